Context: an optimization exercise on an open-source flow, tuned for small area. The choices shown serve that exercise and are no tape-out recipe. At most, simulation tests tie the RTL to the original design; equivalence was not proved. Order is by start time. A run may have started before the one above it ended, and the first run may already hold edits. Some runs may be left out. An edit can pass the tests and still lose a function that they never use. Only the layout flow was run in runs 3, 4, 8 to 10 and 25; the RTL was not checked for function there. Power is estimated from default activity; no workload was simulated.

**flow/run.sh**
```bash
#!/bin/bash
# synth_recipe.tcl (not shown) runs the flow's synth.tcl, then flattens the netlist and writes it again
# the make line also repeats each setting of config.mk as NAME=value (left out here)
make -C /OpenROAD-flow-scripts/flow DESIGN_CONFIG=/design/flow/config.mk WORK_HOME=/design/flow/orfs CLKGATE_MAP_FILE= SYNTH_SCRIPT=/design/flow/synth_recipe.tcl finish
```
**flow/config.mk**
```make
export PLATFORM = sky130hd
export DESIGN_NAME = pdm_capture_pipeline
export DESIGN_NICKNAME = pdm_capture_pipeline
export VERILOG_FILES = /design/flow/design.v
export SDC_FILE = /design/flow/constraint.sdc
export NUM_CORES = 4
export LEC_CHECK = 0
export CAP_MARGIN = 20
export CORE_MARGIN = 2
export CORE_UTILIZATION = 40
export SLEW_MARGIN = 20
```
**flow/constraint.sdc**
```tcl
create_clock -name core_clock -period 11.0 [get_ports {clk_i}]
set_input_delay 2.2000 -clock core_clock [delete_from_list [all_inputs] [get_ports {clk_i}]]
set_output_delay 2.2000 -clock core_clock [all_outputs]
set_load 0.01 [all_outputs]
```
**flow/design.v**
```verilog
module pdm_capture_pipeline #(
  parameter int CHANNELS   = 4,
  parameter int CIC_ORDER  = 3,
  parameter int CIC_DELAY  = 1,
  parameter int ACC_WIDTH  = 32,
  parameter int PCM_WIDTH  = 16,
  parameter int FIFO_DEPTH = 8,
  localparam int CH_W  = (CHANNELS > 1) ? $clog2(CHANNELS) : 1,
  localparam int CNT_W = $clog2(FIFO_DEPTH) + 1
) (
  input  logic                 clk_i,
  input  logic                 rst_n_i,
  input  logic                 clk_en_i,
  input  logic                 pdm_i,
  input  logic                 pdm_valid_i,
  input  logic [CH_W-1:0]      pdm_channel_i,
  input  logic [6:0]           decimation_i,
  input  logic [4:0]           norm_shift_i,
  input  logic [15:0]          gain_i,
  output logic [PCM_WIDTH-1:0] pcm_o,
  output logic [CH_W-1:0]      pcm_channel_o,
  output logic                 pcm_valid_o,
  input  logic                 pcm_ready_i,
  output logic [CNT_W-1:0]     fifo_count_o,
  output logic                 overflow_o,
  input  logic                 clear_overflow_i
);
  localparam int AW     = CNT_W - 1;
  localparam int PROD_W = PCM_WIDTH + 16;
  localparam logic signed [PCM_WIDTH-1:0] P_MAX = {1'b0, {(PCM_WIDTH-1){1'b1}}};
  localparam logic signed [PCM_WIDTH-1:0] P_MIN = {1'b1, {(PCM_WIDTH-1){1'b0}}};
  localparam logic signed [ACC_WIDTH-1:0] S_MAX = ACC_WIDTH'(P_MAX);
  localparam logic signed [ACC_WIDTH-1:0] S_MIN = ACC_WIDTH'(P_MIN);
  localparam logic signed [PROD_W-1:0]    G_MAX = PROD_W'(P_MAX);
  localparam logic signed [PROD_W-1:0]    G_MIN = PROD_W'(P_MIN);
  localparam logic signed [PROD_W-1:0]    RND   = PROD_W'(16384);
  logic [CIC_ORDER-1:0][ACC_WIDTH-1:0]                r_integ [CHANNELS];
  logic [6:0]                                         r_cnt   [CHANNELS];
  logic [CIC_ORDER-1:0][CIC_DELAY-1:0][ACC_WIDTH-1:0] r_hist  [CHANNELS];
  logic                        r_s1_valid, r_s2_valid, r_s3_valid, r_s4_valid;
  logic [ACC_WIDTH-1:0]        r_s1_data, r_s2_data;
  logic signed [PCM_WIDTH-1:0] r_s3_data, r_s4_data;
  logic [CH_W-1:0]             r_s1_ch, r_s2_ch, r_s3_ch, r_s4_ch;
  logic                                w_hit, w_dec_done;
  logic [6:0]                          w_cnt_cur, w_r;
  logic [CIC_ORDER-1:0][ACC_WIDTH-1:0] w_integ_cur, w_integ_nxt;
  always_comb begin
    w_hit       = 1'b0;
    w_integ_cur = '0;
    w_cnt_cur   = '0;
    for (int c = 0; c < CHANNELS; c++) begin
      if (pdm_channel_i == CH_W'(c)) begin
        w_hit       = pdm_valid_i & clk_en_i;
        w_integ_cur = r_integ[c];
        w_cnt_cur   = r_cnt[c];
      end
    end
    w_integ_nxt[0] = w_integ_cur[0] + (pdm_i ? ACC_WIDTH'(1) : {ACC_WIDTH{1'b1}});
    for (int k = 1; k < CIC_ORDER; k++) begin
      w_integ_nxt[k] = w_integ_cur[k] + w_integ_nxt[k-1];
    end
    w_r        = (decimation_i < 7'd2) ? 7'd2 : decimation_i;
    w_dec_done = (w_cnt_cur >= w_r - 7'd1);
  end
  always_ff @(posedge clk_i or negedge rst_n_i) begin
    if (!rst_n_i) begin
      for (int c = 0; c < CHANNELS; c++) begin
        r_integ[c] <= '0;
        r_cnt[c]   <= '0;
      end
      r_s1_valid <= 1'b0;
      r_s1_data  <= '0;
      r_s1_ch    <= '0;
    end else if (!clk_en_i) begin
      for (int c = 0; c < CHANNELS; c++) begin
        r_integ[c] <= '0;
        r_cnt[c]   <= '0;
      end
      r_s1_valid <= 1'b0;
    end else begin
      r_s1_valid <= w_hit & w_dec_done;
      if (w_hit & w_dec_done) begin
        r_s1_data <= w_integ_nxt[CIC_ORDER-1];
        r_s1_ch   <= pdm_channel_i;
      end
      for (int c = 0; c < CHANNELS; c++) begin
        if (w_hit && (pdm_channel_i == CH_W'(c))) begin
          r_integ[c] <= w_integ_nxt;
          r_cnt[c]   <= w_dec_done ? 7'd0 : w_cnt_cur + 7'd1;
        end
      end
    end
  end
  logic [CIC_ORDER-1:0][CIC_DELAY-1:0][ACC_WIDTH-1:0] w_hist_cur;
  logic [CIC_ORDER-1:0][ACC_WIDTH-1:0]                w_comb_in;
  logic [ACC_WIDTH-1:0]                               w_comb_v;
  always_comb begin
    w_hist_cur = '0;
    for (int c = 0; c < CHANNELS; c++) begin
      if (r_s1_ch == CH_W'(c)) w_hist_cur = r_hist[c];
    end
    w_comb_v = r_s1_data;
    for (int k = 0; k < CIC_ORDER; k++) begin
      w_comb_in[k] = w_comb_v;
      w_comb_v     = w_comb_v - w_hist_cur[k][CIC_DELAY-1];
    end
  end
  always_ff @(posedge clk_i or negedge rst_n_i) begin
    if (!rst_n_i) begin
      for (int c = 0; c < CHANNELS; c++) r_hist[c] <= '0;
      r_s2_valid <= 1'b0;
      r_s2_data  <= '0;
      r_s2_ch    <= '0;
    end else if (!clk_en_i) begin
      for (int c = 0; c < CHANNELS; c++) r_hist[c] <= '0;
      r_s2_valid <= 1'b0;
    end else begin
      r_s2_valid <= r_s1_valid;
      if (r_s1_valid) begin
        r_s2_data <= w_comb_v;
        r_s2_ch   <= r_s1_ch;
        for (int c = 0; c < CHANNELS; c++) begin
          if (r_s1_ch == CH_W'(c)) begin
            for (int k = 0; k < CIC_ORDER; k++) begin
              r_hist[c][k][0] <= w_comb_in[k];
              for (int j = 1; j < CIC_DELAY; j++) r_hist[c][k][j] <= r_hist[c][k][j-1];
            end
          end
        end
      end
    end
  end
  logic signed [ACC_WIDTH-1:0] w_shifted;
  logic signed [PCM_WIDTH-1:0] w_norm, w_gained;
  logic signed [PROD_W-1:0]    w_prod, w_round;
  always_comb begin
    w_shifted = $signed(r_s2_data) >>> norm_shift_i;
    if (w_shifted > S_MAX)      w_norm = P_MAX;
    else if (w_shifted < S_MIN) w_norm = P_MIN;
    else                        w_norm = w_shifted[PCM_WIDTH-1:0];
    w_prod  = r_s3_data * $signed(gain_i);
    w_round = (w_prod + RND) >>> 15;
    if (w_round > G_MAX)      w_gained = P_MAX;
    else if (w_round < G_MIN) w_gained = P_MIN;
    else                      w_gained = w_round[PCM_WIDTH-1:0];
  end
  always_ff @(posedge clk_i or negedge rst_n_i) begin
    if (!rst_n_i) begin
      r_s3_valid <= 1'b0;
      r_s3_data  <= '0;
      r_s3_ch    <= '0;
      r_s4_valid <= 1'b0;
      r_s4_data  <= '0;
      r_s4_ch    <= '0;
    end else if (!clk_en_i) begin
      r_s3_valid <= 1'b0;
      r_s4_valid <= 1'b0;
    end else begin
      r_s3_valid <= r_s2_valid;
      r_s4_valid <= r_s3_valid;
      if (r_s2_valid) begin
        r_s3_data <= w_norm;
        r_s3_ch   <= r_s2_ch;
      end
      if (r_s3_valid) begin
        r_s4_data <= w_gained;
        r_s4_ch   <= r_s3_ch;
      end
    end
  end
  logic [PCM_WIDTH-1:0] r_mem    [FIFO_DEPTH];
  logic [CH_W-1:0]      r_mem_ch [FIFO_DEPTH];
  logic [AW:0]          r_wr, r_rd;
  logic                 r_overflow;
  logic [CNT_W-1:0]     w_count;
  logic                 w_empty, w_full, w_pop, w_push, w_drop;
  always_comb begin
    w_count = r_wr - r_rd;
    w_empty = (w_count == '0);
    w_full  = (w_count == CNT_W'(FIFO_DEPTH));
    w_pop   = !w_empty && pcm_ready_i;
    w_push  = r_s4_valid && (!w_full || w_pop);
    w_drop  = r_s4_valid && w_full && !w_pop;
  end
  always_ff @(posedge clk_i) begin
    if (w_push) begin
      r_mem[r_wr[AW-1:0]]    <= r_s4_data;
      r_mem_ch[r_wr[AW-1:0]] <= r_s4_ch;
    end
  end
  always_ff @(posedge clk_i or negedge rst_n_i) begin
    if (!rst_n_i) begin
      r_wr       <= '0;
      r_rd       <= '0;
      r_overflow <= 1'b0;
    end else begin
      if (w_push) r_wr <= r_wr + 1'b1;
      if (w_pop)  r_rd <= r_rd + 1'b1;
      if (w_drop)                r_overflow <= 1'b1;
      else if (clear_overflow_i) r_overflow <= 1'b0;
    end
  end
  assign pcm_valid_o   = !w_empty;
  assign pcm_o         = w_empty ? '0 : r_mem[r_rd[AW-1:0]];
  assign pcm_channel_o = w_empty ? '0 : r_mem_ch[r_rd[AW-1:0]];
  assign fifo_count_o  = w_count;
  assign overflow_o    = r_overflow;
endmodule
```
==> run summary, run 1 <==
Run status
The run finished with no timing, DRC or antenna violations.

Cells and area
The number of nets in the layout is 7,384. Once layout is complete, the cells apart from fillers number 9,110. The finished cells cover 74,500 µm². Of the cells placed in the final design, the portion with a size suffix greater than 1 is 0.0858. The register area is 27,200 µm². The final antenna diode count is 0. Compared with the post-synthesis result, the final layout area differs by 9.29%. Summing all multi-input logic gate instances after layout gives 37,700 µm². At the end of the flow the core is filled with cells to 0.440.

The number of inserted filler cells in the final layout is 16.0k.

Clock tree
In this run the number of H-tree levels came out at 3. The number of clock sinks is 1,057. Buffers inserted during clock tree synthesis total 110. In this run the post-CTS setup repair buffer count came out at 0.

The number of buffers added to fix hold violations after cts is 0. At the later pin of the worst-skew pair, clock insertion delay measures 0.76 ns. The maximum number of buffers from clock root to sink is 3. Once the clock tree was built, the resizer swapped 0 gates to a different size.

After clock tree synthesis, the clock-pin slew on the worst setup and hold paths is 0.06 ns. The root buffer cell is sky130_fd_sc_hd__clkbuf_16. TritonCTS built the clock tree.

Setup path
The worst flop-to-flop path endpoint is r_s2_data[31]$_DFFE_PN0P_. The worst path buffer plus inverter count is 2. The maximum single-stage delay on the critical path is 0.70 ns. In this run the register-to-register setup slack is 1.80 ns. Along the worst path, the maximum fanout reaches 18. Data on the critical path is required at its endpoint by 11.67 ns. The cell count of the worst reg-to-reg path is 32. Grouping stages by cell kind, the critical path spends the most delay in compound AO/OA/AOI/OAI gates. Data arrives at the worst endpoint at 10.43 ns. The class of the most critical setup path is in2reg.

The standard cell with the maximum stage delay on the critical path is sky130_fd_sc_hd__a311oi_1. In this run the critical register-to-register path is launched from r_s1_ch[0]$_DFFE_PN0P_. The endpoint type of the worst setup path is a flip-flop. Counting stages on the worst path, the most repeated cell is sky130_fd_sc_hd__a21oi_1.

The type of element launching the critical path is an input port.

STA
In this run the tightest slew margin relative to its limit is 0.276. The smallest clock period supported by the final layout is computed as 9.76 ns. The count of endpoints failing hold in the final timing report is 0. The worst slack on hold paths is 0.490 ns. After routing, the total negative slack on setup checks comes to 0 ns. Setup repair after global routing left no endpoint under its margin. In the post-route analysis, the smallest setup slack over all paths is 1.24 ns. The number of max-slew violations in the final report is 0. The final count of negative-setup-slack endpoints is 0. At the pin with the least slew margin, the transition time is 1.08 ns. The worst-case clock skew is 0.0369 ns. The achievable frequency is 102 MHz. The part of the cycle the worst path needs is 0.887.

Logic synthesis
The Yosys step of the flow raised 4 warnings. The fraction of the yosys area taken by sequential cells is 0.398. Among all flip-flop cells after synthesis, the most frequent one is sky130_fd_sc_hd__dfrtp_1. The async set or reset register ratio after synthesis is 0.864. The synthesized design spends more area on one cell type than any other, namely sky130_fd_sc_hd__dfrtp_1. Of the post-synthesis cell area, the dominant cell type holds 0.335. The net count of the mapped netlist is 7,549. Synthesis handed over a netlist of 6,967 instances. The flip-flop and latch count after synthesis is 1,057. The post-synthesis instance area is 68,200 µm². The count of flip-flops with a built-in enable after synthesis is 144. Yosys attributes the largest share of cell area to sky130_fd_sc_hd__dfrtp_1 (34%), sky130_fd_sc_hd__nand2_1 (9.2%), sky130_fd_sc_hd__mux4_2 (8.2%). The synthesized area per cell is 9.79 µm². The number of distinct library cells after synthesis is 82.

Die
The floorplan die area is 174,000 µm². The I/O pin count is 61. The floorplan step set the die width to 417 µm. The floorplan has 151 rows.

The initial core utilization is 0.403. The y dimension of the die is 417 µm. The core region is 169,000 µm².

Route
The detailed router's first-iteration violation count is 3,830. The number of vias per cell after detailed routing is 5.45. For this run, the detailed router's first-pass iteration total came to 6. The via total after detailed routing is 49.6k. The DRC violation count after routing is 0. In this run the remaining antenna-violating nets after routing total 0. The total wirelength of the detailed-routed design is 178,000 µm. The routed length per instance is 19.5 µm.

Min path
The count of cells along the worst hold path is 1. The tightest min-delay check is of the reg2reg type. The worst-case hold path end point is r_wr[3]$_DFFE_PN0P_. The startpoint of the lowest-slack hold path is r_wr[3]$_DFFE_PN0P_.

Placed design
The placement-stage worst setup slack is 0.626 ns. The total placed cells including tap cells is 8,908. Port buffering added 60 buffers.

The placer congestion estimate is 0.885. Once detailed placement completed, the half-perimeter wirelength came to 114,000 µm. After detailed placement, the total cell area comes to 70,700 µm².

Power and ir drop
The final total power is 15.7 mW. IR analysis of the VDD net gives a maximum drop of 259 µV. The total power divided by cell area is 211 nW/µm². The static leakage is 33.1 nW.

Global route
In the global route stage, overall resource usage came out at 0.206. The pin count of the biggest net entering global routing is 235. The first-pass GRT wire length is 287,000 µm. The initial antenna violation count came to 0. Summed over all layers, the global routing overflow is 0. The via count of the first global-routing pass is 50.1k.

Flow run
The tool flagged a number of max-cap violations equal to 0.
[routing by layer]
| metal | track usage | part of all wire | up-vias | wire length (µm) |
|---|---|---|---|---|
| met5 | 0 | 0 | - | 0 |
| met4 | 0.0527 | 0.021 | 0 | 3680 |
| met3 | 0.0218 | 0.039 | 201 | 6890 |
| met2 | 0.343 | 0.48 | 999 | 85600 |
| met1 | 0.286 | 0.46 | 25129 | 81700 |
| li1 | - | - | 23315 | - |
[cell families (layout without fill, tap and decap cells)]
kind of cell               after synthesis  in the layout  synth area share
buffers and inverters                  903            828            0.0501
adders and majority gates              545            545             0.130
DFF                                   1057           1057             0.398
xor gates and xnor gates               208            208            0.0273
muxes                                  296            296            0.0896
AOI/OAI and AO/OA                     1549           1549             0.155
and+or+nand+nor                       2409           2409             0.150
[layout by cell type (no fill, tap or decap), types with 64 or more instances in the layout]
cell                        synthesis  final
sky130_fd_sc_hd__a21boi_0         553    553
sky130_fd_sc_hd__a21o_1           121    121
sky130_fd_sc_hd__a21oi_1          209    208
sky130_fd_sc_hd__and2_1           214    214
sky130_fd_sc_hd__buf_4              4     65
sky130_fd_sc_hd__clkbuf_16          0    110
sky130_fd_sc_hd__dfrtp_1          913    910
sky130_fd_sc_hd__edfxtp_1         144    144
sky130_fd_sc_hd__fa_1             269    269
sky130_fd_sc_hd__ha_1             276    276
sky130_fd_sc_hd__inv_1            490    490
sky130_fd_sc_hd__mux4_2           249    249
sky130_fd_sc_hd__nand2_1         1680   1679
sky130_fd_sc_hd__nand3_1          134    132
sky130_fd_sc_hd__nor2_1           180    177
sky130_fd_sc_hd__o211a_1           64     64
sky130_fd_sc_hd__o21ai_0          330    330
sky130_fd_sc_hd__xnor2_1          147    147
[final cells by class]
type,count,area share
multi-input cells,5007,0.506
clock buffers,152,0.0424
clock inverters,50,0.00851
inverters,495,0.0249
well taps,2218,0.0372
flip-flops and latches,1057,0.365
repair buffers,131,0.0162
[worst max-delay path by stage]
stage | startpoint | to | slack [ns] | cells after the start
floorplan | pdm_channel_i[0] | r_integ[1][95]$_DFFE_PN0P_ | 0.87 | 32
global placement | gain_i[1] | r_s4_data[4]$_DFFE_PN0P_ | 0.77 | 23
detailed placement | gain_i[2] | r_s4_data[4]$_DFFE_PN0P_ | 0.63 | 23
CTS | gain_i[1] | r_s4_data[4]$_DFFE_PN0P_ | 1.40 | 23
global route | pdm_i | r_integ[1][95]$_DFFE_PN0P_ | 0.60 | 29
finish | pdm_i | r_integ[0][95]$_DFFE_PN0P_ | 1.24 | 29
[state kept, by name, indices dropped and copies added (netlist names), 2 cells and up]
signal / flops
r_s1_data: 32
r_s4_data: 16
r_mem_ch: 16
r_s2_ch: 2
r_hist: 384
r_integ: 384
r_s4_ch: 2
r_mem: 128
r_s3_ch: 2
r_wr: 4
r_cnt: 28
r_s3_data: 16
r_s2_data: 32
r_rd: 4
r_s1_ch: 2
[synthesized netlist by cell type (all sizes together) (47+ instances only)]
| cell type | number |
|---|---|
| o211a | 64 |
| o21ai | 342 |
| nand3 | 135 |
| and2 | 214 |
| mux4 | 249 |
| a21oi | 210 |
| o21a | 47 |
| buf | 64 |
| xnor2 | 151 |
| a21boi | 561 |
| inv | 491 |
| nor2 | 180 |
| nand2 | 1680 |
| ha | 276 |
| a21o | 121 |
| fa | 269 |
| edfxtp | 144 |
| xor2 | 57 |
| clkbuf | 344 |
| dfrtp | 913 |
[report_power, final]
| group | internal, mW | total, mW | switching [mW] | leakage [nW] |
|---|---|---|---|---|
| Sequential | 4.12 | 4.30 | 0.180 | 14.2 |
| Combinational | 2.81 | 7.53 | 4.72 | 17.0 |
| Clock | 2.29 | 3.92 | 1.63 | 1.89 |
| Total | 9.22 | 15.7 | 6.53 | 33.1 |
[worst reg2reg max path: cells and delay by family (launching register included)]
| family | cells | cell delay (ns) |
|---|---|---|
| AOI/OAI and AO/OA | 15 | 3.46 |
| and+or+nand+nor | 7 | 0.83 |
| xor gates and xnor gates | 3 | 1.48 |
| DFF | 1 | 0.91 |
| buffers and inverters | 3 | 0.68 |
| muxes | 1 | 0.58 |
| adders and majority gates | 3 | 1.13 |
==> run 2: changes to the inputs <==
==> flow/design.v (replaced) <==
module pdm_capture_pipeline #(
  parameter int CHANNELS   = 4,
  parameter int CIC_ORDER  = 3,
  parameter int CIC_DELAY  = 1,
  parameter int ACC_WIDTH  = 32,
  parameter int PCM_WIDTH  = 16,
  parameter int FIFO_DEPTH = 8,
  localparam int CH_W  = (CHANNELS > 1) ? $clog2(CHANNELS) : 1,
  localparam int CNT_W = $clog2(FIFO_DEPTH) + 1
) (
  input  logic                 clk_i,
  input  logic                 rst_n_i,
  input  logic                 clk_en_i,
  input  logic                 pdm_i,
  input  logic                 pdm_valid_i,
  input  logic [CH_W-1:0]      pdm_channel_i,
  input  logic [6:0]           decimation_i,
  input  logic [4:0]           norm_shift_i,
  input  logic [15:0]          gain_i,
  output logic [PCM_WIDTH-1:0] pcm_o,
  output logic [CH_W-1:0]      pcm_channel_o,
  output logic                 pcm_valid_o,
  input  logic                 pcm_ready_i,
  output logic [CNT_W-1:0]     fifo_count_o,
  output logic                 overflow_o,
  input  logic                 clear_overflow_i
);
  localparam int AW  = CNT_W - 1;
  localparam int SW  = 22;   
  localparam int P2W = 20;   
  logic [SW-1:0]  r_y   [CHANNELS];
  logic [SW-1:0]  r_p1  [CHANNELS];
  logic [P2W-1:0] r_p2  [CHANNELS];
  logic [6:0]     r_cnt [CHANNELS];
  logic [CHANNELS-1:0] r_live;
  logic            r_s1_valid, r_s2_valid, r_s3_valid, r_s4_valid;
  logic [SW-1:0]   r_s1_data, r_s2_data;
  logic [15:0]     r_s3_data, r_s4_data;
  logic [CH_W-1:0] r_s1_ch, r_s2_ch, r_s3_ch, r_s4_ch;
  logic            w_live, w_hit, w_done;
  logic [6:0]      w_i, w_r, w_na, w_nc;
  logic [SW-1:0]   w_y, w_p1, w_sa, w_sb;
  logic [P2W-1:0]  w_p2, w_sc;
  logic [12:0]     w_wa, w_wc;
  logic [13:0]     w_rr, w_wb;
  always_comb begin
    w_live = 1'b0;
    w_y    = '0;
    w_p1   = '0;
    w_p2   = '0;
    w_i    = '0;
    for (int c = 0; c < CHANNELS; c++) begin
      if (pdm_channel_i == CH_W'(c)) begin
        w_live = r_live[c];
        w_y    = r_y[c];
        w_p1   = r_p1[c];
        w_p2   = r_p2[c];
        w_i    = r_cnt[c];
      end
    end
    if (!w_live) begin
      w_y  = '0;
      w_p1 = '0;
      w_i  = '0;
    end
    if (w_i < 7'd3) w_p2 = '0;
    w_hit  = pdm_valid_i & clk_en_i;
    w_r    = (decimation_i < 7'd2) ? 7'd2 : decimation_i;
    w_done = (w_i >= w_r - 7'd1);
    w_na   = w_r - w_i;
    w_nc   = w_i - 7'd1;
    w_wa   = 13'((14'(w_na) * (14'(w_na) + 14'd1)) >> 1);
    w_wc   = 13'((14'(w_nc) * 14'(w_i)) >> 1);   
    w_rr   = 14'(w_r) * 14'(w_r);
    w_wb   = w_rr - 14'(w_wa) - 14'(w_wc);
    w_sa   = pdm_i ? w_y  + SW'(w_wa)  : w_y  - SW'(w_wa);
    w_sb   = pdm_i ? w_p1 + SW'(w_wb)  : w_p1 - SW'(w_wb);
    w_sc   = pdm_i ? w_p2 + P2W'(w_wc) : w_p2 - P2W'(w_wc);
  end
  always_ff @(posedge clk_i or negedge rst_n_i) begin
    if (!rst_n_i) begin
      r_live     <= '0;
      r_s1_valid <= 1'b0;
    end else if (!clk_en_i) begin
      r_live     <= '0;
      r_s1_valid <= 1'b0;
    end else begin
      r_s1_valid <= w_hit & w_done;
      for (int c = 0; c < CHANNELS; c++)
        if (w_hit && (pdm_channel_i == CH_W'(c))) r_live[c] <= 1'b1;
    end
  end
  always_ff @(posedge clk_i) begin
    r_s1_data <= w_sa;
    r_s1_ch   <= pdm_channel_i;
    for (int c = 0; c < CHANNELS; c++) begin
      if (w_hit && (pdm_channel_i == CH_W'(c))) begin
        r_y[c]   <= w_done ? w_sb : w_sa;
        r_p1[c]  <= w_done ? SW'($signed(w_sc)) : w_sb;
        r_p2[c]  <= w_sc;
        r_cnt[c] <= w_done ? 7'd0 : w_i + 7'd1;
      end
    end
  end
  logic signed [SW-1:0] w_shifted;
  logic [15:0]          w_norm, w_gained;
  logic signed [31:0]   w_prod, w_round;
  always_comb begin
    w_shifted = $signed(r_s2_data) >>> norm_shift_i;
    if (w_shifted[SW-1:15] == '0 || w_shifted[SW-1:15] == '1) w_norm = w_shifted[15:0];
    else w_norm = w_shifted[SW-1] ? 16'h8000 : 16'h7FFF;
    w_prod  = $signed(r_s3_data) * $signed(gain_i);
    w_round = (w_prod + 32'sd16384) >>> 15;
    if (r_s3_data == 16'h8000 && gain_i == 16'h8000) w_gained = 16'h7FFF;
    else w_gained = w_round[15:0];
  end
  always_ff @(posedge clk_i or negedge rst_n_i) begin
    if (!rst_n_i) begin
      r_s2_valid <= 1'b0;
      r_s3_valid <= 1'b0;
      r_s4_valid <= 1'b0;
    end else begin
      r_s2_valid <= clk_en_i & r_s1_valid;
      r_s3_valid <= clk_en_i & r_s2_valid;
      r_s4_valid <= clk_en_i & r_s3_valid;
    end
  end
  always_ff @(posedge clk_i) begin
    r_s2_data <= r_s1_data;
    r_s2_ch   <= r_s1_ch;
    r_s3_data <= w_norm;
    r_s3_ch   <= r_s2_ch;
    r_s4_data <= w_gained;
    r_s4_ch   <= r_s3_ch;
  end
  logic [15:0]      r_mem    [FIFO_DEPTH];
  logic [CH_W-1:0]  r_mem_ch [FIFO_DEPTH];
  logic [AW:0]      r_wr, r_rd;
  logic             r_overflow;
  logic [CNT_W-1:0] w_count;
  logic             w_empty, w_full, w_pop, w_push, w_drop;
  always_comb begin
    w_count = r_wr - r_rd;
    w_empty = (w_count == '0);
    w_full  = (w_count == CNT_W'(FIFO_DEPTH));
    w_pop   = !w_empty && pcm_ready_i;
    w_push  = r_s4_valid && (!w_full || w_pop);
    w_drop  = r_s4_valid && w_full && !w_pop;
  end
  always_ff @(posedge clk_i) begin
    if (w_push) begin
      r_mem[r_wr[AW-1:0]]    <= r_s4_data;
      r_mem_ch[r_wr[AW-1:0]] <= r_s4_ch;
    end
  end
  always_ff @(posedge clk_i or negedge rst_n_i) begin
    if (!rst_n_i) begin
      r_wr       <= '0;
      r_rd       <= '0;
      r_overflow <= 1'b0;
    end else begin
      if (w_push) r_wr <= r_wr + 1'b1;
      if (w_pop)  r_rd <= r_rd + 1'b1;
      if (w_drop)                r_overflow <= 1'b1;
      else if (clear_overflow_i) r_overflow <= 1'b0;
    end
  end
  assign pcm_valid_o   = !w_empty;
  assign pcm_o         = w_empty ? '0 : r_mem[r_rd[AW-1:0]];
  assign pcm_channel_o = w_empty ? '0 : r_mem_ch[r_rd[AW-1:0]];
  assign fifo_count_o  = w_count;
  assign overflow_o    = r_overflow;
endmodule
==> run summary, run 2 <==
STA
The slack of the critical path was -2.66 ns (-3.90 ns). The slew of the pin with the lowest slew margin is 0.997 ns (-0.0808 ns). The worst slack on hold paths is 0.304 ns (-0.186 ns). The count of endpoints failing hold in the final timing report is 0 (unchanged). Setup repair after global routing could not meet its margin everywhere. The number of max-slew violations in the final report is 0 (unchanged). The final count of negative-setup-slack endpoints is 136 (+136).

The clock period minus final worst setup slack is 13.66 ns (+3.90 ns). The relative max-transition margin is 0.331 (+0.0546). The achievable frequency is 73.2 MHz (-29%). The worst-case clock skew is 0.0447 ns (+0.00775 ns). The part of the cycle the worst path needs is 1.24 (+0.354).

Route
The sum of met3 wire segment lengths after detailed routing is 3810 µm (-45%). The DRC violation count after routing is 0 (unchanged). The routed length per instance came to 18.5 µm (-5.4%).

The uppermost layer routed is met5. The met1 wire length was 41,200 µm (-50%). The iteration count of the initial detailed-routing pass was 5 (-1). The number of vias per cell after detailed routing was 5.11 (-6.1%). The via total after detailed routing is 26.4k (-47%).

The remaining number of nets flagged by the antenna check after routing is 0 (unchanged). The detailed router's first-iteration violation count came to 1,390 (-64%). The detailed-routed wire length on met2 is 47,700 µm (-44%).

The total wirelength of the detailed-routed design came to 95,200 µm (-46%).

Logic synthesis
The dominant cell by count in the synthesized netlist is sky130_fd_sc_hd__inv_1. The number of distinct library cells after synthesis is 75 (-8.5%). The commonest cells after synthesis are sky130_fd_sc_hd__inv_1 (476), sky130_fd_sc_hd__edfxtp_1 (428), sky130_fd_sc_hd__nand2_1 (363). The synthesized area per cell is 11.5 µm² (+18%). The fraction of synthesized cell area in xor and xnor cells is 0.0372 (+0.00987). The dominant cell type by area after synthesis is sky130_fd_sc_hd__edfxtp_1. The flip-flop and latch count after synthesis is 529 (-50%). The simple-gate share of the synthesized area is 0.115 (-0.0356). The multiplexer share of the synthesized area came to 0.0818 (-0.00778).

The fraction of the yosys area taken by sequential cells was 0.379 (-0.0193). Yosys attributes the largest share of cell area to sky130_fd_sc_hd__edfxtp_1 (33%), sky130_fd_sc_hd__fa_1 (18%), sky130_fd_sc_hd__ha_1 (8.7%). The share of Yosys cell area claimed by the top area cell type was 0.326 (-0.00932). The async set or reset register ratio after synthesis is 0.0321 (-0.832). The post-synthesis share of cell area spent on full adders, half adders and majority gates is 0.263 (+0.134).

The number of warnings printed during yosys synthesis is 5 (+1). The post-synthesis instance area is 39,500 µm² (-42%). The count of flip-flops with a built-in enable after synthesis is 428 (+200%). The largest family of logic cells by synthesized area is adder cells.

The complex-gate fraction of the synthesized area is 0.0656 (-0.0891). For this run, the leading register cell type out of synthesis is sky130_fd_sc_hd__edfxtp_1. The net count of the mapped netlist is 4,081 (-46%).

The synthesized instance count was 3,422 (-51%).

Cells and area
The register with the most flip-flops in the layout has 128 of them. The most common library cell in the layout ignoring fill and taps is sky130_fd_sc_hd__inv_1. The share of post-route cells with drive strength above 1 is 0.220 (+0.135).

The final antenna diode count is 0 (unchanged). In the layout the commonest cells are sky130_fd_sc_hd__inv_1 (468), sky130_fd_sc_hd__edfxtp_1 (428), sky130_fd_sc_hd__buf_4 (395). The growth of design area from synthesis to finish is 20.1%. The finished layout cell area came to 47,400 µm² (-36%).

The number of nets in the layout is 4,481 (-39%).

Global route
The first-pass GRT wire length came to 154,000 µm (-46%). The overall fraction of global-route tracks in use is 0.192 (-0.0135). The overflow left after global routing is 0 (unchanged). The initial antenna violation count came to 1 (+1). The pin count of the biggest net entering global routing is 56 (-76%). The via count of the first global-routing pass is 28.2k (-44%).

Die
The y dimension of the die was 318 µm (-24%). The area of the core region is 98,100 µm² (-42%). The initial core utilization is 0.402 (-0.000729). The floorplan die area is 101,000 µm² (-42%). The I/O pin count is 61 (unchanged). The number of rows created at floorplan is 115 (-24%). The die boundary width came to 318 µm (-24%).

Setup path
The type of element launching the critical path is an input port. The data arrival time of the worst path is 14.10 ns (+3.67 ns). The start point of the critical path is decimation_i[4]. The beginning of the worst register-to-register path is r_live[1]$_DFFE_PN0P_. The class of the most critical setup path is in2reg. The top fanout value on the critical path is 5 (-13). The most numerous cell type found on the critical path is sky130_fd_sc_hd__fa_1.

The maximum single-stage delay on the critical path is 0.54 ns (-0.16 ns). STA classifies the critical path endpoint as a flip-flop. The standard cell with the maximum stage delay on the critical path is sky130_fd_sc_hd__fa_1. The data required time at the worst endpoint is 11.45 ns (-0.22 ns).

Placed design
The HPWL reported at the end of detailed placement is 70,900 µm (-38%). The placement-stage worst setup slack is -3.75 ns (-4.38 ns). The placer congestion estimate was 0.885 (about the same).

The number of I/O port buffers is 60 (unchanged). The area of placed instances came to 44,400 µm² (-37%).

Run status
A clean result was blocked by negative setup slack. The run finished, with violations left.

Clock tree
The clock-pin slew reported for the worst setup and hold paths after clock tree synthesis came to 0.06 ns (about the same). The root buffer cell is sky130_fd_sc_hd__clkbuf_16. The number of buffers added to fix hold violations after cts is 0 (unchanged). The CTS tree is done. The count of H-tree levels built during CTS is 2 (-1). The insertion delay to the later sink of the worst-skew pair is 0.65 ns (-0.11 ns). The maximum number of buffers from clock root to sink was 3 (unchanged). The number of buffers created by CTS came to 56 (-49%). The number of clock sinks is 529 (-50%).

Flow run
The max capacitance violation total came to 0 (unchanged).

Min path
The path class of the tightest hold or removal check is reg2reg. The startpoint of the lowest-slack hold path is r_s1_data[9]$_DFF_P_.
[run 2: cell count changes after synthesis, sizes merged, moves of 84 or more]
cell,previous run,this run
clkbuf,344,106
nand3,135,25
edfxtp,144,428
a21oi,210,111
a21boi,561,5
dfrtp,913,17
mux4,249,121
dfxtp,0,84
o21ai,342,72
nand2,1680,364
[run 2: metal layers]
metal / vias to the layer above / track usage
li1: 12453 / -
met4: 2 / 0.0495
met2: 467 / 0.341
met5: - / 0
met3: 122 / 0.0217
met1: 13316 / 0.250
[run 2: per-stage QoR]
step | instances | setup TNS (ns) | util
after CTS | 5135 | -257.17 | 0.475
after floorplan | 3422 | -288.32 | -
final | 5154 | -258.47 | 0.483
after global routing | 5154 | -313.86 | 0.483
after detailed placement | 5026 | -419.11 | 0.452
after global placement | 5026 | -406.01 | 0.452
[run 2: worst max-delay path: cells and delay by family]
kind	cells	cell delay, ns
compound gates	9	1.83
xor+xnor	5	0.86
fa+ha+maj	14	5.23
buf+inv	8	0.40
mux	1	0.25
simple gates	16	3.30
[run 2: cells by family (layout without fill, tap and decap cells)]
| group | Yosys count | count (layout) |
|---|---|---|
| simple gates | 935 | 935 |
| fa+ha+maj | 622 | 622 |
| buf+inv | 608 | 1053 |
| flops | 529 | 529 |
| compound gates | 400 | 400 |
| mux | 168 | 168 |
| xor+xnor | 160 | 160 |
[run 2: repair_timing]
item,CTS,global route
cloned,0,0
setup endpoints to repair,152,158
gates resized for setup,59,110
setup buffers,6,19
pin swaps,33,49
[run 2: worst paths after layout]
check | depth (start not counted) | slack, ns | to
setup / recovery | 53 | -2.66 | r_p1[3][21]$_DFFE_PP_
hold / removal | 0 | 0.30 | r_s2_data[9]$_DFF_P_
setup reg to reg | 51 | -1.03 | r_p1[3][21]$_DFFE_PP_
hold reg to reg | 0 | 0.30 | r_s2_data[9]$_DFF_P_
max in group asynchronous | 1 | 8.41 | r_rd[0]$_DFFE_PN0P_
min in group asynchronous | 1 | 2.03 | r_rd[2]$_DFFE_PN0P_
[run 2: layout make-up]
type                            instances  area (µm²)
Fill cell                            8800       50800
Multi-Input combinational cell       2285       23300
Sequential cell                       529       15000
Timing Repair Buffer                  466        3690
Inverter                              484        1820
Tap cell                             1287        1610
Clock buffer                           67        1520
Clock inverter                         36         445
Power of run 2 is left out: the tool's default activity adds up to more than one toggle a clock period on the data nets, which glitch-free logic cannot reach.
==> run 3: changes to the inputs <==
--- a/flow/design.v
+++ b/flow/design.v
@@ -33,11 +33,13 @@
   logic [P2W-1:0] r_p2  [CHANNELS];
   logic [6:0]     r_cnt [CHANNELS];
   logic [CHANNELS-1:0] r_live;
-  logic            r_s1_valid, r_s2_valid, r_s3_valid, r_s4_valid;
-  logic [SW-1:0]   r_s1_data, r_s2_data;
+  logic            r_in_valid, r_in_bit;
+  logic [CH_W-1:0] r_in_ch;
+  logic            r_s2_valid, r_s3_valid, r_s4_valid;
+  logic [SW-1:0]   r_s2_data;
   logic [15:0]     r_s3_data, r_s4_data;
-  logic [CH_W-1:0] r_s1_ch, r_s2_ch, r_s3_ch, r_s4_ch;
-  logic            w_live, w_hit, w_done;
+  logic [CH_W-1:0] r_s2_ch, r_s3_ch, r_s4_ch;
+  logic            w_live, w_done, w_nx;
   logic [6:0]      w_i, w_r, w_na, w_nc;
   logic [SW-1:0]   w_y, w_p1, w_sa, w_sb;
   logic [P2W-1:0]  w_p2, w_sc;
@@ -50,7 +52,7 @@
     w_p2   = '0;
     w_i    = '0;
     for (int c = 0; c < CHANNELS; c++) begin
-      if (pdm_channel_i == CH_W'(c)) begin
+      if (r_in_ch == CH_W'(c)) begin
         w_live = r_live[c];
         w_y    = r_y[c];
         w_p1   = r_p1[c];
@@ -64,37 +66,42 @@
       w_i  = '0;
     end
     if (w_i < 7'd3) w_p2 = '0;
-    w_hit  = pdm_valid_i & clk_en_i;
     w_r    = (decimation_i < 7'd2) ? 7'd2 : decimation_i;
-    w_done = (w_i >= w_r - 7'd1);
     w_na   = w_r - w_i;
+    w_done = (w_na == 7'd1);
     w_nc   = w_i - 7'd1;
     w_wa   = 13'((14'(w_na) * (14'(w_na) + 14'd1)) >> 1);
     w_wc   = 13'((14'(w_nc) * 14'(w_i)) >> 1);   
     w_rr   = 14'(w_r) * 14'(w_r);
     w_wb   = w_rr - 14'(w_wa) - 14'(w_wc);
-    w_sa   = pdm_i ? w_y  + SW'(w_wa)  : w_y  - SW'(w_wa);
-    w_sb   = pdm_i ? w_p1 + SW'(w_wb)  : w_p1 - SW'(w_wb);
-    w_sc   = pdm_i ? w_p2 + P2W'(w_wc) : w_p2 - P2W'(w_wc);
+    w_nx   = ~r_in_bit;
+    w_sa   = w_y  + (SW'(w_wa) ^ {SW{w_nx}}) + SW'(w_nx);
+    w_sb   = w_p1 + (SW'(w_wb) ^ {SW{w_nx}}) + SW'(w_nx);
+    w_sc   = w_p2 + (P2W'(w_wc) ^ {P2W{w_nx}}) + P2W'(w_nx);
   end
   always_ff @(posedge clk_i or negedge rst_n_i) begin
     if (!rst_n_i) begin
       r_live     <= '0;
-      r_s1_valid <= 1'b0;
+      r_in_valid <= 1'b0;
+      r_s2_valid <= 1'b0;
     end else if (!clk_en_i) begin
       r_live     <= '0;
-      r_s1_valid <= 1'b0;
+      r_in_valid <= 1'b0;
+      r_s2_valid <= 1'b0;
     end else begin
-      r_s1_valid <= w_hit & w_done;
+      r_in_valid <= pdm_valid_i;
+      r_s2_valid <= r_in_valid & w_done;
       for (int c = 0; c < CHANNELS; c++)
-        if (w_hit && (pdm_channel_i == CH_W'(c))) r_live[c] <= 1'b1;
+        if (r_in_valid && (r_in_ch == CH_W'(c))) r_live[c] <= 1'b1;
     end
   end
   always_ff @(posedge clk_i) begin
-    r_s1_data <= w_sa;
-    r_s1_ch   <= pdm_channel_i;
+    r_in_bit  <= pdm_i;
+    r_in_ch   <= pdm_channel_i;
+    r_s2_data <= w_sa;
+    r_s2_ch   <= r_in_ch;
     for (int c = 0; c < CHANNELS; c++) begin
-      if (w_hit && (pdm_channel_i == CH_W'(c))) begin
+      if (r_in_valid && (r_in_ch == CH_W'(c))) begin
         r_y[c]   <= w_done ? w_sb : w_sa;
         r_p1[c]  <= w_done ? SW'($signed(w_sc)) : w_sb;
         r_p2[c]  <= w_sc;
@@ -104,30 +111,971 @@
   end
   logic signed [SW-1:0] w_shifted;
   logic [15:0]          w_norm, w_gained;
-  logic signed [31:0]   w_prod, w_round;
+  logic [15:0]          w_round;
+  logic m_0;
+  logic m_1;
+  logic m_2;
+  logic m_3;
+  logic m_4;
+  logic m_5;
+  logic m_6;
+  logic m_7;
+  logic m_8;
+  logic m_9;
+  logic m_10;
+  logic m_11;
+  logic m_12;
+  logic m_13;
+  logic m_14;
+  logic m_15;
+  logic m_16;
+  logic m_17;
+  logic m_18;
+  logic m_19;
+  logic m_20;
+  logic m_21;
+  logic m_22;
+  logic m_23;
+  logic m_24;
+  logic m_25;
+  logic m_26;
+  logic m_27;
+  logic m_28;
+  logic m_29;
+  logic m_30;
+  logic m_31;
+  logic m_32;
+  logic m_33;
+  logic m_34;
+  logic m_35;
+  logic m_36;
+  logic m_37;
+  logic m_38;
+  logic m_39;
+  logic m_40;
+  logic m_41;
+  logic m_42;
+  logic m_43;
+  logic m_44;
+  logic m_45;
+  logic m_46;
+  logic m_47;
+  logic m_48;
+  logic m_49;
+  logic m_50;
+  logic m_51;
+  logic m_52;
+  logic m_53;
+  logic m_54;
+  logic m_55;
+  logic m_56;
+  logic m_57;
+  logic m_58;
+  logic m_59;
+  logic m_60;
+  logic m_61;
+  logic m_62;
+  logic m_63;
+  logic m_64;
+  logic m_65;
+  logic m_66;
+  logic m_67;
+  logic m_68;
+  logic m_69;
+  logic m_70;
+  logic m_71;
+  logic m_72;
+  logic m_73;
+  logic m_74;
+  logic m_75;
+  logic m_76;
+  logic m_77;
+  logic m_78;
+  logic m_79;
+  logic m_80;
+  logic m_81;
+  logic m_82;
+  logic m_83;
+  logic m_84;
+  logic m_85;
+  logic m_86;
+  logic m_87;
+  logic m_88;
+  logic m_89;
+  logic m_90;
+  logic m_91;
+  logic m_92;
+  logic m_93;
+  logic m_94;
+  logic m_95;
+  logic m_96;
+  logic m_97;
+  logic m_98;
+  logic m_99;
+  logic m_100;
+  logic m_101;
+  logic m_102;
+  logic m_103;
+  logic m_104;
+  logic m_105;
+  logic m_106;
+  logic m_107;
+  logic m_108;
+  logic m_109;
+  logic m_110;
+  logic m_111;
+  logic m_112;
+  logic m_113;
+  logic m_114;
+  logic m_115;
+  logic m_116;
+  logic m_117;
+  logic m_118;
+  logic m_119;
+  logic m_120;
+  logic m_121;
+  logic m_122;
+  logic m_123;
+  logic m_124;
+  logic m_125;
+  logic m_126;
+  logic m_127;
+  logic m_128;
+  logic m_129;
+  logic m_130;
+  logic m_131;
+  logic m_132;
+  logic m_133;
+  logic m_134;
+  logic m_135;
+  logic m_136;
+  logic m_137;
+  logic m_138;
+  logic m_139;
+  logic m_140;
+  logic m_141;
+  logic m_142;
+  logic m_143;
+  logic m_144;
+  logic m_145;
+  logic m_146;
+  logic m_147;
+  logic m_148;
+  logic m_149;
+  logic m_150;
+  logic m_151;
+  logic m_152;
+  logic m_153;
+  logic m_154;
+  logic m_155;
+  logic m_156;
+  logic m_157;
+  logic m_158;
+  logic m_159;
+  logic m_160;
+  logic m_161;
+  logic m_162;
+  logic m_163;
+  logic m_164;
+  logic m_165;
+  logic m_166;
+  logic m_167;
+  logic m_168;
+  logic m_169;
+  logic m_170;
+  logic m_171;
+  logic m_172;
+  logic m_173;
+  logic m_174;
+  logic m_175;
+  logic m_176;
+  logic m_177;
+  logic m_178;
+  logic m_179;
+  logic m_180;
+  logic m_181;
+  logic m_182;
+  logic m_183;
+  logic m_184;
+  logic m_185;
+  logic m_186;
+  logic m_187;
+  logic m_188;
+  logic m_189;
+  logic m_190;
+  logic m_191;
+  logic m_192;
+  logic m_193;
+  logic m_194;
+  logic m_195;
+  logic m_196;
+  logic m_197;
+  logic m_198;
+  logic m_199;
+  logic m_200;
+  logic m_201;
+  logic m_202;
+  logic m_203;
+  logic m_204;
+  logic m_205;
+  logic m_206;
+  logic m_207;
+  logic m_208;
+  logic m_209;
+  logic m_210;
+  logic m_211;
+  logic m_212;
+  logic m_213;
+  logic m_214;
+  logic m_215;
+  logic m_216;
+  logic m_217;
+  logic m_218;
+  logic m_219;
+  logic m_220;
+  logic m_221;
+  logic m_222;
+  logic m_223;
+  logic m_224;
+  logic m_225;
+  logic m_226;
+  logic m_227;
+  logic m_228;
+  logic m_229;
+  logic m_230;
+  logic m_231;
+  logic m_232;
+  logic m_233;
+  logic m_234;
+  logic m_235;
+  logic m_236;
+  logic m_237;
+  logic m_238;
+  logic m_239;
+  logic m_240;
+  logic m_241;
+  logic m_242;
+  logic m_243;
+  logic m_244;
+  logic m_245;
+  logic m_246;
+  logic m_247;
+  logic m_248;
+  logic m_249;
+  logic m_250;
+  logic m_251;
+  logic m_252;
+  logic m_253;
+  logic m_254;
+  logic m_255;
+  logic m_256;
+  logic m_257;
+  logic m_258;
+  logic m_259;
+  logic m_260;
+  logic m_261;
+  logic m_262;
+  logic m_263;
+  logic m_264;
+  logic m_265;
+  logic m_266;
+  logic m_267;
+  logic m_268;
+  logic m_269;
+  logic m_270;
+  logic m_271;
+  logic m_272;
+  logic m_273;
+  logic m_274;
+  logic m_275;
+  logic m_276;
+  logic m_277;
+  logic m_278;
+  logic m_279;
+  logic m_280;
+  logic m_281;
+  logic m_282;
+  logic m_283;
+  logic m_284;
+  logic m_285;
+  logic m_286;
+  logic m_287;
+  logic m_288;
+  logic m_289;
+  logic m_290;
+  logic m_291;
+  logic m_292;
+  logic m_293;
+  logic m_294;
+  logic m_295;
+  logic m_296;
+  logic m_297;
+  logic m_298;
+  logic m_299;
+  logic m_300;
+  logic m_301;
+  logic m_302;
+  logic m_303;
+  logic m_304;
+  logic m_305;
+  logic m_306;
+  logic m_307;
+  logic m_308;
+  logic m_309;
+  logic m_310;
+  logic m_311;
+  logic m_312;
+  logic m_313;
+  logic m_314;
+  logic m_315;
+  logic m_316;
+  logic m_317;
+  logic m_318;
+  logic m_319;
+  logic m_320;
+  logic m_321;
+  logic m_322;
+  logic m_323;
+  logic m_324;
+  logic m_325;
+  logic m_326;
+  logic m_327;
+  logic m_328;
+  logic m_329;
+  logic m_330;
+  logic m_331;
+  logic m_332;
+  logic m_333;
+  logic m_334;
+  logic m_335;
+  logic m_336;
+  logic m_337;
+  logic m_338;
+  logic m_339;
+  logic m_340;
+  logic m_341;
+  logic m_342;
+  logic m_343;
+  logic m_344;
+  logic m_345;
+  logic m_346;
+  logic m_347;
+  logic m_348;
+  logic m_349;
+  logic m_350;
+  logic m_351;
+  logic m_352;
+  logic m_353;
+  logic m_354;
+  logic m_355;
+  logic m_356;
+  logic m_357;
+  logic m_358;
+  logic m_359;
+  logic m_360;
+  logic m_361;
+  logic m_362;
+  logic m_363;
+  logic m_364;
+  logic m_365;
+  logic m_366;
+  logic m_367;
+  logic m_368;
+  logic m_369;
+  logic m_370;
+  logic m_371;
+  logic m_372;
+  logic m_373;
+  logic m_374;
+  logic m_375;
+  logic m_376;
+  logic m_377;
+  logic m_378;
+  logic m_379;
+  logic m_380;
+  logic m_381;
+  logic m_382;
+  logic m_383;
+  logic m_384;
+  logic m_385;
+  logic m_386;
+  logic m_387;
+  logic m_388;
+  logic m_389;
+  logic m_390;
+  logic m_391;
+  logic m_392;
+  logic m_393;
+  logic m_394;
+  logic m_395;
+  logic m_396;
+  logic m_397;
+  logic m_398;
+  logic m_399;
+  logic m_400;
+  logic m_401;
+  logic m_402;
+  logic m_403;
+  logic m_404;
+  logic m_405;
+  logic m_406;
+  logic m_407;
+  logic m_408;
+  logic m_409;
+  logic m_410;
+  logic m_411;
+  logic m_412;
+  logic m_413;
+  logic m_414;
+  logic m_415;
+  logic m_416;
+  logic m_417;
+  logic m_418;
+  logic m_419;
+  logic m_420;
+  logic m_421;
+  logic m_422;
+  logic m_423;
+  logic m_424;
+  logic m_425;
+  logic m_426;
+  logic m_427;
+  logic m_428;
+  logic m_429;
+  logic m_430;
+  logic m_431;
+  logic m_432;
+  logic m_433;
+  logic m_434;
+  logic m_435;
+  logic m_436;
+  logic m_437;
+  logic m_438;
+  logic m_439;
+  logic m_440;
+  logic m_441;
+  logic m_442;
+  logic m_443;
+  logic m_444;
+  logic m_445;
+  logic m_446;
+  logic m_447;
+  logic m_448;
+  logic m_449;
+  logic m_450;
+  logic m_451;
+  logic m_452;
+  logic m_453;
+  logic m_454;
+  logic m_455;
+  logic m_456;
+  logic m_457;
+  logic m_458;
+  logic m_459;
+  logic m_460;
+  logic m_461;
+  logic m_462;
+  logic m_463;
+  logic m_464;
+  logic m_465;
+  logic m_466;
+  logic m_467;
+  logic m_468;
+  logic m_469;
+  logic [30:0] m_row0;
+  logic [30:0] m_row1;
+  logic [30:0] m_sum;
+  assign m_0 = r_s3_data[0] ^ 1'b0;
+  assign m_1 = (r_s3_data[1] & ~r_s3_data[0] & ~1'b0) | (~r_s3_data[1] & r_s3_data[0] & 1'b0);
+  assign m_2 = (m_0 & gain_i[0]) ^ r_s3_data[1];
+  assign m_3 = ((m_0 & gain_i[1]) | (m_1 & gain_i[0])) ^ r_s3_data[1];
+  assign m_4 = ((m_0 & gain_i[2]) | (m_1 & gain_i[1])) ^ r_s3_data[1];
+  assign m_5 = ((m_0 & gain_i[3]) | (m_1 & gain_i[2])) ^ r_s3_data[1];
+  assign m_6 = ((m_0 & gain_i[4]) | (m_1 & gain_i[3])) ^ r_s3_data[1];
+  assign m_7 = ((m_0 & gain_i[5]) | (m_1 & gain_i[4])) ^ r_s3_data[1];
+  assign m_8 = ((m_0 & gain_i[6]) | (m_1 & gain_i[5])) ^ r_s3_data[1];
+  assign m_9 = ((m_0 & gain_i[7]) | (m_1 & gain_i[6])) ^ r_s3_data[1];
+  assign m_10 = ((m_0 & gain_i[8]) | (m_1 & gain_i[7])) ^ r_s3_data[1];
+  assign m_11 = ((m_0 & gain_i[9]) | (m_1 & gain_i[8])) ^ r_s3_data[1];
+  assign m_12 = ((m_0 & gain_i[10]) | (m_1 & gain_i[9])) ^ r_s3_data[1];
+  assign m_13 = ((m_0 & gain_i[11]) | (m_1 & gain_i[10])) ^ r_s3_data[1];
+  assign m_14 = ((m_0 & gain_i[12]) | (m_1 & gain_i[11])) ^ r_s3_data[1];
+  assign m_15 = ((m_0 & gain_i[13]) | (m_1 & gain_i[12])) ^ r_s3_data[1];
+  assign m_16 = ((m_0 & gain_i[14]) | (m_1 & gain_i[13])) ^ r_s3_data[1];
+  assign m_17 = ((m_0 & gain_i[15]) | (m_1 & gain_i[14])) ^ r_s3_data[1];
+  assign m_18 = ~(((m_0 & gain_i[15]) | (m_1 & gain_i[15])) ^ r_s3_data[1]);
+  assign m_19 = r_s3_data[2] ^ r_s3_data[1];
+  assign m_20 = (r_s3_data[3] & ~r_s3_data[2] & ~r_s3_data[1]) | (~r_s3_data[3] & r_s3_data[2] & r_s3_data[1]);
+  assign m_21 = (m_19 & gain_i[0]) ^ r_s3_data[3];
+  assign m_22 = ((m_19 & gain_i[1]) | (m_20 & gain_i[0])) ^ r_s3_data[3];
+  assign m_23 = ((m_19 & gain_i[2]) | (m_20 & gain_i[1])) ^ r_s3_data[3];
+  assign m_24 = ((m_19 & gain_i[3]) | (m_20 & gain_i[2])) ^ r_s3_data[3];
+  assign m_25 = ((m_19 & gain_i[4]) | (m_20 & gain_i[3])) ^ r_s3_data[3];
+  assign m_26 = ((m_19 & gain_i[5]) | (m_20 & gain_i[4])) ^ r_s3_data[3];
+  assign m_27 = ((m_19 & gain_i[6]) | (m_20 & gain_i[5])) ^ r_s3_data[3];
+  assign m_28 = ((m_19 & gain_i[7]) | (m_20 & gain_i[6])) ^ r_s3_data[3];
+  assign m_29 = ((m_19 & gain_i[8]) | (m_20 & gain_i[7])) ^ r_s3_data[3];
+  assign m_30 = ((m_19 & gain_i[9]) | (m_20 & gain_i[8])) ^ r_s3_data[3];
+  assign m_31 = ((m_19 & gain_i[10]) | (m_20 & gain_i[9])) ^ r_s3_data[3];
+  assign m_32 = ((m_19 & gain_i[11]) | (m_20 & gain_i[10])) ^ r_s3_data[3];
+  assign m_33 = ((m_19 & gain_i[12]) | (m_20 & gain_i[11])) ^ r_s3_data[3];
+  assign m_34 = ((m_19 & gain_i[13]) | (m_20 & gain_i[12])) ^ r_s3_data[3];
+  assign m_35 = ((m_19 & gain_i[14]) | (m_20 & gain_i[13])) ^ r_s3_data[3];
+  assign m_36 = ((m_19 & gain_i[15]) | (m_20 & gain_i[14])) ^ r_s3_data[3];
+  assign m_37 = ~(((m_19 & gain_i[15]) | (m_20 & gain_i[15])) ^ r_s3_data[3]);
+  assign m_38 = r_s3_data[4] ^ r_s3_data[3];
+  assign m_39 = (r_s3_data[5] & ~r_s3_data[4] & ~r_s3_data[3]) | (~r_s3_data[5] & r_s3_data[4] & r_s3_data[3]);
+  assign m_40 = (m_38 & gain_i[0]) ^ r_s3_data[5];
+  assign m_41 = ((m_38 & gain_i[1]) | (m_39 & gain_i[0])) ^ r_s3_data[5];
+  assign m_42 = ((m_38 & gain_i[2]) | (m_39 & gain_i[1])) ^ r_s3_data[5];
+  assign m_43 = ((m_38 & gain_i[3]) | (m_39 & gain_i[2])) ^ r_s3_data[5];
+  assign m_44 = ((m_38 & gain_i[4]) | (m_39 & gain_i[3])) ^ r_s3_data[5];
+  assign m_45 = ((m_38 & gain_i[5]) | (m_39 & gain_i[4])) ^ r_s3_data[5];
+  assign m_46 = ((m_38 & gain_i[6]) | (m_39 & gain_i[5])) ^ r_s3_data[5];
+  assign m_47 = ((m_38 & gain_i[7]) | (m_39 & gain_i[6])) ^ r_s3_data[5];
+  assign m_48 = ((m_38 & gain_i[8]) | (m_39 & gain_i[7])) ^ r_s3_data[5];
+  assign m_49 = ((m_38 & gain_i[9]) | (m_39 & gain_i[8])) ^ r_s3_data[5];
+  assign m_50 = ((m_38 & gain_i[10]) | (m_39 & gain_i[9])) ^ r_s3_data[5];
+  assign m_51 = ((m_38 & gain_i[11]) | (m_39 & gain_i[10])) ^ r_s3_data[5];
+  assign m_52 = ((m_38 & gain_i[12]) | (m_39 & gain_i[11])) ^ r_s3_data[5];
+  assign m_53 = ((m_38 & gain_i[13]) | (m_39 & gain_i[12])) ^ r_s3_data[5];
+  assign m_54 = ((m_38 & gain_i[14]) | (m_39 & gain_i[13])) ^ r_s3_data[5];
+  assign m_55 = ((m_38 & gain_i[15]) | (m_39 & gain_i[14])) ^ r_s3_data[5];
+  assign m_56 = ~(((m_38 & gain_i[15]) | (m_39 & gain_i[15])) ^ r_s3_data[5]);
+  assign m_57 = r_s3_data[6] ^ r_s3_data[5];
+  assign m_58 = (r_s3_data[7] & ~r_s3_data[6] & ~r_s3_data[5]) | (~r_s3_data[7] & r_s3_data[6] & r_s3_data[5]);
+  assign m_59 = (m_57 & gain_i[0]) ^ r_s3_data[7];
+  assign m_60 = ((m_57 & gain_i[1]) | (m_58 & gain_i[0])) ^ r_s3_data[7];
+  assign m_61 = ((m_57 & gain_i[2]) | (m_58 & gain_i[1])) ^ r_s3_data[7];
+  assign m_62 = ((m_57 & gain_i[3]) | (m_58 & gain_i[2])) ^ r_s3_data[7];
+  assign m_63 = ((m_57 & gain_i[4]) | (m_58 & gain_i[3])) ^ r_s3_data[7];
+  assign m_64 = ((m_57 & gain_i[5]) | (m_58 & gain_i[4])) ^ r_s3_data[7];
+  assign m_65 = ((m_57 & gain_i[6]) | (m_58 & gain_i[5])) ^ r_s3_data[7];
+  assign m_66 = ((m_57 & gain_i[7]) | (m_58 & gain_i[6])) ^ r_s3_data[7];
+  assign m_67 = ((m_57 & gain_i[8]) | (m_58 & gain_i[7])) ^ r_s3_data[7];
+  assign m_68 = ((m_57 & gain_i[9]) | (m_58 & gain_i[8])) ^ r_s3_data[7];
+  assign m_69 = ((m_57 & gain_i[10]) | (m_58 & gain_i[9])) ^ r_s3_data[7];
+  assign m_70 = ((m_57 & gain_i[11]) | (m_58 & gain_i[10])) ^ r_s3_data[7];
+  assign m_71 = ((m_57 & gain_i[12]) | (m_58 & gain_i[11])) ^ r_s3_data[7];
+  assign m_72 = ((m_57 & gain_i[13]) | (m_58 & gain_i[12])) ^ r_s3_data[7];
+  assign m_73 = ((m_57 & gain_i[14]) | (m_58 & gain_i[13])) ^ r_s3_data[7];
+  assign m_74 = ((m_57 & gain_i[15]) | (m_58 & gain_i[14])) ^ r_s3_data[7];
+  assign m_75 = ~(((m_57 & gain_i[15]) | (m_58 & gain_i[15])) ^ r_s3_data[7]);
+  assign m_76 = r_s3_data[8] ^ r_s3_data[7];
+  assign m_77 = (r_s3_data[9] & ~r_s3_data[8] & ~r_s3_data[7]) | (~r_s3_data[9] & r_s3_data[8] & r_s3_data[7]);
+  assign m_78 = (m_76 & gain_i[0]) ^ r_s3_data[9];
+  assign m_79 = ((m_76 & gain_i[1]) | (m_77 & gain_i[0])) ^ r_s3_data[9];
+  assign m_80 = ((m_76 & gain_i[2]) | (m_77 & gain_i[1])) ^ r_s3_data[9];
+  assign m_81 = ((m_76 & gain_i[3]) | (m_77 & gain_i[2])) ^ r_s3_data[9];
+  assign m_82 = ((m_76 & gain_i[4]) | (m_77 & gain_i[3])) ^ r_s3_data[9];
+  assign m_83 = ((m_76 & gain_i[5]) | (m_77 & gain_i[4])) ^ r_s3_data[9];
+  assign m_84 = ((m_76 & gain_i[6]) | (m_77 & gain_i[5])) ^ r_s3_data[9];
+  assign m_85 = ((m_76 & gain_i[7]) | (m_77 & gain_i[6])) ^ r_s3_data[9];
+  assign m_86 = ((m_76 & gain_i[8]) | (m_77 & gain_i[7])) ^ r_s3_data[9];
+  assign m_87 = ((m_76 & gain_i[9]) | (m_77 & gain_i[8])) ^ r_s3_data[9];
+  assign m_88 = ((m_76 & gain_i[10]) | (m_77 & gain_i[9])) ^ r_s3_data[9];
+  assign m_89 = ((m_76 & gain_i[11]) | (m_77 & gain_i[10])) ^ r_s3_data[9];
+  assign m_90 = ((m_76 & gain_i[12]) | (m_77 & gain_i[11])) ^ r_s3_data[9];
+  assign m_91 = ((m_76 & gain_i[13]) | (m_77 & gain_i[12])) ^ r_s3_data[9];
+  assign m_92 = ((m_76 & gain_i[14]) | (m_77 & gain_i[13])) ^ r_s3_data[9];
+  assign m_93 = ((m_76 & gain_i[15]) | (m_77 & gain_i[14])) ^ r_s3_data[9];
+  assign m_94 = ~(((m_76 & gain_i[15]) | (m_77 & gain_i[15])) ^ r_s3_data[9]);
+  assign m_95 = r_s3_data[10] ^ r_s3_data[9];
+  assign m_96 = (r_s3_data[11] & ~r_s3_data[10] & ~r_s3_data[9]) | (~r_s3_data[11] & r_s3_data[10] & r_s3_data[9]);
+  assign m_97 = (m_95 & gain_i[0]) ^ r_s3_data[11];
+  assign m_98 = ((m_95 & gain_i[1]) | (m_96 & gain_i[0])) ^ r_s3_data[11];
+  assign m_99 = ((m_95 & gain_i[2]) | (m_96 & gain_i[1])) ^ r_s3_data[11];
+  assign m_100 = ((m_95 & gain_i[3]) | (m_96 & gain_i[2])) ^ r_s3_data[11];
+  assign m_101 = ((m_95 & gain_i[4]) | (m_96 & gain_i[3])) ^ r_s3_data[11];
+  assign m_102 = ((m_95 & gain_i[5]) | (m_96 & gain_i[4])) ^ r_s3_data[11];
+  assign m_103 = ((m_95 & gain_i[6]) | (m_96 & gain_i[5])) ^ r_s3_data[11];
+  assign m_104 = ((m_95 & gain_i[7]) | (m_96 & gain_i[6])) ^ r_s3_data[11];
+  assign m_105 = ((m_95 & gain_i[8]) | (m_96 & gain_i[7])) ^ r_s3_data[11];
+  assign m_106 = ((m_95 & gain_i[9]) | (m_96 & gain_i[8])) ^ r_s3_data[11];
+  assign m_107 = ((m_95 & gain_i[10]) | (m_96 & gain_i[9])) ^ r_s3_data[11];
+  assign m_108 = ((m_95 & gain_i[11]) | (m_96 & gain_i[10])) ^ r_s3_data[11];
+  assign m_109 = ((m_95 & gain_i[12]) | (m_96 & gain_i[11])) ^ r_s3_data[11];
+  assign m_110 = ((m_95 & gain_i[13]) | (m_96 & gain_i[12])) ^ r_s3_data[11];
+  assign m_111 = ((m_95 & gain_i[14]) | (m_96 & gain_i[13])) ^ r_s3_data[11];
+  assign m_112 = ((m_95 & gain_i[15]) | (m_96 & gain_i[14])) ^ r_s3_data[11];
+  assign m_113 = ~(((m_95 & gain_i[15]) | (m_96 & gain_i[15])) ^ r_s3_data[11]);
+  assign m_114 = r_s3_data[12] ^ r_s3_data[11];
+  assign m_115 = (r_s3_data[13] & ~r_s3_data[12] & ~r_s3_data[11]) | (~r_s3_data[13] & r_s3_data[12] & r_s3_data[11]);
+  assign m_116 = (m_114 & gain_i[0]) ^ r_s3_data[13];
+  assign m_117 = ((m_114 & gain_i[1]) | (m_115 & gain_i[0])) ^ r_s3_data[13];
+  assign m_118 = ((m_114 & gain_i[2]) | (m_115 & gain_i[1])) ^ r_s3_data[13];
+  assign m_119 = ((m_114 & gain_i[3]) | (m_115 & gain_i[2])) ^ r_s3_data[13];
+  assign m_120 = ((m_114 & gain_i[4]) | (m_115 & gain_i[3])) ^ r_s3_data[13];
+  assign m_121 = ((m_114 & gain_i[5]) | (m_115 & gain_i[4])) ^ r_s3_data[13];
+  assign m_122 = ((m_114 & gain_i[6]) | (m_115 & gain_i[5])) ^ r_s3_data[13];
+  assign m_123 = ((m_114 & gain_i[7]) | (m_115 & gain_i[6])) ^ r_s3_data[13];
+  assign m_124 = ((m_114 & gain_i[8]) | (m_115 & gain_i[7])) ^ r_s3_data[13];
+  assign m_125 = ((m_114 & gain_i[9]) | (m_115 & gain_i[8])) ^ r_s3_data[13];
+  assign m_126 = ((m_114 & gain_i[10]) | (m_115 & gain_i[9])) ^ r_s3_data[13];
+  assign m_127 = ((m_114 & gain_i[11]) | (m_115 & gain_i[10])) ^ r_s3_data[13];
+  assign m_128 = ((m_114 & gain_i[12]) | (m_115 & gain_i[11])) ^ r_s3_data[13];
+  assign m_129 = ((m_114 & gain_i[13]) | (m_115 & gain_i[12])) ^ r_s3_data[13];
+  assign m_130 = ((m_114 & gain_i[14]) | (m_115 & gain_i[13])) ^ r_s3_data[13];
+  assign m_131 = ((m_114 & gain_i[15]) | (m_115 & gain_i[14])) ^ r_s3_data[13];
+  assign m_132 = ~(((m_114 & gain_i[15]) | (m_115 & gain_i[15])) ^ r_s3_data[13]);
+  assign m_133 = r_s3_data[14] ^ r_s3_data[13];
+  assign m_134 = (r_s3_data[15] & ~r_s3_data[14] & ~r_s3_data[13]) | (~r_s3_data[15] & r_s3_data[14] & r_s3_data[13]);
+  assign m_135 = (m_133 & gain_i[0]) ^ r_s3_data[15];
+  assign m_136 = ((m_133 & gain_i[1]) | (m_134 & gain_i[0])) ^ r_s3_data[15];
+  assign m_137 = ((m_133 & gain_i[2]) | (m_134 & gain_i[1])) ^ r_s3_data[15];
+  assign m_138 = ((m_133 & gain_i[3]) | (m_134 & gain_i[2])) ^ r_s3_data[15];
+  assign m_139 = ((m_133 & gain_i[4]) | (m_134 & gain_i[3])) ^ r_s3_data[15];
+  assign m_140 = ((m_133 & gain_i[5]) | (m_134 & gain_i[4])) ^ r_s3_data[15];
+  assign m_141 = ((m_133 & gain_i[6]) | (m_134 & gain_i[5])) ^ r_s3_data[15];
+  assign m_142 = ((m_133 & gain_i[7]) | (m_134 & gain_i[6])) ^ r_s3_data[15];
+  assign m_143 = ((m_133 & gain_i[8]) | (m_134 & gain_i[7])) ^ r_s3_data[15];
+  assign m_144 = ((m_133 & gain_i[9]) | (m_134 & gain_i[8])) ^ r_s3_data[15];
+  assign m_145 = ((m_133 & gain_i[10]) | (m_134 & gain_i[9])) ^ r_s3_data[15];
+  assign m_146 = ((m_133 & gain_i[11]) | (m_134 & gain_i[10])) ^ r_s3_data[15];
+  assign m_147 = ((m_133 & gain_i[12]) | (m_134 & gain_i[11])) ^ r_s3_data[15];
+  assign m_148 = ((m_133 & gain_i[13]) | (m_134 & gain_i[12])) ^ r_s3_data[15];
+  assign m_149 = ((m_133 & gain_i[14]) | (m_134 & gain_i[13])) ^ r_s3_data[15];
+  assign m_150 = ((m_133 & gain_i[15]) | (m_134 & gain_i[14])) ^ r_s3_data[15];
+  assign m_151 = ~(((m_133 & gain_i[15]) | (m_134 & gain_i[15])) ^ r_s3_data[15]);
+  assign m_152 = m_16 ^ m_33;
+  assign m_153 = m_16 & m_33;
+  assign m_154 = m_12 ^ m_29;
+  assign m_155 = m_12 & m_29;
+  assign m_156 = m_13 ^ m_30;
+  assign m_157 = m_13 & m_30;
+  assign m_158 = m_14 ^ m_31;
+  assign m_159 = m_158 ^ m_48;
+  assign m_160 = (m_14 & m_31) | (m_48 & m_158);
+  assign m_161 = m_65 ^ m_82;
+  assign m_162 = m_65 & m_82;
+  assign m_163 = m_15 ^ m_32;
+  assign m_164 = m_163 ^ m_49;
+  assign m_165 = (m_15 & m_32) | (m_49 & m_163);
+  assign m_166 = m_66 ^ m_83;
+  assign m_167 = m_66 & m_83;
+  assign m_168 = m_50 ^ m_67;
+  assign m_169 = m_168 ^ m_84;
+  assign m_170 = (m_50 & m_67) | (m_84 & m_168);
+  assign m_171 = m_101 ^ m_118;
+  assign m_172 = m_171 ^ m_135;
+  assign m_173 = (m_101 & m_118) | (m_135 & m_171);
+  assign m_174 = r_s3_data[15] ^ 1'b1;
+  assign m_175 = r_s3_data[15] & 1'b1;
+  assign m_176 = m_17 ^ m_34;
+  assign m_177 = m_176 ^ m_51;
+  assign m_178 = (m_17 & m_34) | (m_51 & m_176);
+  assign m_179 = m_68 ^ m_85;
+  assign m_180 = m_179 ^ m_102;
+  assign m_181 = (m_68 & m_85) | (m_102 & m_179);
+  assign m_182 = m_119 ^ m_136;
+  assign m_183 = m_182 ^ m_153;
+  assign m_184 = (m_119 & m_136) | (m_153 & m_182);
+  assign m_185 = m_18 ^ m_35;
+  assign m_186 = m_185 ^ m_52;
+  assign m_187 = (m_18 & m_35) | (m_52 & m_185);
+  assign m_188 = m_69 ^ m_86;
+  assign m_189 = m_188 ^ m_103;
+  assign m_190 = (m_69 & m_86) | (m_103 & m_188);
+  assign m_191 = m_120 ^ m_137;
+  assign m_192 = m_191 ^ 1'b1;
+  assign m_193 = (m_120 & m_137) | (1'b1 & m_191);
+  assign m_194 = m_36 ^ m_53;
+  assign m_195 = m_194 ^ m_70;
+  assign m_196 = (m_36 & m_53) | (m_70 & m_194);
+  assign m_197 = m_87 ^ m_104;
+  assign m_198 = m_197 ^ m_121;
+  assign m_199 = (m_87 & m_104) | (m_121 & m_197);
+  assign m_200 = m_138 ^ 1'b1;
+  assign m_201 = m_138 & 1'b1;
+  assign m_202 = m_37 ^ m_54;
+  assign m_203 = m_202 ^ m_71;
+  assign m_204 = (m_37 & m_54) | (m_71 & m_202);
+  assign m_205 = m_88 ^ m_105;
+  assign m_206 = m_205 ^ m_122;
+  assign m_207 = (m_88 & m_105) | (m_122 & m_205);
+  assign m_208 = m_55 ^ m_72;
+  assign m_209 = m_208 ^ m_89;
+  assign m_210 = (m_55 & m_72) | (m_89 & m_208);
+  assign m_211 = m_106 ^ m_123;
+  assign m_212 = m_106 & m_123;
+  assign m_213 = m_56 ^ m_73;
+  assign m_214 = m_213 ^ m_90;
+  assign m_215 = (m_56 & m_73) | (m_90 & m_213);
+  assign m_216 = m_74 ^ m_91;
+  assign m_217 = m_74 & m_91;
+  assign m_218 = m_8 ^ m_25;
+  assign m_219 = m_8 & m_25;
+  assign m_220 = m_9 ^ m_26;
+  assign m_221 = m_9 & m_26;
+  assign m_222 = m_10 ^ m_27;
+  assign m_223 = m_222 ^ m_44;
+  assign m_224 = (m_10 & m_27) | (m_44 & m_222);
+  assign m_225 = m_61 ^ m_78;
+  assign m_226 = m_61 & m_78;
+  assign m_227 = m_11 ^ m_28;
+  assign m_228 = m_227 ^ m_45;
+  assign m_229 = (m_11 & m_28) | (m_45 & m_227);
+  assign m_230 = m_62 ^ m_79;
+  assign m_231 = m_62 & m_79;
+  assign m_232 = m_46 ^ m_63;
+  assign m_233 = m_232 ^ m_80;
+  assign m_234 = (m_46 & m_63) | (m_80 & m_232);
+  assign m_235 = m_97 ^ r_s3_data[11];
+  assign m_236 = m_235 ^ m_154;
+  assign m_237 = (m_97 & r_s3_data[11]) | (m_154 & m_235);
+  assign m_238 = m_47 ^ m_64;
+  assign m_239 = m_238 ^ m_81;
+  assign m_240 = (m_47 & m_64) | (m_81 & m_238);
+  assign m_241 = m_98 ^ m_155;
+  assign m_242 = m_241 ^ m_156;
+  assign m_243 = (m_98 & m_155) | (m_156 & m_241);
+  assign m_244 = m_99 ^ m_116;
+  assign m_245 = m_244 ^ r_s3_data[13];
+  assign m_246 = (m_99 & m_116) | (r_s3_data[13] & m_244);
+  assign m_247 = m_157 ^ m_159;
+  assign m_248 = m_247 ^ m_161;
+  assign m_249 = (m_157 & m_159) | (m_161 & m_247);
+  assign m_250 = m_100 ^ m_117;
+  assign m_251 = m_250 ^ m_160;
+  assign m_252 = (m_100 & m_117) | (m_160 & m_250);
+  assign m_253 = m_162 ^ m_164;
+  assign m_254 = m_253 ^ m_166;
+  assign m_255 = (m_162 & m_164) | (m_166 & m_253);
+  assign m_256 = m_152 ^ m_165;
+  assign m_257 = m_256 ^ m_167;
+  assign m_258 = (m_152 & m_165) | (m_167 & m_256);
+  assign m_259 = m_169 ^ m_172;
+  assign m_260 = m_259 ^ m_174;
+  assign m_261 = (m_169 & m_172) | (m_174 & m_259);
+  assign m_262 = m_170 ^ m_173;
+  assign m_263 = m_262 ^ m_175;
+  assign m_264 = (m_170 & m_173) | (m_175 & m_262);
+  assign m_265 = m_177 ^ m_180;
+  assign m_266 = m_265 ^ m_183;
+  assign m_267 = (m_177 & m_180) | (m_183 & m_265);
+  assign m_268 = m_178 ^ m_181;
+  assign m_269 = m_268 ^ m_184;
+  assign m_270 = (m_178 & m_181) | (m_184 & m_268);
+  assign m_271 = m_186 ^ m_189;
+  assign m_272 = m_271 ^ m_192;
+  assign m_273 = (m_186 & m_189) | (m_192 & m_271);
+  assign m_274 = m_187 ^ m_190;
+  assign m_275 = m_274 ^ m_193;
+  assign m_276 = (m_187 & m_190) | (m_193 & m_274);
+  assign m_277 = m_195 ^ m_198;
+  assign m_278 = m_277 ^ m_200;
+  assign m_279 = (m_195 & m_198) | (m_200 & m_277);
+  assign m_280 = m_139 ^ m_196;
+  assign m_281 = m_280 ^ m_199;
+  assign m_282 = (m_139 & m_196) | (m_199 & m_280);
+  assign m_283 = m_201 ^ m_203;
+  assign m_284 = m_283 ^ m_206;
+  assign m_285 = (m_201 & m_203) | (m_206 & m_283);
+  assign m_286 = m_140 ^ 1'b1;
+  assign m_287 = m_286 ^ m_204;
+  assign m_288 = (m_140 & 1'b1) | (m_204 & m_286);
+  assign m_289 = m_207 ^ m_209;
+  assign m_290 = m_289 ^ m_211;
+  assign m_291 = (m_207 & m_209) | (m_211 & m_289);
+  assign m_292 = m_107 ^ m_124;
+  assign m_293 = m_292 ^ m_141;
+  assign m_294 = (m_107 & m_124) | (m_141 & m_292);
+  assign m_295 = m_210 ^ m_212;
+  assign m_296 = m_295 ^ m_214;
+  assign m_297 = (m_210 & m_212) | (m_214 & m_295);
+  assign m_298 = m_108 ^ m_125;
+  assign m_299 = m_298 ^ m_142;
+  assign m_300 = (m_108 & m_125) | (m_142 & m_298);
+  assign m_301 = 1'b1 ^ m_215;
+  assign m_302 = m_301 ^ m_216;
+  assign m_303 = (1'b1 & m_215) | (m_216 & m_301);
+  assign m_304 = m_75 ^ m_92;
+  assign m_305 = m_304 ^ m_109;
+  assign m_306 = (m_75 & m_92) | (m_109 & m_304);
+  assign m_307 = m_126 ^ m_143;
+  assign m_308 = m_307 ^ m_217;
+  assign m_309 = (m_126 & m_143) | (m_217 & m_307);
+  assign m_310 = m_93 ^ m_110;
+  assign m_311 = m_310 ^ m_127;
+  assign m_312 = (m_93 & m_110) | (m_127 & m_310);
+  assign m_313 = m_144 ^ 1'b1;
+  assign m_314 = m_144 & 1'b1;
+  assign m_315 = m_94 ^ m_111;
+  assign m_316 = m_315 ^ m_128;
+  assign m_317 = (m_94 & m_111) | (m_128 & m_315);
+  assign m_318 = m_112 ^ m_129;
+  assign m_319 = m_112 & m_129;
+  assign m_320 = m_6 ^ m_23;
+  assign m_321 = m_6 & m_23;
+  assign m_322 = m_7 ^ m_24;
+  assign m_323 = m_7 & m_24;
+  assign m_324 = m_42 ^ m_59;
+  assign m_325 = m_324 ^ r_s3_data[7];
+  assign m_326 = (m_42 & m_59) | (r_s3_data[7] & m_324);
+  assign m_327 = m_43 ^ m_60;
+  assign m_328 = m_327 ^ m_219;
+  assign m_329 = (m_43 & m_60) | (m_219 & m_327);
+  assign m_330 = r_s3_data[9] ^ m_221;
+  assign m_331 = m_330 ^ m_223;
+  assign m_332 = (r_s3_data[9] & m_221) | (m_223 & m_330);
+  assign m_333 = m_224 ^ m_226;
+  assign m_334 = m_333 ^ m_228;
+  assign m_335 = (m_224 & m_226) | (m_228 & m_333);
+  assign m_336 = m_229 ^ m_231;
+  assign m_337 = m_336 ^ m_233;
+  assign m_338 = (m_229 & m_231) | (m_233 & m_336);
+  assign m_339 = m_234 ^ m_237;
+  assign m_340 = m_339 ^ m_239;
+  assign m_341 = (m_234 & m_237) | (m_239 & m_339);
+  assign m_342 = m_240 ^ m_243;
+  assign m_343 = m_342 ^ m_245;
+  assign m_344 = (m_240 & m_243) | (m_245 & m_342);
+  assign m_345 = m_246 ^ m_249;
+  assign m_346 = m_345 ^ m_251;
+  assign m_347 = (m_246 & m_249) | (m_251 & m_345);
+  assign m_348 = m_252 ^ m_255;
+  assign m_349 = m_348 ^ m_257;
+  assign m_350 = (m_252 & m_255) | (m_257 & m_348);
+  assign m_351 = m_258 ^ m_261;
+  assign m_352 = m_351 ^ m_263;
+  assign m_353 = (m_258 & m_261) | (m_263 & m_351);
+  assign m_354 = m_264 ^ m_267;
+  assign m_355 = m_354 ^ m_269;
+  assign m_356 = (m_264 & m_267) | (m_269 & m_354);
+  assign m_357 = m_270 ^ m_273;
+  assign m_358 = m_357 ^ m_275;
+  assign m_359 = (m_270 & m_273) | (m_275 & m_357);
+  assign m_360 = m_276 ^ m_279;
+  assign m_361 = m_360 ^ m_281;
+  assign m_362 = (m_276 & m_279) | (m_281 & m_360);
+  assign m_363 = m_282 ^ m_285;
+  assign m_364 = m_363 ^ m_287;
+  assign m_365 = (m_282 & m_285) | (m_287 & m_363);
+  assign m_366 = m_288 ^ m_291;
+  assign m_367 = m_366 ^ m_293;
+  assign m_368 = (m_288 & m_291) | (m_293 & m_366);
+  assign m_369 = m_294 ^ m_297;
+  assign m_370 = m_369 ^ m_299;
+  assign m_371 = (m_294 & m_297) | (m_299 & m_369);
+  assign m_372 = m_300 ^ m_303;
+  assign m_373 = m_372 ^ m_305;
+  assign m_374 = (m_300 & m_303) | (m_305 & m_372);
+  assign m_375 = m_306 ^ m_309;
+  assign m_376 = m_375 ^ m_311;
+  assign m_377 = (m_306 & m_309) | (m_311 & m_375);
+  assign m_378 = m_145 ^ m_312;
+  assign m_379 = m_378 ^ m_314;
+  assign m_380 = (m_145 & m_312) | (m_314 & m_378);
+  assign m_381 = m_146 ^ 1'b1;
+  assign m_382 = m_381 ^ m_317;
+  assign m_383 = (m_146 & 1'b1) | (m_317 & m_381);
+  assign m_384 = m_113 ^ m_130;
+  assign m_385 = m_384 ^ m_147;
+  assign m_386 = (m_113 & m_130) | (m_147 & m_384);
+  assign m_387 = m_131 ^ m_148;
+  assign m_388 = m_131 & m_148;
+  assign m_389 = m_4 ^ m_21;
+  assign m_390 = m_4 & m_21;
+  assign m_391 = m_5 ^ m_22;
+  assign m_392 = m_5 & m_22;
+  assign m_393 = m_40 ^ r_s3_data[5];
+  assign m_394 = m_393 ^ m_320;
+  assign m_395 = (m_40 & r_s3_data[5]) | (m_320 & m_393);
+  assign m_396 = m_41 ^ m_321;
+  assign m_397 = m_396 ^ m_322;
+  assign m_398 = (m_41 & m_321) | (m_322 & m_396);
+  assign m_399 = m_218 ^ m_323;
+  assign m_400 = m_399 ^ m_325;
+  assign m_401 = (m_218 & m_323) | (m_325 & m_399);
+  assign m_402 = m_220 ^ m_326;
+  assign m_403 = m_402 ^ m_328;
+  assign m_404 = (m_220 & m_326) | (m_328 & m_402);
+  assign m_405 = m_225 ^ m_329;
+  assign m_406 = m_405 ^ m_331;
+  assign m_407 = (m_225 & m_329) | (m_331 & m_405);
+  assign m_408 = m_230 ^ m_332;
+  assign m_409 = m_408 ^ m_334;
+  assign m_410 = (m_230 & m_332) | (m_334 & m_408);
+  assign m_411 = m_236 ^ m_335;
+  assign m_412 = m_411 ^ m_337;
+  assign m_413 = (m_236 & m_335) | (m_337 & m_411);
+  assign m_414 = m_242 ^ m_338;
+  assign m_415 = m_414 ^ m_340;
+  assign m_416 = (m_242 & m_338) | (m_340 & m_414);
+  assign m_417 = m_248 ^ m_341;
+  assign m_418 = m_417 ^ m_343;
+  assign m_419 = (m_248 & m_341) | (m_343 & m_417);
+  assign m_420 = m_254 ^ m_344;
+  assign m_421 = m_420 ^ m_346;
+  assign m_422 = (m_254 & m_344) | (m_346 & m_420);
+  assign m_423 = m_260 ^ m_347;
+  assign m_424 = m_423 ^ m_349;
+  assign m_425 = (m_260 & m_347) | (m_349 & m_423);
+  assign m_426 = m_266 ^ m_350;
+  assign m_427 = m_426 ^ m_352;
+  assign m_428 = (m_266 & m_350) | (m_352 & m_426);
+  assign m_429 = m_272 ^ m_353;
+  assign m_430 = m_429 ^ m_355;
+  assign m_431 = (m_272 & m_353) | (m_355 & m_429);
+  assign m_432 = m_278 ^ m_356;
+  assign m_433 = m_432 ^ m_358;
+  assign m_434 = (m_278 & m_356) | (m_358 & m_432);
+  assign m_435 = m_284 ^ m_359;
+  assign m_436 = m_435 ^ m_361;
+  assign m_437 = (m_284 & m_359) | (m_361 & m_435);
+  assign m_438 = m_290 ^ m_362;
+  assign m_439 = m_438 ^ m_364;
+  assign m_440 = (m_290 & m_362) | (m_364 & m_438);
+  assign m_441 = m_296 ^ m_365;
+  assign m_442 = m_441 ^ m_367;
+  assign m_443 = (m_296 & m_365) | (m_367 & m_441);
+  assign m_444 = m_302 ^ m_368;
+  assign m_445 = m_444 ^ m_370;
+  assign m_446 = (m_302 & m_368) | (m_370 & m_444);
+  assign m_447 = m_308 ^ m_371;
+  assign m_448 = m_447 ^ m_373;
+  assign m_449 = (m_308 & m_371) | (m_373 & m_447);
+  assign m_450 = m_313 ^ m_374;
+  assign m_451 = m_450 ^ m_376;
+  assign m_452 = (m_313 & m_374) | (m_376 & m_450);
+  assign m_453 = m_316 ^ m_377;
+  assign m_454 = m_453 ^ m_379;
+  assign m_455 = (m_316 & m_377) | (m_379 & m_453);
+  assign m_456 = m_318 ^ m_380;
+  assign m_457 = m_456 ^ m_382;
+  assign m_458 = (m_318 & m_380) | (m_382 & m_456);
+  assign m_459 = m_319 ^ m_383;
+  assign m_460 = m_459 ^ m_385;
+  assign m_461 = (m_319 & m_383) | (m_385 & m_459);
+  assign m_462 = 1'b1 ^ m_386;
+  assign m_463 = m_462 ^ m_387;
+  assign m_464 = (1'b1 & m_386) | (m_387 & m_462);
+  assign m_465 = m_132 ^ m_149;
+  assign m_466 = m_465 ^ m_388;
+  assign m_467 = (m_132 & m_149) | (m_388 & m_465);
+  assign m_468 = m_150 ^ 1'b1;
+  assign m_469 = m_150 & 1'b1;
+  assign m_row0 = {m_151, m_467, m_464, m_461, m_458, m_455, m_452, m_449, m_446, m_443, m_440, m_437, m_434, m_431, m_428, m_425, m_422, m_419, m_416, m_413, m_410, m_407, m_404, m_401, m_398, m_395, m_392, m_390, r_s3_data[3], m_3, m_2};
+  assign m_row1 = {m_469, m_468, m_466, m_463, m_460, m_457, m_454, m_451, m_448, m_445, m_442, m_439, m_436, m_433, m_430, m_427, m_424, m_421, m_418, m_415, m_412, m_409, m_406, m_403, m_400, m_397, m_394, m_391, m_389, 1'b0, r_s3_data[1]};
+  assign m_sum = m_row0 + m_row1;
+  assign w_round = {m_sum[30], m_sum[29], m_sum[28], m_sum[27], m_sum[26], m_sum[25], m_sum[24], m_sum[23], m_sum[22], m_sum[21], m_sum[20], m_sum[19], m_sum[18], m_sum[17], m_sum[16], m_sum[15]};
   always_comb begin
     w_shifted = $signed(r_s2_data) >>> norm_shift_i;
     if (w_shifted[SW-1:15] == '0 || w_shifted[SW-1:15] == '1) w_norm = w_shifted[15:0];
     else w_norm = w_shifted[SW-1] ? 16'h8000 : 16'h7FFF;
-    w_prod  = $signed(r_s3_data) * $signed(gain_i);
-    w_round = (w_prod + 32'sd16384) >>> 15;
     if (r_s3_data == 16'h8000 && gain_i == 16'h8000) w_gained = 16'h7FFF;
-    else w_gained = w_round[15:0];
+    else w_gained = w_round;
   end
   always_ff @(posedge clk_i or negedge rst_n_i) begin
     if (!rst_n_i) begin
-      r_s2_valid <= 1'b0;
       r_s3_valid <= 1'b0;
       r_s4_valid <= 1'b0;
     end else begin
-      r_s2_valid <= clk_en_i & r_s1_valid;
       r_s3_valid <= clk_en_i & r_s2_valid;
       r_s4_valid <= clk_en_i & r_s3_valid;
     end
   end
   always_ff @(posedge clk_i) begin
-    r_s2_data <= r_s1_data;
-    r_s2_ch   <= r_s1_ch;
     r_s3_data <= w_norm;
     r_s3_ch   <= r_s2_ch;
     r_s4_data <= w_gained;
==> run summary, run 3 <==
Run status
The run finished, with violations left. The reasons given for failing layout checks are negative setup slack.

Setup path
By instance count, the cell type seen most on the critical path is sky130_fd_sc_hd__fa_1. The slowest stage of the critical path is the sky130_fd_sc_hd__fa_1 cell. The setup path with the least slack is of type in2reg. The cell count of the worst reg-to-reg path is 46 (-9.8%). In this run the critical register-to-register path is captured at r_p1[0][21]$_DFFE_PP_. The data arrival time of the worst path was 12.78 ns (-1.32 ns). The beginning of the worst register-to-register path is r_in_ch[0]$_DFF_P_. The maximum single-stage delay on the critical path is 0.56 ns (+0.02 ns). The start point of the critical path is decimation_i[4]. The worst setup path is captured at a flip-flop.

STA classifies the critical path startpoint as an input port. The data required time at the worst endpoint is 11.35 ns (-0.10 ns). The reg2reg setup slack is -0.59 ns (+0.44 ns). The top fanout value on the critical path is 4 (-1).

Logic synthesis
The synthesized instance count came to 3,426 (+0.12%). The fraction of the yosys area taken by sequential cells was 0.397 (+0.0183). The dominant cell by count in the synthesized netlist is sky130_fd_sc_hd__edfxtp_1. The synthesized area per cell was 10.7 µm² (-7.4%). The most used flip-flop cell after synthesis is sky130_fd_sc_hd__edfxtp_1. The count of flip-flops with a built-in enable after synthesis is 428 (unchanged). The flip-flop and latch count after synthesis was 508 (-4.0%). The number of distinct library cells after synthesis is 82 (+9.3%).

The async set or reset register ratio after synthesis is 0.0335 (+0.00133). The number of warnings printed during yosys synthesis was 5 (unchanged). The biggest area contributor in the post-synthesis netlist is sky130_fd_sc_hd__edfxtp_1. The net count of the mapped netlist is 3,870 (-5.2%). The post-synthesis instance area is 36,600 µm² (-7.3%). In the synthesized netlist, the cells that appear most often are sky130_fd_sc_hd__edfxtp_1 (428), sky130_fd_sc_hd__nand2_1 (347), sky130_fd_sc_hd__inv_1 (309). Yosys attributes the largest share of cell area to sky130_fd_sc_hd__edfxtp_1 (35%), sky130_fd_sc_hd__fa_1 (9.7%), sky130_fd_sc_hd__ha_1 (7.8%).

The share of Yosys cell area claimed by the top area cell type came to 0.351 (+0.0256).

Placed design
The HPWL reported at the end of detailed placement is 63,800 µm (-10%). The number of I/O port buffers was 60 (unchanged). The placer congestion estimate is 0.844 (-4.6%). The total placed cells including tap cells is 4,705 (-6.4%).

Min path
The startpoint identified for the worst hold timing path is r_s2_ch[0]$_DFF_P_. The count of cells along the worst hold path is 0 (unchanged). The path type of the worst min-delay path is reg2reg.

The path with the worst hold slack has its endpoint at r_s3_ch[0]$_DFF_P_.

Global route
The initial antenna violation count is 0 (-1). The first-pass GRT wire length was 148,000 µm (-4.1%). The overall fraction of global-route tracks in use is 0.198 (+0.00594). The via count of the first global-routing pass is 26.0k (-7.8%). The pin count of the biggest net entering global routing is 74 (+32%). The overflow left after global routing is 0 (unchanged).

STA
The worst-case clock skew is 0.0399 ns (-0.00481 ns). The count of endpoints failing hold in the final timing report is 0 (unchanged). The final count of negative-setup-slack endpoints is 120 (-12%).

Setup repair after global routing could not meet its margin everywhere. The setup TNS after final layout is -105.31 ns (+153.16 ns). The slew of the pin with the lowest slew margin came to 1.00 ns (+0.00245 ns). The slack of the critical path is -1.43 ns (+1.23 ns).

The number of max-slew violations in the final report came to 0 (unchanged). The achievable frequency came to 80.5 MHz (+9.9%). The relative max-transition margin is 0.334 (+0.00283). The clock period minus final worst setup slack is 12.43 ns (-1.23 ns). The part of the cycle the worst path needs came to 1.13 (-0.112).

Cells and area
The flip-flop count of the largest register, all copies and words added came to 128 (unchanged). The number of inserted filler cells in the final layout is 8,234 (-6.4%). In the layout the commonest cells are sky130_fd_sc_hd__edfxtp_1 (428), sky130_fd_sc_hd__nand2_1 (326), sky130_fd_sc_hd__inv_1 (292). The register area is 14,600 µm² (-2.7%).

The library cell used most frequently in the layout, excluding fill and tap cells, is sky130_fd_sc_hd__edfxtp_1. The combined area of the multi-input logic cells is 21,000 µm² (-10%). The number of nets in the layout was 4,053 (-9.6%).

Relative to the synthesized area, the layout overhead comes to 17.4%. The final cell utilization of the core was 0.476 (-0.00723). The number of non-filler instances in the completed layout is 4,829 (-6.3%).

The share of post-route cells with drive strength above 1 is 0.196 (-0.0240).

Route
The detailed router's first-iteration violation count is 1,931 (+39%). The DRC violation count after routing is 0 (unchanged). The routed length per instance is 19.2 µm (+4.2%). The remaining number of nets flagged by the antenna check after routing is 0 (unchanged). The via total after detailed routing is 26.3k (-0.049%). The number of vias per cell after detailed routing is 5.46 (+6.7%). The total wirelength of the detailed-routed design is 92,900 µm (-2.4%). The iteration count of the initial detailed-routing pass is 5 (unchanged).

Die
The initial core utilization came to 0.405 (+0.00308). The y dimension of the die is 306 µm (-3.7%). The number of rows created at floorplan is 110 (-4.3%). The I/O pin count came to 61 (unchanged).

The floorplan die area is 93,900 µm² (-7.2%). The die boundary width is 306 µm (-3.7%). The area of the core region is 90,300 µm² (-8.0%).

Clock tree
The root buffer cell is sky130_fd_sc_hd__clkbuf_16. The maximum number of buffers from clock root to sink is 3 (unchanged). The clock-pin slew reported for the worst setup and hold paths after clock tree synthesis is 0.06 ns (about the same). The number of clock sinks came to 508 (-4.0%). The number of buffers created by CTS is 51 (-8.9%). TritonCTS built the clock tree. The count of H-tree levels built during CTS is 2 (unchanged).

The insertion delay to the later sink of the worst-skew pair was 0.61 ns (-0.04 ns). The number of buffers added to fix hold violations after cts is 0 (unchanged).

Flow run
The max capacitance violation total is 0 (unchanged).
run 3: cell types whose count changed in the layout (fill, tap and decap cells not counted), moves of 77 or more:
cell and change:
sky130_fd_sc_hd__nor2_1 +118, sky130_fd_sc_hd__fa_1 -168, sky130_fd_sc_hd__o21ai_0 +77, sky130_fd_sc_hd__buf_4 -121, sky130_fd_sc_hd__and2_1 -86, sky130_fd_sc_hd__inv_1 -176, sky130_fd_sc_hd__a21oi_1 +111
run 3: final cells by class:
cell class,count,share of cell area
Antenna cell,1,0.0000583
Timing Repair Buffer,357,0.0677
Sequential cell,508,0.339
Clock inverter,39,0.0123
Inverter,312,0.0274
Tap cell,1176,0.0343
Multi-Input combinational cell,2379,0.489
Clock buffer,57,0.0305
run 3: worst max-delay path by stage:
stage	end	slack, ns	cells past startpoint
floorplan	r_y[0][20]$_DFFE_PP_	-1.60	44
global placement	r_y[0][20]$_DFFE_PP_	-2.47	46
detailed placement	r_y[1][20]$_DFFE_PP_	-2.52	46
CTS	r_y[1][21]$_DFFE_PP_	-1.40	47
global route	r_y[0][21]$_DFFE_PP_	-1.80	49
finish	r_p1[0][21]$_DFFE_PP_	-1.43	47
run 3: cell families after synthesis:
kind of cell | after synthesis | share of synthesized area
adders and majority gates | 420 | 0.179
and+or+nand+nor | 905 | 0.111
xor gates and xnor gates | 172 | 0.0418
DFF | 508 | 0.397
AOI/OAI and AO/OA | 696 | 0.121
buffers and inverters | 539 | 0.0562
muxes | 186 | 0.0932
run 3: critical path, delay by kind of cell:
| kind | cells | cell delay (ns) |
|---|---|---|
| and+or+nand+nor | 9 | 1.93 |
| adders and majority gates | 15 | 5.75 |
| xor gates and xnor gates | 1 | 0.16 |
| buffers and inverters | 10 | 0.65 |
| AOI/OAI and AO/OA | 10 | 1.71 |
| muxes | 2 | 0.36 |
run 3: through the flow:
stage / hold WS (ns) / area [µm²] / setup slack (ns)
after floorplan: 0.310 / 36900 / -1.60
after global placement: 0.312 / 40200 / -2.47
after detailed placement: 0.312 / 40200 / -2.52
after CTS: 0.327 / 42400 / -1.40
after global routing: 0.337 / 42900 / -1.80
final: 0.326 / 42900 / -1.43
run 3: metal layers:
metal  track usage  up-vias  routed length (µm)  share of wire
li1              -    12514                   -              -
met5             0        -                   0              0
met2         0.328      636               43900           0.47
met3        0.0220       95                4610          0.050
met1         0.283    13102               42900           0.46
met4        0.0367        0                1510          0.016
run 3: timing repair:
| item | in CTS | in global routing |
|---|---|---|
| gates resized for setup | 98 | 81 |
| setup buffers | 14 | 22 |
| pin swaps | 60 | 53 |
| endpoints found under the setup margin | 128 | 130 |
Power of run 3 is left out for the same reason.
==> run 4: changes to the inputs <==
--- a/flow/config.mk
+++ b/flow/config.mk
@@ -5,6 +5,7 @@
 export SDC_FILE = /design/flow/constraint.sdc
 export NUM_CORES = 4
 export LEC_CHECK = 0
+export ABC_AREA = 1
 export CAP_MARGIN = 20
 export CORE_MARGIN = 2
 export CORE_UTILIZATION = 40
==> run summary, run 4 <==
Setup path
The cell family contributing the most delay on the critical path is adder cells. The data required time at the worst endpoint is 11.38 ns (+0.03 ns). The startpoint identified for the worst register-to-register timing path is r_in_ch[1]$_DFF_P_. The data arrival time of the worst path is 11.81 ns (-0.97 ns). For this design, the slowest cell found on the critical path is sky130_fd_sc_hd__fa_1.

The worst setup path is launched from an input port. The maximum single-stage delay on the critical path came to 0.57 ns (about the same). STA classifies the critical path endpoint as a flip-flop. The most critical setup path has its startpoint at decimation_i[5]. The class of the most critical setup path is in2reg. The top fanout value on the critical path is 4 (unchanged). The worst path buffer plus inverter count came to 10 (unchanged). Among the stages of the critical path, the cell type that occurs most often is sky130_fd_sc_hd__fa_1.

Flow run
The max capacitance violation total is 0 (unchanged).

Global route
The pin count of the biggest net entering global routing is 75 (+1.4%). The first-pass GRT wire length is 149,000 µm (+0.96%). The initial antenna violation count was 1 (+1). The overall fraction of global-route tracks in use is 0.208 (+0.0101). The via count of the first global-routing pass was 27.0k (+3.9%). The overflow left after global routing is 0 (unchanged).

Logic synthesis
Summed over all instances, the cell type with the most area after synthesis is sky130_fd_sc_hd__edfxtp_1. Sorting the synthesized cells by area gives the leading types as sky130_fd_sc_hd__edfxtp_1 (36%), sky130_fd_sc_hd__fa_1 (10%), sky130_fd_sc_hd__ha_1 (8.1%). The count of flip-flops with a built-in enable after synthesis is 428 (unchanged). The most used flip-flop cell after synthesis is sky130_fd_sc_hd__edfxtp_1. The fraction of the yosys area taken by sequential cells is 0.411 (+0.0137). The post-synthesis instance area is 35,400 µm² (-3.3%). The number of warnings printed during yosys synthesis is 5 (unchanged). The net count of the mapped netlist is 4,223 (+9.1%). The async set or reset register ratio after synthesis is 0.0335 (unchanged). The number of distinct library cells after synthesis came to 60 (-27%). The share of Yosys cell area claimed by the top area cell type is 0.363 (+0.0121).

The flip-flop and latch count after synthesis is 508 (unchanged). The synthesized area per cell is 9.36 µm² (-12%). The synthesized instance count came to 3,779 (+10%). By count the netlist is led by sky130_fd_sc_hd__nand2_1 (722), sky130_fd_sc_hd__inv_1 (458), sky130_fd_sc_hd__edfxtp_1 (428). The most common cell in the synthesized netlist is sky130_fd_sc_hd__nand2_1.

STA
Setup repair after global routing could not meet its margin everywhere. The final count of negative-setup-slack endpoints was 100 (-17%). The number of max-slew violations in the final report came to 0 (unchanged). The worst-case clock skew came to 0.0504 ns (+0.0105 ns).

The relative max-transition margin came to 0.251 (-0.0824). The clock period minus final worst setup slack came to 11.43 ns (-0.997 ns). The slew of the pin with the lowest slew margin is 1.12 ns (+0.124 ns).

The count of endpoints failing hold in the final timing report was 0 (unchanged). The achievable frequency is 87.5 MHz (+8.7%). The slack of the critical path came to -0.432 ns (+0.997 ns). The setup TNS after final layout is -30.76 ns (+74.54 ns). The part of the cycle the worst path needs is 1.04 (-0.0907). The worst slack on hold paths was 0.325 ns (-0.00111 ns).

Min path
The startpoint of the lowest-slack hold path is r_s3_ch[1]$_DFF_P_. The path type of the worst min-delay path is reg2reg.

Die
The I/O pin count is 61 (unchanged). The area of the core region is 88,000 µm² (-2.6%). The initial core utilization was 0.402 (-0.00314). The floorplan die area is 90,800 µm² (-3.3%). The die boundary width is 301 µm (-1.7%). The y dimension of the die is 301 µm (-1.7%). The number of rows created at floorplan was 109 (-0.91%).

Route
The remaining number of nets flagged by the antenna check after routing came to 0 (unchanged). The iteration count of the initial detailed-routing pass is 7 (+2). The total wirelength of the detailed-routed design was 94,100 µm (+1.3%). The met1 wire length is 41,000 µm (-4.5%).

The detailed router's first-iteration violation count was 1,933 (+0.10%). The routed length per instance was 18.2 µm (-5.2%). The detailed-routed wire length on met2 is 45,900 µm (+4.6%). Signal routing reaches up to met4. The via total after detailed routing came to 27.3k (+3.5%).

The sum of met3 wire segment lengths after detailed routing was 4590 µm (-0.39%). The DRC violation count after routing came to 0 (unchanged). The number of vias per cell after detailed routing is 5.28 (-3.2%).

Cells and area
The area growth from synthesis to layout is 16.4%. The final cell utilization of the core is 0.468 (-0.00745). The number of nets in the layout was 4,394 (+8.4%). The flip-flop count of the largest register, all copies and words added is 128 (unchanged).

The share of post-route cells with drive strength above 1 was 0.135 (-0.0612). The library cells used most frequently in the layout, excluding fill and tap cells, are sky130_fd_sc_hd__nand2_1 (684), sky130_fd_sc_hd__inv_1 (438), sky130_fd_sc_hd__edfxtp_1 (428). The most common library cell in the layout ignoring fill and taps is sky130_fd_sc_hd__nand2_1.

Placed design
The HPWL reported at the end of detailed placement came to 65,500 µm (+2.8%). The placer congestion estimate was 0.913 (+8.2%). The placement-stage worst setup slack is -1.69 ns (+0.837 ns). The number of I/O port buffers is 60 (unchanged).

Run status
The layout checks failed on negative setup slack. The run finished, with violations left.

Clock tree
The maximum number of buffers from clock root to sink is 3 (unchanged). The insertion delay to the later sink of the worst-skew pair came to 0.64 ns (+0.03 ns). The number of buffers created by CTS is 57 (+12%). The root buffer cell chosen for the clock tree is sky130_fd_sc_hd__clkbuf_16. The clock-pin slew reported for the worst setup and hold paths after clock tree synthesis came to 0.06 ns (about the same). The number of clock sinks is 508 (unchanged). The count of H-tree levels built during CTS is 2 (unchanged). The CTS tree is done.
[run 4: changes by cell type after synthesis, sizes merged, moves of 47 or more]
cell,before,now
nand2,347,733
xor2,49,216
inv,310,469
mux4,118,0
o22ai,54,133
nand3,30,103
xnor2,122,52
and2,71,9
o21ai,158,216
a221oi,55,8
[run 4: cells by family after synthesis]
| kind of cell | share of synthesized area |
|---|---|
| buffers and inverters | 0.0693 |
| XOR/XNOR | 0.0674 |
| multiplexers | 0.00170 |
| AO/OA/AOI/OAI | 0.128 |
| AND/OR/NAND/NOR | 0.141 |
| adder cells (fa/ha/maj) | 0.182 |
| flip-flops | 0.411 |
[run 4: worst register-to-register path, delay by kind of cell (launching register included)]
family,cells,cell delay (ns)
buffers and inverters,10,0.77
and+or+nand+nor,17,1.63
AOI/OAI and AO/OA,7,1.02
adders and majority gates,14,5.95
xor gates and xnor gates,5,0.83
DFF,1,0.43
[run 4: area by class of cell]
class	count	area, µm²
tap	1165	1460
clock inverter	33	367
fill	8304	46800
multi-input combinational	2631	19200
clock buffer	73	1550
inverter	482	1820
antenna	1	2.50
sequential	508	14500
timing repair buffer	270	2230
[run 4: final timing paths]
path | slack (ns) | depth (start not counted) | end
setup / recovery | -0.43 | 50 | r_y[0][18]$_DFFE_PP_
hold / removal | 0.33 | 0 | r_s4_ch[1]$_DFF_P_
setup reg to reg | 0.14 | 53 | r_y[0][18]$_DFFE_PP_
hold reg to reg | 0.33 | 0 | r_s4_ch[1]$_DFF_P_
max in group asynchronous | 8.38 | 1 | r_rd[0]$_DFFE_PN0P_
min in group asynchronous | 2.04 | 1 | r_wr[2]$_DFFE_PN0P_
[run 4: metrics by stage]
stage | instances | area (µm²)
after detailed placement | 5028 | 38400
after global routing | 5162 | 41200
after CTS | 5149 | 40700
final | 5163 | 41200
after global placement | 5028 | 38400
after floorplan | 3779 | 35600
[run 4: layer usage]
layer	track usage	vias up
li1	-	13145
met1	0.276	13277
met2	0.359	687
met3	0.0218	148
met4	0.0612	0
met5	0	-
[run 4: timing repair]
action                     in CTS  in global routing
gates cloned                    0                  0
gates resized for setup        94                 80
setup buffers                  15                 18
pin swaps                      79                 63
setup endpoints to repair     132                136
hold buffers                    0                  0
Power of run 4 is left out for the same reason.
==> run 5: too many edits to list; what changed since run 4 <==
flow/design.v: 1121 -> 1971 lines; modules unchanged: 0
  pdm_capture_pipeline: edited, 1121 -> 1961 lines, shown in part
  fa_cell: new, 10 lines
==> module pdm_capture_pipeline, changes in run 5, first 57 of 1807 lines <==
@@ -33,79 +33,1198 @@
   logic [P2W-1:0] r_p2  [CHANNELS];
   logic [6:0]     r_cnt [CHANNELS];
   logic [CHANNELS-1:0] r_live;
-  logic            r_in_valid, r_in_bit;
-  logic [CH_W-1:0] r_in_ch;
+  logic [CHANNELS-1:0] r_in_sel;
+  logic            r_in_bit, w_in_valid;
+  logic [6:0]      r_i, r_na;
+  logic [CH_W-1:0] w_in_ch;
   logic            r_s2_valid, r_s3_valid, r_s4_valid;
   logic [SW-1:0]   r_s2_data;
   logic [15:0]     r_s3_data, r_s4_data;
   logic [CH_W-1:0] r_s2_ch, r_s3_ch, r_s4_ch;
-  logic            w_live, w_done, w_nx;
-  logic [6:0]      w_i, w_r, w_na, w_nc;
+  logic            w_done, w_nx, w_same, w_live;
+  logic [6:0]      w_r, w_i1, w_cnt, w_i_nxt, w_na_nxt;
   logic [SW-1:0]   w_y, w_p1, w_sa, w_sb;
   logic [P2W-1:0]  w_p2, w_sc;
-  logic [12:0]     w_wa, w_wc;
-  logic [13:0]     w_rr, w_wb;
   always_comb begin
+    w_y  = '0;
+    w_p1 = '0;
+    w_p2 = '0;
+    w_in_ch = '0;
+    for (int c = 0; c < CHANNELS; c++) begin
+      if (r_in_sel[c] & r_live[c]) begin
+        w_y  = w_y  | r_y[c];
+        w_p1 = w_p1 | r_p1[c];
+      end
+      if (r_in_sel[c]) begin
+        w_p2    = w_p2 | r_p2[c];
+        w_in_ch = w_in_ch | CH_W'(c);
+      end
+    end
+    w_in_valid = |r_in_sel;
+    if (r_i < 7'd3) w_p2 = '0;
+    w_done = (r_na == 7'd1);
+    w_nx   = ~r_in_bit;
+    w_i1   = r_i + 7'd1;
+    w_r    = (decimation_i < 7'd2) ? 7'd2 : decimation_i;
+    w_same = 1'b0;
     w_live = 1'b0;
-    w_y    = '0;
-    w_p1   = '0;
-    w_p2   = '0;
-    w_i    = '0;
+    w_cnt  = '0;
     for (int c = 0; c < CHANNELS; c++) begin
-      if (r_in_ch == CH_W'(c)) begin
+      if (pdm_channel_i == CH_W'(c)) begin
+        w_same = r_in_sel[c];
         w_live = r_live[c];
-        w_y    = r_y[c];
-        w_p1   = r_p1[c];
==> module fa_cell as of run 5 <==
module fa_cell (
  input  logic a,
  input  logic b,
  input  logic c,
  output logic s,
  output logic co
);
  assign s  = a ^ b ^ c;
  assign co = (a & b) | (c & (a ^ b));
endmodule
--- a/flow/config.mk
+++ b/flow/config.mk
@@ -10,3 +10,5 @@
 export CORE_MARGIN = 2
 export CORE_UTILIZATION = 40
 export SLEW_MARGIN = 20
+export SYNTH_HIERARCHICAL = 1
+export SYNTH_MINIMUM_KEEP_SIZE = 0
==> run summary, run 5 <==
Placed design
The placer congestion estimate is 0.864 (-5.4%). The HPWL reported at the end of detailed placement is 53,800 µm (-18%). The number of I/O port buffers is 60 (unchanged). The placement-stage worst setup slack is 0.432 ns (+2.12 ns). The total placed cells including tap cells is 4,047 (-20%).

Cells and area
The number of non-filler instances in the completed layout is 4,153 (-20%). The number of nets in the layout is 3,461 (-21%). The top cell types in the final layout, fill and taps aside, are sky130_fd_sc_hd__nand2_1 (631), sky130_fd_sc_hd__edfxtp_1 (428), sky130_fd_sc_hd__inv_1 (244). The share of post-route cells with drive strength above 1 is 0.0647 (-0.0704). The final antenna diode count is 0 (-1).

The flip-flop count of the largest register, all copies and words added is 128 (unchanged). The most common library cell in the layout ignoring fill and taps is sky130_fd_sc_hd__nand2_1. Compared with the post-synthesis result, the final layout area differs by 10.7%.

Setup path
The data arrival time of the worst path is 10.59 ns (-1.22 ns). The start point of the critical path is r_na[0]$_DFF_P_. The cell count of the worst reg-to-reg path is 33 (-38%). The endpoint type of the worst setup path is a flip-flop.

The type of element launching the critical path is a flip-flop. The beginning of the worst register-to-register path is r_na[0]$_DFF_P_. The data required time at the worst endpoint is 11.33 ns (-0.05 ns). The worst path buffer plus inverter count is 5 (-5). The most numerous cell type found on the critical path is sky130_fd_sc_hd__fa_1. The end of the critical path is r_p1[0][21]$_DFFE_PP_. The worst setup path is of the reg2reg kind. The worst register-to-register path ends at r_p1[0][21]$_DFFE_PP_.

The family of cells with the greatest summed delay on the critical path is adder cells. The maximum single-stage delay on the critical path is 0.60 ns (+0.03 ns). The standard cell with the maximum stage delay on the critical path is sky130_fd_sc_hd__fa_1. The top fanout value on the critical path is 8 (+4).

The reg2reg setup slack is 0.74 ns (+0.60 ns). The number of cells on the critical path is 33 (-34%).

Logic synthesis
The number of distinct library cells after synthesis is 54 (-10%). The fraction of the yosys area taken by sequential cells is 0.457 (+0.0455). The synthesized area per cell was 10.7 µm² (+14%). The net count of the mapped netlist is 3,457 (-18%). The flip-flop and latch count after synthesis is 523 (+3.0%). Sorting the synthesized cells by area gives the leading types as sky130_fd_sc_hd__edfxtp_1 (40%), sky130_fd_sc_hd__fa_1 (15%), sky130_fd_sc_hd__nand2_1 (7.3%). The dominant cell by count in the synthesized netlist is sky130_fd_sc_hd__nand2_1. The synthesized instance count is 3,041 (-20%). The post-synthesis instance area was 32,500 µm² (-8.0%).

The number of warnings printed during yosys synthesis is 11 (+6). The count of flip-flops with a built-in enable after synthesis is 428 (unchanged). Ranked by instance count, the synthesized netlist is headed by sky130_fd_sc_hd__nand2_1 (631), sky130_fd_sc_hd__edfxtp_1 (428), sky130_fd_sc_hd__inv_1 (244). The share of Yosys cell area claimed by the top area cell type came to 0.395 (+0.0316). The async set or reset register ratio after synthesis is 0.0382 (+0.00478). The commonest register cell after synthesis is sky130_fd_sc_hd__edfxtp_1.

The dominant cell type by area after synthesis is sky130_fd_sc_hd__edfxtp_1.

Route
The iteration count of the initial detailed-routing pass was 5 (-2). The number of vias per cell after detailed routing is 5.36 (+1.6%). The remaining number of nets flagged by the antenna check after routing is 0 (unchanged). The routed length per instance is 19.3 µm (+6.0%). The via total after detailed routing is 22.3k (-18%). The detailed router's first-iteration violation count is 1,641 (-15%). The total wirelength of the detailed-routed design is 80,200 µm (-15%). The DRC violation count after routing came to 0 (unchanged).

Clock tree
The count of buffers added by post-CTS timing repair for setup is 0 (-15). Clock tree synthesis selected as its root buffer the cell sky130_fd_sc_hd__clkbuf_16. The count of H-tree levels built during CTS is 2 (unchanged). The insertion delay to the later sink of the worst-skew pair came to 0.62 ns (-0.02 ns). The number of buffers created by CTS is 56 (-1.8%).

The post-cts resize count came to 0 (-100%). The clock-pin slew reported for the worst setup and hold paths after clock tree synthesis came to 0.06 ns (about the same). The number of buffers added to fix hold violations after cts was 0 (unchanged). The number of clock sinks is 523 (+3.0%). The CTS tree is done.

The maximum number of buffers from clock root to sink is 3 (unchanged).

Die
The area of the core region is 80,500 µm² (-8.4%). The y dimension of the die was 289 µm (-4.0%). The number of rows created at floorplan is 104 (-4.6%). The initial core utilization is 0.404 (+0.00189). The die boundary width came to 289 µm (-4.0%). The I/O pin count is 61 (unchanged). The floorplan die area is 83,600 µm² (-7.9%).

STA
The part of the cycle the worst path needs was 0.933 (-0.107). The achievable frequency is 97.5 MHz (+11%). The clock period minus final worst setup slack is 10.26 ns (-1.17 ns). The setup TNS after final layout came to 0 ns (+30.76 ns). The relative max-transition margin is 0.302 (+0.0505). The number of max-slew violations in the final report came to 0 (unchanged). The worst-case clock skew is 0.0250 ns (-0.0254 ns).

The count of endpoints failing hold in the final timing report was 0 (unchanged). The final count of negative-setup-slack endpoints is 0 (-100%). The slack of the critical path came to 0.741 ns (+1.17 ns). Setup repair after global routing left no endpoint under its margin. The worst slack on hold paths was 0.325 ns (+0.0000700 ns).

The slew of the pin with the lowest slew margin was 1.05 ns (-0.0757 ns).

Min path
The startpoint of the lowest-slack hold path is r_s3_ch[1]$_DFF_P_. The path type of the worst min-delay path is reg2reg.

Global route
The initial antenna violation count was 1 (unchanged). The first-pass GRT wire length was 128,000 µm (-14%). The via count of the first global-routing pass is 22.8k (-16%). The overflow left after global routing is 0 (unchanged).

The pin count of the biggest net entering global routing is 76 (+1.3%). The overall fraction of global-route tracks in use was 0.195 (-0.0131).

Run status
The run finished with no timing, DRC or antenna violations.

Flow run
The max capacitance violation total is 0 (unchanged).
run 5: per-stage QoR:
step / cell area [µm²] / utilization
floorplan: 32500 / -
global placement: 34200 / 0.425
detailed placement: 34200 / 0.425
CTS: 36000 / 0.447
global route: 36000 / 0.447
finish: 36000 / 0.447
run 5: metal layers:
metal	wire length, µm	part of all wire	track usage
met2	39400	0.49	0.339
met3	4020	0.050	0.0222
met4	1430	0.018	0.0438
met1	35400	0.44	0.262
met5	0	0	0
run 5: final cells by class:
type                    count  area [µm²]
fillers                  7555       44500
multi-input cells        2082       16000
flip-flops and latches    523       14900
clock buffers              69        1530
well taps                1060        1330
inverters                 272        1020
repair buffers            110         976
clock inverters            37         278
run 5: cell families after synthesis:
logic type,synth area share
fa+ha+maj,0.201
flops,0.457
xor+xnor,0.0590
simple gates,0.121
buf+inv,0.0525
mux,0.00750
compound gates,0.102
run 5: worst min path at each step:
| stage | to | cells past startpoint |
|---|---|---|
| after floorplan | r_s3_ch[0]$_DFF_P_ | 0 |
| after global placement | r_s3_ch[1]$_DFF_P_ | 0 |
| after detailed placement | r_s4_ch[0]$_DFF_P_ | 0 |
| after CTS | r_s4_ch[1]$_DFF_P_ | 0 |
| after global routing | r_s4_ch[1]$_DFF_P_ | 0 |
| final | r_s4_ch[1]$_DFF_P_ | 0 |
run 5: per-module statistics from Yosys (local to each module, per instance):
module | cells | area [µm²] | flip-flops and latches | copies in the design
fa_cell | 1 | 20.0 | 0 | 239
pdm_capture_pipeline | 2802 | 27800 | 523 | 1
Power of run 5 is left out for the same reason.
==> run 6: changes to the inputs <==
--- a/flow/config.mk
+++ b/flow/config.mk
@@ -8,7 +8,8 @@
 export ABC_AREA = 1
 export CAP_MARGIN = 20
 export CORE_MARGIN = 2
-export CORE_UTILIZATION = 40
+export CORE_UTILIZATION = 55
+export CTS_BUF_LIST = sky130_fd_sc_hd__clkbuf_4 sky130_fd_sc_hd__clkbuf_8
 export SLEW_MARGIN = 20
 export SYNTH_HIERARCHICAL = 1
 export SYNTH_MINIMUM_KEEP_SIZE = 0
==> run summary, run 6 <==
Run status
The flow ran to the end and the layout has no timing, DRC or antenna violations.

Clock tree
The count of buffers added by post-CTS timing repair for setup is 0 (unchanged). TritonCTS built the clock tree. The clock-pin slew reported for the worst setup and hold paths after clock tree synthesis is 0.06 ns (about the same).

The maximum number of buffers from clock root to sink is 3 (unchanged). The post-cts resize count is 0 (unchanged). The number of clock sinks came to 523 (unchanged). The root buffer cell is sky130_fd_sc_hd__clkbuf_8. The number of buffers created by CTS came to 86 (+54%). The number of buffers added to fix hold violations after cts is 0 (unchanged).

The count of H-tree levels built during CTS came to 3 (+1). The insertion delay to the later sink of the worst-skew pair is 0.69 ns (+0.07 ns).

Logic synthesis
The number of warnings printed during yosys synthesis is 11 (unchanged). The count of flip-flops with a built-in enable after synthesis is 428 (unchanged). The flip-flop and latch count after synthesis is 523 (unchanged). The dominant cell type by area after synthesis is sky130_fd_sc_hd__edfxtp_1. The async set or reset register ratio after synthesis came to 0.0382 (unchanged). The post-synthesis instance area was 32,500 µm² (unchanged). The dominant cell by count in the synthesized netlist is sky130_fd_sc_hd__nand2_1. After synthesis, the cell types taking the most area are sky130_fd_sc_hd__edfxtp_1 (40%), sky130_fd_sc_hd__fa_1 (15%), sky130_fd_sc_hd__nand2_1 (7.3%). The synthesized area per cell is 10.7 µm² (unchanged).

The synthesized instance count was 3,041 (unchanged). The commonest register cell after synthesis is sky130_fd_sc_hd__edfxtp_1. The share of Yosys cell area claimed by the top area cell type is 0.395 (unchanged).

Counting instances in the post-synthesis netlist gives the leading cell types as sky130_fd_sc_hd__nand2_1 (631), sky130_fd_sc_hd__edfxtp_1 (428), sky130_fd_sc_hd__inv_1 (244). The number of distinct library cells after synthesis is 54 (unchanged). The net count of the mapped netlist is 3,457 (unchanged). The fraction of the yosys area taken by sequential cells is 0.457 (unchanged).

Global route
The overall fraction of global-route tracks in use is 0.271 (+0.0761). The first-pass GRT wire length was 127,000 µm (-0.93%). The via count of the first global-routing pass is 22.8k (+0.092%).

The initial antenna violation count was 2 (+1). The pin count of the biggest net entering global routing is 102 (+34%). The overflow left after global routing came to 0 (unchanged).

Placed design
The number of I/O port buffers is 60 (unchanged). The placer congestion estimate is 0.901 (+4.2%). The HPWL reported at the end of detailed placement is 55,600 µm (+3.3%).

Route
The routed length per instance came to 20.8 µm (+7.5%). The via total after detailed routing is 22.7k (+1.8%). The number of vias per cell after detailed routing came to 5.79 (+7.9%).

The iteration count of the initial detailed-routing pass is 6 (+1). The total wirelength of the detailed-routed design is 81,300 µm (+1.4%). The remaining number of nets flagged by the antenna check after routing is 0 (unchanged). The DRC violation count after routing is 0 (unchanged). The detailed router's first-iteration violation count is 1,616 (-1.5%).

STA
The number of max-slew violations in the final report is 0 (unchanged). The clock period minus final worst setup slack is 10.32 ns (+0.0627 ns). The count of endpoints failing hold in the final timing report came to 0 (unchanged). The part of the cycle the worst path needs is 0.938 (+0.00570). The setup TNS after final layout is 0 ns (unchanged).

Setup repair after global routing left no endpoint under its margin. The slew of the pin with the lowest slew margin is 1.14 ns (+0.0928 ns). The relative max-transition margin is 0.239 (-0.0629). The final count of negative-setup-slack endpoints was 0 (unchanged). The achievable frequency came to 96.9 MHz (-0.61%).

The worst-case clock skew is 0.0644 ns (+0.0395 ns).

Die
The I/O pin count is 61 (unchanged). The number of rows created at floorplan is 89 (-14%). The floorplan die area was 61,100 µm² (-27%).

The area of the core region came to 58,800 µm² (-27%). The initial core utilization was 0.553 (+0.149). The y dimension of the die is 247 µm (-15%). The die boundary width is 247 µm (-15%).

Cells and area
The share of post-route cells with drive strength above 1 is 0.0789 (+0.0142). Leaving out fill and tap cells, the most frequent cells in the layout are sky130_fd_sc_hd__nand2_1 (631), sky130_fd_sc_hd__edfxtp_1 (428), sky130_fd_sc_hd__inv_1 (244). The flip-flop count of the largest register, all copies and words added was 128 (unchanged). The number of nets in the layout is 3,489 (+0.81%). The number of inserted filler cells in the final layout is 4,897 (-35%). The growth of design area from synthesis to finish is 9.51%. The library cell used most frequently in the layout, excluding fill and tap cells, is sky130_fd_sc_hd__nand2_1.

Setup path
In this design, the critical path's most frequently occurring cell is sky130_fd_sc_hd__fa_1. The data required time at the worst endpoint is 11.37 ns (+0.04 ns). The endpoint type of the worst setup path is a flip-flop. The top fanout value on the critical path came to 8 (unchanged).

For this design, the slowest cell found on the critical path is sky130_fd_sc_hd__fa_1. STA classifies the critical path startpoint as a flip-flop. The maximum single-stage delay on the critical path is 0.58 ns (-0.02 ns).

The class of the most critical setup path is reg2reg. The data arrival time of the worst path came to 10.69 ns (+0.10 ns).

Flow run
The max capacitance violation total came to 0 (unchanged).

Min path
The path type of the worst min-delay path is reg2reg.
[run 6: changes by cell type in the layout (fill, tap and decap cells not counted), moves of 2 or more]
cell	change
sky130_fd_sc_hd__inv_6	-4
sky130_fd_sc_hd__clkbuf_4	+38
sky130_fd_sc_hd__clkbuf_2	-2
sky130_fd_sc_hd__clkbuf_8	+91
sky130_fd_sc_hd__nor2_1	+6
sky130_fd_sc_hd__clkbuf_16	-58
sky130_fd_sc_hd__inv_12	+3
sky130_fd_sc_hd__buf_4	-3
sky130_fd_sc_hd__clkbuf_1	-5
sky130_fd_sc_hd__nor2_2	-6
sky130_fd_sc_hd__clkinv_4	-2
sky130_fd_sc_hd__clkinv_2	-10
[run 6: worst paths after layout]
check | end | cells after the start | from | slack (ns)
worst max-delay path | r_y[3][21]$_DFFE_PP_ | 31 | r_na[0]$_DFF_P_ | 0.68
worst min-delay path | r_s4_ch[0]$_DFF_P_ | 0 | r_s3_ch[0]$_DFF_P_ | 0.33
worst max register to register | r_y[3][21]$_DFFE_PP_ | 31 | r_na[0]$_DFF_P_ | 0.68
worst min register to register | r_s4_ch[0]$_DFF_P_ | 0 | r_s3_ch[0]$_DFF_P_ | 0.33
max in group asynchronous | r_rd[0]$_DFFE_PN0P_ | 1 | rst_n_i | 9.11
min in group asynchronous | r_in_sel[1]$_DFF_PN0_ | 1 | rst_n_i | 1.46
[run 6: per-module statistics from Yosys (local to each module, per instance)]
module | cells inside | flip-flops and latches | times used | cell area [µm²]
fa_cell | 1 | 0 | 239 | 20.0
pdm_capture_pipeline | 2802 | 523 | 1 | 27800
[run 6: layout make-up]
cell class	count	area (µm²)	area share
multi-input cells	2082	16000	0.449
flip-flops and latches	523	14900	0.417
clock buffers	133	1590	0.0445
inverters	272	1020	0.0287
repair buffers	108	968	0.0272
well taps	773	967	0.0271
clock inverters	25	220	0.00618
diodes	1	2.50	0.0000702
[run 6: worst max-delay path, delay by kind of cell (launching register included)]
| family | cells | cell delay [ns] |
|---|---|---|
| multiplexers | 1 | 0.16 |
| adder cells (fa/ha/maj) | 22 | 8.65 |
| AND/OR/NAND/NOR | 4 | 0.32 |
| XOR/XNOR | 1 | 0.20 |
| flip-flops | 1 | 0.46 |
| buffers and inverters | 3 | 0.24 |
[run 6: stage by stage]
step	instance area, µm²	util	worst slack (ns)	hold slack [ns]	std cells
after detailed placement	33800	0.575	0.360	0.312	3758
after floorplan	32500	-	1.21	0.310	3041
after CTS	35600	0.606	0.637	0.327	3916
after global routing	35600	0.606	0.229	0.335	3917
final	35600	0.606	0.678	0.325	3917
after global placement	33800	0.575	0.517	0.316	3758
[run 6: routing by layer]
| metal | wire length (µm) | GRT usage | vias up |
|---|---|---|---|
| met5 | 0 | 0 | - |
| met4 | 2870 | 0.109 | 0 |
| met3 | 4080 | 0.0314 | 156 |
| met2 | 40500 | 0.458 | 681 |
| met1 | 33900 | 0.358 | 11255 |
| li1 | - | - | 10585 |
[run 6: cells by family after synthesis]
| logic type | count (synthesis) | share of synthesized area |
|---|---|---|
| AO/OA/AOI/OAI | 505 | 0.102 |
| XOR/XNOR | 219 | 0.0590 |
| adder cells (fa/ha/maj) | 379 | 0.201 |
| buffers and inverters | 436 | 0.0525 |
| flip-flops | 523 | 0.457 |
| multiplexers | 23 | 0.00750 |
| AND/OR/NAND/NOR | 956 | 0.121 |
Power of run 6 is left out for the same reason.
==> run 7: changes to the inputs <==
--- a/flow/design.v
+++ b/flow/design.v
@@ -1228,8 +1228,11 @@
       end
     end
   end
-  logic signed [SW-1:0] w_shifted;
+  logic [SW-1:0]        w_sh4, w_sh3, w_sh2;
+  logic [16:0]          w_sh1;
+  logic [15:0]          w_sh0;
   logic [15:0]          w_norm, w_gained;
+  logic                 w_ovf;
   logic [15:0]          w_round;
   logic m_0;
   logic m_1;
@@ -1605,9 +1608,69 @@
   logic m_371;
   logic m_372;
   logic m_373;
-  logic [30:0] m_374;
-  logic [30:0] m_375;
-  logic [30:0] m_376;
+  logic m_374;
+  logic m_375;
+  logic m_376;
+  logic m_377;
+  logic m_378;
+  logic m_379;
+  logic m_380;
+  logic m_381;
+  logic m_382;
+  logic m_383;
+  logic m_384;
+  logic m_385;
+  logic m_386;
+  logic m_387;
+  logic m_388;
+  logic m_389;
+  logic m_390;
+  logic m_391;
+  logic m_392;
+  logic m_393;
+  logic m_394;
+  logic m_395;
+  logic m_396;
+  logic m_397;
+  logic m_398;
+  logic m_399;
+  logic m_400;
+  logic m_401;
+  logic m_402;
+  logic m_403;
+  logic m_404;
+  logic m_405;
+  logic m_406;
+  logic m_407;
+  logic m_408;
+  logic m_409;
+  logic m_410;
+  logic m_411;
+  logic m_412;
+  logic m_413;
+  logic m_414;
+  logic m_415;
+  logic m_416;
+  logic m_417;
+  logic m_418;
+  logic m_419;
+  logic m_420;
+  logic m_421;
+  logic m_422;
+  logic m_423;
+  logic m_424;
+  logic m_425;
+  logic m_426;
+  logic m_427;
+  logic m_428;
+  logic m_429;
+  logic m_430;
+  logic m_431;
+  logic m_432;
+  logic m_433;
+  logic m_434;
+  logic m_435;
+  logic m_436;
   assign m_0 = r_s3_data[0] ^ 1'b0;
   assign m_1 = (r_s3_data[1] & ~r_s3_data[0] & ~1'b0) | (~r_s3_data[1] & r_s3_data[0] & 1'b0);
   assign m_2 = (m_0 & gain_i[0]) ^ r_s3_data[1];
@@ -1895,14 +1958,62 @@
   assign m_370 = m_316 | m_317;
   fa_cell u_m_371 (.a(m_132), .b(m_149), .c(m_318), .s(m_371), .co(m_372));
   assign m_373 = ~m_150;
-  assign m_374 = {m_151, m_372, m_370, m_368, m_366, m_364, m_362, m_360, m_358, m_356, m_354, m_352, m_350, m_348, m_346, m_344, m_342, m_340, m_338, m_336, m_334, m_332, m_330, m_328, m_326, m_324, m_322, m_320, r_s3_data[3], m_3, m_2};
-  assign m_375 = {m_150, m_373, m_371, m_369, m_367, m_365, m_363, m_361, m_359, m_357, m_355, m_353, m_351, m_349, m_347, m_345, m_343, m_341, m_339, m_337, m_335, m_333, m_331, m_329, m_327, m_325, m_323, m_321, m_319, 1'b0, r_s3_data[1]};
-  assign m_376 = m_374 + m_375;
-  assign w_round = {m_376[30], m_376[29], m_376[28], m_376[27], m_376[26], m_376[25], m_376[24], m_376[23], m_376[22], m_376[21], m_376[20], m_376[19], m_376[18], m_376[17], m_376[16], m_376[15]};
+  assign m_374 = m_2 & r_s3_data[1];
+  assign m_375 = m_3 & m_374;
+  assign m_376 = (r_s3_data[3] & m_319) | (m_375 & (r_s3_data[3] | m_319));
+  assign m_377 = (m_320 & m_321) | (m_376 & (m_320 | m_321));
+  assign m_378 = (m_322 & m_323) | (m_377 & (m_322 | m_323));
+  assign m_379 = (m_324 & m_325) | (m_378 & (m_324 | m_325));
+  assign m_380 = (m_326 & m_327) | (m_379 & (m_326 | m_327));
+  assign m_381 = (m_328 & m_329) | (m_380 & (m_328 | m_329));
+  assign m_382 = (m_330 & m_331) | (m_381 & (m_330 | m_331));
+  assign m_383 = (m_332 & m_333) | (m_382 & (m_332 | m_333));
+  assign m_384 = (m_334 & m_335) | (m_383 & (m_334 | m_335));
+  assign m_385 = (m_336 & m_337) | (m_384 & (m_336 | m_337));
+  assign m_386 = (m_338 & m_339) | (m_385 & (m_338 | m_339));
+  assign m_387 = (m_340 & m_341) | (m_386 & (m_340 | m_341));
+  assign m_388 = (m_342 & m_343) | (m_387 & (m_342 | m_343));
+  fa_cell u_m_389 (.a(m_344), .b(m_345), .c(m_388), .s(m_389), .co(m_390));
+  fa_cell u_m_391 (.a(m_346), .b(m_347), .c(m_390), .s(m_391), .co(m_392));
+  fa_cell u_m_393 (.a(m_348), .b(m_349), .c(m_392), .s(m_393), .co(m_394));
+  fa_cell u_m_395 (.a(m_350), .b(m_351), .c(m_394), .s(m_395), .co(m_396));
+  fa_cell u_m_397 (.a(m_352), .b(m_353), .c(m_396), .s(m_397), .co(m_398));
+  fa_cell u_m_399 (.a(m_354), .b(m_355), .c(m_398), .s(m_399), .co(m_400));
+  fa_cell u_m_401 (.a(m_356), .b(m_357), .c(m_400), .s(m_401), .co(m_402));
+  fa_cell u_m_403 (.a(m_358), .b(m_359), .c(m_402), .s(m_403), .co(m_404));
+  fa_cell u_m_405 (.a(m_360), .b(m_361), .c(m_404), .s(m_405), .co(m_406));
+  fa_cell u_m_407 (.a(m_362), .b(m_363), .c(m_406), .s(m_407), .co(m_408));
+  assign m_409 = m_364 ^ m_365;
+  assign m_410 = m_364 & m_365;
+  fa_cell u_m_411 (.a(m_366), .b(m_367), .c(m_410), .s(m_411), .co(m_412));
+  fa_cell u_m_413 (.a(m_368), .b(m_369), .c(m_412), .s(m_413), .co(m_414));
+  fa_cell u_m_415 (.a(m_370), .b(m_371), .c(m_414), .s(m_415), .co(m_416));
+  fa_cell u_m_417 (.a(m_372), .b(m_373), .c(m_416), .s(m_417), .co(m_418));
+  assign m_419 = m_151 ^ m_150 ^ m_418;
+  assign m_420 = ~(m_364 ^ m_365);
+  assign m_421 = m_364 | m_365;
+  fa_cell u_m_422 (.a(m_366), .b(m_367), .c(m_421), .s(m_422), .co(m_423));
+  fa_cell u_m_424 (.a(m_368), .b(m_369), .c(m_423), .s(m_424), .co(m_425));
+  fa_cell u_m_426 (.a(m_370), .b(m_371), .c(m_425), .s(m_426), .co(m_427));
+  fa_cell u_m_428 (.a(m_372), .b(m_373), .c(m_427), .s(m_428), .co(m_429));
+  assign m_430 = m_151 ^ m_150 ^ m_429;
+  assign m_431 = m_408 ? m_420 : m_409;
+  assign m_432 = m_408 ? m_422 : m_411;
+  assign m_433 = m_408 ? m_424 : m_413;
+  assign m_434 = m_408 ? m_426 : m_415;
+  assign m_435 = m_408 ? m_428 : m_417;
+  assign m_436 = m_408 ? m_430 : m_419;
+  assign w_round = {m_436, m_435, m_434, m_433, m_432, m_431, m_407, m_405, m_403, m_401, m_399, m_397, m_395, m_393, m_391, m_389};
   always_comb begin
-    w_shifted = $signed(r_s2_data) >>> norm_shift_i;
-    if (w_shifted[SW-1:15] == '0 || w_shifted[SW-1:15] == '1) w_norm = w_shifted[15:0];
-    else w_norm = w_shifted[SW-1] ? 16'h8000 : 16'h7FFF;
+    w_sh4 = norm_shift_i[4] ? {{16{r_s2_data[SW-1]}}, r_s2_data[SW-1:16]} : r_s2_data;
+    w_sh3 = norm_shift_i[3] ? {{8{w_sh4[SW-1]}}, w_sh4[SW-1:8]} : w_sh4;
+    w_sh2 = norm_shift_i[2] ? {{4{w_sh3[SW-1]}}, w_sh3[SW-1:4]} : w_sh3;
+    w_sh1 = norm_shift_i[1] ? w_sh2[18:2] : w_sh2[16:0];
+    w_sh0 = norm_shift_i[0] ? w_sh1[16:1] : w_sh1[15:0];
+    w_ovf = 1'b0;
+    for (int k = 0; k < SW - 16; k++)
+      if ((r_s2_data[15+k] != r_s2_data[SW-1]) && (norm_shift_i <= 5'(k))) w_ovf = 1'b1;
+    w_norm = w_ovf ? {r_s2_data[SW-1], {15{~r_s2_data[SW-1]}}} : w_sh0;
     if (r_s3_data == 16'h8000 && gain_i == 16'h8000) w_gained = 16'h7FFF;
     else w_gained = w_round;
   end
--- a/flow/config.mk
+++ b/flow/config.mk
@@ -8,8 +8,7 @@
 export ABC_AREA = 1
 export CAP_MARGIN = 20
 export CORE_MARGIN = 2
-export CORE_UTILIZATION = 55
-export CTS_BUF_LIST = sky130_fd_sc_hd__clkbuf_4 sky130_fd_sc_hd__clkbuf_8
+export CORE_UTILIZATION = 40
 export SLEW_MARGIN = 20
 export SYNTH_HIERARCHICAL = 1
 export SYNTH_MINIMUM_KEEP_SIZE = 0
==> run summary, run 7 <==
Clock tree
The number of buffers added to fix hold violations after cts is 0 (unchanged). The maximum number of buffers from clock root to sink was 3 (unchanged). The clock-pin slew reported for the worst setup and hold paths after clock tree synthesis came to 0.07 ns (about the same). The insertion delay to the later sink of the worst-skew pair came to 0.61 ns (-0.08 ns). The number of clock sinks is 523 (unchanged). The count of buffers added by post-CTS timing repair for setup came to 0 (unchanged). The count of H-tree levels built during CTS is 2 (-1). The root buffer cell is sky130_fd_sc_hd__clkbuf_16. The number of buffers created by CTS was 52 (-40%). TritonCTS built the clock tree. The post-cts resize count is 0 (unchanged).

Logic synthesis
The share of Yosys cell area claimed by the top area cell type is 0.407 (+0.0123). The fraction of synthesized cell area in xor and xnor cells is 0.0616 (+0.00263). The synthesized instance count is 2,782 (-8.5%). The post-synthesis instance area came to 31,600 µm² (-3.0%). The simple-gate share of the synthesized area came to 0.0999 (-0.0211).

Of all cell types, the one taking the most synthesized area is sky130_fd_sc_hd__edfxtp_1. The async set or reset register ratio after synthesis is 0.0382 (unchanged). The synthesized area per cell is 11.3 µm² (+6.0%). The flip-flop and latch count after synthesis is 523 (unchanged). The multiplexer share of the synthesized area is 0.00678 (-0.000718).

The post-synthesis share of cell area spent on full adders, half adders and majority gates came to 0.209 (+0.00739). Sorting the synthesized cells by how often they occur yields sky130_fd_sc_hd__nand2_1 (528), sky130_fd_sc_hd__edfxtp_1 (428), sky130_fd_sc_hd__fa_1 (259). In the synthesized netlist the dominant register cell turns out to be sky130_fd_sc_hd__edfxtp_1. The fraction of the yosys area taken by sequential cells was 0.471 (+0.0142). The dominant cell by count in the synthesized netlist is sky130_fd_sc_hd__nand2_1. The number of distinct library cells after synthesis is 63 (+17%). The net count of the mapped netlist came to 3,190 (-7.7%). The complex-gate fraction of the synthesized area came to 0.0989 (-0.00324). By area, the combinational part of the netlist is dominated by adder cells. The count of flip-flops with a built-in enable after synthesis came to 428 (unchanged). Sorting the synthesized cells by area gives the leading types as sky130_fd_sc_hd__edfxtp_1 (41%), sky130_fd_sc_hd__fa_1 (16%), sky130_fd_sc_hd__nand2_1 (6.3%). The number of warnings printed during yosys synthesis is 11 (unchanged).

Global route
The overall fraction of global-route tracks in use is 0.185 (-0.0857). The pin count of the biggest net entering global routing is 76 (-25%). The via count of the first global-routing pass is 21.5k (-5.6%). The overflow left after global routing is 0 (unchanged). The first-pass GRT wire length is 120,000 µm (-6.0%). The initial antenna violation count is 0 (-2).

STA
The slew of the pin with the lowest slew margin is 1.01 ns (-0.134 ns). The final count of negative-setup-slack endpoints was 0 (unchanged). The worst-case clock skew is 0.0292 ns (-0.0353 ns). Setup repair after global routing left no endpoint under its margin.

The number of max-slew violations in the final report is 0 (unchanged). The achievable frequency is 96.6 MHz (-0.29%). The setup TNS after final layout was 0 ns (unchanged).

The clock period minus final worst setup slack is 10.35 ns (+0.0300 ns). The relative max-transition margin is 0.329 (+0.0902). The slack of the critical path is 0.648 ns (-0.0300 ns). The count of endpoints failing hold in the final timing report is 0 (unchanged).

The part of the cycle the worst path needs is 0.941 (+0.00272).

Setup path
The family of cells with the greatest summed delay on the critical path is adder cells. In this run the worst setup path begins at r_na[0]$_DFF_P_. The worst flop-to-flop path endpoint is r_p1[2][21]$_DFFE_PP_. The maximum single-stage delay on the critical path is 0.61 ns (+0.03 ns).

The cell count of the worst reg-to-reg path is 30 (-3.2%). The reg2reg setup slack is 0.65 ns (-0.03 ns). The class of the most critical setup path is reg2reg.

The worst path buffer plus inverter count was 4 (+1). The cell type with the highest occurrence count on the critical path is sky130_fd_sc_hd__fa_1. The data required time at the worst endpoint is 11.38 ns (about the same). The number of cells on the critical path came to 30 (-3.2%). The most critical setup path has its endpoint at r_p1[2][21]$_DFFE_PP_.

The startpoint identified for the worst register-to-register timing path is r_na[0]$_DFF_P_. The data arrival time of the worst path came to 10.73 ns (+0.04 ns). On the critical path, the stage with the largest delay is an instance of sky130_fd_sc_hd__fa_1. The type of element launching the critical path is a flip-flop. The top fanout value on the critical path is 8 (unchanged). The worst setup path is captured at a flip-flop.

Die
The floorplan die area is 81,100 µm² (+33%). The initial core utilization is 0.406 (-0.147). The number of rows created at floorplan was 102 (+15%).

The y dimension of the die is 285 µm (+15%). The I/O pin count is 61 (unchanged). The area of the core region is 77,700 µm² (+32%). The die boundary width is 285 µm (+15%).

Cells and area
The share of post-route cells with drive strength above 1 is 0.0746 (-0.00435). In the layout the commonest cells are sky130_fd_sc_hd__nand2_1 (528), sky130_fd_sc_hd__edfxtp_1 (428), sky130_fd_sc_hd__fa_1 (259). The final antenna diode count is 0 (-1).

The flip-flop count of the largest register, all copies and words added is 128 (unchanged). The library cell used most frequently in the layout, excluding fill and tap cells, is sky130_fd_sc_hd__nand2_1. The number of nets in the layout came to 3,195 (-8.4%).

Compared with the post-synthesis result, the final layout area differs by 11.1%.

Placed design
The HPWL reported at the end of detailed placement was 51,300 µm (-7.7%). The number of I/O port buffers is 60 (unchanged). The placement-stage worst setup slack is 0.466 ns (+0.107 ns).

The placer congestion estimate is 0.913 (+1.4%).

Route
The total wirelength of the detailed-routed design is 75,200 µm (-7.5%). The number of vias per cell after detailed routing is 5.34 (-7.8%). The detailed router's first-iteration violation count is 1,581 (-2.2%).

The via total after detailed routing is 20.7k (-8.9%). The iteration count of the initial detailed-routing pass is 6 (unchanged). The routed length per instance was 19.4 µm (-6.4%). The DRC violation count after routing was 0 (unchanged). The remaining number of nets flagged by the antenna check after routing is 0 (unchanged).

Flow run
The max capacitance violation total is 0 (unchanged).

Min path
The path type of the worst min-delay path is reg2reg. The startpoint of the lowest-slack hold path is r_s2_ch[0]$_SDFF_PP1_.

Run status
The flow ran to the end and the layout has no timing, DRC or antenna violations.
run 7: through the flow:
step	instances	hold slack [ns]	util	instance area, µm²
5_1_grt	3870	0.347	0.451	35100
6_report	3870	0.327	0.451	35100
2_1_floorplan	2782	0.310	-	31600
4_1_cts	3870	0.327	0.451	35100
3_3_place_gp	3772	0.311	0.427	33200
3_5_place_dp	3773	0.312	0.427	33200
run 7: kinds of logic (layout without fill, tap and decap cells):
| kind of cell | count (synthesis) | after routing |
|---|---|---|
| and+or+nand+nor | 762 | 762 |
| buffers and inverters | 419 | 467 |
| DFF | 523 | 523 |
| xor gates and xnor gates | 221 | 221 |
| muxes | 20 | 20 |
| adders and majority gates | 371 | 371 |
| AOI/OAI and AO/OA | 466 | 466 |
run 7: final cells by class:
type | instances | area (µm²)
fill | 7043 | 42700
multi-input combinational | 1840 | 15000
sequential | 523 | 14900
clock buffer | 72 | 1530
tap | 1040 | 1300
timing repair buffer | 118 | 1060
inverter | 252 | 947
clock inverter | 25 | 317
run 7: how the worst min path moves through the flow:
stage / end / slack [ns] / depth (start not counted)
floorplan: r_s3_ch[0]$_DFF_P_ / 0.31 / 0
global placement: r_s4_ch[0]$_DFF_P_ / 0.31 / 0
detailed placement: r_s4_ch[1]$_DFF_P_ / 0.31 / 0
CTS: r_s4_ch[1]$_DFF_P_ / 0.33 / 0
global route: r_s4_ch[0]$_DFF_P_ / 0.35 / 0
finish: r_s3_ch[0]$_DFF_P_ / 0.33 / 0
run 7: metal layers:
layer	vias to the layer above	wire, µm	global-route usage
met2	617	37000	0.316
met5	-	0	0
met4	0	2000	0.0550
met1	10346	32000	0.246
met3	121	4260	0.0258
li1	9569	-	-
run 7: modules after synthesis (local to each module, per instance):
| module | cells | cell area, µm² | times used | flip-flops and latches |
|---|---|---|---|---|
| fa_cell | 1 | 20.0 | 257 | 0 |
| pdm_capture_pipeline | 2525 | 26400 | 1 | 523 |
Power of run 7 is not shown: the default activity estimate is doubtful for this run.
==> run 8: changes to the inputs <==
--- a/flow/design.v
+++ b/flow/design.v
@@ -637,565 +637,433 @@
   logic c_553;
   logic c_554;
   logic c_555;
-  logic c_556;
-  logic c_557;
-  logic c_558;
-  logic c_559;
-  logic c_560;
-  logic c_561;
-  logic c_562;
-  logic c_563;
-  logic c_564;
-  logic c_565;
-  logic c_566;
-  logic c_567;
-  logic c_568;
-  logic c_569;
-  logic c_570;
-  logic c_571;
-  logic c_572;
-  logic c_573;
-  logic c_574;
-  logic c_575;
-  logic c_576;
-  logic c_577;
-  logic c_578;
-  logic c_579;
-  logic c_580;
-  logic c_581;
-  logic c_582;
-  logic c_583;
-  logic c_584;
-  logic c_585;
-  logic c_586;
-  logic c_587;
-  logic c_588;
-  logic c_589;
-  logic c_590;
-  logic c_591;
-  logic c_592;
-  logic c_593;
-  logic c_594;
-  logic c_595;
-  logic c_596;
-  logic c_597;
-  logic c_598;
-  logic c_599;
-  logic c_600;
-  logic c_601;
-  logic c_602;
-  logic c_603;
-  logic c_604;
-  logic c_605;
-  logic c_606;
-  logic c_607;
-  logic c_608;
-  logic c_609;
-  logic c_610;
-  logic c_611;
-  logic c_612;
-  logic c_613;
-  logic c_614;
-  logic c_615;
-  logic c_616;
-  logic c_617;
-  logic c_618;
-  logic c_619;
-  logic c_620;
-  logic c_621;
-  logic c_622;
-  logic c_623;
-  logic c_624;
-  logic c_625;
-  logic c_626;
-  logic c_627;
-  logic c_628;
-  logic c_629;
-  logic c_630;
-  logic c_631;
-  assign c_0 = r_na[0] & r_na[1];
-  assign c_1 = r_na[0] & r_na[2];
-  assign c_2 = r_na[0] & r_na[3];
-  assign c_3 = r_na[0] & r_na[4];
-  assign c_4 = r_na[0] & r_na[5];
-  assign c_5 = r_na[0] & r_na[6];
-  assign c_6 = r_na[1] & r_na[2];
-  assign c_7 = r_na[1] & r_na[3];
-  assign c_8 = r_na[1] & r_na[4];
-  assign c_9 = r_na[1] & r_na[5];
-  assign c_10 = r_na[1] & r_na[6];
-  assign c_11 = r_na[2] & r_na[3];
-  assign c_12 = r_na[2] & r_na[4];
-  assign c_13 = r_na[2] & r_na[5];
-  assign c_14 = r_na[2] & r_na[6];
-  assign c_15 = r_na[3] & r_na[4];
-  assign c_16 = r_na[3] & r_na[5];
-  assign c_17 = r_na[3] & r_na[6];
-  assign c_18 = r_na[4] & r_na[5];
-  assign c_19 = r_na[4] & r_na[6];
-  assign c_20 = r_na[5] & r_na[6];
-  assign c_21 = c_4 ^ c_8;
-  assign c_22 = c_4 & c_8;
-  assign c_23 = c_2 ^ c_6;
-  assign c_24 = c_2 & c_6;
-  assign c_25 = c_3 ^ c_7;
-  assign c_26 = c_3 & c_7;
-  fa_cell u_c_27 (.a(c_11), .b(r_na[3]), .c(r_na[6]), .s(c_27), .co(c_28));
-  fa_cell u_c_29 (.a(c_5), .b(c_9), .c(c_12), .s(c_29), .co(c_30));
-  fa_cell u_c_31 (.a(c_10), .b(c_13), .c(c_15), .s(c_31), .co(c_32));
-  assign c_33 = c_0 ^ r_na[1];
-  assign c_34 = c_0 & r_na[1];
-  assign c_35 = c_1 ^ r_na[3];
-  assign c_36 = c_1 & r_na[3];
-  fa_cell u_c_37 (.a(r_na[2]), .b(r_na[4]), .c(c_23), .s(c_37), .co(c_38));
-  fa_cell u_c_39 (.a(r_na[5]), .b(c_24), .c(c_25), .s(c_39), .co(c_40));
-  fa_cell u_c_41 (.a(c_21), .b(c_26), .c(c_27), .s(c_41), .co(c_42));
-  fa_cell u_c_43 (.a(c_22), .b(c_28), .c(c_29), .s(c_43), .co(c_44));
-  fa_cell u_c_45 (.a(r_na[4]), .b(c_30), .c(c_31), .s(c_45), .co(c_46));
-  fa_cell u_c_47 (.a(c_14), .b(c_16), .c(c_32), .s(c_47), .co(c_48));
-  fa_cell u_c_49 (.a(c_17), .b(c_18), .c(r_na[5]), .s(c_49), .co(c_50));
-  assign c_51 = r_na[0] ^ r_na[1];
-  assign c_52 = r_na[0] & r_na[1];
-  fa_cell u_c_53 (.a(r_na[2]), .b(c_33), .c(c_52), .s(c_53), .co(c_54));
-  fa_cell u_c_55 (.a(c_34), .b(c_35), .c(c_54), .s(c_55), .co(c_56));
-  fa_cell u_c_57 (.a(c_36), .b(c_37), .c(c_56), .s(c_57), .co(c_58));
-  fa_cell u_c_59 (.a(c_38), .b(c_39), .c(c_58), .s(c_59), .co(c_60));
-  fa_cell u_c_61 (.a(c_40), .b(c_41), .c(c_60), .s(c_61), .co(c_62));
-  fa_cell u_c_63 (.a(c_42), .b(c_43), .c(c_62), .s(c_63), .co(c_64));
-  fa_cell u_c_65 (.a(c_44), .b(c_45), .c(c_64), .s(c_65), .co(c_66));
-  fa_cell u_c_67 (.a(c_46), .b(c_47), .c(c_66), .s(c_67), .co(c_68));
-  fa_cell u_c_69 (.a(c_48), .b(c_49), .c(c_68), .s(c_69), .co(c_70));
-  fa_cell u_c_71 (.a(c_19), .b(c_50), .c(c_70), .s(c_71), .co(c_72));
-  fa_cell u_c_73 (.a(c_20), .b(r_na[6]), .c(c_72), .s(c_73), .co(c_74));
-  assign c_75 = r_i[0] & r_i[1];
-  assign c_76 = r_i[0] & r_i[2];
-  assign c_77 = r_i[0] & r_i[3];
-  assign c_78 = r_i[0] & r_i[4];
-  assign c_79 = r_i[0] & r_i[5];
-  assign c_80 = r_i[0] & r_i[6];
-  assign c_81 = r_i[1] & r_i[2];
-  assign c_82 = r_i[1] & r_i[3];
-  assign c_83 = r_i[1] & r_i[4];
-  assign c_84 = r_i[1] & r_i[5];
-  assign c_85 = r_i[1] & r_i[6];
-  assign c_86 = r_i[2] & r_i[3];
-  assign c_87 = r_i[2] & r_i[4];
-  assign c_88 = r_i[2] & r_i[5];
-  assign c_89 = r_i[2] & r_i[6];
-  assign c_90 = r_i[3] & r_i[4];
-  assign c_91 = r_i[3] & r_i[5];
-  assign c_92 = r_i[3] & r_i[6];
-  assign c_93 = r_i[4] & r_i[5];
-  assign c_94 = r_i[4] & r_i[6];
-  assign c_95 = r_i[5] & r_i[6];
-  assign c_96 = c_79 ^ c_83;
-  assign c_97 = c_79 & c_83;
-  assign c_98 = c_80 ^ c_84;
-  assign c_99 = c_80 & c_84;
-  fa_cell u_c_100 (.a(c_85), .b(c_88), .c(c_90), .s(c_100), .co(c_101));
-  assign c_102 = c_77 ^ c_81;
-  assign c_103 = c_77 & c_81;
-  assign c_104 = c_78 ^ c_82;
-  assign c_105 = c_78 & c_82;
-  fa_cell u_c_106 (.a(c_86), .b(r_i[3]), .c(~r_i[6]), .s(c_106), .co(c_107));
-  assign c_108 = ~(c_87 ^ c_97);
-  assign c_109 = c_87 | c_97;
-  assign c_110 = ~(r_i[4] ^ c_99);
-  assign c_111 = r_i[4] | c_99;
-  assign c_112 = ~(c_89 ^ c_91);
-  assign c_113 = c_89 | c_91;
-  fa_cell u_c_114 (.a(c_92), .b(c_93), .c(r_i[5]), .s(c_114), .co(c_115));
-  assign c_116 = c_75 ^ r_i[1];
-  assign c_117 = c_75 & r_i[1];
-  assign c_118 = c_76 ^ ~r_i[3];
-  assign c_119 = c_76 & ~r_i[3];
-  fa_cell u_c_120 (.a(r_i[2]), .b(~r_i[4]), .c(c_102), .s(c_120), .co(c_121));
-  fa_cell u_c_122 (.a(~r_i[5]), .b(c_103), .c(c_104), .s(c_122), .co(c_123));
-  fa_cell u_c_124 (.a(c_96), .b(c_105), .c(c_106), .s(c_124), .co(c_125));
-  fa_cell u_c_126 (.a(c_98), .b(c_107), .c(c_108), .s(c_126), .co(c_127));
-  fa_cell u_c_128 (.a(c_100), .b(c_109), .c(c_110), .s(c_128), .co(c_129));
-  fa_cell u_c_130 (.a(c_101), .b(c_111), .c(c_112), .s(c_130), .co(c_131));
-  assign c_132 = ~(c_113 ^ c_114);
-  assign c_133 = c_113 | c_114;
-  assign c_134 = ~(c_94 ^ c_115);
-  assign c_135 = c_94 | c_115;
-  assign c_136 = ~(c_95 ^ r_i[6]);
-  assign c_137 = c_95 | r_i[6];
-  assign c_138 = ~~r_i[1];
-  fa_cell u_c_139 (.a(~r_i[2]), .b(c_116), .c(~r_i[1]), .s(c_139), .co(c_140));
-  fa_cell u_c_141 (.a(c_117), .b(c_118), .c(c_140), .s(c_141), .co(c_142));
-  fa_cell u_c_143 (.a(c_119), .b(c_120), .c(c_142), .s(c_143), .co(c_144));
-  fa_cell u_c_145 (.a(c_121), .b(c_122), .c(c_144), .s(c_145), .co(c_146));
-  fa_cell u_c_147 (.a(c_123), .b(c_124), .c(c_146), .s(c_147), .co(c_148));
-  fa_cell u_c_149 (.a(c_125), .b(c_126), .c(c_148), .s(c_149), .co(c_150));
-  fa_cell u_c_151 (.a(c_127), .b(c_128), .c(c_150), .s(c_151), .co(c_152));
-  fa_cell u_c_153 (.a(c_129), .b(c_130), .c(c_152), .s(c_153), .co(c_154));
-  fa_cell u_c_155 (.a(c_131), .b(c_132), .c(c_154), .s(c_155), .co(c_156));
-  fa_cell u_c_157 (.a(c_133), .b(c_134), .c(c_156), .s(c_157), .co(c_158));
-  fa_cell u_c_159 (.a(c_135), .b(c_136), .c(c_158), .s(c_159), .co(c_160));
-  assign c_161 = 1'b1 ^ c_137 ^ c_160;
-  assign c_162 = c_51 ^ w_nx;
-  assign c_163 = c_53 ^ w_nx;
-  assign c_164 = c_55 ^ w_nx;
-  assign c_165 = c_57 ^ w_nx;
-  assign c_166 = c_59 ^ w_nx;
-  assign c_167 = c_61 ^ w_nx;
-  assign c_168 = c_63 ^ w_nx;
-  assign c_169 = c_65 ^ w_nx;
-  assign c_170 = c_67 ^ w_nx;
-  assign c_171 = c_69 ^ w_nx;
-  assign c_172 = c_71 ^ w_nx;
-  assign c_173 = c_73 ^ w_nx;
-  assign c_174 = c_74 ^ w_nx;
-  assign c_175 = w_y[0] ^ c_162;
-  assign c_176 = w_y[0] & c_162;
-  assign c_177 = w_y[1] ^ c_163;
-  assign c_178 = w_y[1] & c_163;
-  assign c_179 = w_y[2] ^ c_164;
-  assign c_180 = w_y[2] & c_164;
-  assign c_181 = w_y[3] ^ c_165;
-  assign c_182 = w_y[3] & c_165;
-  assign c_183 = w_y[4] ^ c_166;
-  assign c_184 = w_y[4] & c_166;
-  assign c_185 = w_y[5] ^ c_167;
-  assign c_186 = w_y[5] & c_167;
-  assign c_187 = w_y[6] ^ c_168;
-  assign c_188 = w_y[6] & c_168;
-  assign c_189 = w_y[7] ^ c_169;
-  assign c_190 = w_y[7] & c_169;
-  assign c_191 = w_y[8] ^ c_170;
-  assign c_192 = w_y[8] & c_170;
-  assign c_193 = w_y[9] ^ c_171;
-  assign c_194 = w_y[9] & c_171;
-  assign c_195 = w_y[10] ^ c_172;
-  assign c_196 = w_y[10] & c_172;
-  assign c_197 = w_y[11] ^ c_173;
-  assign c_198 = w_y[11] & c_173;
-  assign c_199 = w_y[12] ^ c_174;
-  assign c_200 = w_y[12] & c_174;
-  assign c_201 = w_y[13] ^ w_nx;
-  assign c_202 = w_y[13] & w_nx;
-  assign c_203 = w_y[14] ^ w_nx;
-  assign c_204 = w_y[14] & w_nx;
-  assign c_205 = w_y[15] ^ w_nx;
-  assign c_206 = w_y[15] & w_nx;
-  assign c_207 = w_y[16] ^ w_nx;
-  assign c_208 = w_y[16] & w_nx;
-  assign c_209 = w_y[17] ^ w_nx;
-  assign c_210 = w_y[17] & w_nx;
-  assign c_211 = w_y[18] ^ w_nx;
-  assign c_212 = w_y[18] & w_nx;
-  assign c_213 = w_y[19] ^ w_nx;
-  assign c_214 = w_y[19] & w_nx;
-  assign c_215 = w_y[20] ^ w_nx;
-  assign c_216 = w_y[20] & w_nx;
-  assign c_217 = w_y[21] ^ w_nx;
-  assign c_218 = w_y[21] & w_nx;
-  assign c_219 = w_nx ^ c_175;
-  assign c_220 = w_nx & c_175;
-  fa_cell u_c_221 (.a(c_176), .b(c_177), .c(c_220), .s(c_221), .co(c_222));
-  fa_cell u_c_223 (.a(c_178), .b(c_179), .c(c_222), .s(c_223), .co(c_224));
-  fa_cell u_c_225 (.a(c_180), .b(c_181), .c(c_224), .s(c_225), .co(c_226));
-  fa_cell u_c_227 (.a(c_182), .b(c_183), .c(c_226), .s(c_227), .co(c_228));
-  fa_cell u_c_229 (.a(c_184), .b(c_185), .c(c_228), .s(c_229), .co(c_230));
-  fa_cell u_c_231 (.a(c_186), .b(c_187), .c(c_230), .s(c_231), .co(c_232));
-  fa_cell u_c_233 (.a(c_188), .b(c_189), .c(c_232), .s(c_233), .co(c_234));
-  fa_cell u_c_235 (.a(c_190), .b(c_191), .c(c_234), .s(c_235), .co(c_236));
-  fa_cell u_c_237 (.a(c_192), .b(c_193), .c(c_236), .s(c_237), .co(c_238));
-  fa_cell u_c_239 (.a(c_194), .b(c_195), .c(c_238), .s(c_239), .co(c_240));
-  fa_cell u_c_241 (.a(c_196), .b(c_197), .c(c_240), .s(c_241), .co(c_242));
-  fa_cell u_c_243 (.a(c_198), .b(c_199), .c(c_242), .s(c_243), .co(c_244));
-  fa_cell u_c_245 (.a(c_200), .b(c_201), .c(c_244), .s(c_245), .co(c_246));
-  assign c_247 = c_202 ^ c_203;
-  assign c_248 = c_202 & c_203;
-  fa_cell u_c_249 (.a(c_204), .b(c_205), .c(c_248), .s(c_249), .co(c_250));
-  fa_cell u_c_251 (.a(c_206), .b(c_207), .c(c_250), .s(c_251), .co(c_252));
-  fa_cell u_c_253 (.a(c_208), .b(c_209), .c(c_252), .s(c_253), .co(c_254));
-  fa_cell u_c_255 (.a(c_210), .b(c_211), .c(c_254), .s(c_255), .co(c_256));
-  fa_cell u_c_257 (.a(c_212), .b(c_213), .c(c_256), .s(c_257), .co(c_258));
-  fa_cell u_c_259 (.a(c_214), .b(c_215), .c(c_258), .s(c_259), .co(c_260));
-  assign c_261 = c_216 ^ c_217 ^ c_260;
-  assign c_262 = ~(c_202 ^ c_203);
-  assign c_263 = c_202 | c_203;
-  fa_cell u_c_264 (.a(c_204), .b(c_205), .c(c_263), .s(c_264), .co(c_265));
-  fa_cell u_c_266 (.a(c_206), .b(c_207), .c(c_265), .s(c_266), .co(c_267));
-  fa_cell u_c_268 (.a(c_208), .b(c_209), .c(c_267), .s(c_268), .co(c_269));
-  fa_cell u_c_270 (.a(c_210), .b(c_211), .c(c_269), .s(c_270), .co(c_271));
-  fa_cell u_c_272 (.a(c_212), .b(c_213), .c(c_271), .s(c_272), .co(c_273));
-  fa_cell u_c_274 (.a(c_214), .b(c_215), .c(c_273), .s(c_274), .co(c_275));
-  assign c_276 = c_216 ^ c_217 ^ c_275;
-  assign c_277 = c_246 ? c_262 : c_247;
-  assign c_278 = c_246 ? c_264 : c_249;
-  assign c_279 = c_246 ? c_266 : c_251;
-  assign c_280 = c_246 ? c_268 : c_253;
-  assign c_281 = c_246 ? c_270 : c_255;
-  assign c_282 = c_246 ? c_272 : c_257;
-  assign c_283 = c_246 ? c_274 : c_259;
-  assign c_284 = c_246 ? c_276 : c_261;
-  assign w_sa = {c_284, c_283, c_282, c_281, c_280, c_279, c_278, c_277, c_245, c_243, c_241, c_239, c_237, c_235, c_233, c_231, c_229, c_227, c_225, c_223, c_221, c_219};
-  assign c_285 = c_138 ^ w_nx;
-  assign c_286 = c_139 ^ w_nx;
-  assign c_287 = c_141 ^ w_nx;
-  assign c_288 = c_143 ^ w_nx;
-  assign c_289 = c_145 ^ w_nx;
-  assign c_290 = c_147 ^ w_nx;
-  assign c_291 = c_149 ^ w_nx;
-  assign c_292 = c_151 ^ w_nx;
-  assign c_293 = c_153 ^ w_nx;
-  assign c_294 = c_155 ^ w_nx;
-  assign c_295 = c_157 ^ w_nx;
-  assign c_296 = c_159 ^ w_nx;
-  assign c_297 = c_161 ^ w_nx;
-  assign c_298 = w_p2[0] ^ c_285;
-  assign c_299 = w_p2[0] & c_285;
-  assign c_300 = w_p2[1] ^ c_286;
-  assign c_301 = w_p2[1] & c_286;
-  assign c_302 = w_p2[2] ^ c_287;
-  assign c_303 = w_p2[2] & c_287;
-  assign c_304 = w_p2[3] ^ c_288;
-  assign c_305 = w_p2[3] & c_288;
-  assign c_306 = w_p2[4] ^ c_289;
-  assign c_307 = w_p2[4] & c_289;
-  assign c_308 = w_p2[5] ^ c_290;
-  assign c_309 = w_p2[5] & c_290;
-  assign c_310 = w_p2[6] ^ c_291;
-  assign c_311 = w_p2[6] & c_291;
-  assign c_312 = w_p2[7] ^ c_292;
-  assign c_313 = w_p2[7] & c_292;
-  assign c_314 = w_p2[8] ^ c_293;
-  assign c_315 = w_p2[8] & c_293;
-  assign c_316 = w_p2[9] ^ c_294;
-  assign c_317 = w_p2[9] & c_294;
-  assign c_318 = w_p2[10] ^ c_295;
-  assign c_319 = w_p2[10] & c_295;
-  assign c_320 = w_p2[11] ^ c_296;
-  assign c_321 = w_p2[11] & c_296;
-  assign c_322 = w_p2[12] ^ c_297;
-  assign c_323 = w_p2[12] & c_297;
-  assign c_324 = w_p2[13] ^ w_nx;
-  assign c_325 = w_p2[13] & w_nx;
-  assign c_326 = w_p2[14] ^ w_nx;
-  assign c_327 = w_p2[14] & w_nx;
-  assign c_328 = w_p2[15] ^ w_nx;
-  assign c_329 = w_p2[15] & w_nx;
-  assign c_330 = w_p2[16] ^ w_nx;
-  assign c_331 = w_p2[16] & w_nx;
-  assign c_332 = w_p2[17] ^ w_nx;
-  assign c_333 = w_p2[17] & w_nx;
-  assign c_334 = w_p2[18] ^ w_nx;
-  assign c_335 = w_p2[18] & w_nx;
-  assign c_336 = w_p2[19] ^ w_nx;
-  assign c_337 = w_p2[19] & w_nx;
-  assign c_338 = w_nx ^ c_298;
-  assign c_339 = w_nx & c_298;
-  fa_cell u_c_340 (.a(c_299), .b(c_300), .c(c_339), .s(c_340), .co(c_341));
-  fa_cell u_c_342 (.a(c_301), .b(c_302), .c(c_341), .s(c_342), .co(c_343));
-  fa_cell u_c_344 (.a(c_303), .b(c_304), .c(c_343), .s(c_344), .co(c_345));
-  fa_cell u_c_346 (.a(c_305), .b(c_306), .c(c_345), .s(c_346), .co(c_347));
-  fa_cell u_c_348 (.a(c_307), .b(c_308), .c(c_347), .s(c_348), .co(c_349));
-  fa_cell u_c_350 (.a(c_309), .b(c_310), .c(c_349), .s(c_350), .co(c_351));
-  fa_cell u_c_352 (.a(c_311), .b(c_312), .c(c_351), .s(c_352), .co(c_353));
-  fa_cell u_c_354 (.a(c_313), .b(c_314), .c(c_353), .s(c_354), .co(c_355));
-  fa_cell u_c_356 (.a(c_315), .b(c_316), .c(c_355), .s(c_356), .co(c_357));
-  fa_cell u_c_358 (.a(c_317), .b(c_318), .c(c_357), .s(c_358), .co(c_359));
-  fa_cell u_c_360 (.a(c_319), .b(c_320), .c(c_359), .s(c_360), .co(c_361));
-  fa_cell u_c_362 (.a(c_321), .b(c_322), .c(c_361), .s(c_362), .co(c_363));
-  assign c_364 = c_323 ^ c_324;
-  assign c_365 = c_323 & c_324;
-  fa_cell u_c_366 (.a(c_325), .b(c_326), .c(c_365), .s(c_366), .co(c_367));
-  fa_cell u_c_368 (.a(c_327), .b(c_328), .c(c_367), .s(c_368), .co(c_369));
-  fa_cell u_c_370 (.a(c_329), .b(c_330), .c(c_369), .s(c_370), .co(c_371));
-  fa_cell u_c_372 (.a(c_331), .b(c_332), .c(c_371), .s(c_372), .co(c_373));
-  fa_cell u_c_374 (.a(c_333), .b(c_334), .c(c_373), .s(c_374), .co(c_375));
-  assign c_376 = c_335 ^ c_336 ^ c_375;
-  assign c_377 = ~(c_323 ^ c_324);
-  assign c_378 = c_323 | c_324;
-  fa_cell u_c_379 (.a(c_325), .b(c_326), .c(c_378), .s(c_379), .co(c_380));
-  fa_cell u_c_381 (.a(c_327), .b(c_328), .c(c_380), .s(c_381), .co(c_382));
-  fa_cell u_c_383 (.a(c_329), .b(c_330), .c(c_382), .s(c_383), .co(c_384));
-  fa_cell u_c_385 (.a(c_331), .b(c_332), .c(c_384), .s(c_385), .co(c_386));
-  fa_cell u_c_387 (.a(c_333), .b(c_334), .c(c_386), .s(c_387), .co(c_388));
-  assign c_389 = c_335 ^ c_336 ^ c_388;
-  assign c_390 = c_363 ? c_377 : c_364;
-  assign c_391 = c_363 ? c_379 : c_366;
-  assign c_392 = c_363 ? c_381 : c_368;
-  assign c_393 = c_363 ? c_383 : c_370;
-  assign c_394 = c_363 ? c_385 : c_372;
-  assign c_395 = c_363 ? c_387 : c_374;
-  assign c_396 = c_363 ? c_389 : c_376;
-  assign w_sc = {c_396, c_395, c_394, c_393, c_392, c_391, c_390, c_362, c_360, c_358, c_356, c_354, c_352, c_350, c_348, c_346, c_344, c_342, c_340, c_338};
-  assign c_397 = w_p1[0] ^ w_nx;
-  assign c_398 = w_p1[1] ^ w_nx;
-  assign c_399 = w_p1[2] ^ w_nx;
-  assign c_400 = w_p1[3] ^ w_nx;
-  assign c_401 = w_p1[4] ^ w_nx;
-  assign c_402 = w_p1[5] ^ w_nx;
-  assign c_403 = w_p1[6] ^ w_nx;
-  assign c_404 = w_p1[7] ^ w_nx;
-  assign c_405 = w_p1[8] ^ w_nx;
-  assign c_406 = w_p1[9] ^ w_nx;
-  assign c_407 = w_p1[10] ^ w_nx;
-  assign c_408 = w_p1[11] ^ w_nx;
-  assign c_409 = w_p1[12] ^ w_nx;
-  assign c_410 = w_p1[13] ^ w_nx;
-  assign c_411 = w_p1[14] ^ w_nx;
-  assign c_412 = w_p1[15] ^ w_nx;
-  assign c_413 = w_p1[16] ^ w_nx;
-  assign c_414 = w_p1[17] ^ w_nx;
-  assign c_415 = w_p1[18] ^ w_nx;
-  assign c_416 = w_p1[19] ^ w_nx;
-  assign c_417 = w_p1[20] ^ w_nx;
-  assign c_418 = w_p1[21] ^ w_nx;
-  assign c_419 = w_r[0] & w_r[1];
-  assign c_420 = w_r[0] & w_r[2];
-  assign c_421 = w_r[0] & w_r[3];
-  assign c_422 = w_r[0] & w_r[4];
-  assign c_423 = w_r[0] & w_r[5];
-  assign c_424 = w_r[0] & w_r[6];
-  assign c_425 = w_r[1] & w_r[2];
-  assign c_426 = w_r[1] & w_r[3];
-  assign c_427 = w_r[1] & w_r[4];
-  assign c_428 = w_r[1] & w_r[5];
-  assign c_429 = w_r[1] & w_r[6];
-  assign c_430 = w_r[2] & w_r[3];
-  assign c_431 = w_r[2] & w_r[4];
-  assign c_432 = w_r[2] & w_r[5];
-  assign c_433 = w_r[2] & w_r[6];
-  assign c_434 = w_r[3] & w_r[4];
-  assign c_435 = w_r[3] & w_r[5];
-  assign c_436 = w_r[3] & w_r[6];
-  assign c_437 = w_r[4] & w_r[5];
-  assign c_438 = w_r[4] & w_r[6];
-  assign c_439 = w_r[5] & w_r[6];
-  assign c_440 = c_403 ^ c_423;
-  assign c_441 = c_403 & c_423;
-  assign c_442 = c_404 ^ c_424;
-  assign c_443 = c_404 & c_424;
-  fa_cell u_c_444 (.a(c_405), .b(c_429), .c(c_432), .s(c_444), .co(c_445));
-  assign c_446 = c_399 ^ c_419;
-  assign c_447 = c_399 & c_419;
-  assign c_448 = c_400 ^ c_420;
-  assign c_449 = c_400 & c_420;
-  fa_cell u_c_450 (.a(c_401), .b(c_421), .c(c_425), .s(c_450), .co(c_451));
-  assign c_452 = w_r[2] ^ ~c_59;
-  assign c_453 = w_r[2] & ~c_59;
-  fa_cell u_c_454 (.a(c_402), .b(c_422), .c(c_426), .s(c_454), .co(c_455));
-  assign c_456 = ~c_61 ^ ~c_147;
-  assign c_457 = ~c_61 & ~c_147;
-  fa_cell u_c_458 (.a(c_427), .b(c_430), .c(w_r[3]), .s(c_458), .co(c_459));
-  fa_cell u_c_460 (.a(~c_63), .b(~c_149), .c(c_440), .s(c_460), .co(c_461));
-  fa_cell u_c_462 (.a(c_428), .b(c_431), .c(~c_65), .s(c_462), .co(c_463));
-  fa_cell u_c_464 (.a(~c_151), .b(c_441), .c(c_442), .s(c_464), .co(c_465));
-  fa_cell u_c_466 (.a(c_434), .b(w_r[4]), .c(~c_67), .s(c_466), .co(c_467));
-  fa_cell u_c_468 (.a(~c_153), .b(c_443), .c(c_444), .s(c_468), .co(c_469));
-  fa_cell u_c_470 (.a(c_406), .b(c_433), .c(c_435), .s(c_470), .co(c_471));
-  fa_cell u_c_472 (.a(~c_69), .b(~c_155), .c(c_445), .s(c_472), .co(c_473));
-  fa_cell u_c_474 (.a(c_407), .b(c_436), .c(c_437), .s(c_474), .co(c_475));
-  fa_cell u_c_476 (.a(w_r[5]), .b(~c_71), .c(~c_157), .s(c_476), .co(c_477));
-  fa_cell u_c_478 (.a(c_408), .b(c_438), .c(~c_73), .s(c_478), .co(c_479));
-  fa_cell u_c_480 (.a(c_409), .b(c_439), .c(w_r[6]), .s(c_480), .co(c_481));
-  assign c_482 = c_397 ^ w_r[0];
-  assign c_483 = c_397 & w_r[0];
-  fa_cell u_c_484 (.a(c_398), .b(~c_53), .c(~c_139), .s(c_484), .co(c_485));
-  fa_cell u_c_486 (.a(w_r[1]), .b(~c_55), .c(~c_141), .s(c_486), .co(c_487));
-  fa_cell u_c_488 (.a(~c_57), .b(~c_143), .c(c_447), .s(c_488), .co(c_489));
-  fa_cell u_c_490 (.a(~c_145), .b(c_449), .c(c_450), .s(c_490), .co(c_491));
-  fa_cell u_c_492 (.a(c_451), .b(c_453), .c(c_454), .s(c_492), .co(c_493));
-  fa_cell u_c_494 (.a(c_455), .b(c_457), .c(c_458), .s(c_494), .co(c_495));
-  fa_cell u_c_496 (.a(c_459), .b(c_461), .c(c_462), .s(c_496), .co(c_497));
-  fa_cell u_c_498 (.a(c_463), .b(c_465), .c(c_466), .s(c_498), .co(c_499));
-  fa_cell u_c_500 (.a(c_467), .b(c_469), .c(c_470), .s(c_500), .co(c_501));
-  fa_cell u_c_502 (.a(c_471), .b(c_473), .c(c_474), .s(c_502), .co(c_503));
-  fa_cell u_c_504 (.a(~c_159), .b(c_475), .c(c_477), .s(c_504), .co(c_505));
-  fa_cell u_c_506 (.a(~c_74), .b(~c_161), .c(c_479), .s(c_506), .co(c_507));
-  assign c_508 = ~c_51 ^ ~c_138;
-  assign c_509 = ~c_51 & ~c_138;
-  assign c_510 = ~(c_483 ^ c_484);
-  assign c_511 = c_483 | c_484;
-  fa_cell u_c_512 (.a(c_446), .b(c_485), .c(c_486), .s(c_512), .co(c_513));
-  fa_cell u_c_514 (.a(c_448), .b(c_487), .c(c_488), .s(c_514), .co(c_515));
-  fa_cell u_c_516 (.a(c_452), .b(c_489), .c(c_490), .s(c_516), .co(c_517));
-  fa_cell u_c_518 (.a(c_456), .b(c_491), .c(c_492), .s(c_518), .co(c_519));
-  fa_cell u_c_520 (.a(c_460), .b(c_493), .c(c_494), .s(c_520), .co(c_521));
-  fa_cell u_c_522 (.a(c_464), .b(c_495), .c(c_496), .s(c_522), .co(c_523));
-  fa_cell u_c_524 (.a(c_468), .b(c_497), .c(c_498), .s(c_524), .co(c_525));
-  fa_cell u_c_526 (.a(c_472), .b(c_499), .c(c_500), .s(c_526), .co(c_527));
-  fa_cell u_c_528 (.a(c_476), .b(c_501), .c(c_502), .s(c_528), .co(c_529));
-  fa_cell u_c_530 (.a(c_478), .b(c_503), .c(c_504), .s(c_530), .co(c_531));
-  fa_cell u_c_532 (.a(c_480), .b(c_505), .c(c_506), .s(c_532), .co(c_533));
-  fa_cell u_c_534 (.a(c_410), .b(c_481), .c(c_507), .s(c_534), .co(c_535));
-  assign c_536 = ~c_411;
-  assign c_537 = ~c_412;
-  assign c_538 = ~c_413;
-  assign c_539 = ~c_414;
-  assign c_540 = ~c_415;
-  assign c_541 = ~c_416;
-  assign c_542 = ~c_417;
-  assign c_543 = ~c_418;
-  assign c_544 = c_482 ^ c_508;
-  assign c_545 = c_482 & c_508;
-  fa_cell u_c_546 (.a(c_509), .b(c_510), .c(c_545), .s(c_546), .co(c_547));
-  fa_cell u_c_548 (.a(c_511), .b(c_512), .c(c_547), .s(c_548), .co(c_549));
-  fa_cell u_c_550 (.a(c_513), .b(c_514), .c(c_549), .s(c_550), .co(c_551));
-  fa_cell u_c_552 (.a(c_515), .b(c_516), .c(c_551), .s(c_552), .co(c_553));
-  fa_cell u_c_554 (.a(c_517), .b(c_518), .c(c_553), .s(c_554), .co(c_555));
-  fa_cell u_c_556 (.a(c_519), .b(c_520), .c(c_555), .s(c_556), .co(c_557));
-  fa_cell u_c_558 (.a(c_521), .b(c_522), .c(c_557), .s(c_558), .co(c_559));
-  fa_cell u_c_560 (.a(c_523), .b(c_524), .c(c_559), .s(c_560), .co(c_561));
-  fa_cell u_c_562 (.a(c_525), .b(c_526), .c(c_561), .s(c_562), .co(c_563));
-  fa_cell u_c_564 (.a(c_527), .b(c_528), .c(c_563), .s(c_564), .co(c_565));
-  fa_cell u_c_566 (.a(c_529), .b(c_530), .c(c_565), .s(c_566), .co(c_567));
-  fa_cell u_c_568 (.a(c_531), .b(c_532), .c(c_567), .s(c_568), .co(c_569));
-  fa_cell u_c_570 (.a(c_533), .b(c_534), .c(c_569), .s(c_570), .co(c_571));
-  assign c_572 = c_535 ^ c_536;
-  assign c_573 = c_535 & c_536;
-  fa_cell u_c_574 (.a(c_411), .b(c_537), .c(c_573), .s(c_574), .co(c_575));
-  fa_cell u_c_576 (.a(c_412), .b(c_538), .c(c_575), .s(c_576), .co(c_577));
-  fa_cell u_c_578 (.a(c_413), .b(c_539), .c(c_577), .s(c_578), .co(c_579));
-  fa_cell u_c_580 (.a(c_414), .b(c_540), .c(c_579), .s(c_580), .co(c_581));
-  fa_cell u_c_582 (.a(c_415), .b(c_541), .c(c_581), .s(c_582), .co(c_583));
-  fa_cell u_c_584 (.a(c_416), .b(c_542), .c(c_583), .s(c_584), .co(c_585));
-  assign c_586 = c_417 ^ c_543 ^ c_585;
-  assign c_587 = ~(c_535 ^ c_536);
-  assign c_588 = c_535 | c_536;
-  fa_cell u_c_589 (.a(c_411), .b(c_537), .c(c_588), .s(c_589), .co(c_590));
-  fa_cell u_c_591 (.a(c_412), .b(c_538), .c(c_590), .s(c_591), .co(c_592));
-  fa_cell u_c_593 (.a(c_413), .b(c_539), .c(c_592), .s(c_593), .co(c_594));
-  fa_cell u_c_595 (.a(c_414), .b(c_540), .c(c_594), .s(c_595), .co(c_596));
-  fa_cell u_c_597 (.a(c_415), .b(c_541), .c(c_596), .s(c_597), .co(c_598));
-  fa_cell u_c_599 (.a(c_416), .b(c_542), .c(c_598), .s(c_599), .co(c_600));
-  assign c_601 = c_417 ^ c_543 ^ c_600;
-  assign c_602 = c_571 ? c_587 : c_572;
-  assign c_603 = c_571 ? c_589 : c_574;
-  assign c_604 = c_571 ? c_591 : c_576;
-  assign c_605 = c_571 ? c_593 : c_578;
-  assign c_606 = c_571 ? c_595 : c_580;
-  assign c_607 = c_571 ? c_597 : c_582;
-  assign c_608 = c_571 ? c_599 : c_584;
-  assign c_609 = c_571 ? c_601 : c_586;
-  assign c_610 = c_544 ^ w_nx;
-  assign c_611 = c_546 ^ w_nx;
-  assign c_612 = c_548 ^ w_nx;
-  assign c_613 = c_550 ^ w_nx;
-  assign c_614 = c_552 ^ w_nx;
-  assign c_615 = c_554 ^ w_nx;
-  assign c_616 = c_556 ^ w_nx;
-  assign c_617 = c_558 ^ w_nx;
-  assign c_618 = c_560 ^ w_nx;
-  assign c_619 = c_562 ^ w_nx;
-  assign c_620 = c_564 ^ w_nx;
-  assign c_621 = c_566 ^ w_nx;
-  assign c_622 = c_568 ^ w_nx;
-  assign c_623 = c_570 ^ w_nx;
-  assign c_624 = c_602 ^ w_nx;
-  assign c_625 = c_603 ^ w_nx;
-  assign c_626 = c_604 ^ w_nx;
-  assign c_627 = c_605 ^ w_nx;
-  assign c_628 = c_606 ^ w_nx;
-  assign c_629 = c_607 ^ w_nx;
-  assign c_630 = c_608 ^ w_nx;
-  assign c_631 = c_609 ^ w_nx;
-  assign w_sb = {c_631, c_630, c_629, c_628, c_627, c_626, c_625, c_624, c_623, c_622, c_621, c_620, c_619, c_618, c_617, c_616, c_615, c_614, c_613, c_612, c_611, c_610};
+  assign c_0 = ~(r_na[0] & r_na[1]);
+  assign c_1 = ~(r_na[0] & r_na[2]);
+  assign c_2 = ~(r_na[0] & r_na[3]);
+  assign c_3 = ~(r_na[0] & r_na[4]);
+  assign c_4 = ~(r_na[0] & r_na[5]);
+  assign c_5 = ~(r_na[0] & r_na[6]);
+  assign c_6 = ~(r_na[1] & r_na[2]);
+  assign c_7 = ~(r_na[1] & r_na[3]);
+  assign c_8 = ~(r_na[1] & r_na[4]);
+  assign c_9 = ~(r_na[1] & r_na[5]);
+  assign c_10 = ~(r_na[1] & r_na[6]);
+  assign c_11 = ~(r_na[2] & r_na[3]);
+  assign c_12 = ~(r_na[2] & r_na[4]);
+  assign c_13 = ~(r_na[2] & r_na[5]);
+  assign c_14 = ~(r_na[2] & r_na[6]);
+  assign c_15 = ~(r_na[3] & r_na[4]);
+  assign c_16 = ~(r_na[3] & r_na[5]);
+  assign c_17 = ~(r_na[3] & r_na[6]);
+  assign c_18 = ~(r_na[4] & r_na[5]);
+  assign c_19 = ~(r_na[4] & r_na[6]);
+  assign c_20 = ~(r_na[5] & r_na[6]);
+  assign c_21 = c_2 ^ c_6;
+  assign c_22 = c_2 & c_6;
+  assign c_23 = c_3 ^ c_7;
+  assign c_24 = c_3 & c_7;
+  fa_cell u_c_25 (.a(c_4), .b(c_8), .c(c_11), .s(c_25), .co(c_26));
+  assign c_27 = ~r_na[3] ^ ~r_na[6];
+  assign c_28 = ~r_na[3] & ~r_na[6];
+  assign c_29 = c_5 ^ c_9;
+  assign c_30 = c_5 & c_9;
+  assign c_31 = c_10 ^ c_13;
+  assign c_32 = c_10 & c_13;
+  assign c_33 = c_0 ^ ~r_na[1];
+  assign c_34 = c_0 & ~r_na[1];
+  assign c_35 = c_1 ^ ~r_na[3];
+  assign c_36 = c_1 & ~r_na[3];
+  assign c_37 = ~(~r_na[2] ^ ~r_na[4]);
+  assign c_38 = ~r_na[2] | ~r_na[4];
+  assign c_39 = ~(~r_na[5] ^ c_22);
+  assign c_40 = ~r_na[5] | c_22;
+  assign c_41 = ~(c_24 ^ c_25);
+  assign c_42 = c_24 | c_25;
+  fa_cell u_c_43 (.a(c_12), .b(c_26), .c(c_28), .s(c_43), .co(c_44));
+  fa_cell u_c_45 (.a(c_15), .b(~r_na[4]), .c(c_30), .s(c_45), .co(c_46));
+  assign c_47 = c_14 ^ c_16;
+  assign c_48 = c_14 & c_16;
+  assign c_49 = c_17 ^ c_18;
+  assign c_50 = c_17 & c_18;
+  assign c_51 = ~r_na[0] ^ ~r_na[1];
+  assign c_52 = ~r_na[0] & ~r_na[1];
+  assign c_53 = ~(~r_na[2] ^ c_33);
+  assign c_54 = ~r_na[2] | c_33;
+  assign c_55 = ~(c_34 ^ c_35);
+  assign c_56 = c_34 | c_35;
+  fa_cell u_c_57 (.a(c_21), .b(c_36), .c(c_37), .s(c_57), .co(c_58));
+  fa_cell u_c_59 (.a(c_23), .b(c_38), .c(c_39), .s(c_59), .co(c_60));
+  fa_cell u_c_61 (.a(c_27), .b(c_40), .c(c_41), .s(c_61), .co(c_62));
+  fa_cell u_c_63 (.a(c_29), .b(c_42), .c(c_43), .s(c_63), .co(c_64));
+  fa_cell u_c_65 (.a(c_31), .b(c_44), .c(c_45), .s(c_65), .co(c_66));
+  fa_cell u_c_67 (.a(c_32), .b(c_46), .c(c_47), .s(c_67), .co(c_68));
+  fa_cell u_c_69 (.a(~r_na[5]), .b(c_48), .c(c_49), .s(c_69), .co(c_70));
+  assign c_71 = c_19 ^ c_50;
+  assign c_72 = c_19 & c_50;
+  assign c_73 = c_20 ^ ~r_na[6];
+  assign c_74 = c_20 & ~r_na[6];
+  assign c_75 = ~c_51;
+  fa_cell u_c_76 (.a(c_52), .b(c_53), .c(c_51), .s(c_76), .co(c_77));
+  fa_cell u_c_78 (.a(c_54), .b(c_55), .c(c_77), .s(c_78), .co(c_79));
+  fa_cell u_c_80 (.a(c_56), .b(c_57), .c(c_79), .s(c_80), .co(c_81));
+  fa_cell u_c_82 (.a(c_58), .b(c_59), .c(c_81), .s(c_82), .co(c_83));
+  fa_cell u_c_84 (.a(c_60), .b(c_61), .c(c_83), .s(c_84), .co(c_85));
+  fa_cell u_c_86 (.a(c_62), .b(c_63), .c(c_85), .s(c_86), .co(c_87));
+  fa_cell u_c_88 (.a(c_64), .b(c_65), .c(c_87), .s(c_88), .co(c_89));
+  fa_cell u_c_90 (.a(c_66), .b(c_67), .c(c_89), .s(c_90), .co(c_91));
+  fa_cell u_c_92 (.a(c_68), .b(c_69), .c(c_91), .s(c_92), .co(c_93));
+  fa_cell u_c_94 (.a(c_70), .b(c_71), .c(c_93), .s(c_94), .co(c_95));
+  fa_cell u_c_96 (.a(c_72), .b(c_73), .c(c_95), .s(c_96), .co(c_97));
+  assign c_98 = c_74 ^ c_97;
+  assign c_99 = ~(r_i[0] & r_i[1]);
+  assign c_100 = ~(r_i[0] & r_i[2]);
+  assign c_101 = ~(r_i[0] & r_i[3]);
+  assign c_102 = ~(r_i[0] & r_i[4]);
+  assign c_103 = ~(r_i[0] & r_i[5]);
+  assign c_104 = ~(r_i[0] & r_i[6]);
+  assign c_105 = ~(r_i[1] & r_i[2]);
+  assign c_106 = ~(r_i[1] & r_i[3]);
+  assign c_107 = ~(r_i[1] & r_i[4]);
+  assign c_108 = ~(r_i[1] & r_i[5]);
+  assign c_109 = ~(r_i[1] & r_i[6]);
+  assign c_110 = ~(r_i[2] & r_i[3]);
+  assign c_111 = ~(r_i[2] & r_i[4]);
+  assign c_112 = ~(r_i[2] & r_i[5]);
+  assign c_113 = ~(r_i[2] & r_i[6]);
+  assign c_114 = ~(r_i[3] & r_i[4]);
+  assign c_115 = ~(r_i[3] & r_i[5]);
+  assign c_116 = ~(r_i[3] & r_i[6]);
+  assign c_117 = ~(r_i[4] & r_i[5]);
+  assign c_118 = ~(r_i[4] & r_i[6]);
+  assign c_119 = ~(r_i[5] & r_i[6]);
+  assign c_120 = c_101 ^ c_105;
+  assign c_121 = c_101 & c_105;
+  assign c_122 = c_102 ^ c_106;
+  assign c_123 = c_102 & c_106;
+  fa_cell u_c_124 (.a(c_103), .b(c_107), .c(c_110), .s(c_124), .co(c_125));
+  assign c_126 = ~r_i[3] ^ r_i[6];
+  assign c_127 = ~r_i[3] & r_i[6];
+  fa_cell u_c_128 (.a(c_104), .b(c_108), .c(c_111), .s(c_128), .co(c_129));
+  assign c_130 = c_109 ^ c_112;
+  assign c_131 = c_109 & c_112;
+  assign c_132 = c_99 ^ ~r_i[1];
+  assign c_133 = c_99 & ~r_i[1];
+  assign c_134 = c_100 ^ r_i[3];
+  assign c_135 = c_100 & r_i[3];
+  assign c_136 = ~(~r_i[2] ^ r_i[4]);
+  assign c_137 = ~r_i[2] | r_i[4];
+  assign c_138 = ~(r_i[5] ^ c_121);
+  assign c_139 = r_i[5] | c_121;
+  assign c_140 = ~(c_123 ^ c_124);
+  assign c_141 = c_123 | c_124;
+  assign c_142 = ~(c_125 ^ c_127);
+  assign c_143 = c_125 | c_127;
+  fa_cell u_c_144 (.a(c_114), .b(~r_i[4]), .c(c_129), .s(c_144), .co(c_145));
+  assign c_146 = c_113 ^ c_115;
+  assign c_147 = c_113 & c_115;
+  assign c_148 = c_116 ^ c_117;
+  assign c_149 = c_116 & c_117;
+  assign c_150 = ~r_i[2];
+  assign c_151 = ~(c_133 ^ c_134);
+  assign c_152 = c_133 | c_134;
+  fa_cell u_c_153 (.a(c_120), .b(c_135), .c(c_136), .s(c_153), .co(c_154));
+  fa_cell u_c_155 (.a(c_122), .b(c_137), .c(c_138), .s(c_155), .co(c_156));
+  fa_cell u_c_157 (.a(c_126), .b(c_139), .c(c_140), .s(c_157), .co(c_158));
+  fa_cell u_c_159 (.a(c_128), .b(c_141), .c(c_142), .s(c_159), .co(c_160));
+  fa_cell u_c_161 (.a(c_130), .b(c_143), .c(c_144), .s(c_161), .co(c_162));
+  fa_cell u_c_163 (.a(c_131), .b(c_145), .c(c_146), .s(c_163), .co(c_164));
+  fa_cell u_c_165 (.a(~r_i[5]), .b(c_147), .c(c_148), .s(c_165), .co(c_166));
+  assign c_167 = c_118 ^ c_149;
+  assign c_168 = c_118 & c_149;
+  assign c_169 = c_119 ^ ~r_i[6];
+  assign c_170 = c_119 & ~r_i[6];
+  assign c_171 = ~r_i[1];
+  fa_cell u_c_172 (.a(c_132), .b(c_150), .c(r_i[1]), .s(c_172), .co(c_173));
+  fa_cell u_c_174 (.a(r_i[2]), .b(c_151), .c(c_173), .s(c_174), .co(c_175));
+  fa_cell u_c_176 (.a(c_152), .b(c_153), .c(c_175), .s(c_176), .co(c_177));
+  fa_cell u_c_178 (.a(c_154), .b(c_155), .c(c_177), .s(c_178), .co(c_179));
+  fa_cell u_c_180 (.a(c_156), .b(c_157), .c(c_179), .s(c_180), .co(c_181));
+  fa_cell u_c_182 (.a(c_158), .b(c_159), .c(c_181), .s(c_182), .co(c_183));
+  fa_cell u_c_184 (.a(c_160), .b(c_161), .c(c_183), .s(c_184), .co(c_185));
+  fa_cell u_c_186 (.a(c_162), .b(c_163), .c(c_185), .s(c_186), .co(c_187));
+  fa_cell u_c_188 (.a(c_164), .b(c_165), .c(c_187), .s(c_188), .co(c_189));
+  fa_cell u_c_190 (.a(c_166), .b(c_167), .c(c_189), .s(c_190), .co(c_191));
+  fa_cell u_c_192 (.a(c_168), .b(c_169), .c(c_191), .s(c_192), .co(c_193));
+  assign c_194 = c_170 ^ c_193;
+  assign c_195 = c_75 ^ r_in_bit;
+  assign c_196 = c_76 ^ r_in_bit;
+  assign c_197 = c_78 ^ r_in_bit;
+  assign c_198 = c_80 ^ r_in_bit;
+  assign c_199 = c_82 ^ r_in_bit;
+  assign c_200 = c_84 ^ r_in_bit;
+  assign c_201 = c_86 ^ r_in_bit;
+  assign c_202 = c_88 ^ r_in_bit;
+  assign c_203 = c_90 ^ r_in_bit;
+  assign c_204 = c_92 ^ r_in_bit;
+  assign c_205 = c_94 ^ r_in_bit;
+  assign c_206 = c_96 ^ r_in_bit;
+  assign c_207 = c_98 ^ r_in_bit;
+  fa_cell u_c_208 (.a(w_y[0]), .b(c_195), .c(w_nx), .s(c_208), .co(c_209));
+  fa_cell u_c_210 (.a(w_y[1]), .b(c_196), .c(c_209), .s(c_210), .co(c_211));
+  fa_cell u_c_212 (.a(w_y[2]), .b(c_197), .c(c_211), .s(c_212), .co(c_213));
+  fa_cell u_c_214 (.a(w_y[3]), .b(c_198), .c(c_213), .s(c_214), .co(c_215));
+  fa_cell u_c_216 (.a(w_y[4]), .b(c_199), .c(c_215), .s(c_216), .co(c_217));
+  fa_cell u_c_218 (.a(w_y[5]), .b(c_200), .c(c_217), .s(c_218), .co(c_219));
+  fa_cell u_c_220 (.a(w_y[6]), .b(c_201), .c(c_219), .s(c_220), .co(c_221));
+  fa_cell u_c_222 (.a(w_y[7]), .b(c_202), .c(c_221), .s(c_222), .co(c_223));
+  fa_cell u_c_224 (.a(w_y[8]), .b(c_203), .c(c_223), .s(c_224), .co(c_225));
+  fa_cell u_c_226 (.a(w_y[9]), .b(c_204), .c(c_225), .s(c_226), .co(c_227));
+  fa_cell u_c_228 (.a(w_y[10]), .b(c_205), .c(c_227), .s(c_228), .co(c_229));
+  fa_cell u_c_230 (.a(w_y[11]), .b(c_206), .c(c_229), .s(c_230), .co(c_231));
+  fa_cell u_c_232 (.a(w_y[12]), .b(c_207), .c(c_231), .s(c_232), .co(c_233));
+  assign c_234 = c_233 ^ w_nx;
+  assign c_235 = ~w_y[13];
+  assign c_236 = w_y[13] ^ w_nx;
+  assign c_237 = c_234 ? c_235 : w_y[13];
+  assign c_238 = w_y[14] ^ c_236;
+  assign c_239 = c_236 & (w_y[14] ^ w_nx);
+  assign c_240 = c_234 ? c_238 : w_y[14];
+  assign c_241 = w_y[15] ^ c_239;
+  assign c_242 = c_239 & (w_y[15] ^ w_nx);
+  assign c_243 = c_234 ? c_241 : w_y[15];
+  assign c_244 = w_y[16] ^ c_242;
+  assign c_245 = c_242 & (w_y[16] ^ w_nx);
+  assign c_246 = c_234 ? c_244 : w_y[16];
+  assign c_247 = w_y[17] ^ c_245;
+  assign c_248 = c_245 & (w_y[17] ^ w_nx);
+  assign c_249 = c_234 ? c_247 : w_y[17];
+  assign c_250 = w_y[18] ^ c_248;
+  assign c_251 = c_248 & (w_y[18] ^ w_nx);
+  assign c_252 = c_234 ? c_250 : w_y[18];
+  assign c_253 = w_y[19] ^ c_251;
+  assign c_254 = c_251 & (w_y[19] ^ w_nx);
+  assign c_255 = c_234 ? c_253 : w_y[19];
+  assign c_256 = w_y[20] ^ c_254;
+  assign c_257 = c_254 & (w_y[20] ^ w_nx);
+  assign c_258 = c_234 ? c_256 : w_y[20];
+  assign c_259 = w_y[21] ^ c_257;
+  assign c_260 = c_234 ? c_259 : w_y[21];
+  assign w_sa = {c_260, c_258, c_255, c_252, c_249, c_246, c_243, c_240, c_237, c_232, c_230, c_228, c_226, c_224, c_222, c_220, c_218, c_216, c_214, c_212, c_210, c_208};
+  assign c_261 = c_171 ^ r_in_bit;
+  assign c_262 = c_172 ^ r_in_bit;
+  assign c_263 = c_174 ^ r_in_bit;
+  assign c_264 = c_176 ^ r_in_bit;
+  assign c_265 = c_178 ^ r_in_bit;
+  assign c_266 = c_180 ^ r_in_bit;
+  assign c_267 = c_182 ^ r_in_bit;
+  assign c_268 = c_184 ^ r_in_bit;
+  assign c_269 = c_186 ^ r_in_bit;
+  assign c_270 = c_188 ^ r_in_bit;
+  assign c_271 = c_190 ^ r_in_bit;
+  assign c_272 = c_192 ^ r_in_bit;
+  assign c_273 = c_194 ^ r_in_bit;
+  fa_cell u_c_274 (.a(w_p2[0]), .b(c_261), .c(w_nx), .s(c_274), .co(c_275));
+  fa_cell u_c_276 (.a(w_p2[1]), .b(c_262), .c(c_275), .s(c_276), .co(c_277));
+  fa_cell u_c_278 (.a(w_p2[2]), .b(c_263), .c(c_277), .s(c_278), .co(c_279));
+  fa_cell u_c_280 (.a(w_p2[3]), .b(c_264), .c(c_279), .s(c_280), .co(c_281));
+  fa_cell u_c_282 (.a(w_p2[4]), .b(c_265), .c(c_281), .s(c_282), .co(c_283));
+  fa_cell u_c_284 (.a(w_p2[5]), .b(c_266), .c(c_283), .s(c_284), .co(c_285));
+  fa_cell u_c_286 (.a(w_p2[6]), .b(c_267), .c(c_285), .s(c_286), .co(c_287));
+  fa_cell u_c_288 (.a(w_p2[7]), .b(c_268), .c(c_287), .s(c_288), .co(c_289));
+  fa_cell u_c_290 (.a(w_p2[8]), .b(c_269), .c(c_289), .s(c_290), .co(c_291));
+  fa_cell u_c_292 (.a(w_p2[9]), .b(c_270), .c(c_291), .s(c_292), .co(c_293));
+  fa_cell u_c_294 (.a(w_p2[10]), .b(c_271), .c(c_293), .s(c_294), .co(c_295));
+  fa_cell u_c_296 (.a(w_p2[11]), .b(c_272), .c(c_295), .s(c_296), .co(c_297));
+  fa_cell u_c_298 (.a(w_p2[12]), .b(c_273), .c(c_297), .s(c_298), .co(c_299));
+  assign c_300 = c_299 ^ w_nx;
+  assign c_301 = ~w_p2[13];
+  assign c_302 = w_p2[13] ^ w_nx;
+  assign c_303 = c_300 ? c_301 : w_p2[13];
+  assign c_304 = w_p2[14] ^ c_302;
+  assign c_305 = c_302 & (w_p2[14] ^ w_nx);
+  assign c_306 = c_300 ? c_304 : w_p2[14];
+  assign c_307 = w_p2[15] ^ c_305;
+  assign c_308 = c_305 & (w_p2[15] ^ w_nx);
+  assign c_309 = c_300 ? c_307 : w_p2[15];
+  assign c_310 = w_p2[16] ^ c_308;
+  assign c_311 = c_308 & (w_p2[16] ^ w_nx);
+  assign c_312 = c_300 ? c_310 : w_p2[16];
+  assign c_313 = w_p2[17] ^ c_311;
+  assign c_314 = c_311 & (w_p2[17] ^ w_nx);
+  assign c_315 = c_300 ? c_313 : w_p2[17];
+  assign c_316 = w_p2[18] ^ c_314;
+  assign c_317 = c_314 & (w_p2[18] ^ w_nx);
+  assign c_318 = c_300 ? c_316 : w_p2[18];
+  assign c_319 = w_p2[19] ^ c_317;
+  assign c_320 = c_300 ? c_319 : w_p2[19];
+  assign w_sc = {c_320, c_318, c_315, c_312, c_309, c_306, c_303, c_298, c_296, c_294, c_292, c_290, c_288, c_286, c_284, c_282, c_280, c_278, c_276, c_274};
+  assign c_321 = w_p1[0] ^ w_nx;
+  assign c_322 = w_p1[1] ^ w_nx;
+  assign c_323 = w_p1[2] ^ w_nx;
+  assign c_324 = w_p1[3] ^ w_nx;
+  assign c_325 = w_p1[4] ^ w_nx;
+  assign c_326 = w_p1[5] ^ w_nx;
+  assign c_327 = w_p1[6] ^ w_nx;
+  assign c_328 = w_p1[7] ^ w_nx;
+  assign c_329 = w_p1[8] ^ w_nx;
+  assign c_330 = w_p1[9] ^ w_nx;
+  assign c_331 = w_p1[10] ^ w_nx;
+  assign c_332 = w_p1[11] ^ w_nx;
+  assign c_333 = w_p1[12] ^ w_nx;
+  assign c_334 = w_p1[13] ^ w_nx;
+  assign c_335 = w_p1[14] ^ w_nx;
+  assign c_336 = w_p1[15] ^ w_nx;
+  assign c_337 = w_p1[16] ^ w_nx;
+  assign c_338 = w_p1[17] ^ w_nx;
+  assign c_339 = w_p1[18] ^ w_nx;
+  assign c_340 = w_p1[19] ^ w_nx;
+  assign c_341 = w_p1[20] ^ w_nx;
+  assign c_342 = w_p1[21] ^ w_nx;
+  assign c_343 = w_r[0] & w_r[1];
+  assign c_344 = w_r[0] & w_r[2];
+  assign c_345 = w_r[0] & w_r[3];
+  assign c_346 = w_r[0] & w_r[4];
+  assign c_347 = w_r[0] & w_r[5];
+  assign c_348 = w_r[0] & w_r[6];
+  assign c_349 = w_r[1] & w_r[2];
+  assign c_350 = w_r[1] & w_r[3];
+  assign c_351 = w_r[1] & w_r[4];
+  assign c_352 = w_r[1] & w_r[5];
+  assign c_353 = w_r[1] & w_r[6];
+  assign c_354 = w_r[2] & w_r[3];
+  assign c_355 = w_r[2] & w_r[4];
+  assign c_356 = w_r[2] & w_r[5];
+  assign c_357 = w_r[2] & w_r[6];
+  assign c_358 = w_r[3] & w_r[4];
+  assign c_359 = w_r[3] & w_r[5];
+  assign c_360 = w_r[3] & w_r[6];
+  assign c_361 = w_r[4] & w_r[5];
+  assign c_362 = w_r[4] & w_r[6];
+  assign c_363 = w_r[5] & w_r[6];
+  assign c_364 = c_327 ^ c_347;
+  assign c_365 = c_327 & c_347;
+  assign c_366 = c_328 ^ c_348;
+  assign c_367 = c_328 & c_348;
+  fa_cell u_c_368 (.a(c_329), .b(c_353), .c(c_356), .s(c_368), .co(c_369));
+  assign c_370 = c_323 ^ c_343;
+  assign c_371 = c_323 & c_343;
+  assign c_372 = c_324 ^ c_344;
+  assign c_373 = c_324 & c_344;
+  fa_cell u_c_374 (.a(c_325), .b(c_345), .c(c_349), .s(c_374), .co(c_375));
+  assign c_376 = w_r[2] ^ c_82;
+  assign c_377 = w_r[2] & c_82;
+  fa_cell u_c_378 (.a(c_326), .b(c_346), .c(c_350), .s(c_378), .co(c_379));
+  assign c_380 = c_84 ^ c_180;
+  assign c_381 = c_84 & c_180;
+  fa_cell u_c_382 (.a(c_351), .b(c_354), .c(w_r[3]), .s(c_382), .co(c_383));
+  fa_cell u_c_384 (.a(c_86), .b(c_182), .c(c_364), .s(c_384), .co(c_385));
+  fa_cell u_c_386 (.a(c_352), .b(c_355), .c(c_88), .s(c_386), .co(c_387));
+  fa_cell u_c_388 (.a(c_184), .b(c_365), .c(c_366), .s(c_388), .co(c_389));
+  fa_cell u_c_390 (.a(c_358), .b(w_r[4]), .c(c_90), .s(c_390), .co(c_391));
+  fa_cell u_c_392 (.a(c_186), .b(c_367), .c(c_368), .s(c_392), .co(c_393));
+  fa_cell u_c_394 (.a(c_330), .b(c_357), .c(c_359), .s(c_394), .co(c_395));
+  fa_cell u_c_396 (.a(c_92), .b(c_188), .c(c_369), .s(c_396), .co(c_397));
+  fa_cell u_c_398 (.a(c_331), .b(c_360), .c(c_361), .s(c_398), .co(c_399));
+  fa_cell u_c_400 (.a(w_r[5]), .b(c_94), .c(c_190), .s(c_400), .co(c_401));
+  fa_cell u_c_402 (.a(c_332), .b(c_362), .c(c_96), .s(c_402), .co(c_403));
+  fa_cell u_c_404 (.a(c_333), .b(c_363), .c(w_r[6]), .s(c_404), .co(c_405));
+  assign c_406 = c_321 ^ w_r[0];
+  assign c_407 = c_321 & w_r[0];
+  fa_cell u_c_408 (.a(c_322), .b(c_76), .c(c_172), .s(c_408), .co(c_409));
+  fa_cell u_c_410 (.a(w_r[1]), .b(c_78), .c(c_174), .s(c_410), .co(c_411));
+  fa_cell u_c_412 (.a(c_80), .b(c_176), .c(c_371), .s(c_412), .co(c_413));
+  fa_cell u_c_414 (.a(c_178), .b(c_373), .c(c_374), .s(c_414), .co(c_415));
+  fa_cell u_c_416 (.a(c_375), .b(c_377), .c(c_378), .s(c_416), .co(c_417));
+  fa_cell u_c_418 (.a(c_379), .b(c_381), .c(c_382), .s(c_418), .co(c_419));
+  fa_cell u_c_420 (.a(c_383), .b(c_385), .c(c_386), .s(c_420), .co(c_421));
+  fa_cell u_c_422 (.a(c_387), .b(c_389), .c(c_390), .s(c_422), .co(c_423));
+  fa_cell u_c_424 (.a(c_391), .b(c_393), .c(c_394), .s(c_424), .co(c_425));
+  fa_cell u_c_426 (.a(c_395), .b(c_397), .c(c_398), .s(c_426), .co(c_427));
+  fa_cell u_c_428 (.a(c_192), .b(c_399), .c(c_401), .s(c_428), .co(c_429));
+  fa_cell u_c_430 (.a(c_98), .b(c_194), .c(c_403), .s(c_430), .co(c_431));
+  assign c_432 = c_75 ^ c_171;
+  assign c_433 = c_75 & c_171;
+  assign c_434 = ~(c_407 ^ c_408);
+  assign c_435 = c_407 | c_408;
+  fa_cell u_c_436 (.a(c_370), .b(c_409), .c(c_410), .s(c_436), .co(c_437));
+  fa_cell u_c_438 (.a(c_372), .b(c_411), .c(c_412), .s(c_438), .co(c_439));
+  fa_cell u_c_440 (.a(c_376), .b(c_413), .c(c_414), .s(c_440), .co(c_441));
+  fa_cell u_c_442 (.a(c_380), .b(c_415), .c(c_416), .s(c_442), .co(c_443));
+  fa_cell u_c_444 (.a(c_384), .b(c_417), .c(c_418), .s(c_444), .co(c_445));
+  fa_cell u_c_446 (.a(c_388), .b(c_419), .c(c_420), .s(c_446), .co(c_447));
+  fa_cell u_c_448 (.a(c_392), .b(c_421), .c(c_422), .s(c_448), .co(c_449));
+  fa_cell u_c_450 (.a(c_396), .b(c_423), .c(c_424), .s(c_450), .co(c_451));
+  fa_cell u_c_452 (.a(c_400), .b(c_425), .c(c_426), .s(c_452), .co(c_453));
+  fa_cell u_c_454 (.a(c_402), .b(c_427), .c(c_428), .s(c_454), .co(c_455));
+  fa_cell u_c_456 (.a(c_404), .b(c_429), .c(c_430), .s(c_456), .co(c_457));
+  fa_cell u_c_458 (.a(c_334), .b(c_405), .c(c_431), .s(c_458), .co(c_459));
+  assign c_460 = ~c_335;
+  assign c_461 = ~c_336;
+  assign c_462 = ~c_337;
+  assign c_463 = ~c_338;
+  assign c_464 = ~c_339;
+  assign c_465 = ~c_340;
+  assign c_466 = ~c_341;
+  assign c_467 = ~c_342;
+  assign c_468 = c_406 ^ c_432;
+  assign c_469 = c_406 & c_432;
+  fa_cell u_c_470 (.a(c_433), .b(c_434), .c(c_469), .s(c_470), .co(c_471));
+  fa_cell u_c_472 (.a(c_435), .b(c_436), .c(c_471), .s(c_472), .co(c_473));
+  fa_cell u_c_474 (.a(c_437), .b(c_438), .c(c_473), .s(c_474), .co(c_475));
+  fa_cell u_c_476 (.a(c_439), .b(c_440), .c(c_475), .s(c_476), .co(c_477));
+  fa_cell u_c_478 (.a(c_441), .b(c_442), .c(c_477), .s(c_478), .co(c_479));
+  fa_cell u_c_480 (.a(c_443), .b(c_444), .c(c_479), .s(c_480), .co(c_481));
+  fa_cell u_c_482 (.a(c_445), .b(c_446), .c(c_481), .s(c_482), .co(c_483));
+  fa_cell u_c_484 (.a(c_447), .b(c_448), .c(c_483), .s(c_484), .co(c_485));
+  fa_cell u_c_486 (.a(c_449), .b(c_450), .c(c_485), .s(c_486), .co(c_487));
+  fa_cell u_c_488 (.a(c_451), .b(c_452), .c(c_487), .s(c_488), .co(c_489));
+  fa_cell u_c_490 (.a(c_453), .b(c_454), .c(c_489), .s(c_490), .co(c_491));
+  fa_cell u_c_492 (.a(c_455), .b(c_456), .c(c_491), .s(c_492), .co(c_493));
+  fa_cell u_c_494 (.a(c_457), .b(c_458), .c(c_493), .s(c_494), .co(c_495));
+  assign c_496 = c_459 ^ c_460;
+  assign c_497 = c_459 & c_460;
+  fa_cell u_c_498 (.a(c_335), .b(c_461), .c(c_497), .s(c_498), .co(c_499));
+  fa_cell u_c_500 (.a(c_336), .b(c_462), .c(c_499), .s(c_500), .co(c_501));
+  fa_cell u_c_502 (.a(c_337), .b(c_463), .c(c_501), .s(c_502), .co(c_503));
+  fa_cell u_c_504 (.a(c_338), .b(c_464), .c(c_503), .s(c_504), .co(c_505));
+  fa_cell u_c_506 (.a(c_339), .b(c_465), .c(c_505), .s(c_506), .co(c_507));
+  fa_cell u_c_508 (.a(c_340), .b(c_466), .c(c_507), .s(c_508), .co(c_509));
+  assign c_510 = c_341 ^ c_467 ^ c_509;
+  assign c_511 = ~(c_459 ^ c_460);
+  assign c_512 = c_459 | c_460;
+  fa_cell u_c_513 (.a(c_335), .b(c_461), .c(c_512), .s(c_513), .co(c_514));
+  fa_cell u_c_515 (.a(c_336), .b(c_462), .c(c_514), .s(c_515), .co(c_516));
+  fa_cell u_c_517 (.a(c_337), .b(c_463), .c(c_516), .s(c_517), .co(c_518));
+  fa_cell u_c_519 (.a(c_338), .b(c_464), .c(c_518), .s(c_519), .co(c_520));
+  fa_cell u_c_521 (.a(c_339), .b(c_465), .c(c_520), .s(c_521), .co(c_522));
+  fa_cell u_c_523 (.a(c_340), .b(c_466), .c(c_522), .s(c_523), .co(c_524));
+  assign c_525 = c_341 ^ c_467 ^ c_524;
+  assign c_526 = c_495 ? c_511 : c_496;
+  assign c_527 = c_495 ? c_513 : c_498;
+  assign c_528 = c_495 ? c_515 : c_500;
+  assign c_529 = c_495 ? c_517 : c_502;
+  assign c_530 = c_495 ? c_519 : c_504;
+  assign c_531 = c_495 ? c_521 : c_506;
+  assign c_532 = c_495 ? c_523 : c_508;
+  assign c_533 = c_495 ? c_525 : c_510;
+  assign c_534 = c_468 ^ w_nx;
+  assign c_535 = c_470 ^ w_nx;
+  assign c_536 = c_472 ^ w_nx;
+  assign c_537 = c_474 ^ w_nx;
+  assign c_538 = c_476 ^ w_nx;
+  assign c_539 = c_478 ^ w_nx;
+  assign c_540 = c_480 ^ w_nx;
+  assign c_541 = c_482 ^ w_nx;
+  assign c_542 = c_484 ^ w_nx;
+  assign c_543 = c_486 ^ w_nx;
+  assign c_544 = c_488 ^ w_nx;
+  assign c_545 = c_490 ^ w_nx;
+  assign c_546 = c_492 ^ w_nx;
+  assign c_547 = c_494 ^ w_nx;
+  assign c_548 = c_526 ^ w_nx;
+  assign c_549 = c_527 ^ w_nx;
+  assign c_550 = c_528 ^ w_nx;
+  assign c_551 = c_529 ^ w_nx;
+  assign c_552 = c_530 ^ w_nx;
+  assign c_553 = c_531 ^ w_nx;
+  assign c_554 = c_532 ^ w_nx;
+  assign c_555 = c_533 ^ w_nx;
+  assign w_sb = {c_555, c_554, c_553, c_552, c_551, c_550, c_549, c_548, c_547, c_546, c_545, c_544, c_543, c_542, c_541, c_540, c_539, c_538, c_537, c_536, c_535, c_534};
   always_ff @(posedge clk_i or negedge rst_n_i) begin
     if (!rst_n_i) begin
       r_live     <= '0;
--- a/flow/config.mk
+++ b/flow/config.mk
@@ -9,6 +9,9 @@
 export CAP_MARGIN = 20
 export CORE_MARGIN = 2
 export CORE_UTILIZATION = 40
+export CTS_BUF_LIST = sky130_fd_sc_hd__clkbuf_8
+export CTS_CLUSTER_DIAMETER = 60
+export CTS_CLUSTER_SIZE = 16
 export SLEW_MARGIN = 20
 export SYNTH_HIERARCHICAL = 1
 export SYNTH_MINIMUM_KEEP_SIZE = 0
==> run summary, run 8 <==
Cells and area
The flip-flop count of the largest register, all copies and words added is 128 (unchanged). The share of post-route cells with drive strength above 1 came to 0.0614 (-0.0132). Relative to the synthesized area, the layout overhead comes to 7.95%. The library cell used most frequently in the layout, excluding fill and tap cells, is sky130_fd_sc_hd__nand2_1.

Leaving out fill and tap cells, the most frequent cells in the layout are sky130_fd_sc_hd__nand2_1 (625), sky130_fd_sc_hd__edfxtp_1 (428), sky130_fd_sc_hd__fa_1 (239). The number of inserted filler cells in the final layout is 7,289 (+3.5%). The final cell utilization of the core was 0.434 (-0.0177). The number of nets in the layout was 3,164 (-0.97%).

The number of non-filler instances in the completed layout came to 3,877 (+0.18%).

Route
The DRC violation count after routing is 0 (unchanged). The total wirelength of the detailed-routed design is 74,000 µm (-1.5%). The iteration count of the initial detailed-routing pass came to 6 (unchanged).

The detailed router's first-iteration violation count is 1,443 (-8.7%). The routed length per instance is 19.1 µm (-1.7%). The via total after detailed routing is 20.4k (-1.2%). The number of vias per cell after detailed routing is 5.27 (-1.3%).

The remaining number of nets flagged by the antenna check after routing was 0 (unchanged).

Setup path
The type of element launching the critical path is a flip-flop. The worst path buffer plus inverter count came to 5 (+1). The maximum single-stage delay on the critical path is 0.56 ns (-0.05 ns). The cell type with the highest occurrence count on the critical path is sky130_fd_sc_hd__fa_1. The data arrival time of the worst path is 10.87 ns (+0.14 ns). The data required time at the worst endpoint is 11.36 ns (-0.02 ns). The standard cell with the maximum stage delay on the critical path is sky130_fd_sc_hd__fa_1.

The worst setup path is captured at a flip-flop. The class of the most critical setup path is reg2reg. In this design, the largest share of critical-path delay is due to adder cells. The top fanout value on the critical path is 8 (unchanged).

Clock tree
The count of buffers added by post-CTS timing repair for setup is 0 (unchanged). The number of clock sinks is 523 (unchanged). The number of buffers created by CTS is 42 (-19%). The CTS tree is done. The insertion delay to the later sink of the worst-skew pair came to 0.65 ns (+0.04 ns). The maximum number of buffers from clock root to sink is 3 (unchanged). The clock-pin slew reported for the worst setup and hold paths after clock tree synthesis is 0.10 ns (+0.03 ns).

The number of buffers added to fix hold violations after cts is 0 (unchanged). The root buffer cell is sky130_fd_sc_hd__clkbuf_8. The count of H-tree levels built during CTS came to 2 (unchanged).

STA
The setup TNS after final layout is 0 ns (unchanged). The worst-case clock skew is 0.0356 ns (+0.00642 ns). Setup repair after global routing left no endpoint under its margin.

The slew of the pin with the lowest slew margin is 0.987 ns (-0.0195 ns). The clock period minus final worst setup slack was 10.51 ns (+0.160 ns). The relative max-transition margin was 0.341 (+0.0121). The count of endpoints failing hold in the final timing report is 0 (unchanged). The achievable frequency is 95.1 MHz (-1.5%). The part of the cycle the worst path needs is 0.956 (+0.0146). The final count of negative-setup-slack endpoints was 0 (unchanged).

The number of max-slew violations in the final report is 0 (unchanged).

Logic synthesis
The async set or reset register ratio after synthesis was 0.0382 (unchanged). In the synthesized netlist the dominant register cell turns out to be sky130_fd_sc_hd__edfxtp_1. The synthesized instance count is 2,803 (+0.75%). The synthesized area per cell is 11.0 µm² (-2.6%). The number of warnings printed during yosys synthesis is 11 (unchanged). By area the synthesized netlist is led by sky130_fd_sc_hd__edfxtp_1 (42%), sky130_fd_sc_hd__fa_1 (15%), sky130_fd_sc_hd__nand2_1 (7.6%). Yosys instantiated no cell more often than sky130_fd_sc_hd__nand2_1. The net count of the mapped netlist is 3,162 (-0.88%). The number of distinct library cells after synthesis is 55 (-13%). The flip-flop and latch count after synthesis is 523 (unchanged). The count of flip-flops with a built-in enable after synthesis was 428 (unchanged).

The fraction of the yosys area taken by sequential cells came to 0.480 (+0.00908). The largest total area in the synthesized netlist belongs to sky130_fd_sc_hd__edfxtp_1. Counting instances in the post-synthesis netlist gives the leading cell types as sky130_fd_sc_hd__nand2_1 (625), sky130_fd_sc_hd__edfxtp_1 (428), sky130_fd_sc_hd__fa_1 (239).

The share of Yosys cell area claimed by the top area cell type is 0.415 (+0.00785). The post-synthesis instance area came to 31,000 µm² (-1.9%).

Die
The initial core utilization is 0.402 (-0.00438). The number of rows created at floorplan was 102 (unchanged). The area of the core region is 77,100 µm² (-0.82%).

The die boundary width is 282 µm (-0.94%). The floorplan die area is 79,600 µm² (-1.9%). The I/O pin count came to 61 (unchanged). The y dimension of the die is 282 µm (-0.94%).

Global route
met2 is the most crowded layer. The met2 usage is 0.326 (+0.0102). The first-pass GRT wire length is 117,000 µm (-1.9%). The met1 track demand over resource in global routing was 0.252 (+0.00579). The initial antenna violation count is 1 (+1). The via count of the first global-routing pass is 20.9k (-2.6%).

The pin count of the biggest net entering global routing was 75 (-1.3%). The overall fraction of global-route tracks in use is 0.188 (+0.00250). The met3 track utilization from global routing is 0.0208 (-0.00495). The overflow left after global routing is 0 (unchanged).

Placed design
The total placed cells including tap cells is 3,801 (+0.74%). The placer congestion estimate is 0.893 (-2.2%). The number of I/O port buffers is 60 (unchanged).

The HPWL reported at the end of detailed placement is 50,800 µm (-1.1%).

Run status
The flow ran to the end and the layout has no timing, DRC or antenna violations.

Min path
The path type of the worst min-delay path is reg2reg.

Flow run
The max capacitance violation total is 0 (unchanged).
==> run 8: logic make-up (layout without fill, tap and decap cells) <==
logic type                 Yosys count  after routing  share of synthesized area
other                                0              1                          0
AOI/OAI and AO/OA                  467            467                     0.0991
muxes                                8              8                    0.00259
buffers and inverters              389            422                     0.0511
adders and majority gates          322            322                      0.188
DFF                                523            523                      0.480
and+or+nand+nor                    868            868                      0.115
xor gates and xnor gates           226            226                     0.0647
==> run 8: modules after synthesis, one instance, submodules excluded <==
module / copies in the design / cell area (µm²) / flops+latches
fa_cell: 237 / 20.0 / 0
pdm_capture_pipeline: 1 / 26200 / 523
==> run 8: final timing paths <==
path	from	end	slack, ns	depth (start not counted)
setup reg to reg	r_na[0]$_DFF_P_	r_p1[3][21]$_DFFE_PP_	0.49	33
hold / removal	r_s3_ch[1]$_DFF_P_	r_s4_ch[1]$_DFF_P_	0.34	0
max in group asynchronous	rst_n_i	r_rd[0]$_DFFE_PN0P_	9.04	1
min in group asynchronous	rst_n_i	r_in_sel[1]$_DFF_PN0_	1.54	1
setup / recovery	r_na[0]$_DFF_P_	r_p1[3][21]$_DFFE_PP_	0.49	33
hold reg to reg	r_s3_ch[1]$_DFF_P_	r_s4_ch[1]$_DFF_P_	0.34	0
==> run 8: metal layers <==
layer,wire [µm],vias to the layer above
met5,0,-
met4,1580,0
met3,3370,103
met2,36700,533
met1,32400,10229
li1,-,9549
==> run 8: cell type report <==
cell class              instances  area [µm²]  share of cell area
inverters                     233         875              0.0262
flip-flops and latches        523       14900               0.445
diodes                          1        2.50           0.0000749
repair buffers                114        1000              0.0300
clock inverters                31         213             0.00637
multi-input cells            1891       14500               0.435
well taps                    1040        1300              0.0389
clock buffers                  44         606              0.0181
==> run 8: stage by stage <==
step	setup slack, ns	hold slack (ns)	area [µm²]
6_report	0.488	0.338	33400
5_1_grt	0.0588	0.346	33400
4_1_cts	0.414	0.340	33400
3_5_place_dp	0.434	0.317	32600
3_3_place_gp	0.598	0.315	32600
2_1_floorplan	0.940	0.310	31000
==> run 8: what timing repair did <==
item,in CTS,in global routing
endpoints found under the setup margin,0,4
hold endpoints to repair,0,0
gates resized for setup,0,2
Power of run 8 is not shown: default switching activity piles up to over one toggle a cycle in this logic, so the estimate is an artifact.
==> run 9: changes to the inputs <==
--- a/flow/config.mk
+++ b/flow/config.mk
@@ -9,9 +9,9 @@
 export CAP_MARGIN = 20
 export CORE_MARGIN = 2
 export CORE_UTILIZATION = 40
-export CTS_BUF_LIST = sky130_fd_sc_hd__clkbuf_8
-export CTS_CLUSTER_DIAMETER = 60
-export CTS_CLUSTER_SIZE = 16
+export CTS_BUF_LIST = sky130_fd_sc_hd__clkbuf_16
+export CTS_CLUSTER_DIAMETER = 100
+export CTS_CLUSTER_SIZE = 30
 export SLEW_MARGIN = 20
 export SYNTH_HIERARCHICAL = 1
 export SYNTH_MINIMUM_KEEP_SIZE = 0
==> run summary, run 9 <==
Route
The iteration count of the initial detailed-routing pass is 5 (-1). The DRC violation count after routing is 0 (unchanged). The detailed router's first-iteration violation count was 1,564 (+8.4%). The number of vias per cell after detailed routing came to 5.28 (+0.28%). The routed length per instance came to 19.1 µm (about the same). The total wirelength of the detailed-routed design was 73,400 µm (-0.88%). The remaining number of nets flagged by the antenna check after routing is 0 (unchanged). The via total after detailed routing came to 20.3k (-0.54%).

Die
The y dimension of the die is 282 µm (unchanged). The floorplan die area is 79,600 µm² (unchanged). The number of rows created at floorplan came to 102 (unchanged). The I/O pin count is 61 (unchanged). The area of the core region is 77,100 µm² (unchanged). The die boundary width is 282 µm (unchanged). The initial core utilization is 0.402 (unchanged).

Placed design
The placer congestion estimate is 0.893 (unchanged). The HPWL reported at the end of detailed placement is 50,800 µm (unchanged). The number of I/O port buffers is 60 (unchanged).

Logic synthesis
The count of flip-flops with a built-in enable after synthesis is 428 (unchanged). sky130_fd_sc_hd__edfxtp_1 takes more of the synthesized area than any other cell. Among all flip-flop cells after synthesis, the most frequent one is sky130_fd_sc_hd__edfxtp_1.

The commonest cells after synthesis are sky130_fd_sc_hd__nand2_1 (625), sky130_fd_sc_hd__edfxtp_1 (428), sky130_fd_sc_hd__fa_1 (239). By instance count, the leading cell after synthesis is sky130_fd_sc_hd__nand2_1. The fraction of the yosys area taken by sequential cells is 0.480 (unchanged).

The synthesized instance count came to 2,803 (unchanged). The flip-flop and latch count after synthesis is 523 (unchanged). The number of warnings printed during yosys synthesis is 11 (unchanged). By area the synthesized netlist is led by sky130_fd_sc_hd__edfxtp_1 (42%), sky130_fd_sc_hd__fa_1 (15%), sky130_fd_sc_hd__nand2_1 (7.6%).

The share of Yosys cell area claimed by the top area cell type is 0.415 (unchanged). The number of distinct library cells after synthesis was 55 (unchanged). The net count of the mapped netlist is 3,162 (unchanged). The synthesized area per cell is 11.0 µm² (unchanged). The post-synthesis instance area is 31,000 µm² (unchanged).

The async set or reset register ratio after synthesis is 0.0382 (unchanged).

Clock tree
The number of buffers added to fix hold violations after cts is 0 (unchanged). The maximum number of buffers from clock root to sink came to 3 (unchanged). The root buffer cell is sky130_fd_sc_hd__clkbuf_16. The clock-pin slew reported for the worst setup and hold paths after clock tree synthesis is 0.11 ns (about the same). The number of clock sinks is 523 (unchanged). The number of buffers created by CTS was 24 (-43%). The post-cts resize count is 0 (unchanged). The count of buffers added by post-CTS timing repair for setup is 0 (unchanged). The count of H-tree levels built during CTS is 1 (-1).

The insertion delay to the later sink of the worst-skew pair was 0.59 ns (-0.06 ns). TritonCTS built the clock tree.

STA
The final count of negative-setup-slack endpoints came to 0 (unchanged). The achievable frequency is 94.6 MHz (-0.56%). The worst-case clock skew is 0.0269 ns (-0.00865 ns). Setup repair after global routing left no endpoint under its margin.

The count of endpoints failing hold in the final timing report came to 0 (unchanged). The number of max-slew violations in the final report came to 0 (unchanged). The relative max-transition margin is 0.348 (+0.00678).

The setup TNS after final layout came to 0 ns (unchanged). The clock period minus final worst setup slack is 10.57 ns (+0.0595 ns). The slew of the pin with the lowest slew margin is 0.979 ns (-0.00882 ns).

The part of the cycle the worst path needs is 0.961 (+0.00541).

Cells and area
The number of inserted filler cells in the final layout was 7,280 (-0.12%). Leaving out fill and tap cells, the most frequent cell in the layout is sky130_fd_sc_hd__nand2_1. The number of nets in the layout came to 3,146 (-0.57%). The share of post-route cells with drive strength above 1 was 0.0549 (-0.00645). The flip-flop count of the largest register, all copies and words added is 128 (unchanged).

The growth of design area from synthesis to finish came to 7.88% (about the same). Leaving out fill and tap cells, the most frequent cells in the layout are sky130_fd_sc_hd__nand2_1 (625), sky130_fd_sc_hd__edfxtp_1 (428), sky130_fd_sc_hd__fa_1 (239). The final antenna diode count is 0 (-1).

Min path
The tightest min-delay check is of the reg2reg type. The count of cells along the worst hold path is 0 (unchanged). The worst hold path begins at r_s3_ch[1]$_DFF_P_. For hold timing, the worst endpoint is r_s4_ch[1]$_DFF_P_.

Setup path
The maximum single-stage delay on the critical path is 0.57 ns (about the same). The standard cell with the maximum stage delay on the critical path is sky130_fd_sc_hd__fa_1. The data required time at the worst endpoint came to 11.32 ns (-0.04 ns).

The top fanout value on the critical path came to 9 (+1). The type of element launching the critical path is a flip-flop. The cell type with the highest occurrence count on the critical path is sky130_fd_sc_hd__fa_1. The reg2reg setup slack was 0.43 ns (-0.06 ns). The critical path in this run is classified as reg2reg.

The data arrival time of the worst path is 10.89 ns (+0.02 ns). The beginning of the worst register-to-register path is r_na[1]$_DFF_P_. The endpoint type of the worst setup path is a flip-flop.

The cell count of the worst reg-to-reg path is 32 (-3.0%). The endpoint identified for the worst register-to-register timing path is r_p1[2][21]$_DFFE_PP_.

Global route
The first-pass GRT wire length is 117,000 µm (-0.72%). The pin count of the biggest net entering global routing is 75 (unchanged). The overall fraction of global-route tracks in use is 0.186 (-0.00241). The initial antenna violation count came to 0 (-1). The overflow left after global routing is 0 (unchanged). The via count of the first global-routing pass came to 20.8k (-0.88%).

Flow run
The max capacitance violation total is 0 (unchanged).

Run status
The run finished with no timing, DRC or antenna violations.
==> run 9: cell counts after synthesis <==
Identical to the previous run, type by type.
==> run 9: cell type report <==
class                      count  area, µm²  share of cell area
tap                         1040       1300              0.0390
multi-input combinational   1891      14500               0.435
clock inverter                18        150             0.00450
clock buffer                  26        651              0.0195
timing repair buffer         114       1000              0.0300
sequential                   523      14900               0.445
inverter                     233        875              0.0262
==> run 9: worst max-delay path, delay by kind of cell, from the launching register on <==
kind	cells	cell delay [ns]
adder cells (fa/ha/maj)	23	8.83
flip-flops	1	0.50
AND/OR/NAND/NOR	3	0.47
buffers and inverters	4	0.23
multiplexers	1	0.18
XOR/XNOR	1	0.10
==> run 9: logic make-up (layout without fill, tap and decap cells) <==
group,after synthesis,after routing,share of synthesized area
compound gates,467,467,0.0991
xor+xnor,226,226,0.0647
fa+ha+maj,322,322,0.188
buf+inv,389,391,0.0511
flops,523,523,0.480
mux,8,8,0.00259
simple gates,868,868,0.115
==> run 9: how the worst max path moves through the flow <==
stage                                      from                     to  slack [ns]  cells past startpoint
after floorplan           r_in_sel[1]$_DFF_PN0_  r_p1[0][21]$_DFFE_PP_        0.94                     30
after global placement          decimation_i[6]  r_p1[2][21]$_DFFE_PP_        0.60                     24
after detailed placement        decimation_i[6]  r_p1[2][21]$_DFFE_PP_        0.43                     25
after CTS                       r_na[1]$_DFF_P_  r_p1[2][21]$_DFFE_PP_        0.45                     32
after global routing            r_na[0]$_DFF_P_  r_p1[0][21]$_DFFE_PP_        0.02                     33
final                           r_na[1]$_DFF_P_  r_p1[2][21]$_DFFE_PP_        0.43                     32
==> run 9: per-layer routing <==
layer,up-vias,global-route usage,wire (µm),share of wire
met5,-,0,0,0
met3,92,0.0169,2910,0.040
met1,10193,0.251,32300,0.44
met2,507,0.327,36700,0.50
li1,9511,-,-,-
met4,0,0.0360,1500,0.020
==> run 9: through the flow <==
step	util	cell area, µm²	hold WS (ns)	worst slack (ns)	cells
floorplan	-	31000	0.310	0.940	2803
global placement	0.423	32600	0.315	0.598	3801
detailed placement	0.423	32600	0.317	0.434	3801
CTS	0.433	33400	0.343	0.446	3845
global route	0.433	33400	0.354	0.0226	3845
finish	0.433	33400	0.339	0.428	3845
==> run 9: Yosys stat by module (local to each module, per instance) <==
module                flops+latches  cell area (µm²)  cells  copies in the design
fa_cell                           0             20.0      1                   237
pdm_capture_pipeline            523            26200   2566                     1
Power of run 9 is left out for the same reason.
==> run 10: changes to the inputs <==
==> flow/config.mk (replaced) <==
export PLATFORM = sky130hd
export DESIGN_NAME = pdm_capture_pipeline
export DESIGN_NICKNAME = pdm_capture_pipeline
export VERILOG_FILES = /design/flow/design.v
export SDC_FILE = /design/flow/constraint.sdc
export NUM_CORES = 4
export LEC_CHECK = 0
export ABC_AREA = 1
export CAP_MARGIN = 5
export CORE_MARGIN = 2
export CORE_UTILIZATION = 60
export CTS_BUF_LIST = sky130_fd_sc_hd__clkbuf_8
export CTS_CLUSTER_DIAMETER = 60
export CTS_CLUSTER_SIZE = 16
export SLEW_MARGIN = 5
export SYNTH_HIERARCHICAL = 1
export SYNTH_MINIMUM_KEEP_SIZE = 0
==> run summary, run 10 <==
Run status
The run finished with no timing, DRC or antenna violations.

Clock tree
TritonCTS built the clock tree. The number of buffers created by CTS is 44 (+83%). The number of clock sinks came to 523 (unchanged). The number of buffers added to fix hold violations after cts is 0 (unchanged).

The count of H-tree levels built during CTS is 2 (+1). The insertion delay to the later sink of the worst-skew pair is 0.67 ns (+0.08 ns). The tree is rooted in a sky130_fd_sc_hd__clkbuf_8. The post-cts resize count came to 0 (unchanged). The maximum number of buffers from clock root to sink is 3 (unchanged).

The count of buffers added by post-CTS timing repair for setup came to 0 (unchanged). The clock-pin slew reported for the worst setup and hold paths after clock tree synthesis is 0.10 ns (about the same).

Setup path
The endpoint type of the worst setup path is a flip-flop. By startpoint and endpoint, the worst setup path is classified as reg2reg. The data arrival time of the worst path was 10.90 ns (about the same). The type of element launching the critical path is a flip-flop. The data required time at the worst endpoint is 11.39 ns (+0.07 ns). The maximum single-stage delay on the critical path is 0.54 ns (-0.03 ns). The standard cell with the maximum stage delay on the critical path is sky130_fd_sc_hd__fa_1. In this design, the critical path's most frequently occurring cell is sky130_fd_sc_hd__fa_1. The top fanout value on the critical path is 9 (unchanged).

Route
The remaining number of nets flagged by the antenna check after routing was 0 (unchanged). The routed length per instance is 20.6 µm (+7.8%). The number of vias per cell after detailed routing was 5.81 (+10%). The via total after detailed routing is 20.4k (+0.62%). The total wirelength of the detailed-routed design is 72,400 µm (-1.4%). The DRC violation count after routing is 0 (unchanged).

The iteration count of the initial detailed-routing pass was 8 (+3). The detailed router's first-iteration violation count is 1,793 (+15%).

Cells and area
From synthesis to final layout, the design area changed by 6.65%. The number of inserted filler cells in the final layout is 3,993 (-45%). The share of post-route cells with drive strength above 1 is 0.0617 (+0.00678). The flip-flop count of the largest register, all copies and words added came to 128 (unchanged).

The number of non-filler instances in the completed layout is 3,518 (-8.5%). The number of nets in the layout is 3,163 (+0.54%). The combined area of the multi-input logic cells was 14,500 µm² (about the same). The register area was 14,900 µm² (unchanged). The most common library cell in the layout ignoring fill and taps is sky130_fd_sc_hd__nand2_1. The top cell types in the final layout, fill and taps aside, are sky130_fd_sc_hd__nand2_1 (625), sky130_fd_sc_hd__edfxtp_1 (428), sky130_fd_sc_hd__fa_1 (239).

Die
The y dimension of the die is 231 µm (-18%). The initial core utilization is 0.605 (+0.203). The number of rows created at floorplan is 83 (-19%). The area of the core region is 51,200 µm² (-34%). The floorplan die area is 53,400 µm² (-33%).

The die boundary width was 231 µm (-18%). The I/O pin count is 61 (unchanged).

Logic synthesis
The post-synthesis instance area came to 31,000 µm² (unchanged). The number of distinct library cells after synthesis came to 55 (unchanged). The dominant cell by count in the synthesized netlist is sky130_fd_sc_hd__nand2_1. In the synthesized netlist, the cells that appear most often are sky130_fd_sc_hd__nand2_1 (625), sky130_fd_sc_hd__edfxtp_1 (428), sky130_fd_sc_hd__fa_1 (239). The flip-flop and latch count after synthesis is 523 (unchanged).

The fraction of the yosys area taken by sequential cells is 0.480 (unchanged). The count of flip-flops with a built-in enable after synthesis is 428 (unchanged). The synthesized area per cell was 11.0 µm² (unchanged). The net count of the mapped netlist is 3,162 (unchanged). The share of Yosys cell area claimed by the top area cell type is 0.415 (unchanged). The synthesized instance count is 2,803 (unchanged). The async set or reset register ratio after synthesis is 0.0382 (unchanged). By area the synthesized netlist is led by sky130_fd_sc_hd__edfxtp_1 (42%), sky130_fd_sc_hd__fa_1 (15%), sky130_fd_sc_hd__nand2_1 (7.6%). For this run, the leading register cell type out of synthesis is sky130_fd_sc_hd__edfxtp_1. The biggest area contributor in the post-synthesis netlist is sky130_fd_sc_hd__edfxtp_1. The number of warnings printed during yosys synthesis is 11 (unchanged).

Global route
The overflow left after global routing is 0 (unchanged). The via count of the first global-routing pass came to 20.7k (-0.44%). The initial antenna violation count was 2 (+2).

The first-pass GRT wire length is 115,000 µm (-1.6%). The pin count of the biggest net entering global routing is 75 (unchanged). The overall fraction of global-route tracks in use was 0.277 (+0.0914).

STA
The relative max-transition margin is 0.300 (-0.0480). The final count of negative-setup-slack endpoints is 0 (unchanged). The setup TNS after final layout came to 0 ns (unchanged). The slew of the pin with the lowest slew margin is 1.05 ns (+0.0687 ns). The achievable frequency was 95.1 MHz (+0.56%). The clock period minus final worst setup slack is 10.51 ns (-0.0586 ns). The count of endpoints failing hold in the final timing report was 0 (unchanged). The number of max-slew violations in the final report is 0 (unchanged). Setup repair after global routing left no endpoint under its margin. The part of the cycle the worst path needs is 0.956 (-0.00532). The worst-case clock skew was 0.0441 ns (+0.0172 ns).

Flow run
The max capacitance violation total is 0 (unchanged).

Placed design
The total placed cells including tap cells is 3,438 (-9.6%). The number of I/O port buffers came to 60 (unchanged). The placer congestion estimate is 0.895 (+0.22%). The HPWL reported at the end of detailed placement is 49,600 µm (-2.3%).

Min path
The path type of the worst min-delay path is reg2reg.
==> run 10: cell counts after synthesis <==
No cell type changed its count.
==> run 10: metrics by stage <==
stage | worst slack, ns | hold WS, ns | cell area (µm²) | utilization
after floorplan | 0.940 | 0.310 | 31000 | -
after global placement | 0.550 | 0.312 | 32100 | 0.627
after detailed placement | 0.387 | 0.315 | 32100 | 0.627
after CTS | 0.491 | 0.310 | 33000 | 0.645
after global routing | 0.132 | 0.321 | 33000 | 0.645
final | 0.487 | 0.315 | 33000 | 0.645
==> run 10: area by class of cell <==
cell class / instances / share of cell area
flip-flops and latches: 523 / 0.451
multi-input cells: 1891 / 0.440
repair buffers: 111 / 0.0298
inverters: 233 / 0.0265
well taps: 680 / 0.0258
clock buffers: 45 / 0.0188
clock inverters: 34 / 0.00830
diodes: 1 / 0.0000758
==> run 10: worst paths after layout <==
kind                                         start                     to  slack [ns]  depth (start not counted)
worst max register to register     r_na[1]$_DFF_P_  r_p1[1][21]$_DFFE_PP_        0.49                         30
worst min-delay path            r_s3_ch[0]$_DFF_P_     r_s4_ch[0]$_DFF_P_        0.32                          0
min in group asynchronous                  rst_n_i   r_s4_valid$_DFF_PN0_        2.11                          1
worst max-delay path               r_na[1]$_DFF_P_  r_p1[1][21]$_DFFE_PP_        0.49                         30
max in group asynchronous                  rst_n_i  r_in_sel[0]$_DFF_PN0_        8.14                          1
worst min register to register  r_s3_ch[0]$_DFF_P_     r_s4_ch[0]$_DFF_P_        0.32                          0
==> run 10: critical path: cells and delay by family, from the launching register on <==
family	cells	cell delay [ns]
fa+ha+maj	23	8.88
xor+xnor	1	0.12
flops	1	0.49
mux	1	0.20
buf+inv	2	0.09
simple gates	3	0.47
==> run 10: Yosys stat by module, one instance, submodules excluded <==
module	flip-flops and latches	times used
pdm_capture_pipeline	523	1
fa_cell	0	237
==> run 10: kinds of logic (layout without fill, tap and decap cells) <==
logic type / Yosys count / count (layout) / synth area share
buffers and inverters: 389 / 423 / 0.0511
and+or+nand+nor: 868 / 868 / 0.115
DFF: 523 / 523 / 0.480
other: 0 / 1 / 0
AOI/OAI and AO/OA: 467 / 467 / 0.0991
muxes: 8 / 8 / 0.00259
adders and majority gates: 322 / 322 / 0.188
xor gates and xnor gates: 226 / 226 / 0.0647
==> run 10: per-layer routing <==
layer	vias to the layer above	wire length [µm]	global-route usage
li1	9548	-	-
met1	10163	28900	0.359
met2	593	36800	0.477
met3	125	4070	0.0383
met4	0	2660	0.104
met5	-	0	0
Power of run 10 is left out for the same reason.
==> run 11: changes to the inputs <==
--- a/flow/design.v
+++ b/flow/design.v
@@ -658,21 +658,14 @@
   assign c_18 = ~(r_na[4] & r_na[5]);
   assign c_19 = ~(r_na[4] & r_na[6]);
   assign c_20 = ~(r_na[5] & r_na[6]);
-  assign c_21 = c_2 ^ c_6;
-  assign c_22 = c_2 & c_6;
-  assign c_23 = c_3 ^ c_7;
-  assign c_24 = c_3 & c_7;
+  ha_cell u_c_21 (.a(c_2), .b(c_6), .s(c_21), .co(c_22));
+  ha_cell u_c_23 (.a(c_3), .b(c_7), .s(c_23), .co(c_24));
   fa_cell u_c_25 (.a(c_4), .b(c_8), .c(c_11), .s(c_25), .co(c_26));
-  assign c_27 = ~r_na[3] ^ ~r_na[6];
-  assign c_28 = ~r_na[3] & ~r_na[6];
-  assign c_29 = c_5 ^ c_9;
-  assign c_30 = c_5 & c_9;
-  assign c_31 = c_10 ^ c_13;
-  assign c_32 = c_10 & c_13;
-  assign c_33 = c_0 ^ ~r_na[1];
-  assign c_34 = c_0 & ~r_na[1];
-  assign c_35 = c_1 ^ ~r_na[3];
-  assign c_36 = c_1 & ~r_na[3];
+  ha_cell u_c_27 (.a(~r_na[3]), .b(~r_na[6]), .s(c_27), .co(c_28));
+  ha_cell u_c_29 (.a(c_5), .b(c_9), .s(c_29), .co(c_30));
+  ha_cell u_c_31 (.a(c_10), .b(c_13), .s(c_31), .co(c_32));
+  ha_cell u_c_33 (.a(c_0), .b(~r_na[1]), .s(c_33), .co(c_34));
+  ha_cell u_c_35 (.a(c_1), .b(~r_na[3]), .s(c_35), .co(c_36));
   assign c_37 = ~(~r_na[2] ^ ~r_na[4]);
   assign c_38 = ~r_na[2] | ~r_na[4];
   assign c_39 = ~(~r_na[5] ^ c_22);
@@ -681,12 +674,9 @@
   assign c_42 = c_24 | c_25;
   fa_cell u_c_43 (.a(c_12), .b(c_26), .c(c_28), .s(c_43), .co(c_44));
   fa_cell u_c_45 (.a(c_15), .b(~r_na[4]), .c(c_30), .s(c_45), .co(c_46));
-  assign c_47 = c_14 ^ c_16;
-  assign c_48 = c_14 & c_16;
-  assign c_49 = c_17 ^ c_18;
-  assign c_50 = c_17 & c_18;
-  assign c_51 = ~r_na[0] ^ ~r_na[1];
-  assign c_52 = ~r_na[0] & ~r_na[1];
+  ha_cell u_c_47 (.a(c_14), .b(c_16), .s(c_47), .co(c_48));
+  ha_cell u_c_49 (.a(c_17), .b(c_18), .s(c_49), .co(c_50));
+  ha_cell u_c_51 (.a(~r_na[0]), .b(~r_na[1]), .s(c_51), .co(c_52));
   assign c_53 = ~(~r_na[2] ^ c_33);
   assign c_54 = ~r_na[2] | c_33;
   assign c_55 = ~(c_34 ^ c_35);
@@ -698,10 +688,8 @@
   fa_cell u_c_65 (.a(c_31), .b(c_44), .c(c_45), .s(c_65), .co(c_66));
   fa_cell u_c_67 (.a(c_32), .b(c_46), .c(c_47), .s(c_67), .co(c_68));
   fa_cell u_c_69 (.a(~r_na[5]), .b(c_48), .c(c_49), .s(c_69), .co(c_70));
-  assign c_71 = c_19 ^ c_50;
-  assign c_72 = c_19 & c_50;
-  assign c_73 = c_20 ^ ~r_na[6];
-  assign c_74 = c_20 & ~r_na[6];
+  ha_cell u_c_71 (.a(c_19), .b(c_50), .s(c_71), .co(c_72));
+  ha_cell u_c_73 (.a(c_20), .b(~r_na[6]), .s(c_73), .co(c_74));
   assign c_75 = ~c_51;
   fa_cell u_c_76 (.a(c_52), .b(c_53), .c(c_51), .s(c_76), .co(c_77));
   fa_cell u_c_78 (.a(c_54), .b(c_55), .c(c_77), .s(c_78), .co(c_79));
@@ -736,20 +724,14 @@
   assign c_117 = ~(r_i[4] & r_i[5]);
   assign c_118 = ~(r_i[4] & r_i[6]);
   assign c_119 = ~(r_i[5] & r_i[6]);
-  assign c_120 = c_101 ^ c_105;
-  assign c_121 = c_101 & c_105;
-  assign c_122 = c_102 ^ c_106;
-  assign c_123 = c_102 & c_106;
+  ha_cell u_c_120 (.a(c_101), .b(c_105), .s(c_120), .co(c_121));
+  ha_cell u_c_122 (.a(c_102), .b(c_106), .s(c_122), .co(c_123));
   fa_cell u_c_124 (.a(c_103), .b(c_107), .c(c_110), .s(c_124), .co(c_125));
-  assign c_126 = ~r_i[3] ^ r_i[6];
-  assign c_127 = ~r_i[3] & r_i[6];
+  ha_cell u_c_126 (.a(~r_i[3]), .b(r_i[6]), .s(c_126), .co(c_127));
   fa_cell u_c_128 (.a(c_104), .b(c_108), .c(c_111), .s(c_128), .co(c_129));
-  assign c_130 = c_109 ^ c_112;
-  assign c_131 = c_109 & c_112;
-  assign c_132 = c_99 ^ ~r_i[1];
-  assign c_133 = c_99 & ~r_i[1];
-  assign c_134 = c_100 ^ r_i[3];
-  assign c_135 = c_100 & r_i[3];
+  ha_cell u_c_130 (.a(c_109), .b(c_112), .s(c_130), .co(c_131));
+  ha_cell u_c_132 (.a(c_99), .b(~r_i[1]), .s(c_132), .co(c_133));
+  ha_cell u_c_134 (.a(c_100), .b(r_i[3]), .s(c_134), .co(c_135));
   assign c_136 = ~(~r_i[2] ^ r_i[4]);
   assign c_137 = ~r_i[2] | r_i[4];
   assign c_138 = ~(r_i[5] ^ c_121);
@@ -759,10 +741,8 @@
   assign c_142 = ~(c_125 ^ c_127);
   assign c_143 = c_125 | c_127;
   fa_cell u_c_144 (.a(c_114), .b(~r_i[4]), .c(c_129), .s(c_144), .co(c_145));
-  assign c_146 = c_113 ^ c_115;
-  assign c_147 = c_113 & c_115;
-  assign c_148 = c_116 ^ c_117;
-  assign c_149 = c_116 & c_117;
+  ha_cell u_c_146 (.a(c_113), .b(c_115), .s(c_146), .co(c_147));
+  ha_cell u_c_148 (.a(c_116), .b(c_117), .s(c_148), .co(c_149));
   assign c_150 = ~r_i[2];
   assign c_151 = ~(c_133 ^ c_134);
   assign c_152 = c_133 | c_134;
@@ -773,10 +753,8 @@
   fa_cell u_c_161 (.a(c_130), .b(c_143), .c(c_144), .s(c_161), .co(c_162));
   fa_cell u_c_163 (.a(c_131), .b(c_145), .c(c_146), .s(c_163), .co(c_164));
   fa_cell u_c_165 (.a(~r_i[5]), .b(c_147), .c(c_148), .s(c_165), .co(c_166));
-  assign c_167 = c_118 ^ c_149;
-  assign c_168 = c_118 & c_149;
-  assign c_169 = c_119 ^ ~r_i[6];
-  assign c_170 = c_119 & ~r_i[6];
+  ha_cell u_c_167 (.a(c_118), .b(c_149), .s(c_167), .co(c_168));
+  ha_cell u_c_169 (.a(c_119), .b(~r_i[6]), .s(c_169), .co(c_170));
   assign c_171 = ~r_i[1];
   fa_cell u_c_172 (.a(c_132), .b(c_150), .c(r_i[1]), .s(c_172), .co(c_173));
   fa_cell u_c_174 (.a(r_i[2]), .b(c_151), .c(c_173), .s(c_174), .co(c_175));
@@ -935,21 +913,15 @@
   assign c_361 = w_r[4] & w_r[5];
   assign c_362 = w_r[4] & w_r[6];
   assign c_363 = w_r[5] & w_r[6];
-  assign c_364 = c_327 ^ c_347;
-  assign c_365 = c_327 & c_347;
-  assign c_366 = c_328 ^ c_348;
-  assign c_367 = c_328 & c_348;
+  ha_cell u_c_364 (.a(c_327), .b(c_347), .s(c_364), .co(c_365));
+  ha_cell u_c_366 (.a(c_328), .b(c_348), .s(c_366), .co(c_367));
   fa_cell u_c_368 (.a(c_329), .b(c_353), .c(c_356), .s(c_368), .co(c_369));
-  assign c_370 = c_323 ^ c_343;
-  assign c_371 = c_323 & c_343;
-  assign c_372 = c_324 ^ c_344;
-  assign c_373 = c_324 & c_344;
+  ha_cell u_c_370 (.a(c_323), .b(c_343), .s(c_370), .co(c_371));
+  ha_cell u_c_372 (.a(c_324), .b(c_344), .s(c_372), .co(c_373));
   fa_cell u_c_374 (.a(c_325), .b(c_345), .c(c_349), .s(c_374), .co(c_375));
-  assign c_376 = w_r[2] ^ c_82;
-  assign c_377 = w_r[2] & c_82;
+  ha_cell u_c_376 (.a(w_r[2]), .b(c_82), .s(c_376), .co(c_377));
   fa_cell u_c_378 (.a(c_326), .b(c_346), .c(c_350), .s(c_378), .co(c_379));
-  assign c_380 = c_84 ^ c_180;
-  assign c_381 = c_84 & c_180;
+  ha_cell u_c_380 (.a(c_84), .b(c_180), .s(c_380), .co(c_381));
   fa_cell u_c_382 (.a(c_351), .b(c_354), .c(w_r[3]), .s(c_382), .co(c_383));
   fa_cell u_c_384 (.a(c_86), .b(c_182), .c(c_364), .s(c_384), .co(c_385));
   fa_cell u_c_386 (.a(c_352), .b(c_355), .c(c_88), .s(c_386), .co(c_387));
@@ -962,8 +934,7 @@
   fa_cell u_c_400 (.a(w_r[5]), .b(c_94), .c(c_190), .s(c_400), .co(c_401));
   fa_cell u_c_402 (.a(c_332), .b(c_362), .c(c_96), .s(c_402), .co(c_403));
   fa_cell u_c_404 (.a(c_333), .b(c_363), .c(w_r[6]), .s(c_404), .co(c_405));
-  assign c_406 = c_321 ^ w_r[0];
-  assign c_407 = c_321 & w_r[0];
+  ha_cell u_c_406 (.a(c_321), .b(w_r[0]), .s(c_406), .co(c_407));
   fa_cell u_c_408 (.a(c_322), .b(c_76), .c(c_172), .s(c_408), .co(c_409));
   fa_cell u_c_410 (.a(w_r[1]), .b(c_78), .c(c_174), .s(c_410), .co(c_411));
   fa_cell u_c_412 (.a(c_80), .b(c_176), .c(c_371), .s(c_412), .co(c_413));
@@ -976,8 +947,7 @@
   fa_cell u_c_426 (.a(c_395), .b(c_397), .c(c_398), .s(c_426), .co(c_427));
   fa_cell u_c_428 (.a(c_192), .b(c_399), .c(c_401), .s(c_428), .co(c_429));
   fa_cell u_c_430 (.a(c_98), .b(c_194), .c(c_403), .s(c_430), .co(c_431));
-  assign c_432 = c_75 ^ c_171;
-  assign c_433 = c_75 & c_171;
+  ha_cell u_c_432 (.a(c_75), .b(c_171), .s(c_432), .co(c_433));
   assign c_434 = ~(c_407 ^ c_408);
   assign c_435 = c_407 | c_408;
   fa_cell u_c_436 (.a(c_370), .b(c_409), .c(c_410), .s(c_436), .co(c_437));
@@ -1000,8 +970,7 @@
   assign c_465 = ~c_340;
   assign c_466 = ~c_341;
   assign c_467 = ~c_342;
-  assign c_468 = c_406 ^ c_432;
-  assign c_469 = c_406 & c_432;
+  ha_cell u_c_468 (.a(c_406), .b(c_432), .s(c_468), .co(c_469));
   fa_cell u_c_470 (.a(c_433), .b(c_434), .c(c_469), .s(c_470), .co(c_471));
   fa_cell u_c_472 (.a(c_435), .b(c_436), .c(c_471), .s(c_472), .co(c_473));
   fa_cell u_c_474 (.a(c_437), .b(c_438), .c(c_473), .s(c_474), .co(c_475));
@@ -1015,8 +984,7 @@
   fa_cell u_c_490 (.a(c_453), .b(c_454), .c(c_489), .s(c_490), .co(c_491));
   fa_cell u_c_492 (.a(c_455), .b(c_456), .c(c_491), .s(c_492), .co(c_493));
   fa_cell u_c_494 (.a(c_457), .b(c_458), .c(c_493), .s(c_494), .co(c_495));
-  assign c_496 = c_459 ^ c_460;
-  assign c_497 = c_459 & c_460;
+  ha_cell u_c_496 (.a(c_459), .b(c_460), .s(c_496), .co(c_497));
   fa_cell u_c_498 (.a(c_335), .b(c_461), .c(c_497), .s(c_498), .co(c_499));
   fa_cell u_c_500 (.a(c_336), .b(c_462), .c(c_499), .s(c_500), .co(c_501));
   fa_cell u_c_502 (.a(c_337), .b(c_463), .c(c_501), .s(c_502), .co(c_503));
@@ -1691,18 +1659,13 @@
   assign m_149 = ((m_133 & gain_i[14]) | (m_134 & gain_i[13])) ^ r_s3_data[15];
   assign m_150 = ((m_133 & gain_i[15]) | (m_134 & gain_i[14])) ^ r_s3_data[15];
   assign m_151 = ~(((m_133 & gain_i[15]) | (m_134 & gain_i[15])) ^ r_s3_data[15]);
-  assign m_152 = m_16 ^ m_33;
-  assign m_153 = m_16 & m_33;
-  assign m_154 = m_12 ^ m_29;
-  assign m_155 = m_12 & m_29;
-  assign m_156 = m_13 ^ m_30;
-  assign m_157 = m_13 & m_30;
+  ha_cell u_m_152 (.a(m_16), .b(m_33), .s(m_152), .co(m_153));
+  ha_cell u_m_154 (.a(m_12), .b(m_29), .s(m_154), .co(m_155));
+  ha_cell u_m_156 (.a(m_13), .b(m_30), .s(m_156), .co(m_157));
   fa_cell u_m_158 (.a(m_14), .b(m_31), .c(m_48), .s(m_158), .co(m_159));
-  assign m_160 = m_65 ^ m_82;
-  assign m_161 = m_65 & m_82;
+  ha_cell u_m_160 (.a(m_65), .b(m_82), .s(m_160), .co(m_161));
   fa_cell u_m_162 (.a(m_15), .b(m_32), .c(m_49), .s(m_162), .co(m_163));
-  assign m_164 = m_66 ^ m_83;
-  assign m_165 = m_66 & m_83;
+  ha_cell u_m_164 (.a(m_66), .b(m_83), .s(m_164), .co(m_165));
   fa_cell u_m_166 (.a(m_50), .b(m_67), .c(m_84), .s(m_166), .co(m_167));
   fa_cell u_m_168 (.a(m_101), .b(m_118), .c(m_135), .s(m_168), .co(m_169));
   assign m_170 = ~r_s3_data[15];
@@ -1719,21 +1682,15 @@
   fa_cell u_m_188 (.a(m_37), .b(m_54), .c(m_71), .s(m_188), .co(m_189));
   fa_cell u_m_190 (.a(m_88), .b(m_105), .c(m_122), .s(m_190), .co(m_191));
   fa_cell u_m_192 (.a(m_55), .b(m_72), .c(m_89), .s(m_192), .co(m_193));
-  assign m_194 = m_106 ^ m_123;
-  assign m_195 = m_106 & m_123;
+  ha_cell u_m_194 (.a(m_106), .b(m_123), .s(m_194), .co(m_195));
   fa_cell u_m_196 (.a(m_56), .b(m_73), .c(m_90), .s(m_196), .co(m_197));
-  assign m_198 = m_74 ^ m_91;
-  assign m_199 = m_74 & m_91;
-  assign m_200 = m_8 ^ m_25;
-  assign m_201 = m_8 & m_25;
-  assign m_202 = m_9 ^ m_26;
-  assign m_203 = m_9 & m_26;
+  ha_cell u_m_198 (.a(m_74), .b(m_91), .s(m_198), .co(m_199));
+  ha_cell u_m_200 (.a(m_8), .b(m_25), .s(m_200), .co(m_201));
+  ha_cell u_m_202 (.a(m_9), .b(m_26), .s(m_202), .co(m_203));
   fa_cell u_m_204 (.a(m_10), .b(m_27), .c(m_44), .s(m_204), .co(m_205));
-  assign m_206 = m_61 ^ m_78;
-  assign m_207 = m_61 & m_78;
+  ha_cell u_m_206 (.a(m_61), .b(m_78), .s(m_206), .co(m_207));
   fa_cell u_m_208 (.a(m_11), .b(m_28), .c(m_45), .s(m_208), .co(m_209));
-  assign m_210 = m_62 ^ m_79;
-  assign m_211 = m_62 & m_79;
+  ha_cell u_m_210 (.a(m_62), .b(m_79), .s(m_210), .co(m_211));
   fa_cell u_m_212 (.a(m_46), .b(m_63), .c(m_80), .s(m_212), .co(m_213));
   fa_cell u_m_214 (.a(m_97), .b(r_s3_data[11]), .c(m_154), .s(m_214), .co(m_215));
   fa_cell u_m_216 (.a(m_47), .b(m_64), .c(m_81), .s(m_216), .co(m_217));
@@ -1765,12 +1722,9 @@
   fa_cell u_m_264 (.a(m_93), .b(m_110), .c(m_127), .s(m_264), .co(m_265));
   assign m_266 = ~m_144;
   fa_cell u_m_267 (.a(m_94), .b(m_111), .c(m_128), .s(m_267), .co(m_268));
-  assign m_269 = m_112 ^ m_129;
-  assign m_270 = m_112 & m_129;
-  assign m_271 = m_6 ^ m_23;
-  assign m_272 = m_6 & m_23;
-  assign m_273 = m_7 ^ m_24;
-  assign m_274 = m_7 & m_24;
+  ha_cell u_m_269 (.a(m_112), .b(m_129), .s(m_269), .co(m_270));
+  ha_cell u_m_271 (.a(m_6), .b(m_23), .s(m_271), .co(m_272));
+  ha_cell u_m_273 (.a(m_7), .b(m_24), .s(m_273), .co(m_274));
   fa_cell u_m_275 (.a(m_42), .b(m_59), .c(r_s3_data[7]), .s(m_275), .co(m_276));
   fa_cell u_m_277 (.a(m_43), .b(m_60), .c(m_201), .s(m_277), .co(m_278));
   fa_cell u_m_279 (.a(r_s3_data[9]), .b(m_203), .c(m_204), .s(m_279), .co(m_280));
@@ -1793,12 +1747,9 @@
   assign m_313 = ~(m_146 ^ m_268);
   assign m_314 = m_146 | m_268;
   fa_cell u_m_315 (.a(m_113), .b(m_130), .c(m_147), .s(m_315), .co(m_316));
-  assign m_317 = m_131 ^ m_148;
-  assign m_318 = m_131 & m_148;
-  assign m_319 = m_4 ^ m_21;
-  assign m_320 = m_4 & m_21;
-  assign m_321 = m_5 ^ m_22;
-  assign m_322 = m_5 & m_22;
+  ha_cell u_m_317 (.a(m_131), .b(m_148), .s(m_317), .co(m_318));
+  ha_cell u_m_319 (.a(m_4), .b(m_21), .s(m_319), .co(m_320));
+  ha_cell u_m_321 (.a(m_5), .b(m_22), .s(m_321), .co(m_322));
   fa_cell u_m_323 (.a(m_40), .b(r_s3_data[5]), .c(m_271), .s(m_323), .co(m_324));
   fa_cell u_m_325 (.a(m_41), .b(m_272), .c(m_273), .s(m_325), .co(m_326));
   fa_cell u_m_327 (.a(m_200), .b(m_274), .c(m_275), .s(m_327), .co(m_328));
@@ -1851,8 +1802,7 @@
   fa_cell u_m_403 (.a(m_358), .b(m_359), .c(m_402), .s(m_403), .co(m_404));
   fa_cell u_m_405 (.a(m_360), .b(m_361), .c(m_404), .s(m_405), .co(m_406));
   fa_cell u_m_407 (.a(m_362), .b(m_363), .c(m_406), .s(m_407), .co(m_408));
-  assign m_409 = m_364 ^ m_365;
-  assign m_410 = m_364 & m_365;
+  ha_cell u_m_409 (.a(m_364), .b(m_365), .s(m_409), .co(m_410));
   fa_cell u_m_411 (.a(m_366), .b(m_367), .c(m_410), .s(m_411), .co(m_412));
   fa_cell u_m_413 (.a(m_368), .b(m_369), .c(m_412), .s(m_413), .co(m_414));
   fa_cell u_m_415 (.a(m_370), .b(m_371), .c(m_414), .s(m_415), .co(m_416));
@@ -1948,3 +1898,12 @@
   assign s  = a ^ b ^ c;
   assign co = (a & b) | (c & (a ^ b));
 endmodule
+module ha_cell (
+  input  logic a,
+  input  logic b,
+  output logic s,
+  output logic co
+);
+  assign s  = a ^ b;
+  assign co = a & b;
+endmodule
==> flow/flow/run.sh (new file) <==
#!/bin/bash
# The standard layout (standard.sh: standard synthesis, then ORFS to finish), with the
# port buffers that global placement inserts made the smallest buffer cell instead of the
# default choice. Make's full output goes to flow_make.log here; ORFS keeps each step's log
# under orfs/logs/.
set -euo pipefail
export BUFFER_PORTS_ARGS="-buffer_cell sky130_fd_sc_hd__buf_1"
bash standard.sh finish > flow_make.log 2>&1
==> flow/standard.sh (new file) <==
#!/bin/bash
# synth_recipe.tcl (not shown) runs the flow's synth.tcl, then flattens the netlist and writes it again
# the make line also repeats each setting of config.mk as NAME=value (left out here)
make -C /OpenROAD-flow-scripts/flow DESIGN_CONFIG=/design/flow/config.mk WORK_HOME=/design/flow/orfs CLKGATE_MAP_FILE= SYNTH_SCRIPT=/design/flow/synth_recipe.tcl "${@:-finish}"
--- a/flow/config.mk
+++ b/flow/config.mk
@@ -6,12 +6,12 @@
 export NUM_CORES = 4
 export LEC_CHECK = 0
 export ABC_AREA = 1
-export CAP_MARGIN = 5
+export CAP_MARGIN = 20
 export CORE_MARGIN = 2
-export CORE_UTILIZATION = 60
+export CORE_UTILIZATION = 40
 export CTS_BUF_LIST = sky130_fd_sc_hd__clkbuf_8
 export CTS_CLUSTER_DIAMETER = 60
 export CTS_CLUSTER_SIZE = 16
-export SLEW_MARGIN = 5
+export SLEW_MARGIN = 20
 export SYNTH_HIERARCHICAL = 1
 export SYNTH_MINIMUM_KEEP_SIZE = 0
removed: flow/run.sh
==> run summary, run 11 <==
Run status
The run finished with no timing, DRC or antenna violations.

Route
The iteration count of the initial detailed-routing pass is 6 (-2). The number of vias per cell after detailed routing is 5.29 (-8.9%). The remaining number of nets flagged by the antenna check after routing was 0 (unchanged). The total wirelength of the detailed-routed design is 74,700 µm (+3.2%). The DRC violation count after routing came to 0 (unchanged). The routed length per instance is 19.5 µm (-5.4%). The via total after detailed routing is 20.3k (-0.63%). The detailed router's first-iteration violation count is 1,447 (-19%).

Global route
The overall fraction of global-route tracks in use is 0.189 (-0.0878). The initial antenna violation count is 2 (unchanged). The pin count of the biggest net entering global routing is 77 (+2.7%).

The overflow left after global routing is 0 (unchanged). The via count of the first global-routing pass is 20.7k (+0.24%). The first-pass GRT wire length was 117,000 µm (+2.1%).

Setup path
The cell type with the highest occurrence count on the critical path is sky130_fd_sc_hd__fa_1. The class of the most critical setup path is reg2reg. The data required time at the worst endpoint is 11.38 ns (about the same). The worst path buffer plus inverter count is 4 (+2).

The top fanout value on the critical path was 7 (-2). The cell count of the worst reg-to-reg path is 33 (+10%). The maximum single-stage delay on the critical path is 0.50 ns (-0.04 ns). The endpoint type of the worst setup path is a flip-flop.

The cell family contributing the most delay on the critical path is adder cells. The data arrival time of the worst path is 10.86 ns (-0.04 ns). The number of cells on the critical path was 33 (+10%).

On the critical path, the stage with the largest delay is an instance of sky130_fd_sc_hd__fa_1. The type of element launching the critical path is a flip-flop.

Logic synthesis
The fraction of synthesized cell area in xor and xnor cells came to 0.0649 (+0.000252). The post-synthesis share of cell area spent on full adders, half adders and majority gates came to 0.188 (-0.000429). The net count of the mapped netlist is 3,134 (-0.89%).

For this run, the leading register cell type out of synthesis is sky130_fd_sc_hd__edfxtp_1. By area, the combinational part of the netlist is dominated by adder cells. By instance count, the leading cell after synthesis is sky130_fd_sc_hd__nand2_1. The post-synthesis instance area is 30,900 µm² (-0.20%). The dominant cell type by area after synthesis is sky130_fd_sc_hd__edfxtp_1. The synthesized area per cell was 11.1 µm² (+0.73%).

The flip-flop and latch count after synthesis came to 523 (unchanged). The number of warnings printed during yosys synthesis is 11 (unchanged). The count of flip-flops with a built-in enable after synthesis was 428 (unchanged). The complex-gate fraction of the synthesized area is 0.103 (+0.00433). The fraction of the yosys area taken by sequential cells was 0.481 (+0.000972).

The simple-gate share of the synthesized area was 0.109 (-0.00520). The async set or reset register ratio after synthesis is 0.0382 (unchanged). Yosys attributes the largest share of cell area to sky130_fd_sc_hd__edfxtp_1 (42%), sky130_fd_sc_hd__fa_1 (15%), sky130_fd_sc_hd__nand2_1 (7.2%). The commonest cells after synthesis are sky130_fd_sc_hd__nand2_1 (596), sky130_fd_sc_hd__edfxtp_1 (428), sky130_fd_sc_hd__fa_1 (239).

The share of Yosys cell area claimed by the top area cell type is 0.416 (+0.000841). The number of distinct library cells after synthesis was 56 (+1.8%). The synthesized instance count is 2,777 (-0.93%). The multiplexer share of the synthesized area is 0.00292 (+0.000329).

STA
The slew of the pin with the lowest slew margin is 0.983 ns (-0.0647 ns). The achievable frequency is 95.4 MHz (+0.30%). The setup TNS after final layout is 0 ns (unchanged). The final count of negative-setup-slack endpoints is 0 (unchanged).

The clock period minus final worst setup slack is 10.48 ns (-0.0311 ns). The worst slack on hold paths is 0.327 ns (+0.0123 ns). The count of endpoints failing hold in the final timing report came to 0 (unchanged).

The number of max-slew violations in the final report came to 0 (unchanged). Setup repair after global routing left no endpoint under its margin. The relative max-transition margin is 0.345 (+0.0453). The part of the cycle the worst path needs is 0.953 (-0.00282). The worst-case clock skew came to 0.0479 ns (+0.00373 ns).

Die
The die boundary width is 282 µm (+22%). The area of the core region is 76,200 µm² (+49%). The y dimension of the die is 282 µm (+22%). The I/O pin count is 61 (unchanged). The number of rows created at floorplan is 101 (+22%). The initial core utilization is 0.405 (-0.199). The floorplan die area is 79,500 µm² (+49%).

Placed design
The placer congestion estimate was 0.904 (+1.0%). The HPWL reported at the end of detailed placement came to 50,700 µm (+2.3%). The number of I/O port buffers is 60 (unchanged).

Clock tree
The number of buffers created by CTS is 43 (-2.3%). TritonCTS built the clock tree. The number of buffers added to fix hold violations after cts is 0 (unchanged). The clock-pin slew reported for the worst setup and hold paths after clock tree synthesis was 0.10 ns (about the same). The insertion delay to the later sink of the worst-skew pair is 0.66 ns (about the same). The count of H-tree levels built during CTS is 2 (unchanged). The count of buffers added by post-CTS timing repair for setup is 0 (unchanged). The root buffer cell is sky130_fd_sc_hd__clkbuf_8. The number of clock sinks is 523 (unchanged). The maximum number of buffers from clock root to sink came to 3 (unchanged).

Cells and area
The flip-flop count of the largest register, all copies and words added is 128 (unchanged). The number of nets in the layout came to 3,128 (-1.1%). The most common library cell in the layout ignoring fill and taps is sky130_fd_sc_hd__nand2_1. The number of inserted filler cells in the final layout was 7,180 (+80%). The growth of design area from synthesis to finish is 6.59% (about the same). The final antenna diode count was 0 (-1). In the layout the commonest cells are sky130_fd_sc_hd__nand2_1 (595), sky130_fd_sc_hd__edfxtp_1 (428), sky130_fd_sc_hd__fa_1 (239).

The share of post-route cells with drive strength above 1 was 0.0631 (+0.00139).

Min path
The count of cells along the worst hold path came to 0 (unchanged). The worst hold path belongs to the class reg2reg.

Flow run
The max capacitance violation total is 0 (unchanged).
-- run 11: cell types whose count changed after synthesis, moves of 11 or more --
cell and change:
sky130_fd_sc_hd__clkbuf_1 +26, sky130_fd_sc_hd__o21ai_1 +16, sky130_fd_sc_hd__buf_2 -11, sky130_fd_sc_hd__buf_1 -11
sky130_fd_sc_hd__nand2_1 -29, sky130_fd_sc_hd__o21ai_0 -16, sky130_fd_sc_hd__inv_1 -15
-- run 11: worst paths after layout --
check	slack (ns)	start	end
worst min-delay path	0.33	r_s3_ch[1]$_DFF_P_	r_s4_ch[1]$_DFF_P_
worst max register to register	0.52	r_na[0]$_DFF_P_	r_y[2][21]$_DFFE_PP_
worst min register to register	0.33	r_s3_ch[1]$_DFF_P_	r_s4_ch[1]$_DFF_P_
min in group asynchronous	1.52	rst_n_i	r_in_sel[1]$_DFF_PN0_
max in group asynchronous	9.22	rst_n_i	r_in_sel[3]$_DFF_PN0_
worst max-delay path	0.52	r_na[0]$_DFF_P_	r_y[2][21]$_DFFE_PP_
-- run 11: stage by stage --
stage,util,std cells,worst slack [ns],cell area [µm²]
finish,0.432,3836,0.518,32900
global route,0.432,3836,0.0154,32900
CTS,0.432,3836,0.507,32900
detailed placement,0.421,3756,0.528,32100
global placement,0.421,3756,0.611,32100
floorplan,-,2777,1.08,30900
-- run 11: worst register-to-register path: cells and delay by family (launching register included) --
family                     cells  cell delay, ns
muxes                          1            0.18
buffers and inverters          4            0.24
and+or+nand+nor                3            0.28
DFF                            1            0.45
xor gates and xnor gates       2            0.26
adders and majority gates     23            8.82
-- run 11: metal layers --
metal / global-route usage / part of all wire / vias to the layer above
met5: 0 / 0 / -
met4: 0.0462 / 0.020 / 0
met3: 0.0294 / 0.048 / 104
met2: 0.332 / 0.50 / 503
met1: 0.245 / 0.43 / 10210
li1: - / - / 9483
-- run 11: per-module statistics from Yosys (local to each module, per instance) --
| module | cells inside | flops+latches |
|---|---|---|
| fa_cell | 1 | 0 |
| ha_cell | 1 | 0 |
| pdm_capture_pipeline | 2490 | 523 |
-- run 11: cell families (layout without fill, tap and decap cells) --
| kind of cell | count (synthesis) | after routing |
|---|---|---|
| AND/OR/NAND/NOR | 827 | 827 |
| flip-flops | 523 | 523 |
| AO/OA/AOI/OAI | 479 | 479 |
| buffers and inverters | 390 | 419 |
| adder cells (fa/ha/maj) | 320 | 320 |
| XOR/XNOR | 229 | 229 |
| multiplexers | 9 | 9 |
-- run 11: area by class of cell --
cell class / instances / area [µm²] / area share
clock buffers: 45 / 619 / 0.0188
repair buffers: 109 / 593 / 0.0180
flip-flops and latches: 523 / 14900 / 0.452
inverters: 230 / 863 / 0.0262
multi-input cells: 1864 / 14500 / 0.440
well taps: 1030 / 1290 / 0.0391
clock inverters: 35 / 200 / 0.00608
-- run 11: timing repair --
item / in CTS / in global routing
resized for setup: 0 / 1
setup endpoints to repair: 0 / 4
endpoints found under the hold margin: 0 / 0
Power of run 11 is left out for the same reason.
==> run 12: changes to the inputs <==
==> flow/run.sh (new file) <==
#!/bin/bash
# synth_recipe.tcl (not shown) runs the flow's synth.tcl, then flattens the netlist and writes it again
# the make line also repeats each setting of config.mk as NAME=value (left out here)
make -C /OpenROAD-flow-scripts/flow DESIGN_CONFIG=/design/flow/config.mk WORK_HOME=/design/flow/orfs CLKGATE_MAP_FILE= SYNTH_SCRIPT=/design/flow/synth_recipe.tcl finish
removed: flow/flow/run.sh
removed: flow/standard.sh
==> run summary, run 12 <==
Logic synthesis
The dominant cell type by area after synthesis is sky130_fd_sc_hd__edfxtp_1. The number of distinct library cells after synthesis is 56 (unchanged). By area, the combinational part of the netlist is dominated by adder cells. The post-synthesis share of cell area spent on full adders, half adders and majority gates is 0.188 (unchanged). Ranked by total cell area, the synthesized netlist is headed by sky130_fd_sc_hd__edfxtp_1 (42%), sky130_fd_sc_hd__fa_1 (15%), sky130_fd_sc_hd__nand2_1 (7.2%). The flip-flop and latch count after synthesis is 523 (unchanged). The async set or reset register ratio after synthesis is 0.0382 (unchanged). The commonest cells after synthesis are sky130_fd_sc_hd__nand2_1 (596), sky130_fd_sc_hd__edfxtp_1 (428), sky130_fd_sc_hd__fa_1 (239). The multiplexer share of the synthesized area is 0.00292 (unchanged). The synthesized instance count is 2,777 (unchanged). The share of Yosys cell area claimed by the top area cell type was 0.416 (unchanged). The commonest register cell after synthesis is sky130_fd_sc_hd__edfxtp_1.

The complex-gate fraction of the synthesized area was 0.103 (unchanged). The number of warnings printed during yosys synthesis came to 11 (unchanged). The fraction of the yosys area taken by sequential cells was 0.481 (unchanged). The fraction of synthesized cell area in xor and xnor cells is 0.0649 (unchanged).

The synthesized area per cell was 11.1 µm² (unchanged). The net count of the mapped netlist was 3,134 (unchanged). The dominant cell by count in the synthesized netlist is sky130_fd_sc_hd__nand2_1.

The simple-gate share of the synthesized area is 0.109 (unchanged). The count of flip-flops with a built-in enable after synthesis is 428 (unchanged). The post-synthesis instance area is 30,900 µm² (unchanged).

Global route
The met1 track demand over resource in global routing is 0.245 (+0.000473). The pin count of the biggest net entering global routing is 76 (-1.3%). The overall fraction of global-route tracks in use is 0.192 (+0.00277). The via count of the first global-routing pass was 21.4k (+3.3%). The first-pass GRT wire length was 119,000 µm (+2.1%). The met3 track utilization from global routing is 0.0243 (-0.00514). The overflow left after global routing is 0 (unchanged). The layer flagged by global routing as most heavily used is met2. The met2 usage is 0.343 (+0.0112).

The initial antenna violation count is 1 (-1).

Route
The total wirelength of the detailed-routed design is 75,500 µm (+1.1%). The via total after detailed routing is 20.4k (+0.51%). The DRC violation count after routing is 0 (unchanged). The routed length per instance is 19.6 µm (+0.64%). The iteration count of the initial detailed-routing pass is 5 (-1). The number of vias per cell after detailed routing is 5.30 (about the same). The detailed router's first-iteration violation count is 1,335 (-7.7%). The remaining number of nets flagged by the antenna check after routing was 0 (unchanged).

Clock tree
The number of buffers added to fix hold violations after cts is 0 (unchanged). The insertion delay to the later sink of the worst-skew pair is 0.67 ns (about the same). The clock-pin slew reported for the worst setup and hold paths after clock tree synthesis is 0.10 ns (about the same). TritonCTS built the clock tree.

The number of buffers created by CTS was 43 (unchanged). The count of buffers added by post-CTS timing repair for setup is 0 (unchanged). The post-cts resize count came to 0 (unchanged). The count of H-tree levels built during CTS is 2 (unchanged).

The number of clock sinks came to 523 (unchanged). The root buffer cell is sky130_fd_sc_hd__clkbuf_8. The maximum number of buffers from clock root to sink is 3 (unchanged).

STA
The clock period minus final worst setup slack came to 10.52 ns (+0.0418 ns). The slew of the pin with the lowest slew margin is 0.971 ns (-0.0116 ns). The count of endpoints failing hold in the final timing report is 0 (unchanged). The worst slack on hold paths is 0.337 ns (+0.00992 ns). The achievable frequency was 95.0 MHz (-0.40%). The worst-case clock skew is 0.0492 ns (+0.00134 ns).

Setup repair after global routing left no endpoint under its margin. The number of max-slew violations in the final report was 0 (unchanged). The setup TNS after final layout came to 0 ns (unchanged). The relative max-transition margin is 0.353 (+0.00771). The part of the cycle the worst path needs is 0.957 (+0.00380). The final count of negative-setup-slack endpoints is 0 (unchanged).

Die
The die boundary width came to 282 µm (unchanged). The I/O pin count was 61 (unchanged). The area of the core region is 76,200 µm² (unchanged). The floorplan die area is 79,500 µm² (unchanged). The initial core utilization came to 0.405 (unchanged). The number of rows created at floorplan is 101 (unchanged). The y dimension of the die came to 282 µm (unchanged).

Cells and area
The final antenna diode count is 0 (unchanged). The most common library cell in the layout ignoring fill and taps is sky130_fd_sc_hd__nand2_1. The share of post-route cells with drive strength above 1 is 0.0694 (+0.00635). The library cells used most frequently in the layout, excluding fill and tap cells, are sky130_fd_sc_hd__nand2_1 (595), sky130_fd_sc_hd__edfxtp_1 (428), sky130_fd_sc_hd__fa_1 (239). Compared with the post-synthesis result, the final layout area differs by 8.48%.

The flip-flop count of the largest register, all copies and words added is 128 (unchanged). The number of nets in the layout was 3,145 (+0.54%).

Setup path
The data required time at the worst endpoint is 11.37 ns (about the same). The maximum single-stage delay on the critical path is 0.57 ns (+0.07 ns). For this design, the slowest cell found on the critical path is sky130_fd_sc_hd__fa_1. The cell count of the worst reg-to-reg path is 33 (unchanged). The worst path buffer plus inverter count is 4 (unchanged). The top fanout value on the critical path is 8 (+1). The beginning of the worst register-to-register path is r_na[1]$_DFF_P_. The start point of the critical path is r_na[1]$_DFF_P_. The class of the most critical setup path is reg2reg.

Among cell families on the critical path, the largest total delay comes from adder cells. The data arrival time of the worst path is 10.90 ns (+0.04 ns). The endpoint type of the worst setup path is a flip-flop. The cell type with the highest occurrence count on the critical path is sky130_fd_sc_hd__fa_1. The worst register-to-register path ends at r_p1[2][21]$_DFFE_PP_. The worst setup path is launched from a flip-flop.

The reg2reg setup slack is 0.48 ns (-0.04 ns). The number of cells on the critical path was 33 (unchanged).

Min path
In this run the worst hold path is classified as reg2reg. The worst hold path terminates at r_s3_ch[0]$_DFF_P_. The startpoint identified for the worst hold timing path is r_s2_ch[0]$_SDFF_PP1_. The count of cells along the worst hold path is 0 (unchanged).

Run status
The flow ran to the end and the layout has no timing, DRC or antenna violations.

Flow run
The max capacitance violation total is 0 (unchanged).

Placed design
The number of I/O port buffers is 60 (unchanged). The HPWL reported at the end of detailed placement came to 51,800 µm (+2.1%). The placer congestion estimate was 0.873 (-3.5%).
## run 12: metal layers
| metal | vias up | routed length, µm |
|---|---|---|
| li1 | 9514 | - |
| met1 | 10267 | 32000 |
| met2 | 510 | 38300 |
| met3 | 112 | 3500 |
| met4 | 0 | 1800 |
| met5 | - | 0 |
## run 12: area by class of cell
cell class	count	area, µm²
inverters	230	863
clock buffers	46	633
repair buffers	126	1090
fillers	7094	42700
well taps	1030	1290
clock inverters	34	272
multi-input cells	1864	14500
flip-flops and latches	523	14900
## run 12: cell families after synthesis
group	after synthesis
simple gates	827
mux	9
fa+ha+maj	320
compound gates	479
buf+inv	390
xor+xnor	229
flops	523
## run 12: how the worst max path moves through the flow
stage                                           to
after floorplan              r_p1[0][21]$_DFFE_PP_
after global placement    r_s4_data[15]$_SDFF_PP0_
after detailed placement  r_s4_data[15]$_SDFF_PP0_
after CTS                    r_p1[2][21]$_DFFE_PP_
after global routing         r_p1[2][21]$_DFFE_PP_
final                        r_p1[2][21]$_DFFE_PP_
## run 12: per-module statistics from Yosys (local to each module, per instance)
module	cells	times used
pdm_capture_pipeline	2490	1
fa_cell	1	237
ha_cell	1	50
## run 12: through the flow
| stage | setup slack [ns] | instances | utilization | cell area [µm²] |
|---|---|---|---|---|
| detailed placement | 0.358 | 3773 | 0.428 | 32600 |
| CTS | 0.450 | 3853 | 0.440 | 33500 |
| global placement | 0.444 | 3773 | 0.428 | 32600 |
| finish | 0.476 | 3853 | 0.440 | 33500 |
| global route | 0.0287 | 3853 | 0.440 | 33500 |
| floorplan | 1.08 | 2777 | - | 30900 |
## run 12: worst reg2reg max path: cells and delay by family (launching register included)
family	cells	cell delay (ns)
xor gates and xnor gates	2	0.25
adders and majority gates	23	8.84
buffers and inverters	4	0.21
DFF	1	0.47
muxes	1	0.18
and+or+nand+nor	3	0.29
Power of run 12 is left out for the same reason.
==> run 13: changes to the inputs <==
--- a/flow/config.mk
+++ b/flow/config.mk
@@ -12,6 +12,7 @@
 export CTS_BUF_LIST = sky130_fd_sc_hd__clkbuf_8
 export CTS_CLUSTER_DIAMETER = 60
 export CTS_CLUSTER_SIZE = 16
+export GPL_TIMING_DRIVEN = 0
 export SLEW_MARGIN = 20
 export SYNTH_HIERARCHICAL = 1
 export SYNTH_MINIMUM_KEEP_SIZE = 0
==> run summary, run 13 <==
Run status
The flow ran to the end and the layout has no timing, DRC or antenna violations.

Cells and area
The flip-flop count of the largest register, all copies and words added came to 128 (unchanged). The number of inserted filler cells in the final layout came to 7,094 (unchanged). The most common library cell in the layout ignoring fill and taps is sky130_fd_sc_hd__nand2_1.

The growth of design area from synthesis to finish is 9.60%. The number of nets in the layout was 3,241 (+3.1%). The share of post-route cells with drive strength above 1 is 0.0668 (-0.00267). Leaving out fill and tap cells, the most frequent cells in the layout are sky130_fd_sc_hd__nand2_1 (596), sky130_fd_sc_hd__edfxtp_1 (428), sky130_fd_sc_hd__fa_1 (239).

Logic synthesis
The number of warnings printed during yosys synthesis is 11 (unchanged). The synthesized area per cell is 11.1 µm² (unchanged). The fraction of the yosys area taken by sequential cells is 0.481 (unchanged). The flip-flop and latch count after synthesis came to 523 (unchanged).

The synthesized instance count is 2,777 (unchanged). The net count of the mapped netlist was 3,134 (unchanged). The most common cell in the synthesized netlist is sky130_fd_sc_hd__nand2_1. Yosys attributes the largest share of cell area to sky130_fd_sc_hd__edfxtp_1 (42%), sky130_fd_sc_hd__fa_1 (15%), sky130_fd_sc_hd__nand2_1 (7.2%). The count of flip-flops with a built-in enable after synthesis was 428 (unchanged). Among all flip-flop cells after synthesis, the most frequent one is sky130_fd_sc_hd__edfxtp_1. The share of Yosys cell area claimed by the top area cell type is 0.416 (unchanged). The largest total area in the synthesized netlist belongs to sky130_fd_sc_hd__edfxtp_1.

In the synthesized netlist, the cells that appear most often are sky130_fd_sc_hd__nand2_1 (596), sky130_fd_sc_hd__edfxtp_1 (428), sky130_fd_sc_hd__fa_1 (239). The post-synthesis instance area is 30,900 µm² (unchanged). The async set or reset register ratio after synthesis is 0.0382 (unchanged).

The number of distinct library cells after synthesis is 56 (unchanged).

Clock tree
The maximum number of buffers from clock root to sink is 3 (unchanged). The clock-pin slew reported for the worst setup and hold paths after clock tree synthesis came to 0.09 ns (about the same). In this run the clock root is driven by a sky130_fd_sc_hd__clkbuf_8. The count of H-tree levels built during CTS was 2 (unchanged). The number of buffers created by CTS came to 45 (+4.7%).

TritonCTS built the clock tree. The count of buffers added by post-CTS timing repair for setup is 0 (unchanged). The number of clock sinks is 523 (unchanged). The insertion delay to the later sink of the worst-skew pair is 0.68 ns (about the same).

Setup path
The data arrival time of the worst path is 11.00 ns (+0.10 ns). The type of element launching the critical path is a flip-flop. The standard cell with the maximum stage delay on the critical path is sky130_fd_sc_hd__fa_1.

The top fanout value on the critical path was 8 (unchanged). The maximum single-stage delay on the critical path came to 0.57 ns (about the same). The cell count of the worst reg-to-reg path came to 33 (unchanged). The reg2reg setup slack came to 0.40 ns (-0.08 ns).

The class of the most critical setup path is reg2reg. The endpoint type of the worst setup path is a flip-flop. The beginning of the worst register-to-register path is r_na[1]$_DFF_P_.

In this run the critical register-to-register path is captured at r_y[3][21]$_DFFE_PP_. The cell type with the highest occurrence count on the critical path is sky130_fd_sc_hd__fa_1. The data required time at the worst endpoint is 11.40 ns (+0.03 ns).

Die
The initial core utilization is 0.405 (unchanged). The area of the core region was 76,200 µm² (unchanged). The I/O pin count is 61 (unchanged). The number of rows created at floorplan was 101 (unchanged). The die boundary width is 282 µm (unchanged). The y dimension of the die is 282 µm (unchanged).

The floorplan die area is 79,500 µm² (unchanged).

Route
The total wirelength of the detailed-routed design was 80,700 µm (+6.9%). The DRC violation count after routing is 0 (unchanged). After detailed routing, no signal wire sits above met4. The via total after detailed routing is 20.9k (+2.6%). The number of vias per cell after detailed routing is 5.30 (about the same).

The detailed router's first-iteration violation count is 1,409 (+5.5%). The routed length per instance came to 20.4 µm (+4.2%). The met1 wire length is 33,900 µm (+6.1%). The sum of met3 wire segment lengths after detailed routing is 4210 µm (+20%). The iteration count of the initial detailed-routing pass is 5 (unchanged). The remaining number of nets flagged by the antenna check after routing was 0 (unchanged). The detailed-routed wire length on met2 is 40,100 µm (+4.9%).

Global route
The overflow left after global routing is 0 (unchanged). The overall fraction of global-route tracks in use is 0.204 (+0.0122). The first-pass GRT wire length is 125,000 µm (+4.3%). The initial antenna violation count was 1 (unchanged). The pin count of the biggest net entering global routing came to 44 (-42%).

The via count of the first global-routing pass is 21.8k (+1.9%).

STA
The worst slack on hold paths is 0.333 ns (-0.00456 ns). The part of the cycle the worst path needs came to 0.964 (+0.00735). The relative max-transition margin is 0.406 (+0.0537). The achievable frequency is 94.3 MHz (-0.76%). The final count of negative-setup-slack endpoints is 0 (unchanged).

The slew of the pin with the lowest slew margin is 0.890 ns (-0.0805 ns). The clock period minus final worst setup slack is 10.60 ns (+0.0809 ns). Setup repair after global routing left no endpoint under its margin. The number of max-slew violations in the final report is 0 (unchanged). The count of endpoints failing hold in the final timing report is 0 (unchanged). The worst-case clock skew is 0.0442 ns (-0.00499 ns).

Placed design
The number of I/O port buffers is 54 (-10%). The HPWL reported at the end of detailed placement came to 59,100 µm (+14%). The placer congestion estimate is 0.903 (+3.4%).

Min path
The path with the worst hold slack has its endpoint at r_s4_ch[0]$_DFF_P_. The count of cells along the worst hold path is 0 (unchanged). The startpoint identified for the worst hold timing path is r_s3_ch[0]$_DFF_P_.

In this run the worst hold path is classified as reg2reg.

Flow run
The max capacitance violation total came to 0 (unchanged).
## run 13: cell count changes in the layout (fill, tap and decap cells not counted), moves of 3 or more
cell	delta
sky130_fd_sc_hd__clkdlybuf4s50_1	-6
sky130_fd_sc_hd__buf_8	+3
sky130_fd_sc_hd__nor2_1	-7
sky130_fd_sc_hd__nor2_4	+5
sky130_fd_sc_hd__buf_6	+4
sky130_fd_sc_hd__buf_1	+9
sky130_fd_sc_hd__buf_4	-60
sky130_fd_sc_hd__clkinv_8	+3
sky130_fd_sc_hd__clkbuf_1	+98
sky130_fd_sc_hd__buf_2	+41
## run 13: worst max-delay path: cells and delay by family, from the launching register on
kind                       cells  cell delay (ns)
xor gates and xnor gates       2             0.25
muxes                          1             0.18
adders and majority gates     23             8.87
buffers and inverters          5             0.34
DFF                            1             0.49
and+or+nand+nor                2             0.20
## run 13: cell type report
type	instances	area [µm²]	area share
Clock buffer	45	619	0.0183
Buffer	159	702	0.0207
Antenna cell	1	2.50	0.0000739
Timing Repair Buffer	61	676	0.0200
Sequential cell	523	14900	0.439
Tap cell	1030	1290	0.0381
Clock inverter	39	324	0.00957
Multi-Input combinational cell	1864	14500	0.429
Inverter	230	863	0.0255
## run 13: cells by family after synthesis
family / after synthesis / synth area share
flip-flops: 523 / 0.481
XOR/XNOR: 229 / 0.0649
adder cells (fa/ha/maj): 320 / 0.188
multiplexers: 9 / 0.00292
AND/OR/NAND/NOR: 827 / 0.109
AO/OA/AOI/OAI: 479 / 0.103
buffers and inverters: 390 / 0.0508
## run 13: repair_timing
item	CTS	global route
resized for setup	0	0
setup endpoints to repair	0	16
hold endpoints to repair	0	0
hold buffers	0	0
## run 13: metrics by stage
stage	instances	utilization	setup TNS, ns	cell area [µm²]	setup WS (ns)
3_5_place_dp	3868	0.432	0	32900	0.133
5_1_grt	3952	0.444	0	33900	0.00339
3_3_place_gp	3861	0.429	-87.83	32700	-1.38
6_report	3952	0.444	0	33900	0.395
2_1_floorplan	2777	-	0	30900	1.08
4_1_cts	3952	0.444	0	33900	0.277
## run 13: metal layers
| metal | global-route usage | vias up |
|---|---|---|
| met5 | 0 | - |
| met4 | 0.0659 | 0 |
| met2 | 0.357 | 649 |
| met1 | 0.262 | 10417 |
| li1 | - | 9724 |
| met3 | 0.0269 | 142 |
## run 13: modules after synthesis, one instance, submodules excluded
module	cell area [µm²]	copies in the design	cells inside
fa_cell	20.0	237	1
ha_cell	12.5	50	1
pdm_capture_pipeline	25500	1	2490
## run 13: how the worst max path moves through the flow
stage | end | startpoint | slack (ns)
after floorplan | r_p1[0][21]$_DFFE_PP_ | r_in_sel[3]$_DFF_PN0_ | 1.08
after global placement | r_y[3][14]$_DFFE_PP_ | r_in_sel[3]$_DFF_PN0_ | -1.38
after detailed placement | r_s4_data[15]$_SDFF_PP0_ | gain_i[13] | 0.13
after CTS | r_y[3][21]$_DFFE_PP_ | r_na[1]$_DFF_P_ | 0.28
after global routing | r_y[3][21]$_DFFE_PP_ | r_na[1]$_DFF_P_ | 0.003
final | r_y[3][21]$_DFFE_PP_ | r_na[1]$_DFF_P_ | 0.40
Power of run 13 is not shown: the default activity estimate is doubtful for this run.
==> run 14: changes to the inputs <==
==> flow/flow/run.sh (new file) <==
#!/bin/bash
# The standard layout (standard.sh: standard synthesis, then ORFS to finish) with two
# changes: the port buffers that global placement inserts are the smallest buffer cell, and
# clock tree synthesis inserts no dummy loads. Make's full output goes to flow_make.log here;
# ORFS keeps each step's log under orfs/logs/.
set -euo pipefail
export BUFFER_PORTS_ARGS="-buffer_cell sky130_fd_sc_hd__buf_1"
export CTS_ARGS="-sink_clustering_enable -repair_clock_nets -sink_clustering_size 16 -sink_clustering_max_diameter 60 -buf_list sky130_fd_sc_hd__clkbuf_8 -dont_use_dummy_load"
bash standard.sh finish > flow_make.log 2>&1
==> flow/standard.sh (new file) <==
#!/bin/bash
# synth_recipe.tcl (not shown) runs the flow's synth.tcl, then flattens the netlist and writes it again
# the make line also repeats each setting of config.mk as NAME=value (left out here)
make -C /OpenROAD-flow-scripts/flow DESIGN_CONFIG=/design/flow/config.mk WORK_HOME=/design/flow/orfs CLKGATE_MAP_FILE= SYNTH_SCRIPT=/design/flow/synth_recipe.tcl "${@:-finish}"
removed: flow/run.sh
==> run summary, run 14 <==
Setup path
The most numerous cell type found on the critical path is sky130_fd_sc_hd__fa_1. The slowest stage of the critical path is the sky130_fd_sc_hd__fa_1 cell. The type of element launching the critical path is a flip-flop.

The data arrival time of the worst path was 10.79 ns (-0.21 ns). The data required time at the worst endpoint was 11.29 ns (-0.11 ns). The maximum single-stage delay on the critical path is 0.57 ns (about the same). The worst path buffer plus inverter count was 3 (-2).

The cell family contributing the most delay on the critical path is adder cells. The number of cells on the critical path is 31 (-6.1%). The top fanout value on the critical path was 8 (unchanged).

The class of the most critical setup path is reg2reg. The cell count of the worst reg-to-reg path is 31 (-6.1%). The endpoint type of the worst setup path is a flip-flop.

STA
The count of endpoints failing hold in the final timing report was 0 (unchanged). The part of the cycle the worst path needs was 0.954 (-0.0101). The number of max-slew violations in the final report was 0 (unchanged).

The worst-case clock skew is 0.0804 ns (+0.0362 ns). The final count of negative-setup-slack endpoints came to 0 (unchanged). The relative max-transition margin is 0.413 (+0.00627). The slew of the pin with the lowest slew margin is 0.881 ns (-0.00940 ns).

The achievable frequency is 95.3 MHz (+1.1%). Setup repair after global routing left no endpoint under its margin. The clock period minus final worst setup slack came to 10.49 ns (-0.111 ns).

Logic synthesis
For this run, the leading register cell type out of synthesis is sky130_fd_sc_hd__edfxtp_1. The number of distinct library cells after synthesis is 56 (unchanged). The simple-gate share of the synthesized area is 0.109 (unchanged). The number of warnings printed during yosys synthesis is 11 (unchanged). The complex-gate fraction of the synthesized area was 0.103 (unchanged). The share of Yosys cell area claimed by the top area cell type is 0.416 (unchanged).

The synthesized design spends more area on one cell type than any other, namely sky130_fd_sc_hd__edfxtp_1. After synthesis, the most frequently instantiated cells are sky130_fd_sc_hd__nand2_1 (596), sky130_fd_sc_hd__edfxtp_1 (428), sky130_fd_sc_hd__fa_1 (239). In the post-synthesis netlist, the cell with the most instances is sky130_fd_sc_hd__nand2_1.

The count of flip-flops with a built-in enable after synthesis was 428 (unchanged). The async set or reset register ratio after synthesis is 0.0382 (unchanged). After synthesis, the largest family of logic cells by area is adder cells.

The synthesized area per cell is 11.1 µm² (unchanged). The synthesized instance count is 2,777 (unchanged). The post-synthesis share of cell area spent on full adders, half adders and majority gates was 0.188 (unchanged). The fraction of the yosys area taken by sequential cells is 0.481 (unchanged). The multiplexer share of the synthesized area came to 0.00292 (unchanged). In the post-synthesis netlist, the biggest area contributors are sky130_fd_sc_hd__edfxtp_1 (42%), sky130_fd_sc_hd__fa_1 (15%), sky130_fd_sc_hd__nand2_1 (7.2%). The post-synthesis instance area is 30,900 µm² (unchanged).

The fraction of synthesized cell area in xor and xnor cells is 0.0649 (unchanged). The flip-flop and latch count after synthesis was 523 (unchanged). The net count of the mapped netlist is 3,134 (unchanged).

Clock tree
The number of clock sinks is 523 (unchanged). TritonCTS built the clock tree. The maximum number of buffers from clock root to sink came to 3 (unchanged).

The count of H-tree levels built during CTS is 2 (unchanged). The number of buffers created by CTS is 44 (-2.2%). The count of buffers added by post-CTS timing repair for setup is 0 (unchanged). The clock-pin slew reported for the worst setup and hold paths after clock tree synthesis is 0.09 ns (about the same).

CTS placed an instance of sky130_fd_sc_hd__clkbuf_8 at the clock tree root. The insertion delay to the later sink of the worst-skew pair came to 0.64 ns (-0.04 ns).

Placed design
The placer congestion estimate came to 0.925 (+2.5%). The number of I/O port buffers is 54 (unchanged). The HPWL reported at the end of detailed placement came to 58,300 µm (-1.4%). The total placed cells including tap cells was 3,867 (-0.026%).

Route
The detailed router's first-iteration violation count is 1,544 (+9.6%). The remaining number of nets flagged by the antenna check after routing is 0 (unchanged). The DRC violation count after routing came to 0 (unchanged).

The via total after detailed routing is 21.0k (+0.30%). The iteration count of the initial detailed-routing pass is 7 (+2). The number of vias per cell after detailed routing is 5.37 (+1.3%). The routed length per instance was 20.3 µm (-0.78%). The total wirelength of the detailed-routed design is 79,200 µm (-1.8%).

Global route
The overflow left after global routing is 0 (unchanged). The pin count of the biggest net entering global routing is 47 (+6.8%). The initial antenna violation count is 1 (unchanged). The overall fraction of global-route tracks in use was 0.201 (-0.00334).

The first-pass GRT wire length is 124,000 µm (-0.67%). The via count of the first global-routing pass came to 21.6k (-0.89%).

Min path
The min-delay analysis places its worst path in the category reg2reg. The count of cells along the worst hold path is 0 (unchanged).

Run status
The flow ran to the end and the layout has no timing, DRC or antenna violations.

Die
The initial core utilization is 0.405 (unchanged). The I/O pin count is 61 (unchanged). The area of the core region is 76,200 µm² (unchanged). The y dimension of the die is 282 µm (unchanged). The die boundary width is 282 µm (unchanged).

The floorplan die area is 79,500 µm² (unchanged). The number of rows created at floorplan is 101 (unchanged).

Cells and area
The most common library cell in the layout ignoring fill and taps is sky130_fd_sc_hd__nand2_1. The number of non-filler instances in the completed layout is 3,912 (-1.0%). From synthesis to final layout, the design area changed by 7.42%. The number of nets in the layout came to 3,239 (-0.062%).

The final cell utilization of the core is 0.435 (-0.00885). The share of post-route cells with drive strength above 1 was 0.0611 (-0.00565). The library cells used most frequently in the layout, excluding fill and tap cells, are sky130_fd_sc_hd__nand2_1 (596), sky130_fd_sc_hd__edfxtp_1 (428), sky130_fd_sc_hd__fa_1 (239).

The flip-flop count of the largest register, all copies and words added is 128 (unchanged).

Flow run
The max capacitance violation total is 0 (unchanged).
==> run 14: kinds of logic after synthesis <==
group                      count (synthesis)
adders and majority gates                320
buffers and inverters                    390
muxes                                      9
AOI/OAI and AO/OA                        479
DFF                                      523
and+or+nand+nor                          827
xor gates and xnor gates                 229
==> run 14: per-stage QoR <==
step | cell area [µm²] | setup slack (ns) | setup TNS (ns) | hold WS, ns
after floorplan | 30900 | 1.08 | 0 | 0.310
after detailed placement | 32600 | 0.289 | 0 | 0.312
after global routing | 33200 | 0.0380 | 0 | 0.347
after global placement | 32400 | -1.47 | -94.56 | 0.314
after CTS | 33200 | 0.267 | 0 | 0.336
final | 33200 | 0.507 | 0 | 0.335
==> run 14: cell type report <==
class / instances / area (µm²)
Antenna cell: 2 / 5.00
Tap cell: 1030 / 1290
Clock buffer: 44 / 606
Fill cell: 7187 / 43000
Sequential cell: 523 / 14900
Multi-Input combinational cell: 1864 / 14500
Inverter: 230 / 863
Timing Repair Buffer: 60 / 329
Buffer: 159 / 702
==> run 14: worst register-to-register path, delay by kind of cell (launching register included) <==
kind	cells	cell delay, ns
adder cells (fa/ha/maj)	23	8.98
flip-flops	1	0.41
XOR/XNOR	2	0.26
buffers and inverters	3	0.18
multiplexers	1	0.17
AND/OR/NAND/NOR	2	0.17
==> run 14: modules after synthesis (local to each module, per instance) <==
module / times used / area (µm²)
pdm_capture_pipeline: 1 / 25500
fa_cell: 237 / 20.0
ha_cell: 50 / 12.5
==> run 14: path summary, 6_finish.rpt <==
check,to,slack [ns],start
worst max-delay path,r_p1[1][21]$_DFFE_PP_,0.51,r_na[1]$_DFF_P_
min in group asynchronous,r_in_sel[0]$_DFF_PN0_,1.55,rst_n_i
max in group asynchronous,r_in_sel[2]$_DFF_PN0_,8.98,rst_n_i
worst max register to register,r_p1[1][21]$_DFFE_PP_,0.51,r_na[1]$_DFF_P_
worst min register to register,r_s4_ch[0]$_DFF_P_,0.33,r_s3_ch[0]$_DFF_P_
worst min-delay path,r_s4_ch[0]$_DFF_P_,0.33,r_s3_ch[0]$_DFF_P_
==> run 14: timing repair <==
| item | 4_1_cts | 5_1_grt |
|---|---|---|
| hold buffers | 0 | 0 |
| setup endpoints to repair | 0 | 16 |
| resized for setup | 0 | 2 |
==> run 14: metal layers <==
metal  track usage  vias up  routed length (µm)
met2         0.353      624               39600
met3        0.0240      112                3910
met4        0.0499        0                1810
met1         0.264    10595               33900
met5             0        -                   0
li1              -     9664                   -
Power of run 14 is not shown: the default activity estimate is doubtful for this run.
==> run 15: changes to the inputs <==
==> flow/flow/run.sh (replaced) <==
#!/bin/bash
# The standard layout (standard.sh: the standard synthesis, then ORFS to finish) with three
# changes:
#  - Yosys's ABC technology mapping uses flow/abc_area.script (area-oriented &nf mapping, with
#    no buffering or sizing: the layout's repair steps size and buffer the netlist); the
#    ORFS scripts are copied to scripts_area/ with only that file replaced;
#  - the port buffers that global placement inserts are the smallest buffer cell;
#  - clock tree synthesis inserts no dummy loads.
# Each make run's full output goes to its own log here; ORFS keeps each step's log under
# orfs/logs/.
set -euo pipefail
rm -rf scripts_area
cp -r "$FLOW_HOME/scripts" scripts_area
cp flow/abc_area.script scripts_area/abc_area.script
export BUFFER_PORTS_ARGS="-buffer_cell sky130_fd_sc_hd__buf_1"
export CTS_ARGS="-sink_clustering_enable -repair_clock_nets -sink_clustering_size 16 -sink_clustering_max_diameter 60 -buf_list sky130_fd_sc_hd__clkbuf_8 -dont_use_dummy_load"
bash standard.sh SCRIPTS_DIR="$PWD/scripts_area" synth > flow_synth.log 2>&1
bash standard.sh finish > flow_make.log 2>&1
==> flow/flow/abc_area.script (new file) <==
strash
&get -n
&st
&dch
&nf -R 200
&put
topo
stime -c
--- a/flow/config.mk
+++ b/flow/config.mk
@@ -12,7 +12,6 @@
 export CTS_BUF_LIST = sky130_fd_sc_hd__clkbuf_8
 export CTS_CLUSTER_DIAMETER = 60
 export CTS_CLUSTER_SIZE = 16
-export GPL_TIMING_DRIVEN = 0
 export SLEW_MARGIN = 20
 export SYNTH_HIERARCHICAL = 1
 export SYNTH_MINIMUM_KEEP_SIZE = 0
==> run summary, run 15 <==
Setup path
The worst path buffer plus inverter count is 5 (+2). The top fanout value on the critical path came to 8 (unchanged). The beginning of the worst register-to-register path is r_na[1]$_DFF_P_. The family of cells with the greatest summed delay on the critical path is adder cells.

The reg2reg setup slack was 0.34 ns (-0.17 ns). The class of the most critical setup path is reg2reg. The maximum single-stage delay on the critical path is 0.49 ns (-0.08 ns). The data required time at the worst endpoint is 11.39 ns (+0.10 ns). The data arrival time of the worst path is 11.05 ns (+0.26 ns). The endpoint identified for the worst register-to-register timing path is r_p1[2][21]$_DFFE_PP_. The worst setup path is launched from a flip-flop.

The standard cell with the maximum stage delay on the critical path is sky130_fd_sc_hd__fa_1. The cell count of the worst reg-to-reg path is 32 (+3.2%). Among the stages of the critical path, the cell type that occurs most often is sky130_fd_sc_hd__fa_1. STA classifies the critical path endpoint as a flip-flop.

Cells and area
The number of nets in the layout is 2,690 (-17%). Compared with the post-synthesis result, the final layout area differs by 9.05%. Leaving out fill and tap cells, the most frequent cell in the layout is sky130_fd_sc_hd__edfxtp_1. In the layout the commonest cells are sky130_fd_sc_hd__edfxtp_1 (428), sky130_fd_sc_hd__fa_1 (239), sky130_fd_sc_hd__nand2_1 (206). The final cell utilization of the core is 0.441 (+0.00516).

The share of post-route cells with drive strength above 1 is 0.0781 (+0.0170). The flip-flop count of the largest register, all copies and words added is 128 (unchanged).

Logic synthesis
The synthesized instance count is 2,156 (-22%). In the post-synthesis netlist, the cell with the most instances is sky130_fd_sc_hd__edfxtp_1. By area, the combinational part of the netlist is dominated by adder cells.

The multiplexer share of the synthesized area is 0.0422 (+0.0393). The net count of the mapped netlist is 2,513 (-20%). The simple-gate share of the synthesized area is 0.0632 (-0.0463).

The fraction of synthesized cell area in xor and xnor cells is 0.0755 (+0.0105). The async set or reset register ratio after synthesis is 0.0382 (unchanged). Ranked by instance count, the synthesized netlist is headed by sky130_fd_sc_hd__edfxtp_1 (428), sky130_fd_sc_hd__fa_1 (239), sky130_fd_sc_hd__nand2_1 (206). The number of warnings printed during yosys synthesis is 11 (unchanged).

The fraction of the yosys area taken by sequential cells is 0.504 (+0.0230). The complex-gate fraction of the synthesized area is 0.104 (+0.000664). The dominant cell type by area after synthesis is sky130_fd_sc_hd__edfxtp_1. The synthesized area per cell is 13.7 µm² (+23%). The number of distinct library cells after synthesis is 48 (-14%). The flip-flop and latch count after synthesis is 523 (unchanged).

By area the synthesized netlist is led by sky130_fd_sc_hd__edfxtp_1 (44%), sky130_fd_sc_hd__fa_1 (16%), sky130_fd_sc_hd__xnor2_1 (5.9%). The commonest register cell after synthesis is sky130_fd_sc_hd__edfxtp_1. The post-synthesis instance area is 29,500 µm² (-4.6%).

The count of flip-flops with a built-in enable after synthesis is 428 (unchanged). The share of Yosys cell area claimed by the top area cell type came to 0.436 (+0.0199). The post-synthesis share of cell area spent on full adders, half adders and majority gates was 0.197 (+0.00932).

Global route
The pin count of the biggest net entering global routing came to 47 (unchanged). The initial antenna violation count came to 5 (+4). The overall fraction of global-route tracks in use is 0.186 (-0.0146).

met2 is the most crowded layer. The met2 usage was 0.314 (-0.0386). The overflow left after global routing is 0 (unchanged). The via count of the first global-routing pass was 19.1k (-12%).

The first-pass GRT wire length is 110,000 µm (-11%). The met1 track demand over resource in global routing is 0.252 (-0.0119). The met3 track utilization from global routing was 0.0323 (+0.00824).

Min path
The count of cells along the worst hold path is 0 (unchanged). In this run the most critical hold path is launched from r_s2_ch[0]$_SDFF_PP1_. For hold timing, the worst endpoint is r_s3_ch[0]$_DFF_P_. The path type of the worst min-delay path is reg2reg.

STA
The count of endpoints failing hold in the final timing report was 0 (unchanged). The relative max-transition margin is 0.311 (-0.102). Setup repair after global routing could not meet its margin everywhere. The part of the cycle the worst path needs is 0.969 (+0.0151). The final count of negative-setup-slack endpoints was 0 (unchanged). The clock period minus final worst setup slack is 10.66 ns (+0.166 ns). The setup TNS after final layout is 0 ns (unchanged). The slack of the critical path is 0.341 ns (-0.166 ns).

The worst-case clock skew is 0.0964 ns (+0.0160 ns). The worst slack on hold paths is 0.242 ns (-0.0921 ns). The achievable frequency was 93.8 MHz (-1.6%). The slew of the pin with the lowest slew margin was 1.03 ns (+0.153 ns). The number of max-slew violations in the final report is 0 (unchanged).

Clock tree
The clock-pin slew reported for the worst setup and hold paths after clock tree synthesis is 0.09 ns (about the same). The insertion delay to the later sink of the worst-skew pair was 0.65 ns (about the same). The cell sitting at the root of the clock tree is a sky130_fd_sc_hd__clkbuf_8. The count of buffers added by post-CTS timing repair for setup is 0 (unchanged). TritonCTS built the clock tree. The maximum number of buffers from clock root to sink was 3 (unchanged). The count of H-tree levels built during CTS is 2 (unchanged). The number of buffers created by CTS is 47 (+6.8%). The number of clock sinks is 523 (unchanged).

Die
The floorplan die area came to 75,900 µm² (-4.5%). The initial core utilization came to 0.404 (-0.00132). The I/O pin count came to 61 (unchanged).

The number of rows created at floorplan is 99 (-2.0%). The y dimension of the die came to 275 µm (-2.3%). The die boundary width came to 275 µm (-2.3%). The area of the core region was 73,000 µm² (-4.3%).

Route
The DRC violation count after routing came to 0 (unchanged). The number of vias per cell after detailed routing is 5.53 (+3.1%). The total wirelength of the detailed-routed design is 69,200 µm (-13%). The iteration count of the initial detailed-routing pass is 5 (-2). The via total after detailed routing is 18.2k (-13%). The routed length per instance is 21.0 µm (+3.8%).

The remaining number of nets flagged by the antenna check after routing is 0 (unchanged). The detailed router's first-iteration violation count is 1,600 (+3.6%).

Placed design
The HPWL reported at the end of detailed placement is 48,400 µm (-17%). The placer congestion estimate is 0.883 (-4.6%). The number of I/O port buffers was 60 (+11%). The placement-stage worst setup slack is 0.288 ns (-0.00188 ns).

Flow run
The max capacitance violation total is 0 (unchanged).

Run status
The run finished with no timing, DRC or antenna violations.
-- run 15: cell count changes in the layout (fill, tap and decap cells not counted), sizes merged, moves of 96 or more --
| cell | before | now |
|---|---|---|
| inv | 219 | 0 |
| o22ai | 121 | 9 |
| clkbuf | 143 | 47 |
| xnor2 | 25 | 197 |
| xor2 | 204 | 57 |
| nand2 | 607 | 206 |
| a22oi | 19 | 189 |
-- run 15: timing repair --
action / in CTS / in global routing
hold buffers: 0 / 0
gates resized for setup: 0 / 1
setup endpoints to repair: 0 / 12
-- run 15: logic make-up after synthesis --
kind of cell | count (synthesis)
AOI/OAI and AO/OA | 452
buffers and inverters | 112
adders and majority gates | 321
muxes | 70
and+or+nand+nor | 424
DFF | 523
xor gates and xnor gates | 254
-- run 15: modules after synthesis (local to each module, per instance) --
module / cells / area [µm²]
ha_cell: 1 / 12.5
fa_cell: 1 / 20.0
pdm_capture_pipeline: 1869 / 24100
-- run 15: worst max-delay path by stage --
stage                           from                       end  cells after the start  slack (ns)
floorplan           r_in_bit$_DFF_P_      r_y[0][21]$_DFFE_PP_                     23       0.006
global placement           gain_i[2]  r_s4_data[15]$_SDFF_PP0_                     27        0.50
detailed placement         gain_i[3]  r_s4_data[15]$_SDFF_PP0_                     26        0.29
CTS                  r_na[1]$_DFF_P_     r_p1[2][21]$_DFFE_PP_                     32        0.33
global route         r_na[1]$_DFF_P_     r_p1[0][21]$_DFFE_PP_                     32       -0.12
finish               r_na[1]$_DFF_P_     r_p1[2][21]$_DFFE_PP_                     32        0.34
-- run 15: worst reg2reg max path: cells and delay by family, from the launching register on --
| kind | cells | cell delay, ns |
|---|---|---|
| adders and majority gates | 23 | 8.70 |
| DFF | 1 | 0.46 |
| buffers and inverters | 5 | 0.44 |
| AOI/OAI and AO/OA | 1 | 0.35 |
| xor gates and xnor gates | 2 | 0.27 |
| muxes | 1 | 0.20 |
-- run 15: per-layer routing --
| metal | up-vias | share of wire |
|---|---|---|
| met5 | - | 0.00065 |
| met4 | 8 | 0.018 |
| met3 | 90 | 0.052 |
| met2 | 428 | 0.49 |
| met1 | 9394 | 0.44 |
| li1 | 8287 | - |
-- run 15: per-stage QoR --
step | instance area, µm² | std cells
floorplan | 29500 | 2156
global placement | 31500 | 3243
detailed placement | 31500 | 3243
finish | 32100 | 3291
global route | 32100 | 3291
CTS | 32100 | 3290
-- run 15: area by class of cell --
| type | count | area (µm²) |
|---|---|---|
| tap | 959 | 1200 |
| fill | 6594 | 40800 |
| timing repair buffer | 134 | 781 |
| antenna | 1 | 2.50 |
| clock buffer | 47 | 647 |
| multi-input combinational | 1521 | 14200 |
| inverter | 106 | 398 |
| sequential | 523 | 14900 |
Power of run 15 is left out: the tool's default activity adds up to more than one toggle a clock period on the data nets, which glitch-free logic cannot reach.
==> run 16: changes to the inputs <==
--- a/flow/flow/run.sh
+++ b/flow/flow/run.sh
@@ -13,6 +13,6 @@
 cp -r "$FLOW_HOME/scripts" scripts_area
 cp flow/abc_area.script scripts_area/abc_area.script
 export BUFFER_PORTS_ARGS="-buffer_cell sky130_fd_sc_hd__buf_1"
-export CTS_ARGS="-sink_clustering_enable -repair_clock_nets -sink_clustering_size 16 -sink_clustering_max_diameter 60 -buf_list sky130_fd_sc_hd__clkbuf_8 -dont_use_dummy_load"
+export CTS_ARGS="-sink_clustering_enable -repair_clock_nets -sink_clustering_size 20 -sink_clustering_max_diameter 50 -buf_list sky130_fd_sc_hd__clkbuf_8 -dont_use_dummy_load"
 bash standard.sh SCRIPTS_DIR="$PWD/scripts_area" synth > flow_synth.log 2>&1
 bash standard.sh finish > flow_make.log 2>&1
==> run summary, run 16 <==
STA
The setup TNS after final layout came to 0 ns (unchanged). The achievable frequency came to 95.1 MHz (+1.4%). The count of endpoints failing hold in the final timing report was 0 (unchanged). The clock period minus final worst setup slack is 10.51 ns (-0.148 ns). The part of the cycle the worst path needs was 0.956 (-0.0135).

The worst-case clock skew is 0.148 ns (+0.0512 ns). The relative max-transition margin is 0.327 (+0.0159). The final count of negative-setup-slack endpoints is 0 (unchanged).

Setup repair after global routing left no endpoint under its margin. The number of max-slew violations in the final report is 0 (unchanged). The slew of the pin with the lowest slew margin came to 1.01 ns (-0.0238 ns).

Route
The iteration count of the initial detailed-routing pass is 5 (unchanged). The routed length per instance was 21.0 µm (about the same). The DRC violation count after routing is 0 (unchanged). The via total after detailed routing is 18.3k (+0.41%). The total wirelength of the detailed-routed design came to 69,400 µm (+0.21%). The detailed router's first-iteration violation count was 1,599 (-0.063%). The number of vias per cell after detailed routing was 5.55 (+0.23%). The remaining number of nets flagged by the antenna check after routing is 0 (unchanged).

Clock tree
The post-cts resize count is 0 (unchanged). The number of buffers added to fix hold violations after cts came to 0 (unchanged). The number of buffers created by CTS is 53 (+13%). The root buffer cell is sky130_fd_sc_hd__clkbuf_8.

The count of H-tree levels built during CTS came to 2 (unchanged). The CTS tree is done. The count of buffers added by post-CTS timing repair for setup was 0 (unchanged).

The number of clock sinks is 523 (unchanged). The clock-pin slew reported for the worst setup and hold paths after clock tree synthesis is 0.11 ns (+0.02 ns). The maximum number of buffers from clock root to sink is 3 (unchanged). The insertion delay to the later sink of the worst-skew pair is 0.69 ns (+0.04 ns).

Setup path
The endpoint type of the worst setup path is a flip-flop. Broken down by cell family, the worst path's largest delay share belongs to adder cells. The top fanout value on the critical path is 9 (+1). The worst path buffer plus inverter count is 3 (-2). The data arrival time of the worst path came to 10.81 ns (-0.24 ns). The maximum single-stage delay on the critical path is 0.53 ns (+0.04 ns). Tracing the worst setup path back leads to its startpoint at r_i[0]$_DFF_P_.

The type of element launching the critical path is a flip-flop. By instance count, the cell type seen most on the critical path is sky130_fd_sc_hd__fa_1. The slowest stage of the critical path belongs to the cell sky130_fd_sc_hd__dfxtp_1.

In this run the critical register-to-register path is launched from r_i[0]$_DFF_P_. The setup path with the least slack is of type reg2reg. The data required time at the worst endpoint is 11.30 ns (-0.09 ns).

Min path
The path type of the worst min-delay path is reg2reg. The startpoint of the lowest-slack hold path is r_s2_ch[0]$_SDFF_PP1_.

Logic synthesis
The number of warnings printed during yosys synthesis came to 11 (unchanged). The post-synthesis instance area was 29,500 µm² (unchanged). In the synthesized netlist the dominant register cell turns out to be sky130_fd_sc_hd__edfxtp_1. The synthesized area per cell is 13.7 µm² (unchanged). The post-synthesis share of cell area spent on full adders, half adders and majority gates is 0.197 (unchanged). In the post-synthesis netlist, the biggest area contributors are sky130_fd_sc_hd__edfxtp_1 (44%), sky130_fd_sc_hd__fa_1 (16%), sky130_fd_sc_hd__xnor2_1 (5.9%). The net count of the mapped netlist is 2,513 (unchanged). The share of Yosys cell area claimed by the top area cell type is 0.436 (unchanged).

In the synthesized netlist, the cells that appear most often are sky130_fd_sc_hd__edfxtp_1 (428), sky130_fd_sc_hd__fa_1 (239), sky130_fd_sc_hd__nand2_1 (206). The complex-gate fraction of the synthesized area was 0.104 (unchanged). The count of flip-flops with a built-in enable after synthesis is 428 (unchanged). The async set or reset register ratio after synthesis came to 0.0382 (unchanged). The largest family of logic cells by synthesized area is adder cells. The dominant cell by count in the synthesized netlist is sky130_fd_sc_hd__edfxtp_1. The fraction of the yosys area taken by sequential cells is 0.504 (unchanged). The number of distinct library cells after synthesis came to 48 (unchanged). The synthesized instance count is 2,156 (unchanged). The fraction of synthesized cell area in xor and xnor cells is 0.0755 (unchanged). The flip-flop and latch count after synthesis is 523 (unchanged). Of all cell types, the one taking the most synthesized area is sky130_fd_sc_hd__edfxtp_1. The simple-gate share of the synthesized area was 0.0632 (unchanged).

The multiplexer share of the synthesized area is 0.0422 (unchanged).

Cells and area
The register area is 14,900 µm² (about the same). The flip-flop count of the largest register, all copies and words added came to 128 (unchanged). The combined area of the multi-input logic cells is 14,200 µm² (unchanged). The number of inserted filler cells in the final layout was 6,585 (-0.14%). The most common library cell in the layout ignoring fill and taps is sky130_fd_sc_hd__edfxtp_1. The share of post-route cells with drive strength above 1 came to 0.0809 (+0.00279). Compared with the post-synthesis result, the final layout area differs by 9.33%. The number of nets in the layout is 2,696 (+0.22%). Leaving out fill and tap cells, the most frequent cells in the layout are sky130_fd_sc_hd__edfxtp_1 (428), sky130_fd_sc_hd__fa_1 (239), sky130_fd_sc_hd__nand2_1 (206).

Flow run
The max capacitance violation total is 0 (unchanged).

Global route
The first-pass GRT wire length was 110,000 µm (+0.14%). The via count of the first global-routing pass is 19.1k (+0.12%). The pin count of the biggest net entering global routing is 47 (unchanged).

The overflow left after global routing is 0 (unchanged). The overall fraction of global-route tracks in use came to 0.186 (+0.000195). The initial antenna violation count came to 5 (unchanged).

Placed design
The number of I/O port buffers is 60 (unchanged). The placer congestion estimate is 0.883 (unchanged). The HPWL reported at the end of detailed placement was 48,400 µm (unchanged).

Die
The y dimension of the die is 275 µm (unchanged). The floorplan die area came to 75,900 µm² (unchanged). The area of the core region is 73,000 µm² (unchanged). The die boundary width is 275 µm (unchanged).

The I/O pin count is 61 (unchanged). The initial core utilization is 0.404 (unchanged). The number of rows created at floorplan came to 99 (unchanged).

Run status
The flow ran to the end and the layout has no timing, DRC or antenna violations.
[run 16: routing by layer]
metal,track usage,vias up,wire [µm]
met5,0,-,45
met4,0.0407,8,1200
met3,0.0327,81,3890
met2,0.315,437,33900
met1,0.252,9450,30300
li1,-,8306,-
[run 16: per-module statistics from Yosys (local to each module, per instance)]
module / copies in the design / cells inside / cell area (µm²) / flops+latches
fa_cell: 237 / 1 / 20.0 / 0
pdm_capture_pipeline: 1 / 1869 / 24100 / 523
ha_cell: 50 / 1 / 12.5 / 0
[run 16: cell families after synthesis]
kind of cell,Yosys count
flip-flops,523
multiplexers,70
buffers and inverters,112
adder cells (fa/ha/maj),321
AO/OA/AOI/OAI,452
XOR/XNOR,254
AND/OR/NAND/NOR,424
[run 16: path summary, 6_finish.rpt]
path	to	cells after the start	slack (ns)
setup / recovery	r_p1[3][21]$_DFFE_PP_	30	0.49
hold / removal	r_s3_ch[0]$_DFF_P_	0	0.21
setup reg to reg	r_p1[3][21]$_DFFE_PP_	30	0.49
hold reg to reg	r_s3_ch[0]$_DFF_P_	0	0.21
max in group asynchronous	r_s3_valid$_DFF_PN0_	2	9.09
min in group asynchronous	r_live[2]$_DFFE_PN0P_	2	1.53
[run 16: per-stage QoR]
step / util / instance area, µm² / setup slack, ns / hold slack [ns] / cells
floorplan: - / 29500 / 0.00639 / 0.310 / 2156
global placement: 0.432 / 31500 / 0.499 / 0.313 / 3243
detailed placement: 0.432 / 31500 / 0.288 / 0.315 / 3243
CTS: 0.442 / 32200 / 0.307 / 0.203 / 3296
global route: 0.442 / 32200 / 0.0678 / 0.212 / 3297
finish: 0.442 / 32200 / 0.489 / 0.210 / 3297
[run 16: layout make-up]
| cell class | count | area share |
|---|---|---|
| sequential | 523 | 0.462 |
| multi-input combinational | 1521 | 0.442 |
| tap | 959 | 0.0372 |
| timing repair buffer | 134 | 0.0242 |
| clock buffer | 53 | 0.0226 |
| inverter | 106 | 0.0123 |
| antenna | 1 | 0.0000776 |
[run 16: worst register-to-register path, delay by kind of cell (launching register included)]
kind | cells | cell delay (ns)
adder cells (fa/ha/maj) | 22 | 8.43
XOR/XNOR | 3 | 0.57
flip-flops | 1 | 0.53
AO/OA/AOI/OAI | 1 | 0.14
multiplexers | 1 | 0.20
buffers and inverters | 3 | 0.32
Power of run 16 is left out for the same reason.
==> run 17: changes to the inputs <==
--- a/flow/flow/run.sh
+++ b/flow/flow/run.sh
@@ -13,6 +13,6 @@
 cp -r "$FLOW_HOME/scripts" scripts_area
 cp flow/abc_area.script scripts_area/abc_area.script
 export BUFFER_PORTS_ARGS="-buffer_cell sky130_fd_sc_hd__buf_1"
-export CTS_ARGS="-sink_clustering_enable -repair_clock_nets -sink_clustering_size 20 -sink_clustering_max_diameter 50 -buf_list sky130_fd_sc_hd__clkbuf_8 -dont_use_dummy_load"
+export CTS_ARGS="-sink_clustering_enable -repair_clock_nets -sink_clustering_size 16 -sink_clustering_max_diameter 60 -buf_list sky130_fd_sc_hd__clkbuf_8 -dont_use_dummy_load"
 bash standard.sh SCRIPTS_DIR="$PWD/scripts_area" synth > flow_synth.log 2>&1
 bash standard.sh finish > flow_make.log 2>&1
--- a/flow/config.mk
+++ b/flow/config.mk
@@ -12,6 +12,7 @@
 export CTS_BUF_LIST = sky130_fd_sc_hd__clkbuf_8
 export CTS_CLUSTER_DIAMETER = 60
 export CTS_CLUSTER_SIZE = 16
+export PLACE_DENSITY = 0.75
 export SLEW_MARGIN = 20
 export SYNTH_HIERARCHICAL = 1
 export SYNTH_MINIMUM_KEEP_SIZE = 0
==> run summary, run 17 <==
Run status
The flow ran to the end and the layout has no timing, DRC or antenna violations.

STA
Setup repair after global routing left no endpoint under its margin. The clock period minus final worst setup slack is 10.68 ns (+0.173 ns). The slack of the critical path is 0.316 ns (-0.173 ns).

The slew of the pin with the lowest slew margin is 0.971 ns (-0.0390 ns). The worst-case clock skew is 0.112 ns (-0.0354 ns). The worst slack on hold paths was 0.336 ns (+0.126 ns). The setup TNS after final layout was 0 ns (unchanged). The final count of negative-setup-slack endpoints came to 0 (unchanged).

The part of the cycle the worst path needs was 0.971 (+0.0158). The relative max-transition margin is 0.353 (+0.0260). The count of endpoints failing hold in the final timing report is 0 (unchanged). The number of max-slew violations in the final report is 0 (unchanged). The achievable frequency is 93.6 MHz (-1.6%).

Placed design
The total placed cells including tap cells is 3,241 (-0.062%). The number of I/O port buffers is 60 (unchanged). The placer congestion estimate is 0.919 (+4.1%). The placement-stage worst setup slack is 0.266 ns (-0.0212 ns). The HPWL reported at the end of detailed placement came to 45,900 µm (-5.1%).

Clock tree
The root buffer cell is sky130_fd_sc_hd__clkbuf_8. The number of clock sinks came to 523 (unchanged). The count of buffers added by post-CTS timing repair for setup is 0 (unchanged). The count of H-tree levels built during CTS came to 2 (unchanged). The number of buffers added to fix hold violations after cts is 0 (unchanged). The maximum number of buffers from clock root to sink is 3 (unchanged). The clock-pin slew reported for the worst setup and hold paths after clock tree synthesis is 0.09 ns (-0.02 ns). The insertion delay to the later sink of the worst-skew pair is 0.67 ns (-0.02 ns). The post-cts resize count is 0 (unchanged). The CTS tree is done. The number of buffers created by CTS is 44 (-17%).

Cells and area
The growth of design area from synthesis to finish is 8.85%. The final antenna diode count is 0 (-1). The share of post-route cells with drive strength above 1 is 0.0761 (-0.00478). The library cell used most frequently in the layout, excluding fill and tap cells, is sky130_fd_sc_hd__edfxtp_1. The number of non-filler instances in the completed layout came to 3,285 (-0.36%). In the layout the commonest cells are sky130_fd_sc_hd__edfxtp_1 (428), sky130_fd_sc_hd__fa_1 (239), sky130_fd_sc_hd__nand2_1 (206).

The number of nets in the layout is 2,685 (-0.41%). The flip-flop count of the largest register, all copies and words added is 128 (unchanged).

Route
The routed length per instance was 20.5 µm (-2.5%). The detailed router's first-iteration violation count is 1,749 (+9.4%). The DRC violation count after routing is 0 (unchanged). The number of vias per cell after detailed routing was 5.61 (+1.1%).

The total wirelength of the detailed-routed design is 67,400 µm (-2.8%). The remaining number of nets flagged by the antenna check after routing came to 0 (unchanged). The iteration count of the initial detailed-routing pass was 6 (+1). The via total after detailed routing is 18.4k (+0.72%).

Setup path
Counting stages on the worst path, the most repeated cell is sky130_fd_sc_hd__fa_1. STA classifies the critical path endpoint as a flip-flop. The most critical setup path has its startpoint at r_na[0]$_DFF_P_.

The maximum single-stage delay on the critical path is 0.50 ns (-0.03 ns). The data arrival time of the worst path is 11.04 ns (+0.23 ns). The data required time at the worst endpoint is 11.35 ns (+0.05 ns). The top fanout value on the critical path is 7 (-2). The worst register-to-register path begins at r_na[0]$_DFF_P_. The standard cell with the maximum stage delay on the critical path is sky130_fd_sc_hd__fa_1. STA classifies the critical path startpoint as a flip-flop.

The critical path in this run is classified as reg2reg.

Min path
The path type of the worst min-delay path is reg2reg. The startpoint of the lowest-slack hold path is r_s2_ch[1]$_SDFF_PN1_.

Global route
The initial antenna violation count is 4 (-1). The via count of the first global-routing pass is 19.3k (+1.0%). The overall fraction of global-route tracks in use is 0.180 (-0.00647). The first-pass GRT wire length came to 107,000 µm (-2.8%). The overflow left after global routing is 0 (unchanged).

The pin count of the biggest net entering global routing was 52 (+11%).

Die
The die boundary width is 275 µm (unchanged). The y dimension of the die was 275 µm (unchanged). The initial core utilization is 0.404 (unchanged).

The I/O pin count is 61 (unchanged). The area of the core region is 73,000 µm² (unchanged). The number of rows created at floorplan is 99 (unchanged).

The floorplan die area was 75,900 µm² (unchanged).

Logic synthesis
The async set or reset register ratio after synthesis is 0.0382 (unchanged). The count of flip-flops with a built-in enable after synthesis was 428 (unchanged). In the synthesized netlist the dominant register cell turns out to be sky130_fd_sc_hd__edfxtp_1. The synthesized area per cell is 13.7 µm² (unchanged).

The number of distinct library cells after synthesis was 48 (unchanged). Sorting the synthesized cells by how often they occur yields sky130_fd_sc_hd__edfxtp_1 (428), sky130_fd_sc_hd__fa_1 (239), sky130_fd_sc_hd__nand2_1 (206). The flip-flop and latch count after synthesis was 523 (unchanged).

The post-synthesis instance area was 29,500 µm² (unchanged). Summed over all instances, the cell type with the most area after synthesis is sky130_fd_sc_hd__edfxtp_1. The net count of the mapped netlist came to 2,513 (unchanged). The synthesized instance count is 2,156 (unchanged). The share of Yosys cell area claimed by the top area cell type is 0.436 (unchanged). By instance count, the leading cell after synthesis is sky130_fd_sc_hd__edfxtp_1. The number of warnings printed during yosys synthesis is 11 (unchanged). The fraction of the yosys area taken by sequential cells was 0.504 (unchanged). By area the synthesized netlist is led by sky130_fd_sc_hd__edfxtp_1 (44%), sky130_fd_sc_hd__fa_1 (16%), sky130_fd_sc_hd__xnor2_1 (5.9%).

Flow run
The max capacitance violation total is 0 (unchanged).
## run 17: changes by cell type in the layout (fill, tap and decap cells not counted), sizes merged
cell	delta
buf	-2
diode	-1
clkbuf	-9
## run 17: path summary, 6_finish.rpt
path	depth (start not counted)	slack (ns)	endpoint
min	0	0.34	r_s3_ch[1]$_DFF_P_
max	32	0.32	r_p1[3][21]$_DFFE_PP_
max reg2reg	32	0.32	r_p1[3][21]$_DFFE_PP_
max in group asynchronous	2	9.09	r_rd[0]$_DFFE_PN0P_
min reg2reg	0	0.34	r_s3_ch[1]$_DFF_P_
min in group asynchronous	2	1.53	r_in_sel[0]$_DFF_PN0_
## run 17: worst max-delay path: cells and delay by family (launching register included)
| kind | cells | cell delay, ns |
|---|---|---|
| DFF | 1 | 0.45 |
| buffers and inverters | 4 | 0.31 |
| xor gates and xnor gates | 2 | 0.33 |
| AOI/OAI and AO/OA | 1 | 0.13 |
| and+or+nand+nor | 1 | 0.09 |
| adders and majority gates | 23 | 8.85 |
| muxes | 1 | 0.20 |
## run 17: kinds of logic (layout without fill, tap and decap cells)
family | count (synthesis) | in the layout | synth area share
flip-flops | 523 | 523 | 0.504
AO/OA/AOI/OAI | 452 | 452 | 0.104
adder cells (fa/ha/maj) | 321 | 321 | 0.197
AND/OR/NAND/NOR | 424 | 424 | 0.0632
XOR/XNOR | 254 | 254 | 0.0755
multiplexers | 70 | 70 | 0.0422
buffers and inverters | 112 | 282 | 0.0143
## run 17: layout make-up
class | instances | area (µm²)
fillers | 6462 | 40900
clock buffers | 44 | 606
inverters | 106 | 398
flip-flops and latches | 523 | 14900
well taps | 959 | 1200
repair buffers | 132 | 766
multi-input cells | 1521 | 14200
## run 17: Yosys stat by module (local to each module, per instance)
module	flops+latches	cells	cell area, µm²
ha_cell	0	1	12.5
fa_cell	0	1	20.0
pdm_capture_pipeline	523	1869	24100
## run 17: per-layer routing
metal	up-vias	GRT usage	part of all wire
met5	-	0	0.00082
met4	8	0.0515	0.026
met3	111	0.0351	0.071
met2	635	0.307	0.49
met1	9364	0.234	0.41
li1	8296	-	-
## run 17: through the flow
step,util,cell area (µm²)
finish,0.440,32100
detailed placement,0.431,31500
global placement,0.431,31500
global route,0.440,32100
CTS,0.440,32100
floorplan,-,29500
Power of run 17 is left out for the same reason.
==> run 18: changes to the inputs <==
==> flow/flow/run.sh (replaced) <==
#!/bin/bash
# The standard layout (standard.sh: the standard synthesis, then ORFS to finish) with four
# changes:
#  - Yosys's ABC technology mapping uses flow/abc_area.script (area-oriented &nf mapping, with
#    no buffering or sizing: the layout's repair steps size and buffer the netlist); the
#    ORFS scripts are copied to scripts_area/ with only that file replaced;
#  - the port buffers that global placement inserts are the smallest buffer cell;
#  - clock tree synthesis inserts no dummy loads;
#  - after global routing, power recovery downsizes cells on paths with slack to spare.
# Each make run's full output goes to its own log here; ORFS keeps each step's log under
# orfs/logs/.
set -euo pipefail
rm -rf scripts_area
cp -r "$FLOW_HOME/scripts" scripts_area
cp flow/abc_area.script scripts_area/abc_area.script
export RECOVER_POWER=100
export BUFFER_PORTS_ARGS="-buffer_cell sky130_fd_sc_hd__buf_1"
export CTS_ARGS="-sink_clustering_enable -repair_clock_nets -sink_clustering_size 16 -sink_clustering_max_diameter 60 -buf_list sky130_fd_sc_hd__clkbuf_8 -dont_use_dummy_load"
bash standard.sh SCRIPTS_DIR="$PWD/scripts_area" synth > flow_synth.log 2>&1
bash standard.sh finish > flow_make.log 2>&1
--- a/flow/config.mk
+++ b/flow/config.mk
@@ -12,7 +12,6 @@
 export CTS_BUF_LIST = sky130_fd_sc_hd__clkbuf_8
 export CTS_CLUSTER_DIAMETER = 60
 export CTS_CLUSTER_SIZE = 16
-export PLACE_DENSITY = 0.75
 export SLEW_MARGIN = 20
 export SYNTH_HIERARCHICAL = 1
 export SYNTH_MINIMUM_KEEP_SIZE = 0
==> run summary, run 18 <==
Run status
The run finished, with violations left. The layout checks failed on max-capacitance violations, max-slew violations.

Setup path
The maximum single-stage delay on the critical path is 0.49 ns (about the same). The standard cell with the maximum stage delay on the critical path is sky130_fd_sc_hd__fa_1. The top fanout value on the critical path is 8 (+1).

In this run the critical register-to-register path is captured at r_p1[2][21]$_DFFE_PP_. The cell count of the worst reg-to-reg path came to 32 (unchanged). The type of element launching the critical path is a flip-flop. The startpoint identified for the worst register-to-register timing path is r_na[1]$_DFF_P_. The reg2reg setup slack is 0.32 ns (about the same). The data required time at the worst endpoint was 11.39 ns (+0.04 ns). The endpoint type of the worst setup path is a flip-flop. The data arrival time of the worst path was 11.06 ns (+0.02 ns). The cell that appears most often on the critical path is sky130_fd_sc_hd__fa_1. The class of the most critical setup path is reg2reg.

Logic synthesis
The post-synthesis instance area is 29,500 µm² (unchanged). The async set or reset register ratio after synthesis was 0.0382 (unchanged). The net count of the mapped netlist is 2,513 (unchanged). Of all cell types, the one taking the most synthesized area is sky130_fd_sc_hd__edfxtp_1. The synthesized instance count is 2,156 (unchanged). The flip-flop and latch count after synthesis came to 523 (unchanged).

The number of distinct library cells after synthesis is 48 (unchanged). The number of warnings printed during yosys synthesis came to 11 (unchanged). The synthesized area per cell is 13.7 µm² (unchanged). After synthesis, the most frequently instantiated cells are sky130_fd_sc_hd__edfxtp_1 (428), sky130_fd_sc_hd__fa_1 (239), sky130_fd_sc_hd__nand2_1 (206).

The count of flip-flops with a built-in enable after synthesis was 428 (unchanged). The share of Yosys cell area claimed by the top area cell type was 0.436 (unchanged). The fraction of the yosys area taken by sequential cells came to 0.504 (unchanged).

The dominant cell by count in the synthesized netlist is sky130_fd_sc_hd__edfxtp_1. Ranked by total cell area, the synthesized netlist is headed by sky130_fd_sc_hd__edfxtp_1 (44%), sky130_fd_sc_hd__fa_1 (16%), sky130_fd_sc_hd__xnor2_1 (5.9%). In the synthesized netlist the dominant register cell turns out to be sky130_fd_sc_hd__edfxtp_1.

Route
The iteration count of the initial detailed-routing pass came to 6 (unchanged). The DRC violation count after routing was 0 (unchanged). The via total after detailed routing is 18.3k (-0.89%). The routed length per instance is 21.1 µm (+2.7%).

The total wirelength of the detailed-routed design is 69,400 µm (+2.9%). The remaining number of nets flagged by the antenna check after routing is 0 (unchanged). The detailed router's first-iteration violation count is 1,618 (-7.5%). The number of vias per cell after detailed routing was 5.54 (-1.1%).

Die
The floorplan die area is 75,900 µm² (unchanged). The number of rows created at floorplan is 99 (unchanged). The die boundary width was 275 µm (unchanged). The area of the core region is 73,000 µm² (unchanged). The initial core utilization is 0.404 (unchanged). The I/O pin count is 61 (unchanged). The y dimension of the die is 275 µm (unchanged).

Clock tree
The number of buffers added to fix hold violations after cts was 0 (unchanged). The number of clock sinks is 523 (unchanged). The maximum number of buffers from clock root to sink is 3 (unchanged). The count of H-tree levels built during CTS is 2 (unchanged). The number of buffers created by CTS is 47 (+6.8%). The insertion delay to the later sink of the worst-skew pair is 0.66 ns (about the same). The root buffer cell is sky130_fd_sc_hd__clkbuf_8. TritonCTS built the clock tree.

The clock-pin slew reported for the worst setup and hold paths after clock tree synthesis is 0.09 ns (about the same).

Global route
The via count of the first global-routing pass is 19.1k (-1.1%). The overflow left after global routing was 0 (unchanged). The overall fraction of global-route tracks in use was 0.186 (+0.00628).

The first-pass GRT wire length is 110,000 µm (+2.8%). The pin count of the biggest net entering global routing is 47 (-9.6%). The initial antenna violation count is 4 (unchanged).

Placed design
The number of I/O port buffers was 60 (unchanged). The area of placed instances was 31,500 µm² (about the same). The placer congestion estimate came to 0.883 (-3.9%). The HPWL reported at the end of detailed placement is 48,400 µm (+5.3%).

Cells and area
The number of nets in the layout is 2,690 (+0.19%). The flip-flop count of the largest register, all copies and words added is 128 (unchanged). The most common library cell in the layout ignoring fill and taps is sky130_fd_sc_hd__edfxtp_1. The combined area of the multi-input logic cells is 14,200 µm² (-0.24%). The share of post-route cells with drive strength above 1 is 0.0635 (-0.0126). The register area is 14,900 µm² (about the same).

The growth of design area from synthesis to finish is 8.62%. The finished layout cell area is 32,000 µm² (-0.21%). The number of inserted filler cells in the final layout is 6,611 (+2.3%). In the layout the commonest cells are sky130_fd_sc_hd__edfxtp_1 (428), sky130_fd_sc_hd__fa_1 (239), sky130_fd_sc_hd__nand2_1 (206).

Min path
The path type of the worst min-delay path is reg2reg. The startpoint of the lowest-slack hold path is r_s2_ch[0]$_SDFF_PP1_. The worst-case hold path end point is r_s3_ch[0]$_DFF_P_. The count of cells along the worst hold path is 0 (unchanged).

STA
The part of the cycle the worst path needs came to 0.971 (about the same). Setup repair after global routing could not meet its margin everywhere. The achievable frequency is 93.6 MHz (about the same). The clock period minus final worst setup slack came to 10.68 ns (-0.00585 ns). The slew of the pin with the lowest slew margin is 2.55 ns (+1.58 ns). The final count of negative-setup-slack endpoints is 0 (unchanged).

The relative max-transition margin is -0.701 (-1.05). The number of max-slew violations in the final report came to 370 (+370). The worst-case clock skew came to 0.0980 ns (-0.0142 ns). The count of endpoints failing hold in the final timing report is 0 (unchanged).

Flow run
The max capacitance violation total came to 12 (+12).
## run 18: cell counts after synthesis
No cell type changed its count.
## run 18: area by class of cell
class	instances	share of cell area
Timing Repair Buffer	134	0.0218
Sequential cell	523	0.464
Clock buffer	47	0.0202
Tap cell	959	0.0375
Inverter	106	0.0124
Antenna cell	3	0.000234
Multi-Input combinational cell	1521	0.444
## run 18: per-layer routing
layer / share of wire / GRT usage / vias to the layer above / wire length (µm)
met5: 0.00030 / 0 / - / 21
met4: 0.018 / 0.0422 / 4 / 1230
met3: 0.057 / 0.0323 / 90 / 3950
met2: 0.49 / 0.314 / 464 / 34100
met1: 0.43 / 0.252 / 9395 / 30100
li1: - / - / 8297 / -
## run 18: worst max-delay path by stage
stage	slack (ns)	startpoint	cells past startpoint	to
floorplan	0.006	r_in_bit$_DFF_P_	23	r_y[0][21]$_DFFE_PP_
CTS	0.33	r_na[1]$_DFF_P_	32	r_p1[2][21]$_DFFE_PP_
detailed placement	0.29	gain_i[3]	26	r_s4_data[15]$_SDFF_PP0_
finish	0.32	r_na[1]$_DFF_P_	32	r_p1[2][21]$_DFFE_PP_
global route	-0.12	r_na[1]$_DFF_P_	32	r_p1[0][21]$_DFFE_PP_
global placement	0.50	gain_i[2]	27	r_s4_data[15]$_SDFF_PP0_
## run 18: critical path: cells and delay by family (launching register included)
| kind | cells | cell delay (ns) |
|---|---|---|
| fa+ha+maj | 23 | 8.71 |
| flops | 1 | 0.47 |
| buf+inv | 5 | 0.44 |
| compound gates | 1 | 0.35 |
| xor+xnor | 2 | 0.27 |
| mux | 1 | 0.20 |
## run 18: through the flow
step	cells	hold slack, ns	setup TNS [ns]	setup slack (ns)	utilization
floorplan	2156	0.310	0	0.00639	-
global placement	3243	0.313	0	0.499	0.432
detailed placement	3243	0.315	0	0.288	0.432
CTS	3290	0.259	0	0.326	0.441
global route	3291	0.257	-0.938	-0.118	0.439
finish	3293	0.241	0	0.322	0.439
## run 18: what timing repair did
action | 4_1_cts | 5_1_grt
setup endpoints to repair | 0 | 12
setup buffers | 0 | 0
resized for setup | 0 | 1
## run 18: logic make-up (layout without fill, tap and decap cells)
family,Yosys count,in the layout,synth area share
multiplexers,70,70,0.0422
buffers and inverters,112,287,0.0143
flip-flops,523,523,0.504
AND/OR/NAND/NOR,424,424,0.0632
adder cells (fa/ha/maj),321,321,0.197
AO/OA/AOI/OAI,452,452,0.104
other,0,3,0
XOR/XNOR,254,254,0.0755
## run 18: Yosys stat by module (local to each module, per instance)
| module | flip-flops and latches | copies in the design | cell area, µm² |
|---|---|---|---|
| pdm_capture_pipeline | 523 | 1 | 24100 |
| fa_cell | 0 | 237 | 20.0 |
| ha_cell | 0 | 50 | 12.5 |
Power of run 18 is left out for the same reason.
==> run 19: changes to the inputs <==
==> flow/flow/run.sh (replaced) <==
#!/bin/bash
# The standard layout (standard.sh: the standard synthesis, then ORFS to finish) with three
# changes:
#  - Yosys's ABC technology mapping uses flow/abc_area.script (area-oriented &nf mapping, with
#    no buffering or sizing: the layout's repair steps size and buffer the netlist); the
#    ORFS scripts are copied to scripts_area/ with only that file replaced;
#  - the port buffers that global placement inserts are the smallest buffer cell;
#  - clock tree synthesis inserts no dummy loads.
# Each make run's full output goes to its own log here; ORFS keeps each step's log under
# orfs/logs/.
set -euo pipefail
rm -rf scripts_area
cp -r "$FLOW_HOME/scripts" scripts_area
cp flow/abc_area.script scripts_area/abc_area.script
export BUFFER_PORTS_ARGS="-buffer_cell sky130_fd_sc_hd__buf_1"
export CTS_ARGS="-sink_clustering_enable -repair_clock_nets -sink_clustering_size 16 -sink_clustering_max_diameter 60 -buf_list sky130_fd_sc_hd__clkbuf_8 -dont_use_dummy_load"
bash standard.sh SCRIPTS_DIR="$PWD/scripts_area" synth > flow_synth.log 2>&1
bash standard.sh finish > flow_make.log 2>&1
--- a/flow/config.mk
+++ b/flow/config.mk
@@ -6,12 +6,13 @@
 export NUM_CORES = 4
 export LEC_CHECK = 0
 export ABC_AREA = 1
-export CAP_MARGIN = 20
+export CAP_MARGIN = 0
 export CORE_MARGIN = 2
 export CORE_UTILIZATION = 40
 export CTS_BUF_LIST = sky130_fd_sc_hd__clkbuf_8
 export CTS_CLUSTER_DIAMETER = 60
 export CTS_CLUSTER_SIZE = 16
-export SLEW_MARGIN = 20
+export PLACE_DENSITY = 0.75
+export SLEW_MARGIN = 0
 export SYNTH_HIERARCHICAL = 1
 export SYNTH_MINIMUM_KEEP_SIZE = 0
==> run summary, run 19 <==
Cells and area
The final antenna diode count was 0 (-3). The finished layout cell area is 32,100 µm² (+0.21%). The number of nets in the layout was 2,685 (-0.19%). The flip-flop count of the largest register, all copies and words added is 128 (unchanged). The share of post-route cells with drive strength above 1 is 0.0761 (+0.0126). The final cell utilization of the core is 0.440 (+0.000909). The most common library cell in the layout ignoring fill and taps is sky130_fd_sc_hd__edfxtp_1. Leaving out fill and tap cells, the most frequent cells in the layout are sky130_fd_sc_hd__edfxtp_1 (428), sky130_fd_sc_hd__fa_1 (239), sky130_fd_sc_hd__nand2_1 (206).

The growth of design area from synthesis to finish is 8.85%.

Route
The routed length per instance is 20.5 µm (-2.6%). The DRC violation count after routing is 0 (unchanged). The remaining number of nets flagged by the antenna check after routing is 0 (unchanged). The total wirelength of the detailed-routed design is 67,400 µm (-2.8%). The via total after detailed routing is 18.4k (+0.90%). The detailed router's first-iteration violation count is 1,749 (+8.1%). The number of vias per cell after detailed routing is 5.61 (+1.1%). The iteration count of the initial detailed-routing pass came to 6 (unchanged).

Clock tree
The root buffer cell is sky130_fd_sc_hd__clkbuf_8. The post-cts resize count came to 0 (unchanged). The number of clock sinks came to 523 (unchanged). The count of H-tree levels built during CTS came to 2 (unchanged). The maximum number of buffers from clock root to sink was 3 (unchanged). The number of buffers added to fix hold violations after cts is 0 (unchanged). The clock-pin slew reported for the worst setup and hold paths after clock tree synthesis is 0.09 ns (about the same).

TritonCTS built the clock tree. The insertion delay to the later sink of the worst-skew pair is 0.67 ns (about the same). The count of buffers added by post-CTS timing repair for setup was 0 (unchanged). The number of buffers created by CTS was 44 (-6.4%).

Setup path
The standard cell with the maximum stage delay on the critical path is sky130_fd_sc_hd__fa_1. The beginning of the worst register-to-register path is r_na[0]$_DFF_P_. The endpoint type of the worst setup path is a flip-flop.

The reg2reg setup slack came to 0.32 ns (about the same). The critical path is of the reg2reg type. The data arrival time of the worst path is 11.04 ns (-0.02 ns). The data required time at the worst endpoint is 11.35 ns (-0.04 ns). In this design, the critical path's most frequently occurring cell is sky130_fd_sc_hd__fa_1. The top fanout value on the critical path came to 7 (-1).

The worst setup path is launched from a flip-flop. The worst path buffer plus inverter count was 4 (-1). The maximum single-stage delay on the critical path is 0.50 ns (about the same). The worst flop-to-flop path endpoint is r_p1[3][21]$_DFFE_PP_. The start point of the critical path is r_na[0]$_DFF_P_. The cell count of the worst reg-to-reg path is 32 (unchanged). The family of cells with the greatest summed delay on the critical path is adder cells.

STA
The setup TNS after final layout was 0 ns (unchanged). The part of the cycle the worst path needs is 0.971 (about the same). The final count of negative-setup-slack endpoints came to 0 (unchanged).

Setup repair after global routing left no endpoint under its margin. The slew of the pin with the lowest slew margin is 0.971 ns (-1.58 ns). The clock period minus final worst setup slack is 10.68 ns (+0.00585 ns).

The slack of the critical path is 0.316 ns (-0.00585 ns). The number of max-slew violations in the final report is 0 (-100%). The relative max-transition margin came to 0.353 (+1.05). The count of endpoints failing hold in the final timing report is 0 (unchanged). The achievable frequency is 93.6 MHz (about the same). The worst-case clock skew is 0.112 ns (+0.0142 ns).

Run status
The flow ran to the end and the layout has no timing, DRC or antenna violations.

Die
The area of the core region was 73,000 µm² (unchanged). The I/O pin count was 61 (unchanged). The y dimension of the die is 275 µm (unchanged). The die boundary width is 275 µm (unchanged).

The number of rows created at floorplan is 99 (unchanged). The initial core utilization was 0.404 (unchanged). The floorplan die area came to 75,900 µm² (unchanged).

Logic synthesis
The flip-flop and latch count after synthesis is 523 (unchanged). The count of flip-flops with a built-in enable after synthesis is 428 (unchanged). The net count of the mapped netlist came to 2,513 (unchanged). The fraction of the yosys area taken by sequential cells is 0.504 (unchanged). The dominant cell type by area after synthesis is sky130_fd_sc_hd__edfxtp_1. The commonest register cell after synthesis is sky130_fd_sc_hd__edfxtp_1. The share of Yosys cell area claimed by the top area cell type is 0.436 (unchanged). The number of distinct library cells after synthesis was 48 (unchanged).

Ranked by instance count, the synthesized netlist is headed by sky130_fd_sc_hd__edfxtp_1 (428), sky130_fd_sc_hd__fa_1 (239), sky130_fd_sc_hd__nand2_1 (206). The post-synthesis instance area is 29,500 µm² (unchanged). The async set or reset register ratio after synthesis is 0.0382 (unchanged).

The dominant cell by count in the synthesized netlist is sky130_fd_sc_hd__edfxtp_1. The synthesized area per cell is 13.7 µm² (unchanged). The number of warnings printed during yosys synthesis is 11 (unchanged). By area the synthesized netlist is led by sky130_fd_sc_hd__edfxtp_1 (44%), sky130_fd_sc_hd__fa_1 (16%), sky130_fd_sc_hd__xnor2_1 (5.9%). The synthesized instance count is 2,156 (unchanged).

Min path
The path type of the worst min-delay path is reg2reg. The path with the worst hold slack has its endpoint at r_s3_ch[1]$_DFF_P_. The count of cells along the worst hold path is 0 (unchanged). In this run the most critical hold path is launched from r_s2_ch[1]$_SDFF_PN1_.

Placed design
The HPWL reported at the end of detailed placement is 45,900 µm (-5.1%). The placer congestion estimate is 0.919 (+4.1%). The placement-stage worst setup slack is 0.266 ns (-0.0212 ns). The area of placed instances is 31,500 µm² (about the same). The number of I/O port buffers is 60 (unchanged).

Global route
The pin count of the biggest net entering global routing is 52 (+11%). The overflow left after global routing was 0 (unchanged). The first-pass GRT wire length is 107,000 µm (-2.7%). The via count of the first global-routing pass is 19.3k (+1.2%). The initial antenna violation count was 4 (unchanged). The overall fraction of global-route tracks in use is 0.180 (-0.00628).

Flow run
The max capacitance violation total was 0 (-12).
[run 19: cell counts after synthesis]
Identical to the previous run, type by type.
[run 19: stage by stage]
step	instances	hold WS, ns
2_1_floorplan	2156	0.310
3_3_place_gp	3241	0.324
3_5_place_dp	3241	0.318
4_1_cts	3285	0.341
5_1_grt	3285	0.354
6_report	3285	0.336
[run 19: layout make-up]
class | instances | area (µm²)
Clock buffer | 44 | 606
Fill cell | 6462 | 40900
Inverter | 106 | 398
Multi-Input combinational cell | 1521 | 14200
Sequential cell | 523 | 14900
Tap cell | 959 | 1200
Timing Repair Buffer | 132 | 766
[run 19: logic make-up (layout without fill, tap and decap cells)]
family	count (synthesis)	count (layout)	synth area share
fa+ha+maj	321	321	0.197
buf+inv	112	282	0.0143
compound gates	452	452	0.104
simple gates	424	424	0.0632
xor+xnor	254	254	0.0755
flops	523	523	0.504
mux	70	70	0.0422
[run 19: per-layer routing]
layer / GRT usage / up-vias / routed length (µm)
met1: 0.234 / 9364 / 27800
li1: - / 8296 / -
met3: 0.0351 / 111 / 4780
met4: 0.0515 / 8 / 1760
met5: 0 / - / 55
met2: 0.307 / 635 / 33000
[run 19: worst max path at each step]
stage                                           to  slack (ns)  cells after the start
after floorplan               r_y[0][21]$_DFFE_PP_       0.006                     23
after global placement    r_s4_data[15]$_SDFF_PP0_        0.51                     26
after detailed placement     r_p1[3][21]$_DFFE_PP_        0.27                     32
after CTS                    r_p1[3][21]$_DFFE_PP_        0.22                     32
after global routing         r_p1[2][21]$_DFFE_PP_        0.02                     32
final                        r_p1[3][21]$_DFFE_PP_        0.32                     32
[run 19: modules after synthesis, one instance, submodules excluded]
module,flops+latches,times used,cells inside,cell area (µm²)
pdm_capture_pipeline,523,1,1869,24100
fa_cell,0,237,1,20.0
ha_cell,0,50,1,12.5
Power of run 19 is left out for the same reason.
==> run 20: changes to the inputs <==
--- a/flow/design.v
+++ b/flow/design.v
@@ -41,7 +41,7 @@
   logic [SW-1:0]   r_s2_data;
   logic [15:0]     r_s3_data, r_s4_data;
   logic [CH_W-1:0] r_s2_ch, r_s3_ch, r_s4_ch;
-  logic            w_done, w_nx, w_same, w_live;
+  logic            w_done, w_nx, w_same;
   logic [6:0]      w_r, w_i1, w_cnt, w_i_nxt, w_na_nxt;
   logic [SW-1:0]   w_y, w_p1, w_sa, w_sb;
   logic [P2W-1:0]  w_p2, w_sc;
@@ -67,18 +67,14 @@
     w_i1   = r_i + 7'd1;
     w_r    = (decimation_i < 7'd2) ? 7'd2 : decimation_i;
     w_same = 1'b0;
-    w_live = 1'b0;
     w_cnt  = '0;
     for (int c = 0; c < CHANNELS; c++) begin
       if (pdm_channel_i == CH_W'(c)) begin
-        w_same = r_in_sel[c];
-        w_live = r_live[c];
-        w_cnt  = r_cnt[c];
+        w_same = w_same | r_in_sel[c];
+        if (r_live[c]) w_cnt = w_cnt | r_cnt[c];
       end
     end
-    if (w_same)      w_i_nxt = w_done ? 7'd0 : w_i1;
-    else if (w_live) w_i_nxt = w_cnt;
-    else             w_i_nxt = 7'd0;
+    w_i_nxt = w_same ? (w_done ? 7'd0 : w_i1) : w_cnt;
     w_na_nxt = w_r - w_i_nxt;
   end
   logic c_0;
@@ -1883,8 +1879,16 @@
     end
   end
   assign pcm_valid_o   = !w_empty;
-  assign pcm_o         = w_empty ? '0 : r_mem[r_rd[AW-1:0]];
-  assign pcm_channel_o = w_empty ? '0 : r_mem_ch[r_rd[AW-1:0]];
+  always_comb begin
+    pcm_o         = '0;
+    pcm_channel_o = '0;
+    for (int k = 0; k < FIFO_DEPTH; k++) begin
+      if (!w_empty && r_rd[AW-1:0] == AW'(k)) begin
+        pcm_o         = pcm_o | r_mem[k];
+        pcm_channel_o = pcm_channel_o | r_mem_ch[k];
+      end
+    end
+  end
   assign fifo_count_o  = w_count;
   assign overflow_o    = r_overflow;
 endmodule
--- a/flow/config.mk
+++ b/flow/config.mk
@@ -6,13 +6,13 @@
 export NUM_CORES = 4
 export LEC_CHECK = 0
 export ABC_AREA = 1
-export CAP_MARGIN = 0
+export CAP_MARGIN = 20
 export CORE_MARGIN = 2
 export CORE_UTILIZATION = 40
 export CTS_BUF_LIST = sky130_fd_sc_hd__clkbuf_8
 export CTS_CLUSTER_DIAMETER = 60
 export CTS_CLUSTER_SIZE = 16
 export PLACE_DENSITY = 0.75
-export SLEW_MARGIN = 0
+export SLEW_MARGIN = 20
 export SYNTH_HIERARCHICAL = 1
 export SYNTH_MINIMUM_KEEP_SIZE = 0
==> run summary, run 20 <==
Run status
The run finished with no timing, DRC or antenna violations.

Clock tree
The maximum number of buffers from clock root to sink is 3 (unchanged). The clock-pin slew reported for the worst setup and hold paths after clock tree synthesis is 0.09 ns (about the same). The tree is rooted in a sky130_fd_sc_hd__clkbuf_8.

The CTS tree is done. The insertion delay to the later sink of the worst-skew pair is 0.61 ns (-0.06 ns). The number of clock sinks was 523 (unchanged). The number of buffers added to fix hold violations after cts is 0 (unchanged). The count of H-tree levels built during CTS is 2 (unchanged).

The number of buffers created by CTS came to 43 (-2.3%).

Cells and area
In the layout the commonest cells are sky130_fd_sc_hd__edfxtp_1 (428), sky130_fd_sc_hd__fa_1 (238), sky130_fd_sc_hd__nand2_1 (217). The library cell used most frequently in the layout, excluding fill and tap cells, is sky130_fd_sc_hd__edfxtp_1. The number of nets in the layout is 2,689 (+0.15%). The share of post-route cells with drive strength above 1 is 0.0555 (-0.0206). The flip-flop count of the largest register, all copies and words added was 128 (unchanged). Relative to the synthesized area, the layout overhead comes to 8.70%.

Logic synthesis
The number of distinct library cells after synthesis is 48 (unchanged). The count of flip-flops with a built-in enable after synthesis is 428 (unchanged). The post-synthesis share of cell area spent on full adders, half adders and majority gates was 0.201 (+0.00379). The simple-gate share of the synthesized area is 0.0610 (-0.00215). The share of Yosys cell area claimed by the top area cell type is 0.440 (+0.00441).

The largest family of logic cells by synthesized area is adder cells. sky130_fd_sc_hd__edfxtp_1 takes more of the synthesized area than any other cell. The fraction of synthesized cell area in xor and xnor cells is 0.0759 (+0.000463). The synthesized instance count is 2,170 (+0.65%). The flip-flop and latch count after synthesis is 523 (unchanged). The fraction of the yosys area taken by sequential cells is 0.509 (+0.00510). The commonest register cell after synthesis is sky130_fd_sc_hd__edfxtp_1. By count the netlist is led by sky130_fd_sc_hd__edfxtp_1 (428), sky130_fd_sc_hd__fa_1 (239), sky130_fd_sc_hd__nand2_1 (217).

The multiplexer share of the synthesized area is 0.0132 (-0.0290). The async set or reset register ratio after synthesis came to 0.0382 (unchanged). The post-synthesis instance area is 29,200 µm² (-1.0%).

Ranked by total cell area, the synthesized netlist is headed by sky130_fd_sc_hd__edfxtp_1 (44%), sky130_fd_sc_hd__fa_1 (16%), sky130_fd_sc_hd__xnor2_1 (5.9%). In the post-synthesis netlist, the cell with the most instances is sky130_fd_sc_hd__edfxtp_1. The synthesized area per cell is 13.4 µm² (-1.6%). The complex-gate fraction of the synthesized area is 0.124 (+0.0203). The number of warnings printed during yosys synthesis is 11 (unchanged). The net count of the mapped netlist is 2,532 (+0.76%).

Route
The routed length per instance came to 20.4 µm (-0.56%). The DRC violation count after routing is 0 (unchanged). The number of vias per cell after detailed routing came to 5.65 (+0.81%). The total wirelength of the detailed-routed design is 67,000 µm (-0.53%).

The iteration count of the initial detailed-routing pass is 6 (unchanged). The detailed router's first-iteration violation count is 2,027 (+16%). The remaining number of nets flagged by the antenna check after routing is 0 (unchanged). The via total after detailed routing was 18.6k (+0.84%).

STA
The count of endpoints failing hold in the final timing report was 0 (unchanged). The relative max-transition margin is 0.280 (-0.0730). The worst-case clock skew came to 0.0750 ns (-0.0372 ns).

The clock period minus final worst setup slack came to 10.66 ns (-0.0223 ns). The number of max-slew violations in the final report is 0 (unchanged). The part of the cycle the worst path needs is 0.969 (-0.00203). The final count of negative-setup-slack endpoints is 0 (unchanged). The worst slack on hold paths was 0.335 ns (-0.000998 ns). The slew of the pin with the lowest slew margin is 1.08 ns (+0.108 ns). The achievable frequency is 93.8 MHz (+0.21%).

Setup path
The top fanout value on the critical path is 11 (+4). The cell count of the worst reg-to-reg path is 29 (-9.4%). The beginning of the worst register-to-register path is r_i[1]$_DFF_P_. The number of cells on the critical path came to 29 (-9.4%). The family of cells with the greatest summed delay on the critical path is adder cells.

The critical path is of the reg2reg type. The data arrival time of the worst path is 10.98 ns (-0.06 ns). Among the stages of the critical path, the cell type that occurs most often is sky130_fd_sc_hd__fa_1. The worst register-to-register path ends at r_y[3][20]$_DFFE_PP_.

The type of element launching the critical path is a flip-flop. The reg2reg setup slack was 0.34 ns (+0.02 ns). The worst path buffer plus inverter count is 3 (-1).

The data required time at the worst endpoint is 11.32 ns (-0.03 ns). The maximum single-stage delay on the critical path is 0.61 ns (+0.11 ns). For this design, the slowest cell found on the critical path is sky130_fd_sc_hd__dfxtp_1.

The worst setup path is captured at a flip-flop.

Global route
The overall fraction of global-route tracks in use is 0.179 (-0.00116). The overflow left after global routing was 0 (unchanged). The pin count of the biggest net entering global routing is 69 (+33%).

The via count of the first global-routing pass is 19.3k (-0.14%). The first-pass GRT wire length is 106,000 µm (-0.92%). The initial antenna violation count was 3 (-1).

Die
The die boundary width was 274 µm (-0.50%). The I/O pin count was 61 (unchanged). The initial core utilization came to 0.402 (-0.00200). The area of the core region is 72,600 µm² (-0.51%). The y dimension of the die is 274 µm (-0.50%). The number of rows created at floorplan came to 99 (unchanged). The floorplan die area is 75,100 µm² (-0.99%).

Min path
The min-delay analysis places its worst path in the category reg2reg. The startpoint identified for the worst hold timing path is r_s3_ch[0]$_DFF_P_. The worst hold path terminates at r_s4_ch[0]$_DFF_P_. The count of cells along the worst hold path was 0 (unchanged).

Flow run
The max capacitance violation total is 0 (unchanged).

Placed design
The HPWL reported at the end of detailed placement is 45,600 µm (-0.60%). The number of I/O port buffers came to 60 (unchanged). The placer congestion estimate was 0.896 (-2.6%).
==> run 20: worst register-to-register path, delay by kind of cell (launching register included) <==
family,cells,cell delay (ns)
AO/OA/AOI/OAI,1,0.13
XOR/XNOR,2,0.62
adder cells (fa/ha/maj),22,8.58
buffers and inverters,3,0.32
flip-flops,1,0.61
multiplexers,1,0.09
==> run 20: worst max-delay path by stage <==
| stage | slack, ns | from | end |
|---|---|---|---|
| after CTS | 0.13 | r_na[1]$_DFF_P_ | r_p1[0][20]$_DFFE_PP_ |
| after global placement | 0.57 | r_na[1]$_DFF_P_ | r_p1[1][21]$_DFFE_PP_ |
| after floorplan | 0.09 | r_in_sel[0]$_DFF_PN0_ | r_y[0][21]$_DFFE_PP_ |
| after global routing | -0.001 | r_na[1]$_DFF_P_ | r_y[3][20]$_DFFE_PP_ |
| final | 0.34 | r_i[1]$_DFF_P_ | r_y[3][20]$_DFFE_PP_ |
| after detailed placement | 0.21 | r_na[1]$_DFF_P_ | r_p1[2][20]$_DFFE_PP_ |
==> run 20: cells by family after synthesis <==
kind of cell / after synthesis
xor gates and xnor gates: 253
adders and majority gates: 325
muxes: 34
buffers and inverters: 123
and+or+nand+nor: 401
AOI/OAI and AO/OA: 511
DFF: 523
==> run 20: per-module statistics from Yosys (local to each module, per instance) <==
| module | cells inside | cell area, µm² | times used | flops+latches |
|---|---|---|---|---|
| fa_cell | 1 | 20.0 | 237 | 0 |
| ha_cell | 1 | 12.5 | 50 | 0 |
| pdm_capture_pipeline | 1883 | 23800 | 1 | 523 |
==> run 20: cell type report <==
cell class	count	area (µm²)
timing repair buffer	118	687
clock buffer	43	592
fill	6575	40900
inverter	117	439
sequential	523	14900
multi-input combinational	1524	13900
tap	959	1200
antenna	2	5.00
==> run 20: repair_timing <==
| action | in CTS | in global routing |
|---|---|---|
| resized for setup | 0 | 6 |
| setup buffers | 0 | 0 |
| setup endpoints to repair | 0 | 16 |
==> run 20: per-stage QoR <==
step,instance area [µm²],TNS [ns],util,worst slack [ns],instances
5_1_grt,31700,-0.00227,0.437,-0.000971,3284
2_1_floorplan,29200,0,-,0.0940,2170
3_5_place_dp,31100,0,0.429,0.206,3241
3_3_place_gp,31100,0,0.429,0.574,3241
6_report,31700,0,0.437,0.338,3286
4_1_cts,31700,0,0.437,0.129,3284
==> run 20: per-layer routing <==
layer,vias to the layer above,GRT usage,wire (µm),share of wire
li1,8358,-,-,-
met1,9354,0.239,27300,0.41
met2,760,0.303,32900,0.49
met3,95,0.0282,5270,0.079
met4,2,0.0493,1540,0.023
met5,-,0,16,0.00024
Power of run 20 is left out for the same reason.
==> run 21: changes to the inputs <==
--- a/flow/config.mk
+++ b/flow/config.mk
@@ -8,10 +8,11 @@
 export ABC_AREA = 1
 export CAP_MARGIN = 20
 export CORE_MARGIN = 2
-export CORE_UTILIZATION = 40
+export CORE_UTILIZATION = 50
 export CTS_BUF_LIST = sky130_fd_sc_hd__clkbuf_8
 export CTS_CLUSTER_DIAMETER = 60
 export CTS_CLUSTER_SIZE = 16
+export GPL_ROUTABILITY_DRIVEN = 0
 export PLACE_DENSITY = 0.75
 export SLEW_MARGIN = 20
 export SYNTH_HIERARCHICAL = 1
==> run summary, run 21 <==
Clock tree
The number of buffers created by CTS is 43 (unchanged). The number of clock sinks is 523 (unchanged). The count of H-tree levels built during CTS was 2 (unchanged).

The CTS tree is done. The root buffer cell is sky130_fd_sc_hd__clkbuf_8. The count of buffers added by post-CTS timing repair for setup is 0 (unchanged).

The maximum number of buffers from clock root to sink is 3 (unchanged). The clock-pin slew reported for the worst setup and hold paths after clock tree synthesis came to 0.09 ns (about the same). The insertion delay to the later sink of the worst-skew pair is 0.64 ns (+0.03 ns).

Die
The die boundary width is 246 µm (-10%). The y dimension of the die is 246 µm (-10%). The area of the core region was 57,700 µm² (-21%). The I/O pin count is 61 (unchanged). The initial core utilization is 0.506 (+0.104). The number of rows created at floorplan came to 88 (-11%). The floorplan die area came to 60,300 µm² (-20%).

Setup path
The top fanout value on the critical path came to 7 (-4). The maximum single-stage delay on the critical path came to 0.49 ns (-0.12 ns). The endpoint type of the worst setup path is a flip-flop.

The class of the most critical setup path is reg2reg. The reg2reg setup slack is 0.32 ns (-0.02 ns). On the critical path, the stage with the largest delay is an instance of sky130_fd_sc_hd__fa_1. The type of element launching the critical path is a flip-flop. The cell type with the highest occurrence count on the critical path is sky130_fd_sc_hd__fa_1.

The data required time at the worst endpoint came to 11.31 ns (about the same). The data arrival time of the worst path came to 10.99 ns (about the same).

Route
The number of vias per cell after detailed routing came to 6.07 (+7.4%). The iteration count of the initial detailed-routing pass is 8 (+2). The routed length per instance is 21.3 µm (+4.4%). The via total after detailed routing is 18.8k (+1.1%). The detailed router's first-iteration violation count is 2,138 (+5.5%). The DRC violation count after routing is 0 (unchanged). The remaining number of nets flagged by the antenna check after routing was 0 (unchanged). The total wirelength of the detailed-routed design is 65,900 µm (-1.7%).

Cells and area
In the layout the commonest cells are sky130_fd_sc_hd__edfxtp_1 (428), sky130_fd_sc_hd__fa_1 (239), sky130_fd_sc_hd__nand2_1 (217). The library cell used most frequently in the layout, excluding fill and tap cells, is sky130_fd_sc_hd__edfxtp_1. The number of nets in the layout is 2,692 (+0.11%).

The growth of design area from synthesis to finish is 7.81%. The flip-flop count of the largest register, all copies and words added came to 128 (unchanged). The share of post-route cells with drive strength above 1 is 0.0554 (-0.0000715). The final antenna diode count is 0 (-2).

Global route
The initial antenna violation count came to 3 (unchanged). The pin count of the biggest net entering global routing is 53 (-23%). The overall fraction of global-route tracks in use is 0.221 (+0.0426).

The via count of the first global-routing pass came to 19.5k (+0.81%). The first-pass GRT wire length is 105,000 µm (-0.74%). The overflow left after global routing was 0 (unchanged).

Logic synthesis
The net count of the mapped netlist is 2,532 (unchanged). The most used flip-flop cell after synthesis is sky130_fd_sc_hd__edfxtp_1. The synthesized instance count was 2,170 (unchanged).

The number of distinct library cells after synthesis is 48 (unchanged). The post-synthesis share of cell area spent on full adders, half adders and majority gates is 0.201 (unchanged). The dominant cell by count in the synthesized netlist is sky130_fd_sc_hd__edfxtp_1.

The multiplexer share of the synthesized area was 0.0132 (unchanged). The fraction of the yosys area taken by sequential cells came to 0.509 (unchanged). The largest family of logic cells by synthesized area is adder cells. The simple-gate share of the synthesized area is 0.0610 (unchanged). The fraction of synthesized cell area in xor and xnor cells is 0.0759 (unchanged). After synthesis, the cell types taking the most area are sky130_fd_sc_hd__edfxtp_1 (44%), sky130_fd_sc_hd__fa_1 (16%), sky130_fd_sc_hd__xnor2_1 (5.9%). The async set or reset register ratio after synthesis is 0.0382 (unchanged). The complex-gate fraction of the synthesized area was 0.124 (unchanged). The dominant cell type by area after synthesis is sky130_fd_sc_hd__edfxtp_1.

The post-synthesis instance area was 29,200 µm² (unchanged). The number of warnings printed during yosys synthesis is 11 (unchanged). The count of flip-flops with a built-in enable after synthesis is 428 (unchanged). The synthesized area per cell is 13.4 µm² (unchanged). The share of Yosys cell area claimed by the top area cell type is 0.440 (unchanged). The commonest cells after synthesis are sky130_fd_sc_hd__edfxtp_1 (428), sky130_fd_sc_hd__fa_1 (239), sky130_fd_sc_hd__nand2_1 (217).

The flip-flop and latch count after synthesis is 523 (unchanged).

STA
The clock period minus final worst setup slack is 10.68 ns (+0.0151 ns). The relative max-transition margin is 0.275 (-0.00449). The setup TNS after final layout is 0 ns (unchanged). The worst-case clock skew is 0.0976 ns (+0.0225 ns). The achievable frequency was 93.7 MHz (-0.14%). The final count of negative-setup-slack endpoints was 0 (unchanged). Setup repair after global routing left no endpoint under its margin. The part of the cycle the worst path needs is 0.971 (+0.00138). The slew of the pin with the lowest slew margin is 1.09 ns (+0.00704 ns). The count of endpoints failing hold in the final timing report is 0 (unchanged). The number of max-slew violations in the final report is 0 (unchanged).

Run status
The run finished with no timing, DRC or antenna violations.

Min path
The path class of the tightest hold or removal check is reg2reg.

Placed design
The number of I/O port buffers is 60 (unchanged). The HPWL reported at the end of detailed placement is 44,600 µm (-2.3%).

Flow run
The max capacitance violation total came to 0 (unchanged).
run 21: cells by family (layout without fill, tap and decap cells):
family                   Yosys count  in the layout
AO/OA/AOI/OAI                    511            511
flip-flops                       523            523
XOR/XNOR                         253            253
AND/OR/NAND/NOR                  401            401
buffers and inverters            123            281
adder cells (fa/ha/maj)          325            325
multiplexers                      34             34
run 21: Yosys stat by module, one instance, submodules excluded:
module                cells  flip-flops and latches  area (µm²)
pdm_capture_pipeline   1883                     523       23800
fa_cell                   1                       0        20.0
ha_cell                   1                       0        12.5
run 21: final timing paths:
path	cells after the start	start	to
worst max-delay path	33	r_na[0]$_DFF_P_	r_y[3][21]$_DFFE_PP_
worst min-delay path	0	r_s2_ch[1]$_SDFF_PN1_	r_s3_ch[1]$_DFF_P_
worst max register to register	33	r_na[0]$_DFF_P_	r_y[3][21]$_DFFE_PP_
worst min register to register	0	r_s2_ch[1]$_SDFF_PN1_	r_s3_ch[1]$_DFF_P_
max in group asynchronous	2	rst_n_i	r_rd[3]$_DFFE_PN0P_
min in group asynchronous	2	rst_n_i	r_in_sel[1]$_DFF_PN0_
run 21: worst max-delay path: cells and delay by family (launching register included):
| kind | cells | cell delay, ns |
|---|---|---|
| adder cells (fa/ha/maj) | 23 | 8.89 |
| flip-flops | 1 | 0.45 |
| buffers and inverters | 4 | 0.29 |
| AND/OR/NAND/NOR | 3 | 0.28 |
| XOR/XNOR | 2 | 0.26 |
| multiplexers | 1 | 0.20 |
run 21: per-stage QoR:
step,util,instance area (µm²),worst slack (ns),hold slack (ns),instances
2_1_floorplan,-,29200,0.0940,0.310,2170
3_3_place_gp,0.535,30900,0.619,0.313,3050
3_5_place_dp,0.535,30900,0.287,0.312,3050
4_1_cts,0.545,31500,0.237,0.282,3093
5_1_grt,0.545,31500,0.0246,0.274,3093
6_report,0.545,31500,0.323,0.277,3093
run 21: repair_timing:
action / 4_1_cts / 5_1_grt
gates resized for setup: 0 / 3
endpoints found under the setup margin: 0 / 13
hold endpoints to repair: 0 / 0
hold buffers: 0 / 0
run 21: metal layers:
layer  routed length, µm  vias to the layer above  GRT usage
li1                    -                     8360          -
met1               26300                     9506      0.297
met2               32400                      780      0.369
met3                5440                      123     0.0407
met4                1740                        6     0.0638
met5                  37                        -          0
run 21: area by class of cell:
cell class / count / area (µm²)
multi-input cells: 1524 / 13900
well taps: 765 / 957
inverters: 117 / 439
flip-flops and latches: 523 / 14900
clock buffers: 43 / 592
repair buffers: 121 / 683
fillers: 4738 / 26200
Power of run 21 is left out for the same reason.
==> run 22: changes to the inputs <==
--- a/flow/flow/run.sh
+++ b/flow/flow/run.sh
@@ -13,6 +13,6 @@
 cp -r "$FLOW_HOME/scripts" scripts_area
 cp flow/abc_area.script scripts_area/abc_area.script
 export BUFFER_PORTS_ARGS="-buffer_cell sky130_fd_sc_hd__buf_1"
-export CTS_ARGS="-sink_clustering_enable -repair_clock_nets -sink_clustering_size 16 -sink_clustering_max_diameter 60 -buf_list sky130_fd_sc_hd__clkbuf_8 -dont_use_dummy_load"
+export CTS_ARGS="-sink_clustering_enable -repair_clock_nets -sink_clustering_size 12 -sink_clustering_max_diameter 50 -buf_list {sky130_fd_sc_hd__clkbuf_4 sky130_fd_sc_hd__clkbuf_8} -dont_use_dummy_load"
 bash standard.sh SCRIPTS_DIR="$PWD/scripts_area" synth > flow_synth.log 2>&1
 bash standard.sh finish > flow_make.log 2>&1
--- a/flow/config.mk
+++ b/flow/config.mk
@@ -8,11 +8,10 @@
 export ABC_AREA = 1
 export CAP_MARGIN = 20
 export CORE_MARGIN = 2
-export CORE_UTILIZATION = 50
+export CORE_UTILIZATION = 40
 export CTS_BUF_LIST = sky130_fd_sc_hd__clkbuf_8
 export CTS_CLUSTER_DIAMETER = 60
 export CTS_CLUSTER_SIZE = 16
-export GPL_ROUTABILITY_DRIVEN = 0
 export PLACE_DENSITY = 0.75
 export SLEW_MARGIN = 20
 export SYNTH_HIERARCHICAL = 1
==> run summary, run 22 <==
Run status
The flow ran to the end and the layout has no timing, DRC or antenna violations.

STA
The worst-case clock skew is 0.143 ns (+0.0454 ns). The relative max-transition margin is 0.285 (+0.00953). Setup repair after global routing left no endpoint under its margin. The count of endpoints failing hold in the final timing report came to 0 (unchanged). The achievable frequency is 93.9 MHz (+0.28%). The final count of negative-setup-slack endpoints is 0 (unchanged).

The slew of the pin with the lowest slew margin was 1.07 ns (-0.0146 ns). The part of the cycle the worst path needs is 0.968 (-0.00275). The number of max-slew violations in the final report was 0 (unchanged).

The clock period minus final worst setup slack is 10.65 ns (-0.0302 ns). The setup TNS after final layout is 0 ns (unchanged).

Logic synthesis
The synthesized area per cell is 13.4 µm² (unchanged). For this run, the leading register cell type out of synthesis is sky130_fd_sc_hd__edfxtp_1. The number of warnings printed during yosys synthesis is 11 (unchanged). The share of Yosys cell area claimed by the top area cell type is 0.440 (unchanged).

The dominant cell type by area after synthesis is sky130_fd_sc_hd__edfxtp_1. The net count of the mapped netlist is 2,532 (unchanged). The async set or reset register ratio after synthesis was 0.0382 (unchanged). The count of flip-flops with a built-in enable after synthesis is 428 (unchanged). By count the netlist is led by sky130_fd_sc_hd__edfxtp_1 (428), sky130_fd_sc_hd__fa_1 (239), sky130_fd_sc_hd__nand2_1 (217).

The dominant cell by count in the synthesized netlist is sky130_fd_sc_hd__edfxtp_1. The flip-flop and latch count after synthesis is 523 (unchanged). In the post-synthesis netlist, the biggest area contributors are sky130_fd_sc_hd__edfxtp_1 (44%), sky130_fd_sc_hd__fa_1 (16%), sky130_fd_sc_hd__xnor2_1 (5.9%).

The synthesized instance count came to 2,170 (unchanged). The post-synthesis instance area is 29,200 µm² (unchanged). The fraction of the yosys area taken by sequential cells is 0.509 (unchanged). The number of distinct library cells after synthesis is 48 (unchanged).

Clock tree
The count of H-tree levels built during CTS is 2 (unchanged). The maximum number of buffers from clock root to sink is 3 (unchanged). The number of buffers created by CTS was 59 (+37%). The clock-pin slew reported for the worst setup and hold paths after clock tree synthesis is 0.08 ns (about the same). The insertion delay to the later sink of the worst-skew pair was 0.71 ns (+0.07 ns). The number of clock sinks came to 523 (unchanged). The root buffer cell is sky130_fd_sc_hd__clkbuf_8. TritonCTS built the clock tree.

Cells and area
The flip-flop count of the largest register, all copies and words added was 128 (unchanged). The share of post-route cells with drive strength above 1 came to 0.0619 (+0.00653). Leaving out fill and tap cells, the most frequent cell in the layout is sky130_fd_sc_hd__edfxtp_1. The number of nets in the layout is 2,705 (+0.48%).

The final cell utilization of the core is 0.440 (-0.105). The growth of design area from synthesis to finish is 9.47%. In the layout the commonest cells are sky130_fd_sc_hd__edfxtp_1 (428), sky130_fd_sc_hd__fa_1 (238), sky130_fd_sc_hd__nand2_1 (217).

The number of inserted filler cells in the final layout is 6,563 (+39%). The finished layout cell area is 31,900 µm² (+1.5%).

Setup path
The worst setup path is launched from a flip-flop. The data required time at the worst endpoint is 11.36 ns (+0.05 ns). The endpoint type of the worst setup path is a flip-flop.

The standard cell with the maximum stage delay on the critical path is sky130_fd_sc_hd__fa_1. The data arrival time of the worst path is 11.01 ns (+0.02 ns). The class of the most critical setup path is reg2reg.

Broken down by cell family, the worst path's largest delay share belongs to adder cells. The top fanout value on the critical path is 8 (+1). The worst path buffer plus inverter count was 5 (+1). The maximum single-stage delay on the critical path was 0.49 ns (about the same).

Counting stages on the worst path, the most repeated cell is sky130_fd_sc_hd__fa_1.

Route
The via total after detailed routing came to 18.7k (-0.26%). The detailed router's first-iteration violation count is 2,031 (-5.0%). The number of vias per cell after detailed routing is 5.67 (-6.6%).

The iteration count of the initial detailed-routing pass is 9 (+1). The total wirelength of the detailed-routed design was 67,500 µm (+2.5%). The routed length per instance is 20.4 µm (-4.1%).

The remaining number of nets flagged by the antenna check after routing is 0 (unchanged). The DRC violation count after routing was 0 (unchanged).

Global route
The initial antenna violation count was 3 (unchanged). The via count of the first global-routing pass is 19.5k (-0.098%). The pin count of the biggest net entering global routing is 69 (+30%). The first-pass GRT wire length came to 106,000 µm (+1.1%). The overall fraction of global-route tracks in use is 0.180 (-0.0417).

The overflow left after global routing is 0 (unchanged).

Min path
The path class of the tightest hold or removal check is reg2reg.

Die
The initial core utilization is 0.402 (-0.104). The number of rows created at floorplan was 99 (+13%). The I/O pin count is 61 (unchanged).

The floorplan die area is 75,100 µm² (+25%). The area of the core region is 72,600 µm² (+26%). The y dimension of the die is 274 µm (+12%).

The die boundary width is 274 µm (+12%).

Placed design
The area of placed instances is 31,100 µm² (+0.79%). The placer congestion estimate is 0.896. The HPWL reported at the end of detailed placement was 45,600 µm (+2.3%). The number of I/O port buffers is 60 (unchanged).

Flow run
The max capacitance violation total is 0 (unchanged).
[run 22: worst paths after layout]
check	from	to	slack (ns)	cells after the start
worst max register to register	r_na[1]$_DFF_P_	r_y[3][20]$_DFFE_PP_	0.35	31
worst min register to register	r_s2_ch[1]$_SDFF_PN1_	r_s3_ch[1]$_DFF_P_	0.29	0
max in group asynchronous	rst_n_i	r_s3_valid$_DFF_PN0_	8.92	1
worst max-delay path	r_na[1]$_DFF_P_	r_y[3][20]$_DFFE_PP_	0.35	31
worst min-delay path	r_s2_ch[1]$_SDFF_PN1_	r_s3_ch[1]$_DFF_P_	0.29	0
min in group asynchronous	rst_n_i	r_live[1]$_DFFE_PN0P_	1.54	1
[run 22: per-layer routing]
layer | GRT usage | vias up | wire [µm]
li1 | - | 8393 | -
met1 | 0.238 | 9453 | 27700
met2 | 0.304 | 766 | 33000
met3 | 0.0286 | 112 | 5150
met4 | 0.0529 | 2 | 1650
met5 | 0.0116 | - | 16
[run 22: through the flow]
stage,setup slack [ns],cells,hold WS [ns]
2_1_floorplan,0.0940,2170,0.310
5_1_grt,0.0251,3301,0.295
4_1_cts,0.174,3300,0.296
3_3_place_gp,0.574,3241,0.321
6_report,0.353,3303,0.294
3_5_place_dp,0.206,3241,0.312
[run 22: what timing repair did]
action | CTS | global route
gates resized for setup | 0 | 6
setup buffers | 0 | 0
hold buffers | 0 | 0
endpoints found under the setup margin | 0 | 16
[run 22: logic make-up after synthesis]
group / Yosys count / share of synthesized area
AO/OA/AOI/OAI: 511 / 0.124
XOR/XNOR: 253 / 0.0759
buffers and inverters: 123 / 0.0158
adder cells (fa/ha/maj): 325 / 0.201
multiplexers: 34 / 0.0132
flip-flops: 523 / 0.509
AND/OR/NAND/NOR: 401 / 0.0610
[run 22: cell type report]
| class | instances | area, µm² | area share |
|---|---|---|---|
| Inverter | 117 | 439 | 0.0137 |
| Antenna cell | 3 | 7.51 | 0.000235 |
| Multi-Input combinational cell | 1524 | 13900 | 0.436 |
| Tap cell | 959 | 1200 | 0.0376 |
| Timing Repair Buffer | 118 | 687 | 0.0215 |
| Clock buffer | 59 | 812 | 0.0254 |
| Sequential cell | 523 | 14900 | 0.466 |
[run 22: worst register-to-register path: cells and delay by family, from the launching register on]
family / cells / cell delay [ns]
fa+ha+maj: 23 / 8.93
buf+inv: 5 / 0.45
flops: 1 / 0.39
xor+xnor: 1 / 0.35
compound gates: 1 / 0.13
mux: 1 / 0.09
[run 22: modules after synthesis (local to each module, per instance)]
module                cells  area [µm²]  flops+latches  times used
pdm_capture_pipeline   1883       23800            523           1
fa_cell                   1        20.0              0         237
ha_cell                   1        12.5              0          50
Power of run 22 is left out for the same reason.
==> run 23: changes to the inputs <==
--- a/flow/flow/run.sh
+++ b/flow/flow/run.sh
@@ -13,6 +13,6 @@
 cp -r "$FLOW_HOME/scripts" scripts_area
 cp flow/abc_area.script scripts_area/abc_area.script
 export BUFFER_PORTS_ARGS="-buffer_cell sky130_fd_sc_hd__buf_1"
-export CTS_ARGS="-sink_clustering_enable -repair_clock_nets -sink_clustering_size 12 -sink_clustering_max_diameter 50 -buf_list {sky130_fd_sc_hd__clkbuf_4 sky130_fd_sc_hd__clkbuf_8} -dont_use_dummy_load"
+export CTS_ARGS="-sink_clustering_enable -repair_clock_nets -sink_clustering_size 10 -sink_clustering_max_diameter 40 -buf_list sky130_fd_sc_hd__clkbuf_4 -dont_use_dummy_load"
 bash standard.sh SCRIPTS_DIR="$PWD/scripts_area" synth > flow_synth.log 2>&1
 bash standard.sh finish > flow_make.log 2>&1
==> run summary, run 23 <==
Run status
The flow ran to the end and the layout has no timing, DRC or antenna violations.

Setup path
The standard cell with the maximum stage delay on the critical path is sky130_fd_sc_hd__dfxtp_1. The maximum single-stage delay on the critical path came to 0.60 ns (+0.11 ns). The top fanout value on the critical path is 11 (+3). The endpoint type of the worst setup path is a flip-flop. The class of the most critical setup path is reg2reg. The cell type with the highest occurrence count on the critical path is sky130_fd_sc_hd__fa_1. The data required time at the worst endpoint is 11.49 ns (+0.13 ns). The type of element launching the critical path is a flip-flop.

The data arrival time of the worst path is 11.14 ns (+0.13 ns).

Logic synthesis
The fraction of the yosys area taken by sequential cells is 0.509 (unchanged). The count of flip-flops with a built-in enable after synthesis is 428 (unchanged). By count the netlist is led by sky130_fd_sc_hd__edfxtp_1 (428), sky130_fd_sc_hd__fa_1 (239), sky130_fd_sc_hd__nand2_1 (217). The synthesized area per cell is 13.4 µm² (unchanged). The synthesized instance count is 2,170 (unchanged). The flip-flop and latch count after synthesis is 523 (unchanged). The net count of the mapped netlist is 2,532 (unchanged). Ranked by total cell area, the synthesized netlist is headed by sky130_fd_sc_hd__edfxtp_1 (44%), sky130_fd_sc_hd__fa_1 (16%), sky130_fd_sc_hd__xnor2_1 (5.9%). The number of distinct library cells after synthesis is 48 (unchanged). The post-synthesis instance area came to 29,200 µm² (unchanged). The number of warnings printed during yosys synthesis came to 11 (unchanged). The dominant cell by count in the synthesized netlist is sky130_fd_sc_hd__edfxtp_1. The share of Yosys cell area claimed by the top area cell type is 0.440 (unchanged). The async set or reset register ratio after synthesis is 0.0382 (unchanged). Among all flip-flop cells after synthesis, the most frequent one is sky130_fd_sc_hd__edfxtp_1. sky130_fd_sc_hd__edfxtp_1 takes more of the synthesized area than any other cell.

Die
The die boundary width is 274 µm (unchanged). The number of rows created at floorplan is 99 (unchanged). The area of the core region is 72,600 µm² (unchanged).

The y dimension of the die is 274 µm (unchanged). The I/O pin count is 61 (unchanged). The initial core utilization came to 0.402 (unchanged). The floorplan die area is 75,100 µm² (unchanged).

Global route
The overall fraction of global-route tracks in use is 0.180 (+0.000229). The pin count of the biggest net entering global routing came to 69 (unchanged). The first-pass GRT wire length is 106,000 µm (-0.17%). The via count of the first global-routing pass is 19.5k (+0.27%). The overflow left after global routing is 0 (unchanged). The initial antenna violation count is 4 (+1).

STA
The slew of the pin with the lowest slew margin is 1.09 ns (+0.0137 ns). The worst slack on hold paths is 0.332 ns (+0.0381 ns). The part of the cycle the worst path needs came to 0.969 (about the same). The clock period minus final worst setup slack came to 10.65 ns (+0.00806 ns). The final count of negative-setup-slack endpoints came to 0 (unchanged).

The achievable frequency came to 93.9 MHz (about the same). The count of endpoints failing hold in the final timing report is 0 (unchanged). The worst-case clock skew is 0.119 ns (-0.0237 ns). Setup repair after global routing left no endpoint under its margin. The relative max-transition margin is 0.275 (-0.00913). The setup TNS after final layout was 0 ns (unchanged).

The number of max-slew violations in the final report is 0 (unchanged). The slack of the critical path is 0.345 ns (-0.00806 ns).

Cells and area
The flip-flop count of the largest register, all copies and words added came to 128 (unchanged). Compared with the post-synthesis result, the final layout area differs by 8.60%. The share of post-route cells with drive strength above 1 was 0.0683 (+0.00637). In the layout the commonest cells are sky130_fd_sc_hd__edfxtp_1 (428), sky130_fd_sc_hd__fa_1 (238), sky130_fd_sc_hd__nand2_1 (217).

The number of nets in the layout is 2,721 (+0.59%). The finished layout cell area is 31,700 µm² (-0.80%). The most common library cell in the layout ignoring fill and taps is sky130_fd_sc_hd__edfxtp_1.

Clock tree
The number of buffers created by CTS is 75 (+27%). The number of clock sinks came to 523 (unchanged). The insertion delay to the later sink of the worst-skew pair came to 0.84 ns (+0.13 ns). The count of H-tree levels built during CTS is 3 (+1). The maximum number of buffers from clock root to sink is 3 (unchanged). The clock-pin slew reported for the worst setup and hold paths after clock tree synthesis is 0.08 ns (about the same). Clock tree synthesis selected as its root buffer the cell sky130_fd_sc_hd__clkbuf_4. The count of buffers added by post-CTS timing repair for setup is 0 (unchanged).

The CTS tree is done.

Placed design
The area of placed instances is 31,100 µm² (unchanged). The HPWL reported at the end of detailed placement is 45,600 µm (unchanged). The placement-stage worst setup slack is 0.206 ns (unchanged). The placer congestion estimate came to 0.896 (unchanged).

The number of I/O port buffers came to 60 (unchanged).

Route
The total wirelength of the detailed-routed design is 67,300 µm (-0.28%). The number of vias per cell after detailed routing is 5.68 (+0.12%). The iteration count of the initial detailed-routing pass is 6 (-3).

The routed length per instance was 20.3 µm (-0.70%). The DRC violation count after routing is 0 (unchanged). The via total after detailed routing was 18.8k (+0.54%). The remaining number of nets flagged by the antenna check after routing is 0 (unchanged). The detailed router's first-iteration violation count is 1,870 (-7.9%).

Min path
In this run the worst hold path is classified as reg2reg.

Flow run
The max capacitance violation total is 0 (unchanged).
## run 23: cell counts after synthesis
No cell type changed its count.
## run 23: through the flow
step / util / cells
after CTS: 0.436 / 3316
after detailed placement: 0.429 / 3241
after global placement: 0.429 / 3241
final: 0.437 / 3317
after floorplan: - / 2170
after global routing: 0.437 / 3317
## run 23: per-module statistics from Yosys (local to each module, per instance)
module | flops+latches | copies in the design | cell area, µm²
pdm_capture_pipeline | 523 | 1 | 23800
fa_cell | 0 | 237 | 20.0
ha_cell | 0 | 50 | 12.5
## run 23: critical path: cells and delay by family (launching register included)
family | cells | cell delay, ns
AOI/OAI and AO/OA | 1 | 0.13
xor gates and xnor gates | 2 | 0.61
adders and majority gates | 22 | 8.57
buffers and inverters | 3 | 0.33
DFF | 1 | 0.60
muxes | 1 | 0.09
## run 23: metal layers
| metal | vias to the layer above | share of wire | routed length [µm] | global-route usage |
|---|---|---|---|---|
| li1 | 8465 | - | - | - |
| met1 | 9460 | 0.41 | 27300 | 0.235 |
| met2 | 778 | 0.49 | 32900 | 0.302 |
| met3 | 118 | 0.078 | 5260 | 0.0329 |
| met4 | 6 | 0.027 | 1800 | 0.0594 |
| met5 | - | 0.00053 | 36 | 0 |
## run 23: cell type report
cell class / instances / area [µm²]
multi-input combinational: 1524 / 13900
clock buffer: 75 / 563
tap: 959 / 1200
timing repair buffer: 118 / 687
inverter: 117 / 439
fill: 6583 / 40900
sequential: 523 / 14900
antenna: 1 / 2.50
## run 23: what timing repair did
item | CTS | global route
hold buffers | 0 | 0
setup endpoints to repair | 0 | 16
gates resized for setup | 0 | 6
## run 23: kinds of logic (layout without fill, tap and decap cells)
logic type / after synthesis / in the layout / synth area share
flip-flops: 523 / 523 / 0.509
AO/OA/AOI/OAI: 511 / 511 / 0.124
AND/OR/NAND/NOR: 401 / 401 / 0.0610
adder cells (fa/ha/maj): 325 / 325 / 0.201
XOR/XNOR: 253 / 253 / 0.0759
buffers and inverters: 123 / 310 / 0.0158
multiplexers: 34 / 34 / 0.0132
other: 0 / 1 / 0
## run 23: path summary, 6_finish.rpt
path / from / end / slack [ns] / cells past startpoint
max: r_i[1]$_DFF_P_ / r_y[2][20]$_DFFE_PP_ / 0.35 / 29
min: r_s3_ch[0]$_DFF_P_ / r_s4_ch[0]$_DFF_P_ / 0.33 / 0
max reg2reg: r_i[1]$_DFF_P_ / r_y[2][20]$_DFFE_PP_ / 0.35 / 29
min reg2reg: r_s3_ch[0]$_DFF_P_ / r_s4_ch[0]$_DFF_P_ / 0.33 / 0
max in group asynchronous: rst_n_i / r_overflow$_DFFE_PN0P_ / 9.08 / 1
min in group asynchronous: rst_n_i / r_in_sel[0]$_DFF_PN0_ / 1.40 / 1
Power of run 23 is left out for the same reason.
==> run 24: changes to the inputs <==
--- a/flow/config.mk
+++ b/flow/config.mk
@@ -12,6 +12,7 @@
 export CTS_BUF_LIST = sky130_fd_sc_hd__clkbuf_8
 export CTS_CLUSTER_DIAMETER = 60
 export CTS_CLUSTER_SIZE = 16
+export GPL_TIMING_DRIVEN = 0
 export PLACE_DENSITY = 0.75
 export SLEW_MARGIN = 20
 export SYNTH_HIERARCHICAL = 1
==> run summary, run 24 <==
Run status
The flow ran to the end and the layout has no timing, DRC or antenna violations.

Die
The y dimension of the die is 274 µm (unchanged). The number of rows created at floorplan is 99 (unchanged). The area of the core region came to 72,600 µm² (unchanged). The I/O pin count is 61 (unchanged). The die boundary width is 274 µm (unchanged). The initial core utilization is 0.402 (unchanged). The floorplan die area was 75,100 µm² (unchanged).

Clock tree
The insertion delay to the later sink of the worst-skew pair was 0.81 ns (-0.03 ns). The maximum number of buffers from clock root to sink is 3 (unchanged). The count of buffers added by post-CTS timing repair for setup is 0 (unchanged). The count of H-tree levels built during CTS is 3 (unchanged). The root buffer cell is sky130_fd_sc_hd__clkbuf_4.

The number of clock sinks is 523 (unchanged). The clock-pin slew reported for the worst setup and hold paths after clock tree synthesis was 0.09 ns (about the same). The CTS tree is done. The number of buffers created by CTS is 73 (-2.7%).

Route
The remaining number of nets flagged by the antenna check after routing is 0 (unchanged). The total wirelength of the detailed-routed design is 66,100 µm (-1.7%). The via total after detailed routing is 18.8k (-0.090%). The DRC violation count after routing is 0 (unchanged). The iteration count of the initial detailed-routing pass is 6 (unchanged). The number of vias per cell after detailed routing is 5.71 (+0.61%). The routed length per instance is 20.1 µm (-1.0%).

The detailed router's first-iteration violation count is 1,928 (+3.1%).

Logic synthesis
Among all cell types in the netlist, the one instantiated most often is sky130_fd_sc_hd__edfxtp_1. For this run, the leading register cell type out of synthesis is sky130_fd_sc_hd__edfxtp_1. The fraction of the yosys area taken by sequential cells is 0.509 (unchanged). The post-synthesis instance area is 29,200 µm² (unchanged). The net count of the mapped netlist was 2,532 (unchanged). The number of distinct library cells after synthesis is 48 (unchanged). The dominant cell type by area after synthesis is sky130_fd_sc_hd__edfxtp_1. The commonest cells after synthesis are sky130_fd_sc_hd__edfxtp_1 (428), sky130_fd_sc_hd__fa_1 (239), sky130_fd_sc_hd__nand2_1 (217). The synthesized area per cell came to 13.4 µm² (unchanged). The flip-flop and latch count after synthesis was 523 (unchanged). The share of Yosys cell area claimed by the top area cell type is 0.440 (unchanged).

The synthesized instance count is 2,170 (unchanged). The number of warnings printed during yosys synthesis is 11 (unchanged). By area the synthesized netlist is led by sky130_fd_sc_hd__edfxtp_1 (44%), sky130_fd_sc_hd__fa_1 (16%), sky130_fd_sc_hd__xnor2_1 (5.9%). The count of flip-flops with a built-in enable after synthesis is 428 (unchanged). The async set or reset register ratio after synthesis is 0.0382 (unchanged).

Setup path
The data required time at the worst endpoint was 11.44 ns (-0.05 ns). The cell count of the worst reg-to-reg path was 33 (+14%). By instance count, the cell type seen most on the critical path is sky130_fd_sc_hd__fa_1. The worst path buffer plus inverter count is 5 (+2). The top fanout value on the critical path came to 8 (-3). The type of element launching the critical path is a flip-flop. The data arrival time of the worst path is 11.04 ns (-0.10 ns). The family of cells with the greatest summed delay on the critical path is adder cells. The standard cell with the maximum stage delay on the critical path is sky130_fd_sc_hd__fa_1. STA classifies the critical path endpoint as a flip-flop.

The class of the most critical setup path is reg2reg. The reg2reg setup slack is 0.39 ns (+0.05 ns). The beginning of the worst register-to-register path is r_na[1]$_DFF_P_. The maximum single-stage delay on the critical path is 0.52 ns (-0.08 ns). The worst flop-to-flop path endpoint is r_y[1][21]$_DFFE_PP_.

STA
Setup repair after global routing left no endpoint under its margin. The relative max-transition margin is 0.289 (+0.0133). The number of max-slew violations in the final report is 0 (unchanged).

The part of the cycle the worst path needs came to 0.964 (-0.00451). The clock period minus final worst setup slack is 10.61 ns (-0.0497 ns). The slew of the pin with the lowest slew margin is 1.07 ns (-0.0200 ns). The count of endpoints failing hold in the final timing report is 0 (unchanged). The slack of the critical path is 0.395 ns (+0.0497 ns). The achievable frequency is 94.3 MHz (+0.47%). The worst-case clock skew is 0.159 ns (+0.0399 ns). The final count of negative-setup-slack endpoints is 0 (unchanged).

Global route
The overall fraction of global-route tracks in use is 0.178 (-0.00206). The first-pass GRT wire length is 106,000 µm (-0.59%). The overflow left after global routing is 0 (unchanged). The via count of the first global-routing pass is 19.5k (+0.026%). The pin count of the biggest net entering global routing is 54 (-22%).

The initial antenna violation count is 6 (+2).

Cells and area
Leaving out fill and tap cells, the most frequent cell in the layout is sky130_fd_sc_hd__edfxtp_1. The number of nets in the layout was 2,698 (-0.85%). The number of inserted filler cells in the final layout is 6,461 (-1.9%). The flip-flop count of the largest register, all copies and words added is 128 (unchanged). The share of post-route cells with drive strength above 1 is 0.0677 (-0.000612). Relative to the synthesized area, the layout overhead comes to 8.82%. In the layout the commonest cells are sky130_fd_sc_hd__edfxtp_1 (428), sky130_fd_sc_hd__fa_1 (238), sky130_fd_sc_hd__nand2_1 (216).

Placed design
The HPWL reported at the end of detailed placement was 45,700 µm (about the same). The placement-stage worst setup slack is 0.259 ns (+0.0531 ns). The placer congestion estimate is 0.881 (-1.6%). The number of I/O port buffers is 60 (unchanged).

Min path
The min-delay analysis places its worst path in the category reg2reg. The count of cells along the worst hold path was 0 (unchanged). The worst hold path begins at r_s3_ch[0]$_DFF_P_.

The path with the worst hold slack has its endpoint at r_s4_ch[0]$_DFF_P_.

Flow run
The max capacitance violation total was 0 (unchanged).
[run 24: cell families (layout without fill, tap and decap cells)]
family / count (synthesis) / count (layout) / share of synthesized area
adder cells (fa/ha/maj): 325 / 325 / 0.201
other: 0 / 1 / 0
XOR/XNOR: 253 / 253 / 0.0759
flip-flops: 523 / 523 / 0.509
multiplexers: 34 / 34 / 0.0132
buffers and inverters: 123 / 287 / 0.0158
AO/OA/AOI/OAI: 511 / 511 / 0.124
AND/OR/NAND/NOR: 401 / 401 / 0.0610
[run 24: worst max-delay path by stage]
stage | slack, ns | cells after the start | endpoint | start
after floorplan | 0.09 | 26 | r_y[0][21]$_DFFE_PP_ | r_in_sel[0]$_DFF_PN0_
after global placement | -3.55 | 25 | r_p1[0][14]$_DFFE_PP_ | r_in_sel[0]$_DFF_PN0_
after detailed placement | 0.26 | 33 | r_p1[2][21]$_DFFE_PP_ | r_na[1]$_DFF_P_
after CTS | 0.11 | 33 | r_y[2][21]$_DFFE_PP_ | r_na[1]$_DFF_P_
after global routing | 0.04 | 33 | r_p1[1][21]$_DFFE_PP_ | r_na[1]$_DFF_P_
final | 0.39 | 33 | r_y[1][21]$_DFFE_PP_ | r_na[1]$_DFF_P_
[run 24: per-layer routing]
layer  global-route usage  vias to the layer above  routed length [µm]
li1                     -                     8435                   -
met2                0.296                      760               32200
met1                0.231                     9470               26900
met3               0.0386                      135                5170
met5                    0                        -                  61
met4               0.0579                       10                1850
[run 24: cell type report]
class	count	area, µm²	share of cell area
Buffer	6	22.5	0.000709
Sequential cell	523	14900	0.469
Inverter	117	440	0.0139
Timing Repair Buffer	91	667	0.0210
Tap cell	959	1200	0.0378
Multi-Input combinational cell	1524	14000	0.441
Clock buffer	73	548	0.0173
Antenna cell	1	2.50	0.0000788
[run 24: metrics by stage]
stage	utilization	hold slack, ns	instance area, µm²	std cells	setup TNS, ns
after floorplan	-	0.310	29200	2170	0
after global placement	0.422	0.317	30600	3189	-341.87
after detailed placement	0.430	0.314	31200	3220	0
after CTS	0.437	0.341	31700	3293	0
after global routing	0.438	0.347	31800	3294	0
final	0.438	0.336	31800	3294	0
[run 24: what timing repair did]
item | in CTS | in global routing
hold buffers | 0 | 0
gates resized for setup | 0 | 7
endpoints found under the setup margin | 0 | 16
[run 24: Yosys stat by module (local to each module, per instance)]
module,cells inside,times used,area [µm²],flops+latches
fa_cell,1,237,20.0,0
ha_cell,1,50,12.5,0
pdm_capture_pipeline,1883,1,23800,523
Power of run 24 is left out for the same reason.
==> run 25: changes to the inputs <==
--- a/flow/design.v
+++ b/flow/design.v
@@ -629,10 +629,6 @@
   logic c_549;
   logic c_550;
   logic c_551;
-  logic c_552;
-  logic c_553;
-  logic c_554;
-  logic c_555;
   assign c_0 = ~(r_na[0] & r_na[1]);
   assign c_1 = ~(r_na[0] & r_na[2]);
   assign c_2 = ~(r_na[0] & r_na[3]);
@@ -844,129 +840,123 @@
   fa_cell u_c_294 (.a(w_p2[10]), .b(c_271), .c(c_293), .s(c_294), .co(c_295));
   fa_cell u_c_296 (.a(w_p2[11]), .b(c_272), .c(c_295), .s(c_296), .co(c_297));
   fa_cell u_c_298 (.a(w_p2[12]), .b(c_273), .c(c_297), .s(c_298), .co(c_299));
-  assign c_300 = c_299 ^ w_nx;
-  assign c_301 = ~w_p2[13];
-  assign c_302 = w_p2[13] ^ w_nx;
-  assign c_303 = c_300 ? c_301 : w_p2[13];
-  assign c_304 = w_p2[14] ^ c_302;
-  assign c_305 = c_302 & (w_p2[14] ^ w_nx);
-  assign c_306 = c_300 ? c_304 : w_p2[14];
-  assign c_307 = w_p2[15] ^ c_305;
-  assign c_308 = c_305 & (w_p2[15] ^ w_nx);
-  assign c_309 = c_300 ? c_307 : w_p2[15];
-  assign c_310 = w_p2[16] ^ c_308;
-  assign c_311 = c_308 & (w_p2[16] ^ w_nx);
-  assign c_312 = c_300 ? c_310 : w_p2[16];
-  assign c_313 = w_p2[17] ^ c_311;
-  assign c_314 = c_311 & (w_p2[17] ^ w_nx);
-  assign c_315 = c_300 ? c_313 : w_p2[17];
-  assign c_316 = w_p2[18] ^ c_314;
-  assign c_317 = c_314 & (w_p2[18] ^ w_nx);
-  assign c_318 = c_300 ? c_316 : w_p2[18];
-  assign c_319 = w_p2[19] ^ c_317;
-  assign c_320 = c_300 ? c_319 : w_p2[19];
-  assign w_sc = {c_320, c_318, c_315, c_312, c_309, c_306, c_303, c_298, c_296, c_294, c_292, c_290, c_288, c_286, c_284, c_282, c_280, c_278, c_276, c_274};
-  assign c_321 = w_p1[0] ^ w_nx;
-  assign c_322 = w_p1[1] ^ w_nx;
-  assign c_323 = w_p1[2] ^ w_nx;
-  assign c_324 = w_p1[3] ^ w_nx;
-  assign c_325 = w_p1[4] ^ w_nx;
-  assign c_326 = w_p1[5] ^ w_nx;
-  assign c_327 = w_p1[6] ^ w_nx;
-  assign c_328 = w_p1[7] ^ w_nx;
-  assign c_329 = w_p1[8] ^ w_nx;
-  assign c_330 = w_p1[9] ^ w_nx;
-  assign c_331 = w_p1[10] ^ w_nx;
-  assign c_332 = w_p1[11] ^ w_nx;
-  assign c_333 = w_p1[12] ^ w_nx;
-  assign c_334 = w_p1[13] ^ w_nx;
-  assign c_335 = w_p1[14] ^ w_nx;
-  assign c_336 = w_p1[15] ^ w_nx;
-  assign c_337 = w_p1[16] ^ w_nx;
-  assign c_338 = w_p1[17] ^ w_nx;
-  assign c_339 = w_p1[18] ^ w_nx;
-  assign c_340 = w_p1[19] ^ w_nx;
-  assign c_341 = w_p1[20] ^ w_nx;
-  assign c_342 = w_p1[21] ^ w_nx;
-  assign c_343 = w_r[0] & w_r[1];
-  assign c_344 = w_r[0] & w_r[2];
-  assign c_345 = w_r[0] & w_r[3];
-  assign c_346 = w_r[0] & w_r[4];
-  assign c_347 = w_r[0] & w_r[5];
-  assign c_348 = w_r[0] & w_r[6];
-  assign c_349 = w_r[1] & w_r[2];
-  assign c_350 = w_r[1] & w_r[3];
-  assign c_351 = w_r[1] & w_r[4];
-  assign c_352 = w_r[1] & w_r[5];
-  assign c_353 = w_r[1] & w_r[6];
-  assign c_354 = w_r[2] & w_r[3];
-  assign c_355 = w_r[2] & w_r[4];
-  assign c_356 = w_r[2] & w_r[5];
-  assign c_357 = w_r[2] & w_r[6];
-  assign c_358 = w_r[3] & w_r[4];
-  assign c_359 = w_r[3] & w_r[5];
-  assign c_360 = w_r[3] & w_r[6];
-  assign c_361 = w_r[4] & w_r[5];
-  assign c_362 = w_r[4] & w_r[6];
-  assign c_363 = w_r[5] & w_r[6];
-  ha_cell u_c_364 (.a(c_327), .b(c_347), .s(c_364), .co(c_365));
-  ha_cell u_c_366 (.a(c_328), .b(c_348), .s(c_366), .co(c_367));
-  fa_cell u_c_368 (.a(c_329), .b(c_353), .c(c_356), .s(c_368), .co(c_369));
-  ha_cell u_c_370 (.a(c_323), .b(c_343), .s(c_370), .co(c_371));
-  ha_cell u_c_372 (.a(c_324), .b(c_344), .s(c_372), .co(c_373));
-  fa_cell u_c_374 (.a(c_325), .b(c_345), .c(c_349), .s(c_374), .co(c_375));
-  ha_cell u_c_376 (.a(w_r[2]), .b(c_82), .s(c_376), .co(c_377));
-  fa_cell u_c_378 (.a(c_326), .b(c_346), .c(c_350), .s(c_378), .co(c_379));
-  ha_cell u_c_380 (.a(c_84), .b(c_180), .s(c_380), .co(c_381));
-  fa_cell u_c_382 (.a(c_351), .b(c_354), .c(w_r[3]), .s(c_382), .co(c_383));
-  fa_cell u_c_384 (.a(c_86), .b(c_182), .c(c_364), .s(c_384), .co(c_385));
-  fa_cell u_c_386 (.a(c_352), .b(c_355), .c(c_88), .s(c_386), .co(c_387));
-  fa_cell u_c_388 (.a(c_184), .b(c_365), .c(c_366), .s(c_388), .co(c_389));
-  fa_cell u_c_390 (.a(c_358), .b(w_r[4]), .c(c_90), .s(c_390), .co(c_391));
-  fa_cell u_c_392 (.a(c_186), .b(c_367), .c(c_368), .s(c_392), .co(c_393));
-  fa_cell u_c_394 (.a(c_330), .b(c_357), .c(c_359), .s(c_394), .co(c_395));
-  fa_cell u_c_396 (.a(c_92), .b(c_188), .c(c_369), .s(c_396), .co(c_397));
-  fa_cell u_c_398 (.a(c_331), .b(c_360), .c(c_361), .s(c_398), .co(c_399));
-  fa_cell u_c_400 (.a(w_r[5]), .b(c_94), .c(c_190), .s(c_400), .co(c_401));
-  fa_cell u_c_402 (.a(c_332), .b(c_362), .c(c_96), .s(c_402), .co(c_403));
-  fa_cell u_c_404 (.a(c_333), .b(c_363), .c(w_r[6]), .s(c_404), .co(c_405));
-  ha_cell u_c_406 (.a(c_321), .b(w_r[0]), .s(c_406), .co(c_407));
-  fa_cell u_c_408 (.a(c_322), .b(c_76), .c(c_172), .s(c_408), .co(c_409));
-  fa_cell u_c_410 (.a(w_r[1]), .b(c_78), .c(c_174), .s(c_410), .co(c_411));
-  fa_cell u_c_412 (.a(c_80), .b(c_176), .c(c_371), .s(c_412), .co(c_413));
-  fa_cell u_c_414 (.a(c_178), .b(c_373), .c(c_374), .s(c_414), .co(c_415));
-  fa_cell u_c_416 (.a(c_375), .b(c_377), .c(c_378), .s(c_416), .co(c_417));
-  fa_cell u_c_418 (.a(c_379), .b(c_381), .c(c_382), .s(c_418), .co(c_419));
-  fa_cell u_c_420 (.a(c_383), .b(c_385), .c(c_386), .s(c_420), .co(c_421));
-  fa_cell u_c_422 (.a(c_387), .b(c_389), .c(c_390), .s(c_422), .co(c_423));
-  fa_cell u_c_424 (.a(c_391), .b(c_393), .c(c_394), .s(c_424), .co(c_425));
-  fa_cell u_c_426 (.a(c_395), .b(c_397), .c(c_398), .s(c_426), .co(c_427));
-  fa_cell u_c_428 (.a(c_192), .b(c_399), .c(c_401), .s(c_428), .co(c_429));
-  fa_cell u_c_430 (.a(c_98), .b(c_194), .c(c_403), .s(c_430), .co(c_431));
-  ha_cell u_c_432 (.a(c_75), .b(c_171), .s(c_432), .co(c_433));
-  assign c_434 = ~(c_407 ^ c_408);
-  assign c_435 = c_407 | c_408;
-  fa_cell u_c_436 (.a(c_370), .b(c_409), .c(c_410), .s(c_436), .co(c_437));
-  fa_cell u_c_438 (.a(c_372), .b(c_411), .c(c_412), .s(c_438), .co(c_439));
-  fa_cell u_c_440 (.a(c_376), .b(c_413), .c(c_414), .s(c_440), .co(c_441));
-  fa_cell u_c_442 (.a(c_380), .b(c_415), .c(c_416), .s(c_442), .co(c_443));
-  fa_cell u_c_444 (.a(c_384), .b(c_417), .c(c_418), .s(c_444), .co(c_445));
-  fa_cell u_c_446 (.a(c_388), .b(c_419), .c(c_420), .s(c_446), .co(c_447));
-  fa_cell u_c_448 (.a(c_392), .b(c_421), .c(c_422), .s(c_448), .co(c_449));
-  fa_cell u_c_450 (.a(c_396), .b(c_423), .c(c_424), .s(c_450), .co(c_451));
+  fa_cell u_c_300 (.a(w_p2[13]), .b(w_nx), .c(c_299), .s(c_300), .co(c_301));
+  fa_cell u_c_302 (.a(w_p2[14]), .b(w_nx), .c(c_301), .s(c_302), .co(c_303));
+  fa_cell u_c_304 (.a(w_p2[15]), .b(w_nx), .c(c_303), .s(c_304), .co(c_305));
+  fa_cell u_c_306 (.a(w_p2[16]), .b(w_nx), .c(c_305), .s(c_306), .co(c_307));
+  assign c_308 = c_307 ^ w_nx;
+  assign c_309 = ~w_p2[17];
+  assign c_310 = w_p2[17] ^ w_nx;
+  assign c_311 = c_308 ? c_309 : w_p2[17];
+  assign c_312 = w_p2[18] ^ c_310;
+  assign c_313 = c_310 & (w_p2[18] ^ w_nx);
+  assign c_314 = c_308 ? c_312 : w_p2[18];
+  assign c_315 = w_p2[19] ^ c_313;
+  assign c_316 = c_308 ? c_315 : w_p2[19];
+  assign w_sc = {c_316, c_314, c_311, c_306, c_304, c_302, c_300, c_298, c_296, c_294, c_292, c_290, c_288, c_286, c_284, c_282, c_280, c_278, c_276, c_274};
+  assign c_317 = w_p1[0] ^ w_nx;
+  assign c_318 = w_p1[1] ^ w_nx;
+  assign c_319 = w_p1[2] ^ w_nx;
+  assign c_320 = w_p1[3] ^ w_nx;
+  assign c_321 = w_p1[4] ^ w_nx;
+  assign c_322 = w_p1[5] ^ w_nx;
+  assign c_323 = w_p1[6] ^ w_nx;
+  assign c_324 = w_p1[7] ^ w_nx;
+  assign c_325 = w_p1[8] ^ w_nx;
+  assign c_326 = w_p1[9] ^ w_nx;
+  assign c_327 = w_p1[10] ^ w_nx;
+  assign c_328 = w_p1[11] ^ w_nx;
+  assign c_329 = w_p1[12] ^ w_nx;
+  assign c_330 = w_p1[13] ^ w_nx;
+  assign c_331 = w_p1[14] ^ w_nx;
+  assign c_332 = w_p1[15] ^ w_nx;
+  assign c_333 = w_p1[16] ^ w_nx;
+  assign c_334 = w_p1[17] ^ w_nx;
+  assign c_335 = w_p1[18] ^ w_nx;
+  assign c_336 = w_p1[19] ^ w_nx;
+  assign c_337 = w_p1[20] ^ w_nx;
+  assign c_338 = w_p1[21] ^ w_nx;
+  assign c_339 = w_r[0] & w_r[1];
+  assign c_340 = w_r[0] & w_r[2];
+  assign c_341 = w_r[0] & w_r[3];
+  assign c_342 = w_r[0] & w_r[4];
+  assign c_343 = w_r[0] & w_r[5];
+  assign c_344 = w_r[0] & w_r[6];
+  assign c_345 = w_r[1] & w_r[2];
+  assign c_346 = w_r[1] & w_r[3];
+  assign c_347 = w_r[1] & w_r[4];
+  assign c_348 = w_r[1] & w_r[5];
+  assign c_349 = w_r[1] & w_r[6];
+  assign c_350 = w_r[2] & w_r[3];
+  assign c_351 = w_r[2] & w_r[4];
+  assign c_352 = w_r[2] & w_r[5];
+  assign c_353 = w_r[2] & w_r[6];
+  assign c_354 = w_r[3] & w_r[4];
+  assign c_355 = w_r[3] & w_r[5];
+  assign c_356 = w_r[3] & w_r[6];
+  assign c_357 = w_r[4] & w_r[5];
+  assign c_358 = w_r[4] & w_r[6];
+  assign c_359 = w_r[5] & w_r[6];
+  ha_cell u_c_360 (.a(c_323), .b(c_343), .s(c_360), .co(c_361));
+  ha_cell u_c_362 (.a(c_324), .b(c_344), .s(c_362), .co(c_363));
+  fa_cell u_c_364 (.a(c_325), .b(c_349), .c(c_352), .s(c_364), .co(c_365));
+  ha_cell u_c_366 (.a(c_319), .b(c_339), .s(c_366), .co(c_367));
+  ha_cell u_c_368 (.a(c_320), .b(c_340), .s(c_368), .co(c_369));
+  fa_cell u_c_370 (.a(c_321), .b(c_341), .c(c_345), .s(c_370), .co(c_371));
+  ha_cell u_c_372 (.a(w_r[2]), .b(c_82), .s(c_372), .co(c_373));
+  fa_cell u_c_374 (.a(c_322), .b(c_342), .c(c_346), .s(c_374), .co(c_375));
+  ha_cell u_c_376 (.a(c_84), .b(c_180), .s(c_376), .co(c_377));
+  fa_cell u_c_378 (.a(c_347), .b(c_350), .c(w_r[3]), .s(c_378), .co(c_379));
+  fa_cell u_c_380 (.a(c_86), .b(c_182), .c(c_360), .s(c_380), .co(c_381));
+  fa_cell u_c_382 (.a(c_348), .b(c_351), .c(c_88), .s(c_382), .co(c_383));
+  fa_cell u_c_384 (.a(c_184), .b(c_361), .c(c_362), .s(c_384), .co(c_385));
+  fa_cell u_c_386 (.a(c_354), .b(w_r[4]), .c(c_90), .s(c_386), .co(c_387));
+  fa_cell u_c_388 (.a(c_186), .b(c_363), .c(c_364), .s(c_388), .co(c_389));
+  fa_cell u_c_390 (.a(c_326), .b(c_353), .c(c_355), .s(c_390), .co(c_391));
+  fa_cell u_c_392 (.a(c_92), .b(c_188), .c(c_365), .s(c_392), .co(c_393));
+  fa_cell u_c_394 (.a(c_327), .b(c_356), .c(c_357), .s(c_394), .co(c_395));
+  fa_cell u_c_396 (.a(w_r[5]), .b(c_94), .c(c_190), .s(c_396), .co(c_397));
+  fa_cell u_c_398 (.a(c_328), .b(c_358), .c(c_96), .s(c_398), .co(c_399));
+  fa_cell u_c_400 (.a(c_329), .b(c_359), .c(w_r[6]), .s(c_400), .co(c_401));
+  ha_cell u_c_402 (.a(c_317), .b(w_r[0]), .s(c_402), .co(c_403));
+  fa_cell u_c_404 (.a(c_318), .b(c_76), .c(c_172), .s(c_404), .co(c_405));
+  fa_cell u_c_406 (.a(w_r[1]), .b(c_78), .c(c_174), .s(c_406), .co(c_407));
+  fa_cell u_c_408 (.a(c_80), .b(c_176), .c(c_367), .s(c_408), .co(c_409));
+  fa_cell u_c_410 (.a(c_178), .b(c_369), .c(c_370), .s(c_410), .co(c_411));
+  fa_cell u_c_412 (.a(c_371), .b(c_373), .c(c_374), .s(c_412), .co(c_413));
+  fa_cell u_c_414 (.a(c_375), .b(c_377), .c(c_378), .s(c_414), .co(c_415));
+  fa_cell u_c_416 (.a(c_379), .b(c_381), .c(c_382), .s(c_416), .co(c_417));
+  fa_cell u_c_418 (.a(c_383), .b(c_385), .c(c_386), .s(c_418), .co(c_419));
+  fa_cell u_c_420 (.a(c_387), .b(c_389), .c(c_390), .s(c_420), .co(c_421));
+  fa_cell u_c_422 (.a(c_391), .b(c_393), .c(c_394), .s(c_422), .co(c_423));
+  fa_cell u_c_424 (.a(c_192), .b(c_395), .c(c_397), .s(c_424), .co(c_425));
+  fa_cell u_c_426 (.a(c_98), .b(c_194), .c(c_399), .s(c_426), .co(c_427));
+  ha_cell u_c_428 (.a(c_75), .b(c_171), .s(c_428), .co(c_429));
+  assign c_430 = ~(c_403 ^ c_404);
+  assign c_431 = c_403 | c_404;
+  fa_cell u_c_432 (.a(c_366), .b(c_405), .c(c_406), .s(c_432), .co(c_433));
+  fa_cell u_c_434 (.a(c_368), .b(c_407), .c(c_408), .s(c_434), .co(c_435));
+  fa_cell u_c_436 (.a(c_372), .b(c_409), .c(c_410), .s(c_436), .co(c_437));
+  fa_cell u_c_438 (.a(c_376), .b(c_411), .c(c_412), .s(c_438), .co(c_439));
+  fa_cell u_c_440 (.a(c_380), .b(c_413), .c(c_414), .s(c_440), .co(c_441));
+  fa_cell u_c_442 (.a(c_384), .b(c_415), .c(c_416), .s(c_442), .co(c_443));
+  fa_cell u_c_444 (.a(c_388), .b(c_417), .c(c_418), .s(c_444), .co(c_445));
+  fa_cell u_c_446 (.a(c_392), .b(c_419), .c(c_420), .s(c_446), .co(c_447));
+  fa_cell u_c_448 (.a(c_396), .b(c_421), .c(c_422), .s(c_448), .co(c_449));
+  fa_cell u_c_450 (.a(c_398), .b(c_423), .c(c_424), .s(c_450), .co(c_451));
   fa_cell u_c_452 (.a(c_400), .b(c_425), .c(c_426), .s(c_452), .co(c_453));
-  fa_cell u_c_454 (.a(c_402), .b(c_427), .c(c_428), .s(c_454), .co(c_455));
-  fa_cell u_c_456 (.a(c_404), .b(c_429), .c(c_430), .s(c_456), .co(c_457));
-  fa_cell u_c_458 (.a(c_334), .b(c_405), .c(c_431), .s(c_458), .co(c_459));
+  fa_cell u_c_454 (.a(c_330), .b(c_401), .c(c_427), .s(c_454), .co(c_455));
+  assign c_456 = ~c_331;
+  assign c_457 = ~c_332;
+  assign c_458 = ~c_333;
+  assign c_459 = ~c_334;
   assign c_460 = ~c_335;
   assign c_461 = ~c_336;
   assign c_462 = ~c_337;
   assign c_463 = ~c_338;
-  assign c_464 = ~c_339;
-  assign c_465 = ~c_340;
-  assign c_466 = ~c_341;
-  assign c_467 = ~c_342;
-  ha_cell u_c_468 (.a(c_406), .b(c_432), .s(c_468), .co(c_469));
+  ha_cell u_c_464 (.a(c_402), .b(c_428), .s(c_464), .co(c_465));
+  fa_cell u_c_466 (.a(c_429), .b(c_430), .c(c_465), .s(c_466), .co(c_467));
+  fa_cell u_c_468 (.a(c_431), .b(c_432), .c(c_467), .s(c_468), .co(c_469));
   fa_cell u_c_470 (.a(c_433), .b(c_434), .c(c_469), .s(c_470), .co(c_471));
   fa_cell u_c_472 (.a(c_435), .b(c_436), .c(c_471), .s(c_472), .co(c_473));
   fa_cell u_c_474 (.a(c_437), .b(c_438), .c(c_473), .s(c_474), .co(c_475));
@@ -978,56 +968,54 @@
   fa_cell u_c_486 (.a(c_449), .b(c_450), .c(c_485), .s(c_486), .co(c_487));
   fa_cell u_c_488 (.a(c_451), .b(c_452), .c(c_487), .s(c_488), .co(c_489));
   fa_cell u_c_490 (.a(c_453), .b(c_454), .c(c_489), .s(c_490), .co(c_491));
-  fa_cell u_c_492 (.a(c_455), .b(c_456), .c(c_491), .s(c_492), .co(c_493));
-  fa_cell u_c_494 (.a(c_457), .b(c_458), .c(c_493), .s(c_494), .co(c_495));
-  ha_cell u_c_496 (.a(c_459), .b(c_460), .s(c_496), .co(c_497));
-  fa_cell u_c_498 (.a(c_335), .b(c_461), .c(c_497), .s(c_498), .co(c_499));
-  fa_cell u_c_500 (.a(c_336), .b(c_462), .c(c_499), .s(c_500), .co(c_501));
-  fa_cell u_c_502 (.a(c_337), .b(c_463), .c(c_501), .s(c_502), .co(c_503));
-  fa_cell u_c_504 (.a(c_338), .b(c_464), .c(c_503), .s(c_504), .co(c_505));
-  fa_cell u_c_506 (.a(c_339), .b(c_465), .c(c_505), .s(c_506), .co(c_507));
-  fa_cell u_c_508 (.a(c_340), .b(c_466), .c(c_507), .s(c_508), .co(c_509));
-  assign c_510 = c_341 ^ c_467 ^ c_509;
-  assign c_511 = ~(c_459 ^ c_460);
-  assign c_512 = c_459 | c_460;
-  fa_cell u_c_513 (.a(c_335), .b(c_461), .c(c_512), .s(c_513), .co(c_514));
-  fa_cell u_c_515 (.a(c_336), .b(c_462), .c(c_514), .s(c_515), .co(c_516));
-  fa_cell u_c_517 (.a(c_337), .b(c_463), .c(c_516), .s(c_517), .co(c_518));
-  fa_cell u_c_519 (.a(c_338), .b(c_464), .c(c_518), .s(c_519), .co(c_520));
-  fa_cell u_c_521 (.a(c_339), .b(c_465), .c(c_520), .s(c_521), .co(c_522));
-  fa_cell u_c_523 (.a(c_340), .b(c_466), .c(c_522), .s(c_523), .co(c_524));
-  assign c_525 = c_341 ^ c_467 ^ c_524;
-  assign c_526 = c_495 ? c_511 : c_496;
-  assign c_527 = c_495 ? c_513 : c_498;
-  assign c_528 = c_495 ? c_515 : c_500;
-  assign c_529 = c_495 ? c_517 : c_502;
-  assign c_530 = c_495 ? c_519 : c_504;
-  assign c_531 = c_495 ? c_521 : c_506;
-  assign c_532 = c_495 ? c_523 : c_508;
-  assign c_533 = c_495 ? c_525 : c_510;
-  assign c_534 = c_468 ^ w_nx;
-  assign c_535 = c_470 ^ w_nx;
-  assign c_536 = c_472 ^ w_nx;
-  assign c_537 = c_474 ^ w_nx;
-  assign c_538 = c_476 ^ w_nx;
-  assign c_539 = c_478 ^ w_nx;
-  assign c_540 = c_480 ^ w_nx;
-  assign c_541 = c_482 ^ w_nx;
-  assign c_542 = c_484 ^ w_nx;
-  assign c_543 = c_486 ^ w_nx;
-  assign c_544 = c_488 ^ w_nx;
-  assign c_545 = c_490 ^ w_nx;
-  assign c_546 = c_492 ^ w_nx;
-  assign c_547 = c_494 ^ w_nx;
+  ha_cell u_c_492 (.a(c_455), .b(c_456), .s(c_492), .co(c_493));
+  fa_cell u_c_494 (.a(c_331), .b(c_457), .c(c_493), .s(c_494), .co(c_495));
+  fa_cell u_c_496 (.a(c_332), .b(c_458), .c(c_495), .s(c_496), .co(c_497));
+  fa_cell u_c_498 (.a(c_333), .b(c_459), .c(c_497), .s(c_498), .co(c_499));
+  fa_cell u_c_500 (.a(c_334), .b(c_460), .c(c_499), .s(c_500), .co(c_501));
+  fa_cell u_c_502 (.a(c_335), .b(c_461), .c(c_501), .s(c_502), .co(c_503));
+  fa_cell u_c_504 (.a(c_336), .b(c_462), .c(c_503), .s(c_504), .co(c_505));
+  assign c_506 = c_337 ^ c_463 ^ c_505;
+  assign c_507 = ~(c_455 ^ c_456);
+  assign c_508 = c_455 | c_456;
+  fa_cell u_c_509 (.a(c_331), .b(c_457), .c(c_508), .s(c_509), .co(c_510));
+  fa_cell u_c_511 (.a(c_332), .b(c_458), .c(c_510), .s(c_511), .co(c_512));
+  fa_cell u_c_513 (.a(c_333), .b(c_459), .c(c_512), .s(c_513), .co(c_514));
+  fa_cell u_c_515 (.a(c_334), .b(c_460), .c(c_514), .s(c_515), .co(c_516));
+  fa_cell u_c_517 (.a(c_335), .b(c_461), .c(c_516), .s(c_517), .co(c_518));
+  fa_cell u_c_519 (.a(c_336), .b(c_462), .c(c_518), .s(c_519), .co(c_520));
+  assign c_521 = c_337 ^ c_463 ^ c_520;
+  assign c_522 = c_491 ? c_507 : c_492;
+  assign c_523 = c_491 ? c_509 : c_494;
+  assign c_524 = c_491 ? c_511 : c_496;
+  assign c_525 = c_491 ? c_513 : c_498;
+  assign c_526 = c_491 ? c_515 : c_500;
+  assign c_527 = c_491 ? c_517 : c_502;
+  assign c_528 = c_491 ? c_519 : c_504;
+  assign c_529 = c_491 ? c_521 : c_506;
+  assign c_530 = c_464 ^ w_nx;
+  assign c_531 = c_466 ^ w_nx;
+  assign c_532 = c_468 ^ w_nx;
+  assign c_533 = c_470 ^ w_nx;
+  assign c_534 = c_472 ^ w_nx;
+  assign c_535 = c_474 ^ w_nx;
+  assign c_536 = c_476 ^ w_nx;
+  assign c_537 = c_478 ^ w_nx;
+  assign c_538 = c_480 ^ w_nx;
+  assign c_539 = c_482 ^ w_nx;
+  assign c_540 = c_484 ^ w_nx;
+  assign c_541 = c_486 ^ w_nx;
+  assign c_542 = c_488 ^ w_nx;
+  assign c_543 = c_490 ^ w_nx;
+  assign c_544 = c_522 ^ w_nx;
+  assign c_545 = c_523 ^ w_nx;
+  assign c_546 = c_524 ^ w_nx;
+  assign c_547 = c_525 ^ w_nx;
   assign c_548 = c_526 ^ w_nx;
   assign c_549 = c_527 ^ w_nx;
   assign c_550 = c_528 ^ w_nx;
   assign c_551 = c_529 ^ w_nx;
-  assign c_552 = c_530 ^ w_nx;
-  assign c_553 = c_531 ^ w_nx;
-  assign c_554 = c_532 ^ w_nx;
-  assign c_555 = c_533 ^ w_nx;
-  assign w_sb = {c_555, c_554, c_553, c_552, c_551, c_550, c_549, c_548, c_547, c_546, c_545, c_544, c_543, c_542, c_541, c_540, c_539, c_538, c_537, c_536, c_535, c_534};
+  assign w_sb = {c_551, c_550, c_549, c_548, c_547, c_546, c_545, c_544, c_543, c_542, c_541, c_540, c_539, c_538, c_537, c_536, c_535, c_534, c_533, c_532, c_531, c_530};
   always_ff @(posedge clk_i or negedge rst_n_i) begin
     if (!rst_n_i) begin
       r_live     <= '0;
@@ -1500,9 +1488,6 @@
   logic m_431;
   logic m_432;
   logic m_433;
-  logic m_434;
-  logic m_435;
-  logic m_436;
   assign m_0 = r_s3_data[0] ^ 1'b0;
   assign m_1 = (r_s3_data[1] & ~r_s3_data[0] & ~1'b0) | (~r_s3_data[1] & r_s3_data[0] & 1'b0);
   assign m_2 = (m_0 & gain_i[0]) ^ r_s3_data[1];
@@ -1798,26 +1783,24 @@
   fa_cell u_m_403 (.a(m_358), .b(m_359), .c(m_402), .s(m_403), .co(m_404));
   fa_cell u_m_405 (.a(m_360), .b(m_361), .c(m_404), .s(m_405), .co(m_406));
   fa_cell u_m_407 (.a(m_362), .b(m_363), .c(m_406), .s(m_407), .co(m_408));
-  ha_cell u_m_409 (.a(m_364), .b(m_365), .s(m_409), .co(m_410));
-  fa_cell u_m_411 (.a(m_366), .b(m_367), .c(m_410), .s(m_411), .co(m_412));
+  fa_cell u_m_409 (.a(m_364), .b(m_365), .c(m_408), .s(m_409), .co(m_410));
+  ha_cell u_m_411 (.a(m_366), .b(m_367), .s(m_411), .co(m_412));
   fa_cell u_m_413 (.a(m_368), .b(m_369), .c(m_412), .s(m_413), .co(m_414));
   fa_cell u_m_415 (.a(m_370), .b(m_371), .c(m_414), .s(m_415), .co(m_416));
   fa_cell u_m_417 (.a(m_372), .b(m_373), .c(m_416), .s(m_417), .co(m_418));
   assign m_419 = m_151 ^ m_150 ^ m_418;
-  assign m_420 = ~(m_364 ^ m_365);
-  assign m_421 = m_364 | m_365;
-  fa_cell u_m_422 (.a(m_366), .b(m_367), .c(m_421), .s(m_422), .co(m_423));
-  fa_cell u_m_424 (.a(m_368), .b(m_369), .c(m_423), .s(m_424), .co(m_425));
-  fa_cell u_m_426 (.a(m_370), .b(m_371), .c(m_425), .s(m_426), .co(m_427));
-  fa_cell u_m_428 (.a(m_372), .b(m_373), .c(m_427), .s(m_428), .co(m_429));
-  assign m_430 = m_151 ^ m_150 ^ m_429;
-  assign m_431 = m_408 ? m_420 : m_409;
-  assign m_432 = m_408 ? m_422 : m_411;
-  assign m_433 = m_408 ? m_424 : m_413;
-  assign m_434 = m_408 ? m_426 : m_415;
-  assign m_435 = m_408 ? m_428 : m_417;
-  assign m_436 = m_408 ? m_430 : m_419;
-  assign w_round = {m_436, m_435, m_434, m_433, m_432, m_431, m_407, m_405, m_403, m_401, m_399, m_397, m_395, m_393, m_391, m_389};
+  assign m_420 = ~(m_366 ^ m_367);
+  assign m_421 = m_366 | m_367;
+  fa_cell u_m_422 (.a(m_368), .b(m_369), .c(m_421), .s(m_422), .co(m_423));
+  fa_cell u_m_424 (.a(m_370), .b(m_371), .c(m_423), .s(m_424), .co(m_425));
+  fa_cell u_m_426 (.a(m_372), .b(m_373), .c(m_425), .s(m_426), .co(m_427));
+  assign m_428 = m_151 ^ m_150 ^ m_427;
+  assign m_429 = m_410 ? m_420 : m_411;
+  assign m_430 = m_410 ? m_422 : m_413;
+  assign m_431 = m_410 ? m_424 : m_415;
+  assign m_432 = m_410 ? m_426 : m_417;
+  assign m_433 = m_410 ? m_428 : m_419;
+  assign w_round = {m_433, m_432, m_431, m_430, m_429, m_409, m_407, m_405, m_403, m_401, m_399, m_397, m_395, m_393, m_391, m_389};
   always_comb begin
     w_sh4 = norm_shift_i[4] ? {{16{r_s2_data[SW-1]}}, r_s2_data[SW-1:16]} : r_s2_data;
     w_sh3 = norm_shift_i[3] ? {{8{w_sh4[SW-1]}}, w_sh4[SW-1:8]} : w_sh4;
--- a/flow/config.mk
+++ b/flow/config.mk
@@ -12,7 +12,6 @@
 export CTS_BUF_LIST = sky130_fd_sc_hd__clkbuf_8
 export CTS_CLUSTER_DIAMETER = 60
 export CTS_CLUSTER_SIZE = 16
-export GPL_TIMING_DRIVEN = 0
 export PLACE_DENSITY = 0.75
 export SLEW_MARGIN = 20
 export SYNTH_HIERARCHICAL = 1
==> run summary, run 25 <==
Clock tree
The count of buffers added by post-CTS timing repair for setup is 0 (unchanged). The CTS tree is done. The insertion delay to the later sink of the worst-skew pair came to 0.85 ns (+0.04 ns). The maximum number of buffers from clock root to sink is 3 (unchanged).

The clock-pin slew reported for the worst setup and hold paths after clock tree synthesis came to 0.10 ns (about the same). The count of H-tree levels built during CTS came to 3 (unchanged). CTS placed an instance of sky130_fd_sc_hd__clkbuf_4 at the clock tree root. The number of buffers created by CTS is 72 (-1.4%). The number of clock sinks came to 523 (unchanged).

STA
The setup TNS after final layout is 0 ns (unchanged). The relative max-transition margin is 0.293 (+0.00394). The part of the cycle the worst path needs came to 0.969 (+0.00530). The slack of the critical path is 0.336 ns (-0.0583 ns). The worst-case clock skew is 0.133 ns (-0.0263 ns).

The achievable frequency came to 93.8 MHz (-0.55%). The slew of the pin with the lowest slew margin is 1.06 ns (-0.00559 ns). The count of endpoints failing hold in the final timing report is 0 (unchanged). The clock period minus final worst setup slack is 10.66 ns (+0.0583 ns). The number of max-slew violations in the final report is 0 (unchanged). The final count of negative-setup-slack endpoints is 0 (unchanged). Setup repair after global routing left no endpoint under its margin.

Cells and area
The number of non-filler instances in the completed layout is 3,327 (+1.0%). Leaving out fill and tap cells, the most frequent cells in the layout are sky130_fd_sc_hd__edfxtp_1 (428), sky130_fd_sc_hd__fa_1 (242), sky130_fd_sc_hd__nand2_1 (213). The combined area of the multi-input logic cells is 13,800 µm² (-1.0%). The final cell utilization of the core was 0.442 (+0.00452). The number of inserted filler cells in the final layout came to 6,465 (+0.062%). The most common library cell in the layout ignoring fill and taps is sky130_fd_sc_hd__edfxtp_1. The share of post-route cells with drive strength above 1 is 0.0728 (+0.00515). The flip-flop count of the largest register, all copies and words added came to 128 (unchanged). The register area is 14,900 µm² (about the same).

The growth of design area from synthesis to finish was 8.90% (about the same). The number of nets in the layout is 2,742 (+1.6%).

Route
The number of vias per cell after detailed routing is 5.72 (+0.19%). The routed length per instance is 20.7 µm (+3.0%). The DRC violation count after routing was 0 (unchanged). The detailed router's first-iteration violation count is 2,092 (+8.5%).

The iteration count of the initial detailed-routing pass was 7 (+1). The total wirelength of the detailed-routed design is 68,800 µm (+4.1%). The via total after detailed routing is 19.0k (+1.2%).

The remaining number of nets flagged by the antenna check after routing is 0 (unchanged).

Logic synthesis
The net count of the mapped netlist is 2,536 (+0.16%). For this run, the leading register cell type out of synthesis is sky130_fd_sc_hd__edfxtp_1. The post-synthesis instance area is 29,100 µm² (-0.23%). The most common cell in the synthesized netlist is sky130_fd_sc_hd__edfxtp_1.

In the synthesized netlist, the cells that appear most often are sky130_fd_sc_hd__edfxtp_1 (428), sky130_fd_sc_hd__fa_1 (242), sky130_fd_sc_hd__nand2_1 (213). The fraction of the yosys area taken by sequential cells is 0.510 (+0.00118). The synthesized instance count is 2,171 (+0.046%).

The async set or reset register ratio after synthesis was 0.0382 (unchanged). The count of flip-flops with a built-in enable after synthesis is 428 (unchanged). The synthesized area per cell is 13.4 µm² (-0.28%). The flip-flop and latch count after synthesis is 523 (unchanged).

In the post-synthesis netlist, the biggest area contributors are sky130_fd_sc_hd__edfxtp_1 (44%), sky130_fd_sc_hd__fa_1 (17%), sky130_fd_sc_hd__xnor2_1 (5.7%). The number of warnings printed during yosys synthesis is 11 (unchanged). The number of distinct library cells after synthesis is 46 (-4.2%). The dominant cell type by area after synthesis is sky130_fd_sc_hd__edfxtp_1. The share of Yosys cell area claimed by the top area cell type was 0.441 (+0.00102).

Setup path
The data arrival time of the worst path is 11.14 ns (+0.10 ns). The cell type with the highest occurrence count on the critical path is sky130_fd_sc_hd__fa_1. The maximum single-stage delay on the critical path is 0.62 ns (+0.10 ns). The top fanout value on the critical path is 11 (+3). For this design, the slowest cell found on the critical path is sky130_fd_sc_hd__dfxtp_1.

The type of element launching the critical path is a flip-flop. The endpoint type of the worst setup path is a flip-flop. The data required time at the worst endpoint is 11.48 ns (+0.04 ns). By startpoint and endpoint, the worst setup path is classified as reg2reg.

Die
The I/O pin count was 61 (unchanged). The die boundary width came to 274 µm (-0.11%). The area of the core region is 71,700 µm² (-1.2%). The floorplan die area is 75,000 µm² (-0.23%). The y dimension of the die came to 274 µm (-0.11%).

The initial core utilization is 0.406 (+0.00386). The number of rows created at floorplan is 98 (-1.0%).

Placed design
The number of I/O port buffers is 60 (unchanged). The placer congestion estimate was 0.925 (+5.0%). The HPWL reported at the end of detailed placement is 47,000 µm (+2.9%). The total placed cells including tap cells is 3,253 (+1.0%). The placement-stage worst setup slack is 0.312 ns (+0.0526 ns).

Global route
The initial antenna violation count came to 5 (-1). The pin count of the biggest net entering global routing is 55 (+1.9%). The via count of the first global-routing pass is 19.6k (+0.19%). The overflow left after global routing is 0 (unchanged). The overall fraction of global-route tracks in use is 0.184 (+0.00662). The first-pass GRT wire length was 108,000 µm (+2.6%).

Flow run
The max capacitance violation total is 0 (unchanged).

Run status
The run finished with no timing, DRC or antenna violations.

Min path
The path type of the worst min-delay path is reg2reg.
run 25: final timing paths:
check	cells after the start	start	slack, ns	to
worst max register to register	30	r_i[1]$_DFF_P_	0.34	r_p1[1][21]$_DFFE_PP_
min in group asynchronous	2	rst_n_i	1.39	r_in_sel[1]$_DFF_PN0_
worst min-delay path	0	r_s3_ch[1]$_DFF_P_	0.28	r_s4_ch[1]$_DFF_P_
max in group asynchronous	2	rst_n_i	9.30	r_in_sel[3]$_DFF_PN0_
worst max-delay path	30	r_i[1]$_DFF_P_	0.34	r_p1[1][21]$_DFFE_PP_
worst min register to register	0	r_s3_ch[1]$_DFF_P_	0.28	r_s4_ch[1]$_DFF_P_
run 25: worst max-delay path, delay by kind of cell, from the launching register on:
family,cells,cell delay [ns]
adders and majority gates,22,8.46
DFF,1,0.62
xor gates and xnor gates,3,0.61
buffers and inverters,3,0.29
muxes,1,0.19
AOI/OAI and AO/OA,1,0.15
run 25: timing repair:
action	in CTS	in global routing
hold buffers	0	0
resized for setup	0	5
endpoints found under the setup margin	0	12
run 25: cell type report:
cell class              count  share of cell area
flip-flops and latches    523               0.469
inverters                 118              0.0140
diodes                      2            0.000158
repair buffers            138              0.0256
multi-input cells        1524               0.437
clock buffers              72              0.0170
well taps                 950              0.0375
run 25: kinds of logic after synthesis:
group                      share of synthesized area
AOI/OAI and AO/OA                              0.127
DFF                                            0.510
and+or+nand+nor                               0.0602
adders and majority gates                      0.204
xor gates and xnor gates                      0.0737
buffers and inverters                         0.0160
muxes                                        0.00958
run 25: metal layers:
layer | wire length, µm | vias up | GRT usage
met5 | 23 | - | 0
met4 | 1820 | 4 | 0.0558
met3 | 5180 | 147 | 0.0345
met2 | 34100 | 799 | 0.316
met1 | 27700 | 9586 | 0.237
li1 | - | 8499 | -
run 25: modules after synthesis, one instance, submodules excluded:
module / area [µm²] / flops+latches
fa_cell: 20.0 / 0
pdm_capture_pipeline: 23700 / 523
ha_cell: 12.5 / 0
run 25: metrics by stage:
stage / hold slack (ns) / area [µm²]
6_report: 0.279 / 31700
5_1_grt: 0.278 / 31700
4_1_cts: 0.280 / 31700
3_5_place_dp: 0.314 / 31200
3_3_place_gp: 0.320 / 31200
2_1_floorplan: 0.310 / 29100
Power of run 25 is left out for the same reason.
==> run 26: changes to the inputs <==
--- a/flow/design.v
+++ b/flow/design.v
@@ -617,18 +617,6 @@
   logic c_537;
   logic c_538;
   logic c_539;
-  logic c_540;
-  logic c_541;
-  logic c_542;
-  logic c_543;
-  logic c_544;
-  logic c_545;
-  logic c_546;
-  logic c_547;
-  logic c_548;
-  logic c_549;
-  logic c_550;
-  logic c_551;
   assign c_0 = ~(r_na[0] & r_na[1]);
   assign c_1 = ~(r_na[0] & r_na[2]);
   assign c_2 = ~(r_na[0] & r_na[3]);
@@ -787,174 +775,172 @@
   fa_cell u_c_230 (.a(w_y[11]), .b(c_206), .c(c_229), .s(c_230), .co(c_231));
   fa_cell u_c_232 (.a(w_y[12]), .b(c_207), .c(c_231), .s(c_232), .co(c_233));
   assign c_234 = c_233 ^ w_nx;
-  assign c_235 = ~w_y[13];
-  assign c_236 = w_y[13] ^ w_nx;
-  assign c_237 = c_234 ? c_235 : w_y[13];
-  assign c_238 = w_y[14] ^ c_236;
-  assign c_239 = c_236 & (w_y[14] ^ w_nx);
-  assign c_240 = c_234 ? c_238 : w_y[14];
-  assign c_241 = w_y[15] ^ c_239;
-  assign c_242 = c_239 & (w_y[15] ^ w_nx);
-  assign c_243 = c_234 ? c_241 : w_y[15];
-  assign c_244 = w_y[16] ^ c_242;
-  assign c_245 = c_242 & (w_y[16] ^ w_nx);
-  assign c_246 = c_234 ? c_244 : w_y[16];
-  assign c_247 = w_y[17] ^ c_245;
-  assign c_248 = c_245 & (w_y[17] ^ w_nx);
-  assign c_249 = c_234 ? c_247 : w_y[17];
-  assign c_250 = w_y[18] ^ c_248;
-  assign c_251 = c_248 & (w_y[18] ^ w_nx);
-  assign c_252 = c_234 ? c_250 : w_y[18];
-  assign c_253 = w_y[19] ^ c_251;
-  assign c_254 = c_251 & (w_y[19] ^ w_nx);
-  assign c_255 = c_234 ? c_253 : w_y[19];
-  assign c_256 = w_y[20] ^ c_254;
-  assign c_257 = c_254 & (w_y[20] ^ w_nx);
-  assign c_258 = c_234 ? c_256 : w_y[20];
-  assign c_259 = w_y[21] ^ c_257;
-  assign c_260 = c_234 ? c_259 : w_y[21];
-  assign w_sa = {c_260, c_258, c_255, c_252, c_249, c_246, c_243, c_240, c_237, c_232, c_230, c_228, c_226, c_224, c_222, c_220, c_218, c_216, c_214, c_212, c_210, c_208};
-  assign c_261 = c_171 ^ r_in_bit;
-  assign c_262 = c_172 ^ r_in_bit;
-  assign c_263 = c_174 ^ r_in_bit;
-  assign c_264 = c_176 ^ r_in_bit;
-  assign c_265 = c_178 ^ r_in_bit;
-  assign c_266 = c_180 ^ r_in_bit;
-  assign c_267 = c_182 ^ r_in_bit;
-  assign c_268 = c_184 ^ r_in_bit;
-  assign c_269 = c_186 ^ r_in_bit;
-  assign c_270 = c_188 ^ r_in_bit;
-  assign c_271 = c_190 ^ r_in_bit;
-  assign c_272 = c_192 ^ r_in_bit;
-  assign c_273 = c_194 ^ r_in_bit;
-  fa_cell u_c_274 (.a(w_p2[0]), .b(c_261), .c(w_nx), .s(c_274), .co(c_275));
-  fa_cell u_c_276 (.a(w_p2[1]), .b(c_262), .c(c_275), .s(c_276), .co(c_277));
-  fa_cell u_c_278 (.a(w_p2[2]), .b(c_263), .c(c_277), .s(c_278), .co(c_279));
-  fa_cell u_c_280 (.a(w_p2[3]), .b(c_264), .c(c_279), .s(c_280), .co(c_281));
-  fa_cell u_c_282 (.a(w_p2[4]), .b(c_265), .c(c_281), .s(c_282), .co(c_283));
-  fa_cell u_c_284 (.a(w_p2[5]), .b(c_266), .c(c_283), .s(c_284), .co(c_285));
-  fa_cell u_c_286 (.a(w_p2[6]), .b(c_267), .c(c_285), .s(c_286), .co(c_287));
-  fa_cell u_c_288 (.a(w_p2[7]), .b(c_268), .c(c_287), .s(c_288), .co(c_289));
-  fa_cell u_c_290 (.a(w_p2[8]), .b(c_269), .c(c_289), .s(c_290), .co(c_291));
-  fa_cell u_c_292 (.a(w_p2[9]), .b(c_270), .c(c_291), .s(c_292), .co(c_293));
-  fa_cell u_c_294 (.a(w_p2[10]), .b(c_271), .c(c_293), .s(c_294), .co(c_295));
-  fa_cell u_c_296 (.a(w_p2[11]), .b(c_272), .c(c_295), .s(c_296), .co(c_297));
-  fa_cell u_c_298 (.a(w_p2[12]), .b(c_273), .c(c_297), .s(c_298), .co(c_299));
-  fa_cell u_c_300 (.a(w_p2[13]), .b(w_nx), .c(c_299), .s(c_300), .co(c_301));
-  fa_cell u_c_302 (.a(w_p2[14]), .b(w_nx), .c(c_301), .s(c_302), .co(c_303));
-  fa_cell u_c_304 (.a(w_p2[15]), .b(w_nx), .c(c_303), .s(c_304), .co(c_305));
-  fa_cell u_c_306 (.a(w_p2[16]), .b(w_nx), .c(c_305), .s(c_306), .co(c_307));
-  assign c_308 = c_307 ^ w_nx;
-  assign c_309 = ~w_p2[17];
-  assign c_310 = w_p2[17] ^ w_nx;
-  assign c_311 = c_308 ? c_309 : w_p2[17];
-  assign c_312 = w_p2[18] ^ c_310;
-  assign c_313 = c_310 & (w_p2[18] ^ w_nx);
-  assign c_314 = c_308 ? c_312 : w_p2[18];
-  assign c_315 = w_p2[19] ^ c_313;
-  assign c_316 = c_308 ? c_315 : w_p2[19];
-  assign w_sc = {c_316, c_314, c_311, c_306, c_304, c_302, c_300, c_298, c_296, c_294, c_292, c_290, c_288, c_286, c_284, c_282, c_280, c_278, c_276, c_274};
-  assign c_317 = w_p1[0] ^ w_nx;
-  assign c_318 = w_p1[1] ^ w_nx;
-  assign c_319 = w_p1[2] ^ w_nx;
-  assign c_320 = w_p1[3] ^ w_nx;
-  assign c_321 = w_p1[4] ^ w_nx;
-  assign c_322 = w_p1[5] ^ w_nx;
-  assign c_323 = w_p1[6] ^ w_nx;
-  assign c_324 = w_p1[7] ^ w_nx;
-  assign c_325 = w_p1[8] ^ w_nx;
-  assign c_326 = w_p1[9] ^ w_nx;
-  assign c_327 = w_p1[10] ^ w_nx;
-  assign c_328 = w_p1[11] ^ w_nx;
-  assign c_329 = w_p1[12] ^ w_nx;
-  assign c_330 = w_p1[13] ^ w_nx;
-  assign c_331 = w_p1[14] ^ w_nx;
-  assign c_332 = w_p1[15] ^ w_nx;
-  assign c_333 = w_p1[16] ^ w_nx;
-  assign c_334 = w_p1[17] ^ w_nx;
-  assign c_335 = w_p1[18] ^ w_nx;
-  assign c_336 = w_p1[19] ^ w_nx;
-  assign c_337 = w_p1[20] ^ w_nx;
-  assign c_338 = w_p1[21] ^ w_nx;
-  assign c_339 = w_r[0] & w_r[1];
-  assign c_340 = w_r[0] & w_r[2];
-  assign c_341 = w_r[0] & w_r[3];
-  assign c_342 = w_r[0] & w_r[4];
-  assign c_343 = w_r[0] & w_r[5];
-  assign c_344 = w_r[0] & w_r[6];
-  assign c_345 = w_r[1] & w_r[2];
-  assign c_346 = w_r[1] & w_r[3];
-  assign c_347 = w_r[1] & w_r[4];
-  assign c_348 = w_r[1] & w_r[5];
-  assign c_349 = w_r[1] & w_r[6];
-  assign c_350 = w_r[2] & w_r[3];
-  assign c_351 = w_r[2] & w_r[4];
-  assign c_352 = w_r[2] & w_r[5];
-  assign c_353 = w_r[2] & w_r[6];
-  assign c_354 = w_r[3] & w_r[4];
-  assign c_355 = w_r[3] & w_r[5];
-  assign c_356 = w_r[3] & w_r[6];
-  assign c_357 = w_r[4] & w_r[5];
-  assign c_358 = w_r[4] & w_r[6];
-  assign c_359 = w_r[5] & w_r[6];
-  ha_cell u_c_360 (.a(c_323), .b(c_343), .s(c_360), .co(c_361));
-  ha_cell u_c_362 (.a(c_324), .b(c_344), .s(c_362), .co(c_363));
-  fa_cell u_c_364 (.a(c_325), .b(c_349), .c(c_352), .s(c_364), .co(c_365));
-  ha_cell u_c_366 (.a(c_319), .b(c_339), .s(c_366), .co(c_367));
-  ha_cell u_c_368 (.a(c_320), .b(c_340), .s(c_368), .co(c_369));
-  fa_cell u_c_370 (.a(c_321), .b(c_341), .c(c_345), .s(c_370), .co(c_371));
-  ha_cell u_c_372 (.a(w_r[2]), .b(c_82), .s(c_372), .co(c_373));
-  fa_cell u_c_374 (.a(c_322), .b(c_342), .c(c_346), .s(c_374), .co(c_375));
-  ha_cell u_c_376 (.a(c_84), .b(c_180), .s(c_376), .co(c_377));
-  fa_cell u_c_378 (.a(c_347), .b(c_350), .c(w_r[3]), .s(c_378), .co(c_379));
-  fa_cell u_c_380 (.a(c_86), .b(c_182), .c(c_360), .s(c_380), .co(c_381));
-  fa_cell u_c_382 (.a(c_348), .b(c_351), .c(c_88), .s(c_382), .co(c_383));
-  fa_cell u_c_384 (.a(c_184), .b(c_361), .c(c_362), .s(c_384), .co(c_385));
-  fa_cell u_c_386 (.a(c_354), .b(w_r[4]), .c(c_90), .s(c_386), .co(c_387));
-  fa_cell u_c_388 (.a(c_186), .b(c_363), .c(c_364), .s(c_388), .co(c_389));
-  fa_cell u_c_390 (.a(c_326), .b(c_353), .c(c_355), .s(c_390), .co(c_391));
-  fa_cell u_c_392 (.a(c_92), .b(c_188), .c(c_365), .s(c_392), .co(c_393));
-  fa_cell u_c_394 (.a(c_327), .b(c_356), .c(c_357), .s(c_394), .co(c_395));
-  fa_cell u_c_396 (.a(w_r[5]), .b(c_94), .c(c_190), .s(c_396), .co(c_397));
-  fa_cell u_c_398 (.a(c_328), .b(c_358), .c(c_96), .s(c_398), .co(c_399));
-  fa_cell u_c_400 (.a(c_329), .b(c_359), .c(w_r[6]), .s(c_400), .co(c_401));
-  ha_cell u_c_402 (.a(c_317), .b(w_r[0]), .s(c_402), .co(c_403));
-  fa_cell u_c_404 (.a(c_318), .b(c_76), .c(c_172), .s(c_404), .co(c_405));
-  fa_cell u_c_406 (.a(w_r[1]), .b(c_78), .c(c_174), .s(c_406), .co(c_407));
-  fa_cell u_c_408 (.a(c_80), .b(c_176), .c(c_367), .s(c_408), .co(c_409));
-  fa_cell u_c_410 (.a(c_178), .b(c_369), .c(c_370), .s(c_410), .co(c_411));
-  fa_cell u_c_412 (.a(c_371), .b(c_373), .c(c_374), .s(c_412), .co(c_413));
-  fa_cell u_c_414 (.a(c_375), .b(c_377), .c(c_378), .s(c_414), .co(c_415));
-  fa_cell u_c_416 (.a(c_379), .b(c_381), .c(c_382), .s(c_416), .co(c_417));
-  fa_cell u_c_418 (.a(c_383), .b(c_385), .c(c_386), .s(c_418), .co(c_419));
-  fa_cell u_c_420 (.a(c_387), .b(c_389), .c(c_390), .s(c_420), .co(c_421));
-  fa_cell u_c_422 (.a(c_391), .b(c_393), .c(c_394), .s(c_422), .co(c_423));
-  fa_cell u_c_424 (.a(c_192), .b(c_395), .c(c_397), .s(c_424), .co(c_425));
-  fa_cell u_c_426 (.a(c_98), .b(c_194), .c(c_399), .s(c_426), .co(c_427));
-  ha_cell u_c_428 (.a(c_75), .b(c_171), .s(c_428), .co(c_429));
-  assign c_430 = ~(c_403 ^ c_404);
-  assign c_431 = c_403 | c_404;
-  fa_cell u_c_432 (.a(c_366), .b(c_405), .c(c_406), .s(c_432), .co(c_433));
-  fa_cell u_c_434 (.a(c_368), .b(c_407), .c(c_408), .s(c_434), .co(c_435));
-  fa_cell u_c_436 (.a(c_372), .b(c_409), .c(c_410), .s(c_436), .co(c_437));
-  fa_cell u_c_438 (.a(c_376), .b(c_411), .c(c_412), .s(c_438), .co(c_439));
-  fa_cell u_c_440 (.a(c_380), .b(c_413), .c(c_414), .s(c_440), .co(c_441));
-  fa_cell u_c_442 (.a(c_384), .b(c_415), .c(c_416), .s(c_442), .co(c_443));
-  fa_cell u_c_444 (.a(c_388), .b(c_417), .c(c_418), .s(c_444), .co(c_445));
-  fa_cell u_c_446 (.a(c_392), .b(c_419), .c(c_420), .s(c_446), .co(c_447));
-  fa_cell u_c_448 (.a(c_396), .b(c_421), .c(c_422), .s(c_448), .co(c_449));
-  fa_cell u_c_450 (.a(c_398), .b(c_423), .c(c_424), .s(c_450), .co(c_451));
-  fa_cell u_c_452 (.a(c_400), .b(c_425), .c(c_426), .s(c_452), .co(c_453));
-  fa_cell u_c_454 (.a(c_330), .b(c_401), .c(c_427), .s(c_454), .co(c_455));
-  assign c_456 = ~c_331;
-  assign c_457 = ~c_332;
-  assign c_458 = ~c_333;
-  assign c_459 = ~c_334;
-  assign c_460 = ~c_335;
-  assign c_461 = ~c_336;
-  assign c_462 = ~c_337;
-  assign c_463 = ~c_338;
-  ha_cell u_c_464 (.a(c_402), .b(c_428), .s(c_464), .co(c_465));
+  assign c_235 = w_y[13] ^ c_234;
+  assign c_236 = c_234 & (w_y[13] ^ w_nx);
+  assign c_237 = w_y[14] ^ c_236;
+  assign c_238 = c_236 & (w_y[14] ^ w_nx);
+  assign c_239 = w_y[15] ^ c_238;
+  assign c_240 = c_238 & (w_y[15] ^ w_nx);
+  assign c_241 = w_y[16] ^ c_240;
+  assign c_242 = c_240 & (w_y[16] ^ w_nx);
+  assign c_243 = w_y[17] ^ c_242;
+  assign c_244 = c_242 & (w_y[17] ^ w_nx);
+  assign c_245 = w_y[18] ^ c_244;
+  assign c_246 = c_244 & (w_y[18] ^ w_nx);
+  assign c_247 = w_y[19] ^ c_246;
+  assign c_248 = c_246 & (w_y[19] ^ w_nx);
+  assign c_249 = w_y[20] ^ c_248;
+  assign c_250 = c_248 & (w_y[20] ^ w_nx);
+  assign c_251 = w_y[21] ^ c_250;
+  assign w_sa = {c_251, c_249, c_247, c_245, c_243, c_241, c_239, c_237, c_235, c_232, c_230, c_228, c_226, c_224, c_222, c_220, c_218, c_216, c_214, c_212, c_210, c_208};
+  assign c_252 = c_171 ^ r_in_bit;
+  assign c_253 = c_172 ^ r_in_bit;
+  assign c_254 = c_174 ^ r_in_bit;
+  assign c_255 = c_176 ^ r_in_bit;
+  assign c_256 = c_178 ^ r_in_bit;
+  assign c_257 = c_180 ^ r_in_bit;
+  assign c_258 = c_182 ^ r_in_bit;
+  assign c_259 = c_184 ^ r_in_bit;
+  assign c_260 = c_186 ^ r_in_bit;
+  assign c_261 = c_188 ^ r_in_bit;
+  assign c_262 = c_190 ^ r_in_bit;
+  assign c_263 = c_192 ^ r_in_bit;
+  assign c_264 = c_194 ^ r_in_bit;
+  fa_cell u_c_265 (.a(w_p2[0]), .b(c_252), .c(w_nx), .s(c_265), .co(c_266));
+  fa_cell u_c_267 (.a(w_p2[1]), .b(c_253), .c(c_266), .s(c_267), .co(c_268));
+  fa_cell u_c_269 (.a(w_p2[2]), .b(c_254), .c(c_268), .s(c_269), .co(c_270));
+  fa_cell u_c_271 (.a(w_p2[3]), .b(c_255), .c(c_270), .s(c_271), .co(c_272));
+  fa_cell u_c_273 (.a(w_p2[4]), .b(c_256), .c(c_272), .s(c_273), .co(c_274));
+  fa_cell u_c_275 (.a(w_p2[5]), .b(c_257), .c(c_274), .s(c_275), .co(c_276));
+  fa_cell u_c_277 (.a(w_p2[6]), .b(c_258), .c(c_276), .s(c_277), .co(c_278));
+  fa_cell u_c_279 (.a(w_p2[7]), .b(c_259), .c(c_278), .s(c_279), .co(c_280));
+  fa_cell u_c_281 (.a(w_p2[8]), .b(c_260), .c(c_280), .s(c_281), .co(c_282));
+  fa_cell u_c_283 (.a(w_p2[9]), .b(c_261), .c(c_282), .s(c_283), .co(c_284));
+  fa_cell u_c_285 (.a(w_p2[10]), .b(c_262), .c(c_284), .s(c_285), .co(c_286));
+  fa_cell u_c_287 (.a(w_p2[11]), .b(c_263), .c(c_286), .s(c_287), .co(c_288));
+  fa_cell u_c_289 (.a(w_p2[12]), .b(c_264), .c(c_288), .s(c_289), .co(c_290));
+  assign c_291 = c_290 ^ w_nx;
+  assign c_292 = w_p2[13] ^ c_291;
+  assign c_293 = c_291 & (w_p2[13] ^ w_nx);
+  assign c_294 = w_p2[14] ^ c_293;
+  assign c_295 = c_293 & (w_p2[14] ^ w_nx);
+  assign c_296 = w_p2[15] ^ c_295;
+  assign c_297 = c_295 & (w_p2[15] ^ w_nx);
+  assign c_298 = w_p2[16] ^ c_297;
+  assign c_299 = c_297 & (w_p2[16] ^ w_nx);
+  assign c_300 = w_p2[17] ^ c_299;
+  assign c_301 = c_299 & (w_p2[17] ^ w_nx);
+  assign c_302 = w_p2[18] ^ c_301;
+  assign c_303 = c_301 & (w_p2[18] ^ w_nx);
+  assign c_304 = w_p2[19] ^ c_303;
+  assign w_sc = {c_304, c_302, c_300, c_298, c_296, c_294, c_292, c_289, c_287, c_285, c_283, c_281, c_279, c_277, c_275, c_273, c_271, c_269, c_267, c_265};
+  assign c_305 = w_p1[0] ^ w_nx;
+  assign c_306 = w_p1[1] ^ w_nx;
+  assign c_307 = w_p1[2] ^ w_nx;
+  assign c_308 = w_p1[3] ^ w_nx;
+  assign c_309 = w_p1[4] ^ w_nx;
+  assign c_310 = w_p1[5] ^ w_nx;
+  assign c_311 = w_p1[6] ^ w_nx;
+  assign c_312 = w_p1[7] ^ w_nx;
+  assign c_313 = w_p1[8] ^ w_nx;
+  assign c_314 = w_p1[9] ^ w_nx;
+  assign c_315 = w_p1[10] ^ w_nx;
+  assign c_316 = w_p1[11] ^ w_nx;
+  assign c_317 = w_p1[12] ^ w_nx;
+  assign c_318 = w_p1[13] ^ w_nx;
+  assign c_319 = w_p1[14] ^ w_nx;
+  assign c_320 = w_p1[15] ^ w_nx;
+  assign c_321 = w_p1[16] ^ w_nx;
+  assign c_322 = w_p1[17] ^ w_nx;
+  assign c_323 = w_p1[18] ^ w_nx;
+  assign c_324 = w_p1[19] ^ w_nx;
+  assign c_325 = w_p1[20] ^ w_nx;
+  assign c_326 = w_p1[21] ^ w_nx;
+  assign c_327 = w_r[0] & w_r[1];
+  assign c_328 = w_r[0] & w_r[2];
+  assign c_329 = w_r[0] & w_r[3];
+  assign c_330 = w_r[0] & w_r[4];
+  assign c_331 = w_r[0] & w_r[5];
+  assign c_332 = w_r[0] & w_r[6];
+  assign c_333 = w_r[1] & w_r[2];
+  assign c_334 = w_r[1] & w_r[3];
+  assign c_335 = w_r[1] & w_r[4];
+  assign c_336 = w_r[1] & w_r[5];
+  assign c_337 = w_r[1] & w_r[6];
+  assign c_338 = w_r[2] & w_r[3];
+  assign c_339 = w_r[2] & w_r[4];
+  assign c_340 = w_r[2] & w_r[5];
+  assign c_341 = w_r[2] & w_r[6];
+  assign c_342 = w_r[3] & w_r[4];
+  assign c_343 = w_r[3] & w_r[5];
+  assign c_344 = w_r[3] & w_r[6];
+  assign c_345 = w_r[4] & w_r[5];
+  assign c_346 = w_r[4] & w_r[6];
+  assign c_347 = w_r[5] & w_r[6];
+  ha_cell u_c_348 (.a(c_311), .b(c_331), .s(c_348), .co(c_349));
+  ha_cell u_c_350 (.a(c_312), .b(c_332), .s(c_350), .co(c_351));
+  fa_cell u_c_352 (.a(c_313), .b(c_337), .c(c_340), .s(c_352), .co(c_353));
+  ha_cell u_c_354 (.a(c_307), .b(c_327), .s(c_354), .co(c_355));
+  ha_cell u_c_356 (.a(c_308), .b(c_328), .s(c_356), .co(c_357));
+  fa_cell u_c_358 (.a(c_309), .b(c_329), .c(c_333), .s(c_358), .co(c_359));
+  ha_cell u_c_360 (.a(w_r[2]), .b(c_82), .s(c_360), .co(c_361));
+  fa_cell u_c_362 (.a(c_310), .b(c_330), .c(c_334), .s(c_362), .co(c_363));
+  ha_cell u_c_364 (.a(c_84), .b(c_180), .s(c_364), .co(c_365));
+  fa_cell u_c_366 (.a(c_335), .b(c_338), .c(w_r[3]), .s(c_366), .co(c_367));
+  fa_cell u_c_368 (.a(c_86), .b(c_182), .c(c_348), .s(c_368), .co(c_369));
+  fa_cell u_c_370 (.a(c_336), .b(c_339), .c(c_88), .s(c_370), .co(c_371));
+  fa_cell u_c_372 (.a(c_184), .b(c_349), .c(c_350), .s(c_372), .co(c_373));
+  fa_cell u_c_374 (.a(c_342), .b(w_r[4]), .c(c_90), .s(c_374), .co(c_375));
+  fa_cell u_c_376 (.a(c_186), .b(c_351), .c(c_352), .s(c_376), .co(c_377));
+  fa_cell u_c_378 (.a(c_314), .b(c_341), .c(c_343), .s(c_378), .co(c_379));
+  fa_cell u_c_380 (.a(c_92), .b(c_188), .c(c_353), .s(c_380), .co(c_381));
+  fa_cell u_c_382 (.a(c_315), .b(c_344), .c(c_345), .s(c_382), .co(c_383));
+  fa_cell u_c_384 (.a(w_r[5]), .b(c_94), .c(c_190), .s(c_384), .co(c_385));
+  fa_cell u_c_386 (.a(c_316), .b(c_346), .c(c_96), .s(c_386), .co(c_387));
+  fa_cell u_c_388 (.a(c_317), .b(c_347), .c(w_r[6]), .s(c_388), .co(c_389));
+  ha_cell u_c_390 (.a(c_305), .b(w_r[0]), .s(c_390), .co(c_391));
+  fa_cell u_c_392 (.a(c_306), .b(c_76), .c(c_172), .s(c_392), .co(c_393));
+  fa_cell u_c_394 (.a(w_r[1]), .b(c_78), .c(c_174), .s(c_394), .co(c_395));
+  fa_cell u_c_396 (.a(c_80), .b(c_176), .c(c_355), .s(c_396), .co(c_397));
+  fa_cell u_c_398 (.a(c_178), .b(c_357), .c(c_358), .s(c_398), .co(c_399));
+  fa_cell u_c_400 (.a(c_359), .b(c_361), .c(c_362), .s(c_400), .co(c_401));
+  fa_cell u_c_402 (.a(c_363), .b(c_365), .c(c_366), .s(c_402), .co(c_403));
+  fa_cell u_c_404 (.a(c_367), .b(c_369), .c(c_370), .s(c_404), .co(c_405));
+  fa_cell u_c_406 (.a(c_371), .b(c_373), .c(c_374), .s(c_406), .co(c_407));
+  fa_cell u_c_408 (.a(c_375), .b(c_377), .c(c_378), .s(c_408), .co(c_409));
+  fa_cell u_c_410 (.a(c_379), .b(c_381), .c(c_382), .s(c_410), .co(c_411));
+  fa_cell u_c_412 (.a(c_192), .b(c_383), .c(c_385), .s(c_412), .co(c_413));
+  fa_cell u_c_414 (.a(c_98), .b(c_194), .c(c_387), .s(c_414), .co(c_415));
+  ha_cell u_c_416 (.a(c_75), .b(c_171), .s(c_416), .co(c_417));
+  assign c_418 = ~(c_391 ^ c_392);
+  assign c_419 = c_391 | c_392;
+  fa_cell u_c_420 (.a(c_354), .b(c_393), .c(c_394), .s(c_420), .co(c_421));
+  fa_cell u_c_422 (.a(c_356), .b(c_395), .c(c_396), .s(c_422), .co(c_423));
+  fa_cell u_c_424 (.a(c_360), .b(c_397), .c(c_398), .s(c_424), .co(c_425));
+  fa_cell u_c_426 (.a(c_364), .b(c_399), .c(c_400), .s(c_426), .co(c_427));
+  fa_cell u_c_428 (.a(c_368), .b(c_401), .c(c_402), .s(c_428), .co(c_429));
+  fa_cell u_c_430 (.a(c_372), .b(c_403), .c(c_404), .s(c_430), .co(c_431));
+  fa_cell u_c_432 (.a(c_376), .b(c_405), .c(c_406), .s(c_432), .co(c_433));
+  fa_cell u_c_434 (.a(c_380), .b(c_407), .c(c_408), .s(c_434), .co(c_435));
+  fa_cell u_c_436 (.a(c_384), .b(c_409), .c(c_410), .s(c_436), .co(c_437));
+  fa_cell u_c_438 (.a(c_386), .b(c_411), .c(c_412), .s(c_438), .co(c_439));
+  fa_cell u_c_440 (.a(c_388), .b(c_413), .c(c_414), .s(c_440), .co(c_441));
+  fa_cell u_c_442 (.a(c_318), .b(c_389), .c(c_415), .s(c_442), .co(c_443));
+  assign c_444 = ~c_319;
+  assign c_445 = ~c_320;
+  assign c_446 = ~c_321;
+  assign c_447 = ~c_322;
+  assign c_448 = ~c_323;
+  assign c_449 = ~c_324;
+  assign c_450 = ~c_325;
+  assign c_451 = ~c_326;
+  ha_cell u_c_452 (.a(c_390), .b(c_416), .s(c_452), .co(c_453));
+  fa_cell u_c_454 (.a(c_417), .b(c_418), .c(c_453), .s(c_454), .co(c_455));
+  fa_cell u_c_456 (.a(c_419), .b(c_420), .c(c_455), .s(c_456), .co(c_457));
+  fa_cell u_c_458 (.a(c_421), .b(c_422), .c(c_457), .s(c_458), .co(c_459));
+  fa_cell u_c_460 (.a(c_423), .b(c_424), .c(c_459), .s(c_460), .co(c_461));
+  fa_cell u_c_462 (.a(c_425), .b(c_426), .c(c_461), .s(c_462), .co(c_463));
+  fa_cell u_c_464 (.a(c_427), .b(c_428), .c(c_463), .s(c_464), .co(c_465));
   fa_cell u_c_466 (.a(c_429), .b(c_430), .c(c_465), .s(c_466), .co(c_467));
   fa_cell u_c_468 (.a(c_431), .b(c_432), .c(c_467), .s(c_468), .co(c_469));
   fa_cell u_c_470 (.a(c_433), .b(c_434), .c(c_469), .s(c_470), .co(c_471));
@@ -962,60 +948,54 @@
   fa_cell u_c_474 (.a(c_437), .b(c_438), .c(c_473), .s(c_474), .co(c_475));
   fa_cell u_c_476 (.a(c_439), .b(c_440), .c(c_475), .s(c_476), .co(c_477));
   fa_cell u_c_478 (.a(c_441), .b(c_442), .c(c_477), .s(c_478), .co(c_479));
-  fa_cell u_c_480 (.a(c_443), .b(c_444), .c(c_479), .s(c_480), .co(c_481));
-  fa_cell u_c_482 (.a(c_445), .b(c_446), .c(c_481), .s(c_482), .co(c_483));
-  fa_cell u_c_484 (.a(c_447), .b(c_448), .c(c_483), .s(c_484), .co(c_485));
-  fa_cell u_c_486 (.a(c_449), .b(c_450), .c(c_485), .s(c_486), .co(c_487));
-  fa_cell u_c_488 (.a(c_451), .b(c_452), .c(c_487), .s(c_488), .co(c_489));
-  fa_cell u_c_490 (.a(c_453), .b(c_454), .c(c_489), .s(c_490), .co(c_491));
-  ha_cell u_c_492 (.a(c_455), .b(c_456), .s(c_492), .co(c_493));
-  fa_cell u_c_494 (.a(c_331), .b(c_457), .c(c_493), .s(c_494), .co(c_495));
-  fa_cell u_c_496 (.a(c_332), .b(c_458), .c(c_495), .s(c_496), .co(c_497));
-  fa_cell u_c_498 (.a(c_333), .b(c_459), .c(c_497), .s(c_498), .co(c_499));
-  fa_cell u_c_500 (.a(c_334), .b(c_460), .c(c_499), .s(c_500), .co(c_501));
-  fa_cell u_c_502 (.a(c_335), .b(c_461), .c(c_501), .s(c_502), .co(c_503));
-  fa_cell u_c_504 (.a(c_336), .b(c_462), .c(c_503), .s(c_504), .co(c_505));
-  assign c_506 = c_337 ^ c_463 ^ c_505;
-  assign c_507 = ~(c_455 ^ c_456);
-  assign c_508 = c_455 | c_456;
-  fa_cell u_c_509 (.a(c_331), .b(c_457), .c(c_508), .s(c_509), .co(c_510));
-  fa_cell u_c_511 (.a(c_332), .b(c_458), .c(c_510), .s(c_511), .co(c_512));
-  fa_cell u_c_513 (.a(c_333), .b(c_459), .c(c_512), .s(c_513), .co(c_514));
-  fa_cell u_c_515 (.a(c_334), .b(c_460), .c(c_514), .s(c_515), .co(c_516));
-  fa_cell u_c_517 (.a(c_335), .b(c_461), .c(c_516), .s(c_517), .co(c_518));
-  fa_cell u_c_519 (.a(c_336), .b(c_462), .c(c_518), .s(c_519), .co(c_520));
-  assign c_521 = c_337 ^ c_463 ^ c_520;
-  assign c_522 = c_491 ? c_507 : c_492;
-  assign c_523 = c_491 ? c_509 : c_494;
-  assign c_524 = c_491 ? c_511 : c_496;
-  assign c_525 = c_491 ? c_513 : c_498;
-  assign c_526 = c_491 ? c_515 : c_500;
-  assign c_527 = c_491 ? c_517 : c_502;
-  assign c_528 = c_491 ? c_519 : c_504;
-  assign c_529 = c_491 ? c_521 : c_506;
-  assign c_530 = c_464 ^ w_nx;
-  assign c_531 = c_466 ^ w_nx;
-  assign c_532 = c_468 ^ w_nx;
-  assign c_533 = c_470 ^ w_nx;
-  assign c_534 = c_472 ^ w_nx;
-  assign c_535 = c_474 ^ w_nx;
-  assign c_536 = c_476 ^ w_nx;
-  assign c_537 = c_478 ^ w_nx;
-  assign c_538 = c_480 ^ w_nx;
-  assign c_539 = c_482 ^ w_nx;
-  assign c_540 = c_484 ^ w_nx;
-  assign c_541 = c_486 ^ w_nx;
-  assign c_542 = c_488 ^ w_nx;
-  assign c_543 = c_490 ^ w_nx;
-  assign c_544 = c_522 ^ w_nx;
-  assign c_545 = c_523 ^ w_nx;
-  assign c_546 = c_524 ^ w_nx;
-  assign c_547 = c_525 ^ w_nx;
-  assign c_548 = c_526 ^ w_nx;
-  assign c_549 = c_527 ^ w_nx;
-  assign c_550 = c_528 ^ w_nx;
-  assign c_551 = c_529 ^ w_nx;
-  assign w_sb = {c_551, c_550, c_549, c_548, c_547, c_546, c_545, c_544, c_543, c_542, c_541, c_540, c_539, c_538, c_537, c_536, c_535, c_534, c_533, c_532, c_531, c_530};
+  ha_cell u_c_480 (.a(c_443), .b(c_444), .s(c_480), .co(c_481));
+  fa_cell u_c_482 (.a(c_319), .b(c_445), .c(c_481), .s(c_482), .co(c_483));
+  fa_cell u_c_484 (.a(c_320), .b(c_446), .c(c_483), .s(c_484), .co(c_485));
+  fa_cell u_c_486 (.a(c_321), .b(c_447), .c(c_485), .s(c_486), .co(c_487));
+  fa_cell u_c_488 (.a(c_322), .b(c_448), .c(c_487), .s(c_488), .co(c_489));
+  fa_cell u_c_490 (.a(c_323), .b(c_449), .c(c_489), .s(c_490), .co(c_491));
+  fa_cell u_c_492 (.a(c_324), .b(c_450), .c(c_491), .s(c_492), .co(c_493));
+  assign c_494 = c_325 ^ c_451 ^ c_493;
+  assign c_495 = ~(c_443 ^ c_444);
+  assign c_496 = c_443 | c_444;
+  fa_cell u_c_497 (.a(c_319), .b(c_445), .c(c_496), .s(c_497), .co(c_498));
+  fa_cell u_c_499 (.a(c_320), .b(c_446), .c(c_498), .s(c_499), .co(c_500));
+  fa_cell u_c_501 (.a(c_321), .b(c_447), .c(c_500), .s(c_501), .co(c_502));
+  fa_cell u_c_503 (.a(c_322), .b(c_448), .c(c_502), .s(c_503), .co(c_504));
+  fa_cell u_c_505 (.a(c_323), .b(c_449), .c(c_504), .s(c_505), .co(c_506));
+  fa_cell u_c_507 (.a(c_324), .b(c_450), .c(c_506), .s(c_507), .co(c_508));
+  assign c_509 = c_325 ^ c_451 ^ c_508;
+  assign c_510 = c_479 ? c_495 : c_480;
+  assign c_511 = c_479 ? c_497 : c_482;
+  assign c_512 = c_479 ? c_499 : c_484;
+  assign c_513 = c_479 ? c_501 : c_486;
+  assign c_514 = c_479 ? c_503 : c_488;
+  assign c_515 = c_479 ? c_505 : c_490;
+  assign c_516 = c_479 ? c_507 : c_492;
+  assign c_517 = c_479 ? c_509 : c_494;
+  assign c_518 = c_452 ^ w_nx;
+  assign c_519 = c_454 ^ w_nx;
+  assign c_520 = c_456 ^ w_nx;
+  assign c_521 = c_458 ^ w_nx;
+  assign c_522 = c_460 ^ w_nx;
+  assign c_523 = c_462 ^ w_nx;
+  assign c_524 = c_464 ^ w_nx;
+  assign c_525 = c_466 ^ w_nx;
+  assign c_526 = c_468 ^ w_nx;
+  assign c_527 = c_470 ^ w_nx;
+  assign c_528 = c_472 ^ w_nx;
+  assign c_529 = c_474 ^ w_nx;
+  assign c_530 = c_476 ^ w_nx;
+  assign c_531 = c_478 ^ w_nx;
+  assign c_532 = c_510 ^ w_nx;
+  assign c_533 = c_511 ^ w_nx;
+  assign c_534 = c_512 ^ w_nx;
+  assign c_535 = c_513 ^ w_nx;
+  assign c_536 = c_514 ^ w_nx;
+  assign c_537 = c_515 ^ w_nx;
+  assign c_538 = c_516 ^ w_nx;
+  assign c_539 = c_517 ^ w_nx;
+  assign w_sb = {c_539, c_538, c_537, c_536, c_535, c_534, c_533, c_532, c_531, c_530, c_529, c_528, c_527, c_526, c_525, c_524, c_523, c_522, c_521, c_520, c_519, c_518};
   always_ff @(posedge clk_i or negedge rst_n_i) begin
     if (!rst_n_i) begin
       r_live     <= '0;
@@ -1488,6 +1468,9 @@
   logic m_431;
   logic m_432;
   logic m_433;
+  logic m_434;
+  logic m_435;
+  logic m_436;
   assign m_0 = r_s3_data[0] ^ 1'b0;
   assign m_1 = (r_s3_data[1] & ~r_s3_data[0] & ~1'b0) | (~r_s3_data[1] & r_s3_data[0] & 1'b0);
   assign m_2 = (m_0 & gain_i[0]) ^ r_s3_data[1];
@@ -1783,24 +1766,26 @@
   fa_cell u_m_403 (.a(m_358), .b(m_359), .c(m_402), .s(m_403), .co(m_404));
   fa_cell u_m_405 (.a(m_360), .b(m_361), .c(m_404), .s(m_405), .co(m_406));
   fa_cell u_m_407 (.a(m_362), .b(m_363), .c(m_406), .s(m_407), .co(m_408));
-  fa_cell u_m_409 (.a(m_364), .b(m_365), .c(m_408), .s(m_409), .co(m_410));
-  ha_cell u_m_411 (.a(m_366), .b(m_367), .s(m_411), .co(m_412));
+  ha_cell u_m_409 (.a(m_364), .b(m_365), .s(m_409), .co(m_410));
+  fa_cell u_m_411 (.a(m_366), .b(m_367), .c(m_410), .s(m_411), .co(m_412));
   fa_cell u_m_413 (.a(m_368), .b(m_369), .c(m_412), .s(m_413), .co(m_414));
   fa_cell u_m_415 (.a(m_370), .b(m_371), .c(m_414), .s(m_415), .co(m_416));
   fa_cell u_m_417 (.a(m_372), .b(m_373), .c(m_416), .s(m_417), .co(m_418));
   assign m_419 = m_151 ^ m_150 ^ m_418;
-  assign m_420 = ~(m_366 ^ m_367);
-  assign m_421 = m_366 | m_367;
-  fa_cell u_m_422 (.a(m_368), .b(m_369), .c(m_421), .s(m_422), .co(m_423));
-  fa_cell u_m_424 (.a(m_370), .b(m_371), .c(m_423), .s(m_424), .co(m_425));
-  fa_cell u_m_426 (.a(m_372), .b(m_373), .c(m_425), .s(m_426), .co(m_427));
-  assign m_428 = m_151 ^ m_150 ^ m_427;
-  assign m_429 = m_410 ? m_420 : m_411;
-  assign m_430 = m_410 ? m_422 : m_413;
-  assign m_431 = m_410 ? m_424 : m_415;
-  assign m_432 = m_410 ? m_426 : m_417;
-  assign m_433 = m_410 ? m_428 : m_419;
-  assign w_round = {m_433, m_432, m_431, m_430, m_429, m_409, m_407, m_405, m_403, m_401, m_399, m_397, m_395, m_393, m_391, m_389};
+  assign m_420 = ~(m_364 ^ m_365);
+  assign m_421 = m_364 | m_365;
+  fa_cell u_m_422 (.a(m_366), .b(m_367), .c(m_421), .s(m_422), .co(m_423));
+  fa_cell u_m_424 (.a(m_368), .b(m_369), .c(m_423), .s(m_424), .co(m_425));
+  fa_cell u_m_426 (.a(m_370), .b(m_371), .c(m_425), .s(m_426), .co(m_427));
+  fa_cell u_m_428 (.a(m_372), .b(m_373), .c(m_427), .s(m_428), .co(m_429));
+  assign m_430 = m_151 ^ m_150 ^ m_429;
+  assign m_431 = m_408 ? m_420 : m_409;
+  assign m_432 = m_408 ? m_422 : m_411;
+  assign m_433 = m_408 ? m_424 : m_413;
+  assign m_434 = m_408 ? m_426 : m_415;
+  assign m_435 = m_408 ? m_428 : m_417;
+  assign m_436 = m_408 ? m_430 : m_419;
+  assign w_round = {m_436, m_435, m_434, m_433, m_432, m_431, m_407, m_405, m_403, m_401, m_399, m_397, m_395, m_393, m_391, m_389};
   always_comb begin
     w_sh4 = norm_shift_i[4] ? {{16{r_s2_data[SW-1]}}, r_s2_data[SW-1:16]} : r_s2_data;
     w_sh3 = norm_shift_i[3] ? {{8{w_sh4[SW-1]}}, w_sh4[SW-1:8]} : w_sh4;
==> run summary, run 26 <==
Logic synthesis
The dominant cell by count in the synthesized netlist is sky130_fd_sc_hd__edfxtp_1. The fraction of the yosys area taken by sequential cells is 0.510 (-0.000547). The synthesized instance count is 2,174 (+0.14%). In the synthesized netlist the dominant register cell turns out to be sky130_fd_sc_hd__edfxtp_1. The synthesized area per cell is 13.4 µm² (about the same). The post-synthesis instance area is 29,100 µm² (+0.11%). The share of Yosys cell area claimed by the top area cell type was 0.441 (-0.000474).

The number of distinct library cells after synthesis was 45 (-2.2%). After synthesis, the most frequently instantiated cells are sky130_fd_sc_hd__edfxtp_1 (428), sky130_fd_sc_hd__fa_1 (239), sky130_fd_sc_hd__nand2_1 (219). The async set or reset register ratio after synthesis came to 0.0382 (unchanged).

The largest total area in the synthesized netlist belongs to sky130_fd_sc_hd__edfxtp_1. The number of warnings printed during yosys synthesis is 11 (unchanged). The count of flip-flops with a built-in enable after synthesis is 428 (unchanged). The net count of the mapped netlist is 2,536 (unchanged). By area the synthesized netlist is led by sky130_fd_sc_hd__edfxtp_1 (44%), sky130_fd_sc_hd__fa_1 (16%), sky130_fd_sc_hd__xnor2_1 (5.9%). The flip-flop and latch count after synthesis came to 523 (unchanged).

STA
The final count of negative-setup-slack endpoints is 0 (unchanged). The clock period minus final worst setup slack is 10.63 ns (-0.0317 ns). The number of max-slew violations in the final report is 0 (unchanged). The worst slack on hold paths is 0.300 ns (+0.0207 ns). Setup repair after global routing left no endpoint under its margin. The achievable frequency is 94.1 MHz (+0.30%). The slew of the pin with the lowest slew margin is 1.14 ns (+0.0774 ns). The setup TNS after final layout is 0 ns (unchanged).

The relative max-transition margin is 0.241 (-0.0517). The count of endpoints failing hold in the final timing report came to 0 (unchanged). The worst-case clock skew came to 0.169 ns (+0.0363 ns). The part of the cycle the worst path needs is 0.967 (-0.00288).

Setup path
The endpoint type of the worst setup path is a flip-flop. The data required time at the worst endpoint is 11.43 ns (-0.05 ns). The reg2reg setup slack is 0.37 ns (+0.03 ns). The largest individual stage delay along the critical path comes from the cell sky130_fd_sc_hd__fa_1. The data arrival time of the worst path is 11.07 ns (-0.07 ns). The family of cells with the greatest summed delay on the critical path is adder cells.

The maximum single-stage delay on the critical path was 0.50 ns (-0.12 ns). The type of element launching the critical path is a flip-flop. The top fanout value on the critical path is 8 (-3).

The worst path buffer plus inverter count was 5 (+2). The cell count of the worst reg-to-reg path was 32 (+6.7%). The startpoint identified for the worst register-to-register timing path is r_na[1]$_DFF_P_. The worst flop-to-flop path endpoint is r_y[0][21]$_DFFE_PP_. The cell type with the highest occurrence count on the critical path is sky130_fd_sc_hd__fa_1.

The class of the most critical setup path is reg2reg.

Clock tree
The count of H-tree levels built during CTS is 3 (unchanged). The insertion delay to the later sink of the worst-skew pair is 0.85 ns (about the same). The number of buffers created by CTS is 73 (+1.4%).

TritonCTS built the clock tree. The clock-pin slew reported for the worst setup and hold paths after clock tree synthesis is 0.09 ns (about the same). The maximum number of buffers from clock root to sink came to 3 (unchanged). The tree is rooted in a sky130_fd_sc_hd__clkbuf_4. The number of clock sinks is 523 (unchanged). The count of buffers added by post-CTS timing repair for setup came to 0 (unchanged).

Min path
The worst-case hold path end point is r_s3_ch[1]$_DFF_P_. The count of cells along the worst hold path was 0 (unchanged). The startpoint of the lowest-slack hold path is r_s2_ch[1]$_SDFF_PN1_. In this run the worst hold path is classified as reg2reg.

Run status
The flow ran to the end and the layout has no timing, DRC or antenna violations.

Route
The detailed router's first-iteration violation count is 2,021 (-3.4%). The total wirelength of the detailed-routed design is 67,800 µm (-1.6%). The remaining number of nets flagged by the antenna check after routing is 0 (unchanged). The DRC violation count after routing was 0 (unchanged). The iteration count of the initial detailed-routing pass is 7 (unchanged). The via total after detailed routing is 18.8k (-0.98%). The routed length per instance came to 20.4 µm (-1.4%). The number of vias per cell after detailed routing was 5.68 (-0.77%).

Global route
The overflow left after global routing is 0 (unchanged). The initial antenna violation count came to 4 (-1). The overall fraction of global-route tracks in use came to 0.183 (-0.00188). The pin count of the biggest net entering global routing is 48 (-13%).

The first-pass GRT wire length was 107,000 µm (-0.87%). The via count of the first global-routing pass is 19.5k (-0.21%).

Die
The y dimension of the die came to 274 µm (about the same). The area of the core region is 71,900 µm² (+0.17%). The die boundary width came to 274 µm (about the same). The number of rows created at floorplan is 98 (unchanged).

The floorplan die area is 75,000 µm² (+0.11%). The initial core utilization is 0.406 (about the same). The I/O pin count is 61 (unchanged).

Placed design
The number of I/O port buffers is 60 (unchanged). The placer congestion estimate is 0.917 (-0.83%). The HPWL reported at the end of detailed placement is 46,600 µm (-0.88%).

Flow run
The max capacitance violation total is 0 (unchanged).

Cells and area
The library cells used most frequently in the layout, excluding fill and tap cells, are sky130_fd_sc_hd__edfxtp_1 (428), sky130_fd_sc_hd__fa_1 (239), sky130_fd_sc_hd__nand2_1 (219). The flip-flop count of the largest register, all copies and words added is 128 (unchanged). The growth of design area from synthesis to finish is 8.59%. The number of nets in the layout is 2,729 (-0.47%).

The library cell used most frequently in the layout, excluding fill and tap cells, is sky130_fd_sc_hd__edfxtp_1. The share of post-route cells with drive strength above 1 is 0.0685 (-0.00434).
[run 26: cell count changes after synthesis, moves of 5 or more]
cell	change
sky130_fd_sc_hd__a21oi_1	+5
sky130_fd_sc_hd__a221oi_1	-7
sky130_fd_sc_hd__a222oi_1	+6
sky130_fd_sc_hd__nand2_1	+6
sky130_fd_sc_hd__nand3_1	+7
sky130_fd_sc_hd__nor2_1	-7
sky130_fd_sc_hd__xnor2_1	+7
[run 26: worst max-delay path by stage]
stage	from	endpoint	slack, ns	depth (start not counted)
final	r_na[1]$_DFF_P_	r_y[0][21]$_DFFE_PP_	0.37	32
after global routing	r_na[1]$_DFF_P_	r_y[0][21]$_DFFE_PP_	0.002	32
after CTS	r_na[1]$_DFF_P_	r_y[0][21]$_DFFE_PP_	0.18	32
after detailed placement	r_na[1]$_DFF_P_	r_p1[1][21]$_DFFE_PP_	0.26	32
after global placement	r_na[1]$_DFF_P_	r_y[2][21]$_DFFE_PP_	0.52	32
after floorplan	r_in_sel[1]$_DFF_PN0_	r_p1[0][21]$_DFFE_PP_	0.12	25
[run 26: final cells by class]
cell class	count	area [µm²]
multi-input cells	1531	13900
repair buffers	124	707
diodes	5	12.5
fillers	6466	40200
clock buffers	73	548
well taps	950	1190
flip-flops and latches	523	14900
inverters	114	428
[run 26: logic make-up (layout without fill, tap and decap cells)]
family                     Yosys count  after routing  share of synthesized area
AOI/OAI and AO/OA                  519            519                      0.125
xor gates and xnor gates           254            254                     0.0763
adders and majority gates          325            325                      0.201
buffers and inverters              120            311                     0.0155
DFF                                523            523                      0.510
muxes                               30             30                     0.0117
other                                0              5                          0
and+or+nand+nor                    403            403                     0.0611
[run 26: metrics by stage]
step           utilization  setup WS, ns  instance area [µm²]  instances
6_report             0.441         0.368                31700       3320
4_1_cts              0.440         0.175                31600       3315
3_5_place_dp         0.433         0.258                31100       3242
3_3_place_gp         0.433         0.515                31100       3242
2_1_floorplan            -         0.116                29200       2174
5_1_grt              0.441       0.00157                31700       3320
[run 26: routing by layer]
layer	global-route usage	wire length, µm	share of wire
met5	0	33	0.00049
met4	0.0664	1920	0.028
met3	0.0306	4970	0.073
met2	0.303	33100	0.49
met1	0.242	27700	0.41
[run 26: Yosys stat by module, one instance, submodules excluded]
module | flops+latches | cell area, µm² | copies in the design | cells
fa_cell | 0 | 20.0 | 237 | 1
ha_cell | 0 | 12.5 | 50 | 1
pdm_capture_pipeline | 523 | 23800 | 1 | 1887
[run 26: timing repair]
| action | in CTS | in global routing |
|---|---|---|
| hold buffers | 0 | 0 |
| hold endpoints to repair | 0 | 0 |
| resized for setup | 0 | 6 |
| setup endpoints to repair | 0 | 14 |
Power of run 26 is left out for the same reason.

[afterwards: timing with drivers on the ports]
The flow's constraints put no driver on any port. The routed layouts listed below were extracted and timed again, unchanged, in two steps.
Step 1: set_driving_cell puts a clkbuf_16 on clk_i and a buf_2 on each other input, an assumption about the parent block.
Step 2 times the ports against the registers' clock, not the clock port: input delays grow and output delays shrink by t, the midpoint of the rising clock arrivals with the driver on.
Slacks: ideal / step 1 / step 2; pairs: ideal / step 1.
| run | t (ns) | setup slack, ns | worst hold slack (ns) | worst data-port slew with drivers (ns) |
|---|---|---|---|---|
| run 1 | 0.819 | 1.240 / 1.298 / 0.479 | 0.490 / 0.490 / 0.490 | 0.09 |
| run 2 | 0.693 | -2.658 / -2.629 / -3.321 | 0.304 / 0.304 / 0.304 | 0.20 |
| run 3 | 0.656 | -1.429 / -1.397 / -2.053 | 0.326 / 0.326 / 0.326 | 0.05 |
| run 4 | 0.684 | -0.432 / -0.406 / -1.090 | 0.325 / 0.325 / 0.325 | 0.07 |
| run 5 | 0.666 | 0.741 / 0.741 / 0.327 | 0.325 / 0.325 / 0.325 | 0.09 |
| run 6 | 0.720 | 0.678 / 0.678 / 0.278 | 0.325 / 0.325 / 0.325 | 0.16 |
| run 7 | 0.654 | 0.648 / 0.648 / 0.326 | 0.327 / 0.327 / 0.327 | 0.05 |
| run 8 | 0.684 | 0.488 / 0.488 / 0.366 | 0.338 / 0.338 / 0.338 | 0.08 |
| run 9 | 0.630 | 0.428 / 0.428 / 0.382 | 0.339 / 0.339 / 0.339 | 0.07 |
| run 10 | 0.704 | 0.487 / 0.487 / 0.414 | 0.315 / 0.315 / 0.315 | 0.19 |
| run 11 | 0.686 | 0.518 / 0.518 / 0.518 | 0.327 / 0.327 / 0.327 | 0.09 |
| run 12 | 0.698 | 0.476 / 0.476 / 0.401 | 0.337 / 0.337 / 0.337 | 0.09 |
| run 13 | 0.720 | 0.395 / 0.395 / 0.177 | 0.333 / 0.333 / 0.333 | 0.08 |
| run 14 | 0.658 | 0.507 / 0.507 / 0.507 | 0.335 / 0.335 / 0.335 | 0.09 |
| run 15 | 0.672 | 0.341 / 0.341 / 0.341 | 0.242 / 0.242 / 0.242 | 0.11 |
| run 16 | 0.683 | 0.489 / 0.489 / 0.346 | 0.210 / 0.210 / 0.210 | 0.12 |
| run 17 | 0.667 | 0.316 / 0.316 / 0.224 | 0.336 / 0.336 / 0.336 | 0.13 |
| run 18 | 0.673 | 0.322 / 0.322 / 0.322 | 0.241 / 0.241 / 0.241 | 0.13 |
| run 19 | 0.667 | 0.316 / 0.316 / 0.224 | 0.336 / 0.336 / 0.336 | 0.13 |
| run 20 | 0.651 | 0.338 / 0.338 / 0.338 | 0.335 / 0.335 / 0.335 | 0.15 |
| run 21 | 0.642 | 0.323 / 0.323 / 0.323 | 0.277 / 0.277 / 0.277 | 0.12 |
| run 22 | 0.701 | 0.353 / 0.353 / 0.353 | 0.294 / 0.294 / 0.294 | 0.14 |
| run 23 | 0.834 | 0.345 / 0.345 / 0.345 | 0.332 / 0.332 / 0.332 | 0.13 |
| run 24 | 0.795 | 0.395 / 0.395 / 0.393 | 0.336 / 0.336 / 0.336 | 0.14 |
| run 25 | 0.857 | 0.336 / 0.336 / 0.336 | 0.279 / 0.279 / 0.279 | 0.13 |
| run 26 | 0.822 | 0.368 / 0.368 / 0.368 | 0.300 / 0.300 / 0.300 | 0.14 |
The setup slack of run 1, which loses most, moves by +0.058 ns with the drivers and by -0.761 ns with both steps.
